From an optimization exercise on the open Yosys and OpenROAD flow, aimed at small area, a short achievable clock period and few clock cycles per item; shortcuts taken in it are not production practice.
At most, simulation tests tie the RTL to the original design; equivalence was not proved.
Runs are listed by start time; runs that overlapped did not see each other's results, and the first one shown may already differ from the original design.
Some runs may be left out. An edit can pass the tests and still lose a function that they never use.
The RTL of runs 27, 28, 34 to 36 and 39 was laid out without a check of its function.

==> flow/design.v <==
package matvec_dims_pkg;
    localparam int MAT_DIM   = 3;
    localparam int MAT_WORDS = MAT_DIM * MAT_DIM;
    localparam int JOB_WORDS = MAT_WORDS + MAT_DIM;    
    localparam int SAMPLE_W = 14;
    localparam int ACC_W    = 2 * SAMPLE_W;            
    typedef logic signed [SAMPLE_W-1:0] sample_t;
    typedef logic signed [ACC_W-1:0] acc_t;
    typedef logic [3:0] w_addr_t;                      
    typedef logic [1:0] x_addr_t;                      
    typedef logic [3:0] load_count_t;
endpackage
package matvec_ctrl_pkg;
    typedef enum logic [1:0] {
        LOAD    = 2'd0,
        ISSUE   = 2'd1,
        DRAIN   = 2'd2,
        PRESENT = 2'd3
    } seq_state_t;
    localparam int READ_LATENCY = 1;
endpackage
`timescale 1ns/1ps
module operand_store (
    input  logic                     clk,
    input  logic                     wr_en_w,     
    input  logic                     wr_en_x,     
    input  matvec_dims_pkg::w_addr_t addr_w,      
    input  matvec_dims_pkg::x_addr_t addr_x,      
    input  matvec_dims_pkg::sample_t wr_data,
    output matvec_dims_pkg::sample_t w_operand,
    output matvec_dims_pkg::sample_t x_operand
);
    localparam int MAT_DIM = matvec_dims_pkg::MAT_DIM;
    localparam int MAT_WORDS = matvec_dims_pkg::MAT_WORDS;
    typedef matvec_dims_pkg::sample_t sample_t;
    sample_t mem_w [0:MAT_WORDS-1];    
    sample_t mem_x [0:MAT_DIM-1];     
    always_ff @(posedge clk) begin
        if (wr_en_w) begin
            mem_w[addr_w] <= wr_data;
        end
        w_operand <= mem_w[addr_w];
    end
    always_ff @(posedge clk) begin
        if (wr_en_x) begin
            mem_x[addr_x] <= wr_data;
        end
        x_operand <= mem_x[addr_x];    
    end
endmodule
`timescale 1ns/1ps
module mac_unit (
    input  logic                     clk,
    input  logic                     reset,
    input  matvec_dims_pkg::sample_t w_operand,
    input  matvec_dims_pkg::sample_t x_operand,
    input  logic                     acc_first,
    input  logic                     acc_en,
    output matvec_dims_pkg::acc_t    acc
);
    typedef matvec_dims_pkg::acc_t acc_t;
    acc_t product;
    acc_t sum;
    assign product = w_operand * x_operand;
    assign sum = acc + product;
    always_ff @(posedge clk) begin
        if (reset) begin
            acc <= '0;
        end else if (acc_en) begin
            if (acc_first) begin
                acc <= product;
            end else begin
                acc <= sum;
            end
        end
    end
endmodule
`timescale 1ns/1ps
module matvec_sequencer (
    input  logic                     clk,
    input  logic                     reset,
    input  logic                     input_valid,
    output logic                     input_ready,
    input  matvec_dims_pkg::sample_t input_data,
    output logic                     output_valid,
    input  logic                     output_ready,
    output logic                     wr_en_w,     
    output logic                     wr_en_x,
    output matvec_dims_pkg::w_addr_t addr_w,
    output matvec_dims_pkg::x_addr_t addr_x,
    output matvec_dims_pkg::sample_t wr_data,
    output logic                     acc_first,
    output logic                     acc_en
);
    localparam int MAT_DIM = matvec_dims_pkg::MAT_DIM;
    localparam int MAT_WORDS = matvec_dims_pkg::MAT_WORDS;
    localparam int JOB_WORDS = matvec_dims_pkg::JOB_WORDS;
    typedef matvec_dims_pkg::w_addr_t w_addr_t;
    typedef matvec_dims_pkg::x_addr_t x_addr_t;
    typedef matvec_dims_pkg::load_count_t load_count_t;
    localparam int READ_LATENCY = matvec_ctrl_pkg::READ_LATENCY;
    typedef matvec_ctrl_pkg::seq_state_t seq_state_t;
    localparam seq_state_t LOAD = matvec_ctrl_pkg::LOAD;
    localparam seq_state_t ISSUE = matvec_ctrl_pkg::ISSUE;
    localparam seq_state_t DRAIN = matvec_ctrl_pkg::DRAIN;
    localparam seq_state_t PRESENT = matvec_ctrl_pkg::PRESENT;
    seq_state_t  state;
    load_count_t load_count;     
    logic [1:0]  row;            
    x_addr_t     term;           
    logic in_fire;
    logic out_fire;
    logic issue;
    logic [READ_LATENCY-1:0] en_pipe;
    logic [READ_LATENCY-1:0] first_pipe;
    logic [READ_LATENCY-1:0] last_pipe;
    assign input_ready  = (state == LOAD);
    assign output_valid = (state == PRESENT);
    assign in_fire  = input_valid && input_ready;
    assign out_fire = output_valid && output_ready;
    assign issue    = (state == ISSUE);
    assign wr_data = input_data;
    assign wr_en_w = in_fire && (load_count < MAT_WORDS);
    assign wr_en_x = in_fire && (load_count >= MAT_WORDS);
    always_comb begin
        if (state == LOAD) begin
            addr_w = w_addr_t'(load_count);
            addr_x = x_addr_t'(load_count - load_count_t'(MAT_WORDS));
        end else begin
            addr_w = w_addr_t'(row * MAT_DIM + term);    
            addr_x = term;
        end
    end
    always_ff @(posedge clk) begin
        if (reset) begin
            state      <= LOAD;
            load_count <= '0;
            row        <= '0;
            term       <= '0;
        end else begin
            case (state)
                LOAD: begin
                    if (in_fire) begin
                        if (load_count == load_count_t'(JOB_WORDS - 1)) begin
                            load_count <= '0;
                            state      <= ISSUE;    
                        end else begin
                            load_count <= load_count + 1'b1;
                        end
                    end
                end
                ISSUE: begin
                    if (term == x_addr_t'(MAT_DIM - 1)) begin
                        term  <= '0;
                        state <= DRAIN;
                    end else begin
                        term <= term + 1'b1;
                    end
                end
                DRAIN: begin
                    if (last_pipe[READ_LATENCY-1]) begin
                        state <= PRESENT;
                    end
                end
                PRESENT: begin
                    if (out_fire) begin
                        if (row == 2'(MAT_DIM - 1)) begin
                            row   <= '0;
                            state <= LOAD;          
                        end else begin
                            row   <= row + 1'b1;
                            state <= ISSUE;
                        end
                    end
                end
                default: begin
                    state <= LOAD;
                end
            endcase
        end
    end
    always_ff @(posedge clk) begin
        if (reset) begin
            en_pipe    <= '0;
            first_pipe <= '0;
            last_pipe  <= '0;
        end else begin
            en_pipe[0]    <= issue;
            first_pipe[0] <= issue && (term == '0);
            last_pipe[0]  <= issue && (term == x_addr_t'(MAT_DIM - 1));
            for (int i = 1; i < READ_LATENCY; i++) begin
                en_pipe[i]    <= en_pipe[i-1];
                first_pipe[i] <= first_pipe[i-1];
                last_pipe[i]  <= last_pipe[i-1];
            end
        end
    end
    assign acc_en    = en_pipe[READ_LATENCY-1];
    assign acc_first = first_pipe[READ_LATENCY-1];
endmodule
`timescale 1ns/1ps
module matvec3 (
    input  logic                     clk,
    input  logic                     reset,
    input  logic                     input_valid,
    output logic                     input_ready,
    input  matvec_dims_pkg::sample_t input_data,
    output logic                     output_valid,
    input  logic                     output_ready,
    output matvec_dims_pkg::acc_t    output_data
);
    typedef matvec_dims_pkg::sample_t sample_t;
    typedef matvec_dims_pkg::w_addr_t w_addr_t;
    typedef matvec_dims_pkg::x_addr_t x_addr_t;
    sample_t w_operand;
    sample_t x_operand;
    logic    acc_first;
    logic    acc_en;
    logic    wr_en_w;
    logic    wr_en_x;
    w_addr_t addr_w;
    x_addr_t addr_x;
    sample_t wr_data;
    matvec_sequencer matvec_sequencer_i (
        .clk          (clk),
        .reset        (reset),
        .input_valid  (input_valid),
        .input_ready  (input_ready),
        .input_data   (input_data),
        .output_valid (output_valid),
        .output_ready (output_ready),
        .wr_en_w      (wr_en_w),
        .wr_en_x      (wr_en_x),
        .addr_w       (addr_w),
        .addr_x       (addr_x),
        .wr_data      (wr_data),
        .acc_first    (acc_first),
        .acc_en       (acc_en)
    );
    operand_store operand_store_i (
        .clk       (clk),
        .wr_en_w   (wr_en_w),
        .wr_en_x   (wr_en_x),
        .addr_w    (addr_w),
        .addr_x    (addr_x),
        .wr_data   (wr_data),
        .w_operand (w_operand),
        .x_operand (x_operand)
    );
    mac_unit mac_unit_i (
        .clk       (clk),
        .reset     (reset),
        .w_operand (w_operand),
        .x_operand (x_operand),
        .acc_first (acc_first),
        .acc_en    (acc_en),
        .acc       (output_data)    
    );
endmodule
==> flow/run.sh <==
#!/bin/bash
# synth_recipe.tcl (not shown) runs the flow's synth.tcl, then flattens the netlist and writes it again
# the make line also repeats each setting of config.mk as NAME=value (left out here)
make -C /OpenROAD-flow-scripts/flow DESIGN_CONFIG=/design/flow/config.mk WORK_HOME=/design/flow/orfs CLKGATE_MAP_FILE= SYNTH_SCRIPT=/design/flow/synth_recipe.tcl finish
==> flow/config.mk <==
export PLATFORM = sky130hd
export DESIGN_NAME = matvec3
export DESIGN_NICKNAME = matvec3
export VERILOG_FILES = /design/flow/design.v
export SDC_FILE = /design/flow/constraint.sdc
export NUM_CORES = 4
export LEC_CHECK = 0
export CAP_MARGIN = 20
export CORE_MARGIN = 2
export CORE_UTILIZATION = 40
export SLEW_MARGIN = 20
==> flow/constraint.sdc <==
create_clock -name core_clock -period 8.5 [get_ports {clk}]
set_input_delay 1.7000 -clock core_clock [delete_from_list [all_inputs] [get_ports {clk}]]
set_output_delay 1.7000 -clock core_clock [all_outputs]
set_load 0.01 [all_outputs]
==> run summary, run 1 <==
- Die height: 215.4 um
- Synth top area cells: edfxtp_1 28%, fa_1 22%, dfxtp_1 7.7%, ha_1 7.6%, inv_1 5.4%
- CP Class: reg2reg
- # diodes: 0
- HPWL after DPL: 29330 um
- Detailed Route WL: 38400 um
- Initial DRT Pass Iterations: 5
- Num CTS Buffers: 27
- Final worst path period share: 93.53%
- RePlAce Congestion: 0.8828
- Setup Buffers After CTS: 0
- Share of cells above drive strength 1: 8.817%
- Cells after synthesis: 1617
- Sink Count: 237
- Post-synth EDFFs: 168
- Final Skew: 0.02412 ns
- Post-synth top flop: edfxtp_1
- Yosys reg bits: 237
- Final Hold Viols: 0
- Drt wl/cell: 16.83 um
- Slew Viols, Final: 0
- Critical Path Fanout Max: 14
- CTS tree: built
- Tmin final: 7.950 ns
- Setup ws final: 0.5504 ns
- Place WS: 0.3546 ns
- Mapped Nets: 1942
- Clock-pin slew on the worst setup and hold paths: 0.07 ns
- Post-synth top cells: 256 x inv_1, 198 x fa_1, 168 x edfxtp_1
- Max clock buf depth: 3
- # DRC: 0
- Crit path launch type: register
- RSZ-0062 raised after global routing: no
- Mapped cell area: 17880 um2
- Yosys top cell by area: edfxtp_1
- Vias in the first global route: 11870
- Max-Cap Viols: 0
- CTS root buf: clkbuf_16
- First-pass GRT wire length: 62990 um
- Die width: 215.4 um
- CTS H-tree depth: 1
- Yosys cell types: 63
- Setup violators final: 0
- Hold crit path type: reg2reg
- Avg Cell Area, Syn: 11.06 um2
- Worst skew pair latency: 0.57 ns
- Die ar.: 46410 um2
- Setup crit end kind: register
- Most common cell in the netlist: inv_1
- Slew @ Worst Pin: 0.9449 ns
- Nets@finish: 1994
- Aggregate global routing overflow: 0
- Pin count of the biggest net entering global routing: 50
- Crit path required time: 8.95 ns
- Worst rel slew slack: 36.80%
- Core region area: 44120 um2
- Achievable frequency: 125.8 MHz
- Initial DRC count: 534
- Row cnt: 77
- Slowest cell on the critical path: fa_1
- Critical path's largest stage delay: 0.53 ns
- ANT nets after route: 0
- Async SR Flop Fraction: 0%
- GR Util All Layers: 17.06%
- Antenna violations before repair: 0
- Via/cell ratio: 5.014
- Setup TNS: 0 ns
- PortBufs: 47
- Share of the synthesized area in the top cell type: 28.21%
- Starting Density: 40.52%
- I/O pins: 48
- Via count: 11440
- Sequential cell area fraction in the yosys report: 35.94%
- Status: complete, no violations
- Area delta synth->final: 13.06%
- Arrival time worst endpoint: 8.39 ns
- Syn. warnings: 3
[worst max-delay path: cells and delay by family (launching register included)]
kind	cells	cell delay, ns
AO/OA/AOI/OAI	13	2.55
multiplexers	1	0.16
buffers and inverters	6	0.28
XOR/XNOR	1	0.18
flip-flops	1	0.38
AND/OR/NAND/NOR	4	0.61
adder cells (fa/ha/maj)	8	3.65
[final timing paths]
path                                      from                       endpoint  slack [ns]  cells past startpoint
setup / recovery  operand_store_i.x_operand[3]             mac_unit_i.acc[27]        0.55                     33
hold / removal    operand_store_i.mem_w[8][13]  operand_store_i.w_operand[13]        0.45                      2
setup reg to reg  operand_store_i.x_operand[3]             mac_unit_i.acc[27]        0.55                     33
hold reg to reg   operand_store_i.mem_w[8][13]  operand_store_i.w_operand[13]        0.45                      2
[metrics by stage]
step                      cells  util [%]  hold WS, ns  area, um2
after CTS                  2282     45.79       0.4553      20200
after floorplan            1617         -       0.4178      17880
after global routing       2282     45.81       0.4954      20220
final                      2282     45.81       0.4518      20220
after detailed placement   2232     43.63       0.4512      19250
after global placement     2232     43.63       0.4296      19250
[routing by layer]
layer  share of wire, %  global-route usage, %  routed length [um]
met1                 44                  22.77               17030
met2                 51                  29.69               19410
met3                3.2                  2.100                1236
met4                1.9                  4.046                 724
met5                  0                      0                   0
[layout by cell type (no fill, tap or decap), types with 5 or more instances in the layout]
| cell type | synthesis | routed |
|---|---|---|
| a211oi_1 | 16 | 16 |
| a21o_1 | 11 | 11 |
| a21oi_1 | 70 | 70 |
| a31oi_1 | 8 | 7 |
| and2_1 | 104 | 104 |
| buf_4 | 1 | 36 |
| clkbuf_16 | 0 | 27 |
| clkdlybuf4s50_1 | 0 | 47 |
| dfxtp_1 | 69 | 67 |
| edfxtp_1 | 168 | 168 |
| fa_1 | 198 | 198 |
| ha_1 | 109 | 108 |
| inv_1 | 256 | 256 |
| mux2i_1 | 44 | 40 |
| mux4_2 | 28 | 28 |
| nand2_1 | 137 | 137 |
| nand2b_1 | 11 | 11 |
| nand3_1 | 9 | 9 |
| nor2_1 | 99 | 99 |
| nor3_1 | 24 | 17 |
| o211ai_1 | 9 | 9 |
| o21a_1 | 11 | 11 |
| o21ai_0 | 48 | 46 |
| o21bai_1 | 6 | 6 |
| o31ai_1 | 5 | 5 |
| xnor2_1 | 38 | 38 |
| xor2_1 | 14 | 14 |
[timing repair]
action | CTS | global route
hold buffers | 0 | 0
setup endpoints to repair | 0 | 2
resized for setup | 0 | 5
[layout make-up]
class | count | area [um2]
clock inverters | 16 | 212.7
clock buffers | 34 | 742.0
inverters | 258 | 968.4
repair buffers | 83 | 740.7
multi-input cells | 1062 | 10380
well taps | 592 | 740.7
fillers | 4176 | 23910
flip-flops and latches | 237 | 6429
[registers in the layout, summed over array words and instances, names as in the netlist, 4 cells and up]
register	count
mac_unit_i.acc	28
matvec_sequencer_i.load_count	4
operand_store_i.mem_w	126
operand_store_i.mem_x	42
operand_store_i.w_operand	14
operand_store_i.x_operand	14
[cell families after synthesis]
logic type,Yosys count,share of synthesized area (%)
muxes,75,6.179
AOI/OAI and AO/OA,218,7.970
and+or+nand+nor,410,10.85
adders and majority gates,307,29.79
xor gates and xnor gates,52,2.547
buffers and inverters,318,6.724
DFF,237,35.94
Testbench counts, summed over its fixed seeds: cycles 10,368, jobs 384.
Power of run 1 is left out: the tool's default activity adds up to more than one toggle a clock period on the data nets, which glitch-free logic cannot reach.
==> inputs of run 2 (changes only) <==
==> flow/design.v (replaced) <==
package matvec_dims_pkg;
    localparam int MAT_DIM   = 3;
    localparam int MAT_WORDS = MAT_DIM * MAT_DIM;
    localparam int JOB_WORDS = MAT_WORDS + MAT_DIM;    
    localparam int SAMPLE_W = 14;
    localparam int ACC_W    = 2 * SAMPLE_W;            
    typedef logic signed [SAMPLE_W-1:0] sample_t;
    typedef logic signed [ACC_W-1:0] acc_t;
    typedef logic [3:0] w_addr_t;                      
    typedef logic [1:0] x_addr_t;                      
    typedef logic [3:0] load_count_t;
endpackage
package matvec_ctrl_pkg;
    typedef enum logic [1:0] {
        LOAD    = 2'd0,
        ISSUE   = 2'd1,
        DRAIN   = 2'd2,
        PRESENT = 2'd3
    } seq_state_t;
    localparam int READ_LATENCY = 1;
endpackage
`timescale 1ns/1ps
module matvec3 (
    input  logic                     clk,
    input  logic                     reset,
    input  logic                     input_valid,
    output logic                     input_ready,
    input  matvec_dims_pkg::sample_t input_data,
    output logic                     output_valid,
    input  logic                     output_ready,
    output matvec_dims_pkg::acc_t    output_data
);
    typedef matvec_dims_pkg::sample_t sample_t;
    typedef matvec_dims_pkg::acc_t    acc_t;
    logic        in_fire;
    logic        wr_v;           
    logic [3:0]  wr_i;           
    sample_t     wr_d;
    logic [3:0]  lp;             
    logic        ahead;          
    logic [1:0]  cr, ck;         
    logic [2:0]  xv;             
    logic        ready_q;
    sample_t     w_slot [0:8];
    sample_t     x_slot [0:2];
    sample_t     a_q, b_q;       
    logic        m_v, m_first, m_last;
    acc_t        acc;
    logic        acc_done;       
    acc_t        out_q;
    logic        out_v;
    logic        issue;
    logic        transfer;
    assign input_ready  = ready_q;
    assign output_valid = out_v;
    assign output_data  = out_q;
    assign in_fire  = input_valid && ready_q;
    assign transfer = acc_done && !out_v;
    assign issue    = xv[ck] && ((ck != 2'd0) || !out_v);
    logic [3:0] lp_n;
    logic       ahead_n;
    logic [1:0] cr_n, ck_n;
    logic [3:0] cp_n;
    logic       lp_wrap, cp_wrap;
    always_comb begin
        lp_wrap = in_fire && (lp == 4'd11);
        cp_wrap = issue && (cr == 2'd2) && (ck == 2'd2);
        lp_n    = in_fire ? (lp_wrap ? 4'd0 : lp + 4'd1) : lp;
        ahead_n = lp_wrap ? 1'b1 : (cp_wrap ? 1'b0 : ahead);
        cr_n    = cr;
        ck_n    = ck;
        if (issue) begin
            if (ck == 2'd2) begin
                ck_n = 2'd0;
                cr_n = (cr == 2'd2) ? 2'd0 : cr + 2'd1;
            end else begin
                ck_n = ck + 2'd1;
            end
        end
        cp_n = {cr_n, 2'b00} - {2'b00, cr_n} + {2'b00, ck_n};    
    end
    always_ff @(posedge clk) begin
        if (reset) begin
            wr_v     <= 1'b0;
            lp       <= '0;
            ahead    <= 1'b0;
            cr       <= '0;
            ck       <= '0;
            xv       <= '0;
            ready_q  <= 1'b1;
            m_v      <= 1'b0;
            acc_done <= 1'b0;
            out_v    <= 1'b0;
        end else begin
            wr_v  <= in_fire;
            lp    <= lp_n;
            ahead <= ahead_n;
            cr    <= cr_n;
            ck    <= ck_n;
            for (int k = 0; k < 3; k++) begin
                if (wr_v && wr_i == 4'(9 + k))
                    xv[k] <= 1'b1;
                else if (issue && cr == 2'd2 && ck == 2'(k))
                    xv[k] <= 1'b0;
            end
            if (!ahead_n)
                ready_q <= 1'b1;
            else if (lp_n < 4'd9)
                ready_q <= (cp_n > lp_n);
            else
                ready_q <= (cp_n > lp_n - 4'd3);
            m_v <= issue;
            if (m_v && m_last)
                acc_done <= 1'b1;
            else if (transfer)
                acc_done <= 1'b0;
            if (transfer)
                out_v <= 1'b1;
            else if (output_ready)
                out_v <= 1'b0;
        end
    end
    always_ff @(posedge clk) begin
        wr_i <= lp;
        wr_d <= input_data;
        for (int j = 0; j < 9; j++)
            if (wr_v && wr_i == 4'(j)) w_slot[j] <= wr_d;
        for (int k = 0; k < 3; k++)
            if (wr_v && wr_i == 4'(9 + k)) x_slot[k] <= wr_d;
        a_q     <= w_slot[{cr, 2'b00} - {2'b00, cr} + {2'b00, ck}];
        b_q     <= x_slot[ck];
        m_first <= (ck == 2'd0);
        m_last  <= (ck == 2'd2);
        if (m_v)
            acc <= (m_first ? acc_t'(0) : acc) + acc_t'(a_q) * acc_t'(b_q);
        if (transfer)
            out_q <= acc;
    end
endmodule
==> run summary, run 2 <==
- Share of cells above drive strength 1: 5.315% (-3.5 points)
- Arrival time worst endpoint: 6.90 ns (-1.49 ns)
- Aggregate global routing overflow: 0 (unchanged)
- Slew @ Worst Pin: 0.9784 ns (+0.03351 ns)
- Nets@finish: 1962 (-1.6%)
- Final worst path period share: 77.89% (-16 points)
- Status: complete, no violations
- Most frequent cells in the layout: 273 x inv_1, 232 x fa_1, 224 x edfxtp_1, 124 x nand2_1, 101 x ha_1
- CTS root buf: clkbuf_16
- Row cnt: 79 (+2.6%)
- Worst rel slew slack: 34.70% (-2.1 points)
- Via/cell ratio: 4.977 (-0.73%)
- Max clock buf depth: 3 (unchanged)
- Final non-filler cell total: 2244 (-1.7%)
- Post-synth top flop: edfxtp_1
- Max reg flops: 126 (unchanged)
- Vias in the first global route: 11830 (-0.34%)
- Final Hold Viols: 0 (unchanged)
- Worst skew pair latency: 0.55 ns (-0.02 ns)
- Crit path launch type: register
- Antenna violations before repair: 0 (unchanged)
- Via count: 11170 (-2.4%)
- Biggest regs: w_slot x126, x_slot x42
- Setup TNS: 0 ns (unchanged)
- Worst path cell trace: nand2_1, inv_1, fa_1, fa_1, fa_1, fa_1, fa_1, inv_1, fa_1, inv_1, ha_1, a21o_1, a211oi_1, nor2_1, a211oi_1, a21boi_0, o21ai_0, a21oi_1
- Drt wl/cell: 17.28 um (+2.7%)
- Largest register by flop count: w_slot
- ANT nets after route: 0 (unchanged)
- # DRC: 0 (unchanged)
- CTS H-tree depth: 2 (+1)
- Synth top area cells: edfxtp_1 36%, fa_1 25%, dfxtp_1 6.9%, ha_1 6.7%, inv_1 5.4%
- Async SR Flop Fraction: 0% (unchanged)
- Yosys top cell by area: edfxtp_1
- Initial DRC count: 680 (+27%)
- Hold crit path type: reg2reg
- Initial DRT Pass Iterations: 4 (-1)
- Share of the synthesized area in the top cell type: 35.74% (+7.5 points)
- Multi-input gate area: 9582 um2 (-7.7%)
- Critical path's largest stage delay: 0.61 ns (+0.08 ns)
- Hold-fix buffers at CTS: 0 (unchanged)
- CTS tree: built
- CTS resizes: 0 (unchanged)
- Post-synth EDFFs: 224 (+33%)
- Critical Path Fanout Max: 14 (unchanged)
- Most common cell in the netlist: inv_1
- Num CTS Buffers: 34 (+26%)
- Setup violators final: 0 (unchanged)
- Sink Count: 289 (+22%)
- HPWL after DPL: 28390 um (-3.2%)
- Detailed Route WL: 38790 um (+1.0%)
- # fillers: 4302 (+3.0%)
- Pin count of the biggest net entering global routing: 29 (-42%)
- Most used cell, CP: fa_1
- Avg Cell Area, Syn: 12.00 um2 (+8.5%)
- PortBufs: 47 (unchanged)
- Sequential cell area fraction in the yosys report: 42.65% (+6.7 points)
- # diodes: 0 (unchanged)
- Achievable frequency: 151.0 MHz (+20%)
- GR Util All Layers: 16.51% (-0.55 points)
- Core region area: 46460 um2 (+5.3%)
- Yosys reg bits: 289 (+22%)
- Reg area: 8028 um2 (+25%)
- Clock-pin slew on the worst setup and hold paths: 0.06 ns (about the same)
- Final Skew: 0.03109 ns (+0.006966 ns)
- Slew Viols, Final: 0 (unchanged)
- RePlAce Congestion: 0.8272 (-6.3%)
- Die ar.: 48810 um2 (+5.2%)
- Tmin final: 6.621 ns (-1.329 ns)
- Most common cell after layout, fill and taps aside: inv_1
- CP Class: reg2reg
- Die width: 220.9 um (+2.5%)
- RSZ-0062 raised after global routing: no
- Max-Cap Viols: 0 (unchanged)
- Syn. warnings: 3 (unchanged)
- Mapped Nets: 1920 (-1.1%)
- I/O pins: 48 (unchanged)
- Crit path required time: 8.78 ns (-0.17 ns)
- DP Cell Count: 2182 (-2.2%)
- First-pass GRT wire length: 63900 um (+1.4%)
- Area delta synth->final: 11.72%
- Starting Density: 40.51% (about the same)
- Setup crit end kind: register
- Slowest cell on the critical path: dfxtp_1
- Post-synth top cells: 273 x inv_1, 232 x fa_1, 224 x edfxtp_1
- Die height: 220.9 um (+2.5%)
- Setup Buffers After CTS: 0 (unchanged)
- Yosys cell types: 62 (-1.6%)
- Cells after synthesis: 1569 (-3.0%)
- Mapped cell area: 18820 um2 (+5.3%)
-- run 2: cell type report --
cell class              instances  area share, %
repair buffers                 58          2.630
clock buffers                  50          4.528
inverters                     274          4.891
flip-flops and latches        289          38.18
multi-input cells             954          45.57
well taps                     607          3.612
clock inverters                12         0.5950
-- run 2: stage by stage --
stage,area [um2],hold slack [ns],setup slack [ns],utilization [%]
2_1_floorplan,18820,0.3671,2.346,-
3_3_place_gp,19940,0.3873,2.004,42.92
3_5_place_dp,19950,0.3887,1.860,42.94
4_1_cts,21030,0.3929,1.828,45.26
5_1_grt,21030,0.4022,1.301,45.26
6_report,21030,0.3876,1.879,45.26
-- run 2: critical path, delay by kind of cell, from the launching register on --
kind | cells | cell delay, ns
AND/OR/NAND/NOR | 2 | 0.43
adder cells (fa/ha/maj) | 7 | 3.39
AO/OA/AOI/OAI | 6 | 1.32
flip-flops | 1 | 0.61
buffers and inverters | 3 | 0.62
-- run 2: final timing paths --
path         cells past startpoint    start       to  slack (ns)
min reg2reg                      0    lp[1]  wr_i[1]        0.39
max                             18  a_q[13]  acc[25]        1.88
max reg2reg                     18  a_q[13]  acc[25]        1.88
min                              0    lp[1]  wr_i[1]        0.39
-- run 2: cell families (layout without fill, tap and decap cells) --
logic type	Yosys count	count (layout)	synth area share, %
compound gates	202	202	7.239
xor+xnor	37	37	1.795
fa+ha+maj	333	333	31.39
buf+inv	326	394	6.721
mux	6	6	0.3324
simple gates	376	376	9.872
flops	289	289	42.65
-- run 2: routing by layer --
metal | share of wire (%) | up-vias | track usage [%]
met5 | 0 | - | 0
li1 | - | 5206 | -
met4 | 2.2 | 0 | 4.828
met2 | 48 | 251 | 27.28
met1 | 46 | 5654 | 22.62
met3 | 4.7 | 58 | 2.510
Testbench counts for the RTL of run 2, summed over its fixed seeds: cycles 4,696, jobs 384.
Power of run 2 is not shown: the default activity estimate is doubtful for this run.
==> inputs of run 3 (changes only) <==
--- a/flow/design.v
+++ b/flow/design.v
@@ -20,6 +20,817 @@
     localparam int READ_LATENCY = 1;
 endpackage
 `timescale 1ns/1ps
+module mac_unit (
+    input  logic [13:0] a,        
+    input  logic [6:0]  one,      
+    input  logic [6:0]  two,      
+    input  logic [6:0]  neg,      
+    input  logic        v,        
+    input  logic [27:0] acc_s,    
+    input  logic [27:0] acc_c,
+    output logic [27:0] s,        
+    output logic [27:0] c
+);
+    logic pp0_0;
+    logic pp0_1;
+    logic pp0_2;
+    logic pp0_3;
+    logic pp0_4;
+    logic pp0_5;
+    logic pp0_6;
+    logic pp0_7;
+    logic pp0_8;
+    logic pp0_9;
+    logic pp0_10;
+    logic pp0_11;
+    logic pp0_12;
+    logic pp0_13;
+    logic pp0_14;
+    logic pp1_0;
+    logic pp1_1;
+    logic pp1_2;
+    logic pp1_3;
+    logic pp1_4;
+    logic pp1_5;
+    logic pp1_6;
+    logic pp1_7;
+    logic pp1_8;
+    logic pp1_9;
+    logic pp1_10;
+    logic pp1_11;
+    logic pp1_12;
+    logic pp1_13;
+    logic pp1_14;
+    logic pp2_0;
+    logic pp2_1;
+    logic pp2_2;
+    logic pp2_3;
+    logic pp2_4;
+    logic pp2_5;
+    logic pp2_6;
+    logic pp2_7;
+    logic pp2_8;
+    logic pp2_9;
+    logic pp2_10;
+    logic pp2_11;
+    logic pp2_12;
+    logic pp2_13;
+    logic pp2_14;
+    logic pp3_0;
+    logic pp3_1;
+    logic pp3_2;
+    logic pp3_3;
+    logic pp3_4;
+    logic pp3_5;
+    logic pp3_6;
+    logic pp3_7;
+    logic pp3_8;
+    logic pp3_9;
+    logic pp3_10;
+    logic pp3_11;
+    logic pp3_12;
+    logic pp3_13;
+    logic pp3_14;
+    logic pp4_0;
+    logic pp4_1;
+    logic pp4_2;
+    logic pp4_3;
+    logic pp4_4;
+    logic pp4_5;
+    logic pp4_6;
+    logic pp4_7;
+    logic pp4_8;
+    logic pp4_9;
+    logic pp4_10;
+    logic pp4_11;
+    logic pp4_12;
+    logic pp4_13;
+    logic pp4_14;
+    logic pp5_0;
+    logic pp5_1;
+    logic pp5_2;
+    logic pp5_3;
+    logic pp5_4;
+    logic pp5_5;
+    logic pp5_6;
+    logic pp5_7;
+    logic pp5_8;
+    logic pp5_9;
+    logic pp5_10;
+    logic pp5_11;
+    logic pp5_12;
+    logic pp5_13;
+    logic pp5_14;
+    logic pp6_0;
+    logic pp6_1;
+    logic pp6_2;
+    logic pp6_3;
+    logic pp6_4;
+    logic pp6_5;
+    logic pp6_6;
+    logic pp6_7;
+    logic pp6_8;
+    logic pp6_9;
+    logic pp6_10;
+    logic pp6_11;
+    logic pp6_12;
+    logic pp6_13;
+    logic pp6_14;
+    logic hs0;
+    logic hc0;
+    logic hs1;
+    logic hc1;
+    logic hs2;
+    logic hc2;
+    logic hs3;
+    logic hc3;
+    logic hs4;
+    logic hc4;
+    logic fs5;
+    logic fc5;
+    logic hs6;
+    logic hc6;
+    logic fs7;
+    logic fc7;
+    logic hs8;
+    logic hc8;
+    logic fs9;
+    logic fc9;
+    logic fs10;
+    logic fc10;
+    logic hs11;
+    logic hc11;
+    logic fs12;
+    logic fc12;
+    logic fs13;
+    logic fc13;
+    logic hs14;
+    logic hc14;
+    logic fs15;
+    logic fc15;
+    logic fs16;
+    logic fc16;
+    logic fs17;
+    logic fc17;
+    logic fs18;
+    logic fc18;
+    logic fs19;
+    logic fc19;
+    logic fs20;
+    logic fc20;
+    logic fs21;
+    logic fc21;
+    logic fs22;
+    logic fc22;
+    logic fs23;
+    logic fc23;
+    logic fs24;
+    logic fc24;
+    logic fs25;
+    logic fc25;
+    logic fs26;
+    logic fc26;
+    logic fs27;
+    logic fc27;
+    logic fs28;
+    logic fc28;
+    logic hs29;
+    logic hc29;
+    logic fs30;
+    logic fc30;
+    logic fs31;
+    logic fc31;
+    logic fs32;
+    logic fc32;
+    logic hs33;
+    logic hc33;
+    logic fs34;
+    logic fc34;
+    logic hs35;
+    logic hc35;
+    logic hs36;
+    logic hc36;
+    logic hs37;
+    logic hc37;
+    logic fs38;
+    logic fc38;
+    logic hs39;
+    logic hc39;
+    logic fs40;
+    logic fc40;
+    logic hs41;
+    logic hc41;
+    logic fs42;
+    logic fc42;
+    logic fs43;
+    logic fc43;
+    logic fs44;
+    logic fc44;
+    logic fs45;
+    logic fc45;
+    logic fs46;
+    logic fc46;
+    logic fs47;
+    logic fc47;
+    logic fs48;
+    logic fc48;
+    logic fs49;
+    logic fc49;
+    logic fs50;
+    logic fc50;
+    logic fs51;
+    logic fc51;
+    logic fs52;
+    logic fc52;
+    logic fs53;
+    logic fc53;
+    logic fs54;
+    logic fc54;
+    logic fs55;
+    logic fc55;
+    logic fs56;
+    logic fc56;
+    logic fs57;
+    logic fc57;
+    logic fs58;
+    logic fc58;
+    logic fs59;
+    logic fc59;
+    logic fs60;
+    logic fc60;
+    logic fs61;
+    logic fc61;
+    logic fs62;
+    logic fc62;
+    logic fs63;
+    logic fc63;
+    logic fs64;
+    logic fc64;
+    logic fs65;
+    logic fc65;
+    logic fs66;
+    logic fc66;
+    logic fs67;
+    logic fc67;
+    logic fs68;
+    logic fc68;
+    logic fs69;
+    logic fc69;
+    logic fs70;
+    logic fc70;
+    logic fs71;
+    logic fc71;
+    logic fs72;
+    logic fc72;
+    logic fs73;
+    logic fc73;
+    logic fs74;
+    logic fc74;
+    logic hs75;
+    logic hc75;
+    logic fs76;
+    logic fc76;
+    logic hs77;
+    logic hc77;
+    logic hs78;
+    logic hc78;
+    logic hs79;
+    logic hc79;
+    logic fs80;
+    logic fc80;
+    logic fs81;
+    logic fc81;
+    logic fs82;
+    logic fc82;
+    logic fs83;
+    logic fc83;
+    logic fs84;
+    logic fc84;
+    logic fs85;
+    logic fc85;
+    logic fs86;
+    logic fc86;
+    logic fs87;
+    logic fc87;
+    logic fs88;
+    logic fc88;
+    logic fs89;
+    logic fc89;
+    logic fs90;
+    logic fc90;
+    logic fs91;
+    logic fc91;
+    logic fs92;
+    logic fc92;
+    logic fs93;
+    logic fc93;
+    logic fs94;
+    logic fc94;
+    logic fs95;
+    logic fc95;
+    logic fs96;
+    logic fc96;
+    logic fs97;
+    logic fc97;
+    logic fs98;
+    logic fc98;
+    logic fs99;
+    logic fc99;
+    logic fs100;
+    logic fc100;
+    logic fs101;
+    logic fc101;
+    logic fs102;
+    logic fc102;
+    logic fs103;
+    logic fc103;
+    logic hs104;
+    logic hc104;
+    logic hs105;
+    logic hc105;
+    logic fs106;
+    logic fc106;
+    logic fs107;
+    logic fc107;
+    logic fs108;
+    logic fc108;
+    logic fs109;
+    logic fc109;
+    logic fs110;
+    logic fc110;
+    logic fs111;
+    logic fc111;
+    logic fs112;
+    logic fc112;
+    logic fs113;
+    logic fc113;
+    logic fs114;
+    logic fc114;
+    logic fs115;
+    logic fc115;
+    logic fs116;
+    logic fc116;
+    logic fs117;
+    logic fc117;
+    logic fs118;
+    logic fc118;
+    logic fs119;
+    logic fc119;
+    logic fs120;
+    logic fc120;
+    logic fs121;
+    logic fc121;
+    logic fs122;
+    logic fc122;
+    logic fs123;
+    logic fc123;
+    logic fs124;
+    logic fc124;
+    logic fs125;
+    logic fc125;
+    logic fs126;
+    logic fc126;
+    logic fs127;
+    logic fc127;
+    logic fs128;
+    logic fc128;
+    logic fs129;
+    logic fc129;
+    logic fs130;
+    logic fc130;
+    logic fs131;
+    logic fc131;
+    logic fs132;
+    logic fc132;
+    assign pp0_0 = neg[0] ^ ((one[0] & a[0]) | (two[0] & 1'b0));
+    assign pp0_1 = neg[0] ^ ((one[0] & a[1]) | (two[0] & a[0]));
+    assign pp0_2 = neg[0] ^ ((one[0] & a[2]) | (two[0] & a[1]));
+    assign pp0_3 = neg[0] ^ ((one[0] & a[3]) | (two[0] & a[2]));
+    assign pp0_4 = neg[0] ^ ((one[0] & a[4]) | (two[0] & a[3]));
+    assign pp0_5 = neg[0] ^ ((one[0] & a[5]) | (two[0] & a[4]));
+    assign pp0_6 = neg[0] ^ ((one[0] & a[6]) | (two[0] & a[5]));
+    assign pp0_7 = neg[0] ^ ((one[0] & a[7]) | (two[0] & a[6]));
+    assign pp0_8 = neg[0] ^ ((one[0] & a[8]) | (two[0] & a[7]));
+    assign pp0_9 = neg[0] ^ ((one[0] & a[9]) | (two[0] & a[8]));
+    assign pp0_10 = neg[0] ^ ((one[0] & a[10]) | (two[0] & a[9]));
+    assign pp0_11 = neg[0] ^ ((one[0] & a[11]) | (two[0] & a[10]));
+    assign pp0_12 = neg[0] ^ ((one[0] & a[12]) | (two[0] & a[11]));
+    assign pp0_13 = neg[0] ^ ((one[0] & a[13]) | (two[0] & a[12]));
+    assign pp0_14 = v & ~(neg[0] ^ ((one[0] & a[13]) | (two[0] & a[13])));    
+    assign pp1_0 = neg[1] ^ ((one[1] & a[0]) | (two[1] & 1'b0));
+    assign pp1_1 = neg[1] ^ ((one[1] & a[1]) | (two[1] & a[0]));
+    assign pp1_2 = neg[1] ^ ((one[1] & a[2]) | (two[1] & a[1]));
+    assign pp1_3 = neg[1] ^ ((one[1] & a[3]) | (two[1] & a[2]));
+    assign pp1_4 = neg[1] ^ ((one[1] & a[4]) | (two[1] & a[3]));
+    assign pp1_5 = neg[1] ^ ((one[1] & a[5]) | (two[1] & a[4]));
+    assign pp1_6 = neg[1] ^ ((one[1] & a[6]) | (two[1] & a[5]));
+    assign pp1_7 = neg[1] ^ ((one[1] & a[7]) | (two[1] & a[6]));
+    assign pp1_8 = neg[1] ^ ((one[1] & a[8]) | (two[1] & a[7]));
+    assign pp1_9 = neg[1] ^ ((one[1] & a[9]) | (two[1] & a[8]));
+    assign pp1_10 = neg[1] ^ ((one[1] & a[10]) | (two[1] & a[9]));
+    assign pp1_11 = neg[1] ^ ((one[1] & a[11]) | (two[1] & a[10]));
+    assign pp1_12 = neg[1] ^ ((one[1] & a[12]) | (two[1] & a[11]));
+    assign pp1_13 = neg[1] ^ ((one[1] & a[13]) | (two[1] & a[12]));
+    assign pp1_14 = v & ~(neg[1] ^ ((one[1] & a[13]) | (two[1] & a[13])));    
+    assign pp2_0 = neg[2] ^ ((one[2] & a[0]) | (two[2] & 1'b0));
+    assign pp2_1 = neg[2] ^ ((one[2] & a[1]) | (two[2] & a[0]));
+    assign pp2_2 = neg[2] ^ ((one[2] & a[2]) | (two[2] & a[1]));
+    assign pp2_3 = neg[2] ^ ((one[2] & a[3]) | (two[2] & a[2]));
+    assign pp2_4 = neg[2] ^ ((one[2] & a[4]) | (two[2] & a[3]));
+    assign pp2_5 = neg[2] ^ ((one[2] & a[5]) | (two[2] & a[4]));
+    assign pp2_6 = neg[2] ^ ((one[2] & a[6]) | (two[2] & a[5]));
+    assign pp2_7 = neg[2] ^ ((one[2] & a[7]) | (two[2] & a[6]));
+    assign pp2_8 = neg[2] ^ ((one[2] & a[8]) | (two[2] & a[7]));
+    assign pp2_9 = neg[2] ^ ((one[2] & a[9]) | (two[2] & a[8]));
+    assign pp2_10 = neg[2] ^ ((one[2] & a[10]) | (two[2] & a[9]));
+    assign pp2_11 = neg[2] ^ ((one[2] & a[11]) | (two[2] & a[10]));
+    assign pp2_12 = neg[2] ^ ((one[2] & a[12]) | (two[2] & a[11]));
+    assign pp2_13 = neg[2] ^ ((one[2] & a[13]) | (two[2] & a[12]));
+    assign pp2_14 = v & ~(neg[2] ^ ((one[2] & a[13]) | (two[2] & a[13])));    
+    assign pp3_0 = neg[3] ^ ((one[3] & a[0]) | (two[3] & 1'b0));
+    assign pp3_1 = neg[3] ^ ((one[3] & a[1]) | (two[3] & a[0]));
+    assign pp3_2 = neg[3] ^ ((one[3] & a[2]) | (two[3] & a[1]));
+    assign pp3_3 = neg[3] ^ ((one[3] & a[3]) | (two[3] & a[2]));
+    assign pp3_4 = neg[3] ^ ((one[3] & a[4]) | (two[3] & a[3]));
+    assign pp3_5 = neg[3] ^ ((one[3] & a[5]) | (two[3] & a[4]));
+    assign pp3_6 = neg[3] ^ ((one[3] & a[6]) | (two[3] & a[5]));
+    assign pp3_7 = neg[3] ^ ((one[3] & a[7]) | (two[3] & a[6]));
+    assign pp3_8 = neg[3] ^ ((one[3] & a[8]) | (two[3] & a[7]));
+    assign pp3_9 = neg[3] ^ ((one[3] & a[9]) | (two[3] & a[8]));
+    assign pp3_10 = neg[3] ^ ((one[3] & a[10]) | (two[3] & a[9]));
+    assign pp3_11 = neg[3] ^ ((one[3] & a[11]) | (two[3] & a[10]));
+    assign pp3_12 = neg[3] ^ ((one[3] & a[12]) | (two[3] & a[11]));
+    assign pp3_13 = neg[3] ^ ((one[3] & a[13]) | (two[3] & a[12]));
+    assign pp3_14 = v & ~(neg[3] ^ ((one[3] & a[13]) | (two[3] & a[13])));    
+    assign pp4_0 = neg[4] ^ ((one[4] & a[0]) | (two[4] & 1'b0));
+    assign pp4_1 = neg[4] ^ ((one[4] & a[1]) | (two[4] & a[0]));
+    assign pp4_2 = neg[4] ^ ((one[4] & a[2]) | (two[4] & a[1]));
+    assign pp4_3 = neg[4] ^ ((one[4] & a[3]) | (two[4] & a[2]));
+    assign pp4_4 = neg[4] ^ ((one[4] & a[4]) | (two[4] & a[3]));
+    assign pp4_5 = neg[4] ^ ((one[4] & a[5]) | (two[4] & a[4]));
+    assign pp4_6 = neg[4] ^ ((one[4] & a[6]) | (two[4] & a[5]));
+    assign pp4_7 = neg[4] ^ ((one[4] & a[7]) | (two[4] & a[6]));
+    assign pp4_8 = neg[4] ^ ((one[4] & a[8]) | (two[4] & a[7]));
+    assign pp4_9 = neg[4] ^ ((one[4] & a[9]) | (two[4] & a[8]));
+    assign pp4_10 = neg[4] ^ ((one[4] & a[10]) | (two[4] & a[9]));
+    assign pp4_11 = neg[4] ^ ((one[4] & a[11]) | (two[4] & a[10]));
+    assign pp4_12 = neg[4] ^ ((one[4] & a[12]) | (two[4] & a[11]));
+    assign pp4_13 = neg[4] ^ ((one[4] & a[13]) | (two[4] & a[12]));
+    assign pp4_14 = v & ~(neg[4] ^ ((one[4] & a[13]) | (two[4] & a[13])));    
+    assign pp5_0 = neg[5] ^ ((one[5] & a[0]) | (two[5] & 1'b0));
+    assign pp5_1 = neg[5] ^ ((one[5] & a[1]) | (two[5] & a[0]));
+    assign pp5_2 = neg[5] ^ ((one[5] & a[2]) | (two[5] & a[1]));
+    assign pp5_3 = neg[5] ^ ((one[5] & a[3]) | (two[5] & a[2]));
+    assign pp5_4 = neg[5] ^ ((one[5] & a[4]) | (two[5] & a[3]));
+    assign pp5_5 = neg[5] ^ ((one[5] & a[5]) | (two[5] & a[4]));
+    assign pp5_6 = neg[5] ^ ((one[5] & a[6]) | (two[5] & a[5]));
+    assign pp5_7 = neg[5] ^ ((one[5] & a[7]) | (two[5] & a[6]));
+    assign pp5_8 = neg[5] ^ ((one[5] & a[8]) | (two[5] & a[7]));
+    assign pp5_9 = neg[5] ^ ((one[5] & a[9]) | (two[5] & a[8]));
+    assign pp5_10 = neg[5] ^ ((one[5] & a[10]) | (two[5] & a[9]));
+    assign pp5_11 = neg[5] ^ ((one[5] & a[11]) | (two[5] & a[10]));
+    assign pp5_12 = neg[5] ^ ((one[5] & a[12]) | (two[5] & a[11]));
+    assign pp5_13 = neg[5] ^ ((one[5] & a[13]) | (two[5] & a[12]));
+    assign pp5_14 = v & ~(neg[5] ^ ((one[5] & a[13]) | (two[5] & a[13])));    
+    assign pp6_0 = neg[6] ^ ((one[6] & a[0]) | (two[6] & 1'b0));
+    assign pp6_1 = neg[6] ^ ((one[6] & a[1]) | (two[6] & a[0]));
+    assign pp6_2 = neg[6] ^ ((one[6] & a[2]) | (two[6] & a[1]));
+    assign pp6_3 = neg[6] ^ ((one[6] & a[3]) | (two[6] & a[2]));
+    assign pp6_4 = neg[6] ^ ((one[6] & a[4]) | (two[6] & a[3]));
+    assign pp6_5 = neg[6] ^ ((one[6] & a[5]) | (two[6] & a[4]));
+    assign pp6_6 = neg[6] ^ ((one[6] & a[6]) | (two[6] & a[5]));
+    assign pp6_7 = neg[6] ^ ((one[6] & a[7]) | (two[6] & a[6]));
+    assign pp6_8 = neg[6] ^ ((one[6] & a[8]) | (two[6] & a[7]));
+    assign pp6_9 = neg[6] ^ ((one[6] & a[9]) | (two[6] & a[8]));
+    assign pp6_10 = neg[6] ^ ((one[6] & a[10]) | (two[6] & a[9]));
+    assign pp6_11 = neg[6] ^ ((one[6] & a[11]) | (two[6] & a[10]));
+    assign pp6_12 = neg[6] ^ ((one[6] & a[12]) | (two[6] & a[11]));
+    assign pp6_13 = neg[6] ^ ((one[6] & a[13]) | (two[6] & a[12]));
+    assign pp6_14 = v & ~(neg[6] ^ ((one[6] & a[13]) | (two[6] & a[13])));    
+    assign hs0 = neg[6] ^ acc_c[12];
+    assign hc0 = neg[6] & acc_c[12];
+    assign hs1 = acc_c[13] ^ acc_s[13];
+    assign hc1 = acc_c[13] & acc_s[13];
+    assign hs2 = acc_c[14] ^ acc_s[14];
+    assign hc2 = acc_c[14] & acc_s[14];
+    assign hs3 = neg[3] ^ acc_c[6];
+    assign hc3 = neg[3] & acc_c[6];
+    assign hs4 = acc_c[7] ^ acc_s[7];
+    assign hc4 = acc_c[7] & acc_s[7];
+    assign fs5 = neg[4] ^ acc_c[8] ^ acc_s[8];
+    assign fc5 = (neg[4] & acc_c[8]) | (neg[4] & acc_s[8]) | (acc_c[8] & acc_s[8]);
+    assign hs6 = pp0_8 ^ pp1_6;
+    assign hc6 = pp0_8 & pp1_6;
+    assign fs7 = acc_c[9] ^ acc_s[9] ^ pp0_9;
+    assign fc7 = (acc_c[9] & acc_s[9]) | (acc_c[9] & pp0_9) | (acc_s[9] & pp0_9);
+    assign hs8 = pp1_7 ^ pp2_5;
+    assign hc8 = pp1_7 & pp2_5;
+    assign fs9 = neg[5] ^ acc_c[10] ^ acc_s[10];
+    assign fc9 = (neg[5] & acc_c[10]) | (neg[5] & acc_s[10]) | (acc_c[10] & acc_s[10]);
+    assign fs10 = pp0_10 ^ pp1_8 ^ pp2_6;
+    assign fc10 = (pp0_10 & pp1_8) | (pp0_10 & pp2_6) | (pp1_8 & pp2_6);
+    assign hs11 = pp3_4 ^ pp4_2;
+    assign hc11 = pp3_4 & pp4_2;
+    assign fs12 = acc_c[11] ^ acc_s[11] ^ pp0_11;
+    assign fc12 = (acc_c[11] & acc_s[11]) | (acc_c[11] & pp0_11) | (acc_s[11] & pp0_11);
+    assign fs13 = pp1_9 ^ pp2_7 ^ pp3_5;
+    assign fc13 = (pp1_9 & pp2_7) | (pp1_9 & pp3_5) | (pp2_7 & pp3_5);
+    assign hs14 = pp4_3 ^ pp5_1;
+    assign hc14 = pp4_3 & pp5_1;
+    assign fs15 = acc_s[12] ^ hs0 ^ pp0_12;
+    assign fc15 = (acc_s[12] & hs0) | (acc_s[12] & pp0_12) | (hs0 & pp0_12);
+    assign fs16 = pp1_10 ^ pp2_8 ^ pp3_6;
+    assign fc16 = (pp1_10 & pp2_8) | (pp1_10 & pp3_6) | (pp2_8 & pp3_6);
+    assign fs17 = pp4_4 ^ pp5_2 ^ pp6_0;
+    assign fc17 = (pp4_4 & pp5_2) | (pp4_4 & pp6_0) | (pp5_2 & pp6_0);
+    assign fs18 = hc0 ^ hs1 ^ pp0_13;
+    assign fc18 = (hc0 & hs1) | (hc0 & pp0_13) | (hs1 & pp0_13);
+    assign fs19 = pp1_11 ^ pp2_9 ^ pp3_7;
+    assign fc19 = (pp1_11 & pp2_9) | (pp1_11 & pp3_7) | (pp2_9 & pp3_7);
+    assign fs20 = pp4_5 ^ pp5_3 ^ pp6_1;
+    assign fc20 = (pp4_5 & pp5_3) | (pp4_5 & pp6_1) | (pp5_3 & pp6_1);
+    assign fs21 = hc1 ^ hs2 ^ pp0_14;
+    assign fc21 = (hc1 & hs2) | (hc1 & pp0_14) | (hs2 & pp0_14);
+    assign fs22 = pp1_12 ^ pp2_10 ^ pp3_8;
+    assign fc22 = (pp1_12 & pp2_10) | (pp1_12 & pp3_8) | (pp2_10 & pp3_8);
+    assign fs23 = pp4_6 ^ pp5_4 ^ pp6_2;
+    assign fc23 = (pp4_6 & pp5_4) | (pp4_6 & pp6_2) | (pp5_4 & pp6_2);
+    assign fs24 = acc_c[15] ^ acc_s[15] ^ hc2;
+    assign fc24 = (acc_c[15] & acc_s[15]) | (acc_c[15] & hc2) | (acc_s[15] & hc2);
+    assign fs25 = pp1_13 ^ pp2_11 ^ pp3_9;
+    assign fc25 = (pp1_13 & pp2_11) | (pp1_13 & pp3_9) | (pp2_11 & pp3_9);
+    assign fs26 = pp4_7 ^ pp5_5 ^ pp6_3;
+    assign fc26 = (pp4_7 & pp5_5) | (pp4_7 & pp6_3) | (pp5_5 & pp6_3);
+    assign fs27 = acc_c[16] ^ acc_s[16] ^ pp1_14;
+    assign fc27 = (acc_c[16] & acc_s[16]) | (acc_c[16] & pp1_14) | (acc_s[16] & pp1_14);
+    assign fs28 = pp2_12 ^ pp3_10 ^ pp4_8;
+    assign fc28 = (pp2_12 & pp3_10) | (pp2_12 & pp4_8) | (pp3_10 & pp4_8);
+    assign hs29 = pp5_6 ^ pp6_4;
+    assign hc29 = pp5_6 & pp6_4;
+    assign fs30 = acc_c[17] ^ acc_s[17] ^ pp2_13;
+    assign fc30 = (acc_c[17] & acc_s[17]) | (acc_c[17] & pp2_13) | (acc_s[17] & pp2_13);
+    assign fs31 = pp3_11 ^ pp4_9 ^ pp5_7;
+    assign fc31 = (pp3_11 & pp4_9) | (pp3_11 & pp5_7) | (pp4_9 & pp5_7);
+    assign fs32 = acc_c[18] ^ acc_s[18] ^ pp2_14;
+    assign fc32 = (acc_c[18] & acc_s[18]) | (acc_c[18] & pp2_14) | (acc_s[18] & pp2_14);
+    assign hs33 = pp3_12 ^ pp4_10;
+    assign hc33 = pp3_12 & pp4_10;
+    assign fs34 = acc_c[19] ^ acc_s[19] ^ pp3_13;
+    assign fc34 = (acc_c[19] & acc_s[19]) | (acc_c[19] & pp3_13) | (acc_s[19] & pp3_13);
+    assign hs35 = acc_c[20] ^ acc_s[20];
+    assign hc35 = acc_c[20] & acc_s[20];
+    assign hs36 = neg[1] ^ acc_c[2];
+    assign hc36 = neg[1] & acc_c[2];
+    assign hs37 = acc_c[3] ^ acc_s[3];
+    assign hc37 = acc_c[3] & acc_s[3];
+    assign fs38 = neg[2] ^ acc_c[4] ^ acc_s[4];
+    assign fc38 = (neg[2] & acc_c[4]) | (neg[2] & acc_s[4]) | (acc_c[4] & acc_s[4]);
+    assign hs39 = pp0_4 ^ pp1_2;
+    assign hc39 = pp0_4 & pp1_2;
+    assign fs40 = acc_c[5] ^ acc_s[5] ^ pp0_5;
+    assign fc40 = (acc_c[5] & acc_s[5]) | (acc_c[5] & pp0_5) | (acc_s[5] & pp0_5);
+    assign hs41 = pp1_3 ^ pp2_1;
+    assign hc41 = pp1_3 & pp2_1;
+    assign fs42 = acc_s[6] ^ hs3 ^ pp0_6;
+    assign fc42 = (acc_s[6] & hs3) | (acc_s[6] & pp0_6) | (hs3 & pp0_6);
+    assign fs43 = pp1_4 ^ pp2_2 ^ pp3_0;
+    assign fc43 = (pp1_4 & pp2_2) | (pp1_4 & pp3_0) | (pp2_2 & pp3_0);
+    assign fs44 = hc3 ^ hs4 ^ pp0_7;
+    assign fc44 = (hc3 & hs4) | (hc3 & pp0_7) | (hs4 & pp0_7);
+    assign fs45 = pp1_5 ^ pp2_3 ^ pp3_1;
+    assign fc45 = (pp1_5 & pp2_3) | (pp1_5 & pp3_1) | (pp2_3 & pp3_1);
+    assign fs46 = hc4 ^ pp2_4 ^ pp3_2;
+    assign fc46 = (hc4 & pp2_4) | (hc4 & pp3_2) | (pp2_4 & pp3_2);
+    assign fs47 = pp4_0 ^ fs5 ^ hs6;
+    assign fc47 = (pp4_0 & fs5) | (pp4_0 & hs6) | (fs5 & hs6);
+    assign fs48 = pp3_3 ^ pp4_1 ^ fc5;
+    assign fc48 = (pp3_3 & pp4_1) | (pp3_3 & fc5) | (pp4_1 & fc5);
+    assign fs49 = hc6 ^ hs8 ^ fs7;
+    assign fc49 = (hc6 & hs8) | (hc6 & fs7) | (hs8 & fs7);
+    assign fs50 = pp5_0 ^ fs9 ^ hc8;
+    assign fc50 = (pp5_0 & fs9) | (pp5_0 & hc8) | (fs9 & hc8);
+    assign fs51 = hs11 ^ fc7 ^ fs10;
+    assign fc51 = (hs11 & fc7) | (hs11 & fs10) | (fc7 & fs10);
+    assign fs52 = fc9 ^ hc11 ^ hs14;
+    assign fc52 = (fc9 & hc11) | (fc9 & hs14) | (hc11 & hs14);
+    assign fs53 = fc10 ^ fs12 ^ fs13;
+    assign fc53 = (fc10 & fs12) | (fc10 & fs13) | (fs12 & fs13);
+    assign fs54 = hc14 ^ fc12 ^ fc13;
+    assign fc54 = (hc14 & fc12) | (hc14 & fc13) | (fc12 & fc13);
+    assign fs55 = fs15 ^ fs16 ^ fs17;
+    assign fc55 = (fs15 & fs16) | (fs15 & fs17) | (fs16 & fs17);
+    assign fs56 = fc15 ^ fc16 ^ fc17;
+    assign fc56 = (fc15 & fc16) | (fc15 & fc17) | (fc16 & fc17);
+    assign fs57 = fs18 ^ fs19 ^ fs20;
+    assign fc57 = (fs18 & fs19) | (fs18 & fs20) | (fs19 & fs20);
+    assign fs58 = fc18 ^ fc19 ^ fc20;
+    assign fc58 = (fc18 & fc19) | (fc18 & fc20) | (fc19 & fc20);
+    assign fs59 = fs21 ^ fs22 ^ fs23;
+    assign fc59 = (fs21 & fs22) | (fs21 & fs23) | (fs22 & fs23);
+    assign fs60 = fc21 ^ fc22 ^ fc23;
+    assign fc60 = (fc21 & fc22) | (fc21 & fc23) | (fc22 & fc23);
+    assign fs61 = fs24 ^ fs25 ^ fs26;
+    assign fc61 = (fs24 & fs25) | (fs24 & fs26) | (fs25 & fs26);
+    assign fs62 = hs29 ^ fc24 ^ fc25;
+    assign fc62 = (hs29 & fc24) | (hs29 & fc25) | (fc24 & fc25);
+    assign fs63 = fc26 ^ fs27 ^ fs28;
+    assign fc63 = (fc26 & fs27) | (fc26 & fs28) | (fs27 & fs28);
+    assign fs64 = pp6_5 ^ hc29 ^ fc27;
+    assign fc64 = (pp6_5 & hc29) | (pp6_5 & fc27) | (hc29 & fc27);
+    assign fs65 = fc28 ^ fs30 ^ fs31;
+    assign fc65 = (fc28 & fs30) | (fc28 & fs31) | (fs30 & fs31);
+    assign fs66 = pp5_8 ^ pp6_6 ^ hs33;
+    assign fc66 = (pp5_8 & pp6_6) | (pp5_8 & hs33) | (pp6_6 & hs33);
+    assign fs67 = fc30 ^ fc31 ^ fs32;
+    assign fc67 = (fc30 & fc31) | (fc30 & fs32) | (fc31 & fs32);
+    assign fs68 = pp4_11 ^ pp5_9 ^ pp6_7;
+    assign fc68 = (pp4_11 & pp5_9) | (pp4_11 & pp6_7) | (pp5_9 & pp6_7);
+    assign fs69 = hc33 ^ fc32 ^ fs34;
+    assign fc69 = (hc33 & fc32) | (hc33 & fs34) | (fc32 & fs34);
+    assign fs70 = hs35 ^ pp3_14 ^ pp4_12;
+    assign fc70 = (hs35 & pp3_14) | (hs35 & pp4_12) | (pp3_14 & pp4_12);
+    assign fs71 = pp5_10 ^ pp6_8 ^ fc34;
+    assign fc71 = (pp5_10 & pp6_8) | (pp5_10 & fc34) | (pp6_8 & fc34);
+    assign fs72 = acc_c[21] ^ acc_s[21] ^ hc35;
+    assign fc72 = (acc_c[21] & acc_s[21]) | (acc_c[21] & hc35) | (acc_s[21] & hc35);
+    assign fs73 = pp4_13 ^ pp5_11 ^ pp6_9;
+    assign fc73 = (pp4_13 & pp5_11) | (pp4_13 & pp6_9) | (pp5_11 & pp6_9);
+    assign fs74 = acc_c[22] ^ acc_s[22] ^ pp4_14;
+    assign fc74 = (acc_c[22] & acc_s[22]) | (acc_c[22] & pp4_14) | (acc_s[22] & pp4_14);
+    assign hs75 = pp5_12 ^ pp6_10;
+    assign hc75 = pp5_12 & pp6_10;
+    assign fs76 = acc_c[23] ^ acc_s[23] ^ pp5_13;
+    assign fc76 = (acc_c[23] & acc_s[23]) | (acc_c[23] & pp5_13) | (acc_s[23] & pp5_13);
+    assign hs77 = acc_c[24] ^ acc_s[24];
+    assign hc77 = acc_c[24] & acc_s[24];
+    assign hs78 = neg[0] ^ acc_c[0];
+    assign hc78 = neg[0] & acc_c[0];
+    assign hs79 = acc_c[1] ^ acc_s[1];
+    assign hc79 = acc_c[1] & acc_s[1];
+    assign fs80 = acc_s[2] ^ hs36 ^ pp0_2;
+    assign fc80 = (acc_s[2] & hs36) | (acc_s[2] & pp0_2) | (hs36 & pp0_2);
+    assign fs81 = hc36 ^ hs37 ^ pp0_3;
+    assign fc81 = (hc36 & hs37) | (hc36 & pp0_3) | (hs37 & pp0_3);
+    assign fs82 = hc37 ^ pp2_0 ^ fs38;
+    assign fc82 = (hc37 & pp2_0) | (hc37 & fs38) | (pp2_0 & fs38);
+    assign fs83 = fc38 ^ hc39 ^ hs41;
+    assign fc83 = (fc38 & hc39) | (fc38 & hs41) | (hc39 & hs41);
+    assign fs84 = hc41 ^ fc40 ^ fs42;
+    assign fc84 = (hc41 & fc40) | (hc41 & fs42) | (fc40 & fs42);
+    assign fs85 = fc42 ^ fc43 ^ fs44;
+    assign fc85 = (fc42 & fc43) | (fc42 & fs44) | (fc43 & fs44);
+    assign fs86 = fc44 ^ fc45 ^ fs46;
+    assign fc86 = (fc44 & fc45) | (fc44 & fs46) | (fc45 & fs46);
+    assign fs87 = fc46 ^ fs48 ^ fc47;
+    assign fc87 = (fc46 & fs48) | (fc46 & fc47) | (fs48 & fc47);
+    assign fs88 = fc48 ^ fs50 ^ fc49;
+    assign fc88 = (fc48 & fs50) | (fc48 & fc49) | (fs50 & fc49);
+    assign fs89 = fc50 ^ fs52 ^ fc51;
+    assign fc89 = (fc50 & fs52) | (fc50 & fc51) | (fs52 & fc51);
+    assign fs90 = fc52 ^ fc53 ^ fs54;
+    assign fc90 = (fc52 & fc53) | (fc52 & fs54) | (fc53 & fs54);
+    assign fs91 = fc54 ^ fc55 ^ fs56;
+    assign fc91 = (fc54 & fc55) | (fc54 & fs56) | (fc55 & fs56);
+    assign fs92 = fc56 ^ fc57 ^ fs58;
+    assign fc92 = (fc56 & fc57) | (fc56 & fs58) | (fc57 & fs58);
+    assign fs93 = fc58 ^ fc59 ^ fs60;
+    assign fc93 = (fc58 & fc59) | (fc58 & fs60) | (fc59 & fs60);
+    assign fs94 = fc60 ^ fc61 ^ fs62;
+    assign fc94 = (fc60 & fc61) | (fc60 & fs62) | (fc61 & fs62);
+    assign fs95 = fc62 ^ fc63 ^ fs64;
+    assign fc95 = (fc62 & fc63) | (fc62 & fs64) | (fc63 & fs64);
+    assign fs96 = fs66 ^ fc64 ^ fc65;
+    assign fc96 = (fs66 & fc64) | (fs66 & fc65) | (fc64 & fc65);
+    assign fs97 = fs68 ^ fc66 ^ fc67;
+    assign fc97 = (fs68 & fc66) | (fs68 & fc67) | (fc66 & fc67);
+    assign fs98 = fc68 ^ fs70 ^ fc69;
+    assign fc98 = (fc68 & fs70) | (fc68 & fc69) | (fs70 & fc69);
+    assign fs99 = fc70 ^ fs72 ^ fs73;
+    assign fc99 = (fc70 & fs72) | (fc70 & fs73) | (fs72 & fs73);
+    assign fs100 = hs75 ^ fc72 ^ fc73;
+    assign fc100 = (hs75 & fc72) | (hs75 & fc73) | (fc72 & fc73);
+    assign fs101 = pp6_11 ^ hc75 ^ fc74;
+    assign fc101 = (pp6_11 & hc75) | (pp6_11 & fc74) | (hc75 & fc74);
+    assign fs102 = hs77 ^ pp5_14 ^ pp6_12;
+    assign fc102 = (hs77 & pp5_14) | (hs77 & pp6_12) | (pp5_14 & pp6_12);
+    assign fs103 = acc_c[25] ^ acc_s[25] ^ hc77;
+    assign fc103 = (acc_c[25] & acc_s[25]) | (acc_c[25] & hc77) | (acc_s[25] & hc77);
+    assign hs104 = acc_c[26] ^ acc_s[26];
+    assign hc104 = acc_c[26] & acc_s[26];
+    assign hs105 = acc_s[0] ^ hs78;
+    assign hc105 = acc_s[0] & hs78;
+    assign fs106 = hc78 ^ hs79 ^ pp0_1;
+    assign fc106 = (hc78 & hs79) | (hc78 & pp0_1) | (hs79 & pp0_1);
+    assign fs107 = hc79 ^ pp1_0 ^ fs80;
+    assign fc107 = (hc79 & pp1_0) | (hc79 & fs80) | (pp1_0 & fs80);
+    assign fs108 = pp1_1 ^ fc80 ^ fs81;
+    assign fc108 = (pp1_1 & fc80) | (pp1_1 & fs81) | (fc80 & fs81);
+    assign fs109 = hs39 ^ fc81 ^ fs82;
+    assign fc109 = (hs39 & fc81) | (hs39 & fs82) | (fc81 & fs82);
+    assign fs110 = fs40 ^ fc82 ^ fs83;
+    assign fc110 = (fs40 & fc82) | (fs40 & fs83) | (fc82 & fs83);
+    assign fs111 = fs43 ^ fc83 ^ fs84;
+    assign fc111 = (fs43 & fc83) | (fs43 & fs84) | (fc83 & fs84);
+    assign fs112 = fs45 ^ fc84 ^ fs85;
+    assign fc112 = (fs45 & fc84) | (fs45 & fs85) | (fc84 & fs85);
+    assign fs113 = fs47 ^ fc85 ^ fs86;
+    assign fc113 = (fs47 & fc85) | (fs47 & fs86) | (fc85 & fs86);
+    assign fs114 = fc86 ^ fs49 ^ fs87;
+    assign fc114 = (fc86 & fs49) | (fc86 & fs87) | (fs49 & fs87);
+    assign fs115 = fs51 ^ fc87 ^ fs88;
+    assign fc115 = (fs51 & fc87) | (fs51 & fs88) | (fc87 & fs88);
+    assign fs116 = fs53 ^ fc88 ^ fs89;
+    assign fc116 = (fs53 & fc88) | (fs53 & fs89) | (fc88 & fs89);
+    assign fs117 = fs55 ^ fc89 ^ fs90;
+    assign fc117 = (fs55 & fc89) | (fs55 & fs90) | (fc89 & fs90);
+    assign fs118 = fs57 ^ fc90 ^ fs91;
+    assign fc118 = (fs57 & fc90) | (fs57 & fs91) | (fc90 & fs91);
+    assign fs119 = fs59 ^ fc91 ^ fs92;
+    assign fc119 = (fs59 & fc91) | (fs59 & fs92) | (fc91 & fs92);
+    assign fs120 = fs61 ^ fc92 ^ fs93;
+    assign fc120 = (fs61 & fc92) | (fs61 & fs93) | (fc92 & fs93);
+    assign fs121 = fs63 ^ fc93 ^ fs94;
+    assign fc121 = (fs63 & fc93) | (fs63 & fs94) | (fc93 & fs94);
+    assign fs122 = fs65 ^ fc94 ^ fs95;
+    assign fc122 = (fs65 & fc94) | (fs65 & fs95) | (fc94 & fs95);
+    assign fs123 = fs67 ^ fc95 ^ fs96;
+    assign fc123 = (fs67 & fc95) | (fs67 & fs96) | (fc95 & fs96);
+    assign fs124 = fs69 ^ fc96 ^ fs97;
+    assign fc124 = (fs69 & fc96) | (fs69 & fs97) | (fc96 & fs97);
+    assign fs125 = fs71 ^ fc97 ^ fs98;
+    assign fc125 = (fs71 & fc97) | (fs71 & fs98) | (fc97 & fs98);
+    assign fs126 = fc71 ^ fs99 ^ fc98;
+    assign fc126 = (fc71 & fs99) | (fc71 & fc98) | (fs99 & fc98);
+    assign fs127 = fs74 ^ fc99 ^ fs100;
+    assign fc127 = (fs74 & fc99) | (fs74 & fs100) | (fc99 & fs100);
+    assign fs128 = fs76 ^ fc100 ^ fs101;
+    assign fc128 = (fs76 & fc100) | (fs76 & fs101) | (fc100 & fs101);
+    assign fs129 = fc76 ^ fs102 ^ fc101;
+    assign fc129 = (fc76 & fs102) | (fc76 & fc101) | (fs102 & fc101);
+    assign fs130 = pp6_13 ^ fc102 ^ fs103;
+    assign fc130 = (pp6_13 & fc102) | (pp6_13 & fs103) | (fc102 & fs103);
+    assign fs131 = hs104 ^ pp6_14 ^ fc103;
+    assign fc131 = (hs104 & pp6_14) | (hs104 & fc103) | (pp6_14 & fc103);
+    assign fs132 = acc_c[27] ^ acc_s[27] ^ hc104;
+    assign fc132 = (acc_c[27] & acc_s[27]) | (acc_c[27] & hc104) | (acc_s[27] & hc104);
+    assign s[0] = pp0_0;
+    assign c[0] = hs105;
+    assign s[1] = hc105;
+    assign c[1] = fs106;
+    assign s[2] = fc106;
+    assign c[2] = fs107;
+    assign s[3] = fc107;
+    assign c[3] = fs108;
+    assign s[4] = fc108;
+    assign c[4] = fs109;
+    assign s[5] = fc109;
+    assign c[5] = fs110;
+    assign s[6] = fc110;
+    assign c[6] = fs111;
+    assign s[7] = fc111;
+    assign c[7] = fs112;
+    assign s[8] = fc112;
+    assign c[8] = fs113;
+    assign s[9] = fc113;
+    assign c[9] = fs114;
+    assign s[10] = fc114;
+    assign c[10] = fs115;
+    assign s[11] = fc115;
+    assign c[11] = fs116;
+    assign s[12] = fc116;
+    assign c[12] = fs117;
+    assign s[13] = fc117;
+    assign c[13] = fs118;
+    assign s[14] = fc118;
+    assign c[14] = fs119;
+    assign s[15] = fc119;
+    assign c[15] = fs120;
+    assign s[16] = fc120;
+    assign c[16] = fs121;
+    assign s[17] = fc121;
+    assign c[17] = fs122;
+    assign s[18] = fc122;
+    assign c[18] = fs123;
+    assign s[19] = fc123;
+    assign c[19] = fs124;
+    assign s[20] = fc124;
+    assign c[20] = fs125;
+    assign s[21] = fc125;
+    assign c[21] = fs126;
+    assign s[22] = fs127;
+    assign c[22] = fc126;
+    assign s[23] = fc127;
+    assign c[23] = fs128;
+    assign s[24] = fc128;
+    assign c[24] = fs129;
+    assign s[25] = fs130;
+    assign c[25] = fc129;
+    assign s[26] = fc130;
+    assign c[26] = fs131;
+    assign s[27] = fs132;
+    assign c[27] = fc131;
+endmodule
+`timescale 1ns/1ps
 module matvec3 (
     input  logic                     clk,
     input  logic                     reset,
@@ -43,9 +854,11 @@
     logic        ready_q;
     sample_t     w_slot [0:8];
     sample_t     x_slot [0:2];
-    sample_t     a_q, b_q;       
+    sample_t     a_q;            
+    logic [6:0]  one_q, two_q, neg_q;    
     logic        m_v, m_first, m_last;
-    acc_t        acc;
+    acc_t        acc_s, acc_c;   
+    acc_t        sum_s, sum_c;
     logic        acc_done;       
     acc_t        out_q;
     logic        out_v;
@@ -127,13 +940,33 @@
             if (wr_v && wr_i == 4'(j)) w_slot[j] <= wr_d;
         for (int k = 0; k < 3; k++)
             if (wr_v && wr_i == 4'(9 + k)) x_slot[k] <= wr_d;
-        a_q     <= w_slot[{cr, 2'b00} - {2'b00, cr} + {2'b00, ck}];
-        b_q     <= x_slot[ck];
-        m_first <= (ck == 2'd0);
-        m_last  <= (ck == 2'd2);
-        if (m_v)
-            acc <= (m_first ? acc_t'(0) : acc) + acc_t'(a_q) * acc_t'(b_q);
+        a_q <= w_slot[{cr, 2'b00} - {2'b00, cr} + {2'b00, ck}];
+        for (int i = 0; i < 7; i++) begin
+            one_q[i] <= issue && (x_op[2*i] ^ x_lo[i]);
+            two_q[i] <= issue && ((x_op[2*i+1] && !x_op[2*i] && !x_lo[i]) ||
+                                  (!x_op[2*i+1] && x_op[2*i] && x_lo[i]));
+            neg_q[i] <= issue && x_op[2*i+1];
+        end
+        m_first <= issue && (ck == 2'd0);
+        m_last  <= issue && (ck == 2'd2);
+        acc_s <= sum_s;
+        acc_c <= sum_c;
         if (transfer)
-            out_q <= acc;
+            out_q <= acc_s + acc_c;
     end
+    sample_t    x_op;
+    logic [6:0] x_lo;            
+    assign x_op = x_slot[ck];
+    assign x_lo = {x_op[11], x_op[9], x_op[7], x_op[5], x_op[3], x_op[1], 1'b0};
+    mac_unit mac_unit_i (
+        .a     (a_q),
+        .one   (one_q),
+        .two   (two_q),
+        .neg   (neg_q),
+        .v     (m_v),
+        .acc_s (m_first ? acc_t'(28'h0004000) : acc_s),
+        .acc_c (m_first ? acc_t'(0) : acc_c),
+        .s     (sum_s),
+        .c     (sum_c)
+    );
 endmodule
==> run summary, run 3 <==
- Antenna violations before repair: 0 (unchanged)
- Initial DRC count: 628 (-7.6%)
- Largest family of logic cells by synthesized area: adder cells
- Most common cell in the netlist: edfxtp_1
- Setup TNS: 0 ns (unchanged)
- Hold WS: 0.3859 ns (-0.001665 ns)
- Adder-cell share of the synthesized area: 17.91% (-13 points)
- Hold-fix buffers at CTS: 0 (unchanged)
- Via/cell ratio: 5.051 (+1.5%)
- Tmin final: 4.073 ns (-2.548 ns)
- Post-route cell area: 19580 um2 (-6.9%)
- CTS H-tree depth: 2 (unchanged)
- Crit path launch type: input port
- Status: complete, no violations
- CTS resizes: 0 (unchanged)
- Final Hold Viols: 0 (unchanged)
- # DRC: 0 (unchanged)
- Crit path required time: 8.92 ns (+0.14 ns)
- PortBufs: 47 (unchanged)
- Slew Viols, Final: 0 (unchanged)
- Max reg flops: 126 (unchanged)
- Setup violators final: 0 (unchanged)
- Core region area: 43080 um2 (-7.3%)
- Yosys top cell by area: edfxtp_1
- Slowest cell on the critical path: clkdlybuf4s50_1
- I/O pins: 48 (unchanged)
- Share of the synthesized area in the top cell type: 33.72% (-2.0 points)
- Final Skew: 0.02669 ns (-0.004403 ns)
- Biggest regs: w_slot x126, x_slot x42
- Share of cells above drive strength 1: 7.176% (+1.9 points)
- Largest register by flop count: w_slot
- Pin count of the biggest net entering global routing: 56 (+93%)
- Die ar.: 45330 um2 (-7.1%)
- Clock-pin slew on the worst setup and hold paths: 0.07 ns (about the same)
- Starting Density: 40.52% (about the same)
- Post-synth EDFFs: 196 (-13%)
- # fillers: 3914 (-9.0%)
- Worst path cell trace: clkdlybuf4s50_1, nand3_1, nor3b_1, nor3_1, a21oi_1, ha_1, inv_1, ha_1, nor2b_1, o21ai_0, nand2b_1, a21oi_1, a41oi_1, nand2_1, o311ai_0
- Arrival time worst endpoint: 4.50 ns (-2.40 ns)
- Worst rel slew slack: 31.26% (-3.4 points)
- CTS root buf: clkbuf_16
- Die width: 212.9 um (-3.6%)
- Row cnt: 76 (-3.8%)
- Sequential cell area fraction in the yosys report: 48.40% (+5.7 points)
- Syn. warnings: 3 (unchanged)
- Mapped cell area: 17460 um2 (-7.3%)
- Vias in the first global route: 10870 (-8.1%)
- Async SR Flop Fraction: 0% (unchanged)
- Sink Count: 324 (+12%)
- DP Area: 18400 um2 (-7.8%)
- CTS tree: built
- Via count: 10490 (-6.1%)
- Most common cell after layout, fill and taps aside: edfxtp_1
- Most frequent cells in the layout: 196 x edfxtp_1, 128 x dfxtp_1, 121 x a22oi_1, 120 x inv_1, 113 x fa_1
- RSZ-0062 raised after global routing: no
- Final non-filler cell total: 2076 (-7.5%)
- RePlAce Congestion: 0.8260 (-0.15%)
- First-pass GRT wire length: 57520 um (-10%)
- Worst skew pair latency: 0.56 ns (about the same)
- Mapped Nets: 1641 (-15%)
- Critical path buffers and inverters: 2 (-1)
- HPWL after DPL: 25240 um (-11%)
- Compound-Gate Fraction of Synth Area: 13.42% (+6.2 points)
- Aggregate global routing overflow: 0 (unchanged)
- Achievable frequency: 245.5 MHz (+63%)
- Cells after synthesis: 1441 (-8.2%)
- CP top delay family: compound AO/OA/AOI/OAI gates
- CP Class: in2reg
- Max clock buf depth: 3 (unchanged)
- Avg Cell Area, Syn: 12.11 um2 (+0.98%)
- # diodes: 0 (unchanged)
- Post-synth top flop: edfxtp_1
- DP Cell Count: 2009 (-7.9%)
- Hold crit path type: reg2reg
- Slew @ Worst Pin: 1.030 ns (+0.05122 ns)
- Final worst path period share: 47.92% (-30 points)
- Initial DRT Pass Iterations: 5 (+1)
- Mux contribution to synthesized area: 0.1147% (-0.22 points)
- Simple-Gate Fraction of Synth Area: 8.394% (-1.5 points)
- Critical path's largest stage delay: 0.48 ns (-0.13 ns)
- Drt wl/cell: 16.78 um (-2.9%)
- Detailed Route WL: 34830 um (-10%)
- Setup Buffers After CTS: 0 (unchanged)
- Max-Cap Viols: 0 (unchanged)
- Die height: 212.9 um (-3.6%)
- XOR/XNOR Fraction of Synth Area: 7.025% (+5.2 points)
- Synth top area cells: edfxtp_1 34%, dfxtp_1 15%, fa_1 13%, a22oi_1 5.2%, ha_1 4.9%
- GR Util All Layers: 16.06% (-0.44 points)
- Setup crit end kind: register
- Yosys cell types: 74 (+19%)
- Nets@finish: 1663 (-15%)
- Area delta synth->final: 12.19%
- Post-synth top cells: 196 x edfxtp_1, 128 x dfxtp_1, 121 x a22oi_1
- ANT nets after route: 0 (unchanged)
- Num CTS Buffers: 37 (+8.8%)
- Critical Path Fanout Max: 5 (-9)
- Yosys reg bits: 324 (+12%)
run 3: final cells by class:
cell class / count / area [um2] / share of cell area [%]
repair buffers: 57 / 545.5 / 2.786
multi-input cells: 921 / 8215 / 41.95
inverters: 122 / 457.9 / 2.339
well taps: 585 / 732.0 / 3.738
flip-flops and latches: 324 / 8448 / 43.14
clock buffers: 53 / 1036 / 5.290
clock inverters: 14 / 147.6 / 0.7539
run 3: worst register-to-register path, cell delays in order (launching register included):
cell and delay (ns):
dfxtp_1 0.36, inv_1 0.17, ha_1 0.61, nand2_1 0.34, a21oi_1 0.34, inv_1 0.07, ha_1 0.22, fa_1 0.51
inv_1 0.07, ha_1 0.31, nor2b_1 0.13, o21ai_0 0.19, nand2b_1 0.10, a21oi_1 0.15, a41oi_1 0.07, nand2_1 0.09
o311ai_0 0.12
run 3: stage by stage:
| stage | worst slack, ns | utilization (%) |
|---|---|---|
| after global placement | 4.110 | 42.67 |
| after CTS | 4.502 | 45.46 |
| after floorplan | 4.797 | - |
| after detailed placement | 3.897 | 42.71 |
| after global routing | 4.207 | 45.46 |
| final | 4.427 | 45.46 |
run 3: per-layer routing:
metal | vias up | wire length (um) | GRT usage, %
li1 | 5110 | - | -
met1 | 5122 | 16180 | 21.54
met2 | 205 | 16470 | 26.56
met3 | 48 | 1531 | 3.030
met4 | 0 | 643 | 4.678
met5 | - | 0 | 0
run 3: worst paths after layout:
check	start	end	slack (ns)	cells after the start
worst max register to register	ck[0]	ready_q	4.53	16
worst min register to register	lp[1]	wr_i[1]	0.39	0
worst min-delay path	lp[1]	wr_i[1]	0.39	0
worst max-delay path	input_valid	ready_q	4.43	15
run 3: logic make-up (layout without fill, tap and decap cells):
logic type	after synthesis	after routing
AND/OR/NAND/NOR	283	283
flip-flops	324	324
AO/OA/AOI/OAI	314	314
buffers and inverters	196	246
multiplexers	2	2
adder cells (fa/ha/maj)	182	182
XOR/XNOR	140	140
Testbench counts for the RTL of run 3, summed over its fixed seeds: cycles 4,696, jobs 384.
Power of run 3 is not shown: the default activity estimate is doubtful for this run.
==> inputs of run 4 (changes only) <==
--- a/flow/design.v
+++ b/flow/design.v
@@ -845,16 +845,15 @@
     typedef matvec_dims_pkg::acc_t    acc_t;
     logic        in_fire;
     logic        wr_v;           
-    logic [3:0]  wr_i;           
     sample_t     wr_d;
+    logic [3:0]  ph;
+    sample_t     ring [0:11];
     logic [3:0]  lp;             
     logic        ahead;          
     logic [1:0]  cr, ck;         
+    logic [3:0]  cp;             
     logic [2:0]  xv;             
     logic        ready_q;
-    sample_t     w_slot [0:8];
-    sample_t     x_slot [0:2];
-    sample_t     a_q;            
     logic [6:0]  one_q, two_q, neg_q;    
     logic        m_v, m_first, m_last;
     acc_t        acc_s, acc_c;   
@@ -869,20 +868,32 @@
     assign output_data  = out_q;
     assign in_fire  = input_valid && ready_q;
     assign transfer = acc_done && !out_v;
-    assign issue    = xv[ck] && ((ck != 2'd0) || !out_v);
-    logic [3:0] lp_n;
-    logic       ahead_n;
+    logic [3:0] ph_issue;
+    assign ph_issue = (cp >= 4'd2) ? cp - 4'd2 : cp + 4'd10;
+    assign issue = (ph == ph_issue) && xv[ck] && ((ck != 2'd0) || !out_v);
+    logic [3:0] ph_n;
     logic [1:0] cr_n, ck_n;
     logic [3:0] cp_n;
-    logic       lp_wrap, cp_wrap;
+    logic       cp_wrap;
+    logic [3:0] lp_inc;
+    logic       ahead_f, ahead_nf;
+    logic       rdy_f, rdy_nf;
+    function automatic logic slot_free(input logic ahd, input logic [3:0] w, input logic [3:0] c);
+        if (!ahd)
+            slot_free = 1'b1;
+        else if (w < 4'd9)
+            slot_free = (c > w);
+        else
+            slot_free = (c > w - 4'd3);
+    endfunction
     always_comb begin
-        lp_wrap = in_fire && (lp == 4'd11);
-        cp_wrap = issue && (cr == 2'd2) && (ck == 2'd2);
-        lp_n    = in_fire ? (lp_wrap ? 4'd0 : lp + 4'd1) : lp;
-        ahead_n = lp_wrap ? 1'b1 : (cp_wrap ? 1'b0 : ahead);
+        ph_n    = (ph == 4'd11) ? 4'd0 : ph + 4'd1;
+        cp_wrap = issue && (cp == 4'd8);
         cr_n    = cr;
         ck_n    = ck;
+        cp_n    = cp;
         if (issue) begin
+            cp_n = cp_wrap ? 4'd0 : cp + 4'd1;
             if (ck == 2'd2) begin
                 ck_n = 2'd0;
                 cr_n = (cr == 2'd2) ? 2'd0 : cr + 2'd1;
@@ -890,38 +901,41 @@
                 ck_n = ck + 2'd1;
             end
         end
-        cp_n = {cr_n, 2'b00} - {2'b00, cr_n} + {2'b00, ck_n};    
+        lp_inc   = (lp == 4'd11) ? 4'd0 : lp + 4'd1;
+        ahead_f  = (lp == 4'd11) ? 1'b1 : (cp_wrap ? 1'b0 : ahead);
+        ahead_nf = cp_wrap ? 1'b0 : ahead;
+        rdy_f    = slot_free(ahead_f, lp_inc, cp_n);                          
+        rdy_nf   = (ph_n == ((lp == 4'd0) ? 4'd11 : lp - 4'd1)) && slot_free(ahead_nf, lp, cp_n);
     end
     always_ff @(posedge clk) begin
         if (reset) begin
             wr_v     <= 1'b0;
+            ph       <= 4'd11;
             lp       <= '0;
             ahead    <= 1'b0;
             cr       <= '0;
             ck       <= '0;
+            cp       <= '0;
             xv       <= '0;
             ready_q  <= 1'b1;
             m_v      <= 1'b0;
             acc_done <= 1'b0;
             out_v    <= 1'b0;
         end else begin
-            wr_v  <= in_fire;
-            lp    <= lp_n;
-            ahead <= ahead_n;
-            cr    <= cr_n;
-            ck    <= ck_n;
+            wr_v    <= in_fire;
+            ph      <= ph_n;
+            lp      <= in_fire ? lp_inc : lp;
+            ahead   <= in_fire ? ahead_f : ahead_nf;
+            ready_q <= in_fire ? rdy_f : rdy_nf;
+            cr      <= cr_n;
+            ck      <= ck_n;
+            cp      <= cp_n;
             for (int k = 0; k < 3; k++) begin
-                if (wr_v && wr_i == 4'(9 + k))
+                if (wr_v && ph == 4'(9 + k))
                     xv[k] <= 1'b1;
                 else if (issue && cr == 2'd2 && ck == 2'(k))
                     xv[k] <= 1'b0;
             end
-            if (!ahead_n)
-                ready_q <= 1'b1;
-            else if (lp_n < 4'd9)
-                ready_q <= (cp_n > lp_n);
-            else
-                ready_q <= (cp_n > lp_n - 4'd3);
             m_v <= issue;
             if (m_v && m_last)
                 acc_done <= 1'b1;
@@ -933,14 +947,21 @@
                 out_v <= 1'b0;
         end
     end
+    sample_t    x_op;
+    logic [6:0] x_lo;            
+    always_comb begin
+        case (cr)
+            2'd0:    x_op = ring[0];
+            2'd1:    x_op = ring[3];
+            default: x_op = ring[6];
+        endcase
+    end
+    assign x_lo = {x_op[11], x_op[9], x_op[7], x_op[5], x_op[3], x_op[1], 1'b0};
     always_ff @(posedge clk) begin
-        wr_i <= lp;
-        wr_d <= input_data;
-        for (int j = 0; j < 9; j++)
-            if (wr_v && wr_i == 4'(j)) w_slot[j] <= wr_d;
-        for (int k = 0; k < 3; k++)
-            if (wr_v && wr_i == 4'(9 + k)) x_slot[k] <= wr_d;
-        a_q <= w_slot[{cr, 2'b00} - {2'b00, cr} + {2'b00, ck}];
+        wr_d    <= input_data;
+        ring[0] <= wr_v ? wr_d : ring[11];
+        for (int i = 1; i < 12; i++)
+            ring[i] <= ring[i-1];
         for (int i = 0; i < 7; i++) begin
             one_q[i] <= issue && (x_op[2*i] ^ x_lo[i]);
             two_q[i] <= issue && ((x_op[2*i+1] && !x_op[2*i] && !x_lo[i]) ||
@@ -954,12 +975,8 @@
         if (transfer)
             out_q <= acc_s + acc_c;
     end
-    sample_t    x_op;
-    logic [6:0] x_lo;            
-    assign x_op = x_slot[ck];
-    assign x_lo = {x_op[11], x_op[9], x_op[7], x_op[5], x_op[3], x_op[1], 1'b0};
     mac_unit mac_unit_i (
-        .a     (a_q),
+        .a     (ring[10]),
         .one   (one_q),
         .two   (two_q),
         .neg   (neg_q),
==> run summary, run 4 <==
- Status: complete, no violations
- Hold-fix buffers at CTS: 0 (unchanged)
- CTS tree: built
- CTS resizes: 0 (unchanged)
- Vias in the first global route: 9546 (-12%)
- Area delta synth->final: 13.07%
- Via count: 9316 (-11%)
- Post-synth top cells: 286 x dfxtp_1, 118 x inv_1, 111 x fa_1
- Share of the synthesized area in the top cell type: 38.16% (+4.4 points)
- Worst setup startpoint: cp[0]
- Critical Path Fanout Max: 6 (+1)
- Crit path required time: 8.89 ns (-0.03 ns)
- Cells after synthesis: 1371 (-4.9%)
- I/O pins: 48 (unchanged)
- Die width: 197.7 um (-7.1%)
- Final worst path period share: 43.06% (-4.9 points)
- Critical path buffers and inverters: 1 (-1)
- Max-Cap Viols: 0 (unchanged)
- Starting Density: 40.79% (+0.27 points)
- Core region area: 36790 um2 (-15%)
- Max reg flops: 168 (+33%)
- Clock-pin slew on the worst setup and hold paths: 0.06 ns (about the same)
- Final Hold Viols: 0 (unchanged)
- GR Util All Layers: 15.74% (-0.33 points)
- HPWL after DPL: 21250 um (-16%)
- Worst skew pair latency: 0.52 ns (-0.04 ns)
- Final non-filler cell total: 1883 (-9.3%)
- Antenna violations before repair: 0 (unchanged)
- PortBufs: 47 (unchanged)
- Initial DRC count: 493 (-21%)
- Cell count along the critical path: 14 (-1)
- Setup Buffers After CTS: 0 (unchanged)
- End of the critical path: ready_q
- Avg Cell Area, Syn: 10.95 um2 (-9.6%)
- CP top delay family: compound AO/OA/AOI/OAI gates
- Setup violators final: 0 (unchanged)
- Initial DRT Pass Iterations: 5 (unchanged)
- Yosys top cell by area: dfxtp_1
- Async SR Flop Fraction: 0% (unchanged)
- Most used cell, CP: ha_1
- Pin count of the biggest net entering global routing: 56 (unchanged)
- First-pass GRT wire length: 49400 um (-14%)
- Num CTS Buffers: 34 (-8.1%)
- Detailed Route WL: 29240 um (-16%)
- Most common cell in the netlist: dfxtp_1
- Post-synth top flop: dfxtp_1
- CTS H-tree depth: 2 (unchanged)
- # diodes: 0 (unchanged)
- CP Class: reg2reg
- Row cnt: 70 (-7.9%)
- Nets@finish: 1591 (-4.3%)
- Setup TNS: 0 ns (unchanged)
- Max clock buf depth: 3 (unchanged)
- Synth top area cells: dfxtp_1 38%, fa_1 15%, ha_1 6.0%, edfxtp_1 5.6%, xnor2_1 4.8%
- Final Skew: 0.01349 ns (-0.01320 ns)
- Most frequent cells in the layout: 286 x dfxtp_1, 118 x inv_1, 111 x fa_1, 93 x a22oi_1, 82 x xnor2_1
- Hold crit path type: reg2reg
- RR Startpoint: cp[0]
- CTS root buf: clkbuf_16
- Worst rel slew slack: 31.17% (-0.089 points)
- Most common cell after layout, fill and taps aside: dfxtp_1
- Largest register by flop count: ring
- RePlAce Congestion: 0.8417 (+1.9%)
- Cells on worst reg2reg path: 14 (-2)
- Achievable frequency: 273.2 MHz (+11%)
- Aggregate global routing overflow: 0 (unchanged)
- Sequential cell area fraction in the yosys report: 43.76% (-4.6 points)
- Die height: 197.7 um (-7.1%)
- Arrival time worst endpoint: 4.05 ns (-0.45 ns)
- Yosys cell types: 60 (-19%)
- Slew Viols, Final: 0 (unchanged)
- ANT nets after route: 0 (unchanged)
- Critical path's largest stage delay: 0.43 ns (-0.05 ns)
- # fillers: 3393 (-13%)
- Worst r2r dst: ready_q
- Mapped Nets: 1572 (-4.2%)
- Crit path launch type: register
- Tmin final: 3.660 ns (-0.4129 ns)
- Via/cell ratio: 4.947 (-2.0%)
- DP Cell Count: 1822 (-9.3%)
- Min-delay src: ring[2][11]
- RSZ-0062 raised after global routing: no
- Post-synth EDFFs: 28 (-86%)
- Mapped cell area: 15010 um2 (-14%)
- Slew @ Worst Pin: 1.031 ns (+0.001337 ns)
- Slowest cell on the critical path: dfxtp_1
- Share of cells above drive strength 1: 6.219% (-0.96 points)
- Setup crit end kind: register
- Syn. warnings: 3 (unchanged)
- Worst path cell trace: inv_1, ha_1, nor4_1, xnor2_1, nand3_1, or2_1, nor2_1, mux2_2, ha_1, o32a_1, a211o_1, a31o_2, a21oi_1, o311ai_2
- # DRC: 0 (unchanged)
- Drt wl/cell: 15.53 um (-7.4%)
- Yosys reg bits: 314 (-3.1%)
- Reg2Reg Setup Slack: 4.84 ns (+0.31 ns)
- Sink Count: 314 (-3.1%)
- Die ar.: 39080 um2 (-14%)
[run 4: cell count changes after synthesis, sizes merged, moves of 11 or more]
cell	change
mux2	+16
a22oi	-28
mux2i	+16
a22o	-14
a41oi	-14
nand2	-17
buf	-11
o21ai	-21
dfxtp	+158
a21oi	+15
a221oi	-14
edfxtp	-168
[run 4: area by class of cell]
type                            instances  area [um2]  share of cell area, %
Timing Repair Buffer                   52       508.0                  2.994
Sequential cell                       314        6566                  38.70
Tap cell                              468       585.6                  3.451
Clock inverter                         16       162.7                 0.9586
Inverter                              118       442.9                  2.610
Clock buffer                           45       964.7                  5.685
Multi-Input combinational cell        870        7737                  45.60
[run 4: worst min-delay path by stage]
stage | endpoint | depth (start not counted) | slack, ns
after floorplan | ring[10][0] | 0 | 0.31
after global placement | ring[8][1] | 0 | 0.31
after detailed placement | ring[10][4] | 0 | 0.31
after CTS | ring[10][12] | 0 | 0.32
after global routing | ring[10][12] | 0 | 0.32
final | ring[3][11] | 0 | 0.32
[run 4: per-layer routing]
| metal | track usage [%] | routed length [um] | vias to the layer above |
|---|---|---|---|
| li1 | - | - | 4616 |
| met1 | 21.88 | 14260 | 4477 |
| met2 | 24.63 | 13000 | 181 |
| met3 | 3.022 | 1437 | 42 |
| met4 | 5.263 | 539 | 0 |
| met5 | 0 | 0 | - |
[run 4: through the flow]
step           area [um2]  worst slack [ns]  utilization [%]  hold WS [ns]
5_1_grt             16970             4.520            46.13        0.3205
4_1_cts             16970             4.839            46.13        0.3189
3_5_place_dp        15840             4.870            43.06        0.3121
3_3_place_gp        15840             5.003            43.06        0.3097
6_report            16970             4.840            46.13        0.3183
2_1_floorplan       15010             5.083                -        0.3096
[run 4: cell families after synthesis]
| kind of cell | after synthesis | share of synthesized area [%] |
|---|---|---|
| xor+xnor | 143 | 8.347 |
| buf+inv | 187 | 4.728 |
| flops | 314 | 43.76 |
| compound gates | 251 | 11.36 |
| mux | 34 | 2.401 |
| simple gates | 259 | 8.597 |
| fa+ha+maj | 183 | 20.81 |
Testbench counts for the RTL of run 4, summed over its fixed seeds: cycles 4,696, jobs 384.
Power of run 4 is not shown: the default activity estimate is doubtful for this run.
==> inputs of run 5 (changes only) <==
--- a/flow/config.mk
+++ b/flow/config.mk
@@ -8,4 +8,5 @@
 export CAP_MARGIN = 20
 export CORE_MARGIN = 2
 export CORE_UTILIZATION = 40
+export SETUP_SLACK_MARGIN = 5
 export SLEW_MARGIN = 20
==> run summary, run 5 <==
- Status: complete, no violations
- Mapped Nets: 1572 (unchanged)
- Worst path cell trace: inv_1, ha_4, nor4_4, xnor2_1, nand3_2, or2_4, nor2_2, mux2_4, ha_1, o32a_1, a211o_1, a31o_2, a21oi_1, o311ai_2
- Worst skew pair latency: 0.52 ns (about the same)
- Initial DRT Pass Iterations: 6 (+1)
- Post-synth EDFFs: 28 (unchanged)
- Max reg flops: 168 (unchanged)
- Adder-cell share of the synthesized area: 20.81% (unchanged)
- Critical Path Fanout Max: 6 (unchanged)
- Setup TNS: 0 ns (unchanged)
- Worst rel slew slack: 32.48% (+1.3 points)
- Setup ws final: 5.142 ns (+0.3023 ns)
- Place WS: 4.870 ns (unchanged)
- Aggregate global routing overflow: 0 (unchanged)
- Critical path buffers and inverters: 1 (unchanged)
- Met1 Wirelength: 14360 um (+0.69%)
- Sequential cell area fraction in the yosys report: 43.76% (unchanged)
- PortBufs: 47 (unchanged)
- Drt wl/cell: 15.55 um (+0.16%)
- I/O pins: 48 (unchanged)
- Worst setup startpoint: cp[0]
- Max-Cap Viols: 0 (unchanged)
- Via count: 9386 (+0.75%)
- Arrival time worst endpoint: 3.75 ns (-0.30 ns)
- Sink Count: 314 (unchanged)
- # diodes: 0 (unchanged)
- Wire length on met3: 1450 um (+0.90%)
- Yosys cell types: 60 (unchanged)
- # fillers: 3384 (-0.27%)
- Multi-input gate area: 7833 um2 (+1.2%)
- Antenna violations before repair: 0 (unchanged)
- Most common cell in the netlist: dfxtp_1
- DR WL met2: 13080 um (+0.65%)
- Hold crit path type: reg2reg
- Final Hold Viols: 0 (unchanged)
- Achievable frequency: 297.8 MHz (+9.0%)
- Yosys reg bits: 314 (unchanged)
- Core region area: 36790 um2 (unchanged)
- # DRC: 0 (unchanged)
- Max clock buf depth: 3 (unchanged)
- Share of cells above drive strength 1: 7.546% (+1.3 points)
- RePlAce Congestion: 0.8417 (unchanged)
- Setup crit end kind: register
- Pin count of the biggest net entering global routing: 56 (unchanged)
- Most common cell after layout, fill and taps aside: dfxtp_1
- Tmin final: 3.358 ns (-0.3023 ns)
- Die ar.: 39080 um2 (unchanged)
- RR Startpoint: cp[0]
- Vias in the first global route: 9555 (+0.094%)
- CP Class: reg2reg
- Row cnt: 70 (unchanged)
- CTS root buf: clkbuf_16
- Starting Density: 40.79% (unchanged)
- Crit path required time: 8.89 ns (about the same)
- CTS H-tree depth: 2 (unchanged)
- Die width: 197.7 um (unchanged)
- Slew @ Worst Pin: 1.011 ns (-0.01964 ns)
- Largest family of logic cells by synthesized area: adder cells
- Cells after synthesis: 1371 (unchanged)
- Die height: 197.7 um (unchanged)
- CTS tree: built
- Slowest cell on the critical path: dfxtp_4
- Area delta synth->final: 13.97%
- Slew Viols, Final: 0 (unchanged)
- Share of the synthesized area in the top cell type: 38.16% (unchanged)
- HPWL after DPL: 21250 um (unchanged)
- Syn. warnings: 3 (unchanged)
- First-pass GRT wire length: 49540 um (+0.28%)
- Clock-pin slew on the worst setup and hold paths: 0.06 ns (about the same)
- Final worst path period share: 39.51% (-3.6 points)
- GR Util All Layers: 15.78% (+0.044 points)
- XOR/XNOR Fraction of Synth Area: 8.347% (unchanged)
- Async SR Flop Fraction: 0% (unchanged)
- Largest register by flop count: ring
- Yosys top cell by area: dfxtp_1
- Synth top area cells: dfxtp_1 38%, fa_1 15%, ha_1 6.0%, edfxtp_1 5.6%, xnor2_1 4.8%
- ANT nets after route: 0 (unchanged)
- Post-synth top cells: 286 x dfxtp_1, 118 x inv_1, 111 x fa_1
- Initial DRC count: 555 (+13%)
- Critical path's largest stage delay: 0.37 ns (-0.06 ns)
- Uppermost layer routed: met4
- Mux contribution to synthesized area: 2.401% (unchanged)
- Hold-fix buffers at CTS: 0 (unchanged)
- Crit path launch type: register
- Simple-Gate Fraction of Synth Area: 8.597% (unchanged)
- Min-delay src: ring[1][12]
- RSZ-0062 raised after global routing: yes
- Reg area: 6583 um2 (+0.25%)
- Most frequent cells in the layout: 279 x dfxtp_1, 118 x inv_1, 111 x fa_1, 93 x a22oi_1, 81 x xnor2_1
- Via/cell ratio: 4.977 (+0.59%)
- Final Skew: 0.01255 ns (-0.0009425 ns)
- Nets@finish: 1594 (+0.19%)
- Detailed Route WL: 29330 um (+0.32%)
- Num CTS Buffers: 34 (unchanged)
- Setup violators final: 0 (unchanged)
- Mapped cell area: 15010 um2 (unchanged)
- Post-synth top flop: dfxtp_1
- CP top delay family: compound AO/OA/AOI/OAI gates
- Compound-Gate Fraction of Synth Area: 11.36% (unchanged)
- Avg Cell Area, Syn: 10.95 um2 (unchanged)
[run 5: what timing repair did]
item	4_1_cts	5_1_grt
endpoints found under the setup margin	1	7
pin swaps	1	3
cloned	0	0
resized for setup	8	18
setup buffers	0	3
[run 5: final cells by class]
type | count | area share (%)
clock buffer | 45 | 5.641
clock inverter | 16 | 0.9511
inverter | 118 | 2.590
multi-input combinational | 870 | 45.80
sequential | 314 | 38.49
tap | 468 | 3.424
timing repair buffer | 55 | 3.102
[run 5: kinds of logic (layout without fill, tap and decap cells)]
logic type | Yosys count | count (layout)
xor+xnor | 143 | 143
fa+ha+maj | 183 | 183
mux | 34 | 34
flops | 314 | 314
buf+inv | 187 | 234
simple gates | 259 | 259
compound gates | 251 | 251
[run 5: final timing paths]
kind                      end  slack, ns  cells after the start
setup / recovery      ready_q       5.14                     14
hold / removal    ring[2][12]       0.32                      0
setup reg to reg      ready_q       5.14                     14
hold reg to reg   ring[2][12]       0.32                      0
[run 5: through the flow]
step	cell area (um2)	hold slack [ns]	utilization (%)	instances
final	17100	0.3189	46.49	1886
after global routing	17100	0.3183	46.49	1886
after CTS	16990	0.3189	46.20	1883
after detailed placement	15840	0.3121	43.06	1822
after global placement	15840	0.3097	43.06	1822
after floorplan	15010	0.3096	-	1371
[run 5: layer usage]
layer	track usage [%]	up-vias
li1	-	4620
met1	21.97	4513
met2	24.74	218
met3	3.022	35
met4	5.152	0
met5	0	-
[run 5: worst reg2reg max path, cell delays in order, from the launching register on]
cell	delay, ns
dfxtp_4	0.37
inv_1	0.10
ha_4	0.20
nor4_4	0.30
xnor2_1	0.19
nand3_2	0.15
or2_4	0.29
nor2_2	0.10
mux2_4	0.35
ha_1	0.24
o32a_1	0.16
a211o_1	0.30
a31o_2	0.20
a21oi_1	0.18
o311ai_2	0.12
Power of run 5 is not shown: the default activity estimate is doubtful for this run.
==> inputs of run 6 (changes only) <==
--- a/flow/config.mk
+++ b/flow/config.mk
@@ -5,8 +5,8 @@
 export SDC_FILE = /design/flow/constraint.sdc
 export NUM_CORES = 4
 export LEC_CHECK = 0
+export ABC_CLOCK_PERIOD_IN_PS = 3000
 export CAP_MARGIN = 20
 export CORE_MARGIN = 2
 export CORE_UTILIZATION = 40
-export SETUP_SLACK_MARGIN = 5
 export SLEW_MARGIN = 20
==> run summary, run 6 <==
- Achievable frequency: 273.2 MHz (-8.3%)
- Setup crit end kind: register
- Syn. warnings: 3 (unchanged)
- Worst rel slew slack: 31.17% (-1.3 points)
- Share of the synthesized area in the top cell type: 38.16% (unchanged)
- ANT nets after route: 0 (unchanged)
- Critical path buffers and inverters: 1 (unchanged)
- Yosys reg bits: 314 (unchanged)
- Die width: 197.7 um (unchanged)
- Final worst path period share: 43.06% (+3.6 points)
- HPWL after DPL: 21250 um (unchanged)
- Most common cell after layout, fill and taps aside: dfxtp_1
- Arrival time worst endpoint: 4.05 ns (+0.30 ns)
- Mapped Nets: 1572 (unchanged)
- Drt wl/cell: 15.53 um (-0.16%)
- Mapped cell area: 15010 um2 (unchanged)
- Setup violators final: 0 (unchanged)
- Final Hold Viols: 0 (unchanged)
- GR Util All Layers: 15.74% (-0.044 points)
- Compound-Gate Fraction of Synth Area: 11.36% (unchanged)
- CTS H-tree depth: 2 (unchanged)
- CP top delay family: compound AO/OA/AOI/OAI gates
- Vias in the first global route: 9546 (-0.094%)
- Hold WS: 0.3183 ns (-0.0005750 ns)
- RSZ-0062 raised after global routing: no
- Num CTS Buffers: 34 (unchanged)
- # DRC: 0 (unchanged)
- Max-Cap Viols: 0 (unchanged)
- PortBufs: 47 (unchanged)
- Critical path's largest stage delay: 0.43 ns (+0.06 ns)
- Detailed Route WL: 29240 um (-0.32%)
- Async SR Flop Fraction: 0% (unchanged)
- Initial DRC count: 493 (-11%)
- Core region area: 36790 um2 (unchanged)
- Cells after synthesis: 1371 (unchanged)
- Most used cell, CP: ha_1
- Tmin final: 3.660 ns (+0.3023 ns)
- Simple-Gate Fraction of Synth Area: 8.597% (unchanged)
- XOR/XNOR Fraction of Synth Area: 8.347% (unchanged)
- Post-synth top flop: dfxtp_1
- Setup TNS: 0 ns (unchanged)
- I/O pins: 48 (unchanged)
- Avg Cell Area, Syn: 10.95 um2 (unchanged)
- Most frequent cells in the layout: 286 x dfxtp_1, 118 x inv_1, 111 x fa_1, 93 x a22oi_1, 82 x xnor2_1
- Yosys cell types: 60 (unchanged)
- Aggregate global routing overflow: 0 (unchanged)
- Slowest cell on the critical path: dfxtp_1
- Antenna violations before repair: 0 (unchanged)
- Sink Count: 314 (unchanged)
- Crit path launch type: register
- Initial DRT Pass Iterations: 5 (-1)
- Clock-pin slew on the worst setup and hold paths: 0.06 ns (about the same)
- Hold crit path type: reg2reg
- Post-synth EDFFs: 28 (unchanged)
- Post-synth top cells: 286 x dfxtp_1, 118 x inv_1, 111 x fa_1
- Largest register by flop count: ring
- Pin count of the biggest net entering global routing: 56 (unchanged)
- Worst path cell trace: inv_1, ha_1, nor4_1, xnor2_1, nand3_1, or2_1, nor2_1, mux2_2, ha_1, o32a_1, a211o_1, a31o_2, a21oi_1, o311ai_2
- Slew @ Worst Pin: 1.031 ns (+0.01964 ns)
- Share of cells above drive strength 1: 6.219% (-1.3 points)
- Sequential cell area fraction in the yosys report: 43.76% (unchanged)
- First-pass GRT wire length: 49400 um (-0.28%)
- Max clock buf depth: 3 (unchanged)
- Via/cell ratio: 4.947 (-0.59%)
- Most common cell in the netlist: dfxtp_1
- Starting Density: 40.79% (unchanged)
- Max reg flops: 168 (unchanged)
- Die height: 197.7 um (unchanged)
- Hold-fix buffers at CTS: 0 (unchanged)
- Adder-cell share of the synthesized area: 20.81% (unchanged)
- Area delta synth->final: 13.07%
- Nets@finish: 1591 (-0.19%)
- Critical Path Fanout Max: 6 (unchanged)
- Mux contribution to synthesized area: 2.401% (unchanged)
- Worst skew pair latency: 0.52 ns (about the same)
- Yosys top cell by area: dfxtp_1
- Slew Viols, Final: 0 (unchanged)
- Status: complete, no violations
- Final Skew: 0.01349 ns (+0.0009425 ns)
- CTS tree: built
- Setup Buffers After CTS: 0 (unchanged)
- Synth top area cells: dfxtp_1 38%, fa_1 15%, ha_1 6.0%, edfxtp_1 5.6%, xnor2_1 4.8%
- Die ar.: 39080 um2 (unchanged)
- CP Class: reg2reg
- CTS root buf: clkbuf_16
- Via count: 9316 (-0.75%)
- CTS resizes: 0 (-8)
- Row cnt: 70 (unchanged)
- # diodes: 0 (unchanged)
- Crit path required time: 8.89 ns (about the same)
- RePlAce Congestion: 0.8417 (unchanged)
- Largest family of logic cells by synthesized area: adder cells
## run 6: cell counts after synthesis
No cell type changed its count.
## run 6: final cells by class
type / count / area (um2)
Inverter: 118 / 442.9
Tap cell: 468 / 585.6
Clock buffer: 45 / 964.7
Multi-Input combinational cell: 870 / 7737
Clock inverter: 16 / 162.7
Timing Repair Buffer: 52 / 508.0
Sequential cell: 314 / 6566
Fill cell: 3393 / 19820
## run 6: per-layer routing
| metal | part of all wire, % | vias to the layer above | wire, um | global-route usage [%] |
|---|---|---|---|---|
| met2 | 44 | 181 | 13000 | 24.63 |
| met3 | 4.9 | 42 | 1437 | 3.022 |
| met1 | 49 | 4477 | 14260 | 21.88 |
| li1 | - | 4616 | - | - |
| met5 | 0 | - | 0 | 0 |
| met4 | 1.8 | 0 | 539 | 5.263 |
## run 6: worst register-to-register path, delay by kind of cell, from the launching register on
| family | cells | cell delay (ns) |
|---|---|---|
| compound gates | 5 | 0.96 |
| simple gates | 4 | 0.93 |
| fa+ha+maj | 2 | 0.49 |
| flops | 1 | 0.43 |
| mux | 1 | 0.41 |
| xor+xnor | 1 | 0.19 |
| buf+inv | 1 | 0.12 |
## run 6: kinds of logic (layout without fill, tap and decap cells)
logic type	after synthesis	in the layout
mux	34	34
fa+ha+maj	183	183
flops	314	314
buf+inv	187	231
compound gates	251	251
xor+xnor	143	143
simple gates	259	259
## run 6: metrics by stage
step | worst slack (ns) | cells | util (%) | area, um2
2_1_floorplan | 5.083 | 1371 | - | 15010
3_3_place_gp | 5.003 | 1822 | 43.06 | 15840
3_5_place_dp | 4.870 | 1822 | 43.06 | 15840
4_1_cts | 4.839 | 1883 | 46.13 | 16970
5_1_grt | 4.520 | 1883 | 46.13 | 16970
6_report | 4.840 | 1883 | 46.13 | 16970
## run 6: final timing paths
check / startpoint / end / slack, ns / cells after the start
setup / recovery: cp[0] / ready_q / 4.84 / 14
setup reg to reg: cp[0] / ready_q / 4.84 / 14
hold reg to reg: ring[2][11] / ring[3][11] / 0.32 / 0
hold / removal: ring[2][11] / ring[3][11] / 0.32 / 0
Power of run 6 is not shown: the default activity estimate is doubtful for this run.
==> inputs of run 7 (changes only) <==
--- a/flow/design.v
+++ b/flow/design.v
@@ -843,15 +843,13 @@
 );
     typedef matvec_dims_pkg::sample_t sample_t;
     typedef matvec_dims_pkg::acc_t    acc_t;
-    logic        in_fire;
-    logic        wr_v;           
-    sample_t     wr_d;
     logic [3:0]  ph;
     sample_t     ring [0:11];
     logic [3:0]  lp;             
     logic        ahead;          
     logic [1:0]  cr, ck;         
     logic [3:0]  cp;             
+    logic        due;            
     logic [2:0]  xv;             
     logic        ready_q;
     logic [6:0]  one_q, two_q, neg_q;    
@@ -861,6 +859,7 @@
     logic        acc_done;       
     acc_t        out_q;
     logic        out_v;
+    logic        in_fire;
     logic        issue;
     logic        transfer;
     assign input_ready  = ready_q;
@@ -868,16 +867,14 @@
     assign output_data  = out_q;
     assign in_fire  = input_valid && ready_q;
     assign transfer = acc_done && !out_v;
-    logic [3:0] ph_issue;
-    assign ph_issue = (cp >= 4'd2) ? cp - 4'd2 : cp + 4'd10;
-    assign issue = (ph == ph_issue) && xv[ck] && ((ck != 2'd0) || !out_v);
+    assign issue = due && xv[ck] && ((ck != 2'd0) || !out_v);
     logic [3:0] ph_n;
-    logic [1:0] cr_n, ck_n;
-    logic [3:0] cp_n;
-    logic       cp_wrap;
+    logic [1:0] cr_i, ck_i;
+    logic [3:0] cp_i;
+    logic       last_p;          
     logic [3:0] lp_inc;
-    logic       ahead_f, ahead_nf;
-    logic       rdy_f, rdy_nf;
+    logic       due_i, due_ni;
+    logic       rdy_f_i, rdy_f_ni, rdy_nf_i, rdy_nf_ni;
     function automatic logic slot_free(input logic ahd, input logic [3:0] w, input logic [3:0] c);
         if (!ahd)
             slot_free = 1'b1;
@@ -887,51 +884,53 @@
             slot_free = (c > w - 4'd3);
     endfunction
     always_comb begin
-        ph_n    = (ph == 4'd11) ? 4'd0 : ph + 4'd1;
-        cp_wrap = issue && (cp == 4'd8);
-        cr_n    = cr;
-        ck_n    = ck;
-        cp_n    = cp;
-        if (issue) begin
-            cp_n = cp_wrap ? 4'd0 : cp + 4'd1;
-            if (ck == 2'd2) begin
-                ck_n = 2'd0;
-                cr_n = (cr == 2'd2) ? 2'd0 : cr + 2'd1;
-            end else begin
-                ck_n = ck + 2'd1;
-            end
-        end
-        lp_inc   = (lp == 4'd11) ? 4'd0 : lp + 4'd1;
-        ahead_f  = (lp == 4'd11) ? 1'b1 : (cp_wrap ? 1'b0 : ahead);
-        ahead_nf = cp_wrap ? 1'b0 : ahead;
-        rdy_f    = slot_free(ahead_f, lp_inc, cp_n);                          
-        rdy_nf   = (ph_n == ((lp == 4'd0) ? 4'd11 : lp - 4'd1)) && slot_free(ahead_nf, lp, cp_n);
+        ph_n   = (ph == 4'd11) ? 4'd0 : ph + 4'd1;
+        last_p = (cp == 4'd8);
+        cp_i   = last_p ? 4'd0 : cp + 4'd1;
+        ck_i   = (ck == 2'd2) ? 2'd0 : ck + 2'd1;
+        cr_i   = (ck != 2'd2) ? cr : ((cr == 2'd2) ? 2'd0 : cr + 2'd1);
+        due_i  = !last_p;
+        due_ni = (ph == ((cp >= 4'd3) ? cp - 4'd3 : cp + 4'd9));
+        lp_inc = (lp == 4'd11) ? 4'd0 : lp + 4'd1;
+        rdy_f_i   = slot_free((lp == 4'd11) ? 1'b1 : (last_p ? 1'b0 : ahead), lp_inc, cp_i);
+        rdy_f_ni  = slot_free((lp == 4'd11) ? 1'b1 : ahead, lp_inc, cp);
+        rdy_nf_i  = (ph_n == lp) && slot_free(last_p ? 1'b0 : ahead, lp, cp_i);
+        rdy_nf_ni = (ph_n == lp) && slot_free(ahead, lp, cp);
     end
     always_ff @(posedge clk) begin
         if (reset) begin
-            wr_v     <= 1'b0;
-            ph       <= 4'd11;
+            ph       <= 4'd0;
             lp       <= '0;
             ahead    <= 1'b0;
             cr       <= '0;
             ck       <= '0;
             cp       <= '0;
+            due      <= 1'b0;
             xv       <= '0;
             ready_q  <= 1'b1;
             m_v      <= 1'b0;
             acc_done <= 1'b0;
             out_v    <= 1'b0;
         end else begin
-            wr_v    <= in_fire;
-            ph      <= ph_n;
-            lp      <= in_fire ? lp_inc : lp;
-            ahead   <= in_fire ? ahead_f : ahead_nf;
-            ready_q <= in_fire ? rdy_f : rdy_nf;
-            cr      <= cr_n;
-            ck      <= ck_n;
-            cp      <= cp_n;
+            ph <= ph_n;
+            if (in_fire) begin
+                lp <= lp_inc;
+                ready_q <= issue ? rdy_f_i : rdy_f_ni;
+            end else begin
+                ready_q <= issue ? rdy_nf_i : rdy_nf_ni;
+            end
+            if (in_fire && lp == 4'd11)
+                ahead <= 1'b1;
+            else if (issue && last_p)
+                ahead <= 1'b0;
+            if (issue) begin
+                cr <= cr_i;
+                ck <= ck_i;
+                cp <= cp_i;
+            end
+            due <= issue ? due_i : due_ni;
             for (int k = 0; k < 3; k++) begin
-                if (wr_v && ph == 4'(9 + k))
+                if (in_fire && ph == 4'(9 + k))
                     xv[k] <= 1'b1;
                 else if (issue && cr == 2'd2 && ck == 2'(k))
                     xv[k] <= 1'b0;
@@ -958,8 +957,7 @@
     end
     assign x_lo = {x_op[11], x_op[9], x_op[7], x_op[5], x_op[3], x_op[1], 1'b0};
     always_ff @(posedge clk) begin
-        wr_d    <= input_data;
-        ring[0] <= wr_v ? wr_d : ring[11];
+        ring[0] <= in_fire ? input_data : ring[11];
         for (int i = 1; i < 12; i++)
             ring[i] <= ring[i-1];
         for (int i = 0; i < 7; i++) begin
--- a/flow/config.mk
+++ b/flow/config.mk
@@ -5,8 +5,8 @@
 export SDC_FILE = /design/flow/constraint.sdc
 export NUM_CORES = 4
 export LEC_CHECK = 0
-export ABC_CLOCK_PERIOD_IN_PS = 3000
 export CAP_MARGIN = 20
 export CORE_MARGIN = 2
 export CORE_UTILIZATION = 40
+export SETUP_SLACK_MARGIN = 5
 export SLEW_MARGIN = 20
==> run summary, run 7 <==
- First-pass GRT wire length: 49700 um (+0.60%)
- Most common cell after layout, fill and taps aside: dfxtp_1
- Die ar.: 38840 um2 (-0.61%)
- CP Class: reg2out
- Post-synth top cells: 272 x dfxtp_1, 122 x inv_1, 111 x fa_1
- Die width: 197.1 um (-0.31%)
- Setup crit end kind: output pin
- Syn. warnings: 3 (unchanged)
- Crit path required time: 6.80 ns (-2.09 ns)
- Detailed Route WL: 29770 um (+1.8%)
- Most frequent cells in the layout: 266 x dfxtp_1, 122 x inv_1, 111 x fa_1, 93 x a22oi_1, 92 x xnor2_1
- Tmin final: 3.422 ns (-0.2379 ns)
- Final Hold Viols: 0 (unchanged)
- GR Util All Layers: 15.79% (+0.054 points)
- Mux contribution to synthesized area: 2.064% (-0.34 points)
- Initial DRC count: 555 (+13%)
- Setup violators final: 0 (unchanged)
- Final Skew: 0.01267 ns (-0.0008232 ns)
- Via count: 9384 (+0.73%)
- Setup Buffers After CTS: 0 (unchanged)
- Critical path's largest stage delay: 0.63 ns (+0.20 ns)
- ANT nets after route: 0 (unchanged)
- Nets@finish: 1606 (+0.94%)
- Area delta synth->final: 12.49%
- Setup TNS: 0 ns (unchanged)
- Critical path buffers and inverters: 1 (unchanged)
- Multi-input gate area: 7919 um2 (+2.3%)
- CTS H-tree depth: 1 (-1)
- # fillers: 3406 (+0.38%)
- Synth top area cells: dfxtp_1 37%, fa_1 15%, ha_1 7.4%, edfxtp_1 5.6%, xnor2_1 5.4%
- Antenna violations before repair: 0 (unchanged)
- Starting Density: 40.63% (-0.16 points)
- I/O pins: 48 (unchanged)
- Row cnt: 70 (unchanged)
- Num CTS Buffers: 30 (-12%)
- Core region area: 36700 um2 (-0.24%)
- Max-Cap Viols: 0 (unchanged)
- Compound-Gate Fraction of Synth Area: 11.49% (+0.13 points)
- Sequential cell area fraction in the yosys report: 42.15% (-1.6 points)
- Initial DRT Pass Iterations: 5 (unchanged)
- Async SR Flop Fraction: 0% (unchanged)
- Sink Count: 300 (-4.5%)
- Worst rel slew slack: 30.80% (-0.37 points)
- Largest family of logic cells by synthesized area: adder cells
- Cells after synthesis: 1373 (+0.15%)
- Status: complete, no violations
- Mapped cell area: 14910 um2 (-0.63%)
- Slew Viols, Final: 0 (unchanged)
- Adder-cell share of the synthesized area: 22.42% (+1.6 points)
- Worst path cell trace: clkdlybuf4s50_1
- PortBufs: 47 (unchanged)
- Slowest cell on the critical path: clkdlybuf4s50_1
- Final worst path period share: 40.26% (-2.8 points)
- Post-synth EDFFs: 28 (unchanged)
- Vias in the first global route: 9609 (+0.66%)
- Aggregate global routing overflow: 0 (unchanged)
- Simple-Gate Fraction of Synth Area: 8.424% (-0.17 points)
- Achievable frequency: 292.2 MHz (+7.0%)
- Mapped Nets: 1590 (+1.1%)
- Largest register by flop count: ring
- CTS tree: built
- Die height: 197.1 um (-0.31%)
- Most common cell in the netlist: dfxtp_1
- Critical Path Fanout Max: 6 (unchanged)
- Drt wl/cell: 15.83 um (+1.9%)
- Avg Cell Area, Syn: 10.86 um2 (-0.77%)
- Max clock buf depth: 3 (unchanged)
- Share of the synthesized area in the top cell type: 36.52% (-1.6 points)
- # DRC: 0 (unchanged)
- Crit path launch type: register
- Hold crit path type: reg2reg
- Arrival time worst endpoint: 1.72 ns (-2.33 ns)
- RSZ-0062 raised after global routing: no
- Yosys cell types: 57 (-5.0%)
- Yosys top cell by area: dfxtp_1
- Via/cell ratio: 4.989 (+0.84%)
- HPWL after DPL: 21650 um (+1.9%)
- CTS root buf: clkbuf_16
- RePlAce Congestion: 0.8428 (+0.13%)
- Clock-pin slew on the worst setup and hold paths: 0.06 ns (about the same)
- CP top delay family: buffers and inverters
- Worst skew pair latency: 0.55 ns (+0.03 ns)
- Post-synth top flop: dfxtp_1
- Max reg flops: 168 (unchanged)
- Reg area: 6294 um2 (-4.2%)
- Yosys reg bits: 300 (-4.5%)
- Share of cells above drive strength 1: 6.369% (+0.15 points)
- Slew @ Worst Pin: 1.037 ns (+0.005569 ns)
- # diodes: 0 (unchanged)
- XOR/XNOR Fraction of Synth Area: 8.634% (+0.29 points)
- Pin count of the biggest net entering global routing: 56 (unchanged)
==> run 7: cell count changes after synthesis, sizes merged, moves of 6 or more <==
cell | before | now
xor2 | 61 | 55
clkbuf | 64 | 55
xnor2 | 82 | 92
nor2 | 78 | 71
nor2b | 45 | 54
buf | 5 | 11
ha | 72 | 88
a21oi | 62 | 73
dfxtp | 286 | 272
o21ai | 32 | 43
==> run 7: cell families after synthesis <==
kind of cell,count (synthesis)
buffers and inverters,189
and+or+nand+nor,249
muxes,29
xor gates and xnor gates,147
AOI/OAI and AO/OA,258
DFF,300
adders and majority gates,201
==> run 7: per-stage QoR <==
step	hold slack [ns]	instances	cell area, um2	utilization [%]	setup WS, ns
after CTS	0.3132	1881	16760	45.68	5.043
final	0.3139	1881	16770	45.71	5.078
after global routing	0.3247	1881	16770	45.71	5.004
after global placement	0.3095	1825	15750	42.90	4.693
after floorplan	0.3096	1373	14910	-	5.217
after detailed placement	0.3121	1825	15750	42.90	4.647
==> run 7: worst reg2reg max path: stages, from the launching register on <==
cell and delay [ns]:
dfxtp_1 0.98, xnor2_1 0.22, fa_1 0.61, inv_1 0.07, fa_1 0.39, fa_1 0.51, inv_1 0.05, fa_1 0.43
==> run 7: cell type report <==
| class | count | share of cell area, % |
|---|---|---|
| inverters | 123 | 2.752 |
| flip-flops and latches | 300 | 37.52 |
| repair buffers | 50 | 2.961 |
| well taps | 468 | 3.491 |
| multi-input cells | 884 | 47.21 |
| clock buffers | 44 | 5.475 |
| clock inverters | 12 | 0.5967 |
==> run 7: path summary, 6_finish.rpt <==
path,slack [ns],cells after the start,start,to
worst max-delay path,5.08,1,out_v,output_valid
worst min-delay path,0.31,0,ring[9][6],ring[10][6]
worst max register to register,5.13,7,neg_q[5],acc_c[16]
worst min register to register,0.31,0,ring[9][6],ring[10][6]
==> run 7: per-layer routing <==
metal  GRT usage (%)  share of wire (%)  wire length [um]  up-vias
li1                -                  -                 -     4614
met1           22.56                 49             14690     4492
met2           24.97                 44             13000      222
met3           2.322                4.6              1375       56
met4           4.539                2.4               708        0
met5               0                  0                 0        -
==> run 7: timing repair <==
action	CTS	global route
hold buffers	0	0
gates resized for setup	0	7
endpoints found under the setup margin	0	5
Testbench counts for the RTL of run 7, summed over its fixed seeds: cycles 4,688, jobs 384.
Power of run 7 is not shown: the default activity estimate is doubtful for this run.
==> inputs of run 8 (changes only) <==
--- a/flow/config.mk
+++ b/flow/config.mk
@@ -8,5 +8,4 @@
 export CAP_MARGIN = 20
 export CORE_MARGIN = 2
 export CORE_UTILIZATION = 40
-export SETUP_SLACK_MARGIN = 5
 export SLEW_MARGIN = 20
==> run summary, run 8 <==
- Yosys reg bits: 300 (unchanged)
- Detailed Route WL: 29760 um (about the same)
- Vias in the first global route: 9609 (unchanged)
- Critical path's largest stage delay: 0.63 ns (about the same)
- Final Hold Viols: 0 (unchanged)
- Drt wl/cell: 15.82 um (about the same)
- CTS tree: built
- Setup violators final: 0 (unchanged)
- # DRC: 0 (unchanged)
- Yosys cell types: 57 (unchanged)
- Area delta synth->final: 12.42% (about the same)
- Most common cell in the netlist: dfxtp_1
- # diodes: 0 (unchanged)
- Arrival time worst endpoint: 1.72 ns (about the same)
- Hold crit path type: reg2reg
- Most common cell after layout, fill and taps aside: dfxtp_1
- Critical Path Fanout Max: 6 (unchanged)
- Final non-filler cell total: 1881 (unchanged)
- Cells on worst reg2reg path: 7 (unchanged)
- Post-synth EDFFs: 28 (unchanged)
- Worst Hold End: ring[10][6]
- Async SR Flop Fraction: 0% (unchanged)
- CP Class: reg2out
- Most frequent cells in the layout: 272 x dfxtp_1, 122 x inv_1, 111 x fa_1, 93 x a22oi_1, 92 x xnor2_1
- Die width: 197.1 um (unchanged)
- PortBufs: 47 (unchanged)
- First-pass GRT wire length: 49700 um (unchanged)
- Slew Viols, Final: 0 (unchanged)
- Crit path required time: 6.80 ns (about the same)
- Via count: 9393 (+0.096%)
- Aggregate global routing overflow: 0 (unchanged)
- Share of the synthesized area in the top cell type: 36.52% (unchanged)
- Via/cell ratio: 4.994 (about the same)
- Max reg flops: 168 (unchanged)
- CP top delay family: buffers and inverters
- Clock-pin slew on the worst setup and hold paths: 0.06 ns (about the same)
- Setup TNS: 0 ns (unchanged)
- Critical path buffers and inverters: 1 (unchanged)
- Post-synth top flop: dfxtp_1
- I/O pins: 48 (unchanged)
- Sequential cell area fraction in the yosys report: 42.15% (unchanged)
- Achievable frequency: 292.3 MHz (about the same)
- Synth top area cells: dfxtp_1 37%, fa_1 15%, ha_1 7.4%, edfxtp_1 5.6%, xnor2_1 5.4%
- Hold-fix buffers at CTS: 0 (unchanged)
- Die height: 197.1 um (unchanged)
- RePlAce Congestion: 0.8428 (unchanged)
- Status: complete, no violations
- Setup Buffers After CTS: 0 (unchanged)
- GR Util All Layers: 15.79% (unchanged)
- Initial DRT Pass Iterations: 7 (+2)
- Initial DRC count: 591 (+6.5%)
- Mapped cell area: 14910 um2 (unchanged)
- DP Cell Count: 1825 (unchanged)
- Setup crit end kind: output pin
- Slowest cell on the critical path: clkdlybuf4s50_1
- Antenna violations before repair: 0 (unchanged)
- Mapped Nets: 1590 (unchanged)
- Worst path cell trace: clkdlybuf4s50_1
- Sink Count: 300 (unchanged)
- CTS resizes: 0 (unchanged)
- Crit path launch type: register
- Tmin final: 3.422 ns (-0.0005700 ns)
- Starting Density: 40.63% (unchanged)
- Num CTS Buffers: 30 (unchanged)
- Max-Cap Viols: 0 (unchanged)
- CTS H-tree depth: 1 (unchanged)
- Row cnt: 70 (unchanged)
- Worst skew pair latency: 0.55 ns (about the same)
- Pin count of the biggest net entering global routing: 56 (unchanged)
- Nets@finish: 1606 (unchanged)
- Worst hold stages: 0 (unchanged)
- Syn. warnings: 3 (unchanged)
- Worst r2r dst: acc_c[13]
- Final worst path period share: 40.26% (about the same)
- Final Skew: 0.01468 ns (+0.002016 ns)
- RSZ-0062 raised after global routing: no
- Core region area: 36700 um2 (unchanged)
- ANT nets after route: 0 (unchanged)
- Cells after synthesis: 1373 (unchanged)
- Slew @ Worst Pin: 1.034 ns (-0.002788 ns)
- Max clock buf depth: 3 (unchanged)
- Worst rel slew slack: 30.99% (+0.19 points)
- Share of cells above drive strength 1: 5.945% (-0.42 points)
- Hold WS: 0.3120 ns (-0.001938 ns)
- Yosys top cell by area: dfxtp_1
- Die ar.: 38840 um2 (unchanged)
- Min-delay src: ring[9][6]
- RR Startpoint: neg_q[6]
- Largest register by flop count: ring
- Avg Cell Area, Syn: 10.86 um2 (unchanged)
- Reg2Reg Setup Slack: 5.10 ns (-0.03 ns)
- HPWL after DPL: 21650 um (unchanged)
- CTS root buf: clkbuf_16
- Post-synth top cells: 272 x dfxtp_1, 122 x inv_1, 111 x fa_1
## run 8: changes by cell type in the layout (fill, tap and decap cells not counted)
cell	change
buf_6	-1
dfxtp_1	+6
buf_4	+1
dfxtp_2	-6
## run 8: area by class of cell
cell class / count / area (um2)
Clock buffer: 44 / 918.4
Clock inverter: 12 / 100.1
Fill cell: 3402 / 19930
Inverter: 123 / 461.7
Multi-Input combinational cell: 884 / 7919
Sequential cell: 300 / 6286
Tap cell: 468 / 585.6
Timing Repair Buffer: 50 / 493.0
## run 8: kinds of logic after synthesis
group / count (synthesis) / synth area share [%]
mux: 29 / 2.064
buf+inv: 189 / 4.816
xor+xnor: 147 / 8.634
compound gates: 258 / 11.49
simple gates: 249 / 8.424
fa+ha+maj: 201 / 22.42
flops: 300 / 42.15
## run 8: worst max path at each step
stage | start | to | cells past startpoint
final | out_v | output_valid | 1
after detailed placement | input_valid | ready_q | 7
after global placement | input_valid | ready_q | 7
after global routing | lp[0] | ready_q | 12
after floorplan | neg_q[2] | acc_c[17] | 9
after CTS | out_v | output_valid | 1
## run 8: through the flow
stage               setup slack, ns  cell area (um2)  util [%]
finish                        5.078            16760     45.68
global route                  4.888            16760     45.68
CTS                           5.043            16760     45.68
detailed placement            4.647            15750     42.90
global placement              4.693            15750     42.90
floorplan                     5.217            14910         -
## run 8: per-layer routing
| metal | up-vias | global-route usage, % | routed length [um] |
|---|---|---|---|
| met1 | 4507 | 22.56 | 14650 |
| li1 | 4616 | - | - |
| met4 | 0 | 4.539 | 712 |
| met2 | 213 | 24.97 | 13080 |
| met5 | - | 0 | 0 |
| met3 | 57 | 2.322 | 1314 |
Power of run 8 is not shown: the default activity estimate is doubtful for this run.
==> inputs of run 9 (changes only) <==
--- a/flow/config.mk
+++ b/flow/config.mk
@@ -7,5 +7,7 @@
 export LEC_CHECK = 0
 export CAP_MARGIN = 20
 export CORE_MARGIN = 2
-export CORE_UTILIZATION = 40
+export CORE_UTILIZATION = 60
+export CTS_CLUSTER_SIZE = 60
+export SETUP_SLACK_MARGIN = 5
 export SLEW_MARGIN = 20
==> run summary, run 9 <==
- Pin count of the biggest net entering global routing: 56 (unchanged)
- Worst skew pair latency: 0.56 ns (about the same)
- GRT busiest layer: met2
- GR Util All Layers: 23.15% (+7.4 points)
- PortBufs: 47 (unchanged)
- Syn. warnings: 3 (unchanged)
- Hold crit path type: reg2reg
- ANT nets after route: 0 (unchanged)
- Multi-input gate area: 7914 um2 (about the same)
- Max reg flops: 168 (unchanged)
- Synth top area cells: dfxtp_1 37%, fa_1 15%, ha_1 7.4%, edfxtp_1 5.6%, xnor2_1 5.4%
- Share of cells above drive strength 1: 6.241% (+0.30 points)
- Worst path cell trace: xor2_1, nand2_1, fa_1, fa_1, fa_1, inv_1, fa_1
- # diodes: 0 (unchanged)
- CTS root buf: clkbuf_16
- Starting Density: 61.14% (+21 points)
- # fillers: 1882 (-45%)
- I/O pins: 48 (unchanged)
- Slowest cell on the critical path: dfxtp_1
- Area delta synth->final: 11.39%
- RSZ-0062 raised after global routing: no
- Setup crit end kind: register
- Clock-pin slew on the worst setup and hold paths: 0.06 ns (about the same)
- Most used cell, CP: fa_1
- Max-Cap Viols: 0 (unchanged)
- Setup ws final: 5.129 ns (+0.05024 ns)
- RePlAce Congestion: 0.8294 (-1.6%)
- Drt wl/cell: 16.79 um (+6.1%)
- Worst rel slew slack: 32.53% (+1.5 points)
- Final worst path period share: 39.66% (-0.59 points)
- Sequential cell area fraction in the yosys report: 42.15% (unchanged)
- Vias in the first global route: 9449 (-1.7%)
- Yosys reg bits: 300 (unchanged)
- Cells after synthesis: 1373 (unchanged)
- Post-synth EDFFs: 28 (unchanged)
- Die ar.: 26130 um2 (-33%)
- Share of the synthesized area in the top cell type: 36.52% (unchanged)
- Place WS: 4.727 ns (+0.08026 ns)
- CTS tree: built
- Initial DRT Pass Iterations: 5 (-2)
- Num CTS Buffers: 29 (-3.3%)
- Mapped cell area: 14910 um2 (unchanged)
- Reg area: 6290 um2 (about the same)
- Hold-fix buffers at CTS: 0 (unchanged)
- Critical path buffers and inverters: 1 (unchanged)
- Nets@finish: 1607 (+0.062%)
- Via count: 9349 (-0.47%)
- Achievable frequency: 296.6 MHz (+1.5%)
- Aggregate global routing overflow: 0 (unchanged)
- Final Hold Viols: 0 (unchanged)
- Setup violators final: 0 (unchanged)
- Row cnt: 57 (-19%)
- Crit path required time: 8.94 ns (+2.14 ns)
- CTS H-tree depth: 1 (unchanged)
- Max clock buf depth: 3 (unchanged)
- Post-synth top flop: dfxtp_1
- Crit path launch type: register
- Setup TNS: 0 ns (unchanged)
- First-pass GRT wire length: 48710 um (-2.0%)
- Most common cell in the netlist: dfxtp_1
- Detailed Route WL: 29110 um (-2.2%)
- Via/cell ratio: 5.392 (+8.0%)
- CP top delay family: adder cells
- Sink Count: 300 (unchanged)
- HPWL after DPL: 21050 um (-2.8%)
- Mapped Nets: 1590 (unchanged)
- Met2 usage in global routing: 36.67% (+12 points)
- Core region area: 24390 um2 (-34%)
- Die height: 161.7 um (-18%)
- CTS resizes: 0 (unchanged)
- Largest register by flop count: ring
- Met3 global-route usage: 3.524% (+1.2 points)
- Slew @ Worst Pin: 1.011 ns (-0.02312 ns)
- Antenna violations before repair: 0 (unchanged)
- # DRC: 0 (unchanged)
- Tmin final: 3.371 ns (-0.05024 ns)
- Setup Buffers After CTS: 0 (unchanged)
- Critical path's largest stage delay: 0.96 ns (+0.33 ns)
- Post-synth top cells: 272 x dfxtp_1, 122 x inv_1, 111 x fa_1
- Initial DRC count: 585 (-1.0%)
- Most frequent cells in the layout: 269 x dfxtp_1, 122 x inv_1, 111 x fa_1, 93 x a22oi_1, 92 x xnor2_1
- Slew Viols, Final: 0 (unchanged)
- Critical Path Fanout Max: 16 (+10)
- Status: complete, no violations
- Yosys top cell by area: dfxtp_1
- Most common cell after layout, fill and taps aside: dfxtp_1
- CP Class: reg2reg
- Final Skew: 0.01387 ns (-0.0008096 ns)
- Yosys cell types: 57 (unchanged)
- Die width: 161.7 um (-18%)
- GRT met1 Usage: 33.31% (+11 points)
- Arrival time worst endpoint: 3.81 ns (+2.09 ns)
- Async SR Flop Fraction: 0% (unchanged)
- Avg Cell Area, Syn: 10.86 um2 (unchanged)
[run 9: cell counts after synthesis]
No cell type changed its count.
[run 9: worst paths after layout]
| check | start | end | slack (ns) | cells past startpoint |
|---|---|---|---|---|
| worst max-delay path | neg_q[0] | acc_c[15] | 5.13 | 7 |
| worst max register to register | neg_q[0] | acc_c[15] | 5.13 | 7 |
| worst min register to register | ring[8][3] | ring[9][3] | 0.32 | 0 |
| worst min-delay path | ring[8][3] | ring[9][3] | 0.32 | 0 |
[run 9: cell type report]
class	instances	share of cell area (%)
well taps	324	2.441
flip-flops and latches	300	37.87
inverters	123	2.780
repair buffers	52	3.081
clock inverters	11	0.9492
multi-input cells	884	47.65
clock buffers	40	5.235
[run 9: logic make-up (layout without fill, tap and decap cells)]
family                   after synthesis  in the layout  share of synthesized area, %
AND/OR/NAND/NOR                      249            249                         8.424
flip-flops                           300            300                         42.15
adder cells (fa/ha/maj)              201            201                         22.42
buffers and inverters                189            226                         4.816
multiplexers                          29             29                         2.064
XOR/XNOR                             147            147                         8.634
AO/OA/AOI/OAI                        258            258                         11.49
[run 9: through the flow]
| stage | cell area (um2) | utilization, % | hold slack, ns | cells |
|---|---|---|---|---|
| finish | 16610 | 68.10 | 0.3174 | 1734 |
| global route | 16610 | 68.10 | 0.3295 | 1734 |
| CTS | 16600 | 68.07 | 0.3134 | 1734 |
| detailed placement | 15570 | 63.86 | 0.3121 | 1683 |
| global placement | 15570 | 63.86 | 0.3095 | 1683 |
| floorplan | 14910 | - | 0.3096 | 1373 |
[run 9: worst reg2reg max path, cell delays in order, from the launching register on]
cell	delay [ns]
dfxtp_1	0.96
xor2_1	0.23
nand2_1	0.10
fa_1	0.50
fa_1	0.48
fa_1	0.51
inv_1	0.05
fa_1	0.42
[run 9: per-layer routing]
metal	wire length, um	share of wire, %
met4	790	2.7
met2	13030	45
met1	13900	48
met3	1389	4.8
met5	0	0
Power of run 9 is not shown: the default activity estimate is doubtful for this run.
==> inputs of run 10 (changes only) <==
==> flow/config.mk (replaced) <==
export PLATFORM = sky130hd
export DESIGN_NAME = matvec3
export DESIGN_NICKNAME = matvec3
export VERILOG_FILES = /design/flow/design.v
export SDC_FILE = /design/flow/constraint.sdc
export NUM_CORES = 4
export LEC_CHECK = 0
export CAP_MARGIN = 60
export CORE_MARGIN = 2
export CORE_UTILIZATION = 40
export SETUP_SLACK_MARGIN = 5
export SLEW_MARGIN = 60
==> run summary, run 10 <==
- Status: complete, no violations
- # diodes: 0 (unchanged)
- RePlAce Congestion: 0.8428 (+1.6%)
- RSZ-0062 raised after global routing: no
- CP top delay family: buffers and inverters
- Detailed Route WL: 29870 um (+2.6%)
- RR Startpoint: ring[10][13]
- Crit path launch type: register
- Setup TNS: 0 ns (unchanged)
- Pin count of the biggest net entering global routing: 56 (unchanged)
- Die ar.: 38840 um2 (+49%)
- Most common cell in the netlist: dfxtp_1
- CTS root buf: clkbuf_16
- Setup violators final: 0 (unchanged)
- Synth top area cells: dfxtp_1 37%, fa_1 15%, ha_1 7.4%, edfxtp_1 5.6%, xnor2_1 5.4%
- Min-delay src: ring[7][6]
- Most frequent cells in the layout: 238 x dfxtp_1, 122 x inv_1, 111 x fa_1, 93 x a22oi_1, 92 x xnor2_1
- # fillers: 3404 (+81%)
- Multi-input gate area: 7930 um2 (+0.21%)
- Drt wl/cell: 15.85 um (-5.6%)
- Hold WS: 0.3171 ns (-0.0003490 ns)
- Critical path's largest stage delay: 0.62 ns (-0.34 ns)
- Aggregate global routing overflow: 0 (unchanged)
- Achievable frequency: 291.8 MHz (-1.6%)
- Share of cells above drive strength 1: 9.251% (+3.0 points)
- Final non-filler cell total: 1884 (+8.7%)
- Reg area: 6329 um2 (+0.62%)
- Starting Density: 40.63% (-21 points)
- CP Class: reg2out
- I/O pins: 48 (unchanged)
- Mapped cell area: 14910 um2 (unchanged)
- CTS tree: built
- Setup crit end kind: output pin
- Final Hold Viols: 0 (unchanged)
- Antenna violations before repair: 0 (unchanged)
- DP Cell Count: 1827 (+8.6%)
- Row cnt: 70 (+23%)
- Slew Viols, Final: 0 (unchanged)
- Sink Count: 300 (unchanged)
- Place WS: 5.032 ns (+0.3049 ns)
- Clock-pin slew on the worst setup and hold paths: 0.07 ns (about the same)
- Setup ws final: 5.073 ns (-0.05539 ns)
- Worst rel slew slack: 62.19% (+30 points)
- Post-synth top cells: 272 x dfxtp_1, 122 x inv_1, 111 x fa_1
- Final worst path period share: 40.32% (+0.65 points)
- Max reg flops: 168 (unchanged)
- Slowest cell on the critical path: clkdlybuf4s50_1
- Num CTS Buffers: 31 (+6.9%)
- Via/cell ratio: 4.961 (-8.0%)
- Post-synth top flop: dfxtp_1
- CTS H-tree depth: 1 (unchanged)
- Area delta synth->final: 13.10%
- Share of the synthesized area in the top cell type: 36.52% (unchanged)
- GR Util All Layers: 15.86% (-7.3 points)
- Critical path buffers and inverters: 1 (unchanged)
- Max-Cap Viols: 0 (unchanged)
- Arrival time worst endpoint: 1.73 ns (-2.08 ns)
- Yosys top cell by area: dfxtp_1
- Largest register by flop count: ring
- Die width: 197.1 um (+22%)
- ANT nets after route: 0 (unchanged)
- Tmin final: 3.427 ns (+0.05539 ns)
- Avg Cell Area, Syn: 10.86 um2 (unchanged)
- Core region area: 36700 um2 (+50%)
- Critical Path Fanout Max: 6 (-10)
- Vias in the first global route: 9640 (+2.0%)
- Most common cell after layout, fill and taps aside: dfxtp_1
- Yosys cell types: 57 (unchanged)
- Final Skew: 0.02384 ns (+0.009971 ns)
- Async SR Flop Fraction: 0% (unchanged)
- Crit path required time: 6.80 ns (-2.14 ns)
- Max clock buf depth: 3 (unchanged)
- Post-synth EDFFs: 28 (unchanged)
- Sequential cell area fraction in the yosys report: 42.15% (unchanged)
- PortBufs: 47 (unchanged)
- Worst setup startpoint: out_v
- Nets@finish: 1609 (+0.12%)
- Die height: 197.1 um (+22%)
- Syn. warnings: 3 (unchanged)
- Worst path cell trace: clkdlybuf4s50_1
- Via count: 9346 (-0.032%)
- Hold crit path type: reg2reg
- First-pass GRT wire length: 49780 um (+2.2%)
- Slew @ Worst Pin: 0.5664 ns (-0.4443 ns)
- Yosys reg bits: 300 (unchanged)
- Mapped Nets: 1590 (unchanged)
- Initial DRC count: 560 (-4.3%)
- Initial DRT Pass Iterations: 6 (+1)
- # DRC: 0 (unchanged)
- HPWL after DPL: 21730 um (+3.2%)
- Cells after synthesis: 1373 (unchanged)
- Worst skew pair latency: 0.56 ns (about the same)
## run 10: cell counts after synthesis
No cell type changed its count.
## run 10: repair_timing
action	CTS	global route
hold endpoints to repair	0	0
hold buffers	0	0
resized for setup	0	2
setup endpoints to repair	0	2
setup buffers	0	0
## run 10: logic make-up (layout without fill, tap and decap cells)
group | Yosys count | in the layout | synth area share [%]
xor gates and xnor gates | 147 | 147 | 8.634
adders and majority gates | 201 | 201 | 22.42
DFF | 300 | 300 | 42.15
buffers and inverters | 189 | 232 | 4.816
muxes | 29 | 29 | 2.064
and+or+nand+nor | 249 | 249 | 8.424
AOI/OAI and AO/OA | 258 | 258 | 11.49
## run 10: final timing paths
path / to / slack, ns / cells after the start
worst min-delay path: ring[8][6] / 0.32 / 0
worst min register to register: ring[8][6] / 0.32 / 0
worst max-delay path: output_valid / 5.07 / 1
worst max register to register: acc_c[17] / 5.16 / 9
## run 10: worst register-to-register path: stages (launching register included)
cell	delay (ns)
dfxtp_1	0.68
o21ai_0	0.22
xor2_1	0.19
and2_1	0.21
fa_1	0.48
inv_1	0.05
fa_1	0.42
fa_1	0.51
inv_1	0.05
fa_1	0.42
## run 10: metal layers
layer	track usage [%]	vias to the layer above	part of all wire (%)	wire length, um
met5	0	-	0	0
met4	4.623	0	2.1	641
met3	2.681	46	4.5	1356
met2	24.93	208	44	13210
met1	22.50	4476	49	14670
li1	-	4616	-	-
## run 10: area by class of cell
| class | count | share of cell area [%] |
|---|---|---|
| Tap cell | 468 | 3.472 |
| Sequential cell | 300 | 37.53 |
| Multi-Input combinational cell | 884 | 47.02 |
| Timing Repair Buffer | 52 | 3.049 |
| Clock inverter | 21 | 1.187 |
| Inverter | 123 | 2.738 |
| Clock buffer | 36 | 5.008 |
## run 10: stage by stage
step / utilization, % / cell area (um2)
2_1_floorplan: - / 14910
3_3_place_gp: 42.90 / 15750
3_5_place_dp: 43.04 / 15800
4_1_cts: 45.89 / 16840
5_1_grt: 45.96 / 16860
6_report: 45.96 / 16860
Power of run 10 is not shown: the default activity estimate is doubtful for this run.
==> inputs of run 11 (changes only) <==
==> flow/flow/run.sh (new file) <==
#!/bin/bash
# The standard layout, with plain buffers (not delay cells) on the ports.
set -euo pipefail
bash standard.sh BUFFER_PORTS_ARGS="-buffer_cell sky130_fd_sc_hd__buf_4" finish > flow_make.log 2>&1
==> flow/standard.sh (new file) <==
#!/bin/bash
# synth_recipe.tcl (not shown) runs the flow's synth.tcl, then flattens the netlist and writes it again
# the make line also repeats each setting of config.mk as NAME=value (left out here)
make -C /OpenROAD-flow-scripts/flow DESIGN_CONFIG=/design/flow/config.mk WORK_HOME=/design/flow/orfs CLKGATE_MAP_FILE= SYNTH_SCRIPT=/design/flow/synth_recipe.tcl "${@:-finish}"
--- a/flow/config.mk
+++ b/flow/config.mk
@@ -5,8 +5,8 @@
 export SDC_FILE = /design/flow/constraint.sdc
 export NUM_CORES = 4
 export LEC_CHECK = 0
-export CAP_MARGIN = 60
+export CAP_MARGIN = 20
 export CORE_MARGIN = 2
 export CORE_UTILIZATION = 40
 export SETUP_SLACK_MARGIN = 5
-export SLEW_MARGIN = 60
+export SLEW_MARGIN = 20
removed: flow/run.sh
==> run summary, run 11 <==
- Status: complete, no violations
- Post-synth top cells: 272 x dfxtp_1, 122 x inv_1, 111 x fa_1
- CTS root buf: clkbuf_16
- Row cnt: 70 (unchanged)
- Setup TNS: 0 ns (unchanged)
- # DRC: 0 (unchanged)
- Area delta synth->final: 13.16% (about the same)
- Via/cell ratio: 4.989 (+0.58%)
- Most common cell after layout, fill and taps aside: dfxtp_1
- Core region area: 36700 um2 (unchanged)
- Setup Buffers After CTS: 0 (unchanged)
- Synth top area cells: dfxtp_1 37%, fa_1 15%, ha_1 7.4%, edfxtp_1 5.6%, xnor2_1 5.4%
- Most used cell, CP: fa_1
- Async SR Flop Fraction: 0% (unchanged)
- ANT nets after route: 0 (unchanged)
- Initial DRT Pass Iterations: 5 (-1)
- RePlAce Congestion: 0.8886 (+5.4%)
- Initial DRC count: 459 (-18%)
- Final Skew: 0.01814 ns (-0.005698 ns)
- Final Hold Viols: 0 (unchanged)
- # fillers: 3394 (-0.29%)
- Cells after synthesis: 1373 (unchanged)
- Critical path buffers and inverters: 1 (unchanged)
- Worst skew pair latency: 0.53 ns (-0.03 ns)
- PortBufs: 47 (unchanged)
- Achievable frequency: 298.5 MHz (+2.3%)
- Worst Hold End: ring[8][13]
- Arrival time worst endpoint: 3.74 ns (+2.01 ns)
- Avg Cell Area, Syn: 10.86 um2 (unchanged)
- CP top delay family: adder cells
- GR Util All Layers: 16.42% (+0.57 points)
- CTS tree: built
- Setup crit end kind: register
- Vias in the first global route: 9587 (-0.55%)
- Max reg flops: 168 (unchanged)
- Critical Path Fanout Max: 16 (+10)
- Die height: 197.1 um (unchanged)
- Most common cell in the netlist: dfxtp_1
- Cells on worst reg2reg path: 6 (-3)
- Detailed Route WL: 30340 um (+1.6%)
- Most frequent cells in the layout: 263 x dfxtp_1, 122 x inv_1, 111 x fa_1, 93 x a22oi_1, 92 x xnor2_1
- Worst r2r dst: acc_c[14]
- Via count: 9405 (+0.63%)
- Sequential cell area fraction in the yosys report: 42.15% (unchanged)
- Num CTS Buffers: 34 (+9.7%)
- Max clock buf depth: 3 (unchanged)
- Yosys cell types: 57 (unchanged)
- Share of the synthesized area in the top cell type: 36.52% (unchanged)
- CP Class: reg2reg
- Share of cells above drive strength 1: 10.16% (+0.91 points)
- RSZ-0062 raised after global routing: yes
- # diodes: 0 (unchanged)
- I/O pins: 48 (unchanged)
- Hold crit path type: reg2reg
- Sink Count: 300 (unchanged)
- Setup violators final: 0 (unchanged)
- Starting Density: 40.63% (unchanged)
- Reg2Reg Setup Slack: 5.15 ns (about the same)
- Yosys reg bits: 300 (unchanged)
- Mapped cell area: 14910 um2 (unchanged)
- Mapped Nets: 1590 (unchanged)
- Post-synth EDFFs: 28 (unchanged)
- Yosys top cell by area: dfxtp_1
- Critical path's largest stage delay: 1.03 ns (+0.41 ns)
- Max-Cap Viols: 0 (unchanged)
- Largest register by flop count: ring
- HPWL after DPL: 21960 um (+1.1%)
- Syn. warnings: 3 (unchanged)
- Min-delay src: ring[7][13]
- Hold-fix buffers at CTS: 0 (unchanged)
- Pin count of the biggest net entering global routing: 56 (unchanged)
- First-pass GRT wire length: 51030 um (+2.5%)
- RR Startpoint: neg_q[3]
- Final worst path period share: 39.42% (-0.90 points)
- Slew @ Worst Pin: 1.083 ns (+0.5164 ns)
- Crit path required time: 8.89 ns (+2.09 ns)
- CTS H-tree depth: 2 (+1)
- Worst hold stages: 0 (unchanged)
- Crit path launch type: register
- Clock-pin slew on the worst setup and hold paths: 0.06 ns (about the same)
- Slowest cell on the critical path: dfxtp_1
- Tmin final: 3.350 ns (-0.07650 ns)
- Slew Viols, Final: 0 (unchanged)
- Die ar.: 38840 um2 (unchanged)
- Worst path cell trace: xor2_1, fa_1, fa_1, fa_1, inv_1, fa_1
- Die width: 197.1 um (unchanged)
- Nets@finish: 1610 (+0.062%)
- Drt wl/cell: 16.10 um (+1.5%)
- Antenna violations before repair: 0 (unchanged)
- Post-synth top flop: dfxtp_1
- Worst rel slew slack: 27.71% (-34 points)
- Worst setup startpoint: neg_q[3]
- Aggregate global routing overflow: 0 (unchanged)
==> run 11: cell counts after synthesis <==
Identical to the previous run, type by type.
==> run 11: layer usage <==
layer | wire (um) | global-route usage [%]
met3 | 1620 | 3.176
met4 | 849 | 6.015
met2 | 13290 | 24.91
met5 | 0 | 0
met1 | 14580 | 23.34
==> run 11: through the flow <==
stage          hold WS, ns  instance area [um2]  utilization, %  cells  setup WS [ns]
2_1_floorplan       0.3096                14910               -   1373          5.217
3_3_place_gp        0.3098                15630           42.58   1825          5.071
3_5_place_dp        0.3121                15630           42.58   1825          5.041
4_1_cts             0.3251                16860           45.94   1885          5.090
5_1_grt             0.3264                16870           45.98   1885          4.997
6_report            0.3229                16870           45.98   1885          5.150
==> run 11: worst max-delay path by stage <==
stage / end / cells past startpoint
finish: acc_c[14] / 6
floorplan: acc_c[17] / 9
global placement: ready_q / 7
CTS: acc_c[14] / 9
global route: ready_q / 12
detailed placement: ready_q / 7
==> run 11: kinds of logic after synthesis <==
kind of cell,Yosys count,share of synthesized area [%]
muxes,29,2.064
xor gates and xnor gates,147,8.634
and+or+nand+nor,249,8.424
DFF,300,42.15
buffers and inverters,189,4.816
adders and majority gates,201,22.42
AOI/OAI and AO/OA,258,11.49
==> run 11: area by class of cell <==
class | count | area [um2] | area share (%)
inverter | 123 | 461.7 | 2.736
sequential | 300 | 6297 | 37.32
multi-input combinational | 884 | 7919 | 46.93
tap | 468 | 585.6 | 3.470
clock buffer | 47 | 992.2 | 5.880
clock inverter | 13 | 240.2 | 1.424
timing repair buffer | 50 | 379.1 | 2.247
==> run 11: repair_timing <==
action                                  4_1_cts  5_1_grt
gates resized for setup                       0       10
endpoints found under the setup margin        0        6
endpoints found under the hold margin         0        0
Power of run 11 is not shown: the default activity estimate is doubtful for this run.
==> inputs of run 12 (changes only) <==
==> flow/run.sh (new file) <==
#!/bin/bash
# synth_recipe.tcl (not shown) runs the flow's synth.tcl, then flattens the netlist and writes it again
# the make line also repeats each setting of config.mk as NAME=value (left out here)
make -C /OpenROAD-flow-scripts/flow DESIGN_CONFIG=/design/flow/config.mk WORK_HOME=/design/flow/orfs CLKGATE_MAP_FILE= SYNTH_SCRIPT=/design/flow/synth_recipe.tcl finish
--- a/flow/config.mk
+++ b/flow/config.mk
@@ -8,5 +8,7 @@
 export CAP_MARGIN = 20
 export CORE_MARGIN = 2
 export CORE_UTILIZATION = 40
+export CTS_BUF_LIST = sky130_fd_sc_hd__clkbuf_4
+export CTS_CLUSTER_SIZE = 40
 export SETUP_SLACK_MARGIN = 5
 export SLEW_MARGIN = 20
removed: flow/flow/run.sh
removed: flow/standard.sh
==> run summary, run 12 <==
- Status: complete, no violations
- Avg Cell Area, Syn: 10.86 um2 (unchanged)
- CTS H-tree depth: 3 (+1)
- Final Skew: 0.05972 ns (+0.04157 ns)
- Achievable frequency: 295.0 MHz (-1.2%)
- Syn. warnings: 3 (unchanged)
- RR Startpoint: ring[10][7]
- Synth top area cells: dfxtp_1 37%, fa_1 15%, ha_1 7.4%, edfxtp_1 5.6%, xnor2_1 5.4%
- Mapped cell area: 14910 um2 (unchanged)
- Slew @ Worst Pin: 1.029 ns (-0.05390 ns)
- Critical path's largest stage delay: 0.80 ns (-0.23 ns)
- Worst path cell trace: a22oi_1, xnor2_1, fa_1, inv_1, fa_1, fa_1, inv_1, fa_1
- Async SR Flop Fraction: 0% (unchanged)
- Detailed Route WL: 30350 um (about the same)
- Starting Density: 40.63% (unchanged)
- Critical Path Fanout Max: 15 (-1)
- Clock-pin slew on the worst setup and hold paths: 0.06 ns (about the same)
- Aggregate global routing overflow: 0 (unchanged)
- Sink Count: 300 (unchanged)
- Core region area: 36700 um2 (unchanged)
- Area delta synth->final: 12.35%
- Final non-filler cell total: 1961 (+4.0%)
- Max reg flops: 168 (unchanged)
- Via count: 9639 (+2.5%)
- Setup violators final: 0 (unchanged)
- Yosys cell types: 57 (unchanged)
- Final worst path period share: 39.89% (+0.47 points)
- Cells after synthesis: 1373 (unchanged)
- Initial DRT Pass Iterations: 5 (unchanged)
- Sequential cell area fraction in the yosys report: 42.15% (unchanged)
- PortBufs: 47 (unchanged)
- Initial DRC count: 560 (+22%)
- RePlAce Congestion: 0.8428 (-5.2%)
- Post-synth EDFFs: 28 (unchanged)
- CP Class: reg2reg
- Most frequent cells in the layout: 267 x dfxtp_1, 122 x inv_1, 117 x clkbuf_4, 111 x fa_1, 93 x a22oi_1
- Post-synth top cells: 272 x dfxtp_1, 122 x inv_1, 111 x fa_1
- Die width: 197.1 um (unchanged)
- # DRC: 0 (unchanged)
- Slowest cell on the critical path: dfxtp_1
- Worst setup startpoint: ring[10][7]
- RSZ-0062 raised after global routing: no
- Setup crit end kind: register
- Fin util: 45.65% (-0.33 points)
- Slew Viols, Final: 0 (unchanged)
- HPWL after DPL: 21650 um (-1.4%)
- Share of the synthesized area in the top cell type: 36.52% (unchanged)
- Hold WS: 0.2920 ns (-0.03090 ns)
- Worst skew pair latency: 0.73 ns (+0.20 ns)
- Die ar.: 38840 um2 (unchanged)
- Most used cell, CP: fa_1
- Yosys top cell by area: dfxtp_1
- Hold-fix buffers at CTS: 0 (unchanged)
- Hold crit path type: reg2reg
- Max-Cap Viols: 0 (unchanged)
- CTS tree: built
- Crit path launch type: register
- Num CTS Buffers: 78 (+130%)
- Mapped Nets: 1590 (unchanged)
- Reg2Reg Setup Slack: 5.11 ns (-0.04 ns)
- CTS root buf: clkbuf_4
- First-pass GRT wire length: 50430 um (-1.2%)
- Cells on worst reg2reg path: 8 (+2)
- Antenna violations before repair: 2 (+2)
- Worst rel slew slack: 31.31% (+3.6 points)
- Nets@finish: 1654 (+2.7%)
- Die height: 197.1 um (unchanged)
- Largest register by flop count: ring
- GR Util All Layers: 16.36% (-0.063 points)
- End of the critical path: acc_c[16]
- ANT nets after route: 0 (unchanged)
- Vias in the first global route: 9942 (+3.7%)
- Crit path required time: 9.10 ns (+0.21 ns)
- Yosys reg bits: 300 (unchanged)
- Setup TNS: 0 ns (unchanged)
- Pin count of the biggest net entering global routing: 56 (unchanged)
- Post-synth top flop: dfxtp_1
- Most common cell in the netlist: dfxtp_1
- Most common cell after layout, fill and taps aside: dfxtp_1
- Row cnt: 70 (unchanged)
- Drt wl/cell: 15.48 um (-3.8%)
- Tmin final: 3.390 ns (+0.03986 ns)
- Worst r2r dst: acc_c[16]
- Final Hold Viols: 0 (unchanged)
- Share of cells above drive strength 1: 11.13% (+0.97 points)
- Via/cell ratio: 4.915 (-1.5%)
- Max clock buf depth: 3 (unchanged)
- DP Cell Count: 1825 (unchanged)
- Arrival time worst endpoint: 3.99 ns (+0.25 ns)
- I/O pins: 48 (unchanged)
==> run 12: cell types whose count changed in the layout (fill, tap and decap cells not counted), moves of 2 or more <==
cell / change
buf_4: -47
bufinv_16: -4
clkbuf_1: -6
clkbuf_16: -36
clkbuf_4: +117
clkbuf_8: -5
clkdlybuf4s50_1: +47
clkinv_1: +7
dfxtp_1: +4
dfxtp_2: -5
diode_2: +2
==> run 12: how the worst min path moves through the flow <==
stage,startpoint,endpoint,depth (start not counted)
6_report,ring[7][13],ring[8][13],0
5_1_grt,ring[7][13],ring[8][13],0
2_1_floorplan,ring[9][0],ring[10][0],0
3_3_place_gp,ring[4][5],ring[5][5],0
4_1_cts,ring[7][13],ring[8][13],0
3_5_place_dp,ring[9][5],ring[10][5],0
==> run 12: worst max-delay path: cells and delay by family (launching register included) <==
family | cells | cell delay, ns
AOI/OAI and AO/OA | 1 | 0.23
adders and majority gates | 4 | 1.95
buffers and inverters | 2 | 0.12
DFF | 1 | 0.80
xor gates and xnor gates | 1 | 0.20
==> run 12: area by class of cell <==
class / count / area (um2)
diodes: 2 / 5.005
clock buffers: 117 / 878.3
flip-flops and latches: 300 / 6295
well taps: 468 / 585.6
multi-input cells: 884 / 7919
fillers: 3458 / 19940
clock inverters: 17 / 112.6
repair buffers: 50 / 496.7
inverters: 123 / 461.7
==> run 12: repair_timing <==
action / CTS / global route
setup buffers: 0 / 0
gates cloned: 0 / 0
setup endpoints to repair: 1 / 7
gates resized for setup: 1 / 6
==> run 12: kinds of logic (layout without fill, tap and decap cells) <==
kind of cell / after synthesis / count (layout) / synth area share, %
other cells: 0 / 2 / 0
simple gates: 249 / 249 / 8.424
mux: 29 / 29 / 2.064
compound gates: 258 / 258 / 11.49
buf+inv: 189 / 307 / 4.816
xor+xnor: 147 / 147 / 8.634
fa+ha+maj: 201 / 201 / 22.42
flops: 300 / 300 / 42.15
==> run 12: metal layers <==
| layer | routed length [um] | vias to the layer above | track usage (%) |
|---|---|---|---|
| met5 | 0 | - | 0 |
| met4 | 708 | 0 | 6.238 |
| met3 | 1499 | 54 | 3.671 |
| met2 | 13510 | 233 | 25.44 |
| met1 | 14630 | 4600 | 22.31 |
| li1 | - | 4752 | - |
==> run 12: stage by stage <==
stage               setup slack [ns]  cell area [um2]
finish                         5.110            16750
detailed placement             4.647            15750
floorplan                      5.217            14910
CTS                            5.008            16740
global route                   5.003            16750
global placement               4.693            15750
Power of run 12 is not shown: the default activity estimate is doubtful for this run.
==> inputs of run 13 (changes only) <==
--- a/flow/config.mk
+++ b/flow/config.mk
@@ -8,7 +8,7 @@
 export CAP_MARGIN = 20
 export CORE_MARGIN = 2
 export CORE_UTILIZATION = 40
-export CTS_BUF_LIST = sky130_fd_sc_hd__clkbuf_4
-export CTS_CLUSTER_SIZE = 40
+export CTS_BUF_LIST = sky130_fd_sc_hd__clkbuf_8
+export CTS_CLUSTER_SIZE = 14
 export SETUP_SLACK_MARGIN = 5
 export SLEW_MARGIN = 20
==> run summary, run 13 <==
- Status: complete, no violations
- # diodes: 0 (-2)
- Row cnt: 70 (unchanged)
- Final worst path period share: 40.10% (+0.22 points)
- Avg Cell Area, Syn: 10.86 um2 (unchanged)
- Worst r2r dst: acc_c[16]
- Largest register by flop count: ring
- Post-synth top flop: dfxtp_1
- Critical Path Fanout Max: 15 (unchanged)
- RePlAce Congestion: 0.8428 (unchanged)
- Nets@finish: 1624 (-1.8%)
- Post-synth EDFFs: 28 (unchanged)
- CTS tree: built
- Detailed Route WL: 30370 um (about the same)
- Initial DRT Pass Iterations: 7 (+2)
- Most common cell after layout, fill and taps aside: dfxtp_1
- Mapped cell area: 14910 um2 (unchanged)
- Cells after synthesis: 1373 (unchanged)
- Slew @ Worst Pin: 1.042 ns (+0.01319 ns)
- Worst hold stages: 0 (unchanged)
- Yosys cell types: 57 (unchanged)
- Crit path required time: 8.97 ns (-0.13 ns)
- Setup TNS: 0 ns (unchanged)
- Die height: 197.1 um (unchanged)
- Tmin final: 3.409 ns (+0.01849 ns)
- Yosys reg bits: 300 (unchanged)
- Reg2Reg Setup Slack: 5.09 ns (-0.02 ns)
- Setup violators final: 0 (unchanged)
- # DRC: 0 (unchanged)
- Hold-fix buffers at CTS: 0 (unchanged)
- Most common cell in the netlist: dfxtp_1
- Max-Cap Viols: 0 (unchanged)
- Drt wl/cell: 15.86 um (+2.5%)
- Worst skew pair latency: 0.60 ns (-0.13 ns)
- Share of cells above drive strength 1: 8.362% (-2.8 points)
- Mapped Nets: 1590 (unchanged)
- Cells on worst reg2reg path: 8 (unchanged)
- Syn. warnings: 3 (unchanged)
- CTS root buf: clkbuf_8
- Worst Hold End: ring[8][13]
- Synth top area cells: dfxtp_1 37%, fa_1 15%, ha_1 7.4%, edfxtp_1 5.6%, xnor2_1 5.4%
- Vias in the first global route: 9732 (-2.1%)
- Max clock buf depth: 3 (unchanged)
- Pin count of the biggest net entering global routing: 56 (unchanged)
- GR Util All Layers: 16.14% (-0.22 points)
- Final Skew: 0.02154 ns (-0.03818 ns)
- Max reg flops: 168 (unchanged)
- Achievable frequency: 293.4 MHz (-0.54%)
- Via/cell ratio: 4.971 (+1.1%)
- Die width: 197.1 um (unchanged)
- Sequential cell area fraction in the yosys report: 42.15% (unchanged)
- RSZ-0062 raised after global routing: no
- PortBufs: 47 (unchanged)
- Starting Density: 40.63% (unchanged)
- Min-delay src: ring[7][13]
- Clock-pin slew on the worst setup and hold paths: 0.07 ns (about the same)
- Setup crit end kind: register
- Async SR Flop Fraction: 0% (unchanged)
- Setup Buffers After CTS: 0 (unchanged)
- Core region area: 36700 um2 (unchanged)
- Slew Viols, Final: 0 (unchanged)
- Most frequent cells in the layout: 264 x dfxtp_1, 135 x inv_1, 111 x fa_1, 93 x a22oi_1, 92 x xnor2_1
- Aggregate global routing overflow: 0 (unchanged)
- I/O pins: 48 (unchanged)
- Initial DRC count: 535 (-4.5%)
- CTS H-tree depth: 2 (-1)
- Final Hold Viols: 0 (unchanged)
- Hold crit path type: reg2reg
- HPWL after DPL: 21650 um (unchanged)
- Via count: 9519 (-1.2%)
- Post-synth top cells: 272 x dfxtp_1, 122 x inv_1, 111 x fa_1
- Yosys top cell by area: dfxtp_1
- CP Class: reg2reg
- Die ar.: 38840 um2 (unchanged)
- Antenna violations before repair: 0 (-2)
- Share of the synthesized area in the top cell type: 36.52% (unchanged)
- RR Startpoint: ring[10][4]
- Worst rel slew slack: 30.43% (-0.88 points)
- Arrival time worst endpoint: 3.87 ns (-0.12 ns)
- ANT nets after route: 0 (unchanged)
- Crit path launch type: register
- Num CTS Buffers: 48 (-38%)
- First-pass GRT wire length: 50160 um (-0.52%)
- Sink Count: 300 (unchanged)
- Area delta synth->final: 12.94%
-- run 13: cell counts after synthesis --
No cell type changed its count.
-- run 13: metal layers --
layer  global-route usage (%)  up-vias  routed length [um]
met5                        0        -                   0
met4                    5.931        0                 786
met3                    2.988       55                1341
met2                    25.18      225               13430
met1                    22.44     4586               14810
li1                         -     4653                   -
-- run 13: worst max path at each step --
| stage | from | end | slack [ns] | cells after the start |
|---|---|---|---|---|
| final | ring[10][4] | acc_c[16] | 5.09 | 8 |
| after global routing | neg_q[1] | acc_c[17] | 5.00 | 8 |
| after CTS | lp[0] | ready_q | 5.08 | 12 |
| after detailed placement | input_valid | ready_q | 4.65 | 7 |
| after global placement | input_valid | ready_q | 4.69 | 7 |
| after floorplan | neg_q[2] | acc_c[17] | 5.22 | 9 |
-- run 13: cell families after synthesis --
kind of cell    synth area share [%]
compound gates                 11.49
mux                            2.064
xor+xnor                       8.634
simple gates                   8.424
flops                          42.15
fa+ha+maj                      22.42
buf+inv                        4.816
-- run 13: layout make-up --
cell class / count / area [um2]
clock inverters: 31 / 264.0
well taps: 468 / 585.6
flip-flops and latches: 300 / 6296
repair buffers: 50 / 496.7
clock buffers: 59 / 812.0
multi-input cells: 884 / 7925
fillers: 3423 / 19860
inverters: 123 / 461.7
-- run 13: per-stage QoR --
| stage | hold WS, ns | setup slack (ns) | instance area, um2 | utilization [%] | instances |
|---|---|---|---|---|---|
| finish | 0.3180 | 5.091 | 16840 | 45.89 | 1915 |
| global route | 0.3250 | 5.000 | 16840 | 45.89 | 1915 |
| CTS | 0.3181 | 5.080 | 16820 | 45.84 | 1915 |
| detailed placement | 0.3121 | 4.647 | 15750 | 42.90 | 1825 |
| global placement | 0.3095 | 4.693 | 15750 | 42.90 | 1825 |
| floorplan | 0.3096 | 5.217 | 14910 | - | 1373 |
-- run 13: worst max-delay path, stage by stage, from the launching register on --
cell and delay (ns):
dfxtp_1 0.86, a22oi_1 0.18, xnor2_1 0.19, fa_1 0.60
inv_1 0.07, fa_1 0.39, fa_1 0.51, inv_1 0.05
fa_1 0.43
-- run 13: timing repair --
action / CTS / global route
endpoints found under the setup margin: 1 / 6
resized for setup: 1 / 9
pin swaps: 0 / 0
Power of run 13 is not shown: the default activity estimate is doubtful for this run.
==> inputs of run 14 (changes only) <==
--- a/flow/config.mk
+++ b/flow/config.mk
@@ -9,6 +9,7 @@
 export CORE_MARGIN = 2
 export CORE_UTILIZATION = 40
 export CTS_BUF_LIST = sky130_fd_sc_hd__clkbuf_8
-export CTS_CLUSTER_SIZE = 14
+export CTS_CLUSTER_DIAMETER = 60
+export CTS_CLUSTER_SIZE = 20
 export SETUP_SLACK_MARGIN = 5
 export SLEW_MARGIN = 20
==> run summary, run 14 <==
- Starting Density: 40.63% (unchanged)
- Fin util: 44.22% (-1.7 points)
- Most common cell after layout, fill and taps aside: dfxtp_1
- RR Startpoint: ring[10][4]
- First-pass GRT wire length: 49050 um (-2.2%)
- Multi-input gate area: 7925 um2 (unchanged)
- Initial DRC count: 543 (+1.5%)
- Achievable frequency: 293.7 MHz (+0.12%)
- Vias in the first global route: 9455 (-2.8%)
- # diodes: 0 (unchanged)
- Hold-fix buffers at CTS: 0 (unchanged)
- PortBufs: 47 (unchanged)
- Die ar.: 38840 um2 (unchanged)
- Pin count of the biggest net entering global routing: 56 (unchanged)
- Slew @ Worst Pin: 1.021 ns (-0.02142 ns)
- Min-delay src: ring[9][13]
- Mapped cell area: 14910 um2 (unchanged)
- Post-synth top flop: dfxtp_1
- Worst skew pair latency: 0.60 ns (about the same)
- Most common cell in the netlist: dfxtp_1
- CTS tree: built
- Synth top area cells: dfxtp_1 37%, fa_1 15%, ha_1 7.4%, edfxtp_1 5.6%, xnor2_1 5.4%
- Setup ws final: 5.095 ns (+0.004120 ns)
- Reg area: 6307 um2 (+0.18%)
- Sequential cell area fraction in the yosys report: 42.15% (unchanged)
- Max reg flops: 168 (unchanged)
- CTS resizes: 1 (unchanged)
- Area delta synth->final: 8.835%
- Setup TNS: 0 ns (unchanged)
- Share of the synthesized area in the top cell type: 36.52% (unchanged)
- Slew Viols, Final: 0 (unchanged)
- Die height: 197.1 um (unchanged)
- Syn. warnings: 3 (unchanged)
- Drt wl/cell: 15.83 um (-0.16%)
- Yosys reg bits: 300 (unchanged)
- Via/cell ratio: 4.993 (+0.45%)
- Hold crit path type: reg2reg
- Final Hold Viols: 0 (unchanged)
- RSZ-0062 raised after global routing: no
- Setup violators final: 0 (unchanged)
- Setup crit end kind: register
- Critical Path Fanout Max: 15 (unchanged)
- Status: complete, no violations
- Max clock buf depth: 3 (unchanged)
- Crit path launch type: register
- Tmin final: 3.405 ns (-0.004120 ns)
- RePlAce Congestion: 0.8428 (unchanged)
- Die width: 197.1 um (unchanged)
- Crit path required time: 8.92 ns (-0.05 ns)
- Cells after synthesis: 1373 (unchanged)
- Share of cells above drive strength 1: 6.514% (-1.8 points)
- CP Class: reg2reg
- Post-synth top cells: 272 x dfxtp_1, 122 x inv_1, 111 x fa_1
- # DRC: 0 (unchanged)
- ANT nets after route: 0 (unchanged)
- Sink Count: 300 (unchanged)
- Place WS: 4.647 ns (unchanged)
- Most frequent cells in the layout: 255 x dfxtp_1, 124 x inv_1, 111 x fa_1, 93 x a22oi_1, 92 x xnor2_1
- Arrival time worst endpoint: 3.82 ns (-0.05 ns)
- Nets@finish: 1601 (-1.4%)
- Avg Cell Area, Syn: 10.86 um2 (unchanged)
- CTS H-tree depth: 1 (-1)
- # fillers: 3456 (+0.96%)
- Antenna violations before repair: 0 (unchanged)
- Final Skew: 0.06416 ns (+0.04262 ns)
- Hold WS: 0.3209 ns (+0.002895 ns)
- GR Util All Layers: 15.62% (-0.52 points)
- Clock-pin slew on the worst setup and hold paths: 0.12 ns (+0.05 ns)
- Mapped Nets: 1590 (unchanged)
- CTS root buf: clkbuf_8
- I/O pins: 48 (unchanged)
- Worst setup startpoint: ring[10][4]
- Post-synth EDFFs: 28 (unchanged)
- Via count: 9312 (-2.2%)
- Yosys cell types: 57 (unchanged)
- Core region area: 36700 um2 (unchanged)
- Async SR Flop Fraction: 0% (unchanged)
- Largest register by flop count: ring
- Num CTS Buffers: 25 (-48%)
- Aggregate global routing overflow: 0 (unchanged)
- Setup Buffers After CTS: 0 (unchanged)
- Max-Cap Viols: 0 (unchanged)
- Worst rel slew slack: 31.79% (+1.4 points)
- Initial DRT Pass Iterations: 6 (-1)
- Final worst path period share: 40.05% (-0.048 points)
- Yosys top cell by area: dfxtp_1
- Row cnt: 70 (unchanged)
- HPWL after DPL: 21650 um (unchanged)
- Detailed Route WL: 29530 um (-2.8%)
## run 14: cell counts after synthesis
No cell type changed its count.
## run 14: metal layers
metal	share of wire (%)	GRT usage, %	routed length, um
met5	0	0	0
met2	44	24.77	13030
met4	2.8	4.511	841
met1	50	22.37	14630
met3	3.5	2.117	1030
## run 14: path summary, 6_finish.rpt
path,to,slack (ns),cells after the start
max reg2reg,acc_c[16],5.10,8
min reg2reg,ring[10][13],0.32,0
min,ring[10][13],0.32,0
max,acc_c[16],5.10,8
## run 14: cell type report
class                           instances  area share [%]
Clock inverter                         15          0.6707
Multi-Input combinational cell        884           48.83
Inverter                              123           2.845
Sequential cell                       300           38.86
Timing Repair Buffer                   50           3.061
Clock buffer                           25           2.120
Tap cell                              468           3.608
## run 14: logic make-up after synthesis
logic type	share of synthesized area, %
buffers and inverters	4.816
adders and majority gates	22.42
muxes	2.064
AOI/OAI and AO/OA	11.49
DFF	42.15
xor gates and xnor gates	8.634
and+or+nand+nor	8.424
## run 14: through the flow
step / std cells / instance area [um2]
2_1_floorplan: 1373 / 14910
3_3_place_gp: 1825 / 15750
3_5_place_dp: 1825 / 15750
4_1_cts: 1865 / 16200
5_1_grt: 1865 / 16230
6_report: 1865 / 16230
## run 14: worst max-delay path, stage by stage (launching register included)
cell	delay, ns
dfxtp_1	0.84
a22oi_1	0.18
xnor2_1	0.19
fa_1	0.59
inv_1	0.07
fa_1	0.39
fa_1	0.51
inv_1	0.05
fa_1	0.43
Power of run 14 is not shown: the default activity estimate is doubtful for this run.
==> inputs of run 15 (changes only) <==
--- a/flow/config.mk
+++ b/flow/config.mk
@@ -8,8 +8,7 @@
 export CAP_MARGIN = 20
 export CORE_MARGIN = 2
 export CORE_UTILIZATION = 40
-export CTS_BUF_LIST = sky130_fd_sc_hd__clkbuf_8
-export CTS_CLUSTER_DIAMETER = 60
-export CTS_CLUSTER_SIZE = 20
+export CTS_BUF_LIST = sky130_fd_sc_hd__clkbuf_4
+export CTS_CLUSTER_SIZE = 10
 export SETUP_SLACK_MARGIN = 5
 export SLEW_MARGIN = 20
==> run summary, run 15 <==
- Status: complete, no violations
- Post-synth EDFFs: 28 (unchanged)
- Crit path launch type: register
- ANT nets after route: 0 (unchanged)
- Worst r2r dst: acc_c[14]
- RePlAce Congestion: 0.8428 (unchanged)
- Slew Viols, Final: 0 (unchanged)
- Share of the synthesized area in the top cell type: 36.52% (unchanged)
- Hold crit path type: reg2reg
- Starting Density: 40.63% (unchanged)
- PortBufs: 47 (unchanged)
- Core region area: 36700 um2 (unchanged)
- RSZ-0062 raised after global routing: no
- Most common cell in the netlist: dfxtp_1
- Max reg flops: 168 (unchanged)
- Via/cell ratio: 4.923 (-1.4%)
- Via count: 9654 (+3.7%)
- Most frequent cells in the layout: 257 x dfxtp_1, 122 x inv_1, 117 x clkbuf_4, 111 x fa_1, 93 x a22oi_1
- Post-synth top flop: dfxtp_1
- Synth top area cells: dfxtp_1 37%, fa_1 15%, ha_1 7.4%, edfxtp_1 5.6%, xnor2_1 5.4%
- Worst rel slew slack: 31.82% (about the same)
- Setup crit end kind: register
- # fillers: 3470 (+0.41%)
- Num CTS Buffers: 78 (+210%)
- Most common cell after layout, fill and taps aside: dfxtp_1
- CTS H-tree depth: 3 (+2)
- CTS tree: built
- Setup TNS: 0 ns (unchanged)
- Crit path required time: 9.06 ns (+0.14 ns)
- Slew @ Worst Pin: 1.020 ns (-0.0003779 ns)
- Die height: 197.1 um (unchanged)
- Die ar.: 38840 um2 (unchanged)
- Yosys cell types: 57 (unchanged)
- HPWL after DPL: 21650 um (unchanged)
- Cells after synthesis: 1373 (unchanged)
- Post-synth top cells: 272 x dfxtp_1, 122 x inv_1, 111 x fa_1
- I/O pins: 48 (unchanged)
- GR Util All Layers: 16.36% (+0.74 points)
- Critical Path Fanout Max: 15 (unchanged)
- Vias in the first global route: 9918 (+4.9%)
- CP Class: reg2reg
- Async SR Flop Fraction: 0% (unchanged)
- Max-Cap Viols: 0 (unchanged)
- Final worst path period share: 39.61% (-0.44 points)
- Yosys reg bits: 300 (unchanged)
- Achievable frequency: 297.0 MHz (+1.1%)
- Share of cells above drive strength 1: 11.86% (+5.3 points)
- Max clock buf depth: 3 (unchanged)
- Detailed Route WL: 30300 um (+2.6%)
- Sink Count: 300 (unchanged)
- First-pass GRT wire length: 50380 um (+2.7%)
- CTS root buf: clkbuf_4
- Die width: 197.1 um (unchanged)
- Final Hold Viols: 0 (unchanged)
- Sequential cell area fraction in the yosys report: 42.15% (unchanged)
- Setup violators final: 0 (unchanged)
- Antenna violations before repair: 1 (+1)
- Yosys top cell by area: dfxtp_1
- Arrival time worst endpoint: 3.93 ns (+0.11 ns)
- RR Startpoint: ring[10][9]
- Area delta synth->final: 12.48%
- Nets@finish: 1654 (+3.3%)
- Largest register by flop count: ring
- Drt wl/cell: 15.45 um (-2.4%)
- Reg2Reg Setup Slack: 5.13 ns (+0.04 ns)
- Syn. warnings: 3 (unchanged)
- Final Skew: 0.06997 ns (+0.005809 ns)
- Worst hold stages: 0 (unchanged)
- Avg Cell Area, Syn: 10.86 um2 (unchanged)
- Tmin final: 3.367 ns (-0.03772 ns)
- Worst skew pair latency: 0.74 ns (+0.14 ns)
- Hold-fix buffers at CTS: 0 (unchanged)
- Row cnt: 70 (unchanged)
- Mapped Nets: 1590 (unchanged)
- # DRC: 0 (unchanged)
- Worst Hold End: ring[8][13]
- Cells on worst reg2reg path: 7 (-1)
- Aggregate global routing overflow: 0 (unchanged)
- Pin count of the biggest net entering global routing: 56 (unchanged)
- Initial DRT Pass Iterations: 5 (-1)
- Initial DRC count: 566 (+4.2%)
- Clock-pin slew on the worst setup and hold paths: 0.06 ns (-0.06 ns)
- Min-delay src: ring[7][13]
- Mapped cell area: 14910 um2 (unchanged)
==> run 15: worst max path at each step <==
| stage | depth (start not counted) | end | slack, ns | start |
|---|---|---|---|---|
| after global routing | 8 | acc_c[16] | 5.00 | ring[10][5] |
| after CTS | 1 | output_valid | 5.00 | out_v |
| after floorplan | 9 | acc_c[17] | 5.22 | neg_q[2] |
| after detailed placement | 7 | ready_q | 4.65 | input_valid |
| final | 7 | acc_c[14] | 5.13 | ring[10][9] |
| after global placement | 7 | ready_q | 4.69 | input_valid |
==> run 15: kinds of logic after synthesis <==
kind of cell	synth area share [%]
AO/OA/AOI/OAI	11.49
XOR/XNOR	8.634
adder cells (fa/ha/maj)	22.42
buffers and inverters	4.816
flip-flops	42.15
multiplexers	2.064
AND/OR/NAND/NOR	8.424
==> run 15: critical path, cell delays in order, from the launching register on <==
cell     delay [ns]
dfxtp_1        0.80
a22oi_1        0.22
xor2_1         0.20
fa_1           0.51
fa_1           0.46
fa_1           0.56
inv_1          0.05
fa_1           0.43
==> run 15: what timing repair did <==
action	4_1_cts	5_1_grt
setup buffers	0	0
gates cloned	0	0
gates resized for setup	1	16
hold endpoints to repair	0	0
endpoints found under the setup margin	1	10
==> run 15: final cells by class <==
class	count	area [um2]	area share [%]
clock inverters	18	121.4	0.7236
inverters	123	461.7	2.753
multi-input cells	884	7919	47.21
diodes	1	2.502	0.01492
flip-flops and latches	300	6307	37.61
clock buffers	117	878.3	5.237
well taps	468	585.6	3.491
repair buffers	50	496.7	2.962
==> run 15: metal layers <==
layer | vias to the layer above | track usage (%) | part of all wire, %
li1 | 4758 | - | -
met1 | 4616 | 22.23 | 49
met2 | 227 | 25.32 | 44
met3 | 53 | 4.012 | 4.8
met4 | 0 | 6.126 | 2.2
met5 | - | 0 | 0
==> run 15: stage by stage <==
stage / utilization [%] / instances / setup slack (ns) / instance area, um2 / hold slack (ns)
final: 45.70 / 1961 / 5.133 / 16770 / 0.2800
after global routing: 45.70 / 1961 / 5.001 / 16770 / 0.3004
after CTS: 45.63 / 1960 / 5.003 / 16750 / 0.2873
after detailed placement: 42.90 / 1825 / 4.647 / 15750 / 0.3121
after global placement: 42.90 / 1825 / 4.693 / 15750 / 0.3095
after floorplan: - / 1373 / 5.217 / 14910 / 0.3096
Power of run 15 is not shown: the default activity estimate is doubtful for this run.
==> inputs of run 16 (changes only) <==
--- a/flow/config.mk
+++ b/flow/config.mk
@@ -8,7 +8,8 @@
 export CAP_MARGIN = 20
 export CORE_MARGIN = 2
 export CORE_UTILIZATION = 40
-export CTS_BUF_LIST = sky130_fd_sc_hd__clkbuf_4
-export CTS_CLUSTER_SIZE = 10
+export CTS_BUF_LIST = sky130_fd_sc_hd__clkbuf_16
+export CTS_CLUSTER_DIAMETER = 60
+export CTS_CLUSTER_SIZE = 24
 export SETUP_SLACK_MARGIN = 5
 export SLEW_MARGIN = 20
==> run summary, run 16 <==
- Max reg flops: 168 (unchanged)
- Setup violators final: 0 (unchanged)
- ANT nets after route: 0 (unchanged)
- CTS tree: built
- Mapped cell area: 14910 um2 (unchanged)
- CTS root buf: clkbuf_16
- Die height: 197.1 um (unchanged)
- Drt wl/cell: 15.92 um (+3.1%)
- Max-Cap Viols: 0 (unchanged)
- Initial DRT Pass Iterations: 5 (unchanged)
- Post-synth top flop: dfxtp_1
- Post-synth EDFFs: 28 (unchanged)
- XOR/XNOR Fraction of Synth Area: 8.634% (unchanged)
- Post-route cell area: 16530 um2 (-1.4%)
- Row cnt: 70 (unchanged)
- Sequential cell area fraction in the yosys report: 42.15% (unchanged)
- Slowest cell on the critical path: clkdlybuf4s50_1
- GR Util All Layers: 15.69% (-0.67 points)
- Most frequent cells in the layout: 257 x dfxtp_1, 123 x inv_1, 111 x fa_1, 93 x a22oi_1, 92 x xnor2_1
- Simple-Gate Fraction of Synth Area: 8.424% (unchanged)
- Reg area: 6305 um2 (about the same)
- Via/cell ratio: 5.017 (+1.9%)
- HPWL after DPL: 21650 um (unchanged)
- PortBufs: 47 (unchanged)
- CTS H-tree depth: 1 (-2)
- Share of the synthesized area in the top cell type: 36.52% (unchanged)
- Syn. warnings: 3 (unchanged)
- DP Area: 15750 um2 (unchanged)
- Cells after synthesis: 1373 (unchanged)
- Max clock buf depth: 3 (unchanged)
- Achievable frequency: 291.6 MHz (-1.8%)
- Detailed Route WL: 29690 um (-2.0%)
- Starting Density: 40.63% (unchanged)
- Most common cell in the netlist: dfxtp_1
- Avg Cell Area, Syn: 10.86 um2 (unchanged)
- Sink Count: 300 (unchanged)
- Critical Path Fanout Max: 6 (-9)
- Final Hold Viols: 0 (unchanged)
- Worst rel slew slack: 31.18% (-0.64 points)
- Crit path required time: 6.80 ns (-2.26 ns)
- Final Skew: 0.04908 ns (-0.02089 ns)
- Status: complete, no violations
- Share of cells above drive strength 1: 6.371% (-5.5 points)
- I/O pins: 48 (unchanged)
- Pin count of the biggest net entering global routing: 56 (unchanged)
- Mux contribution to synthesized area: 2.064% (unchanged)
- Core region area: 36700 um2 (unchanged)
- # fillers: 3427 (-1.2%)
- Hold crit path type: reg2reg
- Adder-cell share of the synthesized area: 22.42% (unchanged)
- Multi-input gate area: 7925 um2 (about the same)
- Worst path cell trace: clkdlybuf4s50_1
- Largest family of logic cells by synthesized area: adder cells
- Synth top area cells: dfxtp_1 37%, fa_1 15%, ha_1 7.4%, edfxtp_1 5.6%, xnor2_1 5.4%
- Crit path launch type: register
- First-pass GRT wire length: 49240 um (-2.3%)
- Arrival time worst endpoint: 1.73 ns (-2.20 ns)
- Post-synth top cells: 272 x dfxtp_1, 122 x inv_1, 111 x fa_1
- CTS resizes: 0 (-1)
- Nets@finish: 1600 (-3.3%)
- RSZ-0062 raised after global routing: no
- Setup Buffers After CTS: 0 (unchanged)
- Area delta synth->final: 10.87%
- Largest register by flop count: ring
- RePlAce Congestion: 0.8428 (unchanged)
- Setup TNS: 0 ns (unchanged)
- Yosys cell types: 57 (unchanged)
- Fin util: 45.05% (-0.65 points)
- Yosys top cell by area: dfxtp_1
- Num CTS Buffers: 24 (-69%)
- Clock-pin slew on the worst setup and hold paths: 0.09 ns (+0.03 ns)
- Slew @ Worst Pin: 1.030 ns (+0.009517 ns)
- Worst skew pair latency: 0.55 ns (-0.19 ns)
- Hold-fix buffers at CTS: 0 (unchanged)
- Die width: 197.1 um (unchanged)
- Die ar.: 38840 um2 (unchanged)
- Via count: 9356 (-3.1%)
- Initial DRC count: 522 (-7.8%)
- Antenna violations before repair: 0 (-1)
- # DRC: 0 (unchanged)
- CP top delay family: buffers and inverters
- Critical path's largest stage delay: 0.62 ns (-0.18 ns)
- Critical path buffers and inverters: 1 (unchanged)
- Yosys reg bits: 300 (unchanged)
- Slew Viols, Final: 0 (unchanged)
- Setup crit end kind: output pin
- Compound-Gate Fraction of Synth Area: 11.49% (unchanged)
- Most common cell after layout, fill and taps aside: dfxtp_1
- Aggregate global routing overflow: 0 (unchanged)
- Mapped Nets: 1590 (unchanged)
- # diodes: 0 (-1)
- Hold WS: 0.3206 ns (+0.04058 ns)
- Final worst path period share: 40.35% (+0.74 points)
- Vias in the first global route: 9495 (-4.3%)
- CP Class: reg2out
- Tmin final: 3.430 ns (+0.06303 ns)
- Async SR Flop Fraction: 0% (unchanged)
-- run 16: cell counts after synthesis --
Identical to the previous run, type by type.
-- run 16: final timing paths --
kind | from | slack (ns) | end | cells after the start
worst max-delay path | out_v | 5.07 | output_valid | 1
worst min register to register | ring[7][1] | 0.32 | ring[8][1] | 0
worst max register to register | ring[10][4] | 5.11 | acc_c[16] | 8
worst min-delay path | ring[7][1] | 0.32 | ring[8][1] | 0
-- run 16: final cells by class --
cell class / count / share of cell area (%)
Multi-Input combinational cell: 884 / 47.93
Inverter: 123 / 2.792
Tap cell: 468 / 3.542
Sequential cell: 300 / 38.13
Clock inverter: 15 / 0.8097
Clock buffer: 25 / 3.784
Timing Repair Buffer: 50 / 3.004
-- run 16: cell families after synthesis --
| group | after synthesis |
|---|---|
| buf+inv | 189 |
| mux | 29 |
| simple gates | 249 |
| fa+ha+maj | 201 |
| flops | 300 |
| compound gates | 258 |
| xor+xnor | 147 |
-- run 16: layer usage --
layer	routed length (um)	vias to the layer above	GRT usage [%]
met5	0	-	0
met4	884	0	4.929
met3	1011	57	1.998
met2	13060	181	24.83
met1	14740	4525	22.42
li1	-	4593	-
-- run 16: through the flow --
stage	setup WS, ns	cells
final	5.070	1865
after global routing	5.006	1865
after CTS	5.032	1865
after detailed placement	4.647	1825
after global placement	4.693	1825
after floorplan	5.217	1373
Power of run 16 is not shown: the default activity estimate is doubtful for this run.
==> inputs of run 17 (changes only) <==
--- a/flow/config.mk
+++ b/flow/config.mk
@@ -8,8 +8,8 @@
 export CAP_MARGIN = 20
 export CORE_MARGIN = 2
 export CORE_UTILIZATION = 40
-export CTS_BUF_LIST = sky130_fd_sc_hd__clkbuf_16
+export CTS_BUF_LIST = sky130_fd_sc_hd__clkbuf_8 sky130_fd_sc_hd__clkbuf_16
 export CTS_CLUSTER_DIAMETER = 60
-export CTS_CLUSTER_SIZE = 24
+export CTS_CLUSTER_SIZE = 20
 export SETUP_SLACK_MARGIN = 5
 export SLEW_MARGIN = 20
==> run summary, run 17 <==
- Status: complete, no violations
- Slew Viols, Final: 0 (unchanged)
- Setup TNS: 0 ns (unchanged)
- Max-Cap Viols: 0 (unchanged)
- Yosys reg bits: 300 (unchanged)
- Max clock buf depth: 3 (unchanged)
- Clock-pin slew on the worst setup and hold paths: 0.08 ns (about the same)
- Sequential cell area fraction in the yosys report: 42.15% (unchanged)
- CTS H-tree depth: 1 (unchanged)
- Met3 global-route usage: 2.168% (+0.17 points)
- Setup Buffers After CTS: 0 (unchanged)
- Max reg flops: 168 (unchanged)
- Final non-filler cell total: 1865 (unchanged)
- Die width: 197.1 um (unchanged)
- Achievable frequency: 293.5 MHz (+0.66%)
- GR Util All Layers: 15.73% (+0.040 points)
- GRT met1 Usage: 22.45% (+0.028 points)
- Die height: 197.1 um (unchanged)
- DP Cell Count: 1825 (unchanged)
- First-pass GRT wire length: 49310 um (+0.14%)
- RePlAce Congestion: 0.8428 (unchanged)
- Num CTS Buffers: 25 (+4.2%)
- Initial DRT Pass Iterations: 5 (unchanged)
- Met2 usage in global routing: 24.93% (+0.10 points)
- Slew @ Worst Pin: 1.021 ns (-0.008386 ns)
- CP Class: reg2reg
- Reg2Reg Setup Slack: 5.09 ns (-0.02 ns)
- Final worst path period share: 40.09% (-0.26 points)
- CTS root buf: clkbuf_16
- Post-synth top flop: dfxtp_1
- Fin util: 45.01% (-0.048 points)
- Async SR Flop Fraction: 0% (unchanged)
- CTS tree: built
- Synth top area cells: dfxtp_1 37%, fa_1 15%, ha_1 7.4%, edfxtp_1 5.6%, xnor2_1 5.4%
- Final Hold Viols: 0 (unchanged)
- # diodes: 0 (unchanged)
- Share of cells above drive strength 1: 6.299% (-0.072 points)
- Initial DRC count: 562 (+7.7%)
- Post-synth EDFFs: 28 (unchanged)
- Cells after synthesis: 1373 (unchanged)
- Hold crit path type: reg2reg
- Final Skew: 0.03685 ns (-0.01223 ns)
- Row cnt: 70 (unchanged)
- Most common cell after layout, fill and taps aside: dfxtp_1
- Crit path launch type: register
- Crit path required time: 8.90 ns (+2.10 ns)
- Aggregate global routing overflow: 0 (unchanged)
- Mapped cell area: 14910 um2 (unchanged)
- Drt wl/cell: 15.89 um (-0.20%)
- Worst skew pair latency: 0.55 ns (about the same)
- Tmin final: 3.407 ns (-0.02251 ns)
- Area delta synth->final: 10.76%
- # DRC: 0 (unchanged)
- Most common cell in the netlist: dfxtp_1
- Avg Cell Area, Syn: 10.86 um2 (unchanged)
- Starting Density: 40.63% (unchanged)
- Worst hold stages: 0 (unchanged)
- Yosys cell types: 57 (unchanged)
- I/O pins: 48 (unchanged)
- Mapped Nets: 1590 (unchanged)
- GRT busiest layer: met2
- Critical Path Fanout Max: 15 (+9)
- Via/cell ratio: 4.999 (-0.34%)
- Nets@finish: 1601 (+0.063%)
- Share of the synthesized area in the top cell type: 36.52% (unchanged)
- RSZ-0062 raised after global routing: no
- Detailed Route WL: 29640 um (-0.20%)
- Pin count of the biggest net entering global routing: 56 (unchanged)
- Vias in the first global route: 9527 (+0.34%)
- Antenna violations before repair: 0 (unchanged)
- Die ar.: 38840 um2 (unchanged)
- Post-synth top cells: 272 x dfxtp_1, 122 x inv_1, 111 x fa_1
- Syn. warnings: 3 (unchanged)
- Most frequent cells in the layout: 258 x dfxtp_1, 124 x inv_1, 111 x fa_1, 93 x a22oi_1, 92 x xnor2_1
- Setup violators final: 0 (unchanged)
- Sink Count: 300 (unchanged)
- Yosys top cell by area: dfxtp_1
- Worst rel slew slack: 31.74% (+0.56 points)
- Core region area: 36700 um2 (unchanged)
- Arrival time worst endpoint: 3.81 ns (+2.08 ns)
- Largest register by flop count: ring
- Cells on worst reg2reg path: 7 (-1)
- HPWL after DPL: 21650 um (unchanged)
- ANT nets after route: 0 (unchanged)
- Setup crit end kind: register
- PortBufs: 47 (unchanged)
- Via count: 9324 (-0.34%)
## run 17: cell type report
cell class / instances / area, um2
clock buffer: 25 / 625.6
clock inverter: 15 / 117.6
fill: 3431 / 20180
inverter: 123 / 461.7
multi-input combinational: 884 / 7925
sequential: 300 / 6304
tap: 468 / 585.6
timing repair buffer: 50 / 496.7
## run 17: layer usage
metal  vias to the layer above  share of wire, %
li1                       4597                 -
met1                      4468                49
met2                       209                44
met3                        50               4.3
met4                         0               2.6
met5                         -                 0
## run 17: cell families after synthesis
| group | synth area share [%] |
|---|---|
| buffers and inverters | 4.816 |
| adders and majority gates | 22.42 |
| and+or+nand+nor | 8.424 |
| DFF | 42.15 |
| muxes | 2.064 |
| xor gates and xnor gates | 8.634 |
| AOI/OAI and AO/OA | 11.49 |
## run 17: worst max-delay path, cell delays in order, from the launching register on
cell and delay, ns:
dfxtp_1 0.82, a22oi_1 0.22, xor2_1 0.20, fa_1 0.51, fa_1 0.47, fa_1 0.56, inv_1 0.05, fa_1 0.43
## run 17: worst paths after layout
kind	endpoint	startpoint
setup reg to reg	acc_c[14]	ring[10][9]
hold / removal	ring[10][13]	ring[9][13]
setup / recovery	acc_c[14]	ring[10][9]
hold reg to reg	ring[10][13]	ring[9][13]
## run 17: through the flow
stage                     hold slack (ns)  area [um2]  setup WS (ns)
after floorplan                    0.3096       14910          5.217
after global placement             0.3095       15750          4.693
after detailed placement           0.3121       15750          4.647
after CTS                          0.3229       16490          5.029
after global routing               0.3231       16520          5.010
final                              0.3216       16520          5.093
## run 17: timing repair
action | in CTS | in global routing
hold buffers | 0 | 0
resized for setup | 0 | 16
hold endpoints to repair | 0 | 0
setup endpoints to repair | 0 | 12
Power of run 17 is not shown: the default activity estimate is doubtful for this run.
==> inputs of run 18 (changes only) <==
==> flow/flow/run.sh (new file) <==
#!/bin/bash
# The standard layout, with plain buffers (not delay cells) on the ports.
set -euo pipefail
bash standard.sh BUFFER_PORTS_ARGS="-buffer_cell sky130_fd_sc_hd__buf_2" finish > flow_make.log 2>&1
==> flow/standard.sh (new file) <==
#!/bin/bash
# synth_recipe.tcl (not shown) runs the flow's synth.tcl, then flattens the netlist and writes it again
# the make line also repeats each setting of config.mk as NAME=value (left out here)
make -C /OpenROAD-flow-scripts/flow DESIGN_CONFIG=/design/flow/config.mk WORK_HOME=/design/flow/orfs CLKGATE_MAP_FILE= SYNTH_SCRIPT=/design/flow/synth_recipe.tcl "${@:-finish}"
--- a/flow/config.mk
+++ b/flow/config.mk
@@ -8,8 +8,8 @@
 export CAP_MARGIN = 20
 export CORE_MARGIN = 2
 export CORE_UTILIZATION = 40
-export CTS_BUF_LIST = sky130_fd_sc_hd__clkbuf_8 sky130_fd_sc_hd__clkbuf_16
-export CTS_CLUSTER_DIAMETER = 60
-export CTS_CLUSTER_SIZE = 20
+export CTS_BUF_LIST = sky130_fd_sc_hd__clkbuf_8
+export CTS_CLUSTER_DIAMETER = 50
+export CTS_CLUSTER_SIZE = 16
 export SETUP_SLACK_MARGIN = 5
 export SLEW_MARGIN = 20
removed: flow/run.sh
==> run summary, run 18 <==
- Detailed Route WL: 30110 um (+1.6%)
- I/O pins: 48 (unchanged)
- Uppermost layer routed: met4
- Row cnt: 70 (unchanged)
- Starting Density: 40.63% (unchanged)
- Sequential cell area fraction in the yosys report: 42.15% (unchanged)
- Yosys top cell by area: dfxtp_1
- Slew Viols, Final: 0 (unchanged)
- Critical path buffers and inverters: 2 (+1)
- Final Skew: 0.03159 ns (-0.005262 ns)
- Avg Cell Area, Syn: 10.86 um2 (unchanged)
- CTS root buf: clkbuf_8
- CP Class: reg2reg
- Arrival time worst endpoint: 3.83 ns (+0.02 ns)
- Final worst path period share: 39.53% (-0.56 points)
- Setup crit end kind: register
- Die width: 197.1 um (unchanged)
- Worst hold stages: 0 (unchanged)
- Via/cell ratio: 5.002 (about the same)
- First-pass GRT wire length: 49750 um (+0.90%)
- Max clock buf depth: 3 (unchanged)
- Critical Path Fanout Max: 15 (unchanged)
- Setup violators final: 0 (unchanged)
- Largest register by flop count: ring
- RePlAce Congestion: 0.8570 (+1.7%)
- Cells after synthesis: 1373 (unchanged)
- Vias in the first global route: 9627 (+1.0%)
- Worst path cell trace: o21ai_0, xor2_1, and2_1, fa_1, inv_1, fa_1, fa_1, inv_1, fa_1
- Worst Hold End: ring[10][12]
- Synth top area cells: dfxtp_1 37%, fa_1 15%, ha_1 7.4%, edfxtp_1 5.6%, xnor2_1 5.4%
- Mapped cell area: 14910 um2 (unchanged)
- Mapped Nets: 1590 (unchanged)
- Worst rel slew slack: 28.83% (-2.9 points)
- CTS tree: built
- Share of the synthesized area in the top cell type: 36.52% (unchanged)
- Most common cell in the netlist: dfxtp_1
- Nets@finish: 1608 (+0.44%)
- Setup Buffers After CTS: 0 (unchanged)
- Tmin final: 3.360 ns (-0.04765 ns)
- Worst r2r dst: acc_c[17]
- Sink Count: 300 (unchanged)
- HPWL after DPL: 21890 um (+1.1%)
- RR Startpoint: ring[10][13]
- Post-synth top flop: dfxtp_1
- Wire length on met3: 1518 um (+19%)
- # fillers: 3435 (+0.12%)
- Initial DRT Pass Iterations: 5 (unchanged)
- Critical path's largest stage delay: 0.70 ns (-0.12 ns)
- GR Util All Layers: 15.84% (+0.11 points)
- Reg2Reg Setup Slack: 5.14 ns (+0.05 ns)
- PortBufs: 47 (unchanged)
- Most frequent cells in the layout: 269 x dfxtp_1, 124 x inv_1, 111 x fa_1, 93 x a22oi_1, 92 x xnor2_1
- Most used cell, CP: fa_1
- Core region area: 36700 um2 (unchanged)
- # DRC: 0 (unchanged)
- RSZ-0062 raised after global routing: no
- Status: complete, no violations
- Max-Cap Viols: 0 (unchanged)
- Post-synth top cells: 272 x dfxtp_1, 122 x inv_1, 111 x fa_1
- CTS H-tree depth: 1 (unchanged)
- Share of cells above drive strength 1: 9.645% (+3.3 points)
- CP top delay family: adder cells
- Achievable frequency: 297.6 MHz (+1.4%)
- Crit path launch type: register
- Max reg flops: 168 (unchanged)
- Yosys cell types: 57 (unchanged)
- Most common cell after layout, fill and taps aside: dfxtp_1
- Hold crit path type: reg2reg
- Hold WS: 0.3219 ns (+0.0003450 ns)
- Aggregate global routing overflow: 0 (unchanged)
- Post-synth EDFFs: 28 (unchanged)
- Via count: 9393 (+0.74%)
- Die height: 197.1 um (unchanged)
- Final Hold Viols: 0 (unchanged)
- Async SR Flop Fraction: 0% (unchanged)
- Syn. warnings: 3 (unchanged)
- Drt wl/cell: 16.03 um (+0.89%)
- # diodes: 0 (unchanged)
- Clock-pin slew on the worst setup and hold paths: 0.09 ns (about the same)
- Area delta synth->final: 8.692%
- ANT nets after route: 0 (unchanged)
- Antenna violations before repair: 0 (unchanged)
- DR WL met2: 13150 um (+0.84%)
- Die ar.: 38840 um2 (unchanged)
- Num CTS Buffers: 31 (+24%)
- Worst skew pair latency: 0.61 ns (+0.06 ns)
- Yosys reg bits: 300 (unchanged)
- Slew @ Worst Pin: 1.066 ns (+0.04474 ns)
- Crit path required time: 8.97 ns (+0.07 ns)
- Cells on worst reg2reg path: 9 (+2)
- Met1 Wirelength: 14750 um (+1.4%)
- Min-delay src: ring[9][12]
- Initial DRC count: 543 (-3.4%)
- Setup TNS: 0 ns (unchanged)
- Slowest cell on the critical path: dfxtp_1
- Pin count of the biggest net entering global routing: 56 (unchanged)
[run 18: cell counts after synthesis]
Identical to the previous run, type by type.
[run 18: final cells by class]
cell class	instances	area, um2	area share [%]
Multi-Input combinational cell	884	7919	48.86
Sequential cell	300	6290	38.81
Tap cell	468	585.6	3.613
Inverter	123	461.7	2.849
Clock buffer	31	426.7	2.632
Timing Repair Buffer	51	269.0	1.660
Clock inverter	21	256.5	1.583
[run 18: layer usage]
| metal | track usage (%) | up-vias |
|---|---|---|
| met2 | 24.70 | 212 |
| met3 | 2.868 | 53 |
| met4 | 4.177 | 0 |
| met1 | 22.71 | 4522 |
| li1 | - | 4606 |
| met5 | 0 | - |
[run 18: worst reg2reg max path, cell delays in order, from the launching register on]
cell	delay [ns]
dfxtp_1	0.70
o21ai_0	0.23
xor2_1	0.18
and2_1	0.21
fa_1	0.47
inv_1	0.05
fa_1	0.41
fa_1	0.51
inv_1	0.05
fa_1	0.42
[run 18: how the worst max path moves through the flow]
| stage | startpoint | endpoint | slack (ns) | cells past startpoint |
|---|---|---|---|---|
| 2_1_floorplan | neg_q[2] | acc_c[17] | 5.22 | 9 |
| 3_3_place_gp | input_valid | ready_q | 5.09 | 7 |
| 3_5_place_dp | input_valid | ready_q | 5.02 | 7 |
| 6_report | ring[10][13] | acc_c[17] | 5.14 | 9 |
| 4_1_cts | neg_q[6] | acc_c[13] | 5.08 | 7 |
| 5_1_grt | lp[1] | ready_q | 5.00 | 12 |
[run 18: repair_timing]
item | in CTS | in global routing
hold buffers | 0 | 0
gates resized for setup | 0 | 5
endpoints found under the setup margin | 0 | 9
[run 18: cell families (layout without fill, tap and decap cells)]
| kind of cell | Yosys count | in the layout | synth area share, % |
|---|---|---|---|
| flip-flops | 300 | 300 | 42.15 |
| AO/OA/AOI/OAI | 258 | 258 | 11.49 |
| AND/OR/NAND/NOR | 249 | 249 | 8.424 |
| adder cells (fa/ha/maj) | 201 | 201 | 22.42 |
| buffers and inverters | 189 | 226 | 4.816 |
| XOR/XNOR | 147 | 147 | 8.634 |
| multiplexers | 29 | 29 | 2.064 |
[run 18: through the flow]
stage,instances,setup WS (ns),area (um2),util [%]
global placement,1826,5.086,15520,42.28
detailed placement,1826,5.020,15520,42.28
floorplan,1373,5.217,14910,-
global route,1878,5.000,16210,44.17
finish,1878,5.140,16210,44.17
CTS,1878,5.081,16200,44.15
Power of run 18 is not shown: the default activity estimate is doubtful for this run.
==> inputs of run 19 (changes only) <==
==> flow/run.sh (new file) <==
#!/bin/bash
# synth_recipe.tcl (not shown) runs the flow's synth.tcl, then flattens the netlist and writes it again
# the make line also repeats each setting of config.mk as NAME=value (left out here)
make -C /OpenROAD-flow-scripts/flow DESIGN_CONFIG=/design/flow/config.mk WORK_HOME=/design/flow/orfs CLKGATE_MAP_FILE= SYNTH_SCRIPT=/design/flow/synth_recipe.tcl finish
--- a/flow/config.mk
+++ b/flow/config.mk
@@ -9,7 +9,7 @@
 export CORE_MARGIN = 2
 export CORE_UTILIZATION = 40
 export CTS_BUF_LIST = sky130_fd_sc_hd__clkbuf_8
-export CTS_CLUSTER_DIAMETER = 50
-export CTS_CLUSTER_SIZE = 16
+export CTS_CLUSTER_DIAMETER = 60
+export CTS_CLUSTER_SIZE = 18
 export SETUP_SLACK_MARGIN = 5
 export SLEW_MARGIN = 20
removed: flow/flow/run.sh
removed: flow/standard.sh
==> run summary, run 19 <==
- Max reg flops: 168 (unchanged)
- # fillers: 3454 (+0.55%)
- # DRC: 0 (unchanged)
- Post-synth top flop: dfxtp_1
- Slew Viols, Final: 0 (unchanged)
- HPWL after DPL: 21650 um (-1.1%)
- Syn. warnings: 3 (unchanged)
- Slew @ Worst Pin: 1.024 ns (-0.04183 ns)
- Detailed Route WL: 29520 um (-2.0%)
- Num CTS Buffers: 26 (-16%)
- CTS tree: built
- Die height: 197.1 um (unchanged)
- Critical path's largest stage delay: 0.86 ns (+0.16 ns)
- Via/cell ratio: 4.978 (-0.47%)
- Avg Cell Area, Syn: 10.86 um2 (unchanged)
- CP top delay family: adder cells
- Yosys top cell by area: dfxtp_1
- Most used cell, CP: fa_1
- Antenna violations before repair: 0 (unchanged)
- Setup Buffers After CTS: 0 (unchanged)
- Slowest cell on the critical path: dfxtp_1
- Final Skew: 0.06221 ns (+0.03062 ns)
- Tmin final: 3.427 ns (+0.06713 ns)
- CP Class: reg2reg
- Yosys reg bits: 300 (unchanged)
- Core region area: 36700 um2 (unchanged)
- RePlAce Congestion: 0.8428 (-1.7%)
- Critical Path Fanout Max: 15 (unchanged)
- Achievable frequency: 291.8 MHz (-2.0%)
- CTS H-tree depth: 1 (unchanged)
- Sink Count: 300 (unchanged)
- Max clock buf depth: 3 (unchanged)
- Starting Density: 40.63% (unchanged)
- Cells on worst reg2reg path: 8 (-1)
- I/O pins: 48 (unchanged)
- Worst path cell trace: a22oi_1, xnor2_1, fa_1, inv_1, fa_1, fa_1, inv_1, fa_1
- Post-route cell area: 16260 um2 (+0.34%)
- Clock-pin slew on the worst setup and hold paths: 0.10 ns (about the same)
- Nets@finish: 1602 (-0.37%)
- Status: complete, no violations
- First-pass GRT wire length: 49130 um (-1.2%)
- Sequential cell area fraction in the yosys report: 42.15% (unchanged)
- Initial DRC count: 516 (-5.0%)
- Largest register by flop count: ring
- Max-Cap Viols: 0 (unchanged)
- Worst rel slew slack: 31.55% (+2.7 points)
- Drt wl/cell: 15.82 um (-1.3%)
- Most frequent cells in the layout: 258 x dfxtp_1, 123 x inv_1, 111 x fa_1, 93 x a22oi_1, 92 x xnor2_1
- Setup violators final: 0 (unchanged)
- Synth top area cells: dfxtp_1 37%, fa_1 15%, ha_1 7.4%, edfxtp_1 5.6%, xnor2_1 5.4%
- Worst skew pair latency: 0.60 ns (about the same)
- Setup TNS: 0 ns (unchanged)
- DP Area: 15750 um2 (+1.5%)
- Share of the synthesized area in the top cell type: 36.52% (unchanged)
- Cells after synthesis: 1373 (unchanged)
- Setup crit end kind: register
- Arrival time worst endpoint: 3.85 ns (+0.02 ns)
- PortBufs: 47 (unchanged)
- Final worst path period share: 40.32% (+0.79 points)
- Hold WS: 0.3214 ns (-0.0004740 ns)
- Post-synth EDFFs: 28 (unchanged)
- Crit path required time: 8.92 ns (-0.05 ns)
- Cell count along the critical path: 8 (-1)
- Yosys cell types: 57 (unchanged)
- Fin util: 44.32% (+0.15 points)
- Post-synth top cells: 272 x dfxtp_1, 122 x inv_1, 111 x fa_1
- Async SR Flop Fraction: 0% (unchanged)
- Critical path buffers and inverters: 2 (unchanged)
- Share of cells above drive strength 1: 6.438% (-3.2 points)
- Initial DRT Pass Iterations: 5 (unchanged)
- Mapped cell area: 14910 um2 (unchanged)
- Mapped Nets: 1590 (unchanged)
- Final Hold Viols: 0 (unchanged)
- RSZ-0062 raised after global routing: yes
- Hold-fix buffers at CTS: 0 (unchanged)
- Aggregate global routing overflow: 0 (unchanged)
- Hold crit path type: reg2reg
- Area delta synth->final: 9.062%
- Worst hold stages: 0 (unchanged)
- Crit path launch type: register
- Vias in the first global route: 9478 (-1.5%)
- Via count: 9289 (-1.1%)
- ANT nets after route: 0 (unchanged)
- Row cnt: 70 (unchanged)
- CTS root buf: clkbuf_8
- Die width: 197.1 um (unchanged)
- Most common cell in the netlist: dfxtp_1
- Pin count of the biggest net entering global routing: 56 (unchanged)
- GR Util All Layers: 15.66% (-0.18 points)
- Die ar.: 38840 um2 (unchanged)
- Most common cell after layout, fill and taps aside: dfxtp_1
- # diodes: 0 (unchanged)
## run 19: final cells by class
class                           count  area, um2  area share [%]
Multi-Input combinational cell    884       7925           48.73
Sequential cell                   300       6304           38.76
Tap cell                          468      585.6           3.601
Timing Repair Buffer               50      496.7           3.054
Inverter                          123      461.7           2.839
Clock buffer                       29      399.1           2.454
Clock inverter                     12      91.34          0.5616
## run 19: per-layer routing
metal / GRT usage [%] / up-vias / share of wire, %
met1: 22.40 / 4455 / 49
met2: 24.80 / 187 / 44
met4: 4.483 / 0 / 2.8
met5: 0 / - / 0
met3: 2.220 / 59 / 4.0
li1: - / 4588 / -
## run 19: cells by family after synthesis
family / Yosys count / share of synthesized area (%)
AO/OA/AOI/OAI: 258 / 11.49
XOR/XNOR: 147 / 8.634
adder cells (fa/ha/maj): 201 / 22.42
buffers and inverters: 189 / 4.816
flip-flops: 300 / 42.15
multiplexers: 29 / 2.064
AND/OR/NAND/NOR: 249 / 8.424
## run 19: repair_timing
| action | CTS | global route |
|---|---|---|
| gates resized for setup | 1 | 15 |
| setup endpoints to repair | 1 | 13 |
| pin swaps | 0 | 0 |
## run 19: worst reg2reg max path, delay by kind of cell, from the launching register on
kind            cells  cell delay (ns)
compound gates      1             0.18
xor+xnor            1             0.19
fa+ha+maj           4             1.92
buf+inv             2             0.12
flops               1             0.86
## run 19: worst paths after layout
check               from          to  slack (ns)
max          ring[10][4]   acc_c[16]        5.07
min           ring[4][1]  ring[5][1]        0.32
max reg2reg  ring[10][4]   acc_c[16]        5.07
min reg2reg   ring[4][1]  ring[5][1]        0.32
## run 19: per-stage QoR
step                      worst slack [ns]  instances
after global routing                 4.969       1866
after floorplan                      5.217       1373
after detailed placement             4.647       1825
after CTS                            5.020       1866
after global placement               4.693       1825
final                                5.073       1866
Power of run 19 is not shown: the default activity estimate is doubtful for this run.
==> inputs of run 20 (changes only) <==
==> flow/flow/run.sh (new file) <==
#!/bin/bash
# The standard layout, with plain buffers (not delay cells) on the ports.
set -euo pipefail
bash standard.sh BUFFER_PORTS_ARGS="-buffer_cell sky130_fd_sc_hd__buf_1" finish > flow_make.log 2>&1
==> flow/standard.sh (new file) <==
#!/bin/bash
# synth_recipe.tcl (not shown) runs the flow's synth.tcl, then flattens the netlist and writes it again
# the make line also repeats each setting of config.mk as NAME=value (left out here)
make -C /OpenROAD-flow-scripts/flow DESIGN_CONFIG=/design/flow/config.mk WORK_HOME=/design/flow/orfs CLKGATE_MAP_FILE= SYNTH_SCRIPT=/design/flow/synth_recipe.tcl "${@:-finish}"
==> flow/config.mk (replaced) <==
export PLATFORM = sky130hd
export DESIGN_NAME = matvec3
export DESIGN_NICKNAME = matvec3
export VERILOG_FILES = /design/flow/design.v
export SDC_FILE = /design/flow/constraint.sdc
export NUM_CORES = 4
export LEC_CHECK = 0
export CAP_MARGIN = 60
export CORE_MARGIN = 2
export CORE_UTILIZATION = 40
export CTS_BUF_LIST = sky130_fd_sc_hd__clkbuf_8
export CTS_CLUSTER_DIAMETER = 50
export CTS_CLUSTER_SIZE = 16
export SETUP_SLACK_MARGIN = 5
export SLEW_MARGIN = 60
removed: flow/run.sh
==> run summary, run 20 <==
- Aggregate global routing overflow: 0 (unchanged)
- Initial DRC count: 619 (+20%)
- Cells after synthesis: 1373 (unchanged)
- Yosys top cell by area: dfxtp_1
- Antenna violations before repair: 0 (unchanged)
- Crit path required time: 8.90 ns (-0.02 ns)
- Yosys reg bits: 300 (unchanged)
- CTS tree: built
- Die width: 197.1 um (unchanged)
- Setup TNS: 0 ns (unchanged)
- I/O pins: 48 (unchanged)
- Via count: 9463 (+1.9%)
- Most common cell after layout, fill and taps aside: dfxtp_1
- Mapped Nets: 1590 (unchanged)
- Initial DRT Pass Iterations: 5 (unchanged)
- Setup violators final: 0 (unchanged)
- Core region area: 36700 um2 (unchanged)
- CP top delay family: adder cells
- Syn. warnings: 3 (unchanged)
- Tmin final: 3.345 ns (-0.08187 ns)
- CTS root buf: clkbuf_8
- Clock-pin slew on the worst setup and hold paths: 0.09 ns (about the same)
- Slew @ Worst Pin: 0.5834 ns (-0.4409 ns)
- Setup Buffers After CTS: 0 (unchanged)
- Post-synth top cells: 272 x dfxtp_1, 122 x inv_1, 111 x fa_1
- Detailed Route WL: 30760 um (+4.2%)
- Post-synth EDFFs: 28 (unchanged)
- Starting Density: 40.63% (unchanged)
- Most frequent cells in the layout: 240 x dfxtp_1, 125 x inv_1, 111 x fa_1, 93 x a22oi_1, 92 x xnor2_1
- Die height: 197.1 um (unchanged)
- RePlAce Congestion: 0.8504 (+0.90%)
- Yosys cell types: 57 (unchanged)
- Slowest cell on the critical path: dfxtp_1
- Via/cell ratio: 5.023 (+0.90%)
- Synth top area cells: dfxtp_1 37%, fa_1 15%, ha_1 7.4%, edfxtp_1 5.6%, xnor2_1 5.4%
- Largest register by flop count: ring
- First-pass GRT wire length: 50670 um (+3.1%)
- Final worst path period share: 39.35% (-0.96 points)
- Worst path cell trace: o21ai_0, xor2_1, and2_1, fa_1, inv_1, fa_1, fa_1, inv_1, fa_1
- Nets@finish: 1613 (+0.69%)
- CTS H-tree depth: 2 (+1)
- Arrival time worst endpoint: 3.74 ns (-0.11 ns)
- Sequential cell area fraction in the yosys report: 42.15% (unchanged)
- # DRC: 0 (unchanged)
- Share of the synthesized area in the top cell type: 36.52% (unchanged)
- HPWL after DPL: 22350 um (+3.2%)
- Die ar.: 38840 um2 (unchanged)
- Critical path's largest stage delay: 0.70 ns (-0.16 ns)
- Final Skew: 0.04633 ns (-0.01588 ns)
- # diodes: 0 (unchanged)
- Post-synth top flop: dfxtp_1
- Vias in the first global route: 9690 (+2.2%)
- Status: complete, no violations
- ANT nets after route: 0 (unchanged)
- CP Class: reg2reg
- Worst skew pair latency: 0.56 ns (-0.04 ns)
- Share of cells above drive strength 1: 8.898% (+2.5 points)
- Max clock buf depth: 3 (unchanged)
- Slew Viols, Final: 0 (unchanged)
- Worst rel slew slack: 61.05% (+30 points)
- Drt wl/cell: 16.33 um (+3.2%)
- Most common cell in the netlist: dfxtp_1
- RSZ-0062 raised after global routing: no
- Mapped cell area: 14910 um2 (unchanged)
- Achievable frequency: 299.0 MHz (+2.4%)
- Max-Cap Viols: 0 (unchanged)
- Async SR Flop Fraction: 0% (unchanged)
- Crit path launch type: register
- Avg Cell Area, Syn: 10.86 um2 (unchanged)
- Num CTS Buffers: 35 (+35%)
- Most used cell, CP: fa_1
- Sink Count: 300 (unchanged)
- Setup crit end kind: register
- Area delta synth->final: 8.886%
- PortBufs: 47 (unchanged)
- Final Hold Viols: 0 (unchanged)
- Pin count of the biggest net entering global routing: 56 (unchanged)
- Hold crit path type: reg2reg
- # fillers: 3468 (+0.41%)
- Critical Path Fanout Max: 14 (-1)
- Row cnt: 70 (unchanged)
- Max reg flops: 168 (unchanged)
- GR Util All Layers: 16.33% (+0.67 points)
- Critical path buffers and inverters: 2 (unchanged)
==> run 20: cells by family after synthesis <==
family,count (synthesis),synth area share [%]
DFF,300,42.15
AOI/OAI and AO/OA,258,11.49
and+or+nand+nor,249,8.424
adders and majority gates,201,22.42
buffers and inverters,189,4.816
xor gates and xnor gates,147,8.634
muxes,29,2.064
==> run 20: final timing paths <==
path | startpoint | end | slack [ns] | cells after the start
setup / recovery | two_q[1] | acc_c[17] | 5.15 | 9
hold / removal | ring[2][12] | ring[3][12] | 0.32 | 0
setup reg to reg | two_q[1] | acc_c[17] | 5.15 | 9
hold reg to reg | ring[2][12] | ring[3][12] | 0.32 | 0
==> run 20: final cells by class <==
type	instances	area (um2)	area share, %
repair buffers	52	226.5	1.395
multi-input cells	884	7930	48.84
well taps	468	585.6	3.606
flip-flops and latches	300	6331	38.99
clock buffers	36	495.5	3.052
inverters	123	461.7	2.843
clock inverters	21	206.4	1.271
==> run 20: what timing repair did <==
item | CTS | global route
hold buffers | 0 | 0
resized for setup | 0 | 2
endpoints found under the hold margin | 0 | 0
setup endpoints to repair | 0 | 2
==> run 20: metrics by stage <==
stage / hold WS, ns / cells / setup slack [ns] / util [%] / cell area, um2
4_1_cts: 0.3202 / 1884 / 5.100 / 44.16 / 16210
2_1_floorplan: 0.3096 / 1373 / 5.217 / - / 14910
3_3_place_gp: 0.3095 / 1825 / 5.053 / 42.10 / 15450
6_report: 0.3195 / 1884 / 5.155 / 44.24 / 16240
3_5_place_dp: 0.3121 / 1827 / 5.153 / 42.25 / 15500
5_1_grt: 0.3253 / 1884 / 5.041 / 44.24 / 16240
==> run 20: metal layers <==
layer  global-route usage (%)  wire length [um]
met4                    4.595               622
met3                    2.885              1650
met2                    25.70             13730
met5                        0                 0
met1                    23.14             14760
==> run 20: worst register-to-register path: stages (launching register included) <==
cell	delay, ns
dfxtp_1	0.70
o21ai_0	0.20
xor2_1	0.17
and2_1	0.19
fa_1	0.48
inv_1	0.05
fa_1	0.41
fa_1	0.52
inv_1	0.05
fa_1	0.42
Power of run 20 is not shown: the default activity estimate is doubtful for this run.
==> inputs of run 21 (changes only) <==
==> flow/flow/run.sh (replaced) <==
#!/bin/bash
# The standard layout, with plain buffers (not delay cells) on the ports and
# timing repair aimed below the clock period.
set -euo pipefail
bash standard.sh BUFFER_PORTS_ARGS="-buffer_cell sky130_fd_sc_hd__buf_2" SETUP_SLACK_MARGIN=5.8 finish > flow_make.log 2>&1
--- a/flow/config.mk
+++ b/flow/config.mk
@@ -5,11 +5,11 @@
 export SDC_FILE = /design/flow/constraint.sdc
 export NUM_CORES = 4
 export LEC_CHECK = 0
-export CAP_MARGIN = 60
+export CAP_MARGIN = 20
 export CORE_MARGIN = 2
 export CORE_UTILIZATION = 40
 export CTS_BUF_LIST = sky130_fd_sc_hd__clkbuf_8
 export CTS_CLUSTER_DIAMETER = 50
 export CTS_CLUSTER_SIZE = 16
 export SETUP_SLACK_MARGIN = 5
-export SLEW_MARGIN = 60
+export SLEW_MARGIN = 20
==> run summary, run 21 <==
- # DRC: 0 (unchanged)
- Yosys top cell by area: dfxtp_1
- Via/cell ratio: 4.963 (-1.2%)
- CTS root buf: clkbuf_8
- Sink Count: 300 (unchanged)
- Via count: 9668 (+2.2%)
- Row cnt: 70 (unchanged)
- Yosys cell types: 57 (unchanged)
- Final worst path period share: 34.26% (-5.1 points)
- Final Hold Viols: 0 (unchanged)
- RePlAce Congestion: 0.8344 (-1.9%)
- Met2 usage in global routing: 26.21% (+0.51 points)
- Largest register by flop count: ring
- Syn. warnings: 3 (unchanged)
- Share of cells above drive strength 1: 26.82% (+18 points)
- Yosys reg bits: 300 (unchanged)
- # fillers: 3261 (-6.0%)
- Setup violators final: 0 (unchanged)
- CTS H-tree depth: 1 (-1)
- Detailed Route WL: 31740 um (+3.2%)
- Most common cell after layout, fill and taps aside: dfxtp_1
- Met3 global-route usage: 2.356% (-0.53 points)
- Post-route cell area: 17700 um2 (+9.0%)
- Avg Cell Area, Syn: 10.86 um2 (unchanged)
- Mapped cell area: 14910 um2 (unchanged)
- Setup crit end kind: register
- First-pass GRT wire length: 51450 um (+1.5%)
- Hold-fix buffers at CTS: 0 (unchanged)
- Max reg flops: 168 (unchanged)
- Status: complete, no violations
- Most frequent cells in the layout: 227 x dfxtp_1, 99 x inv_1, 87 x xnor2_1, 76 x ha_1, 73 x fa_1
- Async SR Flop Fraction: 0% (unchanged)
- Aggregate global routing overflow: 0 (unchanged)
- Post-synth top flop: dfxtp_1
- Worst hold stages: 0 (unchanged)
- Worst skew pair latency: 0.59 ns (+0.03 ns)
- Worst rel slew slack: 41.50% (-20 points)
- Initial DRC count: 601 (-2.9%)
- GRT met1 Usage: 22.80% (-0.34 points)
- Vias in the first global route: 9865 (+1.8%)
- Sequential cell area fraction in the yosys report: 42.15% (unchanged)
- CP Class: reg2reg
- HPWL after DPL: 21720 um (-2.8%)
- I/O pins: 48 (unchanged)
- Post-synth EDFFs: 28 (unchanged)
- Max clock buf depth: 3 (unchanged)
- ANT nets after route: 0 (unchanged)
- PortBufs: 47 (unchanged)
- RSZ-0062 raised after global routing: yes
- Setup TNS: 0 ns (unchanged)
- Most common cell in the netlist: dfxtp_1
- Pin count of the biggest net entering global routing: 34 (-39%)
- # diodes: 0 (unchanged)
- Synth top area cells: dfxtp_1 37%, fa_1 15%, ha_1 7.4%, edfxtp_1 5.6%, xnor2_1 5.4%
- Multi-input gate area: 8569 um2 (+8.1%)
- Final non-filler cell total: 1948 (+3.4%)
- Cells after synthesis: 1373 (unchanged)
- CTS tree: built
- Die height: 197.1 um (unchanged)
- Hold WS: 0.3236 ns (+0.004052 ns)
- GRT busiest layer: met2
- Antenna violations before repair: 0 (unchanged)
- Die width: 197.1 um (unchanged)
- Max-Cap Viols: 0 (unchanged)
- Hold crit path type: reg2reg
- Initial DRT Pass Iterations: 5 (unchanged)
- Achievable frequency: 343.4 MHz (+15%)
- Share of the synthesized area in the top cell type: 36.52% (unchanged)
- Num CTS Buffers: 30 (-14%)
- Starting Density: 40.63% (unchanged)
- GR Util All Layers: 16.42% (+0.094 points)
- Critical Path Fanout Max: 9 (-5)
- Crit path launch type: register
- DP Cell Count: 1826 (-0.055%)
- Crit path required time: 8.96 ns (+0.06 ns)
- Drt wl/cell: 16.29 um (-0.23%)
- Arrival time worst endpoint: 3.37 ns (-0.37 ns)
- Post-synth top cells: 272 x dfxtp_1, 122 x inv_1, 111 x fa_1
- Tmin final: 2.912 ns (-0.4326 ns)
- Reg area: 6445 um2 (+1.8%)
- Core region area: 36700 um2 (unchanged)
- Final Skew: 0.02670 ns (-0.01963 ns)
- Die ar.: 38840 um2 (unchanged)
- Mapped Nets: 1590 (unchanged)
- DP Area: 15590 um2 (+0.53%)
- Slew @ Worst Pin: 0.8756 ns (+0.2922 ns)
- Cells on worst reg2reg path: 9 (unchanged)
- Area delta synth->final: 18.68%
- Clock-pin slew on the worst setup and hold paths: 0.09 ns (about the same)
- Slew Viols, Final: 0 (unchanged)
- Nets@finish: 1681 (+4.2%)
## run 21: path summary, 6_finish.rpt
path,startpoint,end,slack (ns)
max,m_first,acc_c[15],5.59
max reg2reg,m_first,acc_c[15],5.59
min,ring[9][10],ring[10][10],0.32
min reg2reg,ring[9][10],ring[10][10],0.32
## run 21: repair_timing
item | 4_1_cts | 5_1_grt
gates resized for setup | 163 | 97
cloned | 4 | 0
pin swaps | 37 | 55
setup buffers | 40 | 30
setup endpoints to repair | 76 | 66
## run 21: worst max-delay path, cell delays in order, from the launching register on
cell and delay [ns]:
dfxtp_4 0.37, buf_12 0.14, or2_4 0.23, ha_4 0.26, inv_2 0.03, fa_2 0.33, fa_2 0.54, fa_1 0.41
inv_1 0.08, fa_1 0.39
## run 21: metal layers
metal | part of all wire (%) | routed length [um]
met5 | 0 | 0
met2 | 45 | 14430
met1 | 48 | 15130
met3 | 4.1 | 1303
met4 | 2.8 | 878
## run 21: layout make-up
cell class / count / share of cell area (%)
tap: 468 / 3.309
multi-input combinational: 884 / 48.42
clock inverter: 17 / 1.244
sequential: 300 / 36.42
inverter: 123 / 2.630
clock buffer: 31 / 2.411
timing repair buffer: 125 / 5.564
## run 21: stage by stage
stage / setup slack (ns) / utilization [%]
3_3_place_gp: 5.018 / 42.48
3_5_place_dp: 5.017 / 42.48
4_1_cts: 5.574 / 46.61
5_1_grt: 5.499 / 48.22
6_report: 5.588 / 48.22
2_1_floorplan: 5.555 / -
## run 21: logic make-up after synthesis
logic type	count (synthesis)	synth area share [%]
adders and majority gates	201	22.42
muxes	29	2.064
AOI/OAI and AO/OA	258	11.49
buffers and inverters	189	4.816
and+or+nand+nor	249	8.424
xor gates and xnor gates	147	8.634
DFF	300	42.15
Power of run 21 is not shown: the default activity estimate is doubtful for this run.
==> inputs of run 22 (changes only) <==
==> flow/run.sh (new file) <==
#!/bin/bash
# synth_recipe.tcl (not shown) runs the flow's synth.tcl, then flattens the netlist and writes it again
# the make line also repeats each setting of config.mk as NAME=value (left out here)
make -C /OpenROAD-flow-scripts/flow DESIGN_CONFIG=/design/flow/config.mk WORK_HOME=/design/flow/orfs CLKGATE_MAP_FILE= SYNTH_SCRIPT=/design/flow/synth_recipe.tcl finish
removed: flow/flow/run.sh
removed: flow/standard.sh
==> run summary, run 22 <==
- Post-synth EDFFs: 28 (unchanged)
- Area delta synth->final: 10.43%
- Syn. warnings: 3 (unchanged)
- I/O pins: 48 (unchanged)
- ANT nets after route: 0 (unchanged)
- Crit path launch type: register
- Final Skew: 0.05237 ns (+0.02567 ns)
- Critical Path Fanout Max: 6 (-3)
- Worst hold stages: 0 (unchanged)
- Clock-pin slew on the worst setup and hold paths: 0.09 ns (about the same)
- Core region area: 36700 um2 (unchanged)
- Worst rel slew slack: 32.64% (-8.9 points)
- Yosys reg bits: 300 (unchanged)
- Avg Cell Area, Syn: 10.86 um2 (unchanged)
- Max clock buf depth: 3 (unchanged)
- Reg2Reg Setup Slack: 5.11 ns (-0.48 ns)
- Final Hold Viols: 0 (unchanged)
- Die width: 197.1 um (unchanged)
- Setup Buffers After CTS: 0 (-100%)
- PortBufs: 47 (unchanged)
- GR Util All Layers: 15.88% (-0.54 points)
- Max-Cap Viols: 0 (unchanged)
- Async SR Flop Fraction: 0% (unchanged)
- Hold crit path type: reg2reg
- Detailed Route WL: 29780 um (-6.2%)
- Tmin final: 3.418 ns (+0.5055 ns)
- Setup crit end kind: output pin
- Worst Hold End: ring[10][6]
- Worst r2r dst: acc_c[16]
- Initial DRT Pass Iterations: 6 (+1)
- Nets@finish: 1610 (-4.2%)
- Via/cell ratio: 5.008 (+0.91%)
- Slew Viols, Final: 0 (unchanged)
- Share of the synthesized area in the top cell type: 36.52% (unchanged)
- Slew @ Worst Pin: 1.008 ns (+0.1324 ns)
- CTS H-tree depth: 2 (+1)
- Via count: 9410 (-2.7%)
- Met3 global-route usage: 2.561% (+0.20 points)
- Most common cell after layout, fill and taps aside: dfxtp_1
- Critical path's largest stage delay: 0.62 ns (+0.08 ns)
- Synth top area cells: dfxtp_1 37%, fa_1 15%, ha_1 7.4%, edfxtp_1 5.6%, xnor2_1 5.4%
- Cell count along the critical path: 1 (-8)
- CTS root buf: clkbuf_8
- # fillers: 3434 (+5.3%)
- Antenna violations before repair: 0 (unchanged)
- Met2 usage in global routing: 25.17% (-1.0 points)
- GRT met1 Usage: 22.34% (-0.47 points)
- CTS resizes: 0 (-100%)
- Min-delay src: ring[9][6]
- Critical path buffers and inverters: 1 (-2)
- Worst skew pair latency: 0.55 ns (-0.04 ns)
- Initial DRC count: 543 (-9.7%)
- Arrival time worst endpoint: 1.72 ns (-1.65 ns)
- GRT busiest layer: met2
- CP top delay family: buffers and inverters
- Worst path cell trace: clkdlybuf4s50_1
- Hold-fix buffers at CTS: 0 (unchanged)
- Starting Density: 40.63% (unchanged)
- Most common cell in the netlist: dfxtp_1
- Largest register by flop count: ring
- Yosys top cell by area: dfxtp_1
- Drt wl/cell: 15.85 um (-2.7%)
- Die height: 197.1 um (unchanged)
- Yosys cell types: 57 (unchanged)
- Die ar.: 38840 um2 (unchanged)
- Post-synth top cells: 272 x dfxtp_1, 122 x inv_1, 111 x fa_1
- Achievable frequency: 292.6 MHz (-15%)
- Num CTS Buffers: 34 (+13%)
- Status: complete, no violations
- Vias in the first global route: 9627 (-2.4%)
- Setup violators final: 0 (unchanged)
- Setup TNS: 0 ns (unchanged)
- Mapped Nets: 1590 (unchanged)
- HPWL after DPL: 21650 um (-0.31%)
- Pin count of the biggest net entering global routing: 56 (+65%)
- CTS tree: built
- Crit path required time: 6.80 ns (-2.16 ns)
- Aggregate global routing overflow: 0 (unchanged)
- # DRC: 0 (unchanged)
- Post-synth top flop: dfxtp_1
- RR Startpoint: neg_q[5]
- Row cnt: 70 (unchanged)
- Cells after synthesis: 1373 (unchanged)
- Sequential cell area fraction in the yosys report: 42.15% (unchanged)
- CP Class: reg2out
- # diodes: 0 (unchanged)
- Most frequent cells in the layout: 258 x dfxtp_1, 122 x inv_1, 111 x fa_1, 93 x a22oi_1, 92 x xnor2_1
- First-pass GRT wire length: 49680 um (-3.4%)
- Sink Count: 300 (unchanged)
- Mapped cell area: 14910 um2 (unchanged)
- Final worst path period share: 40.21% (+5.9 points)
- Slowest cell on the critical path: clkdlybuf4s50_1
- Share of cells above drive strength 1: 7.300% (-20 points)
- RePlAce Congestion: 0.8428 (+1.0%)
- Cells on worst reg2reg path: 7 (-2)
- Max reg flops: 168 (unchanged)
- RSZ-0062 raised after global routing: yes
[run 22: area by class of cell]
type / count / area, um2 / share of cell area (%)
Multi-Input combinational cell: 884 / 7919 / 48.09
Sequential cell: 300 / 6304 / 38.28
Tap cell: 468 / 585.6 / 3.556
Timing Repair Buffer: 50 / 496.7 / 3.016
Clock buffer: 34 / 467.9 / 2.842
Inverter: 123 / 461.7 / 2.804
Clock inverter: 20 / 232.7 / 1.413
[run 22: metrics by stage]
stage,setup slack (ns),util (%),instances,hold WS [ns],instance area (um2)
floorplan,5.217,-,1373,0.3096,14910
finish,5.082,44.87,1879,0.3064,16470
global route,5.000,44.87,1879,0.3079,16470
global placement,4.693,42.90,1825,0.3095,15750
detailed placement,4.647,42.90,1825,0.3121,15750
CTS,5.023,44.81,1879,0.3060,16450
[run 22: worst max-delay path by stage]
stage                      from           end
floorplan              neg_q[2]     acc_c[17]
global placement    input_valid       ready_q
detailed placement  input_valid       ready_q
CTS                    neg_q[6]     acc_c[13]
global route           neg_q[5]     acc_c[16]
finish                    out_v  output_valid
[run 22: cell families after synthesis]
kind of cell	share of synthesized area [%]
flops	42.15
xor+xnor	8.634
fa+ha+maj	22.42
buf+inv	4.816
simple gates	8.424
mux	2.064
compound gates	11.49
[run 22: layer usage]
layer	up-vias	wire [um]
li1	4617	-
met1	4506	14420
met2	229	13100
met3	58	1509
met4	0	752
met5	-	0
Power of run 22 is not shown: the default activity estimate is doubtful for this run.
==> inputs of run 23 (changes only) <==
==> flow/flow/run.sh (new file) <==
#!/bin/bash
# The standard layout, with plain buffers (not delay cells) on the ports and
# timing repair aimed below the clock period.
set -euo pipefail
bash standard.sh BUFFER_PORTS_ARGS="-buffer_cell sky130_fd_sc_hd__buf_2" SETUP_SLACK_MARGIN=5.4 finish > flow_make.log 2>&1
==> flow/standard.sh (new file) <==
#!/bin/bash
# synth_recipe.tcl (not shown) runs the flow's synth.tcl, then flattens the netlist and writes it again
# the make line also repeats each setting of config.mk as NAME=value (left out here)
make -C /OpenROAD-flow-scripts/flow DESIGN_CONFIG=/design/flow/config.mk WORK_HOME=/design/flow/orfs CLKGATE_MAP_FILE= SYNTH_SCRIPT=/design/flow/synth_recipe.tcl "${@:-finish}"
removed: flow/run.sh
==> run summary, run 23 <==
- Simple-Gate Fraction of Synth Area: 8.424% (unchanged)
- Final non-filler cell total: 1889 (+0.53%)
- Yosys reg bits: 300 (unchanged)
- Mapped Nets: 1590 (unchanged)
- Critical path's largest stage delay: 0.57 ns (-0.05 ns)
- I/O pins: 48 (unchanged)
- Post-synth top cells: 272 x dfxtp_1, 122 x inv_1, 111 x fa_1
- Hold-fix buffers at CTS: 0 (unchanged)
- Via count: 9429 (+0.20%)
- Tmin final: 3.013 ns (-0.4051 ns)
- Area delta synth->final: 11.05%
- Aggregate global routing overflow: 0 (unchanged)
- Yosys cell types: 57 (unchanged)
- Max-Cap Viols: 0 (unchanged)
- RePlAce Congestion: 0.8418 (-0.12%)
- Initial DRC count: 645 (+19%)
- Most frequent cells in the layout: 234 x dfxtp_1, 120 x inv_1, 106 x fa_1, 92 x xnor2_1, 90 x a22oi_1
- Final Hold Viols: 0 (unchanged)
- Arrival time worst endpoint: 3.42 ns (+1.70 ns)
- Die width: 197.1 um (unchanged)
- Largest family of logic cells by synthesized area: adder cells
- Vias in the first global route: 9627 (unchanged)
- Mux contribution to synthesized area: 2.064% (unchanged)
- Final worst path period share: 35.45% (-4.8 points)
- Status: complete, no violations
- Crit path launch type: register
- DP Cell Count: 1825 (unchanged)
- Async SR Flop Fraction: 0% (unchanged)
- Via/cell ratio: 4.992 (-0.33%)
- Yosys top cell by area: dfxtp_1
- Post-synth top flop: dfxtp_1
- Cells after synthesis: 1373 (unchanged)
- Wire length on met3: 1572 um (+4.2%)
- PortBufs: 47 (unchanged)
- Setup TNS: 0 ns (unchanged)
- Sequential cell area fraction in the yosys report: 42.15% (unchanged)
- Post-synth EDFFs: 28 (unchanged)
- Largest register by flop count: ring
- Uppermost layer routed: met4
- Critical path buffers and inverters: 3 (+2)
- Avg Cell Area, Syn: 10.86 um2 (unchanged)
- Final Skew: 0.02990 ns (-0.02247 ns)
- Crit path required time: 8.91 ns (+2.11 ns)
- Sink Count: 300 (unchanged)
- Worst rel slew slack: 29.48% (-3.2 points)
- GR Util All Layers: 16.46% (+0.58 points)
- Setup crit end kind: register
- XOR/XNOR Fraction of Synth Area: 8.634% (unchanged)
- Most common cell after layout, fill and taps aside: dfxtp_1
- Setup violators final: 0 (unchanged)
- Starting Density: 40.63% (unchanged)
- HPWL after DPL: 21850 um (+0.91%)
- Compound-Gate Fraction of Synth Area: 11.49% (unchanged)
- Achievable frequency: 331.9 MHz (+13%)
- Worst skew pair latency: 0.55 ns (about the same)
- Critical Path Fanout Max: 14 (+8)
- Hold crit path type: reg2reg
- CP top delay family: adder cells
- Worst path cell trace: buf_12, or2_4, ha_4, inv_2, fa_2, fa_2, fa_1, inv_1, fa_1
- Die height: 197.1 um (unchanged)
- Share of the synthesized area in the top cell type: 36.52% (unchanged)
- First-pass GRT wire length: 50890 um (+2.4%)
- Drt wl/cell: 16.29 um (+2.8%)
- Antenna violations before repair: 0 (unchanged)
- Die ar.: 38840 um2 (unchanged)
- # diodes: 0 (unchanged)
- DR WL met2: 13610 um (+3.9%)
- ANT nets after route: 0 (unchanged)
- Initial DRT Pass Iterations: 6 (unchanged)
- CTS root buf: clkbuf_8
- RSZ-0062 raised after global routing: yes
- Share of cells above drive strength 1: 14.07% (+6.8 points)
- Met1 Wirelength: 14890 um (+3.3%)
- Core region area: 36700 um2 (unchanged)
- Max clock buf depth: 3 (unchanged)
- CP Class: reg2reg
- Hold WS: 0.3255 ns (+0.01909 ns)
- Mapped cell area: 14910 um2 (unchanged)
- Most common cell in the netlist: dfxtp_1
- CTS H-tree depth: 2 (unchanged)
- # DRC: 0 (unchanged)
- Slowest cell on the critical path: fa_2
- Num CTS Buffers: 35 (+2.9%)
- Pin count of the biggest net entering global routing: 32 (-43%)
- Nets@finish: 1619 (+0.56%)
- Slew @ Worst Pin: 1.056 ns (+0.04834 ns)
- Detailed Route WL: 30780 um (+3.4%)
- Max reg flops: 168 (unchanged)
- Clock-pin slew on the worst setup and hold paths: 0.09 ns (about the same)
- CTS tree: built
- Synth top area cells: dfxtp_1 37%, fa_1 15%, ha_1 7.4%, edfxtp_1 5.6%, xnor2_1 5.4%
- Adder-cell share of the synthesized area: 22.42% (unchanged)
- Syn. warnings: 3 (unchanged)
- Row cnt: 70 (unchanged)
- Slew Viols, Final: 0 (unchanged)
run 23: final timing paths:
path                 endpoint  cells past startpoint  slack (ns)         from
setup / recovery    acc_c[15]                      9        5.49      m_first
hold / removal    ring[5][12]                      0        0.33  ring[4][12]
setup reg to reg    acc_c[15]                      9        5.49      m_first
hold reg to reg   ring[5][12]                      0        0.33  ring[4][12]
run 23: what timing repair did:
action / CTS / global route
setup endpoints to repair: 24 / 18
cloned: 2 / 0
resized for setup: 46 / 45
setup buffers: 2 / 3
pin swaps: 2 / 5
run 23: routing by layer:
layer  vias up  track usage [%]
li1       4630                -
met4         0            5.096
met5         -                0
met2       235            25.86
met3        58            2.817
met1      4506            23.25
run 23: worst reg2reg max path, cell delays in order, from the launching register on:
cell and delay (ns):
dfxtp_4 0.36, buf_12 0.14, or2_4 0.26, ha_4 0.26, inv_2 0.03, fa_2 0.36, fa_2 0.57, fa_1 0.40
inv_1 0.08, fa_1 0.40
run 23: area by class of cell:
type                    count  area (um2)
well taps                 468       585.6
fillers                  3402       20140
clock buffers              38       523.0
repair buffers             58       395.4
flip-flops and latches    300        6406
multi-input cells         884        8000
inverters                 123       461.7
clock inverters            18       187.7
run 23: kinds of logic (layout without fill, tap and decap cells):
logic type,Yosys count,after routing
buffers and inverters,189,237
AO/OA/AOI/OAI,258,258
XOR/XNOR,147,147
flip-flops,300,300
multiplexers,29,29
adder cells (fa/ha/maj),201,201
AND/OR/NAND/NOR,249,249
run 23: stage by stage:
stage / utilization, % / setup WS (ns) / area [um2]
final: 45.12 / 5.487 / 16560
after global routing: 45.12 / 5.321 / 16560
after CTS: 44.65 / 5.404 / 16390
after detailed placement: 42.28 / 5.048 / 15520
after global placement: 42.28 / 5.031 / 15520
after floorplan: - / 5.401 / 14940
Power of run 23 is not shown: the default activity estimate is doubtful for this run.
==> inputs of run 24 (changes only) <==
==> flow/flow/run.sh (replaced) <==
#!/bin/bash
# The standard layout, with plain buffers (not delay cells) on the ports and
# timing repair aimed below the clock period.
set -euo pipefail
bash standard.sh BUFFER_PORTS_ARGS="-buffer_cell sky130_fd_sc_hd__buf_2" SETUP_SLACK_MARGIN=5.5 finish > flow_make.log 2>&1
==> run summary, run 24 <==
- Critical path's largest stage delay: 0.54 ns (-0.03 ns)
- Most common cell in the netlist: dfxtp_1
- Row cnt: 70 (unchanged)
- Sequential cell area fraction in the yosys report: 42.15% (unchanged)
- CTS tree: built
- Synth top area cells: dfxtp_1 37%, fa_1 15%, ha_1 7.4%, edfxtp_1 5.6%, xnor2_1 5.4%
- Avg Cell Area, Syn: 10.86 um2 (unchanged)
- Most frequent cells in the layout: 231 x dfxtp_1, 124 x inv_1, 99 x fa_1, 92 x xnor2_1, 86 x ha_1
- Yosys top cell by area: dfxtp_1
- Die width: 197.1 um (unchanged)
- Critical Path Fanout Max: 8 (-6)
- Core region area: 36700 um2 (unchanged)
- Die height: 197.1 um (unchanged)
- HPWL after DPL: 21590 um (-1.2%)
- Max clock buf depth: 3 (unchanged)
- Worst rel slew slack: 31.00% (+1.5 points)
- Met3 global-route usage: 2.595% (-0.22 points)
- Share of the synthesized area in the top cell type: 36.52% (unchanged)
- Hold crit path type: reg2reg
- Syn. warnings: 3 (unchanged)
- Max reg flops: 168 (unchanged)
- Met2 usage in global routing: 25.55% (-0.31 points)
- Die ar.: 38840 um2 (unchanged)
- Worst path cell trace: buf_12, or2_4, ha_4, inv_2, fa_2, fa_2, fa_1, inv_1, fa_1
- CTS root buf: clkbuf_8
- CTS H-tree depth: 2 (unchanged)
- # fillers: 3390 (-0.35%)
- # diodes: 0 (unchanged)
- Max-Cap Viols: 0 (unchanged)
- Pin count of the biggest net entering global routing: 29 (-9.4%)
- Final Skew: 0.03733 ns (+0.007430 ns)
- GRT met1 Usage: 23.12% (-0.12 points)
- Mapped Nets: 1590 (unchanged)
- Starting Density: 40.63% (unchanged)
- Drt wl/cell: 16.08 um (-1.3%)
- Sink Count: 300 (unchanged)
- Mapped cell area: 14910 um2 (unchanged)
- Hold-fix buffers at CTS: 0 (unchanged)
- Setup violators final: 0 (unchanged)
- Achievable frequency: 334.6 MHz (+0.80%)
- RePlAce Congestion: 0.8607 (+2.2%)
- Detailed Route WL: 30750 um (about the same)
- Nets@finish: 1640 (+1.3%)
- Tmin final: 2.989 ns (-0.02405 ns)
- Most common cell after layout, fill and taps aside: dfxtp_1
- Arrival time worst endpoint: 3.39 ns (-0.03 ns)
- Status: complete, no violations
- Cells on worst reg2reg path: 9 (unchanged)
- Crit path required time: 8.90 ns (about the same)
- Vias in the first global route: 9788 (+1.7%)
- Worst skew pair latency: 0.55 ns (about the same)
- Cells after synthesis: 1373 (unchanged)
- Via/cell ratio: 5.009 (+0.36%)
- I/O pins: 48 (unchanged)
- Crit path launch type: register
- RSZ-0062 raised after global routing: yes
- Final worst path period share: 35.16% (-0.28 points)
- Share of cells above drive strength 1: 17.17% (+3.1 points)
- Antenna violations before repair: 0 (unchanged)
- Async SR Flop Fraction: 0% (unchanged)
- Aggregate global routing overflow: 0 (unchanged)
- First-pass GRT wire length: 50870 um (about the same)
- # DRC: 0 (unchanged)
- Area delta synth->final: 13.11%
- Slowest cell on the critical path: fa_2
- Clock-pin slew on the worst setup and hold paths: 0.09 ns (about the same)
- ANT nets after route: 0 (unchanged)
- GR Util All Layers: 16.39% (-0.073 points)
- Setup crit end kind: register
- Initial DRC count: 603 (-6.5%)
- Slew @ Worst Pin: 1.033 ns (-0.02359 ns)
- Post-synth top flop: dfxtp_1
- Yosys reg bits: 300 (unchanged)
- Slew Viols, Final: 0 (unchanged)
- Final Hold Viols: 0 (unchanged)
- Post-synth top cells: 272 x dfxtp_1, 122 x inv_1, 111 x fa_1
- Worst hold stages: 0 (unchanged)
- Via count: 9578 (+1.6%)
- PortBufs: 47 (unchanged)
- Num CTS Buffers: 34 (-2.9%)
- Post-synth EDFFs: 28 (unchanged)
- GRT busiest layer: met2
- Setup TNS: 0 ns (unchanged)
- Yosys cell types: 57 (unchanged)
- Largest register by flop count: ring
- Initial DRT Pass Iterations: 5 (-1)
- CP Class: reg2reg
## run 24: cell counts after synthesis
No cell type changed its count.
## run 24: cell type report
| type | count | area [um2] | area share [%] |
|---|---|---|---|
| Clock inverter | 20 | 191.4 | 1.135 |
| Tap cell | 468 | 585.6 | 3.472 |
| Multi-Input combinational cell | 884 | 8142 | 48.27 |
| Clock buffer | 37 | 509.2 | 3.019 |
| Sequential cell | 300 | 6427 | 38.11 |
| Inverter | 123 | 467.9 | 2.774 |
| Timing Repair Buffer | 80 | 543.0 | 3.220 |
## run 24: metrics by stage
stage | setup slack (ns) | hold WS (ns) | std cells | utilization (%) | instance area, um2
global placement | 4.992 | 0.3097 | 1826 | 42.35 | 15540
CTS | 5.484 | 0.3201 | 1894 | 45.07 | 16540
finish | 5.511 | 0.3173 | 1912 | 45.96 | 16870
floorplan | 5.506 | 0.3096 | 1373 | - | 14980
global route | 5.423 | 0.3266 | 1912 | 45.96 | 16870
detailed placement | 4.970 | 0.3121 | 1826 | 42.35 | 15540
## run 24: worst paths after layout
kind / from / endpoint / slack (ns)
min reg2reg: ring[9][1] / ring[10][1] / 0.32
min: ring[9][1] / ring[10][1] / 0.32
max: m_first / acc_c[15] / 5.51
max reg2reg: m_first / acc_c[15] / 5.51
## run 24: cell families (layout without fill, tap and decap cells)
kind of cell	count (synthesis)	count (layout)	share of synthesized area (%)
AND/OR/NAND/NOR	249	249	8.424
flip-flops	300	300	42.15
adder cells (fa/ha/maj)	201	201	22.42
buffers and inverters	189	260	4.816
XOR/XNOR	147	147	8.634
multiplexers	29	29	2.064
AO/OA/AOI/OAI	258	258	11.49
## run 24: routing by layer
layer | share of wire (%) | wire, um | vias to the layer above
li1 | - | - | 4681
met1 | 48 | 14860 | 4597
met3 | 4.5 | 1374 | 67
met4 | 2.6 | 793 | 0
met5 | 0 | 0 | -
met2 | 45 | 13720 | 233
## run 24: timing repair
item	in CTS	in global routing
setup buffers	9	18
gates cloned	2	0
setup endpoints to repair	29	21
pin swaps	3	10
endpoints found under the hold margin	0	0
gates resized for setup	77	52
## run 24: critical path: cells and delay by family (launching register included)
family / cells / cell delay, ns
flip-flops: 1 / 0.39
buffers and inverters: 3 / 0.25
AND/OR/NAND/NOR: 1 / 0.25
adder cells (fa/ha/maj): 5 / 1.94
Power of run 24 is not shown: the default activity estimate is doubtful for this run.
==> run 25: too many edits to list; what changed since run 24 <==
flow/design.v: 987 -> 1013 lines; modules unchanged: 0
  mac_unit: edited, 810 -> 837 lines, shown in part
  matvec3: edited, 154 -> 153 lines
==> module mac_unit, changes in run 25, first 99 of 923 lines <==
@@ -3,7 +3,6 @@
     input  logic [6:0]  one,      
     input  logic [6:0]  two,      
     input  logic [6:0]  neg,      
-    input  logic        v,        
     input  logic [27:0] acc_s,    
     input  logic [27:0] acc_c,
     output logic [27:0] s,        
@@ -118,34 +117,34 @@
     logic hc0;
     logic hs1;
     logic hc1;
-    logic hs2;
-    logic hc2;
+    logic fs2;
+    logic fc2;
     logic hs3;
     logic hc3;
     logic hs4;
     logic hc4;
-    logic fs5;
-    logic fc5;
-    logic hs6;
-    logic hc6;
-    logic fs7;
-    logic fc7;
-    logic hs8;
-    logic hc8;
-    logic fs9;
-    logic fc9;
+    logic hs5;
+    logic hc5;
+    logic fs6;
+    logic fc6;
+    logic hs7;
+    logic hc7;
+    logic fs8;
+    logic fc8;
+    logic hs9;
+    logic hc9;
     logic fs10;
     logic fc10;
-    logic hs11;
-    logic hc11;
-    logic fs12;
-    logic fc12;
+    logic fs11;
+    logic fc11;
+    logic hs12;
+    logic hc12;
     logic fs13;
     logic fc13;
-    logic hs14;
-    logic hc14;
-    logic fs15;
-    logic fc15;
+    logic fs14;
+    logic fc14;
+    logic hs15;
+    logic hc15;
     logic fs16;
     logic fc16;
     logic fs17;
@@ -172,8 +171,8 @@
     logic fc27;
     logic fs28;
     logic fc28;
-    logic hs29;
-    logic hc29;
+    logic fs29;
+    logic fc29;
     logic fs30;
     logic fc30;
     logic fs31;
@@ -184,28 +183,28 @@
     logic hc33;
     logic fs34;
     logic fc34;
-    logic hs35;
-    logic hc35;
-    logic hs36;
-    logic hc36;
+    logic fs35;
+    logic fc35;
+    logic fs36;
+    logic fc36;
     logic hs37;
     logic hc37;
     logic fs38;
     logic fc38;
     logic hs39;
     logic hc39;
-    logic fs40;
-    logic fc40;
+    logic hs40;
+    logic hc40;
     logic hs41;
     logic hc41;
     logic fs42;
==> module matvec3, changes in run 25 <==
@@ -145,8 +145,7 @@
         .one   (one_q),
         .two   (two_q),
         .neg   (neg_q),
-        .v     (m_v),
-        .acc_s (m_first ? acc_t'(28'h0004000) : acc_s),
+        .acc_s (m_first ? acc_t'(0) : acc_s),
         .acc_c (m_first ? acc_t'(0) : acc_c),
         .s     (sum_s),
         .c     (sum_c)
==> flow/flow/run.sh (replaced) <==
#!/bin/bash
# The standard layout, with plain buffers (not delay cells) on the ports and
# timing repair aimed below the clock period.
set -euo pipefail
bash standard.sh BUFFER_PORTS_ARGS="-buffer_cell sky130_fd_sc_hd__buf_2" SETUP_SLACK_MARGIN=5.4 finish > flow_make.log 2>&1
==> run summary, run 25 <==
- Worst skew pair latency: 0.59 ns (+0.04 ns)
- Setup TNS: 0 ns (unchanged)
- Most frequent cells in the layout: 232 x dfxtp_1, 135 x inv_1, 114 x fa_1, 92 x a22oi_1, 90 x xnor2_1
- Core region area: 36790 um2 (+0.24%)
- Max-Cap Viols: 0 (unchanged)
- HPWL after DPL: 22330 um (+3.4%)
- Slew @ Worst Pin: 1.012 ns (-0.02045 ns)
- Arrival time worst endpoint: 3.47 ns (+0.08 ns)
- Detailed Route WL: 30410 um (-1.1%)
- RePlAce Congestion: 0.8644 (+0.43%)
- Sink Count: 300 (unchanged)
- Synth top area cells: dfxtp_1 36%, fa_1 15%, ha_1 7.1%, edfxtp_1 5.6%, xnor2_1 5.3%
- Aggregate global routing overflow: 0 (unchanged)
- Initial DRC count: 462 (-23%)
- Status: complete, no violations
- Pin count of the biggest net entering global routing: 38 (+31%)
- Mapped cell area: 15000 um2 (+0.61%)
- First-pass GRT wire length: 50240 um (-1.2%)
- Sequential cell area fraction in the yosys report: 41.90% (-0.26 points)
- Die height: 197.7 um (+0.30%)
- Most common cell after layout, fill and taps aside: dfxtp_1
- Yosys cell types: 64 (+12%)
- Nets@finish: 1630 (-0.61%)
- GR Util All Layers: 15.94% (-0.45 points)
- CP Class: reg2reg
- Cells after synthesis: 1384 (+0.80%)
- Post-synth top flop: dfxtp_1
- PortBufs: 47 (unchanged)
- Max clock buf depth: 3 (unchanged)
- Via count: 9424 (-1.6%)
- Hold crit path type: reg2reg
- I/O pins: 48 (unchanged)
- RSZ-0062 raised after global routing: yes
- Crit path required time: 8.96 ns (+0.06 ns)
- Drt wl/cell: 16.02 um (-0.42%)
- Starting Density: 40.79% (+0.15 points)
- Antenna violations before repair: 0 (unchanged)
- Final Skew: 0.02345 ns (-0.01388 ns)
- Worst rel slew slack: 32.35% (+1.3 points)
- Final Hold Viols: 0 (unchanged)
- Vias in the first global route: 9659 (-1.3%)
- Post-synth EDFFs: 28 (unchanged)
- Setup crit end kind: register
- Via/cell ratio: 4.963 (-0.93%)
- Num CTS Buffers: 31 (-8.8%)
- # diodes: 0 (unchanged)
- CTS H-tree depth: 1 (-1)
- ANT nets after route: 0 (unchanged)
- CTS root buf: clkbuf_8
- Critical Path Fanout Max: 28 (+20)
- Largest register by flop count: ring
- Area delta synth->final: 10.43%
- Syn. warnings: 3 (unchanged)
- Avg Cell Area, Syn: 10.84 um2 (-0.19%)
- Max reg flops: 168 (unchanged)
- Yosys reg bits: 300 (unchanged)
- Die width: 197.7 um (+0.30%)
- Most common cell in the netlist: dfxtp_1
- Setup violators final: 0 (unchanged)
- Yosys top cell by area: dfxtp_1
- Die ar.: 39070 um2 (+0.60%)
- # fillers: 3500 (+3.2%)
- CTS tree: built
- Clock-pin slew on the worst setup and hold paths: 0.10 ns (about the same)
- Share of the synthesized area in the top cell type: 36.29% (-0.22 points)
- Post-synth top cells: 272 x dfxtp_1, 135 x inv_1, 114 x fa_1
- Slew Viols, Final: 0 (unchanged)
- Share of cells above drive strength 1: 13.77% (-3.4 points)
- Initial DRT Pass Iterations: 5 (unchanged)
- Tmin final: 3.004 ns (+0.01485 ns)
- Achievable frequency: 332.9 MHz (-0.49%)
- Final worst path period share: 35.34% (+0.17 points)
- Crit path launch type: register
- Row cnt: 70 (unchanged)
- # DRC: 0 (unchanged)
- Async SR Flop Fraction: 0% (unchanged)
- Mapped Nets: 1601 (+0.69%)
## run 25: cell types whose count changed in the layout (fill, tap and decap cells not counted), moves of 8 or more
cell      previous run  this run
nand2_1             50        42
fa_2                12         0
nor2_1              70        78
nand2b_1            13        29
nor2b_1             50        41
dfxtp_4             36        19
inv_1              124       135
dfxtp_2              5        21
a22oi_1             84        92
fa_1                99       114
buf_4               29        11
a22oi_2              9         1
## run 25: area by class of cell
cell class	instances	area, um2	area share [%]
Clock buffer	32	440.4	2.658
Multi-Input combinational cell	884	8053	48.60
Clock inverter	19	221.5	1.337
Inverter	136	514.2	3.104
Tap cell	468	585.6	3.534
Sequential cell	300	6384	38.53
Timing Repair Buffer	60	370.4	2.235
## run 25: metrics by stage
step / setup slack, ns / utilization (%) / instance area, um2 / hold slack [ns] / std cells
after floorplan: 5.386 / - / 15010 / 0.3096 / 1384
after global placement: 5.122 / 42.48 / 15630 / 0.3099 / 1840
after detailed placement: 5.074 / 42.48 / 15630 / 0.3121 / 1840
after CTS: 5.403 / 44.57 / 16390 / 0.3236 / 1892
after global routing: 5.349 / 45.04 / 16570 / 0.3173 / 1899
final: 5.496 / 45.04 / 16570 / 0.3151 / 1899
## run 25: logic make-up (layout without fill, tap and decap cells)
family	after synthesis	count (layout)	share of synthesized area, %
and+or+nand+nor	249	249	8.315
muxes	31	31	2.268
xor gates and xnor gates	143	143	8.348
AOI/OAI and AO/OA	260	260	11.68
buffers and inverters	200	247	5.037
DFF	300	300	41.90
adders and majority gates	201	201	22.45
## run 25: worst paths after layout
path                               endpoint  slack [ns]        from  depth (start not counted)
worst max register to register    acc_c[15]        5.50     m_first                         10
worst min register to register  ring[10][9]        0.32  ring[9][9]                          0
worst min-delay path            ring[10][9]        0.32  ring[9][9]                          0
worst max-delay path              acc_c[15]        5.50     m_first                         10
## run 25: what timing repair did
action	in CTS	in global routing
hold buffers	0	0
setup buffers	0	7
setup endpoints to repair	22	17
gates cloned	1	0
resized for setup	44	34
## run 25: critical path, cell delays in order, from the launching register on
cell	delay (ns)
dfxtp_4	0.36
buf_12	0.15
nand2b_1	0.15
ha_1	0.27
inv_1	0.06
fa_1	0.49
inv_1	0.06
fa_1	0.37
fa_1	0.48
inv_1	0.05
fa_1	0.42
## run 25: routing by layer
layer	GRT usage, %	routed length [um]
met1	22.74	15200
met2	25.07	13350
met3	2.493	1168
met4	4.511	695
met5	0	0
Testbench counts for the RTL of run 25, summed over its fixed seeds: cycles 4,688, jobs 384.
Power of run 25 is not shown: the default activity estimate is doubtful for this run.
==> inputs of run 26 (changes only) <==
--- a/flow/config.mk
+++ b/flow/config.mk
@@ -7,7 +7,7 @@
 export LEC_CHECK = 0
 export CAP_MARGIN = 20
 export CORE_MARGIN = 2
-export CORE_UTILIZATION = 40
+export CORE_UTILIZATION = 70
 export CTS_BUF_LIST = sky130_fd_sc_hd__clkbuf_8
 export CTS_CLUSTER_DIAMETER = 50
 export CTS_CLUSTER_SIZE = 16
==> run summary, run 26 <==
- Initial DRT Pass Iterations: 5 (unchanged)
- Worst path cell trace: a22oi_1, xnor2_1, fa_1, fa_1, inv_1, fa_1, inv_1, fa_1
- Core region area: 21020 um2 (-43%)
- Clock-pin slew on the worst setup and hold paths: 0.09 ns (about the same)
- I/O pins: 48 (unchanged)
- Slew @ Worst Pin: 0.9094 ns (-0.1029 ns)
- Setup crit end kind: register
- Most common cell after layout, fill and taps aside: dfxtp_1
- Via/cell ratio: 5.697 (+15%)
- Aggregate global routing overflow: 0 (unchanged)
- Die height: 150.4 um (-24%)
- CP top delay family: adder cells
- # fillers: 1441 (-59%)
- Crit path launch type: register
- Achievable frequency: 329.3 MHz (-1.1%)
- Num CTS Buffers: 26 (-16%)
- HPWL after DPL: 21180 um (-5.2%)
- Setup TNS: 0 ns (unchanged)
- RR Startpoint: ring[10][7]
- GR Util All Layers: 27.14% (+11 points)
- Starting Density: 71.37% (+31 points)
- Nets@finish: 1623 (-0.43%)
- Worst rel slew slack: 39.23% (+6.9 points)
- Sequential cell area fraction in the yosys report: 41.90% (unchanged)
- Synth top area cells: dfxtp_1 36%, fa_1 15%, ha_1 7.1%, edfxtp_1 5.6%, xnor2_1 5.3%
- Final Hold Viols: 0 (unchanged)
- Worst Hold End: ring[10][3]
- CTS tree: built
- RePlAce Congestion: 0.9412 (+8.9%)
- Share of the synthesized area in the top cell type: 36.29% (unchanged)
- PortBufs: 47 (unchanged)
- # DRC: 0 (unchanged)
- Yosys cell types: 64 (unchanged)
- Pin count of the biggest net entering global routing: 39 (+2.6%)
- Most used cell, CP: fa_1
- Slowest cell on the critical path: dfxtp_2
- Mapped cell area: 15000 um2 (unchanged)
- Yosys reg bits: 300 (unchanged)
- Area delta synth->final: 7.256%
- Setup violators final: 0 (unchanged)
- Worst skew pair latency: 0.58 ns (about the same)
- Sink Count: 300 (unchanged)
- Slew Viols, Final: 0 (unchanged)
- Mapped Nets: 1601 (unchanged)
- First-pass GRT wire length: 48560 um (-3.4%)
- Hold crit path type: reg2reg
- Critical path buffers and inverters: 2 (-2)
- Status: complete, no violations
- Min-delay src: ring[9][3]
- Cells on worst reg2reg path: 8 (-2)
- Row cnt: 53 (-24%)
- RSZ-0062 raised after global routing: yes
- # diodes: 0 (unchanged)
- Largest register by flop count: ring
- Syn. warnings: 3 (unchanged)
- Final worst path period share: 35.72% (+0.39 points)
- Tmin final: 3.037 ns (+0.03294 ns)
- Share of cells above drive strength 1: 12.91% (-0.85 points)
- Worst r2r dst: acc_s[16]
- Critical Path Fanout Max: 15 (-46%)
- CTS H-tree depth: 1 (unchanged)
- Worst hold stages: 0 (unchanged)
- Die ar.: 22620 um2 (-42%)
- Arrival time worst endpoint: 3.50 ns (+0.03 ns)
- Initial DRC count: 627 (+36%)
- Final Skew: 0.02258 ns (-0.0008692 ns)
- Critical path's largest stage delay: 0.56 ns (+0.07 ns)
- Most frequent cells in the layout: 232 x dfxtp_1, 135 x inv_1, 111 x fa_1, 92 x a22oi_1, 90 x xnor2_1
- Drt wl/cell: 17.55 um (+9.6%)
- Most common cell in the netlist: dfxtp_1
- Async SR Flop Fraction: 0% (unchanged)
- Detailed Route WL: 29700 um (-2.4%)
- Cells after synthesis: 1384 (unchanged)
- Vias in the first global route: 9573 (-0.89%)
- Crit path required time: 8.96 ns (about the same)
- Reg2Reg Setup Slack: 5.46 ns (-0.03 ns)
- Max reg flops: 168 (unchanged)
- ANT nets after route: 0 (unchanged)
- Reg area: 6379 um2 (about the same)
- Post-synth EDFFs: 28 (unchanged)
- Max-Cap Viols: 0 (unchanged)
- Antenna violations before repair: 0 (unchanged)
- Post-synth top flop: dfxtp_1
- Via count: 9640 (+2.3%)
- Die width: 150.4 um (-24%)
- Multi-input gate area: 8013 um2 (-0.50%)
- Max clock buf depth: 3 (unchanged)
- Avg Cell Area, Syn: 10.84 um2 (unchanged)
- Yosys top cell by area: dfxtp_1
- Post-synth top cells: 272 x dfxtp_1, 135 x inv_1, 114 x fa_1
- CP Class: reg2reg
- CTS root buf: clkbuf_8
==> run 26: worst max path at each step <==
| stage | cells past startpoint | startpoint | endpoint | slack, ns |
|---|---|---|---|---|
| after floorplan | 9 | neg_q[2] | acc_s[16] | 5.39 |
| final | 8 | ring[10][7] | acc_s[16] | 5.46 |
| after global routing | 7 | ring[10][12] | acc_c[14] | 5.38 |
| after global placement | 7 | neg_q[6] | acc_c[13] | 5.19 |
| after CTS | 11 | lp[1] | ready_q | 5.41 |
| after detailed placement | 7 | neg_q[2] | acc_s[16] | 5.14 |
==> run 26: metrics by stage <==
stage | instances | setup slack [ns] | cell area [um2] | util (%) | hold WS, ns
after floorplan | 1384 | 5.386 | 15010 | - | 0.3096
after global placement | 1647 | 5.191 | 15380 | 73.17 | 0.3096
after detailed placement | 1647 | 5.141 | 15380 | 73.17 | 0.3121
after CTS | 1687 | 5.410 | 15960 | 75.92 | 0.3294
after global routing | 1692 | 5.376 | 16090 | 76.55 | 0.3283
final | 1692 | 5.463 | 16090 | 76.55 | 0.3267
==> run 26: cell type report <==
class                           count  share of cell area, %
Multi-Input combinational cell    884                  49.79
Timing Repair Buffer               58                  2.208
Tap cell                          275                  2.138
Sequential cell                   300                  39.64
Clock buffer                       26                  2.224
Inverter                          136                  3.196
Clock inverter                     13                 0.8009
==> run 26: worst register-to-register path, cell delays in order (launching register included) <==
cell and delay [ns]:
dfxtp_2 0.56, a22oi_1 0.19, xnor2_1 0.17, fa_1 0.43, fa_1 0.54, inv_1 0.07
fa_1 0.50, inv_1 0.05, fa_1 0.42
==> run 26: cells by family after synthesis <==
logic type      after synthesis  synth area share, %
compound gates              260                11.68
xor+xnor                    143                8.348
fa+ha+maj                   201                22.45
buf+inv                     200                5.037
flops                       300                41.90
mux                          31                2.268
simple gates                249                8.315
==> run 26: what timing repair did <==
action	in CTS	in global routing
pin swaps	0	2
setup buffers	0	5
gates cloned	1	0
endpoints found under the setup margin	24	18
resized for setup	39	35
hold buffers	0	0
==> run 26: per-layer routing <==
| layer | track usage (%) | vias up | part of all wire, % |
|---|---|---|---|
| met5 | 0 | - | 0 |
| met3 | 4.727 | 40 | 6.8 |
| met1 | 38.87 | 4612 | 46 |
| met2 | 43.48 | 338 | 46 |
| met4 | 6.274 | 0 | 1.3 |
| li1 | - | 4650 | - |
Power of run 26 is not shown: the default activity estimate is doubtful for this run.
==> inputs of run 27 (changes only) <==
==> flow/design.v (replaced) <==
package matvec_dims_pkg;
    localparam int MAT_DIM   = 3;
    localparam int MAT_WORDS = MAT_DIM * MAT_DIM;
    localparam int JOB_WORDS = MAT_WORDS + MAT_DIM;    
    localparam int SAMPLE_W = 14;
    localparam int ACC_W    = 2 * SAMPLE_W;            
    typedef logic signed [SAMPLE_W-1:0] sample_t;
    typedef logic signed [ACC_W-1:0] acc_t;
    typedef logic [3:0] w_addr_t;                      
    typedef logic [1:0] x_addr_t;                      
    typedef logic [3:0] load_count_t;
endpackage
package matvec_ctrl_pkg;
    typedef enum logic [1:0] {
        LOAD    = 2'd0,
        ISSUE   = 2'd1,
        DRAIN   = 2'd2,
        PRESENT = 2'd3
    } seq_state_t;
    localparam int READ_LATENCY = 1;
endpackage
`timescale 1ns/1ps
module mac_unit (
    input  logic [13:0] a,        
    input  logic [6:0]  one,      
    input  logic [6:0]  two,      
    input  logic [6:0]  neg,      
    output logic [27:0] s,        
    output logic [27:0] c
);
    logic pp0_0;
    logic pp0_1;
    logic pp0_2;
    logic pp0_3;
    logic pp0_4;
    logic pp0_5;
    logic pp0_6;
    logic pp0_7;
    logic pp0_8;
    logic pp0_9;
    logic pp0_10;
    logic pp0_11;
    logic pp0_12;
    logic pp0_13;
    logic pp0_14;
    logic pp1_0;
    logic pp1_1;
    logic pp1_2;
    logic pp1_3;
    logic pp1_4;
    logic pp1_5;
    logic pp1_6;
    logic pp1_7;
    logic pp1_8;
    logic pp1_9;
    logic pp1_10;
    logic pp1_11;
    logic pp1_12;
    logic pp1_13;
    logic pp1_14;
    logic pp2_0;
    logic pp2_1;
    logic pp2_2;
    logic pp2_3;
    logic pp2_4;
    logic pp2_5;
    logic pp2_6;
    logic pp2_7;
    logic pp2_8;
    logic pp2_9;
    logic pp2_10;
    logic pp2_11;
    logic pp2_12;
    logic pp2_13;
    logic pp2_14;
    logic pp3_0;
    logic pp3_1;
    logic pp3_2;
    logic pp3_3;
    logic pp3_4;
    logic pp3_5;
    logic pp3_6;
    logic pp3_7;
    logic pp3_8;
    logic pp3_9;
    logic pp3_10;
    logic pp3_11;
    logic pp3_12;
    logic pp3_13;
    logic pp3_14;
    logic pp4_0;
    logic pp4_1;
    logic pp4_2;
    logic pp4_3;
    logic pp4_4;
    logic pp4_5;
    logic pp4_6;
    logic pp4_7;
    logic pp4_8;
    logic pp4_9;
    logic pp4_10;
    logic pp4_11;
    logic pp4_12;
    logic pp4_13;
    logic pp4_14;
    logic pp5_0;
    logic pp5_1;
    logic pp5_2;
    logic pp5_3;
    logic pp5_4;
    logic pp5_5;
    logic pp5_6;
    logic pp5_7;
    logic pp5_8;
    logic pp5_9;
    logic pp5_10;
    logic pp5_11;
    logic pp5_12;
    logic pp5_13;
    logic pp5_14;
    logic pp6_0;
    logic pp6_1;
    logic pp6_2;
    logic pp6_3;
    logic pp6_4;
    logic pp6_5;
    logic pp6_6;
    logic pp6_7;
    logic pp6_8;
    logic pp6_9;
    logic pp6_10;
    logic pp6_11;
    logic pp6_12;
    logic pp6_13;
    logic pp6_14;
    logic hs0;
    logic hc0;
    logic hs1;
    logic hc1;
    logic fs2;
    logic fc2;
    logic hs3;
    logic hc3;
    logic fs4;
    logic fc4;
    logic hs5;
    logic hc5;
    logic fs6;
    logic fc6;
    logic fs7;
    logic fc7;
    logic fs8;
    logic fc8;
    logic hs9;
    logic hc9;
    logic fs10;
    logic fc10;
    logic hs11;
    logic hc11;
    logic hs12;
    logic hc12;
    logic hs13;
    logic hc13;
    logic fs14;
    logic fc14;
    logic hs15;
    logic hc15;
    logic fs16;
    logic fc16;
    logic hs17;
    logic hc17;
    logic fs18;
    logic fc18;
    logic fs19;
    logic fc19;
    logic fs20;
    logic fc20;
    logic fs21;
    logic fc21;
    logic fs22;
    logic fc22;
    logic fs23;
    logic fc23;
    logic fs24;
    logic fc24;
    logic fs25;
    logic fc25;
    logic fs26;
    logic fc26;
    logic fs27;
    logic fc27;
    logic fs28;
    logic fc28;
    logic fs29;
    logic fc29;
    logic fs30;
    logic fc30;
    logic fs31;
    logic fc31;
    logic fs32;
    logic fc32;
    logic fs33;
    logic fc33;
    logic fs34;
    logic fc34;
    logic fs35;
    logic fc35;
    logic fs36;
    logic fc36;
    logic hs37;
    logic hc37;
    logic fs38;
    logic fc38;
    logic hs39;
    logic hc39;
    logic hs40;
    logic hc40;
    logic hs41;
    logic hc41;
    logic fs42;
    logic fc42;
    logic fs43;
    logic fc43;
    logic fs44;
    logic fc44;
    logic fs45;
    logic fc45;
    logic fs46;
    logic fc46;
    logic fs47;
    logic fc47;
    logic fs48;
    logic fc48;
    logic fs49;
    logic fc49;
    logic fs50;
    logic fc50;
    logic fs51;
    logic fc51;
    logic fs52;
    logic fc52;
    logic fs53;
    logic fc53;
    logic fs54;
    logic fc54;
    logic fs55;
    logic fc55;
    logic fs56;
    logic fc56;
    logic fs57;
    logic fc57;
    logic fs58;
    logic fc58;
    logic hs59;
    logic hc59;
    logic hs60;
    logic hc60;
    logic hs61;
    logic hc61;
    logic fs62;
    logic fc62;
    logic fs63;
    logic fc63;
    logic fs64;
    logic fc64;
    logic fs65;
    logic fc65;
    logic fs66;
    logic fc66;
    logic fs67;
    logic fc67;
    logic fs68;
    logic fc68;
    logic fs69;
    logic fc69;
    logic fs70;
    logic fc70;
    logic fs71;
    logic fc71;
    logic fs72;
    logic fc72;
    logic fs73;
    logic fc73;
    logic fs74;
    logic fc74;
    logic fs75;
    logic fc75;
    logic fs76;
    logic fc76;
    logic fs77;
    logic fc77;
    logic fs78;
    logic fc78;
    logic fs79;
    logic fc79;
    logic fs80;
    logic fc80;
    logic fs81;
    logic fc81;
    logic fs82;
    logic fc82;
    logic hs83;
    logic hc83;
    assign pp0_0 = neg[0] ^ ((one[0] & a[0]) | (two[0] & 1'b0));
    assign pp0_1 = neg[0] ^ ((one[0] & a[1]) | (two[0] & a[0]));
    assign pp0_2 = neg[0] ^ ((one[0] & a[2]) | (two[0] & a[1]));
    assign pp0_3 = neg[0] ^ ((one[0] & a[3]) | (two[0] & a[2]));
    assign pp0_4 = neg[0] ^ ((one[0] & a[4]) | (two[0] & a[3]));
    assign pp0_5 = neg[0] ^ ((one[0] & a[5]) | (two[0] & a[4]));
    assign pp0_6 = neg[0] ^ ((one[0] & a[6]) | (two[0] & a[5]));
    assign pp0_7 = neg[0] ^ ((one[0] & a[7]) | (two[0] & a[6]));
    assign pp0_8 = neg[0] ^ ((one[0] & a[8]) | (two[0] & a[7]));
    assign pp0_9 = neg[0] ^ ((one[0] & a[9]) | (two[0] & a[8]));
    assign pp0_10 = neg[0] ^ ((one[0] & a[10]) | (two[0] & a[9]));
    assign pp0_11 = neg[0] ^ ((one[0] & a[11]) | (two[0] & a[10]));
    assign pp0_12 = neg[0] ^ ((one[0] & a[12]) | (two[0] & a[11]));
    assign pp0_13 = neg[0] ^ ((one[0] & a[13]) | (two[0] & a[12]));
    assign pp0_14 = ~(neg[0] ^ ((one[0] & a[13]) | (two[0] & a[13])));    
    assign pp1_0 = neg[1] ^ ((one[1] & a[0]) | (two[1] & 1'b0));
    assign pp1_1 = neg[1] ^ ((one[1] & a[1]) | (two[1] & a[0]));
    assign pp1_2 = neg[1] ^ ((one[1] & a[2]) | (two[1] & a[1]));
    assign pp1_3 = neg[1] ^ ((one[1] & a[3]) | (two[1] & a[2]));
    assign pp1_4 = neg[1] ^ ((one[1] & a[4]) | (two[1] & a[3]));
    assign pp1_5 = neg[1] ^ ((one[1] & a[5]) | (two[1] & a[4]));
    assign pp1_6 = neg[1] ^ ((one[1] & a[6]) | (two[1] & a[5]));
    assign pp1_7 = neg[1] ^ ((one[1] & a[7]) | (two[1] & a[6]));
    assign pp1_8 = neg[1] ^ ((one[1] & a[8]) | (two[1] & a[7]));
    assign pp1_9 = neg[1] ^ ((one[1] & a[9]) | (two[1] & a[8]));
    assign pp1_10 = neg[1] ^ ((one[1] & a[10]) | (two[1] & a[9]));
    assign pp1_11 = neg[1] ^ ((one[1] & a[11]) | (two[1] & a[10]));
    assign pp1_12 = neg[1] ^ ((one[1] & a[12]) | (two[1] & a[11]));
    assign pp1_13 = neg[1] ^ ((one[1] & a[13]) | (two[1] & a[12]));
    assign pp1_14 = ~(neg[1] ^ ((one[1] & a[13]) | (two[1] & a[13])));    
    assign pp2_0 = neg[2] ^ ((one[2] & a[0]) | (two[2] & 1'b0));
    assign pp2_1 = neg[2] ^ ((one[2] & a[1]) | (two[2] & a[0]));
    assign pp2_2 = neg[2] ^ ((one[2] & a[2]) | (two[2] & a[1]));
    assign pp2_3 = neg[2] ^ ((one[2] & a[3]) | (two[2] & a[2]));
    assign pp2_4 = neg[2] ^ ((one[2] & a[4]) | (two[2] & a[3]));
    assign pp2_5 = neg[2] ^ ((one[2] & a[5]) | (two[2] & a[4]));
    assign pp2_6 = neg[2] ^ ((one[2] & a[6]) | (two[2] & a[5]));
    assign pp2_7 = neg[2] ^ ((one[2] & a[7]) | (two[2] & a[6]));
    assign pp2_8 = neg[2] ^ ((one[2] & a[8]) | (two[2] & a[7]));
    assign pp2_9 = neg[2] ^ ((one[2] & a[9]) | (two[2] & a[8]));
    assign pp2_10 = neg[2] ^ ((one[2] & a[10]) | (two[2] & a[9]));
    assign pp2_11 = neg[2] ^ ((one[2] & a[11]) | (two[2] & a[10]));
    assign pp2_12 = neg[2] ^ ((one[2] & a[12]) | (two[2] & a[11]));
    assign pp2_13 = neg[2] ^ ((one[2] & a[13]) | (two[2] & a[12]));
    assign pp2_14 = ~(neg[2] ^ ((one[2] & a[13]) | (two[2] & a[13])));    
    assign pp3_0 = neg[3] ^ ((one[3] & a[0]) | (two[3] & 1'b0));
    assign pp3_1 = neg[3] ^ ((one[3] & a[1]) | (two[3] & a[0]));
    assign pp3_2 = neg[3] ^ ((one[3] & a[2]) | (two[3] & a[1]));
    assign pp3_3 = neg[3] ^ ((one[3] & a[3]) | (two[3] & a[2]));
    assign pp3_4 = neg[3] ^ ((one[3] & a[4]) | (two[3] & a[3]));
    assign pp3_5 = neg[3] ^ ((one[3] & a[5]) | (two[3] & a[4]));
    assign pp3_6 = neg[3] ^ ((one[3] & a[6]) | (two[3] & a[5]));
    assign pp3_7 = neg[3] ^ ((one[3] & a[7]) | (two[3] & a[6]));
    assign pp3_8 = neg[3] ^ ((one[3] & a[8]) | (two[3] & a[7]));
    assign pp3_9 = neg[3] ^ ((one[3] & a[9]) | (two[3] & a[8]));
    assign pp3_10 = neg[3] ^ ((one[3] & a[10]) | (two[3] & a[9]));
    assign pp3_11 = neg[3] ^ ((one[3] & a[11]) | (two[3] & a[10]));
    assign pp3_12 = neg[3] ^ ((one[3] & a[12]) | (two[3] & a[11]));
    assign pp3_13 = neg[3] ^ ((one[3] & a[13]) | (two[3] & a[12]));
    assign pp3_14 = ~(neg[3] ^ ((one[3] & a[13]) | (two[3] & a[13])));    
    assign pp4_0 = neg[4] ^ ((one[4] & a[0]) | (two[4] & 1'b0));
    assign pp4_1 = neg[4] ^ ((one[4] & a[1]) | (two[4] & a[0]));
    assign pp4_2 = neg[4] ^ ((one[4] & a[2]) | (two[4] & a[1]));
    assign pp4_3 = neg[4] ^ ((one[4] & a[3]) | (two[4] & a[2]));
    assign pp4_4 = neg[4] ^ ((one[4] & a[4]) | (two[4] & a[3]));
    assign pp4_5 = neg[4] ^ ((one[4] & a[5]) | (two[4] & a[4]));
    assign pp4_6 = neg[4] ^ ((one[4] & a[6]) | (two[4] & a[5]));
    assign pp4_7 = neg[4] ^ ((one[4] & a[7]) | (two[4] & a[6]));
    assign pp4_8 = neg[4] ^ ((one[4] & a[8]) | (two[4] & a[7]));
    assign pp4_9 = neg[4] ^ ((one[4] & a[9]) | (two[4] & a[8]));
    assign pp4_10 = neg[4] ^ ((one[4] & a[10]) | (two[4] & a[9]));
    assign pp4_11 = neg[4] ^ ((one[4] & a[11]) | (two[4] & a[10]));
    assign pp4_12 = neg[4] ^ ((one[4] & a[12]) | (two[4] & a[11]));
    assign pp4_13 = neg[4] ^ ((one[4] & a[13]) | (two[4] & a[12]));
    assign pp4_14 = ~(neg[4] ^ ((one[4] & a[13]) | (two[4] & a[13])));    
    assign pp5_0 = neg[5] ^ ((one[5] & a[0]) | (two[5] & 1'b0));
    assign pp5_1 = neg[5] ^ ((one[5] & a[1]) | (two[5] & a[0]));
    assign pp5_2 = neg[5] ^ ((one[5] & a[2]) | (two[5] & a[1]));
    assign pp5_3 = neg[5] ^ ((one[5] & a[3]) | (two[5] & a[2]));
    assign pp5_4 = neg[5] ^ ((one[5] & a[4]) | (two[5] & a[3]));
    assign pp5_5 = neg[5] ^ ((one[5] & a[5]) | (two[5] & a[4]));
    assign pp5_6 = neg[5] ^ ((one[5] & a[6]) | (two[5] & a[5]));
    assign pp5_7 = neg[5] ^ ((one[5] & a[7]) | (two[5] & a[6]));
    assign pp5_8 = neg[5] ^ ((one[5] & a[8]) | (two[5] & a[7]));
    assign pp5_9 = neg[5] ^ ((one[5] & a[9]) | (two[5] & a[8]));
    assign pp5_10 = neg[5] ^ ((one[5] & a[10]) | (two[5] & a[9]));
    assign pp5_11 = neg[5] ^ ((one[5] & a[11]) | (two[5] & a[10]));
    assign pp5_12 = neg[5] ^ ((one[5] & a[12]) | (two[5] & a[11]));
    assign pp5_13 = neg[5] ^ ((one[5] & a[13]) | (two[5] & a[12]));
    assign pp5_14 = ~(neg[5] ^ ((one[5] & a[13]) | (two[5] & a[13])));    
    assign pp6_0 = neg[6] ^ ((one[6] & a[0]) | (two[6] & 1'b0));
    assign pp6_1 = neg[6] ^ ((one[6] & a[1]) | (two[6] & a[0]));
    assign pp6_2 = neg[6] ^ ((one[6] & a[2]) | (two[6] & a[1]));
    assign pp6_3 = neg[6] ^ ((one[6] & a[3]) | (two[6] & a[2]));
    assign pp6_4 = neg[6] ^ ((one[6] & a[4]) | (two[6] & a[3]));
    assign pp6_5 = neg[6] ^ ((one[6] & a[5]) | (two[6] & a[4]));
    assign pp6_6 = neg[6] ^ ((one[6] & a[6]) | (two[6] & a[5]));
    assign pp6_7 = neg[6] ^ ((one[6] & a[7]) | (two[6] & a[6]));
    assign pp6_8 = neg[6] ^ ((one[6] & a[8]) | (two[6] & a[7]));
    assign pp6_9 = neg[6] ^ ((one[6] & a[9]) | (two[6] & a[8]));
    assign pp6_10 = neg[6] ^ ((one[6] & a[10]) | (two[6] & a[9]));
    assign pp6_11 = neg[6] ^ ((one[6] & a[11]) | (two[6] & a[10]));
    assign pp6_12 = neg[6] ^ ((one[6] & a[12]) | (two[6] & a[11]));
    assign pp6_13 = neg[6] ^ ((one[6] & a[13]) | (two[6] & a[12]));
    assign pp6_14 = ~(neg[6] ^ ((one[6] & a[13]) | (two[6] & a[13])));    
    assign hs0 = neg[5] ^ pp0_10;
    assign hc0 = neg[5] & pp0_10;
    assign hs1 = pp0_11 ^ pp1_9;
    assign hc1 = pp0_11 & pp1_9;
    assign fs2 = neg[6] ^ pp0_12 ^ pp1_10;
    assign fc2 = (neg[6] & pp0_12) | (neg[6] & pp1_10) | (pp0_12 & pp1_10);
    assign hs3 = pp2_8 ^ pp3_6;
    assign hc3 = pp2_8 & pp3_6;
    assign fs4 = pp0_13 ^ pp1_11 ^ pp2_9;
    assign fc4 = (pp0_13 & pp1_11) | (pp0_13 & pp2_9) | (pp1_11 & pp2_9);
    assign hs5 = pp3_7 ^ pp4_5;
    assign hc5 = pp3_7 & pp4_5;
    assign fs6 = 1'b1 ^ pp0_14 ^ pp1_12;
    assign fc6 = (1'b1 & pp0_14) | (1'b1 & pp1_12) | (pp0_14 & pp1_12);
    assign fs7 = pp2_10 ^ pp3_8 ^ pp4_6;
    assign fc7 = (pp2_10 & pp3_8) | (pp2_10 & pp4_6) | (pp3_8 & pp4_6);
    assign fs8 = 1'b1 ^ pp1_13 ^ pp2_11;
    assign fc8 = (1'b1 & pp1_13) | (1'b1 & pp2_11) | (pp1_13 & pp2_11);
    assign hs9 = pp3_9 ^ pp4_7;
    assign hc9 = pp3_9 & pp4_7;
    assign fs10 = pp1_14 ^ pp2_12 ^ pp3_10;
    assign fc10 = (pp1_14 & pp2_12) | (pp1_14 & pp3_10) | (pp2_12 & pp3_10);
    assign hs11 = 1'b1 ^ pp2_13;
    assign hc11 = 1'b1 & pp2_13;
    assign hs12 = neg[3] ^ pp0_6;
    assign hc12 = neg[3] & pp0_6;
    assign hs13 = pp0_7 ^ pp1_5;
    assign hc13 = pp0_7 & pp1_5;
    assign fs14 = neg[4] ^ pp0_8 ^ pp1_6;
    assign fc14 = (neg[4] & pp0_8) | (neg[4] & pp1_6) | (pp0_8 & pp1_6);
    assign hs15 = pp2_4 ^ pp3_2;
    assign hc15 = pp2_4 & pp3_2;
    assign fs16 = pp0_9 ^ pp1_7 ^ pp2_5;
    assign fc16 = (pp0_9 & pp1_7) | (pp0_9 & pp2_5) | (pp1_7 & pp2_5);
    assign hs17 = pp3_3 ^ pp4_1;
    assign hc17 = pp3_3 & pp4_1;
    assign fs18 = pp1_8 ^ pp2_6 ^ pp3_4;
    assign fc18 = (pp1_8 & pp2_6) | (pp1_8 & pp3_4) | (pp2_6 & pp3_4);
    assign fs19 = pp4_2 ^ pp5_0 ^ hs0;
    assign fc19 = (pp4_2 & pp5_0) | (pp4_2 & hs0) | (pp5_0 & hs0);
    assign fs20 = pp2_7 ^ pp3_5 ^ pp4_3;
    assign fc20 = (pp2_7 & pp3_5) | (pp2_7 & pp4_3) | (pp3_5 & pp4_3);
    assign fs21 = pp5_1 ^ hc0 ^ hs1;
    assign fc21 = (pp5_1 & hc0) | (pp5_1 & hs1) | (hc0 & hs1);
    assign fs22 = pp4_4 ^ pp5_2 ^ pp6_0;
    assign fc22 = (pp4_4 & pp5_2) | (pp4_4 & pp6_0) | (pp5_2 & pp6_0);
    assign fs23 = hc1 ^ hs3 ^ fs2;
    assign fc23 = (hc1 & hs3) | (hc1 & fs2) | (hs3 & fs2);
    assign fs24 = pp5_3 ^ pp6_1 ^ hc3;
    assign fc24 = (pp5_3 & pp6_1) | (pp5_3 & hc3) | (pp6_1 & hc3);
    assign fs25 = hs5 ^ fc2 ^ fs4;
    assign fc25 = (hs5 & fc2) | (hs5 & fs4) | (fc2 & fs4);
    assign fs26 = pp5_4 ^ pp6_2 ^ hc5;
    assign fc26 = (pp5_4 & pp6_2) | (pp5_4 & hc5) | (pp6_2 & hc5);
    assign fs27 = fc4 ^ fs6 ^ fs7;
    assign fc27 = (fc4 & fs6) | (fc4 & fs7) | (fs6 & fs7);
    assign fs28 = pp5_5 ^ pp6_3 ^ hs9;
    assign fc28 = (pp5_5 & pp6_3) | (pp5_5 & hs9) | (pp6_3 & hs9);
    assign fs29 = fc6 ^ fc7 ^ fs8;
    assign fc29 = (fc6 & fc7) | (fc6 & fs8) | (fc7 & fs8);
    assign fs30 = pp4_8 ^ pp5_6 ^ pp6_4;
    assign fc30 = (pp4_8 & pp5_6) | (pp4_8 & pp6_4) | (pp5_6 & pp6_4);
    assign fs31 = hc9 ^ fc8 ^ fs10;
    assign fc31 = (hc9 & fc8) | (hc9 & fs10) | (fc8 & fs10);
    assign fs32 = pp3_11 ^ pp4_9 ^ pp5_7;
    assign fc32 = (pp3_11 & pp4_9) | (pp3_11 & pp5_7) | (pp4_9 & pp5_7);
    assign fs33 = pp6_5 ^ hs11 ^ fc10;
    assign fc33 = (pp6_5 & hs11) | (pp6_5 & fc10) | (hs11 & fc10);
    assign fs34 = pp2_14 ^ pp3_12 ^ pp4_10;
    assign fc34 = (pp2_14 & pp3_12) | (pp2_14 & pp4_10) | (pp3_12 & pp4_10);
    assign fs35 = pp5_8 ^ pp6_6 ^ hc11;
    assign fc35 = (pp5_8 & pp6_6) | (pp5_8 & hc11) | (pp6_6 & hc11);
    assign fs36 = 1'b1 ^ pp3_13 ^ pp4_11;
    assign fc36 = (1'b1 & pp3_13) | (1'b1 & pp4_11) | (pp3_13 & pp4_11);
    assign hs37 = pp5_9 ^ pp6_7;
    assign hc37 = pp5_9 & pp6_7;
    assign fs38 = pp3_14 ^ pp4_12 ^ pp5_10;
    assign fc38 = (pp3_14 & pp4_12) | (pp3_14 & pp5_10) | (pp4_12 & pp5_10);
    assign hs39 = 1'b1 ^ pp4_13;
    assign hc39 = 1'b1 & pp4_13;
    assign hs40 = neg[2] ^ pp0_4;
    assign hc40 = neg[2] & pp0_4;
    assign hs41 = pp0_5 ^ pp1_3;
    assign hc41 = pp0_5 & pp1_3;
    assign fs42 = pp1_4 ^ pp2_2 ^ pp3_0;
    assign fc42 = (pp1_4 & pp2_2) | (pp1_4 & pp3_0) | (pp2_2 & pp3_0);
    assign fs43 = pp2_3 ^ pp3_1 ^ hc12;
    assign fc43 = (pp2_3 & pp3_1) | (pp2_3 & hc12) | (pp3_1 & hc12);
    assign fs44 = pp4_0 ^ hc13 ^ hs15;
    assign fc44 = (pp4_0 & hc13) | (pp4_0 & hs15) | (hc13 & hs15);
    assign fs45 = hc15 ^ hs17 ^ fc14;
    assign fc45 = (hc15 & hs17) | (hc15 & fc14) | (hs17 & fc14);
    assign fs46 = hc17 ^ fc16 ^ fs18;
    assign fc46 = (hc17 & fc16) | (hc17 & fs18) | (fc16 & fs18);
    assign fs47 = fc18 ^ fs20 ^ fc19;
    assign fc47 = (fc18 & fs20) | (fc18 & fc19) | (fs20 & fc19);
    assign fs48 = fc20 ^ fs22 ^ fc21;
    assign fc48 = (fc20 & fs22) | (fc20 & fc21) | (fs22 & fc21);
    assign fs49 = fc22 ^ fs24 ^ fc23;
    assign fc49 = (fc22 & fs24) | (fc22 & fc23) | (fs24 & fc23);
    assign fs50 = fc24 ^ fs26 ^ fc25;
    assign fc50 = (fc24 & fs26) | (fc24 & fc25) | (fs26 & fc25);
    assign fs51 = fc26 ^ fs28 ^ fc27;
    assign fc51 = (fc26 & fs28) | (fc26 & fc27) | (fs28 & fc27);
    assign fs52 = fs30 ^ fc28 ^ fc29;
    assign fc52 = (fs30 & fc28) | (fs30 & fc29) | (fc28 & fc29);
    assign fs53 = fc30 ^ fs32 ^ fc31;
    assign fc53 = (fc30 & fs32) | (fc30 & fc31) | (fs32 & fc31);
    assign fs54 = fc32 ^ fs34 ^ fs35;
    assign fc54 = (fc32 & fs34) | (fc32 & fs35) | (fs34 & fs35);
    assign fs55 = hs37 ^ fc34 ^ fs36;
    assign fc55 = (hs37 & fc34) | (hs37 & fs36) | (fc34 & fs36);
    assign fs56 = pp6_8 ^ hc37 ^ fc36;
    assign fc56 = (pp6_8 & hc37) | (pp6_8 & fc36) | (hc37 & fc36);
    assign fs57 = pp5_11 ^ pp6_9 ^ hs39;
    assign fc57 = (pp5_11 & pp6_9) | (pp5_11 & hs39) | (pp6_9 & hs39);
    assign fs58 = pp4_14 ^ pp5_12 ^ pp6_10;
    assign fc58 = (pp4_14 & pp5_12) | (pp4_14 & pp6_10) | (pp5_12 & pp6_10);
    assign hs59 = 1'b1 ^ pp5_13;
    assign hc59 = 1'b1 & pp5_13;
    assign hs60 = neg[1] ^ pp0_2;
    assign hc60 = neg[1] & pp0_2;
    assign hs61 = pp0_3 ^ pp1_1;
    assign hc61 = pp0_3 & pp1_1;
    assign fs62 = pp1_2 ^ pp2_0 ^ hs40;
    assign fc62 = (pp1_2 & pp2_0) | (pp1_2 & hs40) | (pp2_0 & hs40);
    assign fs63 = pp2_1 ^ hc40 ^ hs41;
    assign fc63 = (pp2_1 & hc40) | (pp2_1 & hs41) | (hc40 & hs41);
    assign fs64 = hc41 ^ hs12 ^ fs42;
    assign fc64 = (hc41 & hs12) | (hc41 & fs42) | (hs12 & fs42);
    assign fs65 = hs13 ^ fc42 ^ fs43;
    assign fc65 = (hs13 & fc42) | (hs13 & fs43) | (fc42 & fs43);
    assign fs66 = fs14 ^ fc43 ^ fs44;
    assign fc66 = (fs14 & fc43) | (fs14 & fs44) | (fc43 & fs44);
    assign fs67 = fs16 ^ fc44 ^ fs45;
    assign fc67 = (fs16 & fc44) | (fs16 & fs45) | (fc44 & fs45);
    assign fs68 = fs19 ^ fc45 ^ fs46;
    assign fc68 = (fs19 & fc45) | (fs19 & fs46) | (fc45 & fs46);
    assign fs69 = fs21 ^ fc46 ^ fs47;
    assign fc69 = (fs21 & fc46) | (fs21 & fs47) | (fc46 & fs47);
    assign fs70 = fs23 ^ fc47 ^ fs48;
    assign fc70 = (fs23 & fc47) | (fs23 & fs48) | (fc47 & fs48);
    assign fs71 = fs25 ^ fc48 ^ fs49;
    assign fc71 = (fs25 & fc48) | (fs25 & fs49) | (fc48 & fs49);
    assign fs72 = fs27 ^ fc49 ^ fs50;
    assign fc72 = (fs27 & fc49) | (fs27 & fs50) | (fc49 & fs50);
    assign fs73 = fs29 ^ fc50 ^ fs51;
    assign fc73 = (fs29 & fc50) | (fs29 & fs51) | (fc50 & fs51);
    assign fs74 = fs31 ^ fc51 ^ fs52;
    assign fc74 = (fs31 & fc51) | (fs31 & fs52) | (fc51 & fs52);
    assign fs75 = fs33 ^ fc52 ^ fs53;
    assign fc75 = (fs33 & fc52) | (fs33 & fs53) | (fc52 & fs53);
    assign fs76 = fc33 ^ fs54 ^ fc53;
    assign fc76 = (fc33 & fs54) | (fc33 & fc53) | (fs54 & fc53);
    assign fs77 = fc35 ^ fs55 ^ fc54;
    assign fc77 = (fc35 & fs55) | (fc35 & fc54) | (fs55 & fc54);
    assign fs78 = fs38 ^ fc55 ^ fs56;
    assign fc78 = (fs38 & fc55) | (fs38 & fs56) | (fc55 & fs56);
    assign fs79 = fc38 ^ fs57 ^ fc56;
    assign fc79 = (fc38 & fs57) | (fc38 & fc56) | (fs57 & fc56);
    assign fs80 = hc39 ^ fs58 ^ fc57;
    assign fc80 = (hc39 & fs58) | (hc39 & fc57) | (fs58 & fc57);
    assign fs81 = pp6_11 ^ hs59 ^ fc58;
    assign fc81 = (pp6_11 & hs59) | (pp6_11 & fc58) | (hs59 & fc58);
    assign fs82 = pp5_14 ^ pp6_12 ^ hc59;
    assign fc82 = (pp5_14 & pp6_12) | (pp5_14 & hc59) | (pp6_12 & hc59);
    assign hs83 = 1'b1 ^ pp6_13;
    assign hc83 = 1'b1 & pp6_13;
    assign s[0] = neg[0];
    assign c[0] = pp0_0;
    assign s[1] = pp0_1;
    assign c[1] = 1'b0;
    assign s[2] = pp1_0;
    assign c[2] = hs60;
    assign s[3] = hc60;
    assign c[3] = hs61;
    assign s[4] = hc61;
    assign c[4] = fs62;
    assign s[5] = fc62;
    assign c[5] = fs63;
    assign s[6] = fc63;
    assign c[6] = fs64;
    assign s[7] = fc64;
    assign c[7] = fs65;
    assign s[8] = fc65;
    assign c[8] = fs66;
    assign s[9] = fc66;
    assign c[9] = fs67;
    assign s[10] = fc67;
    assign c[10] = fs68;
    assign s[11] = fc68;
    assign c[11] = fs69;
    assign s[12] = fc69;
    assign c[12] = fs70;
    assign s[13] = fc70;
    assign c[13] = fs71;
    assign s[14] = fc71;
    assign c[14] = fs72;
    assign s[15] = fc72;
    assign c[15] = fs73;
    assign s[16] = fc73;
    assign c[16] = fs74;
    assign s[17] = fc74;
    assign c[17] = fs75;
    assign s[18] = fc75;
    assign c[18] = fs76;
    assign s[19] = fs77;
    assign c[19] = fc76;
    assign s[20] = fs78;
    assign c[20] = fc77;
    assign s[21] = fc78;
    assign c[21] = fs79;
    assign s[22] = fs80;
    assign c[22] = fc79;
    assign s[23] = fs81;
    assign c[23] = fc80;
    assign s[24] = fs82;
    assign c[24] = fc81;
    assign s[25] = hs83;
    assign c[25] = fc82;
    assign s[26] = pp6_14;
    assign c[26] = hc83;
    assign s[27] = 1'b1;
    assign c[27] = 1'b0;
endmodule
`timescale 1ns/1ps
module matvec3 (
    input  logic                     clk,
    input  logic                     reset,
    input  logic                     input_valid,
    output logic                     input_ready,
    input  matvec_dims_pkg::sample_t input_data,
    output logic                     output_valid,
    input  logic                     output_ready,
    output matvec_dims_pkg::acc_t    output_data
);
    typedef matvec_dims_pkg::sample_t sample_t;
    typedef matvec_dims_pkg::acc_t    acc_t;
    logic [3:0]  ph;
    sample_t     ring [0:11];
    logic [3:0]  lp;             
    logic        ahead;          
    logic [1:0]  cr, ck;         
    logic [3:0]  cp;             
    logic        due;            
    logic [2:0]  xv;             
    logic        ready_q;
    logic [6:0]  one_q, two_q, neg_q;    
    logic        m_v, m_first, m_last;   
    acc_t        sum_s, sum_c;
    acc_t        p_s, p_c;       
    logic        p_first, p_last;
    acc_t        acc;            
    acc_t        acc_n;
    logic        acc_done;       
    acc_t        out_q;
    logic        out_v;
    logic        in_fire;
    logic        issue;
    logic        transfer;
    assign input_ready  = ready_q;
    assign output_valid = out_v;
    assign output_data  = out_q;
    assign in_fire  = input_valid && ready_q;
    assign transfer = (p_last || acc_done) && !out_v;
    assign issue = due && xv[ck] && ((ck != 2'd0) || !out_v);
    logic [3:0] ph_n;
    logic [1:0] cr_i, ck_i;
    logic [3:0] cp_i;
    logic       last_p;          
    logic [3:0] lp_inc;
    logic       due_i, due_ni;
    logic       rdy_f_i, rdy_f_ni, rdy_nf_i, rdy_nf_ni;
    function automatic logic slot_free(input logic ahd, input logic [3:0] w, input logic [3:0] c);
        if (!ahd)
            slot_free = 1'b1;
        else if (w < 4'd9)
            slot_free = (c > w);
        else
            slot_free = (c > w - 4'd3);
    endfunction
    always_comb begin
        ph_n   = (ph == 4'd11) ? 4'd0 : ph + 4'd1;
        last_p = (cp == 4'd8);
        cp_i   = last_p ? 4'd0 : cp + 4'd1;
        ck_i   = (ck == 2'd2) ? 2'd0 : ck + 2'd1;
        cr_i   = (ck != 2'd2) ? cr : ((cr == 2'd2) ? 2'd0 : cr + 2'd1);
        due_i  = !last_p;
        due_ni = (ph == ((cp >= 4'd3) ? cp - 4'd3 : cp + 4'd9));
        lp_inc = (lp == 4'd11) ? 4'd0 : lp + 4'd1;
        rdy_f_i   = slot_free((lp == 4'd11) ? 1'b1 : (last_p ? 1'b0 : ahead), lp_inc, cp_i);
        rdy_f_ni  = slot_free((lp == 4'd11) ? 1'b1 : ahead, lp_inc, cp);
        rdy_nf_i  = (ph_n == lp) && slot_free(last_p ? 1'b0 : ahead, lp, cp_i);
        rdy_nf_ni = (ph_n == lp) && slot_free(ahead, lp, cp);
    end
    always_ff @(posedge clk) begin
        if (reset) begin
            ph       <= 4'd0;
            lp       <= '0;
            ahead    <= 1'b0;
            cr       <= '0;
            ck       <= '0;
            cp       <= '0;
            due      <= 1'b0;
            xv       <= '0;
            ready_q  <= 1'b1;
            m_v      <= 1'b0;
            m_first  <= 1'b0;
            m_last   <= 1'b0;
            p_first  <= 1'b0;
            p_last   <= 1'b0;
            acc_done <= 1'b0;
            out_v    <= 1'b0;
        end else begin
            ph <= ph_n;
            if (in_fire) begin
                lp <= lp_inc;
                ready_q <= issue ? rdy_f_i : rdy_f_ni;
            end else begin
                ready_q <= issue ? rdy_nf_i : rdy_nf_ni;
            end
            if (in_fire && lp == 4'd11)
                ahead <= 1'b1;
            else if (issue && last_p)
                ahead <= 1'b0;
            if (issue) begin
                cr <= cr_i;
                ck <= ck_i;
                cp <= cp_i;
            end
            due <= issue ? due_i : due_ni;
            for (int k = 0; k < 3; k++) begin
                if (in_fire && ph == 4'(9 + k))
                    xv[k] <= 1'b1;
                else if (issue && cr == 2'd2 && ck == 2'(k))
                    xv[k] <= 1'b0;
            end
            m_v     <= issue;
            m_first <= issue && (ck == 2'd0);
            m_last  <= issue && (ck == 2'd2);
            p_first <= m_first;
            p_last  <= m_last;
            if (transfer)
                acc_done <= 1'b0;
            else if (p_last)
                acc_done <= 1'b1;
            if (transfer)
                out_v <= 1'b1;
            else if (output_ready)
                out_v <= 1'b0;
        end
    end
    sample_t    x_op;
    logic [6:0] x_lo;            
    always_comb begin
        case (cr)
            2'd0:    x_op = ring[0];
            2'd1:    x_op = ring[3];
            default: x_op = ring[6];
        endcase
    end
    assign x_lo = {x_op[11], x_op[9], x_op[7], x_op[5], x_op[3], x_op[1], 1'b0};
    always_ff @(posedge clk) begin
        ring[0] <= in_fire ? input_data : ring[11];
        for (int i = 1; i < 12; i++)
            ring[i] <= ring[i-1];
        for (int i = 0; i < 7; i++) begin
            one_q[i] <= issue && (x_op[2*i] ^ x_lo[i]);
            two_q[i] <= issue && ((x_op[2*i+1] && !x_op[2*i] && !x_lo[i]) ||
                                  (!x_op[2*i+1] && x_op[2*i] && x_lo[i]));
            neg_q[i] <= issue && x_op[2*i+1];
        end
        p_s <= sum_s;
        p_c <= sum_c;
        acc <= acc_n;
        if (transfer)
            out_q <= acc_n;
    end
    acc_t acc_in, t_s, t_c;
    assign acc_in = p_first ? acc_t'(0) : acc;
    assign t_s    = acc_in ^ p_s ^ p_c;
    assign t_c    = {(acc_in[26:0] & p_s[26:0]) | (acc_in[26:0] & p_c[26:0]) | (p_s[26:0] & p_c[26:0]), 1'b0};
    assign acc_n  = t_s + t_c;
    mac_unit mac_unit_i (
        .a     (ring[10]),
        .one   (one_q),
        .two   (two_q),
        .neg   (neg_q),
        .s     (sum_s),
        .c     (sum_c)
    );
endmodule
--- a/flow/config.mk
+++ b/flow/config.mk
@@ -7,7 +7,7 @@
 export LEC_CHECK = 0
 export CAP_MARGIN = 20
 export CORE_MARGIN = 2
-export CORE_UTILIZATION = 70
+export CORE_UTILIZATION = 60
 export CTS_BUF_LIST = sky130_fd_sc_hd__clkbuf_8
 export CTS_CLUSTER_DIAMETER = 50
 export CTS_CLUSTER_SIZE = 16
==> run summary, run 27 <==
- GR Util All Layers: 23.62% (-3.5 points)
- Slew Viols, Final: 0 (unchanged)
- Mapped Nets: 1668 (+4.2%)
- Most frequent cells in the layout: 269 x dfxtp_1, 189 x inv_1, 106 x xnor2_1, 91 x nand2_1, 91 x a22oi_1
- Via/cell ratio: 5.355 (-6.0%)
- Synth top area cells: dfxtp_1 39%, fa_1 12%, ha_1 6.6%, xnor2_1 6.1%, edfxtp_1 5.5%
- Clock-pin slew on the worst setup and hold paths: 0.09 ns (about the same)
- Via count: 9945 (+3.2%)
- # fillers: 2041 (+42%)
- Critical path's largest stage delay: 0.52 ns (-0.04 ns)
- Detailed Route WL: 30620 um (+3.1%)
- Worst setup startpoint: p_first
- GRT met1 Usage: 33.20% (-5.7 points)
- Yosys top cell by area: dfxtp_1
- Met3 global-route usage: 2.616% (-2.1 points)
- Max clock buf depth: 3 (unchanged)
- Nets@finish: 1702 (+4.9%)
- HPWL after DPL: 21240 um (+0.28%)
- CTS tree: built
- Antenna violations before repair: 0 (unchanged)
- Pin count of the biggest net entering global routing: 34 (-13%)
- Worst path cell trace: buf_6, nand2b_4, fa_1, inv_2, ha_4, and4_4, or3b_4, a211oi_4, nor3b_4, and3_4, a2111oi_4
- Yosys reg bits: 326 (+8.7%)
- Area delta synth->final: 10.87%
- Min-delay src: ring[5][7]
- Most common cell in the netlist: dfxtp_1
- First-pass GRT wire length: 50870 um (+4.8%)
- Final Skew: 0.03243 ns (+0.009845 ns)
- RR Startpoint: p_first
- CTS H-tree depth: 1 (unchanged)
- I/O pins: 48 (unchanged)
- Sequential cell area fraction in the yosys report: 44.52% (+2.6 points)
- RSZ-0062 raised after global routing: yes
- Die height: 163.6 um (+8.8%)
- Row cnt: 58 (+9.4%)
- Arrival time worst endpoint: 3.60 ns (+0.10 ns)
- Mapped cell area: 15290 um2 (+1.9%)
- Met2 usage in global routing: 38.58% (-4.9 points)
- Core region area: 25110 um2 (+19%)
- Tmin final: 3.202 ns (+0.1656 ns)
- CTS root buf: clkbuf_8
- Hold crit path type: reg2reg
- Setup ws final: 5.298 ns (-0.1656 ns)
- Biggest regs: ring x168, acc x28, out_q x28
- Cells after synthesis: 1479 (+6.9%)
- Status: complete, no violations
- Worst skew pair latency: 0.61 ns (+0.03 ns)
- Largest register by flop count: ring
- Post-synth top flop: dfxtp_1
- # diodes: 0 (unchanged)
- Die ar.: 26780 um2 (+18%)
- Post-synth EDFFs: 28 (unchanged)
- Critical Path Fanout Max: 7 (-8)
- Setup TNS: 0 ns (unchanged)
- Most common cell after layout, fill and taps aside: dfxtp_1
- Crit path required time: 8.90 ns (-0.06 ns)
- Starting Density: 60.89% (-10 points)
- CP Class: reg2reg
- Hold WS: 0.3272 ns (+0.0004860 ns)
- Sink Count: 326 (+8.7%)
- Initial DRT Pass Iterations: 5 (unchanged)
- Share of the synthesized area in the top cell type: 39.02% (+2.7 points)
- Max reg flops: 168 (unchanged)
- Share of cells above drive strength 1: 14.21% (+1.3 points)
- Final worst path period share: 37.67% (+1.9 points)
- Setup crit end kind: register
- Aggregate global routing overflow: 0 (unchanged)
- Critical path buffers and inverters: 2 (unchanged)
- Hold-fix buffers at CTS: 0 (unchanged)
- Syn. warnings: 3 (unchanged)
- CP top delay family: simple AND/OR/NAND/NOR gates
- Achievable frequency: 312.3 MHz (-5.2%)
- Place WS: 4.670 ns (-0.4707 ns)
- Post-synth top cells: 298 x dfxtp_1, 190 x inv_1, 106 x xnor2_1
- Vias in the first global route: 10010 (+4.5%)
- Async SR Flop Fraction: 0% (unchanged)
- RePlAce Congestion: 0.8881 (-5.6%)
- Num CTS Buffers: 31 (+19%)
- Die width: 163.6 um (+8.8%)
- Setup violators final: 0 (unchanged)
- # DRC: 0 (unchanged)
- Drt wl/cell: 16.49 um (-6.0%)
- Slew @ Worst Pin: 1.059 ns (+0.1498 ns)
- Worst rel slew slack: 29.29% (-9.9 points)
- Max-Cap Viols: 0 (unchanged)
- Yosys cell types: 65 (+1.6%)
- Initial DRC count: 659 (+5.1%)
- ANT nets after route: 0 (unchanged)
- PortBufs: 47 (unchanged)
- Slowest cell on the critical path: fa_1
- Crit path launch type: register
- GRT busiest layer: met2
- Final Hold Viols: 0 (unchanged)
- Avg Cell Area, Syn: 10.34 um2 (-4.6%)
## run 27: cell count changes after synthesis, moves of 24 or more
cell,change
nand2_1,+51
inv_1,+55
fa_1,-24
dfxtp_1,+26
nor2b_1,-27
## run 27: cell families after synthesis
family | after synthesis | share of synthesized area [%]
buf+inv | 263 | 6.571
xor+xnor | 143 | 8.191
mux | 20 | 1.309
fa+ha+maj | 173 | 18.54
compound gates | 269 | 11.75
simple gates | 285 | 9.116
flops | 326 | 44.52
## run 27: final cells by class
type	instances	area, um2	share of cell area, %
Tap cell	330	412.9	2.436
Clock buffer	32	440.4	2.598
Sequential cell	326	6870	40.53
Timing Repair Buffer	73	441.7	2.606
Inverter	191	716.9	4.229
Clock inverter	15	165.2	0.9743
Multi-Input combinational cell	890	7904	46.63
## run 27: final timing paths
kind	to	slack (ns)	cells after the start
setup / recovery	out_q[23]	5.30	11
hold / removal	ring[6][7]	0.33	0
setup reg to reg	out_q[23]	5.30	11
hold reg to reg	ring[6][7]	0.33	0
## run 27: layer usage
| layer | share of wire (%) | wire length, um |
|---|---|---|
| met1 | 48 | 14570 |
| met3 | 3.9 | 1195 |
| met2 | 46 | 14080 |
| met5 | 0 | 0 |
| met4 | 2.5 | 778 |
## run 27: stage by stage
step                      utilization [%]  std cells  cell area, um2
after floorplan                         -       1479           15360
after CTS                           65.99       1843           16570
after global placement              62.54       1786           15700
after global routing                67.51       1857           16950
final                               67.51       1857           16950
after detailed placement            62.54       1786           15700
## run 27: worst reg2reg max path, cell delays in order (launching register included)
cell       delay, ns
dfxtp_4         0.38
buf_6           0.14
nand2b_4        0.14
fa_1            0.52
inv_2           0.05
ha_4            0.25
and4_4          0.23
or3b_4          0.39
a211oi_4        0.33
nor3b_4         0.11
and3_4          0.19
a2111oi_4       0.28
## run 27: timing repair
item	4_1_cts	5_1_grt
setup buffers	10	14
pin swaps	11	33
endpoints found under the setup margin	50	39
hold endpoints to repair	0	0
gates resized for setup	59	67
Power of run 27 is not shown: the default activity estimate is doubtful for this run.
==> inputs of run 28 (changes only) <==
==> flow/flow/run.sh (replaced) <==
#!/bin/bash
# The standard layout, with plain buffers (not delay cells) on the ports and
# timing repair aimed below the clock period.
set -euo pipefail
bash standard.sh BUFFER_PORTS_ARGS="-buffer_cell sky130_fd_sc_hd__buf_2" SETUP_SLACK_MARGIN=5.6 finish > flow_make.log 2>&1
==> run summary, run 28 <==
- Via/cell ratio: 5.299 (-1.1%)
- Final Skew: 0.03727 ns (+0.004838 ns)
- Sink Count: 326 (unchanged)
- PortBufs: 47 (unchanged)
- Slew Viols, Final: 0 (unchanged)
- Nets@finish: 1735 (+1.9%)
- Yosys reg bits: 326 (unchanged)
- Crit path required time: 8.89 ns (about the same)
- GR Util All Layers: 23.28% (-0.34 points)
- CP Class: reg2reg
- RePlAce Congestion: 0.8803 (-0.88%)
- Async SR Flop Fraction: 0% (unchanged)
- Post-synth EDFFs: 28 (unchanged)
- Max reg flops: 168 (unchanged)
- Antenna violations before repair: 0 (unchanged)
- Most common cell in the netlist: dfxtp_1
- # DRC: 0 (unchanged)
- Critical Path Fanout Max: 14 (+7)
- HPWL after DPL: 20830 um (-1.9%)
- Status: complete, no violations
- Hold crit path type: reg2reg
- Final worst path period share: 37.25% (-0.43 points)
- First-pass GRT wire length: 50250 um (-1.2%)
- Largest register by flop count: ring
- Die ar.: 26780 um2 (unchanged)
- CTS H-tree depth: 1 (unchanged)
- Max clock buf depth: 3 (unchanged)
- CTS tree: built
- Setup TNS: 0 ns (unchanged)
- Mapped Nets: 1668 (unchanged)
- Setup crit end kind: register
- Share of the synthesized area in the top cell type: 39.02% (unchanged)
- Setup violators final: 0 (unchanged)
- Pin count of the biggest net entering global routing: 34 (unchanged)
- Sequential cell area fraction in the yosys report: 44.52% (unchanged)
- Drt wl/cell: 16.35 um (-0.83%)
- Most frequent cells in the layout: 263 x dfxtp_1, 185 x inv_1, 105 x xnor2_1, 90 x nand2_1, 88 x a22oi_1
- Tmin final: 3.166 ns (-0.03633 ns)
- Mapped cell area: 15290 um2 (unchanged)
- Achievable frequency: 315.9 MHz (+1.1%)
- Post-synth top flop: dfxtp_1
- Row cnt: 58 (unchanged)
- I/O pins: 48 (unchanged)
- Vias in the first global route: 10000 (-0.080%)
- Post-synth top cells: 298 x dfxtp_1, 190 x inv_1, 106 x xnor2_1
- Core region area: 25110 um2 (unchanged)
- Worst skew pair latency: 0.61 ns (about the same)
- Aggregate global routing overflow: 0 (unchanged)
- Most common cell after layout, fill and taps aside: dfxtp_1
- Starting Density: 60.89% (unchanged)
- Die height: 163.6 um (unchanged)
- RSZ-0062 raised after global routing: yes
- Yosys top cell by area: dfxtp_1
- Num CTS Buffers: 31 (unchanged)
- Share of cells above drive strength 1: 18.31% (+4.1 points)
- Initial DRC count: 628 (-4.7%)
- Cells after synthesis: 1479 (unchanged)
- Via count: 10030 (+0.80%)
- Biggest regs: ring x168, acc x28, out_q x28
- Hold-fix buffers at CTS: 0 (unchanged)
- Worst rel slew slack: 43.20% (+14 points)
- Final Hold Viols: 0 (unchanged)
- Detailed Route WL: 30940 um (+1.0%)
- Syn. warnings: 3 (unchanged)
- Die width: 163.6 um (unchanged)
- Clock-pin slew on the worst setup and hold paths: 0.09 ns (about the same)
- Yosys cell types: 65 (unchanged)
- Initial DRT Pass Iterations: 5 (unchanged)
- ANT nets after route: 0 (unchanged)
- Max-Cap Viols: 0 (unchanged)
- Crit path launch type: register
- Avg Cell Area, Syn: 10.34 um2 (unchanged)
- CTS root buf: clkbuf_8
- Synth top area cells: dfxtp_1 39%, fa_1 12%, ha_1 6.6%, xnor2_1 6.1%, edfxtp_1 5.5%
- Slew @ Worst Pin: 0.8520 ns (-0.2072 ns)
- # diodes: 0 (unchanged)
- Area delta synth->final: 14.43%
- Arrival time worst endpoint: 3.56 ns (-0.04 ns)
- Fin util: 69.68% (+2.2 points)
run 28: metrics by stage:
step	hold WS (ns)	worst slack [ns]	cells	area (um2)
floorplan	0.3096	5.269	1479	15420
global placement	0.3099	4.760	1787	15750
detailed placement	0.3121	4.725	1787	15750
CTS	0.3287	5.441	1862	16970
global route	0.3311	5.218	1892	17500
finish	0.3251	5.334	1892	17500
run 28: cells by family (layout without fill, tap and decap cells):
logic type,after synthesis,count (layout),share of synthesized area (%)
AO/OA/AOI/OAI,269,269,11.75
XOR/XNOR,143,143,8.191
adder cells (fa/ha/maj),173,173,18.54
buffers and inverters,263,346,6.571
flip-flops,326,326,44.52
multiplexers,20,20,1.309
AND/OR/NAND/NOR,285,285,9.116
run 28: cell type report:
class                      instances  area [um2]
clock inverter                    18       201.4
multi-input combinational        890        8109
fill                            1926        7614
timing repair buffer             106       710.7
tap                              330       412.9
sequential                       326        6918
clock buffer                      31       426.7
inverter                         191       716.9
run 28: critical path, cell delays in order, from the launching register on:
cell and delay [ns]:
dfxtp_4 0.40, buf_6 0.17, nor2b_2 0.06, fa_1 0.44, ha_1 0.24, inv_1 0.07, fa_2 0.22, nor2b_2 0.05
o211ai_1 0.22, buf_4 0.20, a211oi_4 0.09, nor3b_4 0.35, a21oi_2 0.12, a2111oi_4 0.31
run 28: timing repair:
item	4_1_cts	5_1_grt
setup endpoints to repair	59	47
gates resized for setup	113	68
pin swaps	35	14
gates cloned	0	0
setup buffers	26	30
run 28: final timing paths:
kind | from | end | slack, ns | cells past startpoint
max | p_first | out_q[23] | 5.33 | 13
min | ring[9][2] | ring[10][2] | 0.33 | 0
max reg2reg | p_first | out_q[23] | 5.33 | 13
min reg2reg | ring[9][2] | ring[10][2] | 0.33 | 0
run 28: routing by layer:
metal / wire length, um / track usage (%)
met3: 1366 / 2.768
met5: 0 / 0
met2: 14160 / 38.14
met1: 14590 / 33.05
met4: 823 / 5.861
Power of run 28 is not shown: the default activity estimate is doubtful for this run.
==> inputs of run 29 (changes only) <==
==> flow/design.v: back to that of run 7 <==
==> flow/flow/run.sh (replaced) <==
#!/bin/bash
# The standard layout, with plain buffers (not delay cells) on the ports and
# timing repair aimed below the clock period.
set -euo pipefail
bash standard.sh BUFFER_PORTS_ARGS="-buffer_cell sky130_fd_sc_hd__buf_2" SETUP_SLACK_MARGIN=5.4 finish > flow_make.log 2>&1
==> run summary, run 29 <==
- # fillers: 2020 (+4.9%)
- Starting Density: 61.14% (+0.24 points)
- Synth top area cells: dfxtp_1 37%, fa_1 15%, ha_1 7.4%, edfxtp_1 5.6%, xnor2_1 5.4%
- Via count: 9279 (-7.4%)
- Die height: 161.7 um (-1.2%)
- Die ar.: 26130 um2 (-2.4%)
- CTS root buf: clkbuf_8
- Worst path cell trace: buf_12, or2_2, ha_1, inv_1, fa_2, fa_2, fa_1, inv_1, fa_1
- Num CTS Buffers: 27 (-13%)
- Mapped Nets: 1590 (-4.7%)
- Setup TNS: 0 ns (unchanged)
- Crit path launch type: register
- Core region area: 24390 um2 (-2.9%)
- Simple-Gate Fraction of Synth Area: 8.424% (-0.69 points)
- Slew @ Worst Pin: 0.9733 ns (+0.1213 ns)
- Async SR Flop Fraction: 0% (unchanged)
- Syn. warnings: 3 (unchanged)
- Arrival time worst endpoint: 3.51 ns (-0.05 ns)
- Critical Path Fanout Max: 14 (unchanged)
- Sequential cell area fraction in the yosys report: 42.15% (-2.4 points)
- Worst skew pair latency: 0.60 ns (about the same)
- Vias in the first global route: 9327 (-6.7%)
- Critical path's largest stage delay: 0.54 ns (+0.10 ns)
- Yosys cell types: 57 (-12%)
- Worst rel slew slack: 34.96% (-8.2 points)
- Reg area: 6359 um2 (-8.1%)
- Avg Cell Area, Syn: 10.86 um2 (+5.1%)
- CTS H-tree depth: 1 (unchanged)
- Final Skew: 0.01764 ns (-0.01963 ns)
- Final worst path period share: 35.56% (-1.7 points)
- Max-Cap Viols: 0 (unchanged)
- Nets@finish: 1610 (-7.2%)
- RePlAce Congestion: 0.8662 (-1.6%)
- Adder-cell share of the synthesized area: 22.42% (+3.9 points)
- GR Util All Layers: 23.05% (-0.23 points)
- Setup violators final: 0 (unchanged)
- Slowest cell on the critical path: fa_2
- RSZ-0062 raised after global routing: yes
- Achievable frequency: 330.8 MHz (+4.7%)
- Cells after synthesis: 1373 (-7.2%)
- Tmin final: 3.023 ns (-0.1429 ns)
- Pin count of the biggest net entering global routing: 37 (+8.8%)
- Most frequent cells in the layout: 232 x dfxtp_1, 122 x inv_1, 107 x fa_1, 93 x a22oi_1, 91 x xnor2_1
- Share of cells above drive strength 1: 12.87% (-5.4 points)
- Aggregate global routing overflow: 0 (unchanged)
- CTS tree: built
- Post-synth EDFFs: 28 (unchanged)
- Largest family of logic cells by synthesized area: adder cells
- Yosys top cell by area: dfxtp_1
- Mapped cell area: 14910 um2 (-2.5%)
- Clock-pin slew on the worst setup and hold paths: 0.09 ns (about the same)
- Yosys reg bits: 300 (-8.0%)
- # diodes: 0 (unchanged)
- Drt wl/cell: 16.97 um (+3.8%)
- Antenna violations before repair: 0 (unchanged)
- Max clock buf depth: 3 (unchanged)
- Max reg flops: 168 (unchanged)
- Via/cell ratio: 5.364 (+1.2%)
- Sink Count: 300 (-8.0%)
- Area delta synth->final: 8.030%
- I/O pins: 48 (unchanged)
- Post-route cell area: 16110 um2 (-7.9%)
- Cells on worst reg2reg path: 9 (-4)
- Hold-fix buffers at CTS: 0 (unchanged)
- Compound-Gate Fraction of Synth Area: 11.49% (-0.26 points)
- Initial DRT Pass Iterations: 5 (unchanged)
- Worst hold stages: 0 (unchanged)
- Initial DRC count: 659 (+4.9%)
- Most common cell after layout, fill and taps aside: dfxtp_1
- Hold crit path type: reg2reg
- Most common cell in the netlist: dfxtp_1
- Setup crit end kind: register
- Worst r2r dst: acc_c[15]
- Mux contribution to synthesized area: 2.064% (+0.75 points)
- Reg2Reg Setup Slack: 5.48 ns (+0.14 ns)
- End of the critical path: acc_c[15]
- ANT nets after route: 0 (unchanged)
- Worst setup startpoint: m_first
- RR Startpoint: m_first
- Status: complete, no violations
- Post-synth top flop: dfxtp_1
- Die width: 161.7 um (-1.2%)
- Crit path required time: 8.99 ns (+0.10 ns)
- Final Hold Viols: 0 (unchanged)
- # DRC: 0 (unchanged)
- Share of the synthesized area in the top cell type: 36.52% (-2.5 points)
- XOR/XNOR Fraction of Synth Area: 8.634% (+0.44 points)
- CP Class: reg2reg
- PortBufs: 47 (unchanged)
- Slew Viols, Final: 0 (unchanged)
- First-pass GRT wire length: 48510 um (-3.5%)
- Largest register by flop count: ring
- Detailed Route WL: 29360 um (-5.1%)
- HPWL after DPL: 21170 um (+1.6%)
- Post-synth top cells: 272 x dfxtp_1, 122 x inv_1, 111 x fa_1
- Row cnt: 57 (-1.7%)
- DP Area: 15350 um2 (-2.6%)
- Multi-input gate area: 7965 um2 (-1.8%)
-- run 29: cell types whose count changed in the layout (fill, tap and decap cells not counted), moves of 20 or more --
cell | previous run | this run
buf_4 | 52 | 7
dfxtp_1 | 263 | 232
dfxtp_2 | 8 | 31
fa_1 | 87 | 107
ha_1 | 61 | 87
inv_1 | 185 | 122
nand2_1 | 90 | 52
nor2b_1 | 13 | 53
-- run 29: critical path: cells and delay by family, from the launching register on --
kind          cells  cell delay, ns
buf+inv           3            0.26
fa+ha+maj         5            1.99
simple gates      1            0.29
flops             1            0.36
-- run 29: layer usage --
layer | global-route usage (%) | up-vias | part of all wire [%] | wire (um)
li1 | - | 4606 | - | -
met1 | 34.24 | 4440 | 49 | 14270
met2 | 36.29 | 187 | 45 | 13220
met3 | 3.166 | 46 | 4.5 | 1331
met4 | 5.189 | 0 | 1.8 | 541
met5 | 0 | - | 0 | 0
-- run 29: area by class of cell --
type,count,share of cell area (%)
multi-input cells,884,49.44
flip-flops and latches,300,39.47
inverters,123,2.889
well taps,324,2.517
clock buffers,29,2.478
repair buffers,57,2.268
clock inverters,13,0.9320
-- run 29: cell families (layout without fill, tap and decap cells) --
family                     after synthesis  in the layout
DFF                                    300            300
AOI/OAI and AO/OA                      258            258
and+or+nand+nor                        249            249
adders and majority gates              201            201
buffers and inverters                  189            222
xor gates and xnor gates               147            147
muxes                                   29             29
-- run 29: per-stage QoR --
stage / hold slack, ns / util, % / instances / worst slack (ns)
after CTS: 0.3306 / 65.53 / 1726 / 5.395
after detailed placement: 0.3121 / 62.92 / 1683 / 5.021
after global placement: 0.3103 / 62.92 / 1683 / 5.116
final: 0.3234 / 66.05 / 1730 / 5.477
after floorplan: 0.3096 / - / 1373 / 5.401
after global routing: 0.3318 / 66.05 / 1730 / 5.398
-- run 29: repair_timing --
| action | in CTS | in global routing |
|---|---|---|
| pin swaps | 0 | 2 |
| gates cloned | 1 | 1 |
| hold endpoints to repair | 0 | 0 |
| setup buffers | 0 | 3 |
| resized for setup | 36 | 27 |
| setup endpoints to repair | 20 | 20 |
-- run 29: worst min-delay path by stage --
stage                start           end  slack [ns]
6_report        ring[9][3]   ring[10][3]        0.32
5_1_grt         ring[9][0]   ring[10][0]        0.33
4_1_cts         ring[9][6]   ring[10][6]        0.33
3_5_place_dp   ring[9][12]  ring[10][12]        0.31
3_3_place_gp    ring[1][0]    ring[2][0]        0.31
2_1_floorplan   ring[9][0]   ring[10][0]        0.31
Testbench counts for the RTL of run 29, summed over its fixed seeds: cycles 4,688, jobs 384.
Power of run 29 is not shown: the default activity estimate is doubtful for this run.
==> inputs of run 30 (changes only) <==
==> flow/design.v: back to that of run 25 <==
==> run summary, run 30 <==
- Status: complete, no violations
- Crit path required time: 8.99 ns (about the same)
- Simple-Gate Fraction of Synth Area: 8.315% (-0.11 points)
- Multi-input gate area: 8000 um2 (+0.44%)
- Largest register by flop count: ring
- ANT nets after route: 0 (unchanged)
- Yosys reg bits: 300 (unchanged)
- # DRC: 0 (unchanged)
- Async SR Flop Fraction: 0% (unchanged)
- Worst rel slew slack: 34.90% (-0.061 points)
- HPWL after DPL: 21100 um (-0.32%)
- Reg2Reg Setup Slack: 5.48 ns (about the same)
- Cells after synthesis: 1384 (+0.80%)
- Syn. warnings: 3 (unchanged)
- Achievable frequency: 330.8 MHz (about the same)
- Max reg flops: 168 (unchanged)
- Row cnt: 57 (unchanged)
- Yosys top cell by area: dfxtp_1
- Sink Count: 300 (unchanged)
- Vias in the first global route: 9264 (-0.68%)
- GR Util All Layers: 23.20% (+0.15 points)
- Critical Path Fanout Max: 14 (unchanged)
- RSZ-0062 raised after global routing: yes
- Max clock buf depth: 3 (unchanged)
- CTS tree: built
- Aggregate global routing overflow: 0 (unchanged)
- Initial DRT Pass Iterations: 7 (+2)
- Antenna violations before repair: 0 (unchanged)
- PortBufs: 47 (unchanged)
- Final worst path period share: 35.56% (about the same)
- Compound-Gate Fraction of Synth Area: 11.68% (+0.20 points)
- # fillers: 1921 (-4.9%)
- Area delta synth->final: 8.523%
- RR Startpoint: m_first
- Pin count of the biggest net entering global routing: 39 (+5.4%)
- Setup crit end kind: register
- Min-delay src: ring[9][4]
- XOR/XNOR Fraction of Synth Area: 8.348% (-0.29 points)
- Mapped cell area: 15000 um2 (+0.61%)
- Crit path launch type: register
- Tmin final: 3.023 ns (-0.00006000 ns)
- Setup TNS: 0 ns (unchanged)
- Die height: 162.1 um (+0.30%)
- Largest family of logic cells by synthesized area: adder cells
- Post-synth top cells: 272 x dfxtp_1, 135 x inv_1, 114 x fa_1
- First-pass GRT wire length: 48830 um (+0.67%)
- Worst skew pair latency: 0.61 ns (about the same)
- Detailed Route WL: 29380 um (about the same)
- CTS H-tree depth: 1 (unchanged)
- Arrival time worst endpoint: 3.52 ns (about the same)
- CTS root buf: clkbuf_8
- Share of the synthesized area in the top cell type: 36.29% (-0.22 points)
- Post-synth top flop: dfxtp_1
- Max-Cap Viols: 0 (unchanged)
- # diodes: 0 (unchanged)
- Mapped Nets: 1601 (+0.69%)
- Synth top area cells: dfxtp_1 36%, fa_1 15%, ha_1 7.1%, edfxtp_1 5.6%, xnor2_1 5.3%
- Worst setup startpoint: m_first
- Share of cells above drive strength 1: 13.45% (+0.57 points)
- Drt wl/cell: 16.77 um (-1.2%)
- Reg area: 6374 um2 (+0.24%)
- Post-synth EDFFs: 28 (unchanged)
- Num CTS Buffers: 29 (+7.4%)
- Clock-pin slew on the worst setup and hold paths: 0.09 ns (about the same)
- I/O pins: 48 (unchanged)
- RePlAce Congestion: 0.9192 (+6.1%)
- Hold crit path type: reg2reg
- Via count: 9410 (+1.4%)
- Slew @ Worst Pin: 0.9742 ns (+0.0009187 ns)
- Final Skew: 0.02532 ns (+0.007677 ns)
- Mux contribution to synthesized area: 2.268% (+0.20 points)
- Final Hold Viols: 0 (unchanged)
- Adder-cell share of the synthesized area: 22.45% (+0.030 points)
- Setup violators final: 0 (unchanged)
- Yosys cell types: 64 (+12%)
- Core region area: 24460 um2 (+0.29%)
- Via/cell ratio: 5.371 (+0.14%)
- Most frequent cells in the layout: 232 x dfxtp_1, 134 x inv_1, 114 x fa_1, 93 x a22oi_1, 90 x xnor2_1
- CP Class: reg2reg
- Starting Density: 61.33% (+0.20 points)
- Slew Viols, Final: 0 (unchanged)
- Sequential cell area fraction in the yosys report: 41.90% (-0.26 points)
- Nets@finish: 1632 (+1.4%)
- Hold-fix buffers at CTS: 0 (unchanged)
- Die width: 162.1 um (+0.30%)
- Initial DRC count: 777 (+18%)
- Most common cell after layout, fill and taps aside: dfxtp_1
- Die ar.: 26290 um2 (+0.59%)
- Avg Cell Area, Syn: 10.84 um2 (-0.19%)
- Most common cell in the netlist: dfxtp_1
==> run 30: cell count changes after synthesis, moves of 3 or more <==
cell / previous run / this run
nand3_1: 8 / 12
nor3_1: 11 / 15
xor2_1: 55 / 52
nand2b_1: 18 / 29
a21oi_1: 71 / 66
inv_1: 122 / 135
fa_1: 111 / 114
o21ai_2: 4 / 1
buf_2: 7 / 4
nor2b_1: 54 / 44
nand2_1: 53 / 43
o21a_1: 7 / 12
nor2_1: 71 / 78
ha_1: 88 / 85
==> run 30: cell families (layout without fill, tap and decap cells) <==
group,after synthesis,after routing
muxes,31,31
and+or+nand+nor,249,249
AOI/OAI and AO/OA,260,260
adders and majority gates,201,201
xor gates and xnor gates,143,143
DFF,300,300
buffers and inverters,200,244
==> run 30: timing repair <==
action | CTS | global route
gates cloned | 1 | 1
gates resized for setup | 42 | 26
endpoints found under the setup margin | 23 | 16
pin swaps | 0 | 1
setup buffers | 0 | 10
==> run 30: routing by layer <==
metal	GRT usage, %	share of wire, %	vias up
met1	35.11	50	4466
met2	36.21	44	250
li1	-	-	4665
met5	0	0	-
met4	4.666	1.0	0
met3	2.835	5.1	29
==> run 30: worst paths after layout <==
check | cells past startpoint | to
max | 10 | acc_c[15]
min | 0 | ring[10][4]
max reg2reg | 10 | acc_c[15]
min reg2reg | 0 | ring[10][4]
==> run 30: critical path, cell delays in order (launching register included) <==
cell and delay (ns):
dfxtp_4 0.37, buf_12 0.13, clkbuf_16 0.16, nand2b_1 0.18, fa_1 0.56, inv_1 0.05
fa_1 0.47, inv_1 0.05, fa_1 0.49, inv_1 0.05, fa_1 0.41
==> run 30: area by class of cell <==
type | instances | share of cell area (%)
clock inverter | 15 | 0.9759
timing repair buffer | 64 | 2.644
clock buffer | 29 | 2.451
tap | 324 | 2.490
inverter | 136 | 3.158
sequential | 300 | 39.15
multi-input combinational | 884 | 49.14
==> run 30: through the flow <==
step	util, %	worst slack (ns)	std cells	cell area (um2)	hold slack [ns]
finish	66.56	5.477	1752	16280	0.3172
global route	66.56	5.371	1752	16280	0.3294
CTS	65.82	5.401	1741	16100	0.3211
detailed placement	63.13	5.107	1696	15440	0.3121
global placement	63.13	5.147	1696	15440	0.3098
floorplan	-	5.386	1384	15010	0.3096
Testbench counts for the RTL of run 30, summed over its fixed seeds: cycles 4,688, jobs 384.
Power of run 30 is not shown: the default activity estimate is doubtful for this run.
==> inputs of run 31 (changes only) <==
==> flow/design.v: back to that of run 7 <==
--- a/flow/config.mk
+++ b/flow/config.mk
@@ -7,9 +7,10 @@
 export LEC_CHECK = 0
 export CAP_MARGIN = 20
 export CORE_MARGIN = 2
-export CORE_UTILIZATION = 60
+export CORE_UTILIZATION = 70
 export CTS_BUF_LIST = sky130_fd_sc_hd__clkbuf_8
 export CTS_CLUSTER_DIAMETER = 50
 export CTS_CLUSTER_SIZE = 16
+export PLACE_DENSITY = 0.8
 export SETUP_SLACK_MARGIN = 5
 export SLEW_MARGIN = 20
==> run summary, run 31 <==
- Status: complete, no violations
- Detailed Route WL: 28710 um (-2.3%)
- Slowest cell on the critical path: fa_2
- Yosys reg bits: 300 (unchanged)
- Pin count of the biggest net entering global routing: 34 (-13%)
- # diodes: 0 (unchanged)
- Slew @ Worst Pin: 1.043 ns (+0.06904 ns)
- Setup TNS: 0 ns (unchanged)
- Die height: 150.0 um (-7.5%)
- Critical path buffers and inverters: 3 (-2)
- Vias in the first global route: 9556 (+3.2%)
- Largest register by flop count: ring
- Most frequent cells in the layout: 233 x dfxtp_1, 119 x inv_1, 105 x fa_1, 93 x a22oi_1, 91 x xnor2_1
- GRT met1 Usage: 38.03% (+2.9 points)
- Cell count along the critical path: 9 (-1)
- RSZ-0062 raised after global routing: no
- Num CTS Buffers: 26 (-10%)
- CTS tree: built
- Place WS: 5.016 ns (-0.09190 ns)
- Clock-pin slew on the worst setup and hold paths: 0.09 ns (about the same)
- Sink Count: 300 (unchanged)
- Final worst path period share: 35.80% (+0.24 points)
- Crit path launch type: register
- HPWL after DPL: 20690 um (-1.9%)
- Row cnt: 53 (-7.0%)
- Final Skew: 0.02991 ns (+0.004590 ns)
- Worst path cell trace: buf_12, or2_2, ha_4, inv_2, fa_2, fa_2, fa_1, inv_1, fa_1
- Most common cell after layout, fill and taps aside: dfxtp_1
- Core region area: 20960 um2 (-14%)
- # DRC: 0 (unchanged)
- Met2 usage in global routing: 42.56% (+6.3 points)
- Achievable frequency: 328.6 MHz (-0.67%)
- PortBufs: 47 (unchanged)
- Area delta synth->final: 7.711%
- Initial DRT Pass Iterations: 6 (-1)
- Starting Density: 71.16% (+9.8 points)
- Setup violators final: 0 (unchanged)
- CP Class: reg2reg
- Synth top area cells: dfxtp_1 37%, fa_1 15%, ha_1 7.4%, edfxtp_1 5.6%, xnor2_1 5.4%
- Most common cell in the netlist: dfxtp_1
- Sequential cell area fraction in the yosys report: 42.15% (+0.26 points)
- Worst rel slew slack: 30.36% (-4.5 points)
- Via/cell ratio: 5.649 (+5.2%)
- Die width: 150.0 um (-7.5%)
- Share of the synthesized area in the top cell type: 36.52% (+0.22 points)
- Cells on worst reg2reg path: 9 (-1)
- Met3 global-route usage: 4.177% (+1.3 points)
- First-pass GRT wire length: 47670 um (-2.4%)
- Via count: 9496 (+0.91%)
- CTS H-tree depth: 1 (unchanged)
- Worst hold stages: 0 (unchanged)
- Avg Cell Area, Syn: 10.86 um2 (+0.19%)
- Critical Path Fanout Max: 14 (unchanged)
- Slew Viols, Final: 0 (unchanged)
- Setup crit end kind: register
- Max reg flops: 168 (unchanged)
- GRT busiest layer: met2
- Die ar.: 22490 um2 (-14%)
- Max clock buf depth: 3 (unchanged)
- RePlAce Congestion: 0.9413 (+2.4%)
- Antenna violations before repair: 0 (unchanged)
- Crit path required time: 8.97 ns (-0.02 ns)
- Final Hold Viols: 0 (unchanged)
- GR Util All Layers: 26.49% (+3.3 points)
- Initial DRC count: 503 (-35%)
- Cells after synthesis: 1373 (-0.79%)
- I/O pins: 48 (unchanged)
- Tmin final: 3.043 ns (+0.02035 ns)
- Post-synth top cells: 272 x dfxtp_1, 122 x inv_1, 111 x fa_1
- ANT nets after route: 0 (unchanged)
- Drt wl/cell: 17.08 um (+1.9%)
- Async SR Flop Fraction: 0% (unchanged)
- Yosys cell types: 57 (-11%)
- CP top delay family: adder cells
- Max-Cap Viols: 0 (unchanged)
- Worst skew pair latency: 0.58 ns (-0.03 ns)
- Nets@finish: 1613 (-1.2%)
- Share of cells above drive strength 1: 13.30% (-0.15 points)
- Post-synth EDFFs: 28 (unchanged)
- Mapped cell area: 14910 um2 (-0.61%)
- Syn. warnings: 3 (unchanged)
- Critical path's largest stage delay: 0.54 ns (-0.02 ns)
- CTS root buf: clkbuf_8
- Hold crit path type: reg2reg
- Mapped Nets: 1590 (-0.69%)
- Setup ws final: 5.457 ns (-0.02035 ns)
- Hold-fix buffers at CTS: 0 (unchanged)
- Post-synth top flop: dfxtp_1
- Yosys top cell by area: dfxtp_1
- Aggregate global routing overflow: 0 (unchanged)
- Arrival time worst endpoint: 3.51 ns (about the same)
## run 31: cell types whose count changed after synthesis, sizes merged, moves of 7 or more
cell / previous run / this run
inv: 136 / 123
nand2: 44 / 53
nand2b: 30 / 18
nor2: 78 / 71
nor2b: 44 / 54
o21ai: 36 / 43
## run 31: per-stage QoR
step	instances	hold WS [ns]	cell area [um2]	utilization [%]
after floorplan	1373	0.3096	14940	-
after global placement	1633	0.3096	15280	72.91
after detailed placement	1633	0.3121	15280	72.91
after CTS	1673	0.3251	15880	75.78
after global routing	1681	0.3189	16060	76.65
final	1681	0.3240	16060	76.65
## run 31: metal layers
layer  vias up  wire length (um)  part of all wire [%]
li1       4614                 -                     -
met1      4571             13150                    46
met2       272             13410                    47
met3        39              1648                   5.7
met4         0               505                   1.8
met5         -                 0                     0
## run 31: cells by family after synthesis
group | share of synthesized area (%)
flip-flops | 42.15
adder cells (fa/ha/maj) | 22.42
AO/OA/AOI/OAI | 11.49
XOR/XNOR | 8.634
buffers and inverters | 4.816
AND/OR/NAND/NOR | 8.424
multiplexers | 2.064
## run 31: area by class of cell
class / count / area, um2
fill: 1430 / 4893
timing repair buffer: 61 / 395.4
inverter: 123 / 465.4
clock buffer: 28 / 385.4
tap: 275 / 344.1
multi-input combinational: 884 / 7974
clock inverter: 10 / 117.6
sequential: 300 / 6380
## run 31: worst paths after layout
check	startpoint	to	slack [ns]
hold / removal	ring[7][4]	ring[8][4]	0.32
hold reg to reg	ring[7][4]	ring[8][4]	0.32
setup reg to reg	m_first	acc_c[15]	5.46
setup / recovery	m_first	acc_c[15]	5.46
## run 31: what timing repair did
item                       4_1_cts  5_1_grt
setup buffers                    1        7
pin swaps                        0        3
gates cloned                     1        1
setup endpoints to repair       19       18
gates resized for setup         38       38
Testbench counts for the RTL of run 31, summed over its fixed seeds: cycles 4,688, jobs 384.
Power of run 31 is not shown: the default activity estimate is doubtful for this run.
==> inputs of run 32 (changes only) <==
==> flow/flow/run.sh (replaced) <==
#!/bin/bash
# The standard layout, with plain buffers (not delay cells) on the ports and
# timing repair aimed below the clock period.
set -euo pipefail
bash standard.sh BUFFER_PORTS_ARGS="-buffer_cell sky130_fd_sc_hd__buf_2" SETUP_SLACK_MARGIN=5.45 finish > flow_make.log 2>&1
--- a/flow/config.mk
+++ b/flow/config.mk
@@ -7,10 +7,9 @@
 export LEC_CHECK = 0
 export CAP_MARGIN = 20
 export CORE_MARGIN = 2
-export CORE_UTILIZATION = 70
+export CORE_UTILIZATION = 60
 export CTS_BUF_LIST = sky130_fd_sc_hd__clkbuf_8
 export CTS_CLUSTER_DIAMETER = 50
 export CTS_CLUSTER_SIZE = 16
-export PLACE_DENSITY = 0.8
 export SETUP_SLACK_MARGIN = 5
 export SLEW_MARGIN = 20
==> run summary, run 32 <==
- Max reg flops: 168 (unchanged)
- Drt wl/cell: 16.95 um (-0.75%)
- Final Skew: 0.01923 ns (-0.01068 ns)
- Slew @ Worst Pin: 0.9839 ns (-0.05933 ns)
- Slew Viols, Final: 0 (unchanged)
- Worst skew pair latency: 0.58 ns (about the same)
- Tmin final: 2.995 ns (-0.04802 ns)
- Critical Path Fanout Max: 8 (-6)
- Crit path launch type: register
- Mapped cell area: 14910 um2 (unchanged)
- I/O pins: 48 (unchanged)
- Syn. warnings: 3 (unchanged)
- Cells on worst reg2reg path: 9 (unchanged)
- # DRC: 0 (unchanged)
- Crit path required time: 8.95 ns (-0.02 ns)
- # fillers: 1965 (+37%)
- CTS H-tree depth: 1 (unchanged)
- Largest register by flop count: ring
- Vias in the first global route: 9458 (-1.0%)
- Share of cells above drive strength 1: 13.55% (+0.25 points)
- Area delta synth->final: 8.751%
- # diodes: 0 (unchanged)
- Post-synth top cells: 272 x dfxtp_1, 122 x inv_1, 111 x fa_1
- Most common cell in the netlist: dfxtp_1
- CP Class: reg2reg
- Arrival time worst endpoint: 3.44 ns (-0.07 ns)
- Detailed Route WL: 29400 um (+2.4%)
- Post-synth EDFFs: 28 (unchanged)
- Max clock buf depth: 3 (unchanged)
- Largest family of logic cells by synthesized area: adder cells
- Worst rel slew slack: 34.25% (+3.9 points)
- Sequential cell area fraction in the yosys report: 42.15% (unchanged)
- HPWL after DPL: 21310 um (+3.0%)
- Adder-cell share of the synthesized area: 22.42% (unchanged)
- Final worst path period share: 35.24% (-0.56 points)
- Most frequent cells in the layout: 233 x dfxtp_1, 120 x inv_1, 106 x fa_1, 92 x xnor2_1, 91 x a22oi_1
- PortBufs: 47 (unchanged)
- Max-Cap Viols: 0 (unchanged)
- Share of the synthesized area in the top cell type: 36.52% (unchanged)
- XOR/XNOR Fraction of Synth Area: 8.634% (unchanged)
- Initial DRT Pass Iterations: 5 (-1)
- Nets@finish: 1616 (+0.19%)
- Setup crit end kind: register
- Post-synth top flop: dfxtp_1
- ANT nets after route: 0 (unchanged)
- Achievable frequency: 333.9 MHz (+1.6%)
- Compound-Gate Fraction of Synth Area: 11.49% (unchanged)
- CTS tree: built
- Mux contribution to synthesized area: 2.064% (unchanged)
- Reg area: 6390 um2 (+0.16%)
- Die height: 161.7 um (+7.8%)
- Hold crit path type: reg2reg
- Row cnt: 57 (+7.5%)
- Setup violators final: 0 (unchanged)
- Multi-input gate area: 7999 um2 (+0.31%)
- CTS root buf: clkbuf_8
- Synth top area cells: dfxtp_1 37%, fa_1 15%, ha_1 7.4%, edfxtp_1 5.6%, xnor2_1 5.4%
- Avg Cell Area, Syn: 10.86 um2 (unchanged)
- Setup TNS: 0 ns (unchanged)
- Most common cell after layout, fill and taps aside: dfxtp_1
- First-pass GRT wire length: 48650 um (+2.1%)
- Pin count of the biggest net entering global routing: 37 (+8.8%)
- Via count: 9447 (-0.52%)
- RePlAce Congestion: 0.8369 (-11%)
- Starting Density: 61.14% (-10 points)
- Worst hold stages: 0 (unchanged)
- Status: complete, no violations
- Die width: 161.7 um (+7.8%)
- Yosys cell types: 57 (unchanged)
- Async SR Flop Fraction: 0% (unchanged)
- Die ar.: 26130 um2 (+16%)
- Core region area: 24390 um2 (+16%)
- Mapped Nets: 1590 (unchanged)
- Aggregate global routing overflow: 0 (unchanged)
- Clock-pin slew on the worst setup and hold paths: 0.10 ns (about the same)
- Yosys reg bits: 300 (unchanged)
- Final Hold Viols: 0 (unchanged)
- Initial DRC count: 656 (+30%)
- Yosys top cell by area: dfxtp_1
- Num CTS Buffers: 26 (unchanged)
- Via/cell ratio: 5.448 (-3.6%)
- GR Util All Layers: 23.16% (-3.3 points)
- Simple-Gate Fraction of Synth Area: 8.424% (unchanged)
- Sink Count: 300 (unchanged)
- RSZ-0062 raised after global routing: yes
- Cells after synthesis: 1373 (unchanged)
- Antenna violations before repair: 0 (unchanged)
-- run 32: cell counts after synthesis --
Identical to the previous run, type by type.
-- run 32: timing repair --
| item | CTS | global route |
|---|---|---|
| cloned | 2 | 0 |
| hold buffers | 0 | 0 |
| setup buffers | 4 | 6 |
| pin swaps | 3 | 2 |
| gates resized for setup | 49 | 34 |
| endpoints found under the setup margin | 25 | 19 |
-- run 32: worst paths after layout --
path,slack [ns],start,endpoint
setup reg to reg,5.50,m_first,acc_c[15]
hold reg to reg,0.32,ring[9][5],ring[10][5]
hold / removal,0.32,ring[9][5],ring[10][5]
setup / recovery,5.50,m_first,acc_c[15]
-- run 32: critical path, cell delays in order, from the launching register on --
cell     delay [ns]
dfxtp_4        0.36
buf_12         0.13
or2_4          0.25
ha_4           0.26
inv_2          0.04
fa_2           0.35
fa_1           0.46
fa_1           0.51
inv_1          0.05
fa_1           0.43
-- run 32: layout make-up --
class | count | area share (%)
Multi-Input combinational cell | 884 | 49.32
Sequential cell | 300 | 39.40
Inverter | 123 | 2.870
Timing Repair Buffer | 64 | 2.670
Tap cell | 324 | 2.500
Clock buffer | 27 | 2.291
Clock inverter | 12 | 0.9413
-- run 32: cells by family after synthesis --
logic type | count (synthesis)
muxes | 29
adders and majority gates | 201
DFF | 300
xor gates and xnor gates | 147
and+or+nand+nor | 249
buffers and inverters | 189
AOI/OAI and AO/OA | 258
-- run 32: per-stage QoR --
stage	cell area, um2	instances	util (%)	hold WS [ns]	setup slack, ns
floorplan	14960	1373	-	0.3096	5.439
global placement	15360	1683	62.97	0.3098	5.108
detailed placement	15360	1683	62.97	0.3121	5.061
CTS	16060	1728	65.85	0.3246	5.411
global route	16220	1734	66.49	0.3323	5.383
finish	16220	1734	66.49	0.3199	5.505
-- run 32: per-layer routing --
metal,vias up,track usage (%),share of wire [%]
met4,0,5.792,1.8
met1,4549,33.83,48
met5,-,0,0
met3,48,2.988,4.7
li1,4613,-,-
met2,237,36.99,45
Power of run 32 is not shown: the default activity estimate is doubtful for this run.
==> inputs of run 33 (changes only) <==
==> flow/flow/run.sh (replaced) <==
#!/bin/bash
# The standard layout, with plain buffers (not delay cells) on the ports and
# timing repair aimed below the clock period.
set -euo pipefail
bash standard.sh BUFFER_PORTS_ARGS="-buffer_cell sky130_fd_sc_hd__buf_2" SETUP_SLACK_MARGIN=5.4 finish > flow_make.log 2>&1
--- a/flow/config.mk
+++ b/flow/config.mk
@@ -11,5 +11,6 @@
 export CTS_BUF_LIST = sky130_fd_sc_hd__clkbuf_8
 export CTS_CLUSTER_DIAMETER = 50
 export CTS_CLUSTER_SIZE = 16
+export PLACE_DENSITY = 0.75
 export SETUP_SLACK_MARGIN = 5
 export SLEW_MARGIN = 20
==> run summary, run 33 <==
- Largest register by flop count: ring
- Die ar.: 26130 um2 (unchanged)
- Detailed Route WL: 28720 um (-2.3%)
- Setup TNS: 0 ns (unchanged)
- Yosys top cell by area: dfxtp_1
- Antenna violations before repair: 0 (unchanged)
- Met1 Wirelength: 13440 um (-5.0%)
- Reg2Reg Setup Slack: 5.46 ns (-0.04 ns)
- Crit path required time: 8.95 ns (about the same)
- Clock-pin slew on the worst setup and hold paths: 0.09 ns (about the same)
- Row cnt: 57 (unchanged)
- Starting Density: 61.14% (unchanged)
- Hold crit path type: reg2reg
- Final worst path period share: 35.74% (+0.50 points)
- Min-delay src: ring[2][2]
- Mapped Nets: 1590 (unchanged)
- Max-Cap Viols: 0 (unchanged)
- Critical Path Fanout Max: 15 (+7)
- Status: complete, no violations
- CTS tree: built
- Share of the synthesized area in the top cell type: 36.52% (unchanged)
- Slowest cell on the critical path: dfxtp_2
- Post-synth top flop: dfxtp_1
- Avg Cell Area, Syn: 10.86 um2 (unchanged)
- Worst Hold End: ring[3][2]
- Post-synth EDFFs: 28 (unchanged)
- Slew Viols, Final: 0 (unchanged)
- Yosys reg bits: 300 (unchanged)
- Die width: 161.7 um (unchanged)
- Area delta synth->final: 8.097%
- Share of cells above drive strength 1: 13.02% (-0.53 points)
- CP Class: reg2reg
- Die height: 161.7 um (unchanged)
- Post-route cell area: 16120 um2 (-0.60%)
- Slew @ Worst Pin: 1.019 ns (+0.03514 ns)
- Tmin final: 3.038 ns (+0.04227 ns)
- Async SR Flop Fraction: 0% (unchanged)
- DP Area: 15340 um2 (-0.13%)
- Initial DRC count: 741 (+13%)
- Worst setup startpoint: ring[10][7]
- Post-synth top cells: 272 x dfxtp_1, 122 x inv_1, 111 x fa_1
- Num CTS Buffers: 28 (+7.7%)
- Yosys cell types: 57 (unchanged)
- PortBufs: 47 (unchanged)
- CTS H-tree depth: 1 (unchanged)
- Via/cell ratio: 5.479 (+0.57%)
- Achievable frequency: 329.2 MHz (-1.4%)
- Wire length on met3: 1721 um (+25%)
- Worst path cell trace: a22oi_1, xor2_1, fa_1, fa_1, fa_1, inv_1, fa_1
- Critical path's largest stage delay: 0.56 ns (+0.05 ns)
- Syn. warnings: 3 (unchanged)
- Sequential cell area fraction in the yosys report: 42.15% (unchanged)
- Synth top area cells: dfxtp_1 37%, fa_1 15%, ha_1 7.4%, edfxtp_1 5.6%, xnor2_1 5.4%
- I/O pins: 48 (unchanged)
- Final Skew: 0.05312 ns (+0.03389 ns)
- Crit path launch type: register
- # DRC: 0 (unchanged)
- Cells after synthesis: 1373 (unchanged)
- DR WL met2: 12980 um (-2.6%)
- Cells on worst reg2reg path: 7 (-2)
- Worst rel slew slack: 31.90% (-2.3 points)
- Worst hold stages: 0 (unchanged)
- Sink Count: 300 (unchanged)
- Arrival time worst endpoint: 3.48 ns (+0.04 ns)
- Place WS: 5.041 ns (-0.02032 ns)
- RR Startpoint: ring[10][7]
- Via count: 9484 (+0.39%)
- Most used cell, CP: fa_1
- Pin count of the biggest net entering global routing: 34 (-8.1%)
- Max reg flops: 168 (unchanged)
- RSZ-0062 raised after global routing: yes
- Reg area: 6379 um2 (-0.18%)
- Setup crit end kind: register
- Mapped cell area: 14910 um2 (unchanged)
- Initial DRT Pass Iterations: 6 (+1)
- Core region area: 24390 um2 (unchanged)
- First-pass GRT wire length: 47760 um (-1.8%)
- Max clock buf depth: 3 (unchanged)
- Most frequent cells in the layout: 232 x dfxtp_1, 120 x inv_1, 107 x fa_1, 92 x xnor2_1, 92 x a22oi_1
- Setup ws final: 5.462 ns (-0.04227 ns)
- Multi-input gate area: 7963 um2 (-0.45%)
- HPWL after DPL: 20760 um (-2.6%)
- Worst skew pair latency: 0.61 ns (+0.03 ns)
- Vias in the first global route: 9488 (+0.32%)
- RePlAce Congestion: 0.9016 (+7.7%)
- Drt wl/cell: 16.59 um (-2.1%)
- Worst r2r dst: acc_c[13]
- Uppermost layer routed: met4
- CTS root buf: clkbuf_8
- Aggregate global routing overflow: 0 (unchanged)
- Final Hold Viols: 0 (unchanged)
- Most common cell after layout, fill and taps aside: dfxtp_1
- ANT nets after route: 0 (unchanged)
- Setup violators final: 0 (unchanged)
- GR Util All Layers: 22.51% (-0.65 points)
- Most common cell in the netlist: dfxtp_1
- Nets@finish: 1609 (-0.43%)
- # fillers: 1926 (-2.0%)
[run 33: changes by cell type in the layout (fill, tap and decap cells not counted), moves of 2 or more]
| cell | delta |
|---|---|
| clkbuf_8 | +3 |
| bufinv_16 | -2 |
| dfxtp_2 | +6 |
| buf_4 | -8 |
| dfxtp_4 | -5 |
| clkinv_2 | +2 |
[run 33: cell families (layout without fill, tap and decap cells)]
family                     after synthesis  after routing  share of synthesized area [%]
DFF                                    300            300                          42.15
AOI/OAI and AO/OA                      258            258                          11.49
and+or+nand+nor                        249            249                          8.424
adders and majority gates              201            201                          22.42
buffers and inverters                  189            222                          4.816
xor gates and xnor gates               147            147                          8.634
muxes                                   29             29                          2.064
other                                    0              1                              0
[run 33: cell type report]
class | instances | area share (%)
tap | 324 | 2.515
inverter | 123 | 2.864
timing repair buffer | 55 | 2.189
antenna | 1 | 0.01552
clock buffer | 30 | 2.562
sequential | 300 | 39.57
multi-input combinational | 884 | 49.40
clock inverter | 14 | 0.8849
[run 33: per-stage QoR]
step,utilization (%),instances,hold slack [ns]
global route,66.08,1730,0.2963
floorplan,-,1373,0.3096
CTS,65.73,1730,0.2825
global placement,62.89,1682,0.3101
finish,66.09,1731,0.3050
detailed placement,62.89,1682,0.3121
[run 33: worst max-delay path by stage]
stage                end  slack (ns)
3_3_place_gp     ready_q        5.15
6_report       acc_c[13]        5.46
5_1_grt        acc_c[13]        5.40
2_1_floorplan  acc_c[15]        5.40
3_5_place_dp     ready_q        5.04
4_1_cts        acc_c[13]        5.34
[run 33: layer usage]
metal / global-route usage (%) / vias to the layer above
li1: - / 4606
met3: 3.779 / 44
met4: 5.913 / 0
met2: 35.94 / 280
met1: 32.25 / 4554
met5: 0 / -
[run 33: worst max-delay path: cells and delay by family (launching register included)]
kind / cells / cell delay [ns]
compound gates: 1 / 0.17
xor+xnor: 1 / 0.18
fa+ha+maj: 4 / 1.92
flops: 1 / 0.56
buf+inv: 1 / 0.05
[run 33: timing repair]
action,in CTS,in global routing
resized for setup,39,33
endpoints found under the hold margin,0,0
pin swaps,1,3
setup buffers,2,0
endpoints found under the setup margin,22,19
gates cloned,2,0
hold buffers,0,0
Power of run 33 is not shown: the default activity estimate is doubtful for this run.
==> inputs of run 34 (changes only) <==
--- a/flow/design.v
+++ b/flow/design.v
@@ -858,7 +858,8 @@
     acc_t        sum_s, sum_c;
     logic        acc_done;       
     acc_t        out_q;
-    logic        out_v;
+    logic        out_v;          
+    logic        out_free;       
     logic        in_fire;
     logic        issue;
     logic        transfer;
@@ -866,8 +867,8 @@
     assign output_valid = out_v;
     assign output_data  = out_q;
     assign in_fire  = input_valid && ready_q;
-    assign transfer = acc_done && !out_v;
-    assign issue = due && xv[ck] && ((ck != 2'd0) || !out_v);
+    assign transfer = acc_done && out_free;
+    assign issue = due && xv[ck] && ((ck != 2'd0) || out_free);
     logic [3:0] ph_n;
     logic [1:0] cr_i, ck_i;
     logic [3:0] cp_i;
@@ -911,6 +912,7 @@
             m_v      <= 1'b0;
             acc_done <= 1'b0;
             out_v    <= 1'b0;
+            out_free <= 1'b1;
         end else begin
             ph <= ph_n;
             if (in_fire) begin
@@ -940,10 +942,8 @@
                 acc_done <= 1'b1;
             else if (transfer)
                 acc_done <= 1'b0;
-            if (transfer)
-                out_v <= 1'b1;
-            else if (output_ready)
-                out_v <= 1'b0;
+            out_v    <= transfer || (!out_free && !output_ready);
+            out_free <= !transfer && (out_free || output_ready);
         end
     end
     sample_t    x_op;
==> flow/flow/run.sh (replaced) <==
#!/bin/bash
# The standard layout, with plain buffers (not delay cells) on the ports and
# timing repair aimed below the clock period.
set -euo pipefail
bash standard.sh BUFFER_PORTS_ARGS="-buffer_cell sky130_fd_sc_hd__buf_2" SETUP_SLACK_MARGIN=5.45 finish > flow_make.log 2>&1
--- a/flow/config.mk
+++ b/flow/config.mk
@@ -11,6 +11,5 @@
 export CTS_BUF_LIST = sky130_fd_sc_hd__clkbuf_8
 export CTS_CLUSTER_DIAMETER = 50
 export CTS_CLUSTER_SIZE = 16
-export PLACE_DENSITY = 0.75
 export SETUP_SLACK_MARGIN = 5
 export SLEW_MARGIN = 20
==> run summary, run 34 <==
- Slew @ Worst Pin: 1.031 ns (+0.01228 ns)
- Setup ws final: 5.535 ns (+0.07283 ns)
- CTS H-tree depth: 1 (unchanged)
- Syn. warnings: 3 (unchanged)
- Antenna violations before repair: 0 (unchanged)
- Initial DRT Pass Iterations: 5 (-1)
- Worst path cell trace: a22oi_1, xor2_1, fa_1, fa_1, fa_1, inv_1, fa_1
- Slew Viols, Final: 0 (unchanged)
- Cells after synthesis: 1388 (+1.1%)
- Place WS: 5.080 ns (+0.03903 ns)
- Post-synth top cells: 273 x dfxtp_1, 123 x inv_1, 111 x fa_1
- Post-synth EDFFs: 28 (unchanged)
- Status: complete, no violations
- Worst skew pair latency: 0.61 ns (about the same)
- Detailed Route WL: 30380 um (+5.8%)
- Arrival time worst endpoint: 3.44 ns (-0.04 ns)
- Final Hold Viols: 0 (unchanged)
- Max-Cap Viols: 0 (unchanged)
- RePlAce Congestion: 0.8460 (-6.2%)
- Setup violators final: 0 (unchanged)
- Yosys cell types: 53 (-7.0%)
- HPWL after DPL: 21480 um (+3.5%)
- Setup crit end kind: register
- GR Util All Layers: 23.36% (+0.84 points)
- Setup TNS: 0 ns (unchanged)
- CP Class: reg2reg
- Yosys top cell by area: dfxtp_1
- Worst rel slew slack: 31.15% (-0.75 points)
- Share of cells above drive strength 1: 14.07% (+1.1 points)
- Via/cell ratio: 5.460 (-0.35%)
- Die ar.: 26290 um2 (+0.63%)
- Clock-pin slew on the worst setup and hold paths: 0.09 ns (about the same)
- Reg area: 6412 um2 (+0.53%)
- Multi-input gate area: 8154 um2 (+2.4%)
- Row cnt: 57 (unchanged)
- Area delta synth->final: 9.537%
- Critical path's largest stage delay: 0.55 ns (about the same)
- Via count: 9571 (+0.92%)
- Largest register by flop count: ring
- Synth top area cells: dfxtp_1 36%, fa_1 15%, ha_1 7.3%, edfxtp_1 5.6%, xnor2_1 5.4%
- Pin count of the biggest net entering global routing: 30 (-12%)
- Mapped cell area: 15010 um2 (+0.65%)
- Sequential cell area fraction in the yosys report: 42.02% (-0.14 points)
- Post-synth top flop: dfxtp_1
- Achievable frequency: 337.3 MHz (+2.5%)
- Die width: 162.2 um (+0.31%)
- Vias in the first global route: 9654 (+1.7%)
- Drt wl/cell: 17.33 um (+4.4%)
- Sink Count: 301 (+0.33%)
- Most common cell in the netlist: dfxtp_1
- # DRC: 0 (unchanged)
- Critical Path Fanout Max: 15 (unchanged)
- Hold-fix buffers at CTS: 0 (unchanged)
- Critical path buffers and inverters: 1 (unchanged)
- Slowest cell on the critical path: dfxtp_2
- I/O pins: 48 (unchanged)
- CTS tree: built
- Initial DRC count: 674 (-9.0%)
- Crit path launch type: register
- Aggregate global routing overflow: 0 (unchanged)
- Core region area: 24460 um2 (+0.29%)
- Final Skew: 0.01878 ns (-0.03434 ns)
- Avg Cell Area, Syn: 10.81 um2 (-0.44%)
- Max clock buf depth: 3 (unchanged)
- CP top delay family: adder cells
- ANT nets after route: 0 (unchanged)
- First-pass GRT wire length: 49000 um (+2.6%)
- Final worst path period share: 34.88% (-0.86 points)
- CTS root buf: clkbuf_8
- Most frequent cells in the layout: 234 x dfxtp_1, 120 x inv_1, 101 x fa_1, 90 x xnor2_1, 90 x a22oi_1
- # diodes: 0 (-1)
- Most common cell after layout, fill and taps aside: dfxtp_1
- Async SR Flop Fraction: 0% (unchanged)
- Most used cell, CP: fa_1
- Yosys reg bits: 301 (+0.33%)
- Tmin final: 2.965 ns (-0.07283 ns)
- Crit path required time: 8.97 ns (+0.02 ns)
- PortBufs: 47 (unchanged)
- Mapped Nets: 1604 (+0.88%)
- RSZ-0062 raised after global routing: yes
- Max reg flops: 168 (unchanged)
- Nets@finish: 1631 (+1.4%)
- Hold crit path type: reg2reg
- Num CTS Buffers: 29 (+3.6%)
- Die height: 162.2 um (+0.31%)
- # fillers: 1900 (-1.3%)
- Share of the synthesized area in the top cell type: 36.42% (-0.10 points)
- Starting Density: 61.35% (+0.22 points)
[run 34: cell count changes in the layout (fill, tap and decap cells not counted), moves of 7 or more]
cell / previous run / this run
buf_4: 5 / 12
dfxtp_2: 23 / 16
nand3_1: 8 / 15
nor2_1: 71 / 78
[run 34: layer usage]
metal / GRT usage, % / part of all wire [%] / vias to the layer above
li1: - / - / 4654
met1: 32.92 / 47 / 4585
met2: 37.39 / 45 / 270
met3: 4.162 / 5.5 / 62
met4: 6.476 / 2.7 / 0
met5: 0 / 0 / -
[run 34: path summary, 6_finish.rpt]
kind	from	to	slack (ns)	cells past startpoint
worst min-delay path	ring[9][5]	ring[10][5]	0.33	0
worst min register to register	ring[9][5]	ring[10][5]	0.33	0
worst max register to register	one_q[5]	acc_c[15]	5.54	7
worst max-delay path	one_q[5]	acc_c[15]	5.54	7
[run 34: stage by stage]
stage | instance area, um2 | cells | hold slack (ns) | utilization, %
finish | 16440 | 1753 | 0.3279 | 67.20
global route | 16440 | 1753 | 0.3341 | 67.20
CTS | 16260 | 1751 | 0.3312 | 66.48
detailed placement | 15450 | 1697 | 0.3121 | 63.15
global placement | 15450 | 1697 | 0.3099 | 63.15
floorplan | 15060 | 1388 | 0.3096 | -
[run 34: repair_timing]
action	4_1_cts	5_1_grt
setup endpoints to repair	25	19
setup buffers	7	2
gates cloned	2	0
pin swaps	5	5
gates resized for setup	51	48
[run 34: cell type report]
| type | count | share of cell area, % |
|---|---|---|
| multi-input cells | 897 | 49.60 |
| inverters | 124 | 2.831 |
| well taps | 324 | 2.466 |
| clock inverters | 16 | 1.203 |
| clock buffers | 29 | 2.428 |
| repair buffers | 62 | 2.466 |
| flip-flops and latches | 301 | 39.01 |
[run 34: worst register-to-register path: stages (launching register included)]
cell and delay (ns):
dfxtp_2 0.55, a22oi_1 0.17, xor2_1 0.19, fa_1 0.46, fa_1 0.51, fa_1 0.51, inv_1 0.05, fa_1 0.41
[run 34: logic make-up (layout without fill, tap and decap cells)]
logic type | count (synthesis) | after routing | synth area share (%)
AND/OR/NAND/NOR | 263 | 263 | 8.762
XOR/XNOR | 152 | 152 | 8.870
buffers and inverters | 190 | 231 | 4.794
adder cells (fa/ha/maj) | 200 | 200 | 22.19
flip-flops | 301 | 301 | 42.02
multiplexers | 29 | 29 | 2.051
AO/OA/AOI/OAI | 253 | 253 | 11.31
Power of run 34 is not shown: the default activity estimate is doubtful for this run.
==> inputs of run 35 (changes only) <==
==> flow/flow/run.sh (replaced) <==
#!/bin/bash
# The standard layout, with plain buffers (not delay cells) on the ports and
# timing repair aimed below the clock period.
set -euo pipefail
bash standard.sh BUFFER_PORTS_ARGS="-buffer_cell sky130_fd_sc_hd__buf_2" SETUP_SLACK_MARGIN=5.55 finish > flow_make.log 2>&1
==> run summary, run 35 <==
- Slew @ Worst Pin: 0.9949 ns (-0.03646 ns)
- Die ar.: 26290 um2 (unchanged)
- Aggregate global routing overflow: 0 (unchanged)
- Initial DRC count: 654 (-3.0%)
- Worst skew pair latency: 0.58 ns (-0.03 ns)
- Share of the synthesized area in the top cell type: 36.42% (unchanged)
- Via/cell ratio: 5.441 (-0.34%)
- RSZ-0062 raised after global routing: yes
- GR Util All Layers: 23.01% (-0.35 points)
- Die height: 162.2 um (unchanged)
- Vias in the first global route: 9555 (-1.0%)
- Achievable frequency: 339.4 MHz (+0.63%)
- I/O pins: 48 (unchanged)
- Row cnt: 57 (unchanged)
- CTS root buf: clkbuf_8
- Sequential cell area fraction in the yosys report: 42.02% (unchanged)
- Final Skew: 0.01858 ns (-0.0001996 ns)
- PortBufs: 47 (unchanged)
- Sink Count: 301 (unchanged)
- Setup crit end kind: register
- Max-Cap Viols: 0 (unchanged)
- # DRC: 0 (unchanged)
- Clock-pin slew on the worst setup and hold paths: 0.10 ns (about the same)
- CTS tree: built
- Area delta synth->final: 10.81%
- CP Class: reg2reg
- Yosys reg bits: 301 (unchanged)
- DP Area: 15470 um2 (+0.11%)
- Worst rel slew slack: 33.51% (+2.4 points)
- Largest register by flop count: ring
- ANT nets after route: 0 (unchanged)
- Mapped cell area: 15010 um2 (unchanged)
- Mapped Nets: 1604 (unchanged)
- Synth top area cells: dfxtp_1 36%, fa_1 15%, ha_1 7.3%, edfxtp_1 5.6%, xnor2_1 5.4%
- Num CTS Buffers: 27 (-6.9%)
- HPWL after DPL: 21360 um (-0.59%)
- Drt wl/cell: 16.93 um (-2.3%)
- CTS H-tree depth: 1 (unchanged)
- Crit path launch type: register
- Starting Density: 61.35% (unchanged)
- Detailed Route WL: 29900 um (-1.6%)
- Die width: 162.2 um (unchanged)
- Hold WS: 0.3220 ns (-0.005852 ns)
- Cells after synthesis: 1388 (unchanged)
- Antenna violations before repair: 0 (unchanged)
- Via count: 9609 (+0.40%)
- Setup TNS: 0 ns (unchanged)
- Post-synth EDFFs: 28 (unchanged)
- Nets@finish: 1647 (+0.98%)
- Async SR Flop Fraction: 0% (unchanged)
- Final Hold Viols: 0 (unchanged)
- RePlAce Congestion: 0.8951 (+5.8%)
- Crit path required time: 8.96 ns (about the same)
- Most common cell after layout, fill and taps aside: dfxtp_1
- Max reg flops: 168 (unchanged)
- Syn. warnings: 3 (unchanged)
- # diodes: 0 (unchanged)
- Status: complete, no violations
- Most frequent cells in the layout: 234 x dfxtp_1, 116 x inv_1, 97 x fa_1, 91 x xnor2_1
- Post-synth top cells: 273 x dfxtp_1, 123 x inv_1, 111 x fa_1
- Yosys cell types: 53 (unchanged)
- Hold crit path type: reg2reg
- Core region area: 24460 um2 (unchanged)
- Final worst path period share: 34.66% (-0.22 points)
- Tmin final: 2.946 ns (-0.01856 ns)
- Share of cells above drive strength 1: 16.23% (+2.2 points)
- Pin count of the biggest net entering global routing: 30 (unchanged)
- Yosys top cell by area: dfxtp_1
- Max clock buf depth: 3 (unchanged)
- Most common cell in the netlist: dfxtp_1
- Slew Viols, Final: 0 (unchanged)
- # fillers: 1927 (+1.4%)
- Post-synth top flop: dfxtp_1
- Critical Path Fanout Max: 15 (unchanged)
- Setup violators final: 0 (unchanged)
- Arrival time worst endpoint: 3.41 ns (-0.03 ns)
- First-pass GRT wire length: 48930 um (-0.13%)
- Post-route cell area: 16630 um2 (+1.2%)
- Initial DRT Pass Iterations: 5 (unchanged)
- Avg Cell Area, Syn: 10.81 um2 (unchanged)
## run 35: cell counts after synthesis
Identical to the previous run, type by type.
## run 35: cell families (layout without fill, tap and decap cells)
group | after synthesis | in the layout | synth area share, %
DFF | 301 | 301 | 42.02
and+or+nand+nor | 263 | 263 | 8.762
AOI/OAI and AO/OA | 253 | 253 | 11.31
adders and majority gates | 200 | 200 | 22.19
buffers and inverters | 190 | 244 | 4.794
xor gates and xnor gates | 152 | 152 | 8.870
muxes | 29 | 29 | 2.051
## run 35: worst paths after layout
check,startpoint,to,slack [ns],cells past startpoint
max,ring[10][12],acc_c[14],5.55,7
min,ring[7][0],ring[8][0],0.32,0
max reg2reg,ring[10][12],acc_c[14],5.55,7
min reg2reg,ring[7][0],ring[8][0],0.32,0
## run 35: cell type report
class	count	area (um2)	area share, %
multi-input combinational	897	8217	49.41
sequential	301	6440	38.72
timing repair buffer	80	565.5	3.401
inverter	124	465.4	2.799
tap	324	405.4	2.438
clock buffer	27	371.6	2.234
clock inverter	13	166.4	1.001
## run 35: timing repair
item | in CTS | in global routing
cloned | 2 | 0
hold endpoints to repair | 0 | 0
hold buffers | 0 | 0
setup buffers | 9 | 17
resized for setup | 73 | 57
pin swaps | 5 | 14
endpoints found under the setup margin | 26 | 24
## run 35: worst max-delay path, cell delays in order, from the launching register on
cell and delay, ns:
dfxtp_4 0.43, a22oi_2 0.23, xor2_1 0.28, fa_2 0.51, fa_2 0.40, fa_1 0.51
inv_1 0.05, fa_1 0.42
## run 35: per-layer routing
layer	wire length [um]	share of wire, %	global-route usage, %	up-vias
met5	0	0	0	-
met3	1429	4.8	3.473	38
li1	-	-	-	4687
met2	13500	45	36.91	247
met1	14410	48	33.18	4637
met4	564	1.9	5.430	0
## run 35: metrics by stage
step / setup slack [ns] / utilization [%] / cells
floorplan: 5.508 / - / 1388
global placement: 5.171 / 63.22 / 1698
detailed placement: 5.167 / 63.22 / 1698
CTS: 5.508 / 66.66 / 1749
global route: 5.474 / 67.99 / 1766
finish: 5.554 / 67.99 / 1766
Power of run 35 is not shown: the default activity estimate is doubtful for this run.
==> inputs of run 36 (changes only) <==
==> flow/flow/run.sh (replaced) <==
#!/bin/bash
# The standard layout, with plain buffers (not delay cells) on the ports and
# timing repair aimed below the clock period.
set -euo pipefail
bash standard.sh BUFFER_PORTS_ARGS="-buffer_cell sky130_fd_sc_hd__buf_2" SETUP_SLACK_MARGIN=5.65 finish > flow_make.log 2>&1
==> run summary, run 36 <==
- Yosys top cell by area: dfxtp_1
- Post-synth top flop: dfxtp_1
- Crit path required time: 8.97 ns (about the same)
- Final Skew: 0.02354 ns (+0.004958 ns)
- GR Util All Layers: 24.09% (+1.1 points)
- Most frequent cells in the layout: 230 x dfxtp_1, 112 x inv_1, 88 x xnor2_1, 81 x fa_1, 80 x ha_1
- Die height: 162.2 um (unchanged)
- Num CTS Buffers: 28 (+3.7%)
- Pin count of the biggest net entering global routing: 30 (unchanged)
- Post-synth top cells: 273 x dfxtp_1, 123 x inv_1, 111 x fa_1
- Vias in the first global route: 9914 (+3.8%)
- Most common cell in the netlist: dfxtp_1
- Hold crit path type: reg2reg
- Aggregate global routing overflow: 0 (unchanged)
- # DRC: 0 (unchanged)
- # fillers: 1768 (-8.3%)
- I/O pins: 48 (unchanged)
- Row cnt: 57 (unchanged)
- Worst skew pair latency: 0.61 ns (+0.03 ns)
- Slew @ Worst Pin: 0.6865 ns (-0.3084 ns)
- Achievable frequency: 334.6 MHz (-1.4%)
- Setup crit end kind: register
- Via/cell ratio: 5.442 (about the same)
- RSZ-0062 raised after global routing: yes
- Syn. warnings: 3 (unchanged)
- HPWL after DPL: 21570 um (+1.0%)
- Critical path buffers and inverters: 3 (+2)
- Yosys cell types: 53 (unchanged)
- Setup violators final: 0 (unchanged)
- Die width: 162.2 um (unchanged)
- Slew Viols, Final: 0 (unchanged)
- Mapped cell area: 15010 um2 (unchanged)
- Antenna violations before repair: 0 (unchanged)
- Area delta synth->final: 16.88%
- RePlAce Congestion: 0.8644 (-3.4%)
- Cells after synthesis: 1388 (unchanged)
- Sequential cell area fraction in the yosys report: 42.02% (unchanged)
- PortBufs: 47 (unchanged)
- Drt wl/cell: 17.61 um (+4.0%)
- Reg area: 6452 um2 (+0.19%)
- # diodes: 0 (unchanged)
- Slowest cell on the critical path: fa_2
- Max clock buf depth: 3 (unchanged)
- Max-Cap Viols: 0 (unchanged)
- Synth top area cells: dfxtp_1 36%, fa_1 15%, ha_1 7.3%, edfxtp_1 5.6%, xnor2_1 5.4%
- Hold-fix buffers at CTS: 0 (unchanged)
- Critical path's largest stage delay: 0.54 ns (+0.03 ns)
- ANT nets after route: 0 (unchanged)
- CTS tree: built
- Core region area: 24460 um2 (unchanged)
- Final Hold Viols: 0 (unchanged)
- Initial DRC count: 708 (+8.3%)
- Final worst path period share: 35.16% (+0.50 points)
- Share of the synthesized area in the top cell type: 36.42% (unchanged)
- Sink Count: 301 (unchanged)
- Share of cells above drive strength 1: 24.35% (+8.1 points)
- Detailed Route WL: 32110 um (+7.4%)
- Initial DRT Pass Iterations: 5 (unchanged)
- Status: complete, no violations
- Avg Cell Area, Syn: 10.81 um2 (unchanged)
- CTS root buf: clkbuf_8
- Yosys reg bits: 301 (unchanged)
- CTS H-tree depth: 1 (unchanged)
- First-pass GRT wire length: 50690 um (+3.6%)
- Largest register by flop count: ring
- Post-synth EDFFs: 28 (unchanged)
- Via count: 9921 (+3.2%)
- Nets@finish: 1701 (+3.3%)
- Setup TNS: 0 ns (unchanged)
- Tmin final: 2.989 ns (+0.04260 ns)
- CP top delay family: adder cells
- Worst path cell trace: buf_12, or2_4, ha_4, inv_2, fa_2, fa_2, fa_1, inv_1, fa_1
- Worst rel slew slack: 54.23% (+21 points)
- Critical Path Fanout Max: 8 (-7)
- CP Class: reg2reg
- Arrival time worst endpoint: 3.46 ns (+0.05 ns)
- Clock-pin slew on the worst setup and hold paths: 0.09 ns (about the same)
- Max reg flops: 168 (unchanged)
- Multi-input gate area: 8600 um2 (+4.7%)
- Starting Density: 61.35% (unchanged)
- Async SR Flop Fraction: 0% (unchanged)
- Most common cell after layout, fill and taps aside: dfxtp_1
- Crit path launch type: register
- Die ar.: 26290 um2 (unchanged)
- Mapped Nets: 1604 (unchanged)
## run 36: cell counts after synthesis
No cell type changed its count.
## run 36: metal layers
layer | share of wire, % | track usage [%] | vias up
met2 | 47 | 39.23 | 264
met1 | 45 | 33.57 | 4789
li1 | - | - | 4797
met5 | 0 | 0 | -
met4 | 3.3 | 7.361 | 0
met3 | 4.7 | 3.550 | 71
## run 36: final cells by class
type,count,area share (%)
Timing Repair Buffer,133,5.913
Tap cell,324,2.311
Inverter,124,2.668
Clock inverter,15,1.027
Clock buffer,29,2.275
Multi-Input combinational cell,897,49.02
Sequential cell,301,36.78
## run 36: worst register-to-register path, delay by kind of cell, from the launching register on
| family | cells | cell delay (ns) |
|---|---|---|
| AND/OR/NAND/NOR | 1 | 0.24 |
| adder cells (fa/ha/maj) | 5 | 1.96 |
| flip-flops | 1 | 0.38 |
| buffers and inverters | 3 | 0.27 |
## run 36: worst paths after layout
path,start,endpoint,slack [ns],cells past startpoint
min,ring[8][10],ring[9][10],0.33,0
max,m_first,acc_c[15],5.51,9
min reg2reg,ring[8][10],ring[9][10],0.33,0
max reg2reg,m_first,acc_c[15],5.51,9
## run 36: repair_timing
item / CTS / global route
pin swaps: 29 / 52
setup endpoints to repair: 44 / 35
resized for setup: 128 / 99
setup buffers: 35 / 41
gates cloned: 2 / 2
## run 36: cells by family after synthesis
family / count (synthesis) / share of synthesized area, %
adder cells (fa/ha/maj): 200 / 22.19
AND/OR/NAND/NOR: 263 / 8.762
flip-flops: 301 / 42.02
XOR/XNOR: 152 / 8.870
AO/OA/AOI/OAI: 253 / 11.31
multiplexers: 29 / 2.051
buffers and inverters: 190 / 4.794
## run 36: metrics by stage
step / util, % / setup slack, ns / hold slack (ns) / area [um2] / std cells
finish: 71.71 / 5.511 / 0.3266 / 17540 / 1823
global route: 71.71 / 5.412 / 0.3301 / 17540 / 1823
CTS: 68.46 / 5.519 / 0.3267 / 16750 / 1780
detailed placement: 63.28 / 4.997 / 0.3121 / 15480 / 1699
global placement: 63.28 / 5.099 / 0.3096 / 15480 / 1699
floorplan: - / 5.555 / 0.3096 / 15140 / 1388
Power of run 36 is not shown: the default activity estimate is doubtful for this run.
==> inputs of run 37 (changes only) <==
--- a/flow/design.v
+++ b/flow/design.v
@@ -858,8 +858,7 @@
     acc_t        sum_s, sum_c;
     logic        acc_done;       
     acc_t        out_q;
-    logic        out_v;          
-    logic        out_free;       
+    logic        out_v;
     logic        in_fire;
     logic        issue;
     logic        transfer;
@@ -867,8 +866,8 @@
     assign output_valid = out_v;
     assign output_data  = out_q;
     assign in_fire  = input_valid && ready_q;
-    assign transfer = acc_done && out_free;
-    assign issue = due && xv[ck] && ((ck != 2'd0) || out_free);
+    assign transfer = acc_done && !out_v;
+    assign issue = due && xv[ck] && ((ck != 2'd0) || !out_v);
     logic [3:0] ph_n;
     logic [1:0] cr_i, ck_i;
     logic [3:0] cp_i;
@@ -912,7 +911,6 @@
             m_v      <= 1'b0;
             acc_done <= 1'b0;
             out_v    <= 1'b0;
-            out_free <= 1'b1;
         end else begin
             ph <= ph_n;
             if (in_fire) begin
@@ -942,8 +940,10 @@
                 acc_done <= 1'b1;
             else if (transfer)
                 acc_done <= 1'b0;
-            out_v    <= transfer || (!out_free && !output_ready);
-            out_free <= !transfer && (out_free || output_ready);
+            if (transfer)
+                out_v <= 1'b1;
+            else if (output_ready)
+                out_v <= 1'b0;
         end
     end
     sample_t    x_op;
==> flow/flow/run.sh (replaced) <==
#!/bin/bash
# The standard layout, with plain buffers (not delay cells) on the ports and
# timing repair aimed below the clock period.
set -euo pipefail
bash standard.sh BUFFER_PORTS_ARGS="-buffer_cell sky130_fd_sc_hd__buf_2" SETUP_SLACK_MARGIN=5.4 finish > flow_make.log 2>&1
--- a/flow/config.mk
+++ b/flow/config.mk
@@ -7,7 +7,7 @@
 export LEC_CHECK = 0
 export CAP_MARGIN = 20
 export CORE_MARGIN = 2
-export CORE_UTILIZATION = 60
+export CORE_UTILIZATION = 55
 export CTS_BUF_LIST = sky130_fd_sc_hd__clkbuf_8
 export CTS_CLUSTER_DIAMETER = 50
 export CTS_CLUSTER_SIZE = 16
==> run summary, run 37 <==
- Via count: 9331 (-5.9%)
- Via/cell ratio: 5.320 (-2.2%)
- Cells on worst reg2reg path: 9 (unchanged)
- Worst setup startpoint: out_v
- CP top delay family: flip-flops
- Sink Count: 300 (-0.33%)
- CTS root buf: clkbuf_8
- Most frequent cells in the layout: 233 x dfxtp_1, 121 x inv_1, 106 x fa_1, 93 x a22oi_1, 92 x xnor2_1
- Num CTS Buffers: 29 (+3.6%)
- Post-synth top cells: 272 x dfxtp_1, 122 x inv_1, 111 x fa_1
- HPWL after DPL: 21340 um (-1.1%)
- Synth top area cells: dfxtp_1 37%, fa_1 15%, ha_1 7.4%, edfxtp_1 5.6%, xnor2_1 5.4%
- Sequential cell area fraction in the yosys report: 42.15% (+0.14 points)
- Detailed Route WL: 29140 um (-9.2%)
- ANT nets after route: 0 (unchanged)
- Worst path cell trace: buf_2
- Aggregate global routing overflow: 0 (unchanged)
- Largest register by flop count: ring
- Crit path required time: 6.80 ns (-2.17 ns)
- Starting Density: 55.64% (-5.7 points)
- Initial DRT Pass Iterations: 6 (+1)
- Setup violators final: 0 (unchanged)
- Cells after synthesis: 1373 (-1.1%)
- Met2 usage in global routing: 32.39% (-6.8 points)
- DP Area: 15370 um2 (-0.73%)
- Worst skew pair latency: 0.61 ns (about the same)
- Final worst path period share: 35.71% (+0.55 points)
- CTS H-tree depth: 1 (unchanged)
- Async SR Flop Fraction: 0% (unchanged)
- Met3 global-route usage: 2.642% (-0.91 points)
- Arrival time worst endpoint: 1.34 ns (-2.12 ns)
- Share of the synthesized area in the top cell type: 36.52% (+0.10 points)
- # fillers: 2286 (+29%)
- CP Class: reg2out
- Worst rel slew slack: 33.18% (-21 points)
- Setup TNS: 0 ns (unchanged)
- Max reg flops: 168 (unchanged)
- Core region area: 26800 um2 (+9.6%)
- Slowest cell on the critical path: dfxtp_1
- Critical path's largest stage delay: 0.54 ns (about the same)
- Crit path launch type: register
- Most common cell in the netlist: dfxtp_1
- Post-synth top flop: dfxtp_1
- Final Hold Viols: 0 (unchanged)
- Status: complete, no violations
- Achievable frequency: 329.5 MHz (-1.5%)
- Pin count of the biggest net entering global routing: 37 (+23%)
- Max-Cap Viols: 0 (unchanged)
- Area delta synth->final: 8.760%
- Hold crit path type: reg2reg
- GRT busiest layer: met2
- Final Skew: 0.02278 ns (-0.0007566 ns)
- # diodes: 0 (unchanged)
- Slew Viols, Final: 0 (unchanged)
- Critical Path Fanout Max: 6 (-2)
- Row cnt: 60 (+5.3%)
- Avg Cell Area, Syn: 10.86 um2 (+0.44%)
- Die ar.: 28450 um2 (+8.2%)
- Min-delay src: ring[8][3]
- RR Startpoint: m_first
- Post-synth EDFFs: 28 (unchanged)
- Most common cell after layout, fill and taps aside: dfxtp_1
- Cell count along the critical path: 1 (-8)
- Worst hold stages: 0 (unchanged)
- Yosys top cell by area: dfxtp_1
- Antenna violations before repair: 0 (unchanged)
- Slew @ Worst Pin: 0.9998 ns (+0.3133 ns)
- Mapped Nets: 1590 (-0.87%)
- Clock-pin slew on the worst setup and hold paths: 0.09 ns (about the same)
- Die height: 168.7 um (+4.0%)
- Mapped cell area: 14910 um2 (-0.64%)
- Hold-fix buffers at CTS: 0 (unchanged)
- Initial DRC count: 579 (-18%)
- GRT met1 Usage: 31.45% (-2.1 points)
- Setup crit end kind: output pin
- GR Util All Layers: 20.94% (-3.1 points)
- Die width: 168.7 um (+4.0%)
- PortBufs: 47 (unchanged)
- Max clock buf depth: 3 (unchanged)
- RSZ-0062 raised after global routing: no
- Yosys reg bits: 300 (-0.33%)
- First-pass GRT wire length: 47870 um (-5.6%)
- Vias in the first global route: 9129 (-7.9%)
- Post-route cell area: 16220 um2 (-7.5%)
- Yosys cell types: 57 (+7.5%)
- Syn. warnings: 3 (unchanged)
- RePlAce Congestion: 0.8704 (+0.69%)
- Share of cells above drive strength 1: 13.45% (-11 points)
- Critical path buffers and inverters: 1 (-2)
- I/O pins: 48 (unchanged)
- Drt wl/cell: 16.61 um (-5.7%)
- CTS tree: built
- # DRC: 0 (unchanged)
- Tmin final: 3.035 ns (+0.04653 ns)
- Nets@finish: 1616 (-5.0%)
## run 37: cell types whose count changed after synthesis, sizes merged, moves of 5 or more
cell and delta:
nand3 -7, nor2 -7, o21a -6, buf +5, clkbuf -5, o21ai +5, xor2 -5
## run 37: stage by stage
stage / setup slack (ns) / cells / hold WS (ns) / utilization [%]
6_report: 5.465 / 1754 / 0.3238 / 60.51
3_5_place_dp: 5.052 / 1699 / 0.3121 / 57.33
4_1_cts: 5.402 / 1745 / 0.3278 / 59.86
5_1_grt: 5.389 / 1754 / 0.3346 / 60.51
2_1_floorplan: 5.401 / 1373 / 0.3096 / -
3_3_place_gp: 5.066 / 1699 / 0.3099 / 57.33
## run 37: cells by family (layout without fill, tap and decap cells)
kind of cell | count (synthesis) | count (layout) | share of synthesized area (%)
xor gates and xnor gates | 147 | 147 | 8.634
and+or+nand+nor | 249 | 249 | 8.424
adders and majority gates | 201 | 201 | 22.42
buffers and inverters | 189 | 229 | 4.816
muxes | 29 | 29 | 2.064
AOI/OAI and AO/OA | 258 | 258 | 11.49
DFF | 300 | 300 | 42.15
## run 37: final timing paths
| path | end | slack, ns |
|---|---|---|
| max | output_valid | 5.46 |
| min | ring[9][3] | 0.32 |
| max reg2reg | acc_c[15] | 5.49 |
| min reg2reg | ring[9][3] | 0.32 |
## run 37: cell type report
class                           instances  area (um2)  share of cell area [%]
Sequential cell                       300        6370                   39.28
Clock buffer                           29       399.1                   2.461
Multi-Input combinational cell        884        7980                   49.21
Tap cell                              341       426.7                   2.631
Clock inverter                         16       181.4                   1.119
Inverter                              123       465.4                   2.870
Timing Repair Buffer                   61       395.4                   2.438
## run 37: timing repair
action / CTS / global route
gates resized for setup: 38 / 33
pin swaps: 0 / 1
endpoints found under the hold margin: 0 / 0
setup buffers: 0 / 8
cloned: 1 / 1
setup endpoints to repair: 22 / 18
## run 37: layer usage
layer / vias to the layer above / part of all wire, % / wire length [um]
li1: 4619 / - / -
met1: 4457 / 50 / 14530
met2: 223 / 44 / 12820
met3: 32 / 4.5 / 1318
met4: 0 / 1.6 / 470
met5: - / 0 / 0
Testbench counts for the RTL of run 37, summed over its fixed seeds: cycles 4,688, jobs 384.
Power of run 37 is not shown: the default activity estimate is doubtful for this run.
==> inputs of run 38 (changes only) <==
--- a/flow/config.mk
+++ b/flow/config.mk
@@ -7,9 +7,9 @@
 export LEC_CHECK = 0
 export CAP_MARGIN = 20
 export CORE_MARGIN = 2
-export CORE_UTILIZATION = 55
+export CORE_UTILIZATION = 60
 export CTS_BUF_LIST = sky130_fd_sc_hd__clkbuf_8
-export CTS_CLUSTER_DIAMETER = 50
-export CTS_CLUSTER_SIZE = 16
+export CTS_CLUSTER_DIAMETER = 55
+export CTS_CLUSTER_SIZE = 18
 export SETUP_SLACK_MARGIN = 5
 export SLEW_MARGIN = 20
==> run summary, run 38 <==
- Setup ws final: 5.461 ns (-0.003820 ns)
- Setup violators final: 0 (unchanged)
- Sink Count: 300 (unchanged)
- Most common cell in the netlist: dfxtp_1
- First-pass GRT wire length: 48220 um (+0.74%)
- Reg2Reg Setup Slack: 5.46 ns (-0.03 ns)
- Max reg flops: 168 (unchanged)
- Syn. warnings: 3 (unchanged)
- Num CTS Buffers: 25 (-14%)
- Clock-pin slew on the worst setup and hold paths: 0.11 ns (+0.02 ns)
- Cells after synthesis: 1373 (unchanged)
- Most common cell after layout, fill and taps aside: dfxtp_1
- Detailed Route WL: 29200 um (+0.19%)
- I/O pins: 48 (unchanged)
- DP Area: 15350 um2 (-0.12%)
- CTS H-tree depth: 1 (unchanged)
- Hold-fix buffers at CTS: 0 (unchanged)
- Mapped Nets: 1590 (unchanged)
- RePlAce Congestion: 0.8662 (-0.48%)
- CTS root buf: clkbuf_8
- # diodes: 0 (unchanged)
- Yosys cell types: 57 (unchanged)
- Crit path required time: 8.98 ns (+2.18 ns)
- Max-Cap Viols: 0 (unchanged)
- HPWL after DPL: 21170 um (-0.81%)
- ANT nets after route: 0 (unchanged)
- Place WS: 5.021 ns (-0.03031 ns)
- Post-synth top flop: dfxtp_1
- Mapped cell area: 14910 um2 (unchanged)
- Tmin final: 3.039 ns (+0.003820 ns)
- Via count: 9293 (-0.41%)
- Via/cell ratio: 5.372 (+0.97%)
- Die width: 161.7 um (-4.2%)
- Yosys reg bits: 300 (unchanged)
- Nets@finish: 1612 (-0.25%)
- Row cnt: 57 (-5.0%)
- Die height: 161.7 um (-4.2%)
- GR Util All Layers: 22.94% (+2.0 points)
- # DRC: 0 (unchanged)
- Initial DRC count: 694 (+20%)
- Post-synth EDFFs: 28 (unchanged)
- Core region area: 24390 um2 (-9.0%)
- Achievable frequency: 329.0 MHz (-0.13%)
- Aggregate global routing overflow: 0 (unchanged)
- Status: complete, no violations
- Crit path launch type: register
- Setup crit end kind: register
- Sequential cell area fraction in the yosys report: 42.15% (unchanged)
- CTS tree: built
- Pin count of the biggest net entering global routing: 37 (unchanged)
- Most frequent cells in the layout: 232 x dfxtp_1, 120 x inv_1, 107 x fa_1, 93 x a22oi_1, 91 x xnor2_1
- Largest register by flop count: ring
- Final worst path period share: 35.75% (+0.045 points)
- Area delta synth->final: 7.870%
- Critical Path Fanout Max: 7 (+1)
- Starting Density: 61.14% (+5.5 points)
- Share of the synthesized area in the top cell type: 36.52% (unchanged)
- Yosys top cell by area: dfxtp_1
- Slew Viols, Final: 0 (unchanged)
- Hold crit path type: reg2reg
- Synth top area cells: dfxtp_1 37%, fa_1 15%, ha_1 7.4%, edfxtp_1 5.6%, xnor2_1 5.4%
- CP Class: reg2reg
- Drt wl/cell: 16.88 um (+1.6%)
- Final Skew: 0.01606 ns (-0.006714 ns)
- Max clock buf depth: 3 (unchanged)
- Vias in the first global route: 9311 (+2.0%)
- Worst rel slew slack: 34.87% (+1.7 points)
- Share of cells above drive strength 1: 13.02% (-0.43 points)
- Arrival time worst endpoint: 3.52 ns (+2.18 ns)
- Setup TNS: 0 ns (unchanged)
- Slew @ Worst Pin: 0.9746 ns (-0.02525 ns)
- Hold WS: 0.3290 ns (+0.005186 ns)
- RSZ-0062 raised after global routing: yes
- Final Hold Viols: 0 (unchanged)
- Die ar.: 26130 um2 (-8.1%)
- Post-route cell area: 16090 um2 (-0.82%)
- Worst skew pair latency: 0.59 ns (-0.02 ns)
- Post-synth top cells: 272 x dfxtp_1, 122 x inv_1, 111 x fa_1
- Antenna violations before repair: 0 (unchanged)
- PortBufs: 47 (unchanged)
- Avg Cell Area, Syn: 10.86 um2 (unchanged)
- Initial DRT Pass Iterations: 5 (-1)
- Async SR Flop Fraction: 0% (unchanged)
run 38: cell types whose count changed in the layout (fill, tap and decap cells not counted), moves of 2 or more:
cell      previous run  this run
dfxtp_2             25        31
dfxtp_4             14         9
clkinv_8             1         4
inv_6                5         3
clkbuf_8            29        26
inv_12               2         0
run 38: per-stage QoR:
stage | cells | util (%)
finish | 1730 | 65.95
global route | 1730 | 65.95
global placement | 1683 | 62.92
CTS | 1722 | 65.34
floorplan | 1373 | -
detailed placement | 1683 | 62.92
run 38: worst paths after layout:
check | cells past startpoint | to | start
max | 9 | acc_c[15] | m_first
max reg2reg | 9 | acc_c[15] | m_first
min reg2reg | 0 | ring[3][5] | ring[2][5]
min | 0 | ring[3][5] | ring[2][5]
run 38: critical path, cell delays in order, from the launching register on:
cell and delay (ns):
dfxtp_4 0.36, buf_12 0.13, or2_2 0.30, ha_1 0.28, inv_1 0.06, fa_2 0.39
fa_2 0.54, fa_1 0.41, inv_1 0.07, fa_1 0.39
run 38: final cells by class:
class | instances | area, um2
repair buffers | 61 | 395.4
fillers | 2033 | 8305
clock buffers | 26 | 357.8
flip-flops and latches | 300 | 6359
clock inverters | 12 | 137.6
multi-input cells | 884 | 7965
inverters | 123 | 465.4
well taps | 324 | 405.4
run 38: kinds of logic after synthesis:
kind of cell | Yosys count | synth area share [%]
muxes | 29 | 2.064
buffers and inverters | 189 | 4.816
DFF | 300 | 42.15
xor gates and xnor gates | 147 | 8.634
adders and majority gates | 201 | 22.42
and+or+nand+nor | 249 | 8.424
AOI/OAI and AO/OA | 258 | 11.49
run 38: metal layers:
layer  track usage (%)  part of all wire (%)
met1             33.79                    49
met4             5.752                   1.6
met2             36.25                    45
met3             3.013                   4.1
met5                 0                     0
run 38: what timing repair did:
action,4_1_cts,5_1_grt
endpoints found under the hold margin,0,0
resized for setup,37,26
cloned,1,1
endpoints found under the setup margin,20,19
setup buffers,0,7
pin swaps,0,3
Power of run 38 is not shown: the default activity estimate is doubtful for this run.
==> inputs of run 39 (changes only) <==
--- a/flow/design.v
+++ b/flow/design.v
@@ -858,7 +858,8 @@
     acc_t        sum_s, sum_c;
     logic        acc_done;       
     acc_t        out_q;
-    logic        out_v;
+    logic        out_v;          
+    logic        out_free;       
     logic        in_fire;
     logic        issue;
     logic        transfer;
@@ -866,8 +867,8 @@
     assign output_valid = out_v;
     assign output_data  = out_q;
     assign in_fire  = input_valid && ready_q;
-    assign transfer = acc_done && !out_v;
-    assign issue = due && xv[ck] && ((ck != 2'd0) || !out_v);
+    assign transfer = acc_done && out_free;
+    assign issue = due && xv[ck] && ((ck != 2'd0) || out_free);
     logic [3:0] ph_n;
     logic [1:0] cr_i, ck_i;
     logic [3:0] cp_i;
@@ -911,6 +912,7 @@
             m_v      <= 1'b0;
             acc_done <= 1'b0;
             out_v    <= 1'b0;
+            out_free <= 1'b1;
         end else begin
             ph <= ph_n;
             if (in_fire) begin
@@ -940,10 +942,8 @@
                 acc_done <= 1'b1;
             else if (transfer)
                 acc_done <= 1'b0;
-            if (transfer)
-                out_v <= 1'b1;
-            else if (output_ready)
-                out_v <= 1'b0;
+            out_v    <= transfer || (!out_free && !output_ready);
+            out_free <= !transfer && (out_free || output_ready);
         end
     end
     sample_t    x_op;
--- a/flow/config.mk
+++ b/flow/config.mk
@@ -9,7 +9,7 @@
 export CORE_MARGIN = 2
 export CORE_UTILIZATION = 60
 export CTS_BUF_LIST = sky130_fd_sc_hd__clkbuf_8
-export CTS_CLUSTER_DIAMETER = 55
-export CTS_CLUSTER_SIZE = 18
+export CTS_CLUSTER_DIAMETER = 50
+export CTS_CLUSTER_SIZE = 16
 export SETUP_SLACK_MARGIN = 5
 export SLEW_MARGIN = 20
==> run summary, run 39 <==
- Status: complete, no violations
- Cells on worst reg2reg path: 8 (-1)
- Setup TNS: 0 ns (unchanged)
- Async SR Flop Fraction: 0% (unchanged)
- RR Startpoint: ring[10][13]
- End of the critical path: acc_c[14]
- PortBufs: 47 (unchanged)
- Detailed Route WL: 30200 um (+3.5%)
- Syn. warnings: 3 (unchanged)
- RSZ-0062 raised after global routing: yes
- Share of cells above drive strength 1: 13.17% (+0.15 points)
- I/O pins: 48 (unchanged)
- CP Class: reg2reg
- Tmin final: 3.039 ns (-0.0003400 ns)
- Aggregate global routing overflow: 0 (unchanged)
- Place WS: 5.113 ns (+0.09177 ns)
- Sequential cell area fraction in the yosys report: 42.02% (-0.14 points)
- Starting Density: 61.35% (+0.22 points)
- Crit path required time: 8.96 ns (-0.02 ns)
- RePlAce Congestion: 0.8872 (+2.4%)
- Setup violators final: 0 (unchanged)
- Largest register by flop count: ring
- Crit path launch type: register
- First-pass GRT wire length: 49860 um (+3.4%)
- Slew Viols, Final: 0 (unchanged)
- CTS root buf: clkbuf_8
- # DRC: 0 (unchanged)
- Yosys reg bits: 301 (+0.33%)
- Synth top area cells: dfxtp_1 36%, fa_1 15%, ha_1 7.3%, edfxtp_1 5.6%, xnor2_1 5.4%
- Area delta synth->final: 8.712%
- GR Util All Layers: 23.60% (+0.66 points)
- Worst skew pair latency: 0.60 ns (about the same)
- Die height: 162.2 um (+0.31%)
- Vias in the first global route: 9496 (+2.0%)
- Reg2Reg Setup Slack: 5.46 ns (about the same)
- Clock-pin slew on the worst setup and hold paths: 0.10 ns (about the same)
- CTS H-tree depth: 1 (unchanged)
- Max reg flops: 168 (unchanged)
- Pin count of the biggest net entering global routing: 30 (-19%)
- Yosys top cell by area: dfxtp_1
- Share of the synthesized area in the top cell type: 36.42% (-0.10 points)
- Via/cell ratio: 5.451 (+1.5%)
- Avg Cell Area, Syn: 10.81 um2 (-0.44%)
- # diodes: 0 (unchanged)
- Max-Cap Viols: 0 (unchanged)
- Worst setup startpoint: ring[10][13]
- Num CTS Buffers: 29 (+16%)
- Die ar.: 26290 um2 (+0.63%)
- Drt wl/cell: 17.24 um (+2.2%)
- Post-synth top flop: dfxtp_1
- ANT nets after route: 0 (unchanged)
- Arrival time worst endpoint: 3.50 ns (-0.02 ns)
- Final worst path period share: 35.75% (about the same)
- Initial DRT Pass Iterations: 5 (unchanged)
- Critical Path Fanout Max: 10 (+3)
- Met2 usage in global routing: 36.23% (about the same)
- GRT busiest layer: met2
- Final Hold Viols: 0 (unchanged)
- Most frequent cells in the layout: 234 x dfxtp_1, 123 x inv_1, 107 x fa_1, 90 x xnor2_1, 89 x a22oi_1
- Die width: 162.2 um (+0.31%)
- CTS tree: built
- Cells after synthesis: 1388 (+1.1%)
- Mapped cell area: 15010 um2 (+0.65%)
- Setup ws final: 5.461 ns (+0.0003400 ns)
- Hold crit path type: reg2reg
- Antenna violations before repair: 0 (unchanged)
- Achievable frequency: 329.1 MHz (about the same)
- HPWL after DPL: 21580 um (+1.9%)
- Core region area: 24460 um2 (+0.29%)
- Mapped Nets: 1604 (+0.88%)
- Yosys cell types: 53 (-7.0%)
- Sink Count: 301 (+0.33%)
- Worst r2r dst: acc_c[14]
- Worst rel slew slack: 35.11% (+0.24 points)
- Met3 global-route usage: 2.937% (-0.077 points)
- Setup crit end kind: register
- Fin util: 66.70% (+0.75 points)
- Via count: 9550 (+2.8%)
- GRT met1 Usage: 35.83% (+2.0 points)
- Nets@finish: 1630 (+1.1%)
- Most common cell in the netlist: dfxtp_1
- Slew @ Worst Pin: 0.9709 ns (-0.003616 ns)
- Post-synth top cells: 273 x dfxtp_1, 123 x inv_1, 111 x fa_1
- Max clock buf depth: 3 (unchanged)
- Initial DRC count: 693 (-0.14%)
- Most common cell after layout, fill and taps aside: dfxtp_1
- Row cnt: 57 (unchanged)
- Final Skew: 0.02724 ns (+0.01118 ns)
- Post-synth EDFFs: 28 (unchanged)
-- run 39: cell count changes in the layout (fill, tap and decap cells not counted), moves of 5 or more --
cell,delta
nand3_1,+7
xor2_1,+5
o21a_1,+6
nor2_1,+7
dfxtp_4,+7
dfxtp_2,-8
-- run 39: cell families after synthesis --
kind of cell / synth area share, %
flip-flops: 42.02
AND/OR/NAND/NOR: 8.762
AO/OA/AOI/OAI: 11.31
adder cells (fa/ha/maj): 22.19
buffers and inverters: 4.794
XOR/XNOR: 8.870
multiplexers: 2.051
-- run 39: worst max-delay path, cell delays in order, from the launching register on --
cell and delay, ns:
dfxtp_4 0.40, buf_4 0.15, a22oi_2 0.13, xor2_1 0.26, fa_1 0.50, fa_2 0.41, fa_1 0.52, inv_1 0.06
fa_1 0.44
-- run 39: worst min-delay path by stage --
stage                 from          end  slack (ns)  cells past startpoint
2_1_floorplan   ring[9][0]  ring[10][0]        0.31                      0
3_5_place_dp    ring[9][0]  ring[10][0]        0.31                      0
3_3_place_gp    ring[2][9]   ring[3][9]        0.31                      0
6_report        ring[7][1]   ring[8][1]        0.32                      0
4_1_cts         ring[7][1]   ring[8][1]        0.32                      0
5_1_grt        ring[5][13]  ring[6][13]        0.33                      0
-- run 39: layer usage --
metal	up-vias	part of all wire [%]
li1	4669	-
met1	4615	49
met2	221	44
met3	45	4.4
met4	0	1.9
met5	-	0
-- run 39: what timing repair did --
item | CTS | global route
resized for setup | 39 | 40
pin swaps | 1 | 6
gates cloned | 1 | 1
setup endpoints to repair | 22 | 20
hold buffers | 0 | 0
setup buffers | 2 | 5
-- run 39: per-stage QoR --
| stage | area [um2] | hold WS [ns] | instances |
|---|---|---|---|
| 3_5_place_dp | 15440 | 0.3121 | 1698 |
| 6_report | 16320 | 0.3198 | 1752 |
| 4_1_cts | 16110 | 0.3230 | 1746 |
| 2_1_floorplan | 15040 | 0.3096 | 1388 |
| 3_3_place_gp | 15440 | 0.3096 | 1698 |
| 5_1_grt | 16320 | 0.3328 | 1752 |
-- run 39: final cells by class --
cell class,count,area [um2]
clock buffer,29,399.1
clock inverter,16,155.1
fill,1940,8147
inverter,124,465.4
multi-input combinational,897,8100
sequential,301,6395
tap,324,405.4
timing repair buffer,61,395.4
Power of run 39 is not shown: the default activity estimate is doubtful for this run.
==> inputs of run 40 (changes only) <==
--- a/flow/design.v
+++ b/flow/design.v
@@ -858,8 +858,7 @@
     acc_t        sum_s, sum_c;
     logic        acc_done;       
     acc_t        out_q;
-    logic        out_v;          
-    logic        out_free;       
+    logic        out_v;
     logic        in_fire;
     logic        issue;
     logic        transfer;
@@ -867,8 +866,8 @@
     assign output_valid = out_v;
     assign output_data  = out_q;
     assign in_fire  = input_valid && ready_q;
-    assign transfer = acc_done && out_free;
-    assign issue = due && xv[ck] && ((ck != 2'd0) || out_free);
+    assign transfer = acc_done && !out_v;
+    assign issue = due && xv[ck] && ((ck != 2'd0) || !out_v);
     logic [3:0] ph_n;
     logic [1:0] cr_i, ck_i;
     logic [3:0] cp_i;
@@ -912,7 +911,6 @@
             m_v      <= 1'b0;
             acc_done <= 1'b0;
             out_v    <= 1'b0;
-            out_free <= 1'b1;
         end else begin
             ph <= ph_n;
             if (in_fire) begin
@@ -942,8 +940,10 @@
                 acc_done <= 1'b1;
             else if (transfer)
                 acc_done <= 1'b0;
-            out_v    <= transfer || (!out_free && !output_ready);
-            out_free <= !transfer && (out_free || output_ready);
+            if (transfer)
+                out_v <= 1'b1;
+            else if (output_ready)
+                out_v <= 1'b0;
         end
     end
     sample_t    x_op;
--- a/flow/config.mk
+++ b/flow/config.mk
@@ -5,11 +5,11 @@
 export SDC_FILE = /design/flow/constraint.sdc
 export NUM_CORES = 4
 export LEC_CHECK = 0
-export CAP_MARGIN = 20
+export CAP_MARGIN = 0
 export CORE_MARGIN = 2
 export CORE_UTILIZATION = 60
 export CTS_BUF_LIST = sky130_fd_sc_hd__clkbuf_8
 export CTS_CLUSTER_DIAMETER = 50
 export CTS_CLUSTER_SIZE = 16
 export SETUP_SLACK_MARGIN = 5
-export SLEW_MARGIN = 20
+export SLEW_MARGIN = 0
==> run summary, run 40 <==
- Status: complete, no violations
- Sink Count: 300 (-0.33%)
- Clock-pin slew on the worst setup and hold paths: 0.09 ns (about the same)
- # fillers: 2020 (+4.1%)
- Yosys cell types: 57 (+7.5%)
- Starting Density: 61.14% (-0.22 points)
- Tmin final: 3.023 ns (-0.01576 ns)
- Aggregate global routing overflow: 0 (unchanged)
- Most frequent cells in the layout: 232 x dfxtp_1, 122 x inv_1, 107 x fa_1, 93 x a22oi_1, 91 x xnor2_1
- Die width: 161.7 um (-0.31%)
- Hold crit path type: reg2reg
- Largest family of logic cells by synthesized area: adder cells
- Row cnt: 57 (unchanged)
- Largest register by flop count: ring
- Arrival time worst endpoint: 3.51 ns (about the same)
- Setup violators final: 0 (unchanged)
- CP Class: reg2reg
- Sequential cell area fraction in the yosys report: 42.15% (+0.14 points)
- Max clock buf depth: 3 (unchanged)
- # DRC: 0 (unchanged)
- Reg2Reg Setup Slack: 5.48 ns (+0.02 ns)
- End of the critical path: acc_c[15]
- First-pass GRT wire length: 48510 um (-2.7%)
- Avg Cell Area, Syn: 10.86 um2 (+0.44%)
- Antenna violations before repair: 0 (unchanged)
- Slew @ Worst Pin: 0.9733 ns (+0.002329 ns)
- Critical path buffers and inverters: 3 (+1)
- Cell count along the critical path: 9 (+1)
- Worst setup startpoint: m_first
- Syn. warnings: 3 (unchanged)
- Max-Cap Viols: 0 (unchanged)
- HPWL after DPL: 21170 um (-1.9%)
- CTS H-tree depth: 1 (unchanged)
- Drt wl/cell: 16.97 um (-1.6%)
- Worst path cell trace: buf_12, or2_2, ha_1, inv_1, fa_2, fa_2, fa_1, inv_1, fa_1
- PortBufs: 47 (unchanged)
- Core region area: 24390 um2 (-0.29%)
- RR Startpoint: m_first
- Multi-input gate area: 7965 um2 (-1.7%)
- Pin count of the biggest net entering global routing: 37 (+23%)
- Share of the synthesized area in the top cell type: 36.52% (+0.10 points)
- Via/cell ratio: 5.364 (-1.6%)
- RePlAce Congestion: 0.8662 (-2.4%)
- Initial DRC count: 659 (-4.9%)
- Die ar.: 26130 um2 (-0.62%)
- Achievable frequency: 330.8 MHz (+0.52%)
- Max reg flops: 168 (unchanged)
- CTS root buf: clkbuf_8
- Post-synth top flop: dfxtp_1
- Post-synth top cells: 272 x dfxtp_1, 122 x inv_1, 111 x fa_1
- Post-synth EDFFs: 28 (unchanged)
- Crit path launch type: register
- Simple-Gate Fraction of Synth Area: 8.424% (-0.34 points)
- Num CTS Buffers: 27 (-6.9%)
- Critical Path Fanout Max: 14 (+4)
- Critical path's largest stage delay: 0.54 ns (+0.02 ns)
- Final worst path period share: 35.56% (-0.19 points)
- Synth top area cells: dfxtp_1 37%, fa_1 15%, ha_1 7.4%, edfxtp_1 5.6%, xnor2_1 5.4%
- Reg area: 6359 um2 (-0.57%)
- Compound-Gate Fraction of Synth Area: 11.49% (+0.17 points)
- Adder-cell share of the synthesized area: 22.42% (+0.23 points)
- Crit path required time: 8.99 ns (+0.03 ns)
- # diodes: 0 (unchanged)
- RSZ-0062 raised after global routing: yes
- ANT nets after route: 0 (unchanged)
- Nets@finish: 1610 (-1.2%)
- Initial DRT Pass Iterations: 5 (unchanged)
- Mux contribution to synthesized area: 2.064% (+0.013 points)
- XOR/XNOR Fraction of Synth Area: 8.634% (-0.24 points)
- Yosys reg bits: 300 (-0.33%)
- Most common cell after layout, fill and taps aside: dfxtp_1
- Fin util: 66.05% (-0.65 points)
- Cells on worst reg2reg path: 9 (+1)
- CTS tree: built
- GR Util All Layers: 23.05% (-0.55 points)
- Setup crit end kind: register
- Slew Viols, Final: 0 (unchanged)
- Vias in the first global route: 9327 (-1.8%)
- CP top delay family: adder cells
- Setup TNS: 0 ns (unchanged)
- Worst rel slew slack: 34.96% (-0.16 points)
- Die height: 161.7 um (-0.31%)
- Yosys top cell by area: dfxtp_1
- Mapped cell area: 14910 um2 (-0.64%)
- Worst skew pair latency: 0.60 ns (about the same)
- Via count: 9279 (-2.8%)
- Slowest cell on the critical path: fa_2
- Mapped Nets: 1590 (-0.87%)
- Area delta synth->final: 8.030%
- Detailed Route WL: 29360 um (-2.8%)
- Final Hold Viols: 0 (unchanged)
- I/O pins: 48 (unchanged)
- Share of cells above drive strength 1: 12.87% (-0.29 points)
- Most common cell in the netlist: dfxtp_1
- Cells after synthesis: 1373 (-1.1%)
- Final Skew: 0.01764 ns (-0.009604 ns)
- Worst r2r dst: acc_c[15]
- Async SR Flop Fraction: 0% (unchanged)
[run 40: cell types whose count changed in the layout (fill, tap and decap cells not counted), moves of 5 or more]
cell     delta
nor2_1      -7
nand3_1     -7
dfxtp_2     +8
dfxtp_4     -7
o21a_1      -6
xor2_1      -5
[run 40: timing repair]
item                                    in CTS  in global routing
hold buffers                                 0                  0
resized for setup                           36                 27
gates cloned                                 1                  1
pin swaps                                    0                  2
endpoints found under the setup margin      20                 20
setup buffers                                0                  3
[run 40: area by class of cell]
class / count / area share [%]
Clock inverter: 13 / 0.9320
Multi-Input combinational cell: 884 / 49.44
Inverter: 123 / 2.889
Sequential cell: 300 / 39.47
Tap cell: 324 / 2.517
Timing Repair Buffer: 57 / 2.268
Clock buffer: 29 / 2.478
[run 40: per-stage QoR]
step | instance area, um2 | setup WS [ns] | hold WS [ns] | instances
floorplan | 14940 | 5.401 | 0.3096 | 1373
global placement | 15350 | 5.116 | 0.3103 | 1683
detailed placement | 15350 | 5.021 | 0.3121 | 1683
CTS | 15980 | 5.395 | 0.3306 | 1726
global route | 16110 | 5.398 | 0.3318 | 1730
finish | 16110 | 5.477 | 0.3234 | 1730
[run 40: how the worst min path moves through the flow]
stage / startpoint / end / slack [ns] / depth (start not counted)
floorplan: ring[9][0] / ring[10][0] / 0.31 / 0
global placement: ring[1][0] / ring[2][0] / 0.31 / 0
detailed placement: ring[9][12] / ring[10][12] / 0.31 / 0
CTS: ring[9][6] / ring[10][6] / 0.33 / 0
global route: ring[9][0] / ring[10][0] / 0.33 / 0
finish: ring[9][3] / ring[10][3] / 0.32 / 0
[run 40: kinds of logic (layout without fill, tap and decap cells)]
logic type,Yosys count,count (layout)
DFF,300,300
muxes,29,29
adders and majority gates,201,201
and+or+nand+nor,249,249
xor gates and xnor gates,147,147
buffers and inverters,189,222
AOI/OAI and AO/OA,258,258
[run 40: routing by layer]
| metal | track usage (%) | wire [um] |
|---|---|---|
| met5 | 0 | 0 |
| met1 | 34.24 | 14270 |
| met2 | 36.29 | 13220 |
| met4 | 5.189 | 541 |
| met3 | 3.166 | 1331 |
[run 40: worst register-to-register path, delay by kind of cell (launching register included)]
family / cells / cell delay, ns
flops: 1 / 0.36
simple gates: 1 / 0.30
buf+inv: 3 / 0.26
fa+ha+maj: 5 / 1.99
Testbench counts for the RTL of run 40, summed over its fixed seeds: cycles 4,688, jobs 384.
Power of run 40 is not shown: the default activity estimate is doubtful for this run.
==> inputs of run 41 (changes only) <==
--- a/flow/config.mk
+++ b/flow/config.mk
@@ -5,11 +5,11 @@
 export SDC_FILE = /design/flow/constraint.sdc
 export NUM_CORES = 4
 export LEC_CHECK = 0
-export CAP_MARGIN = 0
+export CAP_MARGIN = 10
 export CORE_MARGIN = 2
 export CORE_UTILIZATION = 60
 export CTS_BUF_LIST = sky130_fd_sc_hd__clkbuf_8
 export CTS_CLUSTER_DIAMETER = 50
 export CTS_CLUSTER_SIZE = 16
 export SETUP_SLACK_MARGIN = 5
-export SLEW_MARGIN = 0
+export SLEW_MARGIN = 10
==> run summary, run 41 <==
- Yosys reg bits: 300 (unchanged)
- Max-Cap Viols: 0 (unchanged)
- Max clock buf depth: 3 (unchanged)
- Most common cell after layout, fill and taps aside: dfxtp_1
- Via count: 9279 (unchanged)
- Worst hold stages: 0 (unchanged)
- Drt wl/cell: 16.97 um (unchanged)
- Post-route cell area: 16110 um2 (unchanged)
- Arrival time worst endpoint: 3.51 ns (about the same)
- I/O pins: 48 (unchanged)
- Worst r2r dst: acc_c[15]
- Final worst path period share: 35.56% (unchanged)
- Post-synth top cells: 272 x dfxtp_1, 122 x inv_1, 111 x fa_1
- Min-delay src: ring[9][3]
- Hold crit path type: reg2reg
- Crit path launch type: register
- Avg Cell Area, Syn: 10.86 um2 (unchanged)
- Slew Viols, Final: 0 (unchanged)
- Share of cells above drive strength 1: 12.87% (unchanged)
- Num CTS Buffers: 27 (unchanged)
- Die height: 161.7 um (unchanged)
- Mapped Nets: 1590 (unchanged)
- Status: complete, no violations
- Core region area: 24390 um2 (unchanged)
- Nets@finish: 1610 (unchanged)
- Clock-pin slew on the worst setup and hold paths: 0.09 ns (about the same)
- Cells after synthesis: 1373 (unchanged)
- Max reg flops: 168 (unchanged)
- RePlAce Congestion: 0.8662 (unchanged)
- Synth top area cells: dfxtp_1 37%, fa_1 15%, ha_1 7.4%, edfxtp_1 5.6%, xnor2_1 5.4%
- PortBufs: 47 (unchanged)
- # diodes: 0 (unchanged)
- GR Util All Layers: 23.05% (unchanged)
- Vias in the first global route: 9327 (unchanged)
- First-pass GRT wire length: 48510 um (unchanged)
- Crit path required time: 8.99 ns (about the same)
- Achievable frequency: 330.8 MHz (unchanged)
- RR Startpoint: m_first
- Worst skew pair latency: 0.60 ns (about the same)
- Post-synth top flop: dfxtp_1
- Yosys top cell by area: dfxtp_1
- Initial DRT Pass Iterations: 5 (unchanged)
- Setup violators final: 0 (unchanged)
- Critical Path Fanout Max: 14 (unchanged)
- Fin util: 66.05% (unchanged)
- Setup TNS: 0 ns (unchanged)
- Pin count of the biggest net entering global routing: 37 (unchanged)
- Row cnt: 57 (unchanged)
- Most common cell in the netlist: dfxtp_1
- CTS H-tree depth: 1 (unchanged)
- Setup crit end kind: register
- Via/cell ratio: 5.364 (unchanged)
- Antenna violations before repair: 0 (unchanged)
- Detailed Route WL: 29360 um (unchanged)
- Share of the synthesized area in the top cell type: 36.52% (unchanged)
- Worst Hold End: ring[10][3]
- Syn. warnings: 3 (unchanged)
- Die width: 161.7 um (unchanged)
- Post-synth EDFFs: 28 (unchanged)
- Yosys cell types: 57 (unchanged)
- CTS tree: built
- Most frequent cells in the layout: 232 x dfxtp_1, 122 x inv_1, 107 x fa_1, 93 x a22oi_1, 91 x xnor2_1
- Tmin final: 3.023 ns (unchanged)
- # DRC: 0 (unchanged)
- RSZ-0062 raised after global routing: yes
- Slew @ Worst Pin: 0.9733 ns (unchanged)
- CTS root buf: clkbuf_8
- ANT nets after route: 0 (unchanged)
- DP Area: 15350 um2 (unchanged)
- Cells on worst reg2reg path: 9 (unchanged)
- HPWL after DPL: 21170 um (unchanged)
- Mapped cell area: 14910 um2 (unchanged)
- Sequential cell area fraction in the yosys report: 42.15% (unchanged)
- Largest register by flop count: ring
- Initial DRC count: 659 (unchanged)
- Hold-fix buffers at CTS: 0 (unchanged)
- Area delta synth->final: 8.030% (unchanged)
- Starting Density: 61.14% (unchanged)
- Die ar.: 26130 um2 (unchanged)
- Final Hold Viols: 0 (unchanged)
- Worst rel slew slack: 34.96% (unchanged)
- CP Class: reg2reg
- Reg2Reg Setup Slack: 5.48 ns (about the same)
- Sink Count: 300 (unchanged)
- Async SR Flop Fraction: 0% (unchanged)
- Aggregate global routing overflow: 0 (unchanged)
- Final Skew: 0.01764 ns (unchanged)
-- run 41: cell counts after synthesis --
No cell type changed its count.
-- run 41: worst max-delay path by stage --
stage,start,end,slack [ns],depth (start not counted)
2_1_floorplan,m_first,acc_c[15],5.40,10
3_3_place_gp,input_valid,ready_q,5.12,7
3_5_place_dp,input_valid,ready_q,5.02,7
4_1_cts,ring[10][13],acc_c[17],5.40,9
5_1_grt,m_first,acc_c[15],5.40,9
6_report,m_first,acc_c[15],5.48,9
-- run 41: area by class of cell --
cell class	count	area, um2
multi-input combinational	884	7965
inverter	123	465.4
clock buffer	29	399.1
tap	324	405.4
clock inverter	13	150.1
fill	2020	8282
sequential	300	6359
timing repair buffer	57	365.4
-- run 41: worst max-delay path: stages (launching register included) --
cell and delay (ns):
dfxtp_4 0.36, buf_12 0.14, or2_2 0.29, ha_1 0.27
inv_1 0.05, fa_2 0.39, fa_2 0.54, fa_1 0.40
inv_1 0.07, fa_1 0.39
-- run 41: kinds of logic (layout without fill, tap and decap cells) --
kind of cell / after synthesis / in the layout / share of synthesized area (%)
XOR/XNOR: 147 / 147 / 8.634
AO/OA/AOI/OAI: 258 / 258 / 11.49
AND/OR/NAND/NOR: 249 / 249 / 8.424
multiplexers: 29 / 29 / 2.064
flip-flops: 300 / 300 / 42.15
buffers and inverters: 189 / 222 / 4.816
adder cells (fa/ha/maj): 201 / 201 / 22.42
-- run 41: stage by stage --
| step | worst slack [ns] | std cells | hold WS [ns] |
|---|---|---|---|
| floorplan | 5.401 | 1373 | 0.3096 |
| global placement | 5.116 | 1683 | 0.3103 |
| detailed placement | 5.021 | 1683 | 0.3121 |
| CTS | 5.395 | 1726 | 0.3306 |
| global route | 5.398 | 1730 | 0.3318 |
| finish | 5.477 | 1730 | 0.3234 |
-- run 41: per-layer routing --
layer	up-vias	part of all wire (%)	track usage (%)
li1	4606	-	-
met5	-	0	0
met4	0	1.8	5.189
met1	4440	49	34.24
met3	46	4.5	3.166
met2	187	45	36.29
-- run 41: repair_timing --
| item | CTS | global route |
|---|---|---|
| gates resized for setup | 36 | 27 |
| endpoints found under the setup margin | 20 | 20 |
| setup buffers | 0 | 3 |
| cloned | 1 | 1 |
| pin swaps | 0 | 2 |
Power of run 41 is not shown: the default activity estimate is doubtful for this run.
==> inputs of run 42 (changes only) <==
==> flow/run.sh (new file) <==
#!/bin/bash
# synth_recipe.tcl (not shown) runs the flow's synth.tcl, then flattens the netlist and writes it again
# the make line also repeats each setting of config.mk as NAME=value (left out here)
make -C /OpenROAD-flow-scripts/flow DESIGN_CONFIG=/design/flow/config.mk WORK_HOME=/design/flow/orfs CLKGATE_MAP_FILE= SYNTH_SCRIPT=/design/flow/synth_recipe.tcl finish
--- a/flow/config.mk
+++ b/flow/config.mk
@@ -5,11 +5,11 @@
 export SDC_FILE = /design/flow/constraint.sdc
 export NUM_CORES = 4
 export LEC_CHECK = 0
-export CAP_MARGIN = 10
+export CAP_MARGIN = 20
 export CORE_MARGIN = 2
 export CORE_UTILIZATION = 60
 export CTS_BUF_LIST = sky130_fd_sc_hd__clkbuf_8
 export CTS_CLUSTER_DIAMETER = 50
 export CTS_CLUSTER_SIZE = 16
 export SETUP_SLACK_MARGIN = 5
-export SLEW_MARGIN = 10
+export SLEW_MARGIN = 20
removed: flow/flow/run.sh
removed: flow/standard.sh
==> run summary, run 42 <==
- PortBufs: 47 (unchanged)
- # diodes: 0 (unchanged)
- CP Class: reg2reg
- CTS root buf: clkbuf_8
- First-pass GRT wire length: 48270 um (-0.48%)
- Crit path required time: 8.97 ns (-0.02 ns)
- Hold crit path type: reg2reg
- Worst path cell trace: xor2_1, nand2_1, fa_1, fa_1, fa_1, inv_1, fa_1
- Core region area: 24390 um2 (unchanged)
- Most common cell after layout, fill and taps aside: dfxtp_1
- # fillers: 1953 (-3.3%)
- Largest family of logic cells by synthesized area: adder cells
- Initial DRC count: 611 (-7.3%)
- Worst rel slew slack: 32.58% (-2.4 points)
- Setup violators final: 0 (unchanged)
- Setup TNS: 0 ns (unchanged)
- Pin count of the biggest net entering global routing: 56 (+51%)
- HPWL after DPL: 21050 um (-0.55%)
- Async SR Flop Fraction: 0% (unchanged)
- Setup crit end kind: register
- DP Cell Count: 1683 (unchanged)
- Most common cell in the netlist: dfxtp_1
- Yosys reg bits: 300 (unchanged)
- Critical Path Fanout Max: 16 (+2)
- I/O pins: 48 (unchanged)
- CTS tree: built
- RePlAce Congestion: 0.8294 (-4.2%)
- Tmin final: 3.379 ns (+0.3565 ns)
- Worst hold stages: 0 (unchanged)
- Reg area: 6292 um2 (-1.0%)
- Slew Viols, Final: 0 (unchanged)
- Avg Cell Area, Syn: 10.86 um2 (unchanged)
- ANT nets after route: 0 (unchanged)
- Drt wl/cell: 16.64 um (-2.0%)
- GR Util All Layers: 22.92% (-0.13 points)
- Antenna violations before repair: 0 (unchanged)
- Yosys cell types: 57 (unchanged)
- RSZ-0062 raised after global routing: no
- Slowest cell on the critical path: dfxtp_1
- Crit path launch type: register
- Via count: 9294 (+0.16%)
- CP top delay family: adder cells
- Mux contribution to synthesized area: 2.064% (unchanged)
- Final Skew: 0.01555 ns (-0.002088 ns)
- Vias in the first global route: 9350 (+0.25%)
- Max-Cap Viols: 0 (unchanged)
- Status: complete, no violations
- Simple-Gate Fraction of Synth Area: 8.424% (unchanged)
- Achievable frequency: 295.9 MHz (-11%)
- Share of the synthesized area in the top cell type: 36.52% (unchanged)
- Aggregate global routing overflow: 0 (unchanged)
- Area delta synth->final: 7.929% (about the same)
- Mapped Nets: 1590 (unchanged)
- Post-synth top flop: dfxtp_1
- # DRC: 0 (unchanged)
- Most frequent cells in the layout: 267 x dfxtp_1, 122 x inv_1, 111 x fa_1, 93 x a22oi_1, 92 x xnor2_1
- Largest register by flop count: ring
- Initial DRT Pass Iterations: 5 (unchanged)
- Hold-fix buffers at CTS: 0 (unchanged)
- Most used cell, CP: fa_1
- Sink Count: 300 (unchanged)
- Fin util: 65.98% (about the same)
- Die width: 161.7 um (unchanged)
- Num CTS Buffers: 27 (unchanged)
- Hold WS: 0.3248 ns (+0.001421 ns)
- Yosys top cell by area: dfxtp_1
- Critical path's largest stage delay: 0.98 ns (+0.44 ns)
- Post-synth top cells: 272 x dfxtp_1, 122 x inv_1, 111 x fa_1
- Clock-pin slew on the worst setup and hold paths: 0.09 ns (about the same)
- Worst skew pair latency: 0.59 ns (about the same)
- Row cnt: 57 (unchanged)
- Post-synth EDFFs: 28 (unchanged)
- Arrival time worst endpoint: 3.84 ns (+0.33 ns)
- Compound-Gate Fraction of Synth Area: 11.49% (unchanged)
- Detailed Route WL: 28660 um (-2.4%)
- XOR/XNOR Fraction of Synth Area: 8.634% (unchanged)
- Max reg flops: 168 (unchanged)
- Sequential cell area fraction in the yosys report: 42.15% (unchanged)
- Final worst path period share: 39.76% (+4.2 points)
- Mapped cell area: 14910 um2 (unchanged)
- Die height: 161.7 um (unchanged)
- CTS H-tree depth: 1 (unchanged)
- Syn. warnings: 3 (unchanged)
- Synth top area cells: dfxtp_1 37%, fa_1 15%, ha_1 7.4%, edfxtp_1 5.6%, xnor2_1 5.4%
- Slew @ Worst Pin: 1.010 ns (+0.03670 ns)
- Multi-input gate area: 7914 um2 (-0.64%)
- Critical path buffers and inverters: 1 (-2)
- Nets@finish: 1605 (-0.31%)
- Setup Buffers After CTS: 0 (unchanged)
- Share of cells above drive strength 1: 5.861% (-7.0 points)
- Max clock buf depth: 3 (unchanged)
- Adder-cell share of the synthesized area: 22.42% (unchanged)
- Cells after synthesis: 1373 (unchanged)
- Final Hold Viols: 0 (unchanged)
- Final non-filler cell total: 1723 (-0.40%)
- Starting Density: 61.14% (unchanged)
- Cell count along the critical path: 7 (-2)
- Cells on worst reg2reg path: 7 (-2)
- Die ar.: 26130 um2 (unchanged)
- Via/cell ratio: 5.394 (+0.57%)
==> run 42: cell counts after synthesis <==
Identical to the previous run, type by type.
==> run 42: cells by family (layout without fill, tap and decap cells) <==
group                      count (synthesis)  in the layout
adders and majority gates                201            201
DFF                                      300            300
muxes                                     29             29
xor gates and xnor gates                 147            147
buffers and inverters                    189            215
and+or+nand+nor                          249            249
AOI/OAI and AO/OA                        258            258
==> run 42: area by class of cell <==
cell class	instances	share of cell area [%]
inverter	123	2.869
sequential	300	39.10
multi-input combinational	884	49.17
clock buffer	27	2.309
timing repair buffer	52	3.180
tap	324	2.519
clock inverter	13	0.8552
==> run 42: repair_timing <==
action	4_1_cts	5_1_grt
gates resized for setup	0	6
endpoints found under the hold margin	0	0
endpoints found under the setup margin	0	6
==> run 42: routing by layer <==
metal / wire, um / GRT usage (%) / part of all wire, %
met5: 0 / 0 / 0
met4: 585 / 6.074 / 2.0
met3: 1547 / 3.626 / 5.4
met2: 12680 / 36.01 / 44
met1: 13850 / 33.41 / 48
==> run 42: final timing paths <==
path | startpoint | endpoint | slack (ns)
worst max-delay path | neg_q[0] | acc_c[15] | 5.12
worst min-delay path | ring[4][7] | ring[5][7] | 0.32
worst max register to register | neg_q[0] | acc_c[15] | 5.12
worst min register to register | ring[4][7] | ring[5][7] | 0.32
==> run 42: through the flow <==
stage | setup WS [ns] | area (um2)
2_1_floorplan | 5.217 | 14910
3_3_place_gp | 4.768 | 15570
3_5_place_dp | 4.727 | 15570
4_1_cts | 5.053 | 16080
5_1_grt | 5.004 | 16090
6_report | 5.121 | 16090
Power of run 42 is not shown: the default activity estimate is doubtful for this run.

==> static timing again, ports no longer ideal <==
The results above use ideal ports. As a check the final layouts listed here were re-extracted and re-timed, cells and wires unchanged. Step 1, drivers: a clkbuf_16 drives clk and a buf_2 each remaining input, both assumed. Step 2 times the ports against the registers' clock, not the clock port: input delays grow and output delays shrink by t, the midpoint of the rising clock arrivals with the driver on. Slacks: ideal / step 1 / step 2; pairs: ideal / step 1.
run	shift t [ns]	slack for setup (ns)	latest minus earliest clock arrival (ns)
run 1	0.613	0.550 / 0.550 / 0.550	0.024 / 0.024
run 2	0.597	1.879 / 1.879 / 1.879	0.035 / 0.035
run 3	0.597	4.427 / 4.457 / 3.860	0.030 / 0.030
run 4	0.568	4.840 / 4.840 / 4.840	0.015 / 0.015
run 5	0.564	5.142 / 5.124 / 5.035	0.015 / 0.015
run 6	0.568	4.840 / 4.840 / 4.840	0.015 / 0.015
run 7	0.591	5.078 / 5.029 / 4.693	0.014 / 0.014
run 8	0.591	5.078 / 5.029 / 4.698	0.016 / 0.016
run 9	0.606	5.129 / 5.129 / 4.737	0.015 / 0.014
run 10	0.601	5.073 / 5.022 / 5.161	0.026 / 0.026
run 11	0.572	5.150 / 5.150 / 5.102	0.019 / 0.019
run 12	0.750	5.110 / 5.100 / 4.680	0.061 / 0.061
run 13	0.637	5.091 / 5.091 / 4.704	0.022 / 0.022
run 14	0.613	5.095 / 5.095 / 4.724	0.064 / 0.064
run 15	0.754	5.133 / 5.101 / 4.671	0.074 / 0.073
run 16	0.579	5.070 / 5.018 / 4.701	0.049 / 0.049
run 17	0.587	5.093 / 5.093 / 4.713	0.037 / 0.037
run 18	0.646	5.140 / 5.140 / 5.052	0.033 / 0.032
run 19	0.615	5.073 / 5.073 / 4.720	0.062 / 0.063
run 20	0.580	5.155 / 5.155 / 5.155	0.047 / 0.047
run 21	0.625	5.588 / 5.588 / 5.421	0.027 / 0.027
run 22	0.575	5.082 / 5.035 / 4.703	0.053 / 0.053
run 23	0.577	5.487 / 5.487 / 5.437	0.030 / 0.029
run 24	0.587	5.511 / 5.511 / 5.401	0.041 / 0.041
run 25	0.631	5.496 / 5.496 / 5.124	0.025 / 0.025
run 26	0.616	5.463 / 5.463 / 5.220	0.023 / 0.022
run 27	0.635	5.298 / 5.298 / 5.071	0.033 / 0.033
run 28	0.643	5.334 / 5.334 / 5.334	0.037 / 0.037
run 29	0.631	5.477 / 5.477 / 5.063	0.020 / 0.020
run 30	0.641	5.477 / 5.477 / 5.170	0.030 / 0.030
run 31	0.611	5.457 / 5.457 / 4.992	0.032 / 0.032
run 32	0.621	5.505 / 5.505 / 5.132	0.024 / 0.024
run 33	0.624	5.462 / 5.462 / 5.023	0.055 / 0.054
run 34	0.641	5.535 / 5.535 / 5.241	0.020 / 0.020
run 35	0.617	5.554 / 5.554 / 5.260	0.019 / 0.019
run 36	0.638	5.511 / 5.511 / 5.511	0.024 / 0.024
run 37	0.637	5.465 / 5.423 / 5.114	0.023 / 0.023
run 38	0.624	5.461 / 5.461 / 5.070	0.016 / 0.016
run 39	0.634	5.461 / 5.461 / 5.221	0.028 / 0.028
run 40	0.631	5.477 / 5.477 / 5.063	0.020 / 0.020
run 41	0.631	5.477 / 5.477 / 5.063	0.020 / 0.020
run 42	0.629	5.121 / 5.089 / 4.730	0.015 / 0.015
After both steps setup and hold are still met in every run listed. For run 3, which loses most, drivers alone change the setup slack by +0.030 ns; drivers and shift together by -0.567 ns.
